This design comes from an exercise in tuning for small area, a short achievable clock period and few clock cycles on the open sky130 flow, not from production work. At most, simulation tests tie the RTL to the original design; equivalence was not proved. Runs are listed by start time; runs that overlapped did not see each other's results, and the first one shown may already differ from the original design. Not every run is shown, and edits may drop behaviour that the tests do not exercise. The RTL of runs 2 to 4, 9, 11, 13, 15, 16 and 31 was laid out without a check of its function. Power figures rest on the tool's default switching activity, not on a simulated workload.

==> flow/constraint.sdc <==
create_clock -name core_clock -period 10.0 [get_ports {clk_i}]
set_input_delay 2.0000 -clock core_clock [delete_from_list [all_inputs] [get_ports {clk_i}]]
set_output_delay 2.0000 -clock core_clock [all_outputs]
set_load 0.01 [all_outputs]
==> flow/config.mk <==
export PLATFORM = sky130hd
export DESIGN_NAME = accq_top
export DESIGN_NICKNAME = accq_top
export VERILOG_FILES = /design/flow/design.v
export SDC_FILE = /design/flow/constraint.sdc
export NUM_CORES = 4
export LEC_CHECK = 0
export CAP_MARGIN = 20
export CORE_MARGIN = 2
export CORE_UTILIZATION = 40
export SLEW_MARGIN = 20
==> flow/design.v <==
package accq_pkg;
  localparam int unsigned NUM_ACC = 8;   
  localparam int unsigned ACC_W   = 32;  
  localparam int unsigned QNT_W   = 8;   
  localparam int unsigned SCALE_W = 8;   
  localparam int unsigned SHIFT_W = 5;   
  localparam int unsigned ADDR_W  = 3;   
  localparam int unsigned LEN_W   = 8;   
  localparam int unsigned PROD_W = ACC_W + SCALE_W + 1;
  localparam int Q_MAX = (2 ** (QNT_W - 1)) - 1;
  localparam int Q_MIN = -(2 ** (QNT_W - 1));
  typedef logic signed [ACC_W-1:0] acc_t;
  typedef struct packed {
    acc_t value;   
  } psum_beat_t;
  typedef struct packed {
    logic [SCALE_W-1:0] scale;
    logic [SHIFT_W-1:0] shift;
  } norm_beat_t;
  typedef enum logic [1:0] {
    OP_CLEAR,
    OP_ACCUM,
    OP_NORMQUANT,
    OP_STREAMOUT
  } op_e;
  typedef struct packed {
    op_e              op;
    logic [LEN_W-1:0] len;   
  } cmd_t;
  typedef struct packed {
    logic [ADDR_W-1:0]  addr;
    acc_t               acc;
    logic [SCALE_W-1:0] scale;
    logic [SHIFT_W-1:0] shift;
  } nq_req_t;
  typedef struct packed {
    logic [ADDR_W-1:0]       addr;
    logic signed [QNT_W-1:0] q;
  } nq_rsp_t;
  typedef logic [NUM_ACC*QNT_W-1:0] out_beat_t;   
  typedef enum logic [2:0] {
    IDLE,
    ACCUM,
    NQ_ISSUE,
    NQ_DRAIN,
    STREAMOUT
  } state_e;
endpackage
module accq_fifo #(
  parameter int unsigned W = 1
) (
  input  logic clk_i,
  input  logic rst_ni,
  input  logic in_valid_i,
  input  logic [W-1:0] in_data_i,
  output logic in_ready_o,
  output logic out_valid_o,
  output logic [W-1:0] out_data_o,
  input  logic out_ready_i
);
  logic [W-1:0] mem_q [2];
  logic       wr_ptr_q;
  logic       rd_ptr_q;
  logic [1:0] count_q;
  logic       push;
  logic       pop;
  assign in_ready_o  = (count_q != 2'd2);
  assign out_valid_o = (count_q != 2'd0);
  assign out_data_o  = mem_q[rd_ptr_q];
  assign push = in_valid_i & in_ready_o;
  assign pop  = out_valid_o & out_ready_i;
  always_ff @(posedge clk_i or negedge rst_ni) begin
    if (!rst_ni) begin
      wr_ptr_q <= 1'b0;
      rd_ptr_q <= 1'b0;
      count_q  <= 2'd0;
    end else begin
      if (push) wr_ptr_q <= ~wr_ptr_q;
      if (pop)  rd_ptr_q <= ~rd_ptr_q;
      case ({push, pop})
        2'b10:   count_q <= count_q + 2'd1;
        2'b01:   count_q <= count_q - 2'd1;
        default: count_q <= count_q;   
      endcase
    end
  end
  always_ff @(posedge clk_i) begin
    if (push) begin
      mem_q[wr_ptr_q] <= in_data_i;
    end
  end
endmodule
module accq_bank (
  input  logic                                      clk_i,
  input  logic                                      rst_ni,
  input  logic                                      clear_i,
  input  logic                                      add_en_i,
  input  logic [accq_pkg::ADDR_W-1:0]               add_addr_i,
  input  accq_pkg::acc_t                            add_val_i,
  input  logic                                      wr_en_i,
  input  logic [accq_pkg::ADDR_W-1:0]               wr_addr_i,
  input  logic signed [accq_pkg::QNT_W-1:0]         wr_q_i,
  input  logic [accq_pkg::ADDR_W-1:0]               rd_addr_i,
  output accq_pkg::acc_t                            rd_data_o,
  output accq_pkg::acc_t [accq_pkg::NUM_ACC-1:0]    all_o
);
  accq_pkg::acc_t [accq_pkg::NUM_ACC-1:0] acc_q;
  accq_pkg::acc_t                         sum;
  accq_pkg::acc_t                         wr_ext;
  assign sum    = acc_q[add_addr_i] + add_val_i;   
  assign wr_ext = {{(accq_pkg::ACC_W - accq_pkg::QNT_W){wr_q_i[accq_pkg::QNT_W-1]}}, wr_q_i};
  always_ff @(posedge clk_i or negedge rst_ni) begin
    if (!rst_ni) begin
      acc_q <= '0;
    end else if (clear_i) begin
      acc_q <= '0;
    end else begin
      if (add_en_i) begin
        acc_q[add_addr_i] <= sum;
      end
      if (wr_en_i) begin
        acc_q[wr_addr_i] <= wr_ext;
      end
    end
  end
  assign rd_data_o = acc_q[rd_addr_i];   
  assign all_o     = acc_q;              
endmodule
module accq_normquant (
  input  logic              clk_i,
  input  logic              rst_ni,
  input  logic              req_valid_i,
  input  accq_pkg::nq_req_t req_i,
  output logic              rsp_valid_o,
  output accq_pkg::nq_rsp_t rsp_o
);
  logic signed [accq_pkg::PROD_W-1:0] prod;
  logic signed [accq_pkg::PROD_W-1:0] shifted;
  logic signed [accq_pkg::QNT_W-1:0]  q_d;
  logic                               rsp_valid_q;
  accq_pkg::nq_rsp_t                  rsp_q;
  assign prod    = req_i.acc * $signed({1'b0, req_i.scale});
  assign shifted = prod >>> req_i.shift;
  always_comb begin
    if (shifted > accq_pkg::Q_MAX) begin
      q_d = accq_pkg::QNT_W'(accq_pkg::Q_MAX);
    end else if (shifted < accq_pkg::Q_MIN) begin
      q_d = accq_pkg::QNT_W'(accq_pkg::Q_MIN);
    end else begin
      q_d = shifted[accq_pkg::QNT_W-1:0];
    end
  end
  always_ff @(posedge clk_i or negedge rst_ni) begin
    if (!rst_ni) begin
      rsp_valid_q <= 1'b0;
    end else begin
      rsp_valid_q <= req_valid_i;
    end
  end
  always_ff @(posedge clk_i) begin
    if (req_valid_i) begin
      rsp_q.addr <= req_i.addr;
      rsp_q.q    <= q_d;
    end
  end
  assign rsp_valid_o = rsp_valid_q;
  assign rsp_o       = rsp_q;
endmodule
module accq_ctrl (
  input  logic                          clk_i,
  input  logic                          rst_ni,
  input  logic                          cmd_valid_i,
  input  accq_pkg::cmd_t                cmd_i,
  output logic                          cmd_ready_o,
  input  logic                          psum_valid_i,
  input  accq_pkg::psum_beat_t          psum_i,
  output logic                          psum_ready_o,
  input  logic                          norm_valid_i,
  input  accq_pkg::norm_beat_t          norm_i,
  output logic                          norm_ready_o,
  input  accq_pkg::acc_t                rd_data_i,
  output logic                          bank_clear_o,
  output logic                          add_en_o,
  output logic [accq_pkg::ADDR_W-1:0]   add_addr_o,
  output accq_pkg::acc_t                add_val_o,
  output logic [accq_pkg::ADDR_W-1:0]   rd_addr_o,
  output logic                          nq_valid_o,
  output accq_pkg::nq_req_t             nq_req_o,
  output logic                          out_load_o,
  input  logic                          out_ready_i,
  output logic                          busy_o
);
  accq_pkg::state_e                state_q, state_d;
  logic [accq_pkg::LEN_W-1:0]      len_q;
  logic [accq_pkg::ADDR_W-1:0]     addr_q;
  logic                            cmd_hs;
  logic                            psum_hs;
  logic                            norm_hs;
  logic                            addr_last;
  assign cmd_ready_o  = (state_q == accq_pkg::IDLE);
  assign busy_o       = (state_q != accq_pkg::IDLE);
  assign psum_ready_o = (state_q == accq_pkg::ACCUM);
  assign norm_ready_o = (state_q == accq_pkg::NQ_ISSUE);
  assign cmd_hs    = cmd_valid_i & cmd_ready_o;
  assign psum_hs   = psum_valid_i & psum_ready_o;
  assign norm_hs   = norm_valid_i & norm_ready_o;
  assign addr_last = (addr_q == accq_pkg::ADDR_W'(accq_pkg::NUM_ACC - 1));
  assign bank_clear_o = cmd_hs & (cmd_i.op == accq_pkg::OP_CLEAR);
  assign out_load_o   = cmd_hs & (cmd_i.op == accq_pkg::OP_STREAMOUT);
  assign add_en_o   = psum_hs;
  assign add_addr_o = addr_q;
  assign add_val_o  = psum_i.value;
  assign rd_addr_o  = addr_q;
  assign nq_valid_o = norm_hs;   
  always_comb begin
    nq_req_o.addr  = addr_q;
    nq_req_o.acc   = rd_data_i;
    nq_req_o.scale = norm_i.scale;
    nq_req_o.shift = norm_i.shift;
  end
  always_comb begin
    state_d = state_q;
    case (state_q)
      accq_pkg::IDLE: begin
        if (cmd_hs) begin
          case (cmd_i.op)
            accq_pkg::OP_ACCUM:     if (cmd_i.len != '0) state_d = accq_pkg::ACCUM;
            accq_pkg::OP_NORMQUANT: state_d = accq_pkg::NQ_ISSUE;
            accq_pkg::OP_STREAMOUT: state_d = accq_pkg::STREAMOUT;
            default:                state_d = accq_pkg::IDLE;   
          endcase
        end
      end
      accq_pkg::ACCUM: begin
        if (psum_hs && len_q == accq_pkg::LEN_W'(1)) state_d = accq_pkg::IDLE;
      end
      accq_pkg::NQ_ISSUE: begin
        if (norm_hs && addr_last) state_d = accq_pkg::NQ_DRAIN;
      end
      accq_pkg::NQ_DRAIN:  state_d = accq_pkg::IDLE;   
      accq_pkg::STREAMOUT: begin
        if (out_ready_i) state_d = accq_pkg::IDLE;     
      end
      default: state_d = accq_pkg::IDLE;
    endcase
  end
  always_ff @(posedge clk_i or negedge rst_ni) begin
    if (!rst_ni) begin
      state_q <= accq_pkg::IDLE;
      len_q   <= '0;
      addr_q  <= '0;
    end else begin
      state_q <= state_d;
      if (cmd_hs && cmd_i.op == accq_pkg::OP_ACCUM) begin
        len_q <= cmd_i.len;
      end else if (psum_hs) begin
        len_q <= len_q - 1'b1;
      end
      if (cmd_hs && cmd_i.op == accq_pkg::OP_NORMQUANT) begin
        addr_q <= '0;
      end else if (psum_hs || norm_hs) begin
        addr_q <= addr_last ? '0 : addr_q + 1'b1;
      end
    end
  end
endmodule
module accq_top (
  input  logic                 clk_i,
  input  logic                 rst_ni,
  input  logic                 cmd_valid_i,
  input  accq_pkg::cmd_t       cmd_i,
  output logic                 cmd_ready_o,
  input  logic                 psum_valid_i,
  input  accq_pkg::psum_beat_t psum_i,
  output logic                 psum_ready_o,
  input  logic                 norm_valid_i,
  input  accq_pkg::norm_beat_t norm_i,
  output logic                 norm_ready_o,
  output logic                 out_valid_o,
  output accq_pkg::out_beat_t  out_o,
  input  logic                 out_ready_i,
  output logic                 busy_o
);
  logic                                   psum_f_valid, psum_f_ready;
  accq_pkg::psum_beat_t                   psum_f;
  logic                                   norm_f_valid, norm_f_ready;
  accq_pkg::norm_beat_t                   norm_f;
  logic                                   bank_clear, add_en;
  logic [accq_pkg::ADDR_W-1:0]            add_addr, rd_addr;
  accq_pkg::acc_t                         add_val, rd_data;
  accq_pkg::acc_t [accq_pkg::NUM_ACC-1:0] all_acc;
  logic                                   nq_valid, rsp_valid;
  accq_pkg::nq_req_t                      nq_req;
  accq_pkg::nq_rsp_t                      nq_rsp;
  logic                                   out_load;
  logic                                   out_valid_q;
  accq_pkg::out_beat_t                    out_q, packed_bytes;
  accq_fifo #(.W(accq_pkg::ACC_W)) u_psum_fifo (
    .clk_i(clk_i), .rst_ni(rst_ni),
    .in_valid_i (psum_valid_i), .in_data_i (psum_i), .in_ready_o (psum_ready_o),
    .out_valid_o(psum_f_valid), .out_data_o(psum_f), .out_ready_i(psum_f_ready)
  );
  accq_fifo #(.W(accq_pkg::SCALE_W + accq_pkg::SHIFT_W)) u_norm_fifo (
    .clk_i(clk_i), .rst_ni(rst_ni),
    .in_valid_i (norm_valid_i), .in_data_i (norm_i), .in_ready_o (norm_ready_o),
    .out_valid_o(norm_f_valid), .out_data_o(norm_f), .out_ready_i(norm_f_ready)
  );
  accq_ctrl u_ctrl (
    .clk_i(clk_i), .rst_ni(rst_ni), .cmd_valid_i(cmd_valid_i), .cmd_i(cmd_i), .cmd_ready_o(cmd_ready_o),
    .psum_valid_i(psum_f_valid), .psum_i(psum_f), .psum_ready_o(psum_f_ready),
    .norm_valid_i(norm_f_valid), .norm_i(norm_f), .norm_ready_o(norm_f_ready),
    .rd_data_i(rd_data), .bank_clear_o(bank_clear), .add_en_o(add_en),
    .add_addr_o(add_addr), .add_val_o(add_val), .rd_addr_o(rd_addr),
    .nq_valid_o(nq_valid), .nq_req_o(nq_req), .out_load_o(out_load),
    .out_ready_i(out_ready_i), .busy_o(busy_o)
  );
  accq_bank u_bank (
    .clk_i(clk_i), .rst_ni(rst_ni), .clear_i(bank_clear),
    .add_en_i(add_en), .add_addr_i(add_addr), .add_val_i(add_val),
    .wr_en_i(rsp_valid), .wr_addr_i(nq_rsp.addr), .wr_q_i(nq_rsp.q),   
    .rd_addr_i(rd_addr), .rd_data_o(rd_data), .all_o(all_acc)
  );
  accq_normquant u_nq (
    .clk_i(clk_i), .rst_ni(rst_ni), .req_valid_i(nq_valid), .req_i(nq_req),
    .rsp_valid_o(rsp_valid), .rsp_o(nq_rsp)
  );
  always_comb begin
    for (int i = 0; i < accq_pkg::NUM_ACC; i++) begin
      packed_bytes[i*accq_pkg::QNT_W +: accq_pkg::QNT_W] = all_acc[i][accq_pkg::QNT_W-1:0];
    end
  end
  always_ff @(posedge clk_i or negedge rst_ni) begin
    if (!rst_ni) begin
      out_valid_q <= 1'b0;
    end else if (out_load) begin
      out_valid_q <= 1'b1;
    end else if (out_ready_i) begin
      out_valid_q <= 1'b0;   
    end
  end
  always_ff @(posedge clk_i) begin
    if (out_load) out_q <= packed_bytes;
  end
  assign out_valid_o = out_valid_q;
  assign out_o       = out_q;
endmodule
==> flow/run.sh <==
#!/bin/bash
# synth_recipe.tcl (not shown) runs the flow's synth.tcl, then flattens the netlist and writes it again
# the make line also repeats each setting of config.mk as NAME=value (left out here)
make -C /OpenROAD-flow-scripts/flow DESIGN_CONFIG=/design/flow/config.mk WORK_HOME=/design/flow/orfs CLKGATE_MAP_FILE= SYNTH_SCRIPT=/design/flow/synth_recipe.tcl finish
==> notes.md, run 1 <==
antenna violations before repair 1; worst clock skew on the final layout 40.6 ps; transition at the pin with the smallest max-transition slack 1180 ps; share of post-route cells with drive strength above 1 0.0883; Synth Instances 3751; Skew-Pair Late Insertion Delay 650 ps; arrival time at the worst endpoint 9960 ps; highest-delay cell along the critical path sky130_fd_sc_hd__dfrtp_4; First-pass DRT Iterations 8; standard-cell rows 108; Setup Slack @ Placement 535 ps; top library cells by usage in the layout, fill and taps aside 579 x sky130_fd_sc_hd__nand2_1, 372 x sky130_fd_sc_hd__nor2_1, 281 x sky130_fd_sc_hd__a21oi_1; Seq/Total Area, Yosys 0.344; commonest non-fill, non-tap cell in the layout sky130_fd_sc_hd__nand2_1; detail-routed via count per cell between 5 and 6; count of nets after finishing 4146; total cell area at the placement stage 37200 sq um; DRC Markers 0; Max Transition Viols Final 0; Yosys warning count 6; Setup WS post-layout 495 ps; final RePlAce weighted congestion 0.926; count of cells resized by post-cts repair 0; mean instance size in the synthesized netlist 9.26 sq um; number of synthesized flops with an enable pin 165; mapped cell area roughly 35000 sq um; summed area of non-filler cells in the final layout 39100 sq um; HPWL after detailed placement between 80000 and 90000 um; result of the run complete, no violations; largest fanout on the critical path 39; global-route wire length before repair 179000 um; cell chosen for the clock root sky130_fd_sc_hd__clkbuf_16; sum of overflow across all layers after global routing 0; area delta synth->final 12.5%; Period minus WS final between 9000 and 10000 ps; RSZ-0062 raised after global routing no; data required time of the worst path 10450 ps; worst-case reg-to-reg path depth 25; number of max-capacitance violations reported 0; worst setup path class flip-flop to flip-flop; count of cell types in the netlist 100; die boundary height between 200 and 300 um; core outline area around 86000 sq um; CP dominant cell by count sky130_fd_sc_hd__fa_1; starting DRC count in detailed routing 2864; TritonCTS clock tree done; H-tree depth reported by CTS 2; total number of clock tree sinks 445; total wirelength of the detailed-routed design 117000 um; number of storage elements in the synthesis netlist 445; die outline area between 80000 and 90000 sq um; final hold violation count 0; class of the worst hold path flip-flop to flip-flop; Max Clock Freq 105 MHz; Post-Synthesis Net Count 4138; worst max-slew margin expressed relative to the limit 0.208; die width 299 um; via count of the first global-routing pass around 30000; pin count of the biggest net entering global routing between 200 and 250; Num CTS Buffers 53; endpoint class of the critical path flip-flop; kind of launch point of the worst setup path flip-flop; port bufs 129; number of vias after detailed routing 29596; # IOs 130; share of flip-flops with an asynchronous set or reset 0.629; buffer levels on the longest clock path 3; Antenna Nets Post-Route 0; Layout fillers between 8000 and 9000; most used flip-flop cell after synthesis sky130_fd_sc_hd__dfrtp_1; total negative slack for setup checks 0 ps; CTS clock-pin slew for the worst setup and hold paths 60 ps; hold_buf cts 0; CP max stage delay 920 ps; post-detailed-route wirelength per cell 23.5 um; starting density of the core 0.402; overall routing resource usage 0.258; core occupancy in the finished layout 0.452; Post-CTS Setup Inserts 0; final clock period utilization by the worst path 0.951; Cells on Worst Hold Path 0; final setup violation count 0
[area by class of cell]
type | instances | area, sq um | share of cell area
flip-flops and latches | 445 | 12000 | 0.306
repair buffers | 205 | 1930 | 0.0495
diodes | 1 | 2.50 | 0.0000641
inverters | 245 | 920 | 0.0235
clock inverters | 26 | 319 | 0.00817
clock buffers | 74 | 1480 | 0.0378
well taps | 1155 | 1450 | 0.0370
multi-input cells | 2809 | 21000 | 0.538
[per-stage QoR]
step,std cells,hold WS (ps)
finish,4960,495
global route,4959,510
floorplan,3751,441
detailed placement,4857,486
CTS,4957,498
global placement,4857,475
[Yosys cell counts (all sizes together), types with 24 or more instances]
cell type / number / area [sq um]
a21o: 33 / 248
nor2: 379 / 1430
a22oi: 70 / 526
o211ai: 32 / 240
mux4: 70 / 1580
a22o: 107 / 937
dfrtp: 280 / 7010
edfxtp: 165 / 4950
fa: 199 / 3980
buf: 45 / 196
a211oi: 28 / 215
inv: 243 / 912
nand2: 580 / 2180
ha: 127 / 1590
a32oi: 36 / 315
clkbuf: 207 / 786
nor3: 47 / 240
a21oi: 283 / 1420
and2: 40 / 250
and3: 24 / 155
nand3: 71 / 355
xnor2: 51 / 465
mux2i: 52 / 521
mux2: 52 / 589
o21ai: 214 / 1090
[cell families after synthesis]
group	Yosys count	share of synthesized area
buffers and inverters	497	0.0548
AND/OR/NAND/NOR	1246	0.154
multiplexers	174	0.0773
AO/OA/AOI/OAI	994	0.191
adder cells (fa/ha/maj)	326	0.160
XOR/XNOR	69	0.0179
flip-flops	445	0.344
[state kept, by name, summed over array words and instances, names as in the netlist]
register	count
out_valid_q	1
u_nq.rsp_q	11
u_ctrl.state_q	3
u_psum_fifo.count_q	2
u_bank.acc_q	256
u_norm_fifo.rd_ptr_q	1
u_norm_fifo.count_q	2
u_norm_fifo.wr_ptr_q	1
out_q	64
u_nq.rsp_valid_q	1
u_norm_fifo.mem_q	26
u_ctrl.len_q	8
u_psum_fifo.rd_ptr_q	1
u_psum_fifo.mem_q	64
u_psum_fifo.wr_ptr_q	1
u_ctrl.addr_q	3
[final timing paths]
| check | startpoint | end | slack, ps |
|---|---|---|---|
| max in group asynchronous | rst_ni | u_ctrl.addr_q[0] | 6570 |
| hold / removal | u_bank.acc_q[129] | out_q[33] | 490 |
| setup / recovery | u_ctrl.addr_q[0] | u_nq.rsp_q[4] | 490 |
| hold reg to reg | u_bank.acc_q[129] | out_q[33] | 490 |
| setup reg to reg | u_ctrl.addr_q[0] | u_nq.rsp_q[4] | 490 |
| min in group asynchronous | rst_ni | u_bank.acc_q[195] | 1380 |
[critical path, delay by kind of cell, from the launching register on]
family	cells	cell delay, ps
flops	1	920
xor+xnor	1	330
buf+inv	2	350
compound gates	8	2060
simple gates	7	2340
mux	2	810
fa+ha+maj	5	2440
[layer usage]
| layer | routed length, um | global-route usage | part of all wire |
|---|---|---|---|
| met4 | 3320 | 0.0741 | 0.028 |
| met3 | 9310 | 0.0462 | 0.080 |
| met5 | 13 | 0 | 0.00011 |
| met2 | 54500 | 0.422 | 0.47 |
| met1 | 49500 | 0.351 | 0.42 |
Testbench counts, summed over its fixed seeds: cycles 14,765.
Power of run 1 is left out: the tool's default activity adds up to more than one toggle a clock period on the data nets, which glitch-free logic cannot reach.
==> run 2: changes to the inputs <==
==> flow/design.v (replaced) <==
package accq_pkg;
  localparam int unsigned NUM_ACC = 8;   
  localparam int unsigned ACC_W   = 32;  
  localparam int unsigned QNT_W   = 8;   
  localparam int unsigned SCALE_W = 8;   
  localparam int unsigned SHIFT_W = 5;   
  localparam int unsigned ADDR_W  = 3;   
  localparam int unsigned LEN_W   = 8;   
  localparam int unsigned PROD_W = ACC_W + SCALE_W + 1;
  localparam int Q_MAX = (2 ** (QNT_W - 1)) - 1;
  localparam int Q_MIN = -(2 ** (QNT_W - 1));
  typedef logic signed [ACC_W-1:0] acc_t;
  typedef struct packed {
    acc_t value;   
  } psum_beat_t;
  typedef struct packed {
    logic [SCALE_W-1:0] scale;
    logic [SHIFT_W-1:0] shift;
  } norm_beat_t;
  typedef enum logic [1:0] {
    OP_CLEAR,
    OP_ACCUM,
    OP_NORMQUANT,
    OP_STREAMOUT
  } op_e;
  typedef struct packed {
    op_e              op;
    logic [LEN_W-1:0] len;   
  } cmd_t;
  typedef struct packed {
    logic [ADDR_W-1:0]  addr;
    acc_t               acc;
    logic [SCALE_W-1:0] scale;
    logic [SHIFT_W-1:0] shift;
  } nq_req_t;
  typedef struct packed {
    logic [ADDR_W-1:0]       addr;
    logic signed [QNT_W-1:0] q;
  } nq_rsp_t;
  typedef logic [NUM_ACC*QNT_W-1:0] out_beat_t;   
  typedef enum logic [2:0] {
    IDLE,
    ACCUM,
    NQ_ISSUE,
    NQ_DRAIN,
    STREAMOUT
  } state_e;
endpackage
module accq_nq_tree (
  input  logic [31:0] a,    
  input  logic [3:0]  one,   
  input  logic [3:0]  two,   
  input  logic [3:0]  neg,   
  input  logic        s7,    
  output logic [39:0] sum_o,
  output logic [39:0] carry_o
);
  wire one0 = one[0];
  wire two0 = two[0];
  wire neg0 = neg[0];
  wire one1 = one[1];
  wire two1 = two[1];
  wire neg1 = neg[1];
  wire one2 = one[2];
  wire two2 = two[2];
  wire neg2 = neg[2];
  wire one3 = one[3];
  wire two3 = two[3];
  wire neg3 = neg[3];
  wire fs1 = (((one0 & a[6]) | (two0 & a[5])) ^ neg0) ^ (((one1 & a[4]) | (two1 & a[3])) ^ neg1);
  wire fc2 = (((one0 & a[6]) | (two0 & a[5])) ^ neg0) & (((one1 & a[4]) | (two1 & a[3])) ^ neg1);
  wire fs3 = (((one0 & a[7]) | (two0 & a[6])) ^ neg0) ^ (((one1 & a[5]) | (two1 & a[4])) ^ neg1);
  wire fc4 = (((one0 & a[7]) | (two0 & a[6])) ^ neg0) & (((one1 & a[5]) | (two1 & a[4])) ^ neg1);
  wire fs5 = (((one0 & a[8]) | (two0 & a[7])) ^ neg0) ^ (((one1 & a[6]) | (two1 & a[5])) ^ neg1) ^ (((one2 & a[4]) | (two2 & a[3])) ^ neg2);
  wire fc6 = ((((one0 & a[8]) | (two0 & a[7])) ^ neg0) & (((one1 & a[6]) | (two1 & a[5])) ^ neg1)) | ((((one0 & a[8]) | (two0 & a[7])) ^ neg0) & (((one2 & a[4]) | (two2 & a[3])) ^ neg2)) | ((((one1 & a[6]) | (two1 & a[5])) ^ neg1) & (((one2 & a[4]) | (two2 & a[3])) ^ neg2));
  wire fs7 = (((one0 & a[9]) | (two0 & a[8])) ^ neg0) ^ (((one1 & a[7]) | (two1 & a[6])) ^ neg1) ^ (((one2 & a[5]) | (two2 & a[4])) ^ neg2);
  wire fc8 = ((((one0 & a[9]) | (two0 & a[8])) ^ neg0) & (((one1 & a[7]) | (two1 & a[6])) ^ neg1)) | ((((one0 & a[9]) | (two0 & a[8])) ^ neg0) & (((one2 & a[5]) | (two2 & a[4])) ^ neg2)) | ((((one1 & a[7]) | (two1 & a[6])) ^ neg1) & (((one2 & a[5]) | (two2 & a[4])) ^ neg2));
  wire fs9 = (((one0 & a[10]) | (two0 & a[9])) ^ neg0) ^ (((one1 & a[8]) | (two1 & a[7])) ^ neg1) ^ (((one2 & a[6]) | (two2 & a[5])) ^ neg2);
  wire fc10 = ((((one0 & a[10]) | (two0 & a[9])) ^ neg0) & (((one1 & a[8]) | (two1 & a[7])) ^ neg1)) | ((((one0 & a[10]) | (two0 & a[9])) ^ neg0) & (((one2 & a[6]) | (two2 & a[5])) ^ neg2)) | ((((one1 & a[8]) | (two1 & a[7])) ^ neg1) & (((one2 & a[6]) | (two2 & a[5])) ^ neg2));
  wire fs11 = (((one0 & a[11]) | (two0 & a[10])) ^ neg0) ^ (((one1 & a[9]) | (two1 & a[8])) ^ neg1) ^ (((one2 & a[7]) | (two2 & a[6])) ^ neg2);
  wire fc12 = ((((one0 & a[11]) | (two0 & a[10])) ^ neg0) & (((one1 & a[9]) | (two1 & a[8])) ^ neg1)) | ((((one0 & a[11]) | (two0 & a[10])) ^ neg0) & (((one2 & a[7]) | (two2 & a[6])) ^ neg2)) | ((((one1 & a[9]) | (two1 & a[8])) ^ neg1) & (((one2 & a[7]) | (two2 & a[6])) ^ neg2));
  wire fs13 = (((one0 & a[12]) | (two0 & a[11])) ^ neg0) ^ (((one1 & a[10]) | (two1 & a[9])) ^ neg1) ^ (((one2 & a[8]) | (two2 & a[7])) ^ neg2);
  wire fc14 = ((((one0 & a[12]) | (two0 & a[11])) ^ neg0) & (((one1 & a[10]) | (two1 & a[9])) ^ neg1)) | ((((one0 & a[12]) | (two0 & a[11])) ^ neg0) & (((one2 & a[8]) | (two2 & a[7])) ^ neg2)) | ((((one1 & a[10]) | (two1 & a[9])) ^ neg1) & (((one2 & a[8]) | (two2 & a[7])) ^ neg2));
  wire fs15 = (((one0 & a[13]) | (two0 & a[12])) ^ neg0) ^ (((one1 & a[11]) | (two1 & a[10])) ^ neg1) ^ (((one2 & a[9]) | (two2 & a[8])) ^ neg2);
  wire fc16 = ((((one0 & a[13]) | (two0 & a[12])) ^ neg0) & (((one1 & a[11]) | (two1 & a[10])) ^ neg1)) | ((((one0 & a[13]) | (two0 & a[12])) ^ neg0) & (((one2 & a[9]) | (two2 & a[8])) ^ neg2)) | ((((one1 & a[11]) | (two1 & a[10])) ^ neg1) & (((one2 & a[9]) | (two2 & a[8])) ^ neg2));
  wire fs17 = (((one0 & a[14]) | (two0 & a[13])) ^ neg0) ^ (((one1 & a[12]) | (two1 & a[11])) ^ neg1) ^ (((one2 & a[10]) | (two2 & a[9])) ^ neg2);
  wire fc18 = ((((one0 & a[14]) | (two0 & a[13])) ^ neg0) & (((one1 & a[12]) | (two1 & a[11])) ^ neg1)) | ((((one0 & a[14]) | (two0 & a[13])) ^ neg0) & (((one2 & a[10]) | (two2 & a[9])) ^ neg2)) | ((((one1 & a[12]) | (two1 & a[11])) ^ neg1) & (((one2 & a[10]) | (two2 & a[9])) ^ neg2));
  wire fs19 = (((one0 & a[15]) | (two0 & a[14])) ^ neg0) ^ (((one1 & a[13]) | (two1 & a[12])) ^ neg1) ^ (((one2 & a[11]) | (two2 & a[10])) ^ neg2);
  wire fc20 = ((((one0 & a[15]) | (two0 & a[14])) ^ neg0) & (((one1 & a[13]) | (two1 & a[12])) ^ neg1)) | ((((one0 & a[15]) | (two0 & a[14])) ^ neg0) & (((one2 & a[11]) | (two2 & a[10])) ^ neg2)) | ((((one1 & a[13]) | (two1 & a[12])) ^ neg1) & (((one2 & a[11]) | (two2 & a[10])) ^ neg2));
  wire fs21 = (((one0 & a[16]) | (two0 & a[15])) ^ neg0) ^ (((one1 & a[14]) | (two1 & a[13])) ^ neg1) ^ (((one2 & a[12]) | (two2 & a[11])) ^ neg2);
  wire fc22 = ((((one0 & a[16]) | (two0 & a[15])) ^ neg0) & (((one1 & a[14]) | (two1 & a[13])) ^ neg1)) | ((((one0 & a[16]) | (two0 & a[15])) ^ neg0) & (((one2 & a[12]) | (two2 & a[11])) ^ neg2)) | ((((one1 & a[14]) | (two1 & a[13])) ^ neg1) & (((one2 & a[12]) | (two2 & a[11])) ^ neg2));
  wire fs23 = (((one0 & a[17]) | (two0 & a[16])) ^ neg0) ^ (((one1 & a[15]) | (two1 & a[14])) ^ neg1) ^ (((one2 & a[13]) | (two2 & a[12])) ^ neg2);
  wire fc24 = ((((one0 & a[17]) | (two0 & a[16])) ^ neg0) & (((one1 & a[15]) | (two1 & a[14])) ^ neg1)) | ((((one0 & a[17]) | (two0 & a[16])) ^ neg0) & (((one2 & a[13]) | (two2 & a[12])) ^ neg2)) | ((((one1 & a[15]) | (two1 & a[14])) ^ neg1) & (((one2 & a[13]) | (two2 & a[12])) ^ neg2));
  wire fs25 = (((one0 & a[18]) | (two0 & a[17])) ^ neg0) ^ (((one1 & a[16]) | (two1 & a[15])) ^ neg1) ^ (((one2 & a[14]) | (two2 & a[13])) ^ neg2);
  wire fc26 = ((((one0 & a[18]) | (two0 & a[17])) ^ neg0) & (((one1 & a[16]) | (two1 & a[15])) ^ neg1)) | ((((one0 & a[18]) | (two0 & a[17])) ^ neg0) & (((one2 & a[14]) | (two2 & a[13])) ^ neg2)) | ((((one1 & a[16]) | (two1 & a[15])) ^ neg1) & (((one2 & a[14]) | (two2 & a[13])) ^ neg2));
  wire fs27 = (((one0 & a[19]) | (two0 & a[18])) ^ neg0) ^ (((one1 & a[17]) | (two1 & a[16])) ^ neg1) ^ (((one2 & a[15]) | (two2 & a[14])) ^ neg2);
  wire fc28 = ((((one0 & a[19]) | (two0 & a[18])) ^ neg0) & (((one1 & a[17]) | (two1 & a[16])) ^ neg1)) | ((((one0 & a[19]) | (two0 & a[18])) ^ neg0) & (((one2 & a[15]) | (two2 & a[14])) ^ neg2)) | ((((one1 & a[17]) | (two1 & a[16])) ^ neg1) & (((one2 & a[15]) | (two2 & a[14])) ^ neg2));
  wire fs29 = (((one0 & a[20]) | (two0 & a[19])) ^ neg0) ^ (((one1 & a[18]) | (two1 & a[17])) ^ neg1) ^ (((one2 & a[16]) | (two2 & a[15])) ^ neg2);
  wire fc30 = ((((one0 & a[20]) | (two0 & a[19])) ^ neg0) & (((one1 & a[18]) | (two1 & a[17])) ^ neg1)) | ((((one0 & a[20]) | (two0 & a[19])) ^ neg0) & (((one2 & a[16]) | (two2 & a[15])) ^ neg2)) | ((((one1 & a[18]) | (two1 & a[17])) ^ neg1) & (((one2 & a[16]) | (two2 & a[15])) ^ neg2));
  wire fs31 = (((one0 & a[21]) | (two0 & a[20])) ^ neg0) ^ (((one1 & a[19]) | (two1 & a[18])) ^ neg1) ^ (((one2 & a[17]) | (two2 & a[16])) ^ neg2);
  wire fc32 = ((((one0 & a[21]) | (two0 & a[20])) ^ neg0) & (((one1 & a[19]) | (two1 & a[18])) ^ neg1)) | ((((one0 & a[21]) | (two0 & a[20])) ^ neg0) & (((one2 & a[17]) | (two2 & a[16])) ^ neg2)) | ((((one1 & a[19]) | (two1 & a[18])) ^ neg1) & (((one2 & a[17]) | (two2 & a[16])) ^ neg2));
  wire fs33 = (((one0 & a[22]) | (two0 & a[21])) ^ neg0) ^ (((one1 & a[20]) | (two1 & a[19])) ^ neg1) ^ (((one2 & a[18]) | (two2 & a[17])) ^ neg2);
  wire fc34 = ((((one0 & a[22]) | (two0 & a[21])) ^ neg0) & (((one1 & a[20]) | (two1 & a[19])) ^ neg1)) | ((((one0 & a[22]) | (two0 & a[21])) ^ neg0) & (((one2 & a[18]) | (two2 & a[17])) ^ neg2)) | ((((one1 & a[20]) | (two1 & a[19])) ^ neg1) & (((one2 & a[18]) | (two2 & a[17])) ^ neg2));
  wire fs35 = (((one0 & a[23]) | (two0 & a[22])) ^ neg0) ^ (((one1 & a[21]) | (two1 & a[20])) ^ neg1) ^ (((one2 & a[19]) | (two2 & a[18])) ^ neg2);
  wire fc36 = ((((one0 & a[23]) | (two0 & a[22])) ^ neg0) & (((one1 & a[21]) | (two1 & a[20])) ^ neg1)) | ((((one0 & a[23]) | (two0 & a[22])) ^ neg0) & (((one2 & a[19]) | (two2 & a[18])) ^ neg2)) | ((((one1 & a[21]) | (two1 & a[20])) ^ neg1) & (((one2 & a[19]) | (two2 & a[18])) ^ neg2));
  wire fs37 = (((one0 & a[24]) | (two0 & a[23])) ^ neg0) ^ (((one1 & a[22]) | (two1 & a[21])) ^ neg1) ^ (((one2 & a[20]) | (two2 & a[19])) ^ neg2);
  wire fc38 = ((((one0 & a[24]) | (two0 & a[23])) ^ neg0) & (((one1 & a[22]) | (two1 & a[21])) ^ neg1)) | ((((one0 & a[24]) | (two0 & a[23])) ^ neg0) & (((one2 & a[20]) | (two2 & a[19])) ^ neg2)) | ((((one1 & a[22]) | (two1 & a[21])) ^ neg1) & (((one2 & a[20]) | (two2 & a[19])) ^ neg2));
  wire fs39 = (((one0 & a[25]) | (two0 & a[24])) ^ neg0) ^ (((one1 & a[23]) | (two1 & a[22])) ^ neg1) ^ (((one2 & a[21]) | (two2 & a[20])) ^ neg2);
  wire fc40 = ((((one0 & a[25]) | (two0 & a[24])) ^ neg0) & (((one1 & a[23]) | (two1 & a[22])) ^ neg1)) | ((((one0 & a[25]) | (two0 & a[24])) ^ neg0) & (((one2 & a[21]) | (two2 & a[20])) ^ neg2)) | ((((one1 & a[23]) | (two1 & a[22])) ^ neg1) & (((one2 & a[21]) | (two2 & a[20])) ^ neg2));
  wire fs41 = (((one0 & a[26]) | (two0 & a[25])) ^ neg0) ^ (((one1 & a[24]) | (two1 & a[23])) ^ neg1) ^ (((one2 & a[22]) | (two2 & a[21])) ^ neg2);
  wire fc42 = ((((one0 & a[26]) | (two0 & a[25])) ^ neg0) & (((one1 & a[24]) | (two1 & a[23])) ^ neg1)) | ((((one0 & a[26]) | (two0 & a[25])) ^ neg0) & (((one2 & a[22]) | (two2 & a[21])) ^ neg2)) | ((((one1 & a[24]) | (two1 & a[23])) ^ neg1) & (((one2 & a[22]) | (two2 & a[21])) ^ neg2));
  wire fs43 = (((one0 & a[27]) | (two0 & a[26])) ^ neg0) ^ (((one1 & a[25]) | (two1 & a[24])) ^ neg1) ^ (((one2 & a[23]) | (two2 & a[22])) ^ neg2);
  wire fc44 = ((((one0 & a[27]) | (two0 & a[26])) ^ neg0) & (((one1 & a[25]) | (two1 & a[24])) ^ neg1)) | ((((one0 & a[27]) | (two0 & a[26])) ^ neg0) & (((one2 & a[23]) | (two2 & a[22])) ^ neg2)) | ((((one1 & a[25]) | (two1 & a[24])) ^ neg1) & (((one2 & a[23]) | (two2 & a[22])) ^ neg2));
  wire fs45 = (((one0 & a[28]) | (two0 & a[27])) ^ neg0) ^ (((one1 & a[26]) | (two1 & a[25])) ^ neg1) ^ (((one2 & a[24]) | (two2 & a[23])) ^ neg2);
  wire fc46 = ((((one0 & a[28]) | (two0 & a[27])) ^ neg0) & (((one1 & a[26]) | (two1 & a[25])) ^ neg1)) | ((((one0 & a[28]) | (two0 & a[27])) ^ neg0) & (((one2 & a[24]) | (two2 & a[23])) ^ neg2)) | ((((one1 & a[26]) | (two1 & a[25])) ^ neg1) & (((one2 & a[24]) | (two2 & a[23])) ^ neg2));
  wire fs47 = (((one0 & a[29]) | (two0 & a[28])) ^ neg0) ^ (((one1 & a[27]) | (two1 & a[26])) ^ neg1) ^ (((one2 & a[25]) | (two2 & a[24])) ^ neg2);
  wire fc48 = ((((one0 & a[29]) | (two0 & a[28])) ^ neg0) & (((one1 & a[27]) | (two1 & a[26])) ^ neg1)) | ((((one0 & a[29]) | (two0 & a[28])) ^ neg0) & (((one2 & a[25]) | (two2 & a[24])) ^ neg2)) | ((((one1 & a[27]) | (two1 & a[26])) ^ neg1) & (((one2 & a[25]) | (two2 & a[24])) ^ neg2));
  wire fs49 = (((one0 & a[30]) | (two0 & a[29])) ^ neg0) ^ (((one1 & a[28]) | (two1 & a[27])) ^ neg1) ^ (((one2 & a[26]) | (two2 & a[25])) ^ neg2);
  wire fc50 = ((((one0 & a[30]) | (two0 & a[29])) ^ neg0) & (((one1 & a[28]) | (two1 & a[27])) ^ neg1)) | ((((one0 & a[30]) | (two0 & a[29])) ^ neg0) & (((one2 & a[26]) | (two2 & a[25])) ^ neg2)) | ((((one1 & a[28]) | (two1 & a[27])) ^ neg1) & (((one2 & a[26]) | (two2 & a[25])) ^ neg2));
  wire fs51 = (((one0 & a[31]) | (two0 & a[30])) ^ neg0) ^ (((one1 & a[29]) | (two1 & a[28])) ^ neg1) ^ (((one2 & a[27]) | (two2 & a[26])) ^ neg2);
  wire fc52 = ((((one0 & a[31]) | (two0 & a[30])) ^ neg0) & (((one1 & a[29]) | (two1 & a[28])) ^ neg1)) | ((((one0 & a[31]) | (two0 & a[30])) ^ neg0) & (((one2 & a[27]) | (two2 & a[26])) ^ neg2)) | ((((one1 & a[29]) | (two1 & a[28])) ^ neg1) & (((one2 & a[27]) | (two2 & a[26])) ^ neg2));
  wire fs53 = ~((((one0 & a[31]) | (two0 & a[31])) ^ neg0)) ^ (((one1 & a[30]) | (two1 & a[29])) ^ neg1) ^ (((one2 & a[28]) | (two2 & a[27])) ^ neg2);
  wire fc54 = (~((((one0 & a[31]) | (two0 & a[31])) ^ neg0)) & (((one1 & a[30]) | (two1 & a[29])) ^ neg1)) | (~((((one0 & a[31]) | (two0 & a[31])) ^ neg0)) & (((one2 & a[28]) | (two2 & a[27])) ^ neg2)) | ((((one1 & a[30]) | (two1 & a[29])) ^ neg1) & (((one2 & a[28]) | (two2 & a[27])) ^ neg2));
  wire fs55 = (((one3 & a[26]) | (two3 & a[25])) ^ neg3) ^ (a[24] & s7);
  wire fc56 = (((one3 & a[26]) | (two3 & a[25])) ^ neg3) & (a[24] & s7);
  wire fs57 = (((one1 & a[31]) | (two1 & a[30])) ^ neg1) ^ (((one2 & a[29]) | (two2 & a[28])) ^ neg2) ^ (((one3 & a[27]) | (two3 & a[26])) ^ neg3);
  wire fc58 = ((((one1 & a[31]) | (two1 & a[30])) ^ neg1) & (((one2 & a[29]) | (two2 & a[28])) ^ neg2)) | ((((one1 & a[31]) | (two1 & a[30])) ^ neg1) & (((one3 & a[27]) | (two3 & a[26])) ^ neg3)) | ((((one2 & a[29]) | (two2 & a[28])) ^ neg2) & (((one3 & a[27]) | (two3 & a[26])) ^ neg3));
  wire fs59 = (a[25] & s7) ^ 1'b1;
  wire fc60 = (a[25] & s7) & 1'b1;
  wire fs61 = ~((((one1 & a[31]) | (two1 & a[31])) ^ neg1)) ^ (((one2 & a[30]) | (two2 & a[29])) ^ neg2) ^ (((one3 & a[28]) | (two3 & a[27])) ^ neg3);
  wire fc62 = (~((((one1 & a[31]) | (two1 & a[31])) ^ neg1)) & (((one2 & a[30]) | (two2 & a[29])) ^ neg2)) | (~((((one1 & a[31]) | (two1 & a[31])) ^ neg1)) & (((one3 & a[28]) | (two3 & a[27])) ^ neg3)) | ((((one2 & a[30]) | (two2 & a[29])) ^ neg2) & (((one3 & a[28]) | (two3 & a[27])) ^ neg3));
  wire fs63 = (((one2 & a[31]) | (two2 & a[30])) ^ neg2) ^ (((one3 & a[29]) | (two3 & a[28])) ^ neg3);
  wire fc64 = (((one2 & a[31]) | (two2 & a[30])) ^ neg2) & (((one3 & a[29]) | (two3 & a[28])) ^ neg3);
  wire fs65 = (((one0 & a[4]) | (two0 & a[3])) ^ neg0) ^ (((one1 & a[2]) | (two1 & a[1])) ^ neg1);
  wire fc66 = (((one0 & a[4]) | (two0 & a[3])) ^ neg0) & (((one1 & a[2]) | (two1 & a[1])) ^ neg1);
  wire fs67 = (((one0 & a[5]) | (two0 & a[4])) ^ neg0) ^ (((one1 & a[3]) | (two1 & a[2])) ^ neg1);
  wire fc68 = (((one0 & a[5]) | (two0 & a[4])) ^ neg0) & (((one1 & a[3]) | (two1 & a[2])) ^ neg1);
  wire fs69 = (((one2 & a[2]) | (two2 & a[1])) ^ neg2) ^ ((one3 & a[0]) ^ neg3) ^ neg3;
  wire fc70 = ((((one2 & a[2]) | (two2 & a[1])) ^ neg2) & ((one3 & a[0]) ^ neg3)) | ((((one2 & a[2]) | (two2 & a[1])) ^ neg2) & neg3) | (((one3 & a[0]) ^ neg3) & neg3);
  wire fs71 = (((one2 & a[3]) | (two2 & a[2])) ^ neg2) ^ (((one3 & a[1]) | (two3 & a[0])) ^ neg3) ^ fs3;
  wire fc72 = ((((one2 & a[3]) | (two2 & a[2])) ^ neg2) & (((one3 & a[1]) | (two3 & a[0])) ^ neg3)) | ((((one2 & a[3]) | (two2 & a[2])) ^ neg2) & fs3) | ((((one3 & a[1]) | (two3 & a[0])) ^ neg3) & fs3);
  wire fs73 = (((one3 & a[2]) | (two3 & a[1])) ^ neg3) ^ (a[0] & s7) ^ fs5;
  wire fc74 = ((((one3 & a[2]) | (two3 & a[1])) ^ neg3) & (a[0] & s7)) | ((((one3 & a[2]) | (two3 & a[1])) ^ neg3) & fs5) | ((a[0] & s7) & fs5);
  wire fs75 = (((one3 & a[3]) | (two3 & a[2])) ^ neg3) ^ (a[1] & s7) ^ fs7;
  wire fc76 = ((((one3 & a[3]) | (two3 & a[2])) ^ neg3) & (a[1] & s7)) | ((((one3 & a[3]) | (two3 & a[2])) ^ neg3) & fs7) | ((a[1] & s7) & fs7);
  wire fs77 = (((one3 & a[4]) | (two3 & a[3])) ^ neg3) ^ (a[2] & s7) ^ fs9;
  wire fc78 = ((((one3 & a[4]) | (two3 & a[3])) ^ neg3) & (a[2] & s7)) | ((((one3 & a[4]) | (two3 & a[3])) ^ neg3) & fs9) | ((a[2] & s7) & fs9);
  wire fs79 = (((one3 & a[5]) | (two3 & a[4])) ^ neg3) ^ (a[3] & s7) ^ fs11;
  wire fc80 = ((((one3 & a[5]) | (two3 & a[4])) ^ neg3) & (a[3] & s7)) | ((((one3 & a[5]) | (two3 & a[4])) ^ neg3) & fs11) | ((a[3] & s7) & fs11);
  wire fs81 = (((one3 & a[6]) | (two3 & a[5])) ^ neg3) ^ (a[4] & s7) ^ fs13;
  wire fc82 = ((((one3 & a[6]) | (two3 & a[5])) ^ neg3) & (a[4] & s7)) | ((((one3 & a[6]) | (two3 & a[5])) ^ neg3) & fs13) | ((a[4] & s7) & fs13);
  wire fs83 = (((one3 & a[7]) | (two3 & a[6])) ^ neg3) ^ (a[5] & s7) ^ fs15;
  wire fc84 = ((((one3 & a[7]) | (two3 & a[6])) ^ neg3) & (a[5] & s7)) | ((((one3 & a[7]) | (two3 & a[6])) ^ neg3) & fs15) | ((a[5] & s7) & fs15);
  wire fs85 = (((one3 & a[8]) | (two3 & a[7])) ^ neg3) ^ (a[6] & s7) ^ fs17;
  wire fc86 = ((((one3 & a[8]) | (two3 & a[7])) ^ neg3) & (a[6] & s7)) | ((((one3 & a[8]) | (two3 & a[7])) ^ neg3) & fs17) | ((a[6] & s7) & fs17);
  wire fs87 = (((one3 & a[9]) | (two3 & a[8])) ^ neg3) ^ (a[7] & s7) ^ fs19;
  wire fc88 = ((((one3 & a[9]) | (two3 & a[8])) ^ neg3) & (a[7] & s7)) | ((((one3 & a[9]) | (two3 & a[8])) ^ neg3) & fs19) | ((a[7] & s7) & fs19);
  wire fs89 = (((one3 & a[10]) | (two3 & a[9])) ^ neg3) ^ (a[8] & s7) ^ fs21;
  wire fc90 = ((((one3 & a[10]) | (two3 & a[9])) ^ neg3) & (a[8] & s7)) | ((((one3 & a[10]) | (two3 & a[9])) ^ neg3) & fs21) | ((a[8] & s7) & fs21);
  wire fs91 = (((one3 & a[11]) | (two3 & a[10])) ^ neg3) ^ (a[9] & s7) ^ fs23;
  wire fc92 = ((((one3 & a[11]) | (two3 & a[10])) ^ neg3) & (a[9] & s7)) | ((((one3 & a[11]) | (two3 & a[10])) ^ neg3) & fs23) | ((a[9] & s7) & fs23);
  wire fs93 = (((one3 & a[12]) | (two3 & a[11])) ^ neg3) ^ (a[10] & s7) ^ fs25;
  wire fc94 = ((((one3 & a[12]) | (two3 & a[11])) ^ neg3) & (a[10] & s7)) | ((((one3 & a[12]) | (two3 & a[11])) ^ neg3) & fs25) | ((a[10] & s7) & fs25);
  wire fs95 = (((one3 & a[13]) | (two3 & a[12])) ^ neg3) ^ (a[11] & s7) ^ fs27;
  wire fc96 = ((((one3 & a[13]) | (two3 & a[12])) ^ neg3) & (a[11] & s7)) | ((((one3 & a[13]) | (two3 & a[12])) ^ neg3) & fs27) | ((a[11] & s7) & fs27);
  wire fs97 = (((one3 & a[14]) | (two3 & a[13])) ^ neg3) ^ (a[12] & s7) ^ fs29;
  wire fc98 = ((((one3 & a[14]) | (two3 & a[13])) ^ neg3) & (a[12] & s7)) | ((((one3 & a[14]) | (two3 & a[13])) ^ neg3) & fs29) | ((a[12] & s7) & fs29);
  wire fs99 = (((one3 & a[15]) | (two3 & a[14])) ^ neg3) ^ (a[13] & s7) ^ fs31;
  wire fc100 = ((((one3 & a[15]) | (two3 & a[14])) ^ neg3) & (a[13] & s7)) | ((((one3 & a[15]) | (two3 & a[14])) ^ neg3) & fs31) | ((a[13] & s7) & fs31);
  wire fs101 = (((one3 & a[16]) | (two3 & a[15])) ^ neg3) ^ (a[14] & s7) ^ fs33;
  wire fc102 = ((((one3 & a[16]) | (two3 & a[15])) ^ neg3) & (a[14] & s7)) | ((((one3 & a[16]) | (two3 & a[15])) ^ neg3) & fs33) | ((a[14] & s7) & fs33);
  wire fs103 = (((one3 & a[17]) | (two3 & a[16])) ^ neg3) ^ (a[15] & s7) ^ fs35;
  wire fc104 = ((((one3 & a[17]) | (two3 & a[16])) ^ neg3) & (a[15] & s7)) | ((((one3 & a[17]) | (two3 & a[16])) ^ neg3) & fs35) | ((a[15] & s7) & fs35);
  wire fs105 = (((one3 & a[18]) | (two3 & a[17])) ^ neg3) ^ (a[16] & s7) ^ fs37;
  wire fc106 = ((((one3 & a[18]) | (two3 & a[17])) ^ neg3) & (a[16] & s7)) | ((((one3 & a[18]) | (two3 & a[17])) ^ neg3) & fs37) | ((a[16] & s7) & fs37);
  wire fs107 = (((one3 & a[19]) | (two3 & a[18])) ^ neg3) ^ (a[17] & s7) ^ fs39;
  wire fc108 = ((((one3 & a[19]) | (two3 & a[18])) ^ neg3) & (a[17] & s7)) | ((((one3 & a[19]) | (two3 & a[18])) ^ neg3) & fs39) | ((a[17] & s7) & fs39);
  wire fs109 = (((one3 & a[20]) | (two3 & a[19])) ^ neg3) ^ (a[18] & s7) ^ fs41;
  wire fc110 = ((((one3 & a[20]) | (two3 & a[19])) ^ neg3) & (a[18] & s7)) | ((((one3 & a[20]) | (two3 & a[19])) ^ neg3) & fs41) | ((a[18] & s7) & fs41);
  wire fs111 = (((one3 & a[21]) | (two3 & a[20])) ^ neg3) ^ (a[19] & s7) ^ fs43;
  wire fc112 = ((((one3 & a[21]) | (two3 & a[20])) ^ neg3) & (a[19] & s7)) | ((((one3 & a[21]) | (two3 & a[20])) ^ neg3) & fs43) | ((a[19] & s7) & fs43);
  wire fs113 = (((one3 & a[22]) | (two3 & a[21])) ^ neg3) ^ (a[20] & s7) ^ fs45;
  wire fc114 = ((((one3 & a[22]) | (two3 & a[21])) ^ neg3) & (a[20] & s7)) | ((((one3 & a[22]) | (two3 & a[21])) ^ neg3) & fs45) | ((a[20] & s7) & fs45);
  wire fs115 = (((one3 & a[23]) | (two3 & a[22])) ^ neg3) ^ (a[21] & s7) ^ fs47;
  wire fc116 = ((((one3 & a[23]) | (two3 & a[22])) ^ neg3) & (a[21] & s7)) | ((((one3 & a[23]) | (two3 & a[22])) ^ neg3) & fs47) | ((a[21] & s7) & fs47);
  wire fs117 = (((one3 & a[24]) | (two3 & a[23])) ^ neg3) ^ (a[22] & s7) ^ fs49;
  wire fc118 = ((((one3 & a[24]) | (two3 & a[23])) ^ neg3) & (a[22] & s7)) | ((((one3 & a[24]) | (two3 & a[23])) ^ neg3) & fs49) | ((a[22] & s7) & fs49);
  wire fs119 = (((one3 & a[25]) | (two3 & a[24])) ^ neg3) ^ (a[23] & s7) ^ fs51;
  wire fc120 = ((((one3 & a[25]) | (two3 & a[24])) ^ neg3) & (a[23] & s7)) | ((((one3 & a[25]) | (two3 & a[24])) ^ neg3) & fs51) | ((a[23] & s7) & fs51);
  wire fs121 = 1'b1 ^ fs53 ^ fs55;
  wire fc122 = (1'b1 & fs53) | (1'b1 & fs55) | (fs53 & fs55);
  wire fs123 = fs57 ^ fs59 ^ fc54;
  wire fc124 = (fs57 & fs59) | (fs57 & fc54) | (fs59 & fc54);
  wire fs125 = (a[26] & s7) ^ fs61 ^ fc58;
  wire fc126 = ((a[26] & s7) & fs61) | ((a[26] & s7) & fc58) | (fs61 & fc58);
  wire fs127 = (a[27] & s7) ^ 1'b1 ^ fs63;
  wire fc128 = ((a[27] & s7) & 1'b1) | ((a[27] & s7) & fs63) | (1'b1 & fs63);
  wire fs129 = ~((((one2 & a[31]) | (two2 & a[31])) ^ neg2)) ^ (((one3 & a[30]) | (two3 & a[29])) ^ neg3) ^ (a[28] & s7);
  wire fc130 = (~((((one2 & a[31]) | (two2 & a[31])) ^ neg2)) & (((one3 & a[30]) | (two3 & a[29])) ^ neg3)) | (~((((one2 & a[31]) | (two2 & a[31])) ^ neg2)) & (a[28] & s7)) | ((((one3 & a[30]) | (two3 & a[29])) ^ neg3) & (a[28] & s7));
  wire fs131 = (((one3 & a[31]) | (two3 & a[30])) ^ neg3) ^ (a[29] & s7);
  wire fc132 = (((one3 & a[31]) | (two3 & a[30])) ^ neg3) & (a[29] & s7);
  wire fs133 = (((one0 & a[2]) | (two0 & a[1])) ^ neg0) ^ ((one1 & a[0]) ^ neg1);
  wire fc134 = (((one0 & a[2]) | (two0 & a[1])) ^ neg0) & ((one1 & a[0]) ^ neg1);
  wire fs135 = (((one0 & a[3]) | (two0 & a[2])) ^ neg0) ^ (((one1 & a[1]) | (two1 & a[0])) ^ neg1);
  wire fc136 = (((one0 & a[3]) | (two0 & a[2])) ^ neg0) & (((one1 & a[1]) | (two1 & a[0])) ^ neg1);
  wire fs137 = ((one2 & a[0]) ^ neg2) ^ neg2 ^ fs65;
  wire fc138 = (((one2 & a[0]) ^ neg2) & neg2) | (((one2 & a[0]) ^ neg2) & fs65) | (neg2 & fs65);
  wire fs139 = (((one2 & a[1]) | (two2 & a[0])) ^ neg2) ^ fs67 ^ fc66;
  wire fc140 = ((((one2 & a[1]) | (two2 & a[0])) ^ neg2) & fs67) | ((((one2 & a[1]) | (two2 & a[0])) ^ neg2) & fc66) | (fs67 & fc66);
  wire fs141 = fs1 ^ fs69 ^ fc68;
  wire fc142 = (fs1 & fs69) | (fs1 & fc68) | (fs69 & fc68);
  wire fs143 = fc2 ^ fs71 ^ fc70;
  wire fc144 = (fc2 & fs71) | (fc2 & fc70) | (fs71 & fc70);
  wire fs145 = fc4 ^ fs73 ^ fc72;
  wire fc146 = (fc4 & fs73) | (fc4 & fc72) | (fs73 & fc72);
  wire fs147 = fc6 ^ fs75 ^ fc74;
  wire fc148 = (fc6 & fs75) | (fc6 & fc74) | (fs75 & fc74);
  wire fs149 = fc8 ^ fs77 ^ fc76;
  wire fc150 = (fc8 & fs77) | (fc8 & fc76) | (fs77 & fc76);
  wire fs151 = fc10 ^ fs79 ^ fc78;
  wire fc152 = (fc10 & fs79) | (fc10 & fc78) | (fs79 & fc78);
  wire fs153 = fc12 ^ fs81 ^ fc80;
  wire fc154 = (fc12 & fs81) | (fc12 & fc80) | (fs81 & fc80);
  wire fs155 = fc14 ^ fs83 ^ fc82;
  wire fc156 = (fc14 & fs83) | (fc14 & fc82) | (fs83 & fc82);
  wire fs157 = fc16 ^ fs85 ^ fc84;
  wire fc158 = (fc16 & fs85) | (fc16 & fc84) | (fs85 & fc84);
  wire fs159 = fc18 ^ fs87 ^ fc86;
  wire fc160 = (fc18 & fs87) | (fc18 & fc86) | (fs87 & fc86);
  wire fs161 = fc20 ^ fs89 ^ fc88;
  wire fc162 = (fc20 & fs89) | (fc20 & fc88) | (fs89 & fc88);
  wire fs163 = fc22 ^ fs91 ^ fc90;
  wire fc164 = (fc22 & fs91) | (fc22 & fc90) | (fs91 & fc90);
  wire fs165 = fc24 ^ fs93 ^ fc92;
  wire fc166 = (fc24 & fs93) | (fc24 & fc92) | (fs93 & fc92);
  wire fs167 = fc26 ^ fs95 ^ fc94;
  wire fc168 = (fc26 & fs95) | (fc26 & fc94) | (fs95 & fc94);
  wire fs169 = fc28 ^ fs97 ^ fc96;
  wire fc170 = (fc28 & fs97) | (fc28 & fc96) | (fs97 & fc96);
  wire fs171 = fc30 ^ fs99 ^ fc98;
  wire fc172 = (fc30 & fs99) | (fc30 & fc98) | (fs99 & fc98);
  wire fs173 = fc32 ^ fs101 ^ fc100;
  wire fc174 = (fc32 & fs101) | (fc32 & fc100) | (fs101 & fc100);
  wire fs175 = fc34 ^ fs103 ^ fc102;
  wire fc176 = (fc34 & fs103) | (fc34 & fc102) | (fs103 & fc102);
  wire fs177 = fc36 ^ fs105 ^ fc104;
  wire fc178 = (fc36 & fs105) | (fc36 & fc104) | (fs105 & fc104);
  wire fs179 = fc38 ^ fs107 ^ fc106;
  wire fc180 = (fc38 & fs107) | (fc38 & fc106) | (fs107 & fc106);
  wire fs181 = fc40 ^ fs109 ^ fc108;
  wire fc182 = (fc40 & fs109) | (fc40 & fc108) | (fs109 & fc108);
  wire fs183 = fc42 ^ fs111 ^ fc110;
  wire fc184 = (fc42 & fs111) | (fc42 & fc110) | (fs111 & fc110);
  wire fs185 = fc44 ^ fs113 ^ fc112;
  wire fc186 = (fc44 & fs113) | (fc44 & fc112) | (fs113 & fc112);
  wire fs187 = fc46 ^ fs115 ^ fc114;
  wire fc188 = (fc46 & fs115) | (fc46 & fc114) | (fs115 & fc114);
  wire fs189 = fc48 ^ fs117 ^ fc116;
  wire fc190 = (fc48 & fs117) | (fc48 & fc116) | (fs117 & fc116);
  wire fs191 = fc50 ^ fs119 ^ fc118;
  wire fc192 = (fc50 & fs119) | (fc50 & fc118) | (fs119 & fc118);
  wire fs193 = fc52 ^ fs121 ^ fc120;
  wire fc194 = (fc52 & fs121) | (fc52 & fc120) | (fs121 & fc120);
  wire fs195 = fc56 ^ fs123 ^ fc122;
  wire fc196 = (fc56 & fs123) | (fc56 & fc122) | (fs123 & fc122);
  wire fs197 = fc60 ^ fs125 ^ fc124;
  wire fc198 = (fc60 & fs125) | (fc60 & fc124) | (fs125 & fc124);
  wire fs199 = fc62 ^ fs127 ^ fc126;
  wire fc200 = (fc62 & fs127) | (fc62 & fc126) | (fs127 & fc126);
  wire fs201 = fc64 ^ fs129 ^ fc128;
  wire fc202 = (fc64 & fs129) | (fc64 & fc128) | (fs129 & fc128);
  wire fs203 = 1'b1 ^ fs131 ^ fc130;
  wire fc204 = (1'b1 & fs131) | (1'b1 & fc130) | (fs131 & fc130);
  wire fs205 = ~((((one3 & a[31]) | (two3 & a[31])) ^ neg3)) ^ (a[30] & s7) ^ fc132;
  wire fc206 = (~((((one3 & a[31]) | (two3 & a[31])) ^ neg3)) & (a[30] & s7)) | (~((((one3 & a[31]) | (two3 & a[31])) ^ neg3)) & fc132) | ((a[30] & s7) & fc132);
  assign sum_o[0] = ((one0 & a[0]) ^ neg0);
  assign carry_o[0] = neg0;
  assign sum_o[1] = (((one0 & a[1]) | (two0 & a[0])) ^ neg0);
  assign carry_o[1] = 1'b0;
  assign sum_o[2] = neg1;
  assign carry_o[2] = fs133;
  assign sum_o[3] = fs135;
  assign carry_o[3] = fc134;
  assign sum_o[4] = fs137;
  assign carry_o[4] = fc136;
  assign sum_o[5] = fs139;
  assign carry_o[5] = fc138;
  assign sum_o[6] = fs141;
  assign carry_o[6] = fc140;
  assign sum_o[7] = fs143;
  assign carry_o[7] = fc142;
  assign sum_o[8] = fs145;
  assign carry_o[8] = fc144;
  assign sum_o[9] = fs147;
  assign carry_o[9] = fc146;
  assign sum_o[10] = fs149;
  assign carry_o[10] = fc148;
  assign sum_o[11] = fs151;
  assign carry_o[11] = fc150;
  assign sum_o[12] = fs153;
  assign carry_o[12] = fc152;
  assign sum_o[13] = fs155;
  assign carry_o[13] = fc154;
  assign sum_o[14] = fs157;
  assign carry_o[14] = fc156;
  assign sum_o[15] = fs159;
  assign carry_o[15] = fc158;
  assign sum_o[16] = fs161;
  assign carry_o[16] = fc160;
  assign sum_o[17] = fs163;
  assign carry_o[17] = fc162;
  assign sum_o[18] = fs165;
  assign carry_o[18] = fc164;
  assign sum_o[19] = fs167;
  assign carry_o[19] = fc166;
  assign sum_o[20] = fs169;
  assign carry_o[20] = fc168;
  assign sum_o[21] = fs171;
  assign carry_o[21] = fc170;
  assign sum_o[22] = fs173;
  assign carry_o[22] = fc172;
  assign sum_o[23] = fs175;
  assign carry_o[23] = fc174;
  assign sum_o[24] = fs177;
  assign carry_o[24] = fc176;
  assign sum_o[25] = fs179;
  assign carry_o[25] = fc178;
  assign sum_o[26] = fs181;
  assign carry_o[26] = fc180;
  assign sum_o[27] = fs183;
  assign carry_o[27] = fc182;
  assign sum_o[28] = fs185;
  assign carry_o[28] = fc184;
  assign sum_o[29] = fs187;
  assign carry_o[29] = fc186;
  assign sum_o[30] = fs189;
  assign carry_o[30] = fc188;
  assign sum_o[31] = fs191;
  assign carry_o[31] = fc190;
  assign sum_o[32] = fs193;
  assign carry_o[32] = fc192;
  assign sum_o[33] = fs195;
  assign carry_o[33] = fc194;
  assign sum_o[34] = fs197;
  assign carry_o[34] = fc196;
  assign sum_o[35] = fs199;
  assign carry_o[35] = fc198;
  assign sum_o[36] = fs201;
  assign carry_o[36] = fc200;
  assign sum_o[37] = fs203;
  assign carry_o[37] = fc202;
  assign sum_o[38] = fs205;
  assign carry_o[38] = fc204;
  assign sum_o[39] = ~((a[31] & s7));
  assign carry_o[39] = fc206;
endmodule
module accq_top (
  input  logic        clk_i,
  input  logic        rst_ni,
  input  logic        cmd_valid_i,
  input  logic [9:0]  cmd_i,
  output logic        cmd_ready_o,
  input  logic        psum_valid_i,
  input  logic [31:0] psum_i,
  output logic        psum_ready_o,
  input  logic        norm_valid_i,
  input  logic [12:0] norm_i,
  output logic        norm_ready_o,
  output logic        out_valid_o,
  output logic [63:0] out_o,
  input  logic        out_ready_i,
  output logic        busy_o
);
  localparam logic [1:0] OP_CLEAR = 2'd0;
  localparam logic [1:0] OP_ACCUM = 2'd1;
  localparam logic [1:0] OP_NQ    = 2'd2;
  localparam logic [1:0] OP_SO    = 2'd3;
  logic [31:0] ring [8];
  logic [2:0]  hp;
  logic        q0_v;
  logic [1:0]  q0_op;
  logic [7:0]  q0_len;
  logic        cmd_ready_q;
  logic [7:0]  rem;             
  logic [2:0]  ptr;             
  logic        add_after_nq;    
  logic        nq_since_add;    
  logic        nq_act;
  logic [2:0]  nq_idx;
  logic        so_after, clear_after;
  logic        tail_eng;        
  logic [7:0]  cleared;
  logic        fresh;           
  logic        so_busy, so_cap;
  logic        out_valid_q;
  logic [63:0] out_sh;
  logic        busy_q;
  logic        psum_ready_q, norm_ready_q;
  logic        add_fire_q;
  logic [31:0] psum_q;
  logic        head_clr_q;
  logic        sa_v, sb_v, sc_v;
  logic        sb_last_so, sc_last_so;
  logic [3:0]  b_one_q, b_two_q, b_neg_q;   
  logic        b_s7_q;
  logic [4:0]  ka_q, kb_q, kc_q;
  logic [7:0]  sa_hi_q;
  logic [39:0] ca_q;
  logic [7:0]  p_hi_q;
  logic [31:0] head, sum;
  logic [39:0] tree_s, tree_c;
  logic [39:0] pb;
  logic [39:0] pc;
  logic [7:0]  q;
  logic [7:0]  hbyte;
  logic        cap;
  assign head = head_clr_q ? 32'd0 : ring[0];
  assign sum  = head + psum_q;
  accq_nq_tree u_tree (.a(ring[7]), .one(b_one_q), .two(b_two_q), .neg(b_neg_q), .s7(b_s7_q),
                       .sum_o(tree_s), .carry_o(tree_c));
  assign pb = {sa_hi_q, ring[6]} + ca_q;
  assign pc = {p_hi_q, ring[5]};
  logic [22:0] x1;
  logic [14:0] x2;
  logic [10:0] x3;
  logic [8:0]  x4;
  logic [7:0]  win;
  logic [31:0] ne, ge;
  logic        ovf;
  always_comb begin
    x1  = kc_q[4] ? pc[38:16] : pc[22:0];
    x2  = kc_q[3] ? x1[22:8]  : x1[14:0];
    x3  = kc_q[2] ? x2[14:4]  : x2[10:0];
    x4  = kc_q[1] ? x3[10:2]  : x3[8:0];
    win = kc_q[0] ? x4[8:1]   : x4[7:0];
    ne  = pc[38:7] ^ {32{pc[39]}};
    for (int j = 0; j < 32; j++) ge[j] = (5'(j) >= kc_q);
    ovf = |(ne & ge);
    q   = ovf ? (pc[39] ? 8'h80 : 8'h7f) : win;
  end
  assign hbyte = head_clr_q ? 8'd0 : ring[0][7:0];
  always_ff @(posedge clk_i) begin
    for (int m = 0; m < 4; m++) ring[m] <= ring[m+1];
    ring[4] <= sc_v ? {{24{q[7]}}, q} : ring[5];
    ring[5] <= sb_v ? pb[31:0] : ring[6];
    ring[6] <= sa_v ? tree_s[31:0] : ring[7];
    ring[7] <= add_fire_q ? sum : ring[0];
    sa_hi_q <= tree_s[39:32];
    ca_q    <= tree_c;
    p_hi_q  <= pb[39:32];
    kb_q    <= ka_q;
    kc_q    <= kb_q;
    psum_q  <= psum_i;
    ka_q    <= norm_i[4:0];
    if (sc_v || cap) out_sh <= {(sc_v ? q : hbyte), out_sh[63:8]};
  end
  logic        psum_hs, norm_hs, cmd_hs;
  logic [7:0]  rem_n;
  logic [2:0]  ptr_n, nq_idx_n, hp_n;
  logic        nq_act_n, add_after_nq_n, nq_since_add_n, so_after_n, clear_after_n, tail_eng_n;
  logic [7:0]  cleared_n;
  logic        fresh_n, so_busy_n, so_cap_n, out_valid_n;
  logic        q0_v_n;
  logic [1:0]  q0_op_n;
  logic [7:0]  q0_len_n;
  logic        disp, fold;
  logic        pipe_busy;
  assign psum_hs   = psum_valid_i & psum_ready_q;
  assign norm_hs   = norm_valid_i & norm_ready_q;
  assign cmd_hs    = cmd_valid_i & cmd_ready_q;
  assign cap       = so_busy & (so_cap | (hp == 3'd0));
  assign hp_n      = hp + 3'd1;
  assign pipe_busy = sa_v | sb_v | sc_v;
  logic [7:0] e_rem    [4];
  logic [2:0] e_ptr    [4];
  logic [2:0] e_nq_idx [4];
  logic       e_nq_act [4];
  logic       e_aan    [4];
  logic       e_disp   [4];
  logic       e_prdy   [4];
  logic       e_nrdy   [4];
  for (genvar g = 0; g < 4; g++) begin : g_eng
    accq_eng u_eng (
      .ph_i(g[1]), .nh_i(g[0]),
      .rem_i(rem), .ptr_i(ptr), .nq_idx_i(nq_idx), .nq_act_i(nq_act),
      .add_after_nq_i(add_after_nq), .nq_since_add_i(nq_since_add),
      .q0_v_i(q0_v), .q0_op_i(q0_op), .q0_len_i(q0_len), .so_busy_i(so_busy),
      .pipe_busy_i(pipe_busy), .out_valid_i(out_valid_q), .hp_i(hp),
      .rem_o(e_rem[g]), .ptr_o(e_ptr[g]), .nq_idx_o(e_nq_idx[g]), .nq_act_o(e_nq_act[g]),
      .aan_o(e_aan[g]), .disp_acc_o(e_disp[g]), .psum_rdy_o(e_prdy[g]), .norm_rdy_o(e_nrdy[g])
    );
  end
  logic [1:0] hsel;
  logic       psum_ready_n, norm_ready_n;
  assign hsel         = {psum_hs, norm_hs};
  assign psum_ready_n = e_prdy[hsel];
  assign norm_ready_n = e_nrdy[hsel];
  always_comb begin
    rem_n          = e_rem[hsel];
    ptr_n          = e_ptr[hsel];
    nq_idx_n       = e_nq_idx[hsel];
    nq_act_n       = e_nq_act[hsel];
    add_after_nq_n = e_aan[hsel];
    nq_since_add_n = nq_since_add;
    so_after_n     = so_after;
    clear_after_n  = clear_after;
    tail_eng_n     = tail_eng;
    cleared_n      = cleared;
    fresh_n        = fresh;
    so_busy_n      = so_busy;
    so_cap_n       = so_cap;
    out_valid_n    = out_valid_q & ~out_ready_i;
    q0_v_n         = q0_v;
    q0_op_n        = q0_op;
    q0_len_n       = q0_len;
    if (add_fire_q) cleared_n[hp] = 1'b0;
    if (sa_v && clear_after) cleared_n[hp - 3'd1] = 1'b1;
    if (sc_v && sc_last_so) out_valid_n = 1'b1;
    if (cap) begin
      so_cap_n = (hp != 3'd7);
      if (hp == 3'd7) begin
        so_busy_n   = 1'b0;
        out_valid_n = 1'b1;
        fresh_n     = 1'b1;
      end
    end
    disp = 1'b0;
    if (q0_v && !so_busy) begin
      case (q0_op)
        OP_ACCUM: disp = e_disp[hsel];
        OP_NQ:    disp = !nq_act && !pipe_busy && !out_valid_q;
        OP_SO:    disp = (rem == 8'd0) && !nq_act && !pipe_busy && !out_valid_q;
        default:  disp = (rem == 8'd0) && !nq_act;
      endcase
    end
    if (disp) begin
      q0_v_n = 1'b0;
      case (q0_op)
        OP_ACCUM: begin
          nq_since_add_n = 1'b0;
          if (q0_len != 8'd0) fresh_n = 1'b0;
          tail_eng_n = 1'b0;
        end
        OP_NQ: begin
          so_after_n     = 1'b0;
          clear_after_n  = 1'b0;
          nq_since_add_n = 1'b1;
          fresh_n        = 1'b1;
          tail_eng_n     = 1'b1;
        end
        OP_SO: begin
          if (fresh) out_valid_n = 1'b1;
          else begin
            so_busy_n = 1'b1;
            so_cap_n  = 1'b0;
          end
          tail_eng_n = 1'b0;
        end
        default: begin
          cleared_n  = 8'hff;
          fresh_n    = 1'b0;
          tail_eng_n = 1'b0;
        end
      endcase
    end
    fold = 1'b0;
    if (cmd_hs) begin
      if (tail_eng && nq_act_n) begin
        if (cmd_i[9:8] == OP_SO && !so_after && !clear_after) fold = 1'b1;
        if (cmd_i[9:8] == OP_CLEAR) fold = 1'b1;
      end
      if (fold) begin
        if (cmd_i[9:8] == OP_SO) so_after_n = 1'b1;
        else begin
          clear_after_n = 1'b1;
          fresh_n       = 1'b0;
          for (int j = 0; j < 8; j++) if (3'(j) < nq_idx) cleared_n[j] = 1'b1;
        end
      end else begin
        q0_v_n     = 1'b1;
        q0_op_n    = cmd_i[9:8];
        q0_len_n   = cmd_i[7:0];
        tail_eng_n = 1'b0;
      end
    end
  end
  logic [7:0] s_eff;
  logic [9:0] by;
  logic [3:0] bd_one, bd_two, bd_neg;
  logic       bd_s7;
  always_comb begin
    s_eff = cleared_n[hp] ? 8'd0 : norm_i[12:5];
    by    = {1'b0, s_eff, 1'b0};
    for (int i = 0; i < 4; i++) begin
      bd_one[i] = by[2*i+1] ^ by[2*i];
      bd_two[i] = (by[2*i+2] & ~by[2*i+1] & ~by[2*i]) | (~by[2*i+2] & by[2*i+1] & by[2*i]);
      bd_neg[i] = by[2*i+2];
    end
    bd_s7 = s_eff[7];
  end
  logic busy_n;
  assign busy_n = q0_v_n || (rem_n != 8'd0) || nq_act_n || norm_hs || pipe_busy ||
                  so_busy_n || out_valid_n;
  always_ff @(posedge clk_i or negedge rst_ni) begin
    if (!rst_ni) begin
      hp           <= '0;
      q0_v         <= 1'b0;
      q0_op        <= '0;
      q0_len       <= '0;
      cmd_ready_q  <= 1'b0;
      rem          <= '0;
      ptr          <= '0;
      add_after_nq <= 1'b0;
      nq_since_add <= 1'b0;
      nq_act       <= 1'b0;
      nq_idx       <= '0;
      so_after     <= 1'b0;
      clear_after  <= 1'b0;
      tail_eng     <= 1'b0;
      cleared      <= 8'hff;
      fresh        <= 1'b0;
      so_busy      <= 1'b0;
      so_cap       <= 1'b0;
      out_valid_q  <= 1'b0;
      busy_q       <= 1'b0;
      psum_ready_q <= 1'b0;
      norm_ready_q <= 1'b0;
      add_fire_q   <= 1'b0;
      head_clr_q   <= 1'b1;
      b_one_q      <= '0;
      b_two_q      <= '0;
      b_neg_q      <= '0;
      b_s7_q       <= 1'b0;
      sa_v         <= 1'b0;
      sb_v         <= 1'b0;
      sc_v         <= 1'b0;
      sb_last_so   <= 1'b0;
      sc_last_so   <= 1'b0;
    end else begin
      hp           <= hp_n;
      q0_v         <= q0_v_n;
      q0_op        <= q0_op_n;
      q0_len       <= q0_len_n;
      cmd_ready_q  <= ~q0_v_n;
      rem          <= rem_n;
      ptr          <= ptr_n;
      add_after_nq <= add_after_nq_n;
      nq_since_add <= nq_since_add_n;
      nq_act       <= nq_act_n;
      nq_idx       <= nq_idx_n;
      so_after     <= so_after_n;
      clear_after  <= clear_after_n;
      tail_eng     <= tail_eng_n;
      cleared      <= cleared_n;
      fresh        <= fresh_n;
      so_busy      <= so_busy_n;
      so_cap       <= so_cap_n;
      out_valid_q  <= out_valid_n;
      busy_q       <= busy_n;
      psum_ready_q <= psum_ready_n;
      norm_ready_q <= norm_ready_n;
      add_fire_q   <= psum_hs;
      head_clr_q   <= cleared_n[hp_n];
      b_one_q      <= bd_one;
      b_two_q      <= bd_two;
      b_neg_q      <= bd_neg;
      b_s7_q       <= bd_s7;
      sa_v         <= norm_hs;
      sb_v         <= sa_v;
      sc_v         <= sb_v;
      sb_last_so   <= sa_v && (hp == 3'd0) && so_after;
      sc_last_so   <= sb_last_so;
    end
  end
  assign cmd_ready_o  = cmd_ready_q;
  assign psum_ready_o = psum_ready_q;
  assign norm_ready_o = norm_ready_q;
  assign out_valid_o  = out_valid_q;
  assign out_o        = out_sh;
  assign busy_o       = busy_q;
endmodule
module accq_eng (
  input  logic       ph_i,
  input  logic       nh_i,
  input  logic [7:0] rem_i,
  input  logic [2:0] ptr_i,
  input  logic [2:0] nq_idx_i,
  input  logic       nq_act_i,
  input  logic       add_after_nq_i,
  input  logic       nq_since_add_i,
  input  logic       q0_v_i,
  input  logic [1:0] q0_op_i,
  input  logic [7:0] q0_len_i,
  input  logic       so_busy_i,
  input  logic       pipe_busy_i,
  input  logic       out_valid_i,
  input  logic [2:0] hp_i,
  output logic [7:0] rem_o,
  output logic [2:0] ptr_o,
  output logic [2:0] nq_idx_o,
  output logic       nq_act_o,
  output logic       aan_o,
  output logic       disp_acc_o,
  output logic       psum_rdy_o,
  output logic       norm_rdy_o
);
  logic [2:0] hp_n, dd;
  always_comb begin
    rem_o      = rem_i - {7'd0, ph_i};
    ptr_o      = ptr_i + {2'd0, ph_i};
    nq_idx_o   = nq_idx_i + {2'd0, nh_i};
    nq_act_o   = nq_act_i & ~(nh_i & (nq_idx_i == 3'd7));
    aan_o      = add_after_nq_i & nq_act_o;
    disp_acc_o = q0_v_i && !so_busy_i && (q0_op_i == 2'd1) && (rem_o == 8'd0);
    if (disp_acc_o) begin
      rem_o = q0_len_i;
      if (nq_since_add_i) ptr_o = 3'd0;
      aan_o = nq_act_o;
    end
    if (q0_v_i && !so_busy_i && (q0_op_i == 2'd2) && !nq_act_i && !pipe_busy_i && !out_valid_i)
      nq_act_o = 1'b1;
    hp_n = hp_i + 3'd1;
    dd   = hp_n - ptr_o;
    psum_rdy_o = (rem_o != 8'd0) && (ptr_o == hp_i + 3'd2) &&
                 (!aan_o || !nq_act_o || (ptr_o < nq_idx_o));
    norm_rdy_o = nq_act_o && (nq_idx_o == hp_n) &&
                 (aan_o || (rem_o == 8'd0) || ((rem_o[7:3] == 5'd0) && (dd >= rem_o[2:0])));
  end
endmodule
--- a/flow/config.mk
+++ b/flow/config.mk
@@ -6,4 +6,5 @@
 export NUM_CORES = 4
 export LEC_CHECK = 0
+export ABC_AREA = 1
 export CAP_MARGIN = 20
 export CORE_MARGIN = 2
==> run 2 against run 1 <==
Still clean. Cell count shrank 23%. Worst setup slack gained 5400 ps. Clock skew shrank 21 ps. Sequential cell count grew 46. Global-route usage shrank 3.0 points. Count of clock-buffer cells in the layout shrank 2. Synthesized area shrank 28%. Core utilization grew 1.6 points. Sequential share of layout area grew 6.9 points. Critical path depth shrank 10. Critical path type unchanged.
==> notes.md, run 2 <==
result of the run complete, no violations; die width 253 um (-15%); antenna violations before repair 0 (-1); chain of cells forming the critical path clkinv_1 -> ha_1 -> inv_1 -> fa_1 -> xnor2_1 -> xor2_1 -> ha_1 -> inv_1 -> nor2_1 -> o21ai_0 -> nand3_1 -> nor2_1 -> nor4_2 -> nand2_1 -> nand2_1; highest ir drop seen on vdd 0.135 mV; transition at the pin with the smallest max-transition slack 1090 ps (-92.3 ps); # IOs 130 (unchanged); H-tree depth reported by CTS 2 (unchanged); sum of overflow across all layers after global routing 0 (unchanged); summed area of non-filler cells in the final layout 28800 sq um (-26%); largest fanout on the critical path 16 (-59%); DRC Markers 0 (unchanged); First-pass DRT Iterations 6 (-2); total negative slack for setup checks 0 ps (unchanged); endpoint class of the critical path flip-flop; highest-delay cell along the critical path sky130_fd_sc_hd__dfrtp_1; via count of the first global-routing pass 20021 (-32%); portion of total power attributed to combinational logic 0.479; share of post-route cells with drive strength above 1 0.0653 (-0.0230); Max Transition Viols Final 0 (unchanged); count of nets after finishing 3193 (-23%); power share of the sequential group 0.302; final cell count without fillers 3806 (-23%); mapped cell area 24800 sq um (-28%); number of storage elements in the synthesis netlist 491 (+10%); Top Registers ring x256, out_sh x64, ca_q x39; total number of clock tree sinks 491 (+10%); compound-gate portion of the synthesized area 0.134 (-0.0571); area of the multi-input gates 12200 sq um (-42%); antenna fix cells 0 (-1); RSZ-0062 raised after global routing no; ranking of synthesized cells by instance count 511 x sky130_fd_sc_hd__nand2_1, 358 x sky130_fd_sc_hd__dfxtp_1, 324 x sky130_fd_sc_hd__inv_1; CP max stage delay 760 ps (-160 ps); Synth Instances 2820 (-25%); cell internal pwr 5.48 mW; final hold violation count 0 (unchanged); buffer levels on the longest clock path 3 (unchanged); final setup violation count 0 (unchanged); starting DRC count in detailed routing 1726 (-40%); standard-cell rows 91 (-16%); share of flip-flops with an asynchronous set or reset 0.141 (-0.489); kind of launch point of the worst setup path flip-flop; final RePlAce weighted congestion 0.926 (about the same); mux cell area share after synthesis 0.00479 (-0.0726); commonest non-fill, non-tap cell in the layout sky130_fd_sc_hd__nand2_1; CTS clock-pin slew for the worst setup and hold paths 70 ps (about the same); port bufs 129 (unchanged); overall routing resource usage 0.228 (-0.0298); starting density of the core 0.403 (+0.000947); area delta synth->final 16.2%; total cell area at the placement stage 26800 sq um (-28%); power per unit of standard cell area 331 nW/um^2; total wirelength of the detailed-routed design 73000 um (-37%); data required time of the worst path 10500 ps (+50 ps); most frequently used cell type in the post-synthesis netlist sky130_fd_sc_hd__nand2_1; Period minus WS final 4110 ps (-5390 ps); area share of the leading cell type in the synthesized netlist 0.289 (+0.0868); arrival time at the worst endpoint 4620 ps (-5340 ps); Biggest register ring; Layout fillers 5893 (-29%); core occupancy in the finished layout 0.468 (+0.0159); Max Clock Freq 243 MHz (+130%); Storage cell area 10800 sq um (-9.5%); worst max-slew margin expressed relative to the limit 0.268 (+0.0600); hold_buf cts 0 (unchanged); final clock period utilization by the worst path 0.411 (-0.539); combinational family with the most area after synthesis simple AND/OR/NAND/NOR gates; most used flip-flop cell after synthesis sky130_fd_sc_hd__dfxtp_1; Post-CTS Setup Inserts 0 (unchanged); worst setup path class flip-flop to flip-flop; Antenna Nets Post-Route 0 (unchanged); die outline area 64100 sq um (-28%); post-detailed-route wirelength per cell 19.2 um (-18%); post-synthesis xor/xnor area fraction 0.0708 (+0.0529); HPWL after detailed placement 55000 um (-34%); top cell type by total area after synthesis sky130_fd_sc_hd__dfxtp_1; class of the worst hold path flip-flop to flip-flop; share of power burned in the clock network 0.219; Skew-Pair Late Insertion Delay 620 ps (-30 ps); count of cell types in the netlist 65 (-35%); Post-Synthesis Net Count 3090 (-25%); fraction of power spent switching nets 0.426; synth top area cells sky130_fd_sc_hd__dfxtp_1 29%, sky130_fd_sc_hd__edfxtp_1 7.7%, sky130_fd_sc_hd__nand2_1 7.7%, sky130_fd_sc_hd__fa_1 7.3%, sky130_fd_sc_hd__dfrtp_1 6.0%; global-route wire length before repair 114000 um (-37%); cell chosen for the clock root sky130_fd_sc_hd__clkbuf_16; number of max-capacitance violations reported 0 (unchanged); net switching component of the power 4.06 mW; mean instance size in the synthesized netlist 8.81 sq um (-4.9%); Seq/Total Area, Yosys 0.436 (+0.0915); TritonCTS clock tree done; adder and majority cell fraction of the synthesized area 0.133 (-0.0276); number of vias after detailed routing 20007 (-32%); Num CTS Buffers 54 (+1.9%); top library cells by usage in the layout, fill and taps aside 510 x sky130_fd_sc_hd__nand2_1, 358 x sky130_fd_sc_hd__dfxtp_1, 317 x sky130_fd_sc_hd__inv_1; simple-gate share of the synthesized area 0.149 (-0.00531); Yosys warning count 12 (+6); count of cells resized by post-cts repair 0 (unchanged); max FFs per register 256 (unchanged); number of synthesized flops with an enable pin 64 (-61%); die boundary height 253 um (-15%); count of placed standard cells including taps 3700 (-24%); static leakage 13.0 nW; core outline area 61600 sq um (-29%); detail-routed via count per cell 5.26 (-12%); pin count of the biggest net entering global routing 70 (-65%); worst clock skew on the final layout 19.2 ps (-21.4 ps)
## run 2: area by class of cell
class / count / area share
clock inverters: 30 / 0.0126
repair buffers: 141 / 0.0501
well taps: 837 / 0.0363
flip-flops and latches: 491 / 0.375
multi-input cells: 1860 / 0.423
clock buffers: 72 / 0.0539
inverters: 375 / 0.0488
## run 2: path summary, 6_finish.rpt
path | slack [ps] | end | cells past startpoint | start
worst min-delay path | 320 | kc_q[0] | 0 | kb_q[0]
max in group asynchronous | 7830 | b_neg_q[3] | 1 | rst_ni
worst max-delay path | 5890 | norm_ready_q | 15 | hp[0]
worst max register to register | 5890 | norm_ready_q | 15 | hp[0]
min in group asynchronous | 1510 | q0_len[1] | 1 | rst_ni
worst min register to register | 320 | kc_q[0] | 0 | kb_q[0]
## run 2: metrics by stage
step           setup slack (ps)  hold WS, ps  power (mW)
2_1_floorplan              6490          310        6.04
3_3_place_gp               5690          310        7.36
3_5_place_dp               5600          312        7.44
4_1_cts                    5840          314        9.58
5_1_grt                    5690          327        10.4
6_report                   5890          317        9.55
## run 2: power by group through the flow
stage               logic [mW]  registers, mW  clock network (mW)
finish                    4.57           2.89                2.09
global route              5.25           2.92                2.22
CTS                       4.55           2.89                2.14
detailed placement        4.52           2.92                   0
global placement          4.43           2.93                   0
floorplan                 3.33           2.71                   0
## run 2: worst max-delay path: cells and delay by family (launching register included)
family                     cells  cell delay, ps
adders and majority gates      3            1350
xor gates and xnor gates       2             350
DFF                            1             760
buffers and inverters          3             800
and+or+nand+nor                6             470
AOI/OAI and AO/OA              1             240
## run 2: logic make-up (layout without fill, tap and decap cells)
group,Yosys count,count (layout)
and+or+nand+nor,873,873
AOI/OAI and AO/OA,567,567
DFF,491,491
buffers and inverters,469,618
adders and majority gates,209,209
xor gates and xnor gates,200,200
muxes,11,11
## run 2: metal layers
layer | vias up | global-route usage | share of wire
met3 | 126 | 0.0358 | 0.063
met2 | 769 | 0.389 | 0.48
li1 | 9516 | - | -
met1 | 9596 | 0.298 | 0.44
met5 | - | 0 | 0
met4 | 0 | 0.0654 | 0.025
==> run 3: changes to the inputs <==
--- a/flow/design.v
+++ b/flow/design.v
@@ -47,4 +47,154 @@
   } state_e;
 endpackage
+module accq_add40 (input logic [39:0] a, input logic [39:0] b, output logic [39:0] y);
+  logic [39:0] p, g;
+  assign p = a ^ b;
+  assign g = a & b;
+  wire G1 = g[1] | (p[1] & g[0]);
+  wire G2 = g[3] | (p[3] & g[2]);
+  wire P2 = p[3] & p[2];
+  wire G3 = g[5] | (p[5] & g[4]);
+  wire P3 = p[5] & p[4];
+  wire G4 = g[7] | (p[7] & g[6]);
+  wire P4 = p[7] & p[6];
+  wire G5 = g[9] | (p[9] & g[8]);
+  wire P5 = p[9] & p[8];
+  wire G6 = g[11] | (p[11] & g[10]);
+  wire P6 = p[11] & p[10];
+  wire G7 = g[13] | (p[13] & g[12]);
+  wire P7 = p[13] & p[12];
+  wire G8 = g[15] | (p[15] & g[14]);
+  wire P8 = p[15] & p[14];
+  wire G9 = g[17] | (p[17] & g[16]);
+  wire P9 = p[17] & p[16];
+  wire G10 = g[19] | (p[19] & g[18]);
+  wire P10 = p[19] & p[18];
+  wire G11 = g[21] | (p[21] & g[20]);
+  wire P11 = p[21] & p[20];
+  wire G12 = g[23] | (p[23] & g[22]);
+  wire P12 = p[23] & p[22];
+  wire G13 = g[25] | (p[25] & g[24]);
+  wire P13 = p[25] & p[24];
+  wire G14 = g[27] | (p[27] & g[26]);
+  wire P14 = p[27] & p[26];
+  wire G15 = g[29] | (p[29] & g[28]);
+  wire P15 = p[29] & p[28];
+  wire G16 = g[31] | (p[31] & g[30]);
+  wire P16 = p[31] & p[30];
+  wire G17 = g[33] | (p[33] & g[32]);
+  wire P17 = p[33] & p[32];
+  wire G18 = g[35] | (p[35] & g[34]);
+  wire P18 = p[35] & p[34];
+  wire G19 = g[37] | (p[37] & g[36]);
+  wire P19 = p[37] & p[36];
+  wire G20 = g[39] | (p[39] & g[38]);
+  wire P20 = p[39] & p[38];
+  wire G21 = G2 | (P2 & G1);
+  wire G22 = G4 | (P4 & G3);
+  wire P22 = P4 & P3;
+  wire G23 = G6 | (P6 & G5);
+  wire P23 = P6 & P5;
+  wire G24 = G8 | (P8 & G7);
+  wire P24 = P8 & P7;
+  wire G25 = G10 | (P10 & G9);
+  wire P25 = P10 & P9;
+  wire G26 = G12 | (P12 & G11);
+  wire P26 = P12 & P11;
+  wire G27 = G14 | (P14 & G13);
+  wire P27 = P14 & P13;
+  wire G28 = G16 | (P16 & G15);
+  wire P28 = P16 & P15;
+  wire G29 = G18 | (P18 & G17);
+  wire P29 = P18 & P17;
+  wire G30 = G20 | (P20 & G19);
+  wire P30 = P20 & P19;
+  wire G31 = G22 | (P22 & G21);
+  wire G32 = G24 | (P24 & G23);
+  wire P32 = P24 & P23;
+  wire G33 = G26 | (P26 & G25);
+  wire P33 = P26 & P25;
+  wire G34 = G28 | (P28 & G27);
+  wire P34 = P28 & P27;
+  wire G35 = G30 | (P30 & G29);
+  wire P35 = P30 & P29;
+  wire G36 = G32 | (P32 & G31);
+  wire G37 = G34 | (P34 & G33);
+  wire P37 = P34 & P33;
+  wire G38 = G37 | (P37 & G36);
+  wire G39 = G33 | (P33 & G36);
+  wire G40 = G35 | (P35 & G38);
+  wire G41 = G23 | (P23 & G31);
+  wire G42 = G25 | (P25 & G36);
+  wire G43 = G27 | (P27 & G39);
+  wire G44 = G29 | (P29 & G38);
+  wire G45 = G3 | (P3 & G21);
+  wire G46 = G5 | (P5 & G31);
+  wire G47 = G7 | (P7 & G41);
+  wire G48 = G9 | (P9 & G36);
+  wire G49 = G11 | (P11 & G42);
+  wire G50 = G13 | (P13 & G39);
+  wire G51 = G15 | (P15 & G43);
+  wire G52 = G17 | (P17 & G38);
+  wire G53 = G19 | (P19 & G44);
+  wire G54 = g[2] | (p[2] & G1);
+  wire G55 = g[4] | (p[4] & G21);
+  wire G56 = g[6] | (p[6] & G45);
+  wire G57 = g[8] | (p[8] & G31);
+  wire G58 = g[10] | (p[10] & G46);
+  wire G59 = g[12] | (p[12] & G41);
+  wire G60 = g[14] | (p[14] & G47);
+  wire G61 = g[16] | (p[16] & G36);
+  wire G62 = g[18] | (p[18] & G48);
+  wire G63 = g[20] | (p[20] & G42);
+  wire G64 = g[22] | (p[22] & G49);
+  wire G65 = g[24] | (p[24] & G39);
+  wire G66 = g[26] | (p[26] & G50);
+  wire G67 = g[28] | (p[28] & G43);
+  wire G68 = g[30] | (p[30] & G51);
+  wire G69 = g[32] | (p[32] & G38);
+  wire G70 = g[34] | (p[34] & G52);
+  wire G71 = g[36] | (p[36] & G44);
+  wire G72 = g[38] | (p[38] & G53);
+  assign y[0] = p[0];
+  assign y[1] = p[1] ^ g[0];
+  assign y[2] = p[2] ^ G1;
+  assign y[3] = p[3] ^ G54;
+  assign y[4] = p[4] ^ G21;
+  assign y[5] = p[5] ^ G55;
+  assign y[6] = p[6] ^ G45;
+  assign y[7] = p[7] ^ G56;
+  assign y[8] = p[8] ^ G31;
+  assign y[9] = p[9] ^ G57;
+  assign y[10] = p[10] ^ G46;
+  assign y[11] = p[11] ^ G58;
+  assign y[12] = p[12] ^ G41;
+  assign y[13] = p[13] ^ G59;
+  assign y[14] = p[14] ^ G47;
+  assign y[15] = p[15] ^ G60;
+  assign y[16] = p[16] ^ G36;
+  assign y[17] = p[17] ^ G61;
+  assign y[18] = p[18] ^ G48;
+  assign y[19] = p[19] ^ G62;
+  assign y[20] = p[20] ^ G42;
+  assign y[21] = p[21] ^ G63;
+  assign y[22] = p[22] ^ G49;
+  assign y[23] = p[23] ^ G64;
+  assign y[24] = p[24] ^ G39;
+  assign y[25] = p[25] ^ G65;
+  assign y[26] = p[26] ^ G50;
+  assign y[27] = p[27] ^ G66;
+  assign y[28] = p[28] ^ G43;
+  assign y[29] = p[29] ^ G67;
+  assign y[30] = p[30] ^ G51;
+  assign y[31] = p[31] ^ G68;
+  assign y[32] = p[32] ^ G38;
+  assign y[33] = p[33] ^ G69;
+  assign y[34] = p[34] ^ G52;
+  assign y[35] = p[35] ^ G70;
+  assign y[36] = p[36] ^ G44;
+  assign y[37] = p[37] ^ G71;
+  assign y[38] = p[38] ^ G53;
+  assign y[39] = p[39] ^ G72;
+endmodule
 module accq_nq_tree (
   input  logic [31:0] a,    
@@ -378,4 +528,6 @@
   logic [31:0] ring [8];
   logic [2:0]  hp;
+  logic [2:0]  pr_q;    
+  logic [2:0]  nr_q;    
   logic        q0_v;
   logic [1:0]  q0_op;
@@ -419,5 +571,5 @@
   accq_nq_tree u_tree (.a(ring[7]), .one(b_one_q), .two(b_two_q), .neg(b_neg_q), .s7(b_s7_q),
                        .sum_o(tree_s), .carry_o(tree_c));
-  assign pb = {sa_hi_q, ring[6]} + ca_q;
+  accq_add40 u_add40 (.a({sa_hi_q, ring[6]}), .b(ca_q), .y(pb));
   assign pc = {p_hi_q, ring[5]};
   logic [22:0] x1;
@@ -486,5 +638,5 @@
       .add_after_nq_i(add_after_nq), .nq_since_add_i(nq_since_add),
       .q0_v_i(q0_v), .q0_op_i(q0_op), .q0_len_i(q0_len), .so_busy_i(so_busy),
-      .pipe_busy_i(pipe_busy), .out_valid_i(out_valid_q), .hp_i(hp),
+      .pipe_busy_i(pipe_busy), .out_valid_i(out_valid_q), .hp_i(hp), .pr_i(pr_q), .nr_i(nr_q),
       .rem_o(e_rem[g]), .ptr_o(e_ptr[g]), .nq_idx_o(e_nq_idx[g]), .nq_act_o(e_nq_act[g]),
       .aan_o(e_aan[g]), .disp_acc_o(e_disp[g]), .psum_rdy_o(e_prdy[g]), .norm_rdy_o(e_nrdy[g])
@@ -566,5 +718,5 @@
     fold = 1'b0;
     if (cmd_hs) begin
-      if (tail_eng && nq_act_n) begin
+      if (tail_eng && nq_act && !(norm_ready_q && nq_idx == 3'd7)) begin
         if (cmd_i[9:8] == OP_SO && !so_after && !clear_after) fold = 1'b1;
         if (cmd_i[9:8] == OP_CLEAR) fold = 1'b1;
@@ -590,5 +742,5 @@
   logic       bd_s7;
   always_comb begin
-    s_eff = cleared_n[hp] ? 8'd0 : norm_i[12:5];
+    s_eff = (head_clr_q & ~add_fire_q) ? 8'd0 : norm_i[12:5];
     by    = {1'b0, s_eff, 1'b0};
     for (int i = 0; i < 4; i++) begin
@@ -605,4 +757,6 @@
     if (!rst_ni) begin
       hp           <= '0;
+      pr_q         <= '0;
+      nr_q         <= '0;
       q0_v         <= 1'b0;
       q0_op        <= '0;
@@ -639,4 +793,6 @@
     end else begin
       hp           <= hp_n;
+      pr_q         <= ptr_n - hp_n;
+      nr_q         <= nq_idx_n - hp_n;
       q0_v         <= q0_v_n;
       q0_op        <= q0_op_n;
@@ -696,4 +852,6 @@
   input  logic       out_valid_i,
   input  logic [2:0] hp_i,
+  input  logic [2:0] pr_i,       
+  input  logic [2:0] nr_i,       
   output logic [7:0] rem_o,
   output logic [2:0] ptr_o,
@@ -705,5 +863,6 @@
   output logic       norm_rdy_o
 );
-  logic [2:0] hp_n, dd;
+  logic [2:0] pr_o, nr_o;   
+  logic [2:0] dd;
   always_comb begin
     rem_o      = rem_i - {7'd0, ph_i};
@@ -715,14 +874,18 @@
     if (disp_acc_o) begin
       rem_o = q0_len_i;
-      if (nq_since_add_i) ptr_o = 3'd0;
       aan_o = nq_act_o;
     end
     if (q0_v_i && !so_busy_i && (q0_op_i == 2'd2) && !nq_act_i && !pipe_busy_i && !out_valid_i)
       nq_act_o = 1'b1;
-    hp_n = hp_i + 3'd1;
-    dd   = hp_n - ptr_o;
-    psum_rdy_o = (rem_o != 8'd0) && (ptr_o == hp_i + 3'd2) &&
+    pr_o = pr_i + {2'd0, ph_i} - 3'd1;
+    if (disp_acc_o && nq_since_add_i) begin
+      ptr_o = 3'd0;
+      pr_o  = 3'd7 - hp_i;
+    end
+    nr_o = nr_i + {2'd0, nh_i} - 3'd1;
+    dd   = 3'd0 - pr_o;
+    psum_rdy_o = (rem_o != 8'd0) && (pr_o == 3'd1) &&
                  (!aan_o || !nq_act_o || (ptr_o < nq_idx_o));
-    norm_rdy_o = nq_act_o && (nq_idx_o == hp_n) &&
+    norm_rdy_o = nq_act_o && (nr_o == 3'd0) &&
                  (aan_o || (rem_o == 8'd0) || ((rem_o[7:3] == 5'd0) && (dd >= rem_o[2:0])));
   end
--- a/flow/config.mk
+++ b/flow/config.mk
@@ -9,4 +9,6 @@
 export CAP_MARGIN = 20
 export CORE_MARGIN = 2
-export CORE_UTILIZATION = 40
+export CORE_UTILIZATION = 60
+export CTS_BUF_LIST = sky130_fd_sc_hd__clkbuf_8
+export CTS_CLUSTER_SIZE = 30
 export SLEW_MARGIN = 20
==> run 3 against run 2 <==
Clock power is 13% lower. Critical endpoint is now pr_q[2]. Non-clock buffer count is 4 higher. Core utilization is 22 points higher. Critical path type is now input pin to flip-flop. Global-route usage is 8.2 points higher. Count of clock-buffer cells in the layout is 25 higher. Synthesized cell count is 2.1% lower. Routed wire length is 8.5% lower. Fmax is 3.1% higher. Sequential cell count is 6 higher. Cell area is 1.9% lower. Cell count is 8.2% lower.
==> notes.md, run 3 <==
share of post-route cells with drive strength above 1 0.0689 (+0.00358); most frequently used cell type in the post-synthesis netlist sky130_fd_sc_hd__nand2_1; H-tree depth reported by CTS 3 (+1); area share of the leading cell type in the synthesized netlist 0.288 (about the same); buffer levels on the longest clock path 3 (unchanged); kind of launch point of the worst setup path input pin; FF-to-FF End ring[6][18]; total cell area at the placement stage 26500 sq um (-1.2%); count of cell types in the netlist 64 (-1.5%); top cell type by total area after synthesis sky130_fd_sc_hd__dfxtp_1; Max Clock Freq 251 MHz (+3.1%); Max Transition Viols Final 0 (unchanged); largest fanout on the critical path 17 (+1); port bufs 129 (unchanged); First-pass DRT Iterations 5 (-1); starting density of the core 0.608 (+0.205); starting DRC count in detailed routing 1583 (-8.3%); max FFs per register 256 (unchanged); global-route wire length before repair 105000 um (-7.4%); Hold Crit Start ring[1][7]; synth top area cells sky130_fd_sc_hd__dfxtp_1 29%, sky130_fd_sc_hd__fa_1 8.9%, sky130_fd_sc_hd__nand2_1 8.3%, sky130_fd_sc_hd__edfxtp_1 7.7%, sky130_fd_sc_hd__dfrtp_1 6.6%; total chip power 9.36 mW (-1.9%); HPWL after detailed placement 49100 um (-11%); number of synthesized flops with an enable pin 64 (unchanged); Post-CTS Setup Inserts 0 (unchanged); commonest non-fill, non-tap cell in the layout sky130_fd_sc_hd__nand2_1; count of cells resized by post-cts repair 0 (unchanged); Top Registers ring x256, out_sh x64, ca_q x39; worst-case reg-to-reg path depth 9 (-6); result of the run complete, no violations; detail-routed via count per cell 5.62 (+6.8%); final cell count without fillers 3493 (-8.2%); CTS clock-pin slew for the worst setup and hold paths 60 ps (about the same); Biggest register ring; Synth Instances 2762 (-2.1%); mapped cell area 24800 sq um (about the same); worst setup path class input pin to flip-flop; Post-Synthesis Net Count 3054 (-1.2%); Reg2Reg Setup Slack 6050 ps (+160 ps); Skew-Pair Late Insertion Delay 670 ps (+50 ps); worst clock skew on the final layout 27.2 ps (+7.99 ps); count of placed standard cells including taps 3343 (-9.6%); overall routing resource usage 0.310 (+0.0824); static leakage 13.3 nW (+2.9%); total wirelength of the detailed-routed design 66800 um (-8.5%); share of flip-flops with an asynchronous set or reset 0.151 (+0.0104); mean instance size in the synthesized netlist 8.99 sq um (+2.1%); top library cells by usage in the layout, fill and taps aside 549 x sky130_fd_sc_hd__nand2_1, 358 x sky130_fd_sc_hd__dfxtp_1, 353 x sky130_fd_sc_hd__inv_1; power per unit of standard cell area 331 nW/um^2 (about the same); worst-case hold path end point ring[0][7]; Setup Slack @ Placement 5360 ps (-247 ps); highest ir drop seen on vdd 0.237 mV (+75%); class of the worst hold path flip-flop to flip-flop; Antenna Nets Post-Route 0 (unchanged); via count of the first global-routing pass 19328 (-3.5%); worst max-slew margin expressed relative to the limit 0.265 (-0.00312); number of vias after detailed routing 19618 (-1.9%); final hold violation count 0 (unchanged); total negative slack for setup checks 0 ps (unchanged); ranking of synthesized cells by instance count 550 x sky130_fd_sc_hd__nand2_1, 358 x sky130_fd_sc_hd__dfxtp_1, 332 x sky130_fd_sc_hd__inv_1; area delta synth->final 13.9%; die outline area 43100 sq um (-33%); DRC Markers 0 (unchanged); Cells on Worst Hold Path 0 (unchanged); data required time of the worst path 10530 ps (+30 ps); endpoint class of the critical path flip-flop; most used flip-flop cell after synthesis sky130_fd_sc_hd__dfxtp_1; cell chosen for the clock root sky130_fd_sc_hd__clkbuf_8; # IOs 130 (unchanged); die boundary height 207 um (-18%); die width 207 um (-18%); standard-cell rows 74 (-19%); antenna violations before repair 1 (+1); final RePlAce weighted congestion 0.950 (+2.6%); core outline area 40800 sq um (-34%); Setup WS post-layout 6010 ps (+123 ps); number of max-capacitance violations reported 0 (unchanged); sum of overflow across all layers after global routing 0 (unchanged); pin count of the biggest net entering global routing 70 (unchanged); post-detailed-route wirelength per cell 19.1 um (-0.30%); Seq/Total Area, Yosys 0.442 (+0.00589); Yosys warning count 12 (unchanged); RSZ-0062 raised after global routing no; total number of clock tree sinks 497 (+1.2%); Worst R2R Start b_neg_q[0]; transition at the pin with the smallest max-transition slack 1100 ps (+4.66 ps); number of storage elements in the synthesis netlist 497 (+1.2%); Period minus WS final 3990 ps (-123 ps); TritonCTS clock tree done; hold_buf cts 0 (unchanged); Num CTS Buffers 81 (+50%); count of nets after finishing 3190 (-0.094%); final clock period utilization by the worst path 0.399 (-0.0123); summed area of non-filler cells in the final layout 28300 sq um (-1.9%); arrival time at the worst endpoint 4520 ps (-100 ps); final setup violation count 0 (unchanged)
==> run 3: cell types whose count changed in the layout (fill, tap and decap cells not counted), sizes merged, moves of 9 or more <==
cell / previous run / this run
o21ai: 222 / 205
clkbuf: 72 / 97
nand3: 99 / 89
a21oi: 116 / 87
or2: 18 / 9
xor2: 166 / 157
fa: 91 / 110
nand2: 520 / 558
inv: 347 / 368
nor2: 168 / 154
==> run 3: cell families (layout without fill, tap and decap cells) <==
family                     Yosys count  count (layout)  synth area share
xor gates and xnor gates           191             191            0.0676
adders and majority gates          231             231             0.150
other                                0               1                 0
muxes                                1               1          0.000453
DFF                                497             497             0.442
and+or+nand+nor                    882             882             0.151
AOI/OAI and AO/OA                  495             495             0.116
buffers and inverters              465             663            0.0731
==> run 3: how the worst max path moves through the flow <==
stage,slack [ps],depth (start not counted),endpoint,start
after CTS,6060,8,pr_q[2],psum_valid_i
after global routing,5840,8,pr_q[2],psum_valid_i
after floorplan,6250,8,pr_q[2],psum_valid_i
after detailed placement,5360,8,pr_q[2],psum_valid_i
after global placement,5390,8,pr_q[2],psum_valid_i
final,6010,8,pr_q[2],psum_valid_i
==> run 3: metal layers <==
layer	routed length (um)	track usage	up-vias	share of wire
met2	30700	0.497	786	0.46
li1	-	-	9291	-
met1	29300	0.426	9396	0.44
met5	0	0	-	0
met4	2000	0.103	0	0.030
met3	4830	0.0596	145	0.072
==> run 3: power by group <==
part / switching [mW] / total (mW) / internal [mW]
logic: 2.49 / 4.08 / 1.59
clock network: 0.825 / 1.82 / 0.995
registers: 0.579 / 3.47 / 2.89
total: 3.89 / 9.36 / 5.47
==> run 3: critical path, cell delays in order <==
cell and delay, ps:
sky130_fd_sc_hd__clkdlybuf4s50_1 460, sky130_fd_sc_hd__nand2_1 320, sky130_fd_sc_hd__inv_1 520, sky130_fd_sc_hd__o21ai_0 220
sky130_fd_sc_hd__ha_1 260, sky130_fd_sc_hd__fa_1 390, sky130_fd_sc_hd__xor2_1 160, sky130_fd_sc_hd__xor2_1 180
==> run 3: per-stage QoR <==
step | utilization | hold slack, ps
finish | 0.693 | 312
detailed placement | 0.649 | 312
floorplan | - | 310
global placement | 0.648 | 310
CTS | 0.691 | 312
global route | 0.693 | 324
==> run 3: layout make-up <==
| cell class | count | area [sq um] |
|---|---|---|
| fillers | 3275 | 12500 |
| multi-input cells | 1800 | 12100 |
| flip-flops and latches | 497 | 11000 |
| repair buffers | 145 | 1500 |
| inverters | 373 | 1400 |
| clock buffers | 97 | 1340 |
| well taps | 532 | 666 |
| clock inverters | 48 | 355 |
| diodes | 1 | 2.50 |
==> run 4: changes to the inputs <==
--- a/flow/config.mk
+++ b/flow/config.mk
@@ -10,5 +10,3 @@
 export CORE_MARGIN = 2
 export CORE_UTILIZATION = 60
-export CTS_BUF_LIST = sky130_fd_sc_hd__clkbuf_8
-export CTS_CLUSTER_SIZE = 30
 export SLEW_MARGIN = 20
==> run 4 against run 3 <==
Non-clock buffer count fell by 1. Sequential cell count did not move. Synthesized cell count did not move. Count of clock-buffer cells in the layout fell by 24. Routed wire length fell by 0.24%. Critical path depth did not move. Clock power rose by 9.9%. Global-route usage fell by 0.14 points. Hold slack got worse by 7.6 ps. Via count fell by 1.1%. Worst setup slack got worse by 64 ps. Synthesized area did not move. Largest cell class unchanged.
==> notes.md, run 4 <==
result of the run complete, no violations; mean instance size in the synthesized netlist 8.99 sq um (unchanged); CP max stage delay 520 ps (about the same); number of max-capacitance violations reported 0 (unchanged); area delta synth->final 14.3%; starting DRC count in detailed routing 1595 (+0.76%); final hold violation count 0 (unchanged); TritonCTS clock tree done; via count of the first global-routing pass 19099 (-1.2%); core occupancy in the finished layout 0.695 (+0.00236); cell internal pwr 5.67 mW (+3.6%); number of storage elements in the synthesis netlist 497 (unchanged); most used flip-flop cell after synthesis sky130_fd_sc_hd__dfxtp_1; Reg2Reg Setup Slack 6030 ps (-20 ps); post-detailed-route wirelength per cell 19.4 um (+1.3%); die boundary height 207 um (unchanged); Biggest register ring; portion of total power attributed to combinational logic 0.428 (-0.008); number of vias after detailed routing 19408 (-1.1%); commonest non-fill, non-tap cell in the layout sky130_fd_sc_hd__nand2_1; Met2 Routed Length 30500 um (-0.51%); power share of the sequential group 0.363 (-0.007); core outline area 40800 sq um (unchanged); # IOs 130 (unchanged); Antenna Nets Post-Route 0 (unchanged); standard-cell rows 74 (unchanged); net switching component of the power 3.89 mW (about the same); HPWL after detailed placement 49100 um (unchanged); Synth Instances 2762 (unchanged); most frequently used cell type in the post-synthesis netlist sky130_fd_sc_hd__nand2_1; total wirelength of the detailed-routed design 66600 um (-0.24%); First-pass DRT Iterations 6 (+1); hold_buf cts 0 (unchanged); count of cells resized by post-cts repair 0 (unchanged); top cell type by total area after synthesis sky130_fd_sc_hd__dfxtp_1; H-tree depth reported by CTS 2 (-1); total negative slack for setup checks 0 ps (unchanged); ranking of synthesized cells by instance count 550 x sky130_fd_sc_hd__nand2_1, 358 x sky130_fd_sc_hd__dfxtp_1, 332 x sky130_fd_sc_hd__inv_1; number of synthesized flops with an enable pin 64 (unchanged); static leakage 13.3 nW (-0.72%); CTS clock-pin slew for the worst setup and hold paths 60 ps (about the same); highest ir drop seen on vdd 0.231 mV (-2.7%); mapped cell area 24800 sq um (unchanged); endpoint class of the critical path flip-flop; total number of clock tree sinks 497 (unchanged); worst setup path class input pin to flip-flop; starting density of the core 0.608 (unchanged); summed area of non-filler cells in the final layout 28400 sq um (+0.34%); detailed-routed wire length on met3 4930 um (+2.0%); global-route wire length before repair 105000 um (-0.26%); final setup violation count 0 (unchanged); share of power burned in the clock network 0.209 (+0.015); count of cell types in the netlist 64 (unchanged); kind of launch point of the worst setup path input pin; DRC Markers 0 (unchanged); share of post-route cells with drive strength above 1 0.0557 (-0.0132); transition at the pin with the smallest max-transition slack 1080 ps (-12.4 ps); Num CTS Buffers 50 (-38%); worst hold slack after final layout 304 ps (-7.62 ps); worst clock skew on the final layout 28.4 ps (+1.18 ps); pin count of the biggest net entering global routing 70 (unchanged); RSZ-0062 raised after global routing no; max FFs per register 256 (unchanged); port bufs 129 (unchanged); cell chosen for the clock root sky130_fd_sc_hd__clkbuf_16; chain of cells forming the critical path clkdlybuf4s50_1 -> nand2_1 -> inv_1 -> o21ai_0 -> ha_1 -> fa_1 -> xor2_1 -> xor2_1; Max Transition Viols Final 0 (unchanged); CP dominant cell by count sky130_fd_sc_hd__xor2_1; Period minus WS final 4050 ps (+64.4 ps); die outline area 43100 sq um (unchanged); overall routing resource usage 0.309 (-0.00144); worst max-slew margin expressed relative to the limit 0.273 (+0.00829); synth top area cells sky130_fd_sc_hd__dfxtp_1 29%, sky130_fd_sc_hd__fa_1 8.9%, sky130_fd_sc_hd__nand2_1 8.3%, sky130_fd_sc_hd__edfxtp_1 7.7%, sky130_fd_sc_hd__dfrtp_1 6.6%; Highest Signal Layer met5; top library cells by usage in the layout, fill and taps aside 549 x sky130_fd_sc_hd__nand2_1, 358 x sky130_fd_sc_hd__dfxtp_1, 327 x sky130_fd_sc_hd__inv_1; final RePlAce weighted congestion 0.950 (unchanged); die width 207 um (unchanged); Seq/Total Area, Yosys 0.442 (unchanged); buffer levels on the longest clock path 3 (unchanged); Yosys warning count 12 (unchanged); M1 wire length 29100 um (-0.58%); total cell area at the placement stage 26500 sq um (unchanged); Max Clock Freq 247 MHz (-1.6%); data required time of the worst path 10480 ps (-50 ps); Post-CTS Setup Inserts 0 (unchanged); share of flip-flops with an asynchronous set or reset 0.151 (unchanged); Post-Synthesis Net Count 3054 (unchanged); arrival time at the worst endpoint 4530 ps (about the same); count of nets after finishing 3158 (-1.0%); largest fanout on the critical path 17 (unchanged); fraction of power spent switching nets 0.407 (-0.00875); highest-delay cell along the critical path sky130_fd_sc_hd__inv_1; sum of overflow across all layers after global routing 0 (unchanged); detail-routed via count per cell 5.64 (+0.42%); final clock period utilization by the worst path 0.405 (+0.00644); antenna violations before repair 2 (+1); Top Registers ring x256, out_sh x64, ca_q x39; area share of the leading cell type in the synthesized netlist 0.288 (unchanged); class of the worst hold path flip-flop to flip-flop; Skew-Pair Late Insertion Delay 610 ps (-60 ps); power per unit of standard cell area 337 nW/um^2 (+1.7%)
[run 4: cells by family after synthesis]
group           after synthesis  synth area share
simple gates                882             0.151
flops                       497             0.442
compound gates              495             0.116
buf+inv                     465            0.0731
fa+ha+maj                   231             0.150
xor+xnor                    191            0.0676
mux                           1          0.000453
[run 4: cell type report]
class                           count  area, sq um
Clock buffer                       73         1470
Fill cell                        3230        12400
Antenna cell                        1         2.50
Inverter                          373         1400
Multi-Input combinational cell   1800        12100
Tap cell                          532          666
Clock inverter                     21          322
Timing Repair Buffer              144         1490
Sequential cell                   497        11000
[run 4: final timing paths]
kind / cells past startpoint / from / end
max: 8 / psum_valid_i / pr_q[2]
min: 0 / ring[1][7] / ring[0][7]
max reg2reg: 9 / b_neg_q[0] / ring[6][14]
min reg2reg: 0 / ring[1][7] / ring[0][7]
max in group asynchronous: 2 / rst_ni / sa_v
min in group asynchronous: 1 / rst_ni / b_neg_q[3]
[run 4: per-stage QoR]
step           instances  power (mW)  setup slack [ps]
5_1_grt             3440        10.2              5770
3_3_place_gp        3341        7.27              5390
2_1_floorplan       2762        6.12              6250
6_report            3441        9.56              5950
4_1_cts             3437        9.53              5990
3_5_place_dp        3343        7.49              5360
[run 4: critical path: cells and delay by family]
| family | cells | cell delay, ps |
|---|---|---|
| buf+inv | 2 | 980 |
| fa+ha+maj | 2 | 640 |
| xor+xnor | 2 | 340 |
| simple gates | 1 | 320 |
| compound gates | 1 | 230 |
[run 4: layer usage]
metal,vias up,GRT usage
met1,9293,0.430
met3,143,0.0505
met5,-,0
met2,757,0.496
li1,9213,-
met4,2,0.0988
[run 4: power by group through the flow]
stage | sequential [mW] | clock, mW | combinational [mW]
final | 3.47 | 2.00 | 4.09
after global routing | 3.54 | 2.11 | 4.60
after CTS | 3.46 | 2.03 | 4.04
after detailed placement | 3.49 | 0 | 4.01
after global placement | 3.46 | 0 | 3.81
after floorplan | 3.26 | 0 | 2.86
==> run 5: changes to the inputs <==
--- a/flow/design.v
+++ b/flow/design.v
@@ -597,5 +597,5 @@
     ring[5] <= sb_v ? pb[31:0] : ring[6];
     ring[6] <= sa_v ? tree_s[31:0] : ring[7];
-    ring[7] <= add_fire_q ? sum : ring[0];
+    ring[7] <= sum;   
     sa_hi_q <= tree_s[39:32];
     ca_q    <= tree_c;
@@ -603,5 +603,5 @@
     kb_q    <= ka_q;
     kc_q    <= kb_q;
-    psum_q  <= psum_i;
+    psum_q  <= psum_hs ? psum_i : 32'd0;
     ka_q    <= norm_i[4:0];
     if (sc_v || cap) out_sh <= {(sc_v ? q : hbyte), out_sh[63:8]};
==> run 5 against run 4 <==
Combinational power is 25% lower. Fmax shrank 8.2%. Core utilization grew 0.094 points. Register-to-register slack about the same. Via count decreased by 1.1%. Critical path type unchanged. Largest power group unchanged. Die area shrank 0.39%. Cell area hardly changed.
==> notes.md, run 5 <==
result of the run complete, no violations; total negative slack for setup checks 0 ps (unchanged); pin count of the biggest net entering global routing 69 (-1.4%); post-detailed-route wirelength per cell 19.0 um (-1.9%); number of synthesized flops with an enable pin 64 (unchanged); global-route wire length before repair 104000 um (-0.99%); die boundary height 207 um (-0.20%); detail-routed via count per cell 5.57 (-1.2%); Num CTS Buffers 51 (+2.0%); final RePlAce weighted congestion 0.942 (-0.84%); Max Clock Freq 227 MHz (-8.2%); final setup violation count 0 (unchanged); power per unit of standard cell area 286 nW/um^2 (-15%); final hold violation count 0 (unchanged); adder and majority cell fraction of the synthesized area 0.150 (+0.000597); hold_buf cts 0 (unchanged); share of post-route cells with drive strength above 1 0.0522 (-0.00349); data required time of the worst path 10470 ps (about the same); cell chosen for the clock root sky130_fd_sc_hd__clkbuf_16; Layout fillers 3179 (-1.6%); port bufs 129 (unchanged); ranking of synthesized cells by instance count 537 x sky130_fd_sc_hd__nand2_1, 360 x sky130_fd_sc_hd__inv_1, 358 x sky130_fd_sc_hd__dfxtp_1; CTS clock-pin slew for the worst setup and hold paths 70 ps (about the same); mux cell area share after synthesis 0 (-0.000453); largest fanout on the critical path 49 (+32); overall routing resource usage 0.305 (-0.00387); total number of clock tree sinks 497 (unchanged); DRC Markers 0 (unchanged); Synth Instances 2767 (+0.18%); combinational family with the most area after synthesis simple AND/OR/NAND/NOR gates; core outline area 40700 sq um (-0.23%); final clock period utilization by the worst path 0.441 (+0.0360); total cell area at the placement stage 26400 sq um (-0.40%); via count of the first global-routing pass 19081 (-0.094%); die outline area 42900 sq um (-0.39%); area share of the leading cell type in the synthesized netlist 0.290 (+0.00115); die width 207 um (-0.20%); Post-Synthesis Net Count 3059 (+0.16%); worst setup path class input pin to flip-flop; buffer levels on the longest clock path 3 (unchanged); most used flip-flop cell after synthesis sky130_fd_sc_hd__dfxtp_1; Biggest register ring; post-synthesis xor/xnor area fraction 0.0722 (+0.00457); mean instance size in the synthesized netlist 8.94 sq um (-0.58%); highest ir drop seen on vdd 0.200 mV (-14%); Period minus WS final 4410 ps (+360 ps); count of nets after finishing 3161 (+0.095%); mapped cell area 24700 sq um (-0.40%); number of max-capacitance violations reported 0 (unchanged); worst max-slew margin expressed relative to the limit 0.239 (-0.0345); summed area of non-filler cells in the final layout 28400 sq um (about the same); Yosys warning count 12 (unchanged); synth top area cells sky130_fd_sc_hd__dfxtp_1 29%, sky130_fd_sc_hd__fa_1 8.9%, sky130_fd_sc_hd__nand2_1 8.1%, sky130_fd_sc_hd__edfxtp_1 7.8%, sky130_fd_sc_hd__dfrtp_1 6.7%; endpoint class of the critical path flip-flop; max FFs per register 256 (unchanged); kind of launch point of the worst setup path input pin; HPWL after detailed placement 47200 um (-4.0%); sum of overflow across all layers after global routing 0 (unchanged); arrival time at the worst endpoint 4890 ps (+360 ps); area delta synth->final 14.6%; starting DRC count in detailed routing 1768 (+11%); First-pass DRT Iterations 6 (unchanged); TritonCTS clock tree done; commonest non-fill, non-tap cell in the layout sky130_fd_sc_hd__nand2_1; Seq/Total Area, Yosys 0.444 (+0.00176); Antenna Nets Post-Route 0 (unchanged); number of storage elements in the synthesis netlist 497 (unchanged); count of cells resized by post-cts repair 0 (unchanged); compound-gate portion of the synthesized area 0.106 (-0.0107); most frequently used cell type in the post-synthesis netlist sky130_fd_sc_hd__nand2_1; count of cell types in the netlist 56 (-13%); static leakage 13.3 nW (about the same); transition at the pin with the smallest max-transition slack 1140 ps (+57.2 ps); antenna violations before repair 2 (unchanged); class of the worst hold path flip-flop to flip-flop; Skew-Pair Late Insertion Delay 610 ps (about the same); starting density of the core 0.607 (-0.00104); number of vias after detailed routing 19198 (-1.1%); RSZ-0062 raised after global routing no; standard-cell rows 74 (unchanged); top cell type by total area after synthesis sky130_fd_sc_hd__dfxtp_1; Post-CTS Setup Inserts 0 (unchanged); share of flip-flops with an asynchronous set or reset 0.151 (unchanged); Top Registers ring x256, out_sh x64, ca_q x39; total wirelength of the detailed-routed design 65400 um (-1.8%); worst clock skew on the final layout 15.4 ps (-13.0 ps); simple-gate share of the synthesized area 0.152 (+0.000907); # IOs 130 (unchanged); Max Transition Viols Final 0 (unchanged); top library cells by usage in the layout, fill and taps aside 535 x sky130_fd_sc_hd__nand2_1, 358 x sky130_fd_sc_hd__dfxtp_1, 355 x sky130_fd_sc_hd__inv_1; H-tree depth reported by CTS 2 (unchanged)
[run 5: cell types whose count changed in the layout (fill, tap and decap cells not counted), moves of 7 or more]
cell                      delta
sky130_fd_sc_hd__xor2_1     +12
sky130_fd_sc_hd__nand3_1    +15
sky130_fd_sc_hd__nand2_1    -14
sky130_fd_sc_hd__inv_1      +28
sky130_fd_sc_hd__nor2_1     +19
sky130_fd_sc_hd__or2_2       -7
sky130_fd_sc_hd__o21ai_0    -39
[run 5: stage by stage]
step | setup WS (ps) | instances | utilization | total power [mW] | hold slack, ps
6_report | 5590 | 3444 | 0.696 | 8.11 | 321
3_5_place_dp | 5020 | 3344 | 0.648 | 6.02 | 312
3_3_place_gp | 5040 | 3343 | 0.648 | 5.87 | 310
2_1_floorplan | 6320 | 2767 | - | 5.01 | 310
4_1_cts | 5660 | 3439 | 0.694 | 8.08 | 318
5_1_grt | 5360 | 3443 | 0.696 | 8.67 | 325
[run 5: path summary, 6_finish.rpt]
path,from,to,slack (ps),cells past startpoint
max,psum_valid_i,pr_q[2],5590,10
min,ring[4][22],ring[3][22],320,0
max reg2reg,b_neg_q[0],ring[6][22],6040,9
min reg2reg,ring[4][22],ring[3][22],320,0
max in group asynchronous,rst_ni,b_neg_q[3],7670,2
min in group asynchronous,rst_ni,nq_idx[0],1350,1
[run 5: routing by layer]
metal / wire [um] / up-vias / GRT usage / share of wire
li1: - / 9139 / - / -
met1: 28300 / 9141 / 0.418 / 0.43
met2: 29700 / 787 / 0.484 / 0.45
met3: 5480 / 131 / 0.0672 / 0.084
met4: 1960 / 0 / 0.0980 / 0.030
met5: 0 / - / 0 / 0
[run 5: kinds of logic after synthesis]
kind of cell | after synthesis
DFF | 497
xor gates and xnor gates | 204
AOI/OAI and AO/OA | 447
and+or+nand+nor | 894
buffers and inverters | 494
adders and majority gates | 231
[run 5: cell type report]
type / instances / area [sq um] / area share
Antenna cell: 1 / 2.50 / 0.0000882
Clock buffer: 66 / 1440 / 0.0506
Clock inverter: 29 / 412 / 0.0145
Inverter: 400 / 1500 / 0.0529
Multi-Input combinational cell: 1776 / 11900 / 0.419
Sequential cell: 497 / 11000 / 0.387
Tap cell: 532 / 666 / 0.0235
Timing Repair Buffer: 143 / 1480 / 0.0521
[run 5: worst max-delay path: stages]
cell and delay (ps):
sky130_fd_sc_hd__clkdlybuf4s50_1 410, sky130_fd_sc_hd__nand2_2 70, sky130_fd_sc_hd__buf_4 460, sky130_fd_sc_hd__clkinv_1 610
sky130_fd_sc_hd__o21ai_0 200, sky130_fd_sc_hd__o21ai_0 150, sky130_fd_sc_hd__ha_1 250, sky130_fd_sc_hd__fa_1 380
sky130_fd_sc_hd__xor2_1 160, sky130_fd_sc_hd__xor2_1 170
[run 5: report_power, final]
part	internal (mW)	switching (mW)
combinational	1.25	1.83
sequential	2.60	0.388
clock	1.21	0.827
Testbench counts for the RTL of run 5, summed over its fixed seeds: cycles 13,168.
==> run 6: changes to the inputs <==
==> flow/flow/run.sh (new file) <==
#!/bin/bash
# Own flow: the standard layout (standard.sh, standard synthesis unchanged) with
#  - port buffers of buf_2 instead of the default delay buffer,
#  - a clock tree without dummy loads, built from clkbuf_8,
#  - a tighter setup repair target.
# make's own output goes to standard_flow.log; ORFS keeps each step's log under orfs/logs.
set -euo pipefail
bash standard.sh \
  "BUFFER_PORTS_ARGS=-buffer_cell sky130_fd_sc_hd__buf_2" \
  "CTS_ARGS=-sink_clustering_enable -repair_clock_nets -dont_use_dummy_load -buf_list sky130_fd_sc_hd__clkbuf_8" \
  "SETUP_SLACK_MARGIN=6.3" \
  finish > standard_flow.log 2>&1
==> flow/standard.sh (new file) <==
#!/bin/bash
# synth_recipe.tcl (not shown) runs the flow's synth.tcl, then flattens the netlist and writes it again
# the make line also repeats each setting of config.mk as NAME=value (left out here)
make -C /OpenROAD-flow-scripts/flow DESIGN_CONFIG=/design/flow/config.mk WORK_HOME=/design/flow/orfs CLKGATE_MAP_FILE= SYNTH_SCRIPT=/design/flow/synth_recipe.tcl "${@:-finish}"
removed: flow/run.sh
==> run 6 against run 5 <==
Still clean on timing, DRC and antenna. Count of clock-buffer cells in the layout rose by 15. Sequential share of layout area grew 2.0 points. Clock power is about 30% lower. Cell count is 0.32% lower. Critical endpoint is now norm_ready_q. Largest power group is now sequential cells. Highest routed layer is now met5.
==> notes.md, run 6 <==
synth top area cells sky130_fd_sc_hd__dfxtp_1 29%, sky130_fd_sc_hd__fa_1 8.9%, sky130_fd_sc_hd__nand2_1 8.1%, sky130_fd_sc_hd__edfxtp_1 7.8%, sky130_fd_sc_hd__dfrtp_1 6.7%; power per unit of standard cell area 272 nW/um^2 (-4.7%); Layout fillers 3439 (+8.2%); number of max-capacitance violations reported 0 (unchanged); cell chosen for the clock root sky130_fd_sc_hd__clkbuf_8; final setup violation count 0 (unchanged); Num CTS Buffers 81 (+59%); pin count of the biggest net entering global routing 69 (unchanged); global-route wire length before repair 102000 um (-1.3%); worst hold slack after final layout 302 ps (-19.4 ps); Max Clock Freq 288 MHz (+27%); starting DRC count in detailed routing 1472 (-17%); mapped cell area 24700 sq um (unchanged); kind of launch point of the worst setup path flip-flop; share of post-route cells with drive strength above 1 0.0997 (+0.0474); Skew-Pair Late Insertion Delay 660 ps (+50 ps); via count of the first global-routing pass 18840 (-1.3%); starting density of the core 0.607 (unchanged); most frequently used cell type in the post-synthesis netlist sky130_fd_sc_hd__nand2_1; die outline area 42900 sq um (unchanged); Post-Synthesis Net Count 3059 (unchanged); highest ir drop seen on vdd 0.256 mV (+28%); standard-cell rows 74 (unchanged); port bufs 129 (unchanged); arrival time at the worst endpoint 4050 ps (-840 ps); most used flip-flop cell after synthesis sky130_fd_sc_hd__dfxtp_1; final clock period utilization by the worst path 0.348 (-0.0937); First-pass DRT Iterations 5 (-1); # IOs 130 (unchanged); max FFs per register 256 (unchanged); buffer levels on the longest clock path 3 (unchanged); area of the multi-input gates 11900 sq um (+0.19%); static leakage 12.9 nW (-2.4%); die boundary height 207 um (unchanged); Biggest register ring; TritonCTS clock tree done; count of cell types in the netlist 56 (unchanged); RSZ-0062 raised after global routing no; area share of the leading cell type in the synthesized netlist 0.290 (unchanged); hold_buf cts 0 (unchanged); number of synthesized flops with an enable pin 64 (unchanged); total negative slack for setup checks 0 ps (unchanged); HPWL after detailed placement 47500 um (+0.68%); sum of overflow across all layers after global routing 0 (unchanged); area delta synth->final 9.02%; transition at the pin with the smallest max-transition slack 1070 ps (-68.8 ps); worst clock skew on the final layout 50.7 ps (+35.4 ps); ranking of synthesized cells by instance count 537 x sky130_fd_sc_hd__nand2_1, 360 x sky130_fd_sc_hd__inv_1, 358 x sky130_fd_sc_hd__dfxtp_1; largest fanout on the critical path 6 (-88%); commonest non-fill, non-tap cell in the layout sky130_fd_sc_hd__nand2_1; number of vias after detailed routing 19201 (+0.016%); Yosys warning count 12 (unchanged); total wirelength of the detailed-routed design 65000 um (-0.60%); mean instance size in the synthesized netlist 8.94 sq um (unchanged); count of nets after finishing 3194 (+1.0%); top cell type by total area after synthesis sky130_fd_sc_hd__dfxtp_1; DRC Markers 0 (unchanged); Top Registers ring x256, out_sh x64, ca_q x39; Antenna Nets Post-Route 0 (unchanged); Max Transition Viols Final 0 (unchanged); post-detailed-route wirelength per cell 18.9 um (-0.29%); number of storage elements in the synthesis netlist 497 (unchanged); worst setup path class flip-flop to flip-flop; final RePlAce weighted congestion 0.934 (-0.82%); total number of clock tree sinks 497 (unchanged); top library cells by usage in the layout, fill and taps aside 535 x sky130_fd_sc_hd__nand2_1, 358 x sky130_fd_sc_hd__dfxtp_1, 353 x sky130_fd_sc_hd__inv_1; Period minus WS final 3480 ps (-937 ps); Storage cell area 11000 sq um (about the same); worst max-slew margin expressed relative to the limit 0.285 (+0.0459); final hold violation count 0 (unchanged); antenna violations before repair 2 (unchanged); Synth Instances 2767 (unchanged); Seq/Total Area, Yosys 0.444 (unchanged); CTS clock-pin slew for the worst setup and hold paths 60 ps (about the same); result of the run complete, no violations; endpoint class of the critical path flip-flop; die width 207 um (unchanged); detail-routed via count per cell 5.59 (+0.34%); class of the worst hold path flip-flop to flip-flop; data required time of the worst path 10580 ps (+110 ps); H-tree depth reported by CTS 3 (+1); core outline area 40700 sq um (unchanged); share of flip-flops with an asynchronous set or reset 0.151 (unchanged); overall routing resource usage 0.304 (-0.000871)
-- run 6: cell types whose count changed in the layout (fill, tap and decap cells not counted), sizes merged, moves of 2 or more --
cell | previous run | this run
buf | 14 | 145
clkdlybuf4s50 | 128 | 0
clkinv | 53 | 32
clkbuf | 67 | 81
bufinv | 7 | 0
inv | 368 | 365
clkinvlp | 1 | 3
-- run 6: layer usage --
metal | wire [um] | up-vias | track usage
li1 | - | 9152 | -
met1 | 28600 | 9176 | 0.419
met2 | 29300 | 744 | 0.477
met3 | 5120 | 127 | 0.0672
met4 | 1960 | 2 | 0.102
met5 | 13 | - | 0
-- run 6: cell families (layout without fill, tap and decap cells) --
kind of cell             Yosys count  after routing  synth area share
AND/OR/NAND/NOR                  894            895             0.152
AO/OA/AOI/OAI                    447            447             0.106
flip-flops                       497            497             0.444
buffers and inverters            494            626            0.0765
XOR/XNOR                         204            204            0.0722
adder cells (fa/ha/maj)          231            231             0.150
other                              0              1                 0
-- run 6: layout make-up --
| type | count | area share |
|---|---|---|
| diodes | 1 | 0.0000928 |
| clock buffers | 81 | 0.0413 |
| inverters | 400 | 0.0562 |
| multi-input cells | 1777 | 0.441 |
| flip-flops and latches | 497 | 0.407 |
| well taps | 532 | 0.0247 |
| repair buffers | 145 | 0.0294 |
-- run 6: final timing paths --
kind | slack, ps | end | from | cells past startpoint
max in group asynchronous | 7650 | b_neg_q[0] | rst_ni | 2
worst min register to register | 300 | kb_q[0] | ka_q[0] | 0
worst max register to register | 6520 | norm_ready_q | rem[0] | 22
min in group asynchronous | 1230 | nr_q[2] | rst_ni | 1
worst max-delay path | 6520 | norm_ready_q | rem[0] | 22
worst min-delay path | 300 | kb_q[0] | ka_q[0] | 0
-- run 6: worst max-delay path: stages, from the launching register on --
cell and delay, ps:
sky130_fd_sc_hd__dfrtp_1 420, sky130_fd_sc_hd__inv_2 140, sky130_fd_sc_hd__ha_2 250, sky130_fd_sc_hd__inv_1 50, sky130_fd_sc_hd__nand2_1 50, sky130_fd_sc_hd__nand2_1 100
sky130_fd_sc_hd__nor2_2 130, sky130_fd_sc_hd__nand3_4 100, sky130_fd_sc_hd__nor2_8 150, sky130_fd_sc_hd__nand3_4 150, sky130_fd_sc_hd__nor2_8 190, sky130_fd_sc_hd__nor2_1 80
sky130_fd_sc_hd__a21oi_2 140, sky130_fd_sc_hd__inv_1 80, sky130_fd_sc_hd__ha_1 190, sky130_fd_sc_hd__xor2_1 160, sky130_fd_sc_hd__ha_1 330, sky130_fd_sc_hd__nand2_1 60
sky130_fd_sc_hd__o211ai_1 200, sky130_fd_sc_hd__nand4_1 200, sky130_fd_sc_hd__nand3_1 120, sky130_fd_sc_hd__nand2_1 50, sky130_fd_sc_hd__nand2_1 60
-- run 6: what timing repair did --
item                                    CTS  global route
setup buffers                             1             4
cloned                                    0             1
endpoints found under the hold margin     0             0
endpoints found under the setup margin   16            30
resized for setup                         3            11
pin swaps                                 0             4
-- run 6: per-stage QoR --
stage / instances / setup slack [ps] / area (sq um) / power, mW / utilization
after floorplan: 2767 / 6320 / 24700 / 5.01 / -
after global placement: 3344 / 5410 / 25800 / 5.78 / 0.632
after detailed placement: 3345 / 5330 / 25800 / 5.92 / 0.633
after CTS: 3427 / 6260 / 26900 / 7.36 / 0.660
after global routing: 3433 / 6340 / 27000 / 7.92 / 0.662
final: 3433 / 6520 / 27000 / 7.35 / 0.662
-- run 6: power by group --
part,total [mW],internal [mW],switching [mW]
combinational,2.94,1.13,1.81
clock,1.42,0.712,0.708
sequential,2.99,2.60,0.390
==> run 7: changes to the inputs <==
--- a/flow/flow/run.sh
+++ b/flow/flow/run.sh
@@ -9,4 +9,4 @@
   "BUFFER_PORTS_ARGS=-buffer_cell sky130_fd_sc_hd__buf_2" \
   "CTS_ARGS=-sink_clustering_enable -repair_clock_nets -dont_use_dummy_load -buf_list sky130_fd_sc_hd__clkbuf_8" \
-  "SETUP_SLACK_MARGIN=6.3" \
+  "SETUP_SLACK_MARGIN=6.6" \
   finish > standard_flow.log 2>&1
==> run 7 against run 6 <==
Critical endpoint is now pr_q[2]. Global-route usage rose by 0.25 points. Non-clock buffer count rose by 13. Critical path type is now input pin to flip-flop. Worst setup slack improved by 130 ps. Hold slack got worse by 40 ps. Clock power barely moved. Die area did not move. Routed wire length rose by 1.8%. Sequential share of layout area fell by 0.37 points.
==> notes.md, run 7 <==
final setup violation count 0 (unchanged); cell internal pwr 4.48 mW (+0.79%); mean instance size in the synthesized netlist 8.94 sq um (unchanged); Period minus WS final 3340 ps (-131 ps); power share of the sequential group 0.404 (-0.003); antenna violations before repair 0 (-2); CP dominant cell by count sky130_fd_sc_hd__xor2_1; First-pass DRT Iterations 6 (+1); Num CTS Buffers 80 (-1.2%); Max Clock Freq 299 MHz (+3.9%); Post-Synthesis Net Count 3059 (unchanged); share of flip-flops with an asynchronous set or reset 0.151 (unchanged); total cell area at the placement stage 25800 sq um (unchanged); endpoint class of the critical path flip-flop; result of the run complete, no violations; number of max-capacitance violations reported 0 (unchanged); CTS clock-pin slew for the worst setup and hold paths 60 ps (about the same); RSZ-0062 raised after global routing yes; portion of total power attributed to combinational logic 0.406 (+0.006); number of synthesized flops with an enable pin 64 (unchanged); TritonCTS clock tree done; core outline area 40700 sq um (unchanged); top library cells by usage in the layout, fill and taps aside 534 x sky130_fd_sc_hd__nand2_1, 358 x sky130_fd_sc_hd__dfxtp_1, 350 x sky130_fd_sc_hd__inv_1; commonest non-fill, non-tap cell in the layout sky130_fd_sc_hd__nand2_1; max FFs per register 256 (unchanged); total number of clock tree sinks 497 (unchanged); share of post-route cells with drive strength above 1 0.108 (+0.00871); largest fanout on the critical path 49 (+43); die outline area 42900 sq um (unchanged); class of the worst hold path flip-flop to flip-flop; Max Transition Viols Final 0 (unchanged); synth top area cells sky130_fd_sc_hd__dfxtp_1 29%, sky130_fd_sc_hd__fa_1 8.9%, sky130_fd_sc_hd__nand2_1 8.1%, sky130_fd_sc_hd__edfxtp_1 7.8%, sky130_fd_sc_hd__dfrtp_1 6.7%; cell chosen for the clock root sky130_fd_sc_hd__clkbuf_8; Skew-Pair Late Insertion Delay 670 ps (about the same); power per unit of standard cell area 273 nW/um^2 (+0.24%); final RePlAce weighted congestion 0.965 (+3.2%); starting DRC count in detailed routing 1771 (+20%); Seq/Total Area, Yosys 0.444 (unchanged); worst clock skew on the final layout 77.9 ps (+27.1 ps); worst max-slew margin expressed relative to the limit 0.384 (+0.0990); net switching component of the power 2.96 mW (+1.8%); number of storage elements in the synthesis netlist 497 (unchanged); starting density of the core 0.607 (unchanged); arrival time at the worst endpoint 3840 ps (-210 ps); port bufs 129 (unchanged); CP max stage delay 330 ps (-90 ps); global-route wire length before repair 104000 um (+1.4%); static leakage 13.0 nW (+0.68%); highest-delay cell along the critical path sky130_fd_sc_hd__fa_2; kind of launch point of the worst setup path input pin; final clock period utilization by the worst path 0.334 (-0.0131); Yosys warning count 12 (unchanged); fraction of power spent switching nets 0.398 (+0.00238); chain of cells forming the critical path buf_2 -> nand2_8 -> clkinv_4 -> o21ai_0 -> o21ai_1 -> ha_2 -> fa_2 -> xor2_1 -> xor2_1; highest ir drop seen on vdd 0.225 mV (-12%); via count of the first global-routing pass 18900 (+0.32%); total negative slack for setup checks 0 ps (unchanged); pin count of the biggest net entering global routing 69 (unchanged); Antenna Nets Post-Route 0 (unchanged); area share of the leading cell type in the synthesized netlist 0.290 (unchanged); Top Registers ring x256, out_sh x64, ca_q x39; count of cell types in the netlist 56 (unchanged); transition at the pin with the smallest max-transition slack 915 ps (-157 ps); HPWL after detailed placement 47300 um (-0.45%); mapped cell area 24700 sq um (unchanged); count of nets after finishing 3210 (+0.50%); overall routing resource usage 0.307 (+0.00247); area delta synth->final 10.0%; Synth Instances 2767 (unchanged); post-detailed-route wirelength per cell 19.2 um (+1.4%); most frequently used cell type in the post-synthesis netlist sky130_fd_sc_hd__nand2_1; H-tree depth reported by CTS 3 (unchanged); Biggest register ring; die boundary height 207 um (unchanged); standard-cell rows 74 (unchanged); worst setup path class input pin to flip-flop; total wirelength of the detailed-routed design 66200 um (+1.8%); top cell type by total area after synthesis sky130_fd_sc_hd__dfxtp_1; hold_buf cts 0 (unchanged); data required time of the worst path 10490 ps (-90 ps); DRC Markers 0 (unchanged); share of power burned in the clock network 0.190 (-0.003); final hold violation count 0 (unchanged); antenna fix cells 0 (-1); # IOs 130 (unchanged); most used flip-flop cell after synthesis sky130_fd_sc_hd__dfxtp_1; summed area of non-filler cells in the final layout 27200 sq um (+0.95%); detail-routed via count per cell 5.61 (+0.35%); ranking of synthesized cells by instance count 537 x sky130_fd_sc_hd__nand2_1, 360 x sky130_fd_sc_hd__inv_1, 358 x sky130_fd_sc_hd__dfxtp_1; buffer levels on the longest clock path 3 (unchanged); sum of overflow across all layers after global routing 0 (unchanged); die width 207 um (unchanged); number of vias after detailed routing 19353 (+0.79%)
[run 7: cell counts after synthesis]
No cell type changed its count.
[run 7: path summary, 6_finish.rpt]
kind,start,to,slack (ps),depth (start not counted)
max,psum_valid_i,pr_q[2],6660,9
min in group asynchronous,rst_ni,b_neg_q[2],1210,1
max reg2reg,b_two_q[0],ring[6][20],6670,9
min reg2reg,ring[4][31],ring[3][31],260,0
min,ring[4][31],ring[3][31],260,0
max in group asynchronous,rst_ni,sa_v,7660,2
[run 7: per-stage QoR]
step	util	cells	setup WS (ps)	total power [mW]	hold slack, ps
finish	0.668	3448	6660	7.43	261
global route	0.668	3448	6540	8.01	260
CTS	0.662	3428	6610	7.38	250
detailed placement	0.633	3343	5850	5.92	312
global placement	0.632	3342	5940	5.78	310
floorplan	-	2767	6610	5.01	310
[run 7: routing by layer]
layer / GRT usage / vias to the layer above / part of all wire
met5: 0 / - / 0
met4: 0.0951 / 0 / 0.028
met3: 0.0600 / 151 / 0.089
met2: 0.484 / 834 / 0.45
met1: 0.428 / 9158 / 0.43
li1: - / 9210 / -
[run 7: repair_timing]
| action | CTS | global route |
|---|---|---|
| gates cloned | 0 | 5 |
| pin swaps | 3 | 14 |
| resized for setup | 18 | 23 |
| setup endpoints to repair | 45 | 39 |
| setup buffers | 5 | 14 |
[run 7: critical path: cells and delay by family]
kind | cells | cell delay (ps)
xor+xnor | 2 | 320
compound gates | 2 | 340
buf+inv | 2 | 350
fa+ha+maj | 2 | 550
simple gates | 1 | 260
[run 7: logic make-up (layout without fill, tap and decap cells)]
family | count (synthesis) | in the layout | synth area share
flops | 497 | 497 | 0.444
compound gates | 447 | 447 | 0.106
fa+ha+maj | 231 | 231 | 0.150
simple gates | 894 | 894 | 0.152
xor+xnor | 204 | 204 | 0.0722
buf+inv | 494 | 643 | 0.0765
[run 7: area by class of cell]
class / instances / area [sq um]
Timing Repair Buffer: 158 / 923
Fill cell: 3422 / 13500
Tap cell: 532 / 666
Sequential cell: 497 / 11000
Inverter: 400 / 1550
Timing Repair inverter: 5 / 37.5
Multi-Input combinational cell: 1776 / 12000
Clock buffer: 80 / 1100
[run 7: power by group through the flow]
stage                     clock (mW)  combinational [mW]  sequential, mW
final                           1.41                3.02            3.00
after global routing            1.53                3.42            3.06
after CTS                       1.45                2.94            2.99
after detailed placement           0                2.90            3.02
after global placement             0                2.78            3.00
after floorplan                    0                2.10            2.91
==> run 8: changes to the inputs <==
--- a/flow/flow/run.sh
+++ b/flow/flow/run.sh
@@ -9,4 +9,4 @@
   "BUFFER_PORTS_ARGS=-buffer_cell sky130_fd_sc_hd__buf_2" \
   "CTS_ARGS=-sink_clustering_enable -repair_clock_nets -dont_use_dummy_load -buf_list sky130_fd_sc_hd__clkbuf_8" \
-  "SETUP_SLACK_MARGIN=6.6" \
+  "SETUP_SLACK_MARGIN=6.9" \
   finish > standard_flow.log 2>&1
==> run 8 against run 7 <==
Die area stayed put. Sequential cell count unchanged. Synthesized cell count unchanged. Clock power about the same. Sequential share of layout area is 1.9 points lower. Sequential power barely moved. First-iteration DRC count fell by 6.9%. Count of clock-buffer cells in the layout is the same. Critical endpoint is now out_o[53]. Highest routed layer unchanged.
==> notes.md, run 8 <==
share of flip-flops with an asynchronous set or reset 0.151 (unchanged); Antenna Nets Post-Route 0 (unchanged); simple-gate share of the synthesized area 0.152 (unchanged); antenna violations before repair 1 (+1); top library cells by usage in the layout, fill and taps aside 529 x sky130_fd_sc_hd__nand2_1, 348 x sky130_fd_sc_hd__inv_1, 345 x sky130_fd_sc_hd__dfxtp_1; top cell type by total area after synthesis sky130_fd_sc_hd__dfxtp_1; worst setup path class flip-flop to output port; overall routing resource usage 0.318 (+0.0113); ranking of synthesized cells by instance count 537 x sky130_fd_sc_hd__nand2_1, 360 x sky130_fd_sc_hd__inv_1, 358 x sky130_fd_sc_hd__dfxtp_1; TritonCTS clock tree done; standard-cell rows 74 (unchanged); mean instance size in the synthesized netlist 8.94 sq um (unchanged); DRC Markers 0 (unchanged); number of storage elements in the synthesis netlist 497 (unchanged); total number of clock tree sinks 497 (unchanged); Seq/Total Area, Yosys 0.444 (unchanged); area delta synth->final 15.8%; worst max-slew margin expressed relative to the limit 0.341 (-0.0428); final hold violation count 0 (unchanged); via count of the first global-routing pass 19672 (+4.1%); global-route wire length before repair 107000 um (+2.8%); post-detailed-route wirelength per cell 19.8 um (+3.2%); total negative slack for setup checks 0 ps (unchanged); Highest Signal Layer met4; port bufs 129 (unchanged); chain of cells forming the critical path buf_2; number of max-capacitance violations reported 0 (unchanged); core outline area 40700 sq um (unchanged); highest ir drop seen on vdd 0.229 mV (+1.8%); Biggest register ring; critical path depth in cells 1 (-8); die outline area 42900 sq um (unchanged); combinational family with the most area after synthesis simple AND/OR/NAND/NOR gates; FF-to-FF End ring[7][30]; highest-delay cell along the critical path sky130_fd_sc_hd__edfxtp_1; CP max stage delay 400 ps (+70 ps); hold_buf cts 0 (unchanged); Period minus WS final 3220 ps (-125 ps); count of cell types in the netlist 56 (unchanged); post-synthesis xor/xnor area fraction 0.0722 (unchanged); die width 207 um (unchanged); Synth Instances 2767 (unchanged); Met2 Routed Length 32200 um (+7.5%); detailed-routed wire length on met3 6460 um (+9.5%); detail-routed via count per cell 5.62 (about the same); Max Transition Viols Final 0 (unchanged); synth top area cells sky130_fd_sc_hd__dfxtp_1 29%, sky130_fd_sc_hd__fa_1 8.9%, sky130_fd_sc_hd__nand2_1 8.1%, sky130_fd_sc_hd__edfxtp_1 7.8%, sky130_fd_sc_hd__dfrtp_1 6.7%; class of the worst hold path flip-flop to flip-flop; area share of the leading cell type in the synthesized netlist 0.290 (unchanged); total wirelength of the detailed-routed design 71000 um (+7.2%); data required time of the worst path 8000 ps (-2490 ps); mux cell area share after synthesis 0 (unchanged); Setup Slack @ Placement 6180 ps (+332 ps); share of post-route cells with drive strength above 1 0.175 (+0.0670); count of nets after finishing 3344 (+4.2%); number of synthesized flops with an enable pin 64 (unchanged); total cell area at the placement stage 25900 sq um (+0.32%); final clock period utilization by the worst path 0.322 (-0.0125); Reg2Reg Setup Slack 6920 ps (+250 ps); result of the run complete, no violations; starting density of the core 0.607 (unchanged); Cells on Worst Hold Path 0 (unchanged); Max Clock Freq 311 MHz (+3.9%); Skew-Pair Late Insertion Delay 660 ps (about the same); Setup WS post-layout 6780 ps (+125 ps); arrival time at the worst endpoint 1220 ps (-2620 ps); Top Registers ring x256, out_sh x64, ca_q x39; CTS clock-pin slew for the worst setup and hold paths 60 ps (about the same); adder and majority cell fraction of the synthesized area 0.150 (unchanged); worst-case hold path end point ring[2][6]; max FFs per register 256 (unchanged); summed area of non-filler cells in the final layout 28700 sq um (+5.2%); Worst R2R Start head_clr_q; starting DRC count in detailed routing 1648 (-6.9%); Post-Synthesis Net Count 3059 (unchanged); final RePlAce weighted congestion 0.959 (-0.60%); cell chosen for the clock root sky130_fd_sc_hd__clkbuf_8; endpoint class of the critical path output port; H-tree depth reported by CTS 3 (unchanged); HPWL after detailed placement 47800 um (+1.1%); static leakage 13.6 nW (+4.7%); pin count of the biggest net entering global routing 75 (+8.7%); largest fanout on the critical path 2 (-96%); Storage cell area 11000 sq um (+0.27%); # IOs 130 (unchanged); M1 wire length 29600 um (+3.9%); critical path's top delay family flip-flops; number of vias after detailed routing 20124 (+4.0%); Buf/Inv on CP 1 (-1); Num CTS Buffers 80 (unchanged); buffer levels on the longest clock path 3 (unchanged); Hold Crit Start ring[3][6]; worst-case reg-to-reg path depth 10 (+1); transition at the pin with the smallest max-transition slack 989 ps (+73.8 ps); worst clock skew on the final layout 51.5 ps (-26.4 ps); kind of launch point of the worst setup path flip-flop; Layout fillers 3186 (-6.9%); commonest non-fill, non-tap cell in the layout sky130_fd_sc_hd__nand2_1; area of the multi-input gates 12200 sq um (+1.7%); RSZ-0062 raised after global routing yes; die boundary height 207 um (unchanged); Yosys warning count 12 (unchanged); final setup violation count 0 (unchanged); most frequently used cell type in the post-synthesis netlist sky130_fd_sc_hd__nand2_1; compound-gate portion of the synthesized area 0.106 (unchanged); worst hold slack after final layout 301 ps (+39.7 ps); First-pass DRT Iterations 6 (unchanged); mapped cell area 24700 sq um (unchanged); most used flip-flop cell after synthesis sky130_fd_sc_hd__dfxtp_1; sum of overflow across all layers after global routing 0 (unchanged); power per unit of standard cell area 270 nW/um^2 (-0.97%)
run 8: area by class of cell:
cell class                 count  share of cell area
inverter                     400              0.0579
sequential                   497               0.384
tap                          532              0.0232
timing repair buffer         279              0.0678
timing repair inverter        16             0.00349
multi-input combinational   1778               0.425
antenna                        1           0.0000873
clock buffer                  80              0.0384
run 8: what timing repair did:
item,in CTS,in global routing
cloned,8,10
setup endpoints to repair,144,141
pin swaps,10,18
setup buffers,60,80
gates resized for setup,46,93
run 8: cell families (layout without fill, tap and decap cells):
family          after synthesis  after routing
simple gates                894            896
flops                       497            497
buf+inv                     494            775
compound gates              447            447
fa+ha+maj                   231            231
xor+xnor                    204            204
other cells                   0              1
run 8: worst max-delay path by stage:
stage / slack, ps / end / from
2_1_floorplan: 6640 / pr_q[2] / psum_valid_i
6_report: 6780 / out_o[53] / out_sh[53]
5_1_grt: 6690 / norm_ready_q / rem[0]
4_1_cts: 6740 / out_o[53] / out_sh[53]
3_5_place_dp: 6180 / ring[6][26] / b_neg_q[0]
3_3_place_gp: 6020 / ring[6][9] / b_neg_q[0]
run 8: metrics by stage:
step / util / power, mW / instances
final: 0.703 / 7.75 / 3583
after global routing: 0.703 / 8.29 / 3582
after CTS: 0.679 / 7.53 / 3491
after detailed placement: 0.635 / 5.94 / 3343
after global placement: 0.634 / 5.80 / 3342
after floorplan: - / 5.01 / 2767
run 8: power breakdown:
| group | internal [mW] | leakage [nW] | switching (mW) | total [mW] |
|---|---|---|---|---|
| Combinational | 1.35 | 8.62 | 1.98 | 3.33 |
| Sequential | 2.61 | 4.44 | 0.411 | 3.02 |
| Clock | 0.703 | 0.575 | 0.698 | 1.40 |
run 8: routing by layer:
| layer | track usage | up-vias |
|---|---|---|
| met5 | 0 | - |
| met4 | 0.133 | 0 |
| met3 | 0.0814 | 217 |
| met2 | 0.496 | 969 |
| met1 | 0.423 | 9458 |
| li1 | - | 9480 |
==> run 9: changes to the inputs <==
--- a/flow/design.v
+++ b/flow/design.v
@@ -549,7 +549,6 @@
   logic        busy_q;
   logic        psum_ready_q, norm_ready_q;
-  logic        add_fire_q;
-  logic [31:0] psum_q;
   logic        head_clr_q;
+  logic        r7_clr_q;      
   logic        sa_v, sb_v, sc_v;
   logic        sb_last_so, sc_last_so;
@@ -568,9 +567,9 @@
   logic        cap;
   assign head = head_clr_q ? 32'd0 : ring[0];
-  assign sum  = head + psum_q;
-  accq_nq_tree u_tree (.a(ring[7]), .one(b_one_q), .two(b_two_q), .neg(b_neg_q), .s7(b_s7_q),
+  assign sum  = head + psum_i;
+  accq_nq_tree u_tree (.a(ring[6]), .one(b_one_q), .two(b_two_q), .neg(b_neg_q), .s7(b_s7_q),
                        .sum_o(tree_s), .carry_o(tree_c));
-  accq_add40 u_add40 (.a({sa_hi_q, ring[6]}), .b(ca_q), .y(pb));
-  assign pc = {p_hi_q, ring[5]};
+  accq_add40 u_add40 (.a({sa_hi_q, ring[5]}), .b(ca_q), .y(pb));
+  assign pc = {p_hi_q, ring[4]};
   logic [22:0] x1;
   logic [14:0] x2;
@@ -593,9 +592,10 @@
   assign hbyte = head_clr_q ? 8'd0 : ring[0][7:0];
   always_ff @(posedge clk_i) begin
-    for (int m = 0; m < 4; m++) ring[m] <= ring[m+1];
-    ring[4] <= sc_v ? {{24{q[7]}}, q} : ring[5];
-    ring[5] <= sb_v ? pb[31:0] : ring[6];
-    ring[6] <= sa_v ? tree_s[31:0] : ring[7];
-    ring[7] <= sum;   
+    for (int m = 0; m < 3; m++) ring[m] <= ring[m+1];
+    ring[3] <= sc_v ? {{24{q[7]}}, q} : ring[4];
+    ring[4] <= sb_v ? pb[31:0] : ring[5];
+    ring[5] <= sa_v ? tree_s[31:0] : ring[6];
+    ring[6] <= ring[7];
+    ring[7] <= psum_hs ? sum : head;
     sa_hi_q <= tree_s[39:32];
     ca_q    <= tree_c;
@@ -603,5 +603,4 @@
     kb_q    <= ka_q;
     kc_q    <= kb_q;
-    psum_q  <= psum_hs ? psum_i : 32'd0;
     ka_q    <= norm_i[4:0];
     if (sc_v || cap) out_sh <= {(sc_v ? q : hbyte), out_sh[63:8]};
@@ -631,13 +630,24 @@
   logic       e_disp   [4];
   logic       e_prdy   [4];
+  logic       e_rz     [4];
+  logic       e_r1     [4];
+  logic       e_rlt8   [4];
+  logic       e_rlt9   [4];
+  logic [2:0] e_pr     [4];
+  logic [2:0] e_nr     [4];
+  logic [7:0] rem_dec;
+  logic       rz_q, r1_q, rlt8_q, rlt9_q;
+  assign rem_dec = rem - 8'd1;
   logic       e_nrdy   [4];
   for (genvar g = 0; g < 4; g++) begin : g_eng
     accq_eng u_eng (
       .ph_i(g[1]), .nh_i(g[0]),
-      .rem_i(rem), .ptr_i(ptr), .nq_idx_i(nq_idx), .nq_act_i(nq_act),
+      .rem_i(rem), .rem_dec_i(rem_dec), .rz_i(rz_q), .r1_i(r1_q), .rlt8_i(rlt8_q), .rlt9_i(rlt9_q),
+      .ptr_i(ptr), .nq_idx_i(nq_idx), .nq_act_i(nq_act),
       .add_after_nq_i(add_after_nq), .nq_since_add_i(nq_since_add),
       .q0_v_i(q0_v), .q0_op_i(q0_op), .q0_len_i(q0_len), .so_busy_i(so_busy),
       .pipe_busy_i(pipe_busy), .out_valid_i(out_valid_q), .hp_i(hp), .pr_i(pr_q), .nr_i(nr_q),
-      .rem_o(e_rem[g]), .ptr_o(e_ptr[g]), .nq_idx_o(e_nq_idx[g]), .nq_act_o(e_nq_act[g]),
+      .rem_o(e_rem[g]), .rz_o(e_rz[g]), .r1_o(e_r1[g]), .rlt8_o(e_rlt8[g]), .rlt9_o(e_rlt9[g]),
+      .ptr_o(e_ptr[g]), .pr_o(e_pr[g]), .nq_idx_o(e_nq_idx[g]), .nr_o(e_nr[g]), .nq_act_o(e_nq_act[g]),
       .aan_o(e_aan[g]), .disp_acc_o(e_disp[g]), .psum_rdy_o(e_prdy[g]), .norm_rdy_o(e_nrdy[g])
     );
@@ -666,6 +676,6 @@
     q0_op_n        = q0_op;
     q0_len_n       = q0_len;
-    if (add_fire_q) cleared_n[hp] = 1'b0;
-    if (sa_v && clear_after) cleared_n[hp - 3'd1] = 1'b1;
+    if (psum_hs) cleared_n[hp] = 1'b0;
+    if (sa_v && clear_after) cleared_n[hp - 3'd2] = 1'b1;
     if (sc_v && sc_last_so) out_valid_n = 1'b1;
     if (cap) begin
@@ -682,6 +692,6 @@
         OP_ACCUM: disp = e_disp[hsel];
         OP_NQ:    disp = !nq_act && !pipe_busy && !out_valid_q;
-        OP_SO:    disp = (rem == 8'd0) && !nq_act && !pipe_busy && !out_valid_q;
-        default:  disp = (rem == 8'd0) && !nq_act;
+        OP_SO:    disp = rz_q && !nq_act && !pipe_busy && !out_valid_q;
+        default:  disp = rz_q && !nq_act;
       endcase
     end
@@ -742,5 +752,5 @@
   logic       bd_s7;
   always_comb begin
-    s_eff = (head_clr_q & ~add_fire_q) ? 8'd0 : norm_i[12:5];
+    s_eff = r7_clr_q ? 8'd0 : norm_i[12:5];
     by    = {1'b0, s_eff, 1'b0};
     for (int i = 0; i < 4; i++) begin
@@ -752,5 +762,5 @@
   end
   logic busy_n;
-  assign busy_n = q0_v_n || (rem_n != 8'd0) || nq_act_n || norm_hs || pipe_busy ||
+  assign busy_n = q0_v_n || !e_rz[hsel] || nq_act_n || norm_hs || pipe_busy ||
                   so_busy_n || out_valid_n;
   always_ff @(posedge clk_i or negedge rst_ni) begin
@@ -759,4 +769,8 @@
       pr_q         <= '0;
       nr_q         <= '0;
+      rz_q         <= 1'b1;
+      r1_q         <= 1'b0;
+      rlt8_q       <= 1'b1;
+      rlt9_q       <= 1'b1;
       q0_v         <= 1'b0;
       q0_op        <= '0;
@@ -780,6 +794,6 @@
       psum_ready_q <= 1'b0;
       norm_ready_q <= 1'b0;
-      add_fire_q   <= 1'b0;
       head_clr_q   <= 1'b1;
+      r7_clr_q     <= 1'b1;
       b_one_q      <= '0;
       b_two_q      <= '0;
@@ -793,6 +807,10 @@
     end else begin
       hp           <= hp_n;
-      pr_q         <= ptr_n - hp_n;
-      nr_q         <= nq_idx_n - hp_n;
+      pr_q         <= e_pr[hsel];
+      nr_q         <= e_nr[hsel];
+      rz_q         <= e_rz[hsel];
+      r1_q         <= e_r1[hsel];
+      rlt8_q       <= e_rlt8[hsel];
+      rlt9_q       <= e_rlt9[hsel];
       q0_v         <= q0_v_n;
       q0_op        <= q0_op_n;
@@ -816,6 +834,6 @@
       psum_ready_q <= psum_ready_n;
       norm_ready_q <= norm_ready_n;
-      add_fire_q   <= psum_hs;
       head_clr_q   <= cleared_n[hp_n];
+      r7_clr_q     <= cleared_n[hp];
       b_one_q      <= bd_one;
       b_two_q      <= bd_two;
@@ -825,5 +843,5 @@
       sb_v         <= sa_v;
       sc_v         <= sb_v;
-      sb_last_so   <= sa_v && (hp == 3'd0) && so_after;
+      sb_last_so   <= sa_v && (hp == 3'd1) && so_after;
       sc_last_so   <= sb_last_so;
     end
@@ -840,4 +858,9 @@
   input  logic       nh_i,
   input  logic [7:0] rem_i,
+  input  logic [7:0] rem_dec_i,      
+  input  logic       rz_i,           
+  input  logic       r1_i,           
+  input  logic       rlt8_i,         
+  input  logic       rlt9_i,         
   input  logic [2:0] ptr_i,
   input  logic [2:0] nq_idx_i,
@@ -855,6 +878,12 @@
   input  logic [2:0] nr_i,       
   output logic [7:0] rem_o,
+  output logic       rz_o,
+  output logic       r1_o,
+  output logic       rlt8_o,
+  output logic       rlt9_o,
   output logic [2:0] ptr_o,
+  output logic [2:0] pr_o,       
   output logic [2:0] nq_idx_o,
+  output logic [2:0] nr_o,       
   output logic       nq_act_o,
   output logic       aan_o,
@@ -863,30 +892,40 @@
   output logic       norm_rdy_o
 );
-  logic [2:0] pr_o, nr_o;   
-  logic [2:0] dd;
+  logic       zero, lt8;
+  logic [2:0] lo, dd;
   always_comb begin
-    rem_o      = rem_i - {7'd0, ph_i};
+    rem_o      = ph_i ? rem_dec_i : rem_i;
+    zero       = ph_i ? r1_i : rz_i;
+    lt8        = ph_i ? rlt9_i : rlt8_i;
+    lo         = rem_o[2:0];
     ptr_o      = ptr_i + {2'd0, ph_i};
+    pr_o       = pr_i + {2'd0, ph_i} - 3'd1;
     nq_idx_o   = nq_idx_i + {2'd0, nh_i};
+    nr_o       = nr_i + {2'd0, nh_i} - 3'd1;
     nq_act_o   = nq_act_i & ~(nh_i & (nq_idx_i == 3'd7));
     aan_o      = add_after_nq_i & nq_act_o;
-    disp_acc_o = q0_v_i && !so_busy_i && (q0_op_i == 2'd1) && (rem_o == 8'd0);
+    disp_acc_o = q0_v_i && !so_busy_i && (q0_op_i == 2'd1) && zero;
     if (disp_acc_o) begin
       rem_o = q0_len_i;
+      zero  = (q0_len_i == 8'd0);
+      lt8   = (q0_len_i[7:3] == 5'd0);
+      lo    = q0_len_i[2:0];
       aan_o = nq_act_o;
+      if (nq_since_add_i) begin
+        ptr_o = 3'd0;
+        pr_o  = ~hp_i;
+      end
     end
     if (q0_v_i && !so_busy_i && (q0_op_i == 2'd2) && !nq_act_i && !pipe_busy_i && !out_valid_i)
       nq_act_o = 1'b1;
-    pr_o = pr_i + {2'd0, ph_i} - 3'd1;
-    if (disp_acc_o && nq_since_add_i) begin
-      ptr_o = 3'd0;
-      pr_o  = 3'd7 - hp_i;
-    end
-    nr_o = nr_i + {2'd0, nh_i} - 3'd1;
-    dd   = 3'd0 - pr_o;
-    psum_rdy_o = (rem_o != 8'd0) && (pr_o == 3'd1) &&
+    rz_o   = (rem_o == 8'd0);
+    r1_o   = (rem_o == 8'd1);
+    rlt8_o = (rem_o[7:3] == 5'd0);
+    rlt9_o = (rem_o[7:3] == 5'd0) || (rem_o == 8'd8);
+    dd     = 3'd7 - pr_o;    
+    psum_rdy_o = !zero && (pr_o == 3'd0) &&
                  (!aan_o || !nq_act_o || (ptr_o < nq_idx_o));
-    norm_rdy_o = nq_act_o && (nr_o == 3'd0) &&
-                 (aan_o || (rem_o == 8'd0) || ((rem_o[7:3] == 5'd0) && (dd >= rem_o[2:0])));
+    norm_rdy_o = nq_act_o && (nr_o == 3'd7) &&
+                 (aan_o || zero || (lt8 && (dd >= lo)));
   end
 endmodule
--- a/flow/flow/run.sh
+++ b/flow/flow/run.sh
@@ -9,4 +9,4 @@
   "BUFFER_PORTS_ARGS=-buffer_cell sky130_fd_sc_hd__buf_2" \
   "CTS_ARGS=-sink_clustering_enable -repair_clock_nets -dont_use_dummy_load -buf_list sky130_fd_sc_hd__clkbuf_8" \
-  "SETUP_SLACK_MARGIN=6.9" \
+  "SETUP_SLACK_MARGIN=6.6" \
   finish > standard_flow.log 2>&1
==> run 9 against run 8 <==
Still clean. Routed wire length fell by 0.68%. Clock skew decreased by 8.0 ps. First-iteration DRC count increased by 9.0%. Core utilization down 3.9 points. Via count increased by 3.2%. Sequential share of layout area shrank 0.10 points. Die area grew 0.99%. Critical path type is now flip-flop to flip-flop. Critical endpoint is now ring[5][30]. Largest power group is now sequential cells. Highest routed layer unchanged.
==> notes.md, run 9 <==
Hold Crit Start ring[2][19]; core outline area 41000 sq um (+0.68%); antenna violations before repair 0 (-1); Synth Instances 3013 (+8.9%); count of nets after finishing 3434 (+2.7%); DRC Markers 0 (unchanged); die width 208 um (+0.49%); M1 wire length 30600 um (+3.3%); data required time of the worst path 10470 ps (+2470 ps); global-route wire length before repair 109000 um (+1.8%); cell chosen for the clock root sky130_fd_sc_hd__clkbuf_8; final setup violation count 0 (unchanged); count of cell types in the netlist 54 (-3.6%); starting density of the core 0.609 (+0.00196); most used flip-flop cell after synthesis sky130_fd_sc_hd__dfxtp_1; die outline area 43300 sq um (+0.99%); worst setup path class flip-flop to flip-flop; kind of launch point of the worst setup path flip-flop; share of flip-flops with an asynchronous set or reset 0.168 (+0.0175); number of max-capacitance violations reported 0 (unchanged); HPWL after detailed placement 51900 um (+8.6%); buffer levels on the longest clock path 3 (unchanged); largest fanout on the critical path 15 (+13); arrival time at the worst endpoint 3780 ps (+2560 ps); Num CTS Buffers 77 (-3.8%); overall routing resource usage 0.321 (+0.00292); count of placed standard cells including taps 3581 (+7.1%); static leakage 13.2 nW (-3.5%); result of the run complete, no violations; die boundary height 208 um (+0.49%); First-pass DRT Iterations 5 (-1); most frequently used cell type in the post-synthesis netlist sky130_fd_sc_hd__nand2_1; top cell type by total area after synthesis sky130_fd_sc_hd__dfxtp_1; power per unit of standard cell area 210 nW/um^2 (-22%); Post-Synthesis Net Count 3300 (+7.9%); via count of the first global-routing pass 20049 (+1.9%); # IOs 130 (unchanged); number of vias after detailed routing 20771 (+3.2%); Period minus WS final 3310 ps (+89.9 ps); Worst R2R Start b_one_q[1]; total negative slack for setup checks 0 ps (unchanged); Antenna Nets Post-Route 0 (unchanged); worst clock skew on the final layout 43.5 ps (-7.99 ps); Top Registers ring x256, out_sh x64, ca_q x39; detailed-routed wire length on met3 5300 um (-18%); Max Transition Viols Final 0 (unchanged); class of the worst hold path flip-flop to flip-flop; final cell count without fillers 3679 (+2.7%); launch point of the critical path b_one_q[1]; area share of the leading cell type in the synthesized netlist 0.261 (-0.0285); detail-routed via count per cell 5.65 (+0.52%); starting DRC count in detailed routing 1797 (+9.0%); Max Clock Freq 302 MHz (-2.7%); CTS clock-pin slew for the worst setup and hold paths 60 ps (about the same); ranking of synthesized cells by instance count 780 x sky130_fd_sc_hd__nand2_1, 372 x sky130_fd_sc_hd__inv_1, 326 x sky130_fd_sc_hd__dfxtp_1; max FFs per register 256 (unchanged); final RePlAce weighted congestion 0.970 (+1.2%); final clock period utilization by the worst path 0.331 (+0.00899); post-detailed-route wirelength per cell 19.2 um (-3.3%); Highest Signal Layer met4; synth top area cells sky130_fd_sc_hd__dfxtp_1 26%, sky130_fd_sc_hd__nand2_1 12%, sky130_fd_sc_hd__fa_1 8.7%, sky130_fd_sc_hd__edfxtp_1 7.7%, sky130_fd_sc_hd__dfrtp_1 6.6%; Skew-Pair Late Insertion Delay 650 ps (about the same); final hold violation count 0 (unchanged); Met2 Routed Length 32000 um (-0.59%); mean instance size in the synthesized netlist 8.30 sq um (-7.2%); Seq/Total Area, Yosys 0.418 (-0.0258); Yosys warning count 18 (+6); total chip power 5.73 mW (-26%); number of storage elements in the synthesis netlist 469 (-5.6%); transition at the pin with the smallest max-transition slack 1080 ps (+88.8 ps); worst max-slew margin expressed relative to the limit 0.282 (-0.0592); area delta synth->final 9.07%; RSZ-0062 raised after global routing yes; pin count of the biggest net entering global routing 80 (+6.7%); total wirelength of the detailed-routed design 70500 um (-0.68%); endpoint class of the critical path flip-flop; total number of clock tree sinks 469 (-5.6%); port bufs 129 (unchanged); TritonCTS clock tree done; standard-cell rows 74 (unchanged); H-tree depth reported by CTS 3 (unchanged); Layout fillers 3514 (+10%); commonest non-fill, non-tap cell in the layout sky130_fd_sc_hd__nand2_1; number of synthesized flops with an enable pin 64 (unchanged); share of post-route cells with drive strength above 1 0.0973 (-0.0781); sum of overflow across all layers after global routing 0 (unchanged); Biggest register ring; hold_buf cts 0 (unchanged); mapped cell area 25000 sq um (+1.0%); highest ir drop seen on vdd 0.169 mV (-26%); top library cells by usage in the layout, fill and taps aside 777 x sky130_fd_sc_hd__nand2_1, 361 x sky130_fd_sc_hd__inv_1, 326 x sky130_fd_sc_hd__dfxtp_1
[run 9: per-stage QoR]
step                 util  instance area [sq um]  hold WS [ps]  setup WS (ps)
CTS                 0.660                  27100           310           6650
global route        0.665                  27300           319           6560
floorplan               -                  25000           310           6610
finish              0.665                  27300           317           6690
detailed placement  0.633                  26000           312           5870
global placement    0.633                  26000           310           5960
[run 9: path summary, 6_finish.rpt]
| path | endpoint | slack [ps] | depth (start not counted) |
|---|---|---|---|
| setup / recovery | ring[5][30] | 6690 | 8 |
| min in group asynchronous | b_one_q[0] | 1400 | 1 |
| setup reg to reg | ring[5][30] | 6690 | 8 |
| max in group asynchronous | sa_v | 8030 | 1 |
| hold / removal | ring[1][19] | 320 | 0 |
| hold reg to reg | ring[1][19] | 320 | 0 |
[run 9: cells by family after synthesis]
group / after synthesis / share of synthesized area
AO/OA/AOI/OAI: 442 / 0.101
XOR/XNOR: 172 / 0.0603
adder cells (fa/ha/maj): 226 / 0.146
buffers and inverters: 518 / 0.0817
flip-flops: 469 / 0.418
multiplexers: 2 / 0.000851
AND/OR/NAND/NOR: 1184 / 0.193
[run 9: cell type report]
type	instances	area, sq um	area share
Sequential cell	469	10400	0.383
Multi-Input combinational cell	2026	12600	0.461
Tap cell	532	666	0.0244
Clock buffer	77	1060	0.0389
Inverter	415	1610	0.0589
Timing Repair inverter	6	45.0	0.00165
Antenna cell	2	5.00	0.000184
Timing Repair Buffer	152	861	0.0316
[run 9: routing by layer]
layer	vias to the layer above	track usage
met5	-	0
met4	0	0.122
met3	190	0.0584
met2	840	0.511
met1	9860	0.438
li1	9881	-
[run 9: timing repair]
| action | CTS | global route |
|---|---|---|
| endpoints found under the setup margin | 56 | 43 |
| cloned | 0 | 6 |
| gates resized for setup | 10 | 15 |
| setup buffers | 3 | 9 |
[run 9: critical path: stages, from the launching register on]
cell,delay (ps)
sky130_fd_sc_hd__dfrtp_1,510
sky130_fd_sc_hd__clkinvlp_4,470
sky130_fd_sc_hd__o22ai_1,340
sky130_fd_sc_hd__xor2_1,230
sky130_fd_sc_hd__fa_1,490
sky130_fd_sc_hd__fa_1,520
sky130_fd_sc_hd__fa_1,410
sky130_fd_sc_hd__nand2_1,70
sky130_fd_sc_hd__o21ai_0,100
[run 9: report_power, final]
part	leakage [nW]	switching, mW	internal (mW)
Clock	0.554	0.667	0.677
Combinational	8.40	1.21	0.682
Sequential	4.20	0.236	2.26
==> run 10: changes to the inputs <==
--- a/flow/design.v
+++ b/flow/design.v
@@ -774,6 +774,4 @@
       rlt9_q       <= 1'b1;
       q0_v         <= 1'b0;
-      q0_op        <= '0;
-      q0_len       <= '0;
       cmd_ready_q  <= 1'b0;
       rem          <= '0;
@@ -783,11 +781,8 @@
       nq_act       <= 1'b0;
       nq_idx       <= '0;
-      so_after     <= 1'b0;
-      clear_after  <= 1'b0;
       tail_eng     <= 1'b0;
       cleared      <= 8'hff;
       fresh        <= 1'b0;
       so_busy      <= 1'b0;
-      so_cap       <= 1'b0;
       out_valid_q  <= 1'b0;
       busy_q       <= 1'b0;
@@ -796,13 +791,7 @@
       head_clr_q   <= 1'b1;
       r7_clr_q     <= 1'b1;
-      b_one_q      <= '0;
-      b_two_q      <= '0;
-      b_neg_q      <= '0;
-      b_s7_q       <= 1'b0;
       sa_v         <= 1'b0;
       sb_v         <= 1'b0;
       sc_v         <= 1'b0;
-      sb_last_so   <= 1'b0;
-      sc_last_so   <= 1'b0;
     end else begin
       hp           <= hp_n;
@@ -814,6 +803,4 @@
       rlt9_q       <= e_rlt9[hsel];
       q0_v         <= q0_v_n;
-      q0_op        <= q0_op_n;
-      q0_len       <= q0_len_n;
       cmd_ready_q  <= ~q0_v_n;
       rem          <= rem_n;
@@ -823,11 +810,8 @@
       nq_act       <= nq_act_n;
       nq_idx       <= nq_idx_n;
-      so_after     <= so_after_n;
-      clear_after  <= clear_after_n;
       tail_eng     <= tail_eng_n;
       cleared      <= cleared_n;
       fresh        <= fresh_n;
       so_busy      <= so_busy_n;
-      so_cap       <= so_cap_n;
       out_valid_q  <= out_valid_n;
       busy_q       <= busy_n;
@@ -836,15 +820,22 @@
       head_clr_q   <= cleared_n[hp_n];
       r7_clr_q     <= cleared_n[hp];
-      b_one_q      <= bd_one;
-      b_two_q      <= bd_two;
-      b_neg_q      <= bd_neg;
-      b_s7_q       <= bd_s7;
       sa_v         <= norm_hs;
       sb_v         <= sa_v;
       sc_v         <= sb_v;
-      sb_last_so   <= sa_v && (hp == 3'd1) && so_after;
-      sc_last_so   <= sb_last_so;
     end
   end
+  always_ff @(posedge clk_i) begin
+    q0_op        <= q0_op_n;
+    q0_len       <= q0_len_n;
+    so_after     <= so_after_n;
+    clear_after  <= clear_after_n;
+    so_cap       <= so_cap_n;
+    b_one_q      <= bd_one;
+    b_two_q      <= bd_two;
+    b_neg_q      <= bd_neg;
+    b_s7_q       <= bd_s7;
+    sb_last_so   <= sa_v && (hp == 3'd1) && so_after;
+    sc_last_so   <= sb_last_so;
+  end
   assign cmd_ready_o  = cmd_ready_q;
   assign psum_ready_o = psum_ready_q;
--- a/flow/config.mk
+++ b/flow/config.mk
@@ -9,4 +9,4 @@
 export CAP_MARGIN = 20
 export CORE_MARGIN = 2
-export CORE_UTILIZATION = 60
+export CORE_UTILIZATION = 70
 export SLEW_MARGIN = 20
==> run 10 against run 9 <==
Global-route usage increased by 8.2 points. Fmax fell by 4.6%. Routed wire length rose by 6.4%. Via count rose by 3.6%. Cell area shrank 0.97%. Combinational power up 84%. Still clean on timing, DRC and antenna. Critical endpoint is now ring[5][29].
==> notes.md, run 10 <==
die boundary height 192 um (-7.6%); largest fanout on the critical path 16 (+1); share of power burned in the clock network 0.174 (-0.061); final clock period utilization by the worst path 0.347 (+0.0158); portion of total power attributed to combinational logic 0.444 (+0.114); highest ir drop seen on vdd 0.191 mV (+13%); DRC Markers 0 (unchanged); standard-cell rows 68 (-8.1%); top cell type by total area after synthesis sky130_fd_sc_hd__dfxtp_1; total wirelength of the detailed-routed design 75100 um (+6.4%); final cell count without fillers 3554 (-3.4%); Seq/Total Area, Yosys 0.419 (+0.00126); Layout fillers 2297 (-35%); Max Transition Viols Final 0 (unchanged); mean instance size in the synthesized netlist 8.37 sq um (+0.87%); starting DRC count in detailed routing 2628 (+46%); result of the run complete, no violations; die outline area 37000 sq um (-15%); Period minus WS final 3470 ps (+158 ps); Top Registers ring x256, out_sh x64, ca_q x39; buffer levels on the longest clock path 3 (unchanged); post-detailed-route wirelength per cell 21.1 um (+10%); Post-Synthesis Net Count 3255 (-1.4%); core occupancy in the finished layout 0.778 (+0.113); port bufs 129 (unchanged); worst setup path class flip-flop to flip-flop; data required time of the worst path 10510 ps (+40 ps); static leakage 13.1 nW (-0.68%); number of vias after detailed routing 21512 (+3.6%); worst max-slew margin expressed relative to the limit 0.389 (+0.107); fraction of power spent switching nets 0.426 (+0.0572); summed area of non-filler cells in the final layout 27000 sq um (-0.97%); area share of the leading cell type in the synthesized netlist 0.276 (+0.0154); Synth Instances 2968 (-1.5%); mapped cell area 24800 sq um (-0.64%); area of the multi-input gates 12400 sq um (-1.4%); cell chosen for the clock root sky130_fd_sc_hd__clkbuf_8; Num CTS Buffers 76 (-1.3%); transition at the pin with the smallest max-transition slack 915 ps (-162 ps); final setup violation count 0 (unchanged); most frequently used cell type in the post-synthesis netlist sky130_fd_sc_hd__nand2_1; overall routing resource usage 0.403 (+0.0824); ranking of synthesized cells by instance count 727 x sky130_fd_sc_hd__nand2_1, 386 x sky130_fd_sc_hd__inv_1, 343 x sky130_fd_sc_hd__dfxtp_1; Antenna Nets Post-Route 0 (unchanged); count of placed standard cells including taps 3461 (-3.4%); area delta synth->final 8.71%; via count of the first global-routing pass 21336 (+6.4%); cell internal pwr 4.49 mW (+24%); Max Clock Freq 288 MHz (-4.6%); detail-routed via count per cell 6.05 (+7.2%); synth top area cells sky130_fd_sc_hd__dfxtp_1 28%, sky130_fd_sc_hd__nand2_1 11%, sky130_fd_sc_hd__edfxtp_1 8.9%, sky130_fd_sc_hd__fa_1 8.7%, sky130_fd_sc_hd__ha_1 5.9%; starting density of the core 0.715 (+0.106); class of the worst hold path flip-flop to flip-flop; number of max-capacitance violations reported 0 (unchanged); CTS clock-pin slew for the worst setup and hold paths 60 ps (about the same); total negative slack for setup checks 0 ps (unchanged); First-pass DRT Iterations 9 (+4); worst clock skew on the final layout 66.3 ps (+22.8 ps); power per unit of standard cell area 290 nW/um^2 (+38%); sum of overflow across all layers after global routing 0 (unchanged); core outline area 34700 sq um (-15%); number of synthesized flops with an enable pin 74 (+16%); total cell area at the placement stage 25700 sq um (-1.1%); kind of launch point of the worst setup path flip-flop; most used flip-flop cell after synthesis sky130_fd_sc_hd__dfxtp_1; final hold violation count 0 (unchanged); antenna violations before repair 7 (+7); Biggest register ring; # IOs 130 (unchanged); arrival time at the worst endpoint 3980 ps (+200 ps); die width 192 um (-7.6%); share of flip-flops with an asynchronous set or reset 0.111 (-0.0576); count of nets after finishing 3387 (-1.4%); global-route wire length before repair 114000 um (+4.6%); worst-case reg-to-reg path depth 9 (+1); number of storage elements in the synthesis netlist 469 (unchanged); final RePlAce weighted congestion 0.975 (+0.47%); hold_buf cts 0 (unchanged); net switching component of the power 3.33 mW (+58%); pin count of the biggest net entering global routing 69 (-14%); Worst R2R Start b_two_q[2]; total number of clock tree sinks 469 (unchanged); count of cell types in the netlist 54 (unchanged); total chip power 7.82 mW (+37%); Skew-Pair Late Insertion Delay 660 ps (about the same); H-tree depth reported by CTS 3 (unchanged); TritonCTS clock tree done; Reg2Reg Setup Slack 6530 ps (-160 ps); RSZ-0062 raised after global routing yes; share of post-route cells with drive strength above 1 0.0975 (+0.000185); max FFs per register 256 (unchanged); HPWL after detailed placement 52800 um (+1.7%); launch point of the critical path b_two_q[2]; top library cells by usage in the layout, fill and taps aside 725 x sky130_fd_sc_hd__nand2_1, 377 x sky130_fd_sc_hd__inv_1, 341 x sky130_fd_sc_hd__dfxtp_1; commonest non-fill, non-tap cell in the layout sky130_fd_sc_hd__nand2_1; worst setup path endpoint ring[5][29]; power share of the sequential group 0.382 (-0.053); FF-to-FF End ring[5][29]; Yosys warning count 18 (unchanged); Storage cell area 10400 sq um (-0.31%); endpoint class of the critical path flip-flop
==> run 10: cell types whose count changed after synthesis, moves of 6 or more <==
cell,before,now
sky130_fd_sc_hd__buf_2,17,9
sky130_fd_sc_hd__nor2_1,183,176
sky130_fd_sc_hd__o21ai_0,176,162
sky130_fd_sc_hd__a21oi_1,69,76
sky130_fd_sc_hd__nor3_1,13,19
sky130_fd_sc_hd__xnor2_1,17,25
sky130_fd_sc_hd__nand2_1,780,727
sky130_fd_sc_hd__dfrtp_1,66,39
sky130_fd_sc_hd__o21ai_1,13,7
sky130_fd_sc_hd__edfxtp_1,64,74
sky130_fd_sc_hd__dfxtp_1,326,343
sky130_fd_sc_hd__nand3_1,152,161
sky130_fd_sc_hd__inv_1,372,386
==> run 10: metal layers <==
metal / track usage / up-vias / part of all wire
met2: 0.657 / 1426 / 0.45
met3: 0.0998 / 417 / 0.11
li1: - / 9708 / -
met5: 0 / - / 0.00093
met4: 0.227 / 12 / 0.069
met1: 0.491 / 9949 / 0.37
==> run 10: kinds of logic (layout without fill, tap and decap cells) <==
kind of cell	count (synthesis)	after routing	share of synthesized area
simple gates	1144	1144	0.190
buf+inv	528	658	0.0847
flops	469	469	0.419
compound gates	420	420	0.0959
fa+ha+maj	226	226	0.147
xor+xnor	178	178	0.0628
mux	3	3	0.00126
other cells	0	1	0
==> run 10: power groups by stage <==
| stage | combinational [mW] | sequential (mW) | clock (mW) |
|---|---|---|---|
| after floorplan | 2.34 | 2.82 | 0 |
| after global placement | 2.94 | 2.94 | 0 |
| after detailed placement | 3.22 | 2.97 | 0 |
| after CTS | 3.30 | 2.96 | 1.36 |
| after global routing | 3.83 | 3.02 | 1.43 |
| final | 3.47 | 2.99 | 1.36 |
==> run 10: critical path, cell delays in order, from the launching register on <==
cell                         delay, ps
sky130_fd_sc_hd__dfxtp_1           520
sky130_fd_sc_hd__clkinvlp_4        450
sky130_fd_sc_hd__o22ai_1           340
sky130_fd_sc_hd__xor2_1            310
sky130_fd_sc_hd__fa_1              480
sky130_fd_sc_hd__inv_1              90
sky130_fd_sc_hd__fa_1              450
sky130_fd_sc_hd__fa_1              500
sky130_fd_sc_hd__nand2_1           110
sky130_fd_sc_hd__o21ai_0           100
==> run 10: worst min path at each step <==
stage,startpoint,cells past startpoint,slack [ps],endpoint
3_5_place_dp,ring[3][2],0,310,ring[2][2]
5_1_grt,ring[2][24],0,290,ring[1][24]
4_1_cts,ring[7][18],0,280,ring[6][18]
6_report,ring[1][11],0,280,ring[0][11]
3_3_place_gp,ka_q[2],0,310,kb_q[2]
2_1_floorplan,ka_q[0],0,310,kb_q[0]
==> run 10: timing repair <==
action                     4_1_cts  5_1_grt
resized for setup               13       13
setup buffers                    0        9
setup endpoints to repair       52       46
cloned                           1        5
==> run 10: final cells by class <==
class,count,share of cell area
Multi-Input combinational cell,1971,0.459
Timing Repair Buffer,148,0.0324
Clock buffer,76,0.0387
Tap cell,455,0.0211
Timing Repair inverter,6,0.00167
Antenna cell,1,0.0000927
Inverter,428,0.0611
Sequential cell,469,0.386
==> run 10: stage by stage <==
stage	setup slack [ps]	hold WS (ps)
3_3_place_gp	5790	311
4_1_cts	6580	283
5_1_grt	6540	288
6_report	6530	281
3_5_place_dp	5750	312
2_1_floorplan	6610	310
Testbench counts for the RTL of run 10, summed over its fixed seeds: cycles 13,176.
==> run 11: changes to the inputs <==
--- a/flow/design.v
+++ b/flow/design.v
@@ -640,7 +640,7 @@
   assign rem_dec = rem - 8'd1;
   logic       e_nrdy   [4];
-  for (genvar g = 0; g < 4; g++) begin : g_eng
+  if (1) begin : g_eng1
     accq_eng u_eng (
-      .ph_i(g[1]), .nh_i(g[0]),
+      .ph_i(psum_hs), .nh_i(norm_hs),
       .rem_i(rem), .rem_dec_i(rem_dec), .rz_i(rz_q), .r1_i(r1_q), .rlt8_i(rlt8_q), .rlt9_i(rlt9_q),
       .ptr_i(ptr), .nq_idx_i(nq_idx), .nq_act_i(nq_act),
@@ -648,12 +648,12 @@
       .q0_v_i(q0_v), .q0_op_i(q0_op), .q0_len_i(q0_len), .so_busy_i(so_busy),
       .pipe_busy_i(pipe_busy), .out_valid_i(out_valid_q), .hp_i(hp), .pr_i(pr_q), .nr_i(nr_q),
-      .rem_o(e_rem[g]), .rz_o(e_rz[g]), .r1_o(e_r1[g]), .rlt8_o(e_rlt8[g]), .rlt9_o(e_rlt9[g]),
-      .ptr_o(e_ptr[g]), .pr_o(e_pr[g]), .nq_idx_o(e_nq_idx[g]), .nr_o(e_nr[g]), .nq_act_o(e_nq_act[g]),
-      .aan_o(e_aan[g]), .disp_acc_o(e_disp[g]), .psum_rdy_o(e_prdy[g]), .norm_rdy_o(e_nrdy[g])
+      .rem_o(e_rem[0]), .rz_o(e_rz[0]), .r1_o(e_r1[0]), .rlt8_o(e_rlt8[0]), .rlt9_o(e_rlt9[0]),
+      .ptr_o(e_ptr[0]), .pr_o(e_pr[0]), .nq_idx_o(e_nq_idx[0]), .nr_o(e_nr[0]), .nq_act_o(e_nq_act[0]),
+      .aan_o(e_aan[0]), .disp_acc_o(e_disp[0]), .psum_rdy_o(e_prdy[0]), .norm_rdy_o(e_nrdy[0])
     );
   end
   logic [1:0] hsel;
   logic       psum_ready_n, norm_ready_n;
-  assign hsel         = {psum_hs, norm_hs};
+  assign hsel         = 2'd0;
   assign psum_ready_n = e_prdy[hsel];
   assign norm_ready_n = e_nrdy[hsel];
--- a/flow/flow/run.sh
+++ b/flow/flow/run.sh
@@ -8,5 +8,5 @@
 bash standard.sh \
   "BUFFER_PORTS_ARGS=-buffer_cell sky130_fd_sc_hd__buf_2" \
-  "CTS_ARGS=-sink_clustering_enable -repair_clock_nets -dont_use_dummy_load -buf_list sky130_fd_sc_hd__clkbuf_8" \
+  "CTS_ARGS=-sink_clustering_enable -repair_clock_nets -dont_use_dummy_load -buf_list sky130_fd_sc_hd__clkbuf_8 -sink_clustering_size 16 -sink_clustering_max_diameter 60" \
   "SETUP_SLACK_MARGIN=6.6" \
   finish > standard_flow.log 2>&1
--- a/flow/config.mk
+++ b/flow/config.mk
@@ -9,4 +9,4 @@
 export CAP_MARGIN = 20
 export CORE_MARGIN = 2
-export CORE_UTILIZATION = 70
+export CORE_UTILIZATION = 60
 export SLEW_MARGIN = 20
==> run 11 against run 10 <==
Sequential cell count unchanged. Largest power group is now sequential cells. Register-to-register slack improved by 120 ps. Count of clock-buffer cells in the layout decreased by 35. Via count is 13% lower. Sequential share of layout area up 1.5 points. Clock skew increased by 19 ps. Combinational power shrank 38%. Synthesized area fell by 3.9%.
==> notes.md, run 11 <==
standard-cell rows 73 (+7.4%); Max Clock Freq 294 MHz (+2.1%); Setup Slack @ Placement 5340 ps (-412 ps); share of flip-flops with an asynchronous set or reset 0.111 (unchanged); kind of launch point of the worst setup path input pin; # IOs 130 (unchanged); cell chosen for the clock root sky130_fd_sc_hd__clkbuf_8; synth top area cells sky130_fd_sc_hd__dfxtp_1 29%, sky130_fd_sc_hd__edfxtp_1 9.3%, sky130_fd_sc_hd__fa_1 9.1%, sky130_fd_sc_hd__nand2_1 8.7%, sky130_fd_sc_hd__xor2_1 6.0%; overall routing resource usage 0.312 (-0.0915); antenna violations before repair 2 (-5); Setup WS post-layout 6600 ps (+70.6 ps); pin count of the biggest net entering global routing 67 (-2.9%); HPWL after detailed placement 47800 um (-9.4%); transition at the pin with the smallest max-transition slack 866 ps (-48.8 ps); chain of cells forming the critical path buf_12 -> nand2_8 -> inv_16 -> nand2_1 -> nand2_4 -> nand2_8 -> buf_12 -> o211ai_1 -> o21a_1 -> inv_1 -> ha_4 -> nand2_2 -> o211ai_1 -> o21ai_1 -> a31oi_1 -> nor3_1 -> nor2_1; power per unit of standard cell area 219 nW/um^2 (-24%); worst setup path class input pin to flip-flop; post-detailed-route wirelength per cell 19.4 um (-8.1%); antenna fix cells 0 (-1); total wirelength of the detailed-routed design 65200 um (-13%); share of post-route cells with drive strength above 1 0.115 (+0.0175); die width 203 um (+5.7%); Post-Synthesis Net Count 2998 (-7.9%); RSZ-0062 raised after global routing yes; area share of the leading cell type in the synthesized netlist 0.288 (+0.0113); mean instance size in the synthesized netlist 8.78 sq um (+4.9%); via count of the first global-routing pass 18380 (-14%); Max Transition Viols Final 0 (unchanged); top library cells by usage in the layout, fill and taps aside 544 x sky130_fd_sc_hd__nand2_1, 342 x sky130_fd_sc_hd__inv_1, 339 x sky130_fd_sc_hd__dfxtp_1; most used flip-flop cell after synthesis sky130_fd_sc_hd__dfxtp_1; cell internal pwr 3.50 mW (-22%); Layout fillers 3426 (+49%); sum of overflow across all layers after global routing 0 (unchanged); Skew-Pair Late Insertion Delay 650 ps (about the same); final setup violation count 0 (unchanged); Biggest register ring; final RePlAce weighted congestion 0.924 (-5.2%); starting density of the core 0.605 (-0.111); global-route wire length before repair 100000 um (-12%); Num CTS Buffers 41 (-46%); result of the run complete, no violations; Synth Instances 2719 (-8.4%); mapped cell area 23900 sq um (-3.9%); power share of the sequential group 0.453 (+0.071); die outline area 41400 sq um (+12%); area delta synth->final 8.96%; total negative slack for setup checks 0 ps (unchanged); count of cell types in the netlist 52 (-3.7%); worst max-slew margin expressed relative to the limit 0.419 (+0.0302); critical path's top delay family compound AO/OA/AOI/OAI gates; commonest non-fill, non-tap cell in the layout sky130_fd_sc_hd__nand2_1; data required time of the worst path 10530 ps (+20 ps); DRC Markers 0 (unchanged); CP max stage delay 290 ps (-230 ps); ranking of synthesized cells by instance count 550 x sky130_fd_sc_hd__nand2_1, 352 x sky130_fd_sc_hd__inv_1, 343 x sky130_fd_sc_hd__dfxtp_1; top cell type by total area after synthesis sky130_fd_sc_hd__dfxtp_1; portion of total power attributed to combinational logic 0.380 (-0.064); First-pass DRT Iterations 8 (-1); number of storage elements in the synthesis netlist 469 (unchanged); endpoint class of the critical path flip-flop; arrival time at the worst endpoint 3930 ps (-50 ps); Period minus WS final 3400 ps (-70.6 ps); static leakage 12.2 nW (-6.6%); core outline area 39500 sq um (+14%); die boundary height 203 um (+5.7%); CTS clock-pin slew for the worst setup and hold paths 90 ps (+30 ps); number of vias after detailed routing 18771 (-13%); detail-routed via count per cell 5.59 (-7.7%); fraction of power spent switching nets 0.386 (-0.0396); net switching component of the power 2.20 mW (-34%); Seq/Total Area, Yosys 0.436 (+0.0171); Yosys warning count 105 (+87); largest fanout on the critical path 6 (-10); Antenna Nets Post-Route 0 (unchanged); total number of clock tree sinks 469 (unchanged); Buf/Inv on CP 4 (+2); max FFs per register 256 (unchanged); H-tree depth reported by CTS 2 (-1); share of power burned in the clock network 0.167 (-0.007); highest-delay cell along the critical path sky130_fd_sc_hd__ha_4; final clock period utilization by the worst path 0.340 (-0.00706); worst clock skew on the final layout 85.6 ps (+19.3 ps); Top Registers ring x256, out_sh x64, ca_q x39; count of nets after finishing 3116 (-8.0%); number of synthesized flops with an enable pin 74 (unchanged); highest ir drop seen on vdd 0.215 mV (+13%); class of the worst hold path flip-flop to flip-flop; buffer levels on the longest clock path 3 (unchanged); number of max-capacitance violations reported 0 (unchanged); Reg2Reg Setup Slack 6650 ps (+120 ps); TritonCTS clock tree done; most frequently used cell type in the post-synthesis netlist sky130_fd_sc_hd__nand2_1; port bufs 129 (unchanged); worst hold slack after final layout 270 ps (-11.5 ps); final hold violation count 0 (unchanged); starting DRC count in detailed routing 1477 (-44%)
run 11: logic make-up (layout without fill, tap and decap cells):
group / count (synthesis) / in the layout / synth area share
AND/OR/NAND/NOR: 930 / 932 / 0.164
flip-flops: 469 / 469 / 0.436
buffers and inverters: 486 / 600 / 0.0808
AO/OA/AOI/OAI: 428 / 428 / 0.102
XOR/XNOR: 188 / 188 / 0.0690
adder cells (fa/ha/maj): 218 / 218 / 0.148
run 11: final timing paths:
check,from,to,depth (start not counted)
setup / recovery,psum_valid_i,norm_ready_q,17
hold / removal,ring[3][15],ring[2][15],0
setup reg to reg,b_two_q[0],ring[5][15],9
hold reg to reg,ring[3][15],ring[2][15],0
max in group asynchronous,rst_ni,psum_ready_q,2
min in group asynchronous,rst_ni,hp[0],2
run 11: area by class of cell:
class / instances / area [sq um] / area share
multi-input cells: 1766 / 11900 / 0.456
repair buffers: 158 / 918 / 0.0353
clock buffers: 41 / 564 / 0.0217
inverters: 394 / 1540 / 0.0591
repair inverters: 7 / 52.6 / 0.00202
flip-flops and latches: 469 / 10400 / 0.401
well taps: 525 / 657 / 0.0253
run 11: power groups by stage:
| stage | clock network, mW | registers (mW) | logic, mW |
|---|---|---|---|
| floorplan | 0 | 2.50 | 1.55 |
| global placement | 0 | 2.59 | 1.97 |
| detailed placement | 0 | 2.60 | 2.04 |
| CTS | 0.977 | 2.56 | 2.07 |
| global route | 1.04 | 2.61 | 2.45 |
| finish | 0.954 | 2.58 | 2.16 |
run 11: through the flow:
step           power, mW  utilization  instance area (sq um)  cells
2_1_floorplan       4.05            -                  24100   2719
3_3_place_gp        4.56        0.632                  25000   3288
3_5_place_dp        4.64        0.632                  25000   3288
4_1_cts             5.61        0.652                  25700   3343
5_1_grt             6.10        0.659                  26000   3360
6_report            5.69        0.659                  26000   3360
run 11: metal layers:
layer  wire [um]  GRT usage
met1       28200      0.425
met2       29900      0.513
met3        4550     0.0451
met4        2550      0.103
met5           0          0
run 11: what timing repair did:
action	in CTS	in global routing
setup endpoints to repair	53	138
setup buffers	10	11
hold buffers	0	0
cloned	4	5
resized for setup	22	41
pin swaps	3	10
==> run 12: changes to the inputs <==
--- a/flow/design.v
+++ b/flow/design.v
@@ -640,7 +640,7 @@
   assign rem_dec = rem - 8'd1;
   logic       e_nrdy   [4];
-  if (1) begin : g_eng1
+  for (genvar g = 0; g < 4; g++) begin : g_eng
     accq_eng u_eng (
-      .ph_i(psum_hs), .nh_i(norm_hs),
+      .ph_i(g[1]), .nh_i(g[0]),
       .rem_i(rem), .rem_dec_i(rem_dec), .rz_i(rz_q), .r1_i(r1_q), .rlt8_i(rlt8_q), .rlt9_i(rlt9_q),
       .ptr_i(ptr), .nq_idx_i(nq_idx), .nq_act_i(nq_act),
@@ -648,12 +648,12 @@
       .q0_v_i(q0_v), .q0_op_i(q0_op), .q0_len_i(q0_len), .so_busy_i(so_busy),
       .pipe_busy_i(pipe_busy), .out_valid_i(out_valid_q), .hp_i(hp), .pr_i(pr_q), .nr_i(nr_q),
-      .rem_o(e_rem[0]), .rz_o(e_rz[0]), .r1_o(e_r1[0]), .rlt8_o(e_rlt8[0]), .rlt9_o(e_rlt9[0]),
-      .ptr_o(e_ptr[0]), .pr_o(e_pr[0]), .nq_idx_o(e_nq_idx[0]), .nr_o(e_nr[0]), .nq_act_o(e_nq_act[0]),
-      .aan_o(e_aan[0]), .disp_acc_o(e_disp[0]), .psum_rdy_o(e_prdy[0]), .norm_rdy_o(e_nrdy[0])
+      .rem_o(e_rem[g]), .rz_o(e_rz[g]), .r1_o(e_r1[g]), .rlt8_o(e_rlt8[g]), .rlt9_o(e_rlt9[g]),
+      .ptr_o(e_ptr[g]), .pr_o(e_pr[g]), .nq_idx_o(e_nq_idx[g]), .nr_o(e_nr[g]), .nq_act_o(e_nq_act[g]),
+      .aan_o(e_aan[g]), .disp_acc_o(e_disp[g]), .psum_rdy_o(e_prdy[g]), .norm_rdy_o(e_nrdy[g])
     );
   end
   logic [1:0] hsel;
   logic       psum_ready_n, norm_ready_n;
-  assign hsel         = 2'd0;
+  assign hsel         = {psum_hs, norm_hs};
   assign psum_ready_n = e_prdy[hsel];
   assign norm_ready_n = e_nrdy[hsel];
--- a/flow/flow/run.sh
+++ b/flow/flow/run.sh
@@ -8,5 +8,5 @@
 bash standard.sh \
   "BUFFER_PORTS_ARGS=-buffer_cell sky130_fd_sc_hd__buf_2" \
-  "CTS_ARGS=-sink_clustering_enable -repair_clock_nets -dont_use_dummy_load -buf_list sky130_fd_sc_hd__clkbuf_8 -sink_clustering_size 16 -sink_clustering_max_diameter 60" \
+  "CTS_ARGS=-sink_clustering_enable -repair_clock_nets -dont_use_dummy_load -buf_list sky130_fd_sc_hd__clkbuf_16 -sink_clustering_size 24 -sink_clustering_max_diameter 80" \
   "SETUP_SLACK_MARGIN=6.6" \
   finish > standard_flow.log 2>&1
==> run 12 against run 11 <==
Count of clock-buffer cells in the layout shrank 14. Clock skew fell by 10 ps. Fmax is 1.9% higher. Synthesized cell count up 9.2%. Register-to-register slack better by 40 ps. Clock power up 12%. Routed wire length grew 7.4%. Cell area increased by 2.8%. Non-clock buffer count is 9 lower. Hold slack worse by 4.5 ps. Sequential power is 15% higher. Critical path depth decreased by 16. Highest routed layer is now met5.
==> notes.md, run 12 <==
critical path's top delay family flip-flops; Antenna Nets Post-Route 0 (unchanged); port bufs 129 (unchanged); standard-cell rows 74 (+1.4%); total number of clock tree sinks 469 (unchanged); core outline area 40800 sq um (+3.5%); largest fanout on the critical path 4 (-2); die width 207 um (+2.0%); synth top area cells sky130_fd_sc_hd__dfxtp_1 28%, sky130_fd_sc_hd__nand2_1 11%, sky130_fd_sc_hd__edfxtp_1 8.9%, sky130_fd_sc_hd__fa_1 8.7%, sky130_fd_sc_hd__ha_1 5.9%; transition at the pin with the smallest max-transition slack 1140 ps (+275 ps); die boundary height 207 um (+2.0%); cell chosen for the clock root sky130_fd_sc_hd__clkbuf_16; DRC Markers 0 (unchanged); compound-gate portion of the synthesized area 0.0959 (-0.00565); Top Registers ring x256, out_sh x64, ca_q x39; result of the run complete, no violations; post-synthesis xor/xnor area fraction 0.0628 (-0.00623); kind of launch point of the worst setup path flip-flop; top library cells by usage in the layout, fill and taps aside 724 x sky130_fd_sc_hd__nand2_1, 379 x sky130_fd_sc_hd__inv_1, 340 x sky130_fd_sc_hd__dfxtp_1; starting DRC count in detailed routing 1922 (+30%); Seq/Total Area, Yosys 0.419 (-0.0171); top cell type by total area after synthesis sky130_fd_sc_hd__dfxtp_1; post-detailed-route wirelength per cell 19.5 um (+0.73%); TritonCTS clock tree done; Skew-Pair Late Insertion Delay 610 ps (-40 ps); data required time of the worst path 8000 ps (-2530 ps); final RePlAce weighted congestion 0.920 (-0.43%); max FFs per register 256 (unchanged); most used flip-flop cell after synthesis sky130_fd_sc_hd__dfxtp_1; simple-gate share of the synthesized area 0.190 (+0.0256); chain of cells forming the critical path buf_2; endpoint class of the critical path output port; Period minus WS final 3330 ps (-63.7 ps); Post-Synthesis Net Count 3255 (+8.6%); total cell area at the placement stage 25800 sq um (+3.3%); combinational family with the most area after synthesis simple AND/OR/NAND/NOR gates; worst clock skew on the final layout 75.3 ps (-10.3 ps); final hold violation count 0 (unchanged); share of post-route cells with drive strength above 1 0.0836 (-0.0314); number of synthesized flops with an enable pin 74 (unchanged); First-pass DRT Iterations 6 (-2); mux cell area share after synthesis 0.00126 (+0.00126); H-tree depth reported by CTS 1 (-1); net switching component of the power 3.02 mW (+38%); global-route wire length before repair 107000 um (+6.8%); CP max stage delay 530 ps (+240 ps); Setup WS post-layout 6670 ps (+63.7 ps); most frequently used cell type in the post-synthesis netlist sky130_fd_sc_hd__nand2_1; Max Transition Viols Final 0 (unchanged); number of max-capacitance violations reported 0 (unchanged); adder and majority cell fraction of the synthesized area 0.147 (-0.00179); highest-delay cell along the critical path sky130_fd_sc_hd__dfrtp_1; HPWL after detailed placement 51700 um (+8.2%); fraction of power spent switching nets 0.416 (+0.0301); worst max-slew margin expressed relative to the limit 0.238 (-0.181); summed area of non-filler cells in the final layout 26700 sq um (+2.8%); static leakage 12.9 nW (+5.4%); share of flip-flops with an asynchronous set or reset 0.111 (unchanged); die outline area 43000 sq um (+4.0%); mean instance size in the synthesized netlist 8.37 sq um (-4.6%); area delta synth->final 7.59%; Storage cell area 10400 sq um (about the same); Setup Slack @ Placement 5730 ps (+390 ps); via count of the first global-routing pass 19421 (+5.7%); Yosys warning count 18 (-83%); final clock period utilization by the worst path 0.333 (-0.00637); number of storage elements in the synthesis netlist 469 (unchanged); # IOs 130 (unchanged); overall routing resource usage 0.314 (+0.00271); Buf/Inv on CP 1 (-3); buffer levels on the longest clock path 3 (unchanged); highest ir drop seen on vdd 0.204 mV (-5.5%); mapped cell area 24800 sq um (+4.1%); power per unit of standard cell area 272 nW/um^2 (+24%); share of power burned in the clock network 0.147 (-0.020); area share of the leading cell type in the synthesized netlist 0.276 (-0.0113); Layout fillers 3421 (-0.15%); RSZ-0062 raised after global routing yes; antenna violations before repair 2 (unchanged); power share of the sequential group 0.407 (-0.046); ranking of synthesized cells by instance count 727 x sky130_fd_sc_hd__nand2_1, 386 x sky130_fd_sc_hd__inv_1, 343 x sky130_fd_sc_hd__dfxtp_1; cell internal pwr 4.24 mW (+21%); Max Clock Freq 300 MHz (+1.9%); Synth Instances 2968 (+9.2%); class of the worst hold path flip-flop to flip-flop; starting density of the core 0.608 (+0.00352); final setup violation count 0 (unchanged); total negative slack for setup checks 0 ps (unchanged); Num CTS Buffers 27 (-34%); Biggest register ring; worst hold slack after final layout 265 ps (-4.52 ps); pin count of the biggest net entering global routing 69 (+3.0%); count of cell types in the netlist 54 (+3.8%); CTS clock-pin slew for the worst setup and hold paths 80 ps (about the same); sum of overflow across all layers after global routing 0 (unchanged); total wirelength of the detailed-routed design 70000 um (+7.4%); number of vias after detailed routing 20169 (+7.4%); commonest non-fill, non-tap cell in the layout sky130_fd_sc_hd__nand2_1; portion of total power attributed to combinational logic 0.446 (+0.066); count of nets after finishing 3339 (+7.2%); area of the multi-input gates 12400 sq um (+4.6%); arrival time at the worst endpoint 1330 ps (-2600 ps); worst setup path class flip-flop to output port; detail-routed via count per cell 5.63 (+0.76%)
[run 12: cell count changes after synthesis, sizes merged, moves of 3 or more]
cell	delta
nand2	+171
nand3	+35
inv	+34
nor2	+16
o21ai	-14
xor2	-10
a21oi	+9
buf	+9
ha	+8
nand4	-7
or2	-6
a21o	-4
a21boi	+3
nor3	+3
[run 12: cells by family (layout without fill, tap and decap cells)]
kind of cell    after synthesis  after routing
buf+inv                     528            610
flops                       469            469
simple gates               1144           1144
other cells                   0              1
xor+xnor                    178            178
fa+ha+maj                   226            226
mux                           3              3
compound gates              420            420
[run 12: power by group through the flow]
stage               Sequential [mW]  Combinational [mW]  Clock (mW)
finish                         2.96                3.24        1.07
global route                   3.01                3.69        1.14
CTS                            2.94                3.16        1.08
detailed placement             2.97                3.14           0
global placement               2.96                2.97           0
floorplan                      2.82                2.34           0
[run 12: through the flow]
stage,instances,util,power [mW]
4_1_cts,3564,0.648,7.18
6_report,3583,0.654,7.26
5_1_grt,3582,0.654,7.85
3_5_place_dp,3537,0.631,6.12
2_1_floorplan,2968,-,5.16
3_3_place_gp,3537,0.631,5.94
[run 12: area by class of cell]
class                           count  area share
Clock buffer                       27      0.0253
Inverter                          428      0.0616
Antenna cell                        1   0.0000937
Timing Repair Buffer              149      0.0329
Multi-Input combinational cell   1971       0.464
Sequential cell                   469       0.390
Tap cell                          532      0.0249
Timing Repair inverter              6     0.00169
[run 12: layer usage]
metal | GRT usage | routed length, um | share of wire
met5 | 0 | 11 | 0.00016
met4 | 0.0931 | 2360 | 0.034
met3 | 0.0508 | 5630 | 0.080
met2 | 0.513 | 32100 | 0.46
met1 | 0.433 | 29900 | 0.43
[run 12: path summary, 6_finish.rpt]
check	startpoint	to	slack [ps]	cells past startpoint
setup / recovery	out_valid_q	out_valid_o	6670	1
hold / removal	ring[2][16]	ring[1][16]	270	0
setup reg to reg	b_one_q[0]	ring[5][24]	6690	9
hold reg to reg	ring[2][16]	ring[1][16]	270	0
max in group asynchronous	rst_ni	hp[0]	7950	2
min in group asynchronous	rst_ni	rem[1]	1520	2
[run 12: repair_timing]
action                                  in CTS  in global routing
hold buffers                                 0                  0
resized for setup                           10                 17
endpoints found under the hold margin        0                  0
cloned                                       0                  6
endpoints found under the setup margin      55                 35
setup buffers                                0                 11
Testbench counts for the RTL of run 12, summed over its fixed seeds: cycles 13,176.
==> run 13: changes to the inputs <==
--- a/flow/design.v
+++ b/flow/design.v
@@ -197,4 +197,124 @@
   assign y[39] = p[39] ^ G72;
 endmodule
+module accq_add32 (input logic [31:0] a, input logic [31:0] b, output logic [31:0] y);
+  logic [31:0] p, g;
+  assign p = a ^ b;
+  assign g = a & b;
+  wire G1 = g[1] | (p[1] & g[0]);
+  wire G2 = g[3] | (p[3] & g[2]);
+  wire P2 = p[3] & p[2];
+  wire G3 = g[5] | (p[5] & g[4]);
+  wire P3 = p[5] & p[4];
+  wire G4 = g[7] | (p[7] & g[6]);
+  wire P4 = p[7] & p[6];
+  wire G5 = g[9] | (p[9] & g[8]);
+  wire P5 = p[9] & p[8];
+  wire G6 = g[11] | (p[11] & g[10]);
+  wire P6 = p[11] & p[10];
+  wire G7 = g[13] | (p[13] & g[12]);
+  wire P7 = p[13] & p[12];
+  wire G8 = g[15] | (p[15] & g[14]);
+  wire P8 = p[15] & p[14];
+  wire G9 = g[17] | (p[17] & g[16]);
+  wire P9 = p[17] & p[16];
+  wire G10 = g[19] | (p[19] & g[18]);
+  wire P10 = p[19] & p[18];
+  wire G11 = g[21] | (p[21] & g[20]);
+  wire P11 = p[21] & p[20];
+  wire G12 = g[23] | (p[23] & g[22]);
+  wire P12 = p[23] & p[22];
+  wire G13 = g[25] | (p[25] & g[24]);
+  wire P13 = p[25] & p[24];
+  wire G14 = g[27] | (p[27] & g[26]);
+  wire P14 = p[27] & p[26];
+  wire G15 = g[29] | (p[29] & g[28]);
+  wire P15 = p[29] & p[28];
+  wire G16 = g[31] | (p[31] & g[30]);
+  wire P16 = p[31] & p[30];
+  wire G17 = G2 | (P2 & G1);
+  wire G18 = G4 | (P4 & G3);
+  wire P18 = P4 & P3;
+  wire G19 = G6 | (P6 & G5);
+  wire P19 = P6 & P5;
+  wire G20 = G8 | (P8 & G7);
+  wire P20 = P8 & P7;
+  wire G21 = G10 | (P10 & G9);
+  wire P21 = P10 & P9;
+  wire G22 = G12 | (P12 & G11);
+  wire P22 = P12 & P11;
+  wire G23 = G14 | (P14 & G13);
+  wire P23 = P14 & P13;
+  wire G24 = G16 | (P16 & G15);
+  wire P24 = P16 & P15;
+  wire G25 = G18 | (P18 & G17);
+  wire G26 = G20 | (P20 & G19);
+  wire P26 = P20 & P19;
+  wire G27 = G22 | (P22 & G21);
+  wire P27 = P22 & P21;
+  wire G28 = G24 | (P24 & G23);
+  wire P28 = P24 & P23;
+  wire G29 = G26 | (P26 & G25);
+  wire G30 = G28 | (P28 & G27);
+  wire P30 = P28 & P27;
+  wire G31 = G30 | (P30 & G29);
+  wire G32 = G27 | (P27 & G29);
+  wire G33 = G19 | (P19 & G25);
+  wire G34 = G21 | (P21 & G29);
+  wire G35 = G23 | (P23 & G32);
+  wire G36 = G3 | (P3 & G17);
+  wire G37 = G5 | (P5 & G25);
+  wire G38 = G7 | (P7 & G33);
+  wire G39 = G9 | (P9 & G29);
+  wire G40 = G11 | (P11 & G34);
+  wire G41 = G13 | (P13 & G32);
+  wire G42 = G15 | (P15 & G35);
+  wire G43 = g[2] | (p[2] & G1);
+  wire G44 = g[4] | (p[4] & G17);
+  wire G45 = g[6] | (p[6] & G36);
+  wire G46 = g[8] | (p[8] & G25);
+  wire G47 = g[10] | (p[10] & G37);
+  wire G48 = g[12] | (p[12] & G33);
+  wire G49 = g[14] | (p[14] & G38);
+  wire G50 = g[16] | (p[16] & G29);
+  wire G51 = g[18] | (p[18] & G39);
+  wire G52 = g[20] | (p[20] & G34);
+  wire G53 = g[22] | (p[22] & G40);
+  wire G54 = g[24] | (p[24] & G32);
+  wire G55 = g[26] | (p[26] & G41);
+  wire G56 = g[28] | (p[28] & G35);
+  wire G57 = g[30] | (p[30] & G42);
+  assign y[0] = p[0];
+  assign y[1] = p[1] ^ g[0];
+  assign y[2] = p[2] ^ G1;
+  assign y[3] = p[3] ^ G43;
+  assign y[4] = p[4] ^ G17;
+  assign y[5] = p[5] ^ G44;
+  assign y[6] = p[6] ^ G36;
+  assign y[7] = p[7] ^ G45;
+  assign y[8] = p[8] ^ G25;
+  assign y[9] = p[9] ^ G46;
+  assign y[10] = p[10] ^ G37;
+  assign y[11] = p[11] ^ G47;
+  assign y[12] = p[12] ^ G33;
+  assign y[13] = p[13] ^ G48;
+  assign y[14] = p[14] ^ G38;
+  assign y[15] = p[15] ^ G49;
+  assign y[16] = p[16] ^ G29;
+  assign y[17] = p[17] ^ G50;
+  assign y[18] = p[18] ^ G39;
+  assign y[19] = p[19] ^ G51;
+  assign y[20] = p[20] ^ G34;
+  assign y[21] = p[21] ^ G52;
+  assign y[22] = p[22] ^ G40;
+  assign y[23] = p[23] ^ G53;
+  assign y[24] = p[24] ^ G32;
+  assign y[25] = p[25] ^ G54;
+  assign y[26] = p[26] ^ G41;
+  assign y[27] = p[27] ^ G55;
+  assign y[28] = p[28] ^ G35;
+  assign y[29] = p[29] ^ G56;
+  assign y[30] = p[30] ^ G42;
+  assign y[31] = p[31] ^ G57;
+endmodule
 module accq_nq_tree (
   input  logic [31:0] a,    
@@ -549,6 +669,7 @@
   logic        busy_q;
   logic        psum_ready_q, norm_ready_q;
+  logic        add_fire_q;
+  logic [31:0] psum_q;
   logic        head_clr_q;
-  logic        r7_clr_q;      
   logic        sa_v, sb_v, sc_v;
   logic        sb_last_so, sc_last_so;
@@ -567,9 +688,9 @@
   logic        cap;
   assign head = head_clr_q ? 32'd0 : ring[0];
-  assign sum  = head + psum_i;
-  accq_nq_tree u_tree (.a(ring[6]), .one(b_one_q), .two(b_two_q), .neg(b_neg_q), .s7(b_s7_q),
+  accq_add32 u_add32 (.a(head), .b(psum_q), .y(sum));
+  accq_nq_tree u_tree (.a(ring[7]), .one(b_one_q), .two(b_two_q), .neg(b_neg_q), .s7(b_s7_q),
                        .sum_o(tree_s), .carry_o(tree_c));
-  accq_add40 u_add40 (.a({sa_hi_q, ring[5]}), .b(ca_q), .y(pb));
-  assign pc = {p_hi_q, ring[4]};
+  accq_add40 u_add40 (.a({sa_hi_q, ring[6]}), .b(ca_q), .y(pb));
+  assign pc = {p_hi_q, ring[5]};
   logic [22:0] x1;
   logic [14:0] x2;
@@ -592,10 +713,9 @@
   assign hbyte = head_clr_q ? 8'd0 : ring[0][7:0];
   always_ff @(posedge clk_i) begin
-    for (int m = 0; m < 3; m++) ring[m] <= ring[m+1];
-    ring[3] <= sc_v ? {{24{q[7]}}, q} : ring[4];
-    ring[4] <= sb_v ? pb[31:0] : ring[5];
-    ring[5] <= sa_v ? tree_s[31:0] : ring[6];
-    ring[6] <= ring[7];
-    ring[7] <= psum_hs ? sum : head;
+    for (int m = 0; m < 4; m++) ring[m] <= ring[m+1];
+    ring[4] <= sc_v ? {{24{q[7]}}, q} : ring[5];
+    ring[5] <= sb_v ? pb[31:0] : ring[6];
+    ring[6] <= sa_v ? tree_s[31:0] : ring[7];
+    ring[7] <= sum;   
     sa_hi_q <= tree_s[39:32];
     ca_q    <= tree_c;
@@ -603,4 +723,5 @@
     kb_q    <= ka_q;
     kc_q    <= kb_q;
+    psum_q  <= psum_hs ? psum_i : 32'd0;
     ka_q    <= norm_i[4:0];
     if (sc_v || cap) out_sh <= {(sc_v ? q : hbyte), out_sh[63:8]};
@@ -676,6 +797,6 @@
     q0_op_n        = q0_op;
     q0_len_n       = q0_len;
-    if (psum_hs) cleared_n[hp] = 1'b0;
-    if (sa_v && clear_after) cleared_n[hp - 3'd2] = 1'b1;
+    if (add_fire_q) cleared_n[hp] = 1'b0;
+    if (sa_v && clear_after) cleared_n[hp - 3'd1] = 1'b1;
     if (sc_v && sc_last_so) out_valid_n = 1'b1;
     if (cap) begin
@@ -752,5 +873,5 @@
   logic       bd_s7;
   always_comb begin
-    s_eff = r7_clr_q ? 8'd0 : norm_i[12:5];
+    s_eff = (head_clr_q & ~add_fire_q) ? 8'd0 : norm_i[12:5];
     by    = {1'b0, s_eff, 1'b0};
     for (int i = 0; i < 4; i++) begin
@@ -789,6 +910,6 @@
       psum_ready_q <= 1'b0;
       norm_ready_q <= 1'b0;
+      add_fire_q   <= 1'b0;
       head_clr_q   <= 1'b1;
-      r7_clr_q     <= 1'b1;
       sa_v         <= 1'b0;
       sb_v         <= 1'b0;
@@ -818,6 +939,6 @@
       psum_ready_q <= psum_ready_n;
       norm_ready_q <= norm_ready_n;
+      add_fire_q   <= psum_hs;
       head_clr_q   <= cleared_n[hp_n];
-      r7_clr_q     <= cleared_n[hp];
       sa_v         <= norm_hs;
       sb_v         <= sa_v;
@@ -835,5 +956,5 @@
     b_neg_q      <= bd_neg;
     b_s7_q       <= bd_s7;
-    sb_last_so   <= sa_v && (hp == 3'd1) && so_after;
+    sb_last_so   <= sa_v && (hp == 3'd0) && so_after;
     sc_last_so   <= sb_last_so;
   end
@@ -914,8 +1035,8 @@
     rlt8_o = (rem_o[7:3] == 5'd0);
     rlt9_o = (rem_o[7:3] == 5'd0) || (rem_o == 8'd8);
-    dd     = 3'd7 - pr_o;    
-    psum_rdy_o = !zero && (pr_o == 3'd0) &&
+    dd     = 3'd0 - pr_o;
+    psum_rdy_o = !zero && (pr_o == 3'd1) &&
                  (!aan_o || !nq_act_o || (ptr_o < nq_idx_o));
-    norm_rdy_o = nq_act_o && (nr_o == 3'd7) &&
+    norm_rdy_o = nq_act_o && (nr_o == 3'd0) &&
                  (aan_o || zero || (lt8 && (dd >= lo)));
   end
--- a/flow/flow/run.sh
+++ b/flow/flow/run.sh
@@ -8,5 +8,5 @@
 bash standard.sh \
   "BUFFER_PORTS_ARGS=-buffer_cell sky130_fd_sc_hd__buf_2" \
-  "CTS_ARGS=-sink_clustering_enable -repair_clock_nets -dont_use_dummy_load -buf_list sky130_fd_sc_hd__clkbuf_16 -sink_clustering_size 24 -sink_clustering_max_diameter 80" \
+  "CTS_ARGS=-sink_clustering_enable -repair_clock_nets -dont_use_dummy_load -buf_list sky130_fd_sc_hd__clkbuf_8 -sink_clustering_size 16 -sink_clustering_max_diameter 60" \
   "SETUP_SLACK_MARGIN=6.6" \
   finish > standard_flow.log 2>&1
==> run 13 against run 12 <==
Global-route usage is 2.9 points lower. Critical endpoint is now sa_hi_q[1]. Cell count down 5.7%. Count of clock-buffer cells in the layout rose by 16. Still clean on timing, DRC and antenna. Synthesized cell count is 7.6% lower.
==> notes.md, run 13 <==
area of the multi-input gates 11600 sq um (-6.4%); mapped cell area 24600 sq um (-1.1%); DRC Markers 0 (unchanged); buffer levels on the longest clock path 3 (unchanged); global-route wire length before repair 93700 um (-12%); cell chosen for the clock root sky130_fd_sc_hd__clkbuf_8; sum of overflow across all layers after global routing 0 (unchanged); Yosys warning count 18 (unchanged); power per unit of standard cell area 211 nW/um^2 (-22%); result of the run complete, no violations; static leakage 12.6 nW (-1.8%); worst max-slew margin expressed relative to the limit 0.350 (+0.112); net switching component of the power 2.06 mW (-32%); final hold violation count 0 (unchanged); pin count of the biggest net entering global routing 67 (-2.9%); worst setup path class flip-flop to flip-flop; data required time of the worst path 10510 ps (+2510 ps); First-pass DRT Iterations 6 (unchanged); power share of the sequential group 0.482 (+0.075); hold_buf cts 0 (unchanged); die width 206 um (-0.52%); post-detailed-route wirelength per cell 17.9 um (-8.3%); final setup violation count 0 (unchanged); port bufs 129 (unchanged); Skew-Pair Late Insertion Delay 620 ps (about the same); worst hold slack after final layout 295 ps (+29.5 ps); class of the worst hold path flip-flop to flip-flop; count of nets after finishing 3148 (-5.7%); die boundary height 206 um (-0.52%); final RePlAce weighted congestion 0.945 (+2.7%); worst clock skew on the final layout 41.6 ps (-33.7 ps); max FFs per register 256 (unchanged); die outline area 42600 sq um (-1.0%); share of power burned in the clock network 0.180 (+0.033); Layout fillers 3452 (+0.91%); Period minus WS final 3310 ps (-26.8 ps); HPWL after detailed placement 43900 um (-15%); mean instance size in the synthesized netlist 8.96 sq um (+7.1%); Synth Instances 2743 (-7.6%); Storage cell area 11100 sq um (+6.2%); total number of clock tree sinks 501 (+6.8%); Antenna Nets Post-Route 0 (unchanged); # IOs 130 (unchanged); most used flip-flop cell after synthesis sky130_fd_sc_hd__dfxtp_1; number of synthesized flops with an enable pin 74 (unchanged); via count of the first global-routing pass 17991 (-7.4%); number of vias after detailed routing 18645 (-7.6%); standard-cell rows 74 (unchanged); largest fanout on the critical path 31 (+27); detail-routed via count per cell 5.52 (-1.9%); Num CTS Buffers 43 (+59%); total negative slack for setup checks 0 ps (unchanged); antenna violations before repair 1 (-1); most frequently used cell type in the post-synthesis netlist sky130_fd_sc_hd__nand2_1; ranking of synthesized cells by instance count 594 x sky130_fd_sc_hd__nand2_1, 377 x sky130_fd_sc_hd__inv_1, 375 x sky130_fd_sc_hd__dfxtp_1; top cell type by total area after synthesis sky130_fd_sc_hd__dfxtp_1; starting density of the core 0.605 (-0.00369); starting DRC count in detailed routing 1390 (-28%); total wirelength of the detailed-routed design 60500 um (-14%); share of flip-flops with an asynchronous set or reset 0.104 (-0.00708); Post-Synthesis Net Count 3044 (-6.5%); final clock period utilization by the worst path 0.331 (-0.00268); area delta synth->final 7.33%; share of post-route cells with drive strength above 1 0.0900 (+0.00638); transition at the pin with the smallest max-transition slack 971 ps (-170 ps); RSZ-0062 raised after global routing no; overall routing resource usage 0.285 (-0.0289); kind of launch point of the worst setup path flip-flop; endpoint class of the critical path flip-flop; core outline area 40600 sq um (-0.45%); H-tree depth reported by CTS 2 (+1); Seq/Total Area, Yosys 0.450 (+0.0305); Biggest register ring; top library cells by usage in the layout, fill and taps aside 590 x sky130_fd_sc_hd__nand2_1, 372 x sky130_fd_sc_hd__dfxtp_1, 369 x sky130_fd_sc_hd__inv_1; CTS clock-pin slew for the worst setup and hold paths 90 ps (about the same); Top Registers ring x256, out_sh x64, ca_q x39; TritonCTS clock tree done; commonest non-fill, non-tap cell in the layout sky130_fd_sc_hd__nand2_1; portion of total power attributed to combinational logic 0.338 (-0.108); fraction of power spent switching nets 0.370 (-0.0465); antenna fix cells 0 (-1); Max Clock Freq 303 MHz (+0.81%); count of cell types in the netlist 53 (-1.9%); synth top area cells sky130_fd_sc_hd__dfxtp_1 31%, sky130_fd_sc_hd__fa_1 10%, sky130_fd_sc_hd__nand2_1 9.1%, sky130_fd_sc_hd__edfxtp_1 9.0%, sky130_fd_sc_hd__xor2_1 6.3%; area share of the leading cell type in the synthesized netlist 0.306 (+0.0290); cell internal pwr 3.51 mW (-17%); number of max-capacitance violations reported 0 (unchanged); highest ir drop seen on vdd 0.233 mV (+15%); Max Transition Viols Final 0 (unchanged); number of storage elements in the synthesis netlist 501 (+6.8%); arrival time at the worst endpoint 3810 ps (+2480 ps)
[run 13: layout make-up]
| cell class | count | area share |
|---|---|---|
| tap | 532 | 0.0252 |
| inverter | 416 | 0.0607 |
| sequential | 501 | 0.419 |
| timing repair buffer | 147 | 0.0312 |
| clock buffer | 43 | 0.0224 |
| multi-input combinational | 1733 | 0.440 |
| timing repair inverter | 5 | 0.00142 |
[run 13: critical path, stage by stage (launching register included)]
cell                         delay [ps]
sky130_fd_sc_hd__dfxtp_1            460
sky130_fd_sc_hd__clkinvlp_4         610
sky130_fd_sc_hd__o22ai_1            420
sky130_fd_sc_hd__xor2_1             200
sky130_fd_sc_hd__fa_1               460
sky130_fd_sc_hd__fa_1               540
sky130_fd_sc_hd__inv_1               50
sky130_fd_sc_hd__fa_1               430
[run 13: final timing paths]
kind | start | endpoint | slack (ps) | cells past startpoint
worst min register to register | ring[4][22] | ring[3][22] | 290 | 0
min in group asynchronous | rst_ni | nq_idx[0] | 1510 | 2
worst max register to register | b_one_q[3] | sa_hi_q[1] | 6690 | 7
max in group asynchronous | rst_ni | sa_v | 7980 | 2
worst min-delay path | ring[4][22] | ring[3][22] | 290 | 0
worst max-delay path | b_one_q[3] | sa_hi_q[1] | 6690 | 7
[run 13: cells by family after synthesis]
kind of cell,count (synthesis),share of synthesized area
mux,2,0.000866
xor+xnor,193,0.0688
simple gates,931,0.155
fa+ha+maj,240,0.160
flops,501,0.450
buf+inv,510,0.0809
compound gates,366,0.0851
[run 13: routing by layer]
metal / share of wire / track usage / vias to the layer above
met2: 0.44 / 0.442 / 737
met1: 0.44 / 0.394 / 8895
met4: 0.036 / 0.106 / 0
li1: - / - / 8870
met3: 0.087 / 0.0617 / 143
met5: 0 / 0 / -
[run 13: timing repair]
action,in CTS,in global routing
setup endpoints to repair,71,36
setup buffers,1,5
hold endpoints to repair,0,0
pin swaps,0,6
resized for setup,15,19
gates cloned,1,5
[run 13: through the flow]
| stage | setup WS (ps) | std cells | area, sq um | util | total power [mW] |
|---|---|---|---|---|---|
| floorplan | 6830 | 2743 | 24600 | - | 4.00 |
| global placement | 5630 | 3321 | 25600 | 0.629 | 4.47 |
| detailed placement | 5600 | 3322 | 25600 | 0.629 | 4.55 |
| CTS | 6620 | 3367 | 26200 | 0.646 | 5.56 |
| global route | 6600 | 3377 | 26400 | 0.649 | 5.99 |
| finish | 6690 | 3377 | 26400 | 0.649 | 5.57 |
[run 13: power groups by stage]
stage,logic (mW),clock network (mW),registers [mW]
3_3_place_gp,1.77,0,2.70
6_report,1.88,1.00,2.68
4_1_cts,1.85,1.04,2.68
3_5_place_dp,1.83,0,2.72
5_1_grt,2.16,1.10,2.72
2_1_floorplan,1.33,0,2.67
==> run 14: changes to the inputs <==
==> flow/design.v: back to that of run 10 <==
==> run 14 against run 13 <==
Still clean. Fmax down 0.67%. Hold slack improved by 8.7 ps. Cell area is 1.2% higher. Clock power about the same. Routed wire length increased by 16%. Worst setup slack got worse by 22 ps. Via count rose by 8.5%. Critical endpoint is now out_valid_o. Largest cell class unchanged. Largest power group is now combinational cells. Highest routed layer is now met5.
==> notes.md, run 14 <==
Max Transition Viols Final 0 (unchanged); commonest non-fill, non-tap cell in the layout sky130_fd_sc_hd__nand2_1; summed area of non-filler cells in the final layout 26700 sq um (+1.2%); data required time of the worst path 8000 ps (-2510 ps); Num CTS Buffers 42 (-2.3%); H-tree depth reported by CTS 2 (unchanged); Antenna Nets Post-Route 0 (unchanged); combinational family with the most area after synthesis simple AND/OR/NAND/NOR gates; adder and majority cell fraction of the synthesized area 0.147 (-0.0133); starting DRC count in detailed routing 2033 (+46%); total chip power 7.19 mW (+29%); CP max stage delay 520 ps (-90 ps); final cell count without fillers 3604 (+6.7%); number of synthesized flops with an enable pin 74 (unchanged); critical path's top delay family flip-flops; met3 track demand over resource 0.0522 (-0.00946); compound-gate portion of the synthesized area 0.0959 (+0.0108); power per unit of standard cell area 269 nW/um^2 (+28%); detail-routed via count per cell 5.61 (+1.6%); total cell area at the placement stage 25800 sq um (+0.72%); Biggest register ring; CTS clock-pin slew for the worst setup and hold paths 90 ps (about the same); count of cell types in the netlist 54 (+1.9%); pin count of the biggest net entering global routing 69 (+3.0%); hold_buf cts 0 (unchanged); number of storage elements in the synthesis netlist 469 (-6.4%); area delta synth->final 7.48%; most frequently used cell type in the post-synthesis netlist sky130_fd_sc_hd__nand2_1; met2 usage in global routing 0.513 (+0.0706); TritonCTS clock tree done; post-synthesis xor/xnor area fraction 0.0628 (-0.00602); top cell type by total area after synthesis sky130_fd_sc_hd__dfxtp_1; synth top area cells sky130_fd_sc_hd__dfxtp_1 28%, sky130_fd_sc_hd__nand2_1 11%, sky130_fd_sc_hd__edfxtp_1 8.9%, sky130_fd_sc_hd__fa_1 8.7%, sky130_fd_sc_hd__ha_1 5.9%; DRC Markers 0 (unchanged); # IOs 130 (unchanged); Yosys warning count 18 (unchanged); die boundary height 207 um (+0.52%); antenna violations before repair 3 (+2); count of placed standard cells including taps 3537 (+6.5%); number of vias after detailed routing 20225 (+8.5%); Layout fillers 3459 (+0.20%); worst setup path class flip-flop to output port; buffer levels on the longest clock path 3 (unchanged); starting density of the core 0.608 (+0.00369); simple-gate share of the synthesized area 0.190 (+0.0348); core outline area 40800 sq um (+0.46%); ranking of synthesized cells by instance count 727 x sky130_fd_sc_hd__nand2_1, 386 x sky130_fd_sc_hd__inv_1, 343 x sky130_fd_sc_hd__dfxtp_1; share of flip-flops with an asynchronous set or reset 0.111 (+0.00708); sum of overflow across all layers after global routing 0 (unchanged); via count of the first global-routing pass 19648 (+9.2%); transition at the pin with the smallest max-transition slack 1110 ps (+144 ps); final RePlAce weighted congestion 0.920 (-2.7%); kind of launch point of the worst setup path flip-flop; final hold violation count 0 (unchanged); Period minus WS final 3330 ps (+22.5 ps); chain of cells forming the critical path buf_2; most used flip-flop cell after synthesis sky130_fd_sc_hd__dfxtp_1; final clock period utilization by the worst path 0.333 (+0.00225); cell chosen for the clock root sky130_fd_sc_hd__clkbuf_8; area of the multi-input gates 12400 sq um (+6.9%); mapped cell area 24800 sq um (+1.1%); worst hold slack after final layout 303 ps (+8.69 ps); Seq/Total Area, Yosys 0.419 (-0.0305); static leakage 12.9 nW (+1.9%); mux cell area share after synthesis 0.00126 (+0.000394); total number of clock tree sinks 469 (-6.4%); Synth Instances 2968 (+8.2%); RSZ-0062 raised after global routing no; Top Registers ring x256, out_sh x64, ca_q x39; max FFs per register 256 (unchanged); post-detailed-route wirelength per cell 19.5 um (+8.8%); highest ir drop seen on vdd 0.207 mV (-11%); class of the worst hold path flip-flop to flip-flop; top library cells by usage in the layout, fill and taps aside 725 x sky130_fd_sc_hd__nand2_1, 379 x sky130_fd_sc_hd__inv_1, 339 x sky130_fd_sc_hd__dfxtp_1; share of post-route cells with drive strength above 1 0.0899 (about the same); Post-Synthesis Net Count 3255 (+6.9%); Max Clock Freq 300 MHz (-0.67%); Storage cell area 10400 sq um (-5.8%); die width 207 um (+0.52%); worst clock skew on the final layout 64.4 ps (+22.7 ps); count of nets after finishing 3359 (+6.7%); highest-delay cell along the critical path sky130_fd_sc_hd__dfrtp_1; overall routing resource usage 0.318 (+0.0321); number of max-capacitance violations reported 0 (unchanged); HPWL after detailed placement 51700 um (+18%); First-pass DRT Iterations 6 (unchanged); port bufs 129 (unchanged); total negative slack for setup checks 0 ps (unchanged); largest fanout on the critical path 4 (-87%); endpoint class of the critical path output port; worst max-slew margin expressed relative to the limit 0.256 (-0.0941); most congested layer reported by global routing met2; die outline area 43000 sq um (+1.0%); final setup violation count 0 (unchanged); Buf/Inv on CP 1 (-1); global-route wire length before repair 108000 um (+15%); area share of the leading cell type in the synthesized netlist 0.276 (-0.0290); standard-cell rows 74 (unchanged); arrival time at the worst endpoint 1330 ps (-2480 ps); Skew-Pair Late Insertion Delay 650 ps (+30 ps); mean instance size in the synthesized netlist 8.37 sq um (-6.6%); met1 routing resource usage after global routing 0.434 (+0.0395); total wirelength of the detailed-routed design 70300 um (+16%); result of the run complete, no violations
-- run 14: routing by layer --
metal,wire length (um),share of wire
met4,2520,0.036
met1,30200,0.43
met3,5140,0.073
met2,32300,0.46
met5,13,0.00019
-- run 14: stage by stage --
| step | util | setup slack [ps] |
|---|---|---|
| 4_1_cts | 0.646 | 6600 |
| 3_3_place_gp | 0.631 | 5730 |
| 2_1_floorplan | - | 6610 |
| 5_1_grt | 0.654 | 6610 |
| 6_report | 0.654 | 6670 |
| 3_5_place_dp | 0.631 | 5730 |
-- run 14: where the power goes --
part	total, mW	internal, mW	switching [mW]	leakage (nW)
Combinational	3.27	1.24	2.03	8.42
Clock	0.967	0.375	0.592	0.302
Sequential	2.96	2.54	0.416	4.13
Total	7.19	4.15	3.04	12.9
-- run 14: final timing paths --
| path | start | to | slack (ps) | cells past startpoint |
|---|---|---|---|---|
| min in group asynchronous | rst_ni | sc_v | 1510 | 2 |
| min reg2reg | ring[1][9] | ring[0][9] | 300 | 0 |
| max | out_valid_q | out_valid_o | 6670 | 1 |
| max reg2reg | b_two_q[2] | ring[5][12] | 6710 | 9 |
| max in group asynchronous | rst_ni | sa_v | 7980 | 2 |
| min | ring[1][9] | ring[0][9] | 300 | 0 |
-- run 14: cells by family (layout without fill, tap and decap cells) --
| group | count (synthesis) | after routing |
|---|---|---|
| and+or+nand+nor | 1144 | 1144 |
| AOI/OAI and AO/OA | 420 | 420 |
| xor gates and xnor gates | 178 | 178 |
| adders and majority gates | 226 | 226 |
| muxes | 3 | 3 |
| DFF | 469 | 469 |
| buffers and inverters | 528 | 630 |
| other | 0 | 2 |
-- run 14: final cells by class --
type | instances | area share
antenna | 2 | 0.000187
timing repair buffer | 154 | 0.0352
timing repair inverter | 6 | 0.00169
multi-input combinational | 1971 | 0.464
inverter | 428 | 0.0617
clock buffer | 42 | 0.0217
sequential | 469 | 0.390
tap | 532 | 0.0249
-- run 14: timing repair --
action / 4_1_cts / 5_1_grt
setup buffers: 0 / 16
endpoints found under the setup margin: 53 / 45
cloned: 0 / 6
gates resized for setup: 12 / 17
Testbench counts for the RTL of run 14, summed over its fixed seeds: cycles 13,176.
==> run 15: changes to the inputs <==
==> flow/design.v: back to that of run 13 <==
--- a/flow/flow/run.sh
+++ b/flow/flow/run.sh
@@ -9,4 +9,4 @@
   "BUFFER_PORTS_ARGS=-buffer_cell sky130_fd_sc_hd__buf_2" \
   "CTS_ARGS=-sink_clustering_enable -repair_clock_nets -dont_use_dummy_load -buf_list sky130_fd_sc_hd__clkbuf_8 -sink_clustering_size 16 -sink_clustering_max_diameter 60" \
-  "SETUP_SLACK_MARGIN=6.6" \
+  "SETUP_SLACK_MARGIN=6.9" \
   finish > standard_flow.log 2>&1
==> run 15 against run 14 <==
Critical endpoint is now psum_ready_o. Critical path depth did not move. Fmax up 3.3%. Sequential cell count rose by 32. Clock skew decreased by 16 ps. Die area fell by 1.0%. Sequential share of layout area grew 1.4 points. Power is 20% lower. Worst setup slack improved by 100 ps. Synthesized cell count down 7.6%. First-iteration DRC count shrank 21%. Clock power rose by 2.5%.
==> notes.md, run 15 <==
final clock period utilization by the worst path 0.322 (-0.0105); Met2 Routed Length 28800 um (-11%); highest-delay cell along the critical path sky130_fd_sc_hd__dfrtp_1; antenna violations before repair 0 (-3); starting DRC count in detailed routing 1607 (-21%); via count of the first global-routing pass 18373 (-6.5%); synth top area cells sky130_fd_sc_hd__dfxtp_1 31%, sky130_fd_sc_hd__fa_1 10%, sky130_fd_sc_hd__nand2_1 9.1%, sky130_fd_sc_hd__edfxtp_1 9.0%, sky130_fd_sc_hd__xor2_1 6.3%; total number of clock tree sinks 501 (+6.8%); Period minus WS final 3220 ps (-105 ps); TritonCTS clock tree done; chain of cells forming the critical path buf_2; post-detailed-route wirelength per cell 18.4 um (-5.5%); detailed-routed wire length on met3 4870 um (-5.3%); starting density of the core 0.605 (-0.00369); endpoint class of the critical path output port; die outline area 42600 sq um (-1.0%); final RePlAce weighted congestion 0.937 (+1.9%); number of storage elements in the synthesis netlist 501 (+6.8%); Num CTS Buffers 42 (unchanged); final hold violation count 0 (unchanged); max FFs per register 256 (unchanged); number of synthesized flops with an enable pin 74 (unchanged); cell internal pwr 3.61 mW (-13%); fraction of power spent switching nets 0.370 (-0.0526); Skew-Pair Late Insertion Delay 620 ps (-30 ps); Yosys warning count 18 (unchanged); net switching component of the power 2.12 mW (-30%); Post-Synthesis Net Count 3044 (-6.5%); share of flip-flops with an asynchronous set or reset 0.104 (-0.00708); portion of total power attributed to combinational logic 0.355 (-0.099); area delta synth->final 11.6%; power share of the sequential group 0.472 (+0.061); # IOs 130 (unchanged); data required time of the worst path 8000 ps (about the same); Layout fillers 3345 (-3.3%); worst max-slew margin expressed relative to the limit 0.364 (+0.108); overall routing resource usage 0.299 (-0.0183); First-pass DRT Iterations 6 (unchanged); Seq/Total Area, Yosys 0.450 (+0.0305); largest fanout on the critical path 2 (-2); share of power burned in the clock network 0.173 (+0.038); H-tree depth reported by CTS 2 (unchanged); area share of the leading cell type in the synthesized netlist 0.306 (+0.0290); total wirelength of the detailed-routed design 64200 um (-8.7%); class of the worst hold path flip-flop to flip-flop; die width 206 um (-0.52%); HPWL after detailed placement 44900 um (-13%); most used flip-flop cell after synthesis sky130_fd_sc_hd__dfxtp_1; hold_buf cts 0 (unchanged); CTS clock-pin slew for the worst setup and hold paths 110 ps (+20 ps); Synth Instances 2743 (-7.6%); Hold Crit Start ring[4][1]; Max Clock Freq 310 MHz (+3.3%); DRC Markers 0 (unchanged); worst clock skew on the final layout 47.9 ps (-16.4 ps); port bufs 129 (unchanged); buffer levels on the longest clock path 3 (unchanged); number of max-capacitance violations reported 0 (unchanged); standard-cell rows 74 (unchanged); cell chosen for the clock root sky130_fd_sc_hd__clkbuf_8; highest ir drop seen on vdd 0.289 mV (+40%); Top Registers ring x256, out_sh x64, ca_q x39; detail-routed via count per cell 5.45 (-2.8%); static leakage 13.1 nW (+2.2%); share of post-route cells with drive strength above 1 0.142 (+0.0522); Worst R2R Start head_clr_q; Highest Signal Layer met4; M1 wire length 28200 um (-6.7%); commonest non-fill, non-tap cell in the layout sky130_fd_sc_hd__nand2_1; top cell type by total area after synthesis sky130_fd_sc_hd__dfxtp_1; arrival time at the worst endpoint 1220 ps (-110 ps); launch point of the critical path psum_ready_q; RSZ-0062 raised after global routing yes; most frequently used cell type in the post-synthesis netlist sky130_fd_sc_hd__nand2_1; top library cells by usage in the layout, fill and taps aside 588 x sky130_fd_sc_hd__nand2_1, 369 x sky130_fd_sc_hd__inv_1, 344 x sky130_fd_sc_hd__dfxtp_1; Buf/Inv on CP 1 (unchanged); worst setup path class flip-flop to output port; Max Transition Viols Final 0 (unchanged); ranking of synthesized cells by instance count 594 x sky130_fd_sc_hd__nand2_1, 377 x sky130_fd_sc_hd__inv_1, 375 x sky130_fd_sc_hd__dfxtp_1; number of vias after detailed routing 18984 (-6.1%); antenna fix cells 0 (-2); mapped cell area 24600 sq um (-1.1%); mean instance size in the synthesized netlist 8.96 sq um (+7.1%); Antenna Nets Post-Route 0 (unchanged); pin count of the biggest net entering global routing 66 (-4.3%); global-route wire length before repair 97600 um (-9.3%); transition at the pin with the smallest max-transition slack 951 ps (-164 ps); Reg2Reg Setup Slack 6880 ps (+170 ps); result of the run complete, no violations; count of cell types in the netlist 53 (-1.9%); core outline area 40600 sq um (-0.45%); kind of launch point of the worst setup path flip-flop; sum of overflow across all layers after global routing 0 (unchanged); total negative slack for setup checks 0 ps (unchanged); Biggest register ring; worst hold slack after final layout 307 ps (+3.35 ps); CP max stage delay 430 ps (-90 ps); die boundary height 206 um (-0.52%); power per unit of standard cell area 209 nW/um^2 (-23%); final setup violation count 0 (unchanged); count of nets after finishing 3252 (-3.2%); critical path's top delay family flip-flops
[run 15: repair_timing]
action / 4_1_cts / 5_1_grt
setup buffers: 45 / 59
cloned: 8 / 5
pin swaps: 1 / 8
endpoints found under the setup margin: 170 / 124
gates resized for setup: 31 / 80
[run 15: path summary, 6_finish.rpt]
kind                                endpoint  cells after the start
worst min register to register    ring[3][1]                      0
worst max-delay path            psum_ready_o                      1
worst min-delay path              ring[3][1]                      0
min in group asynchronous        cmd_ready_q                      2
worst max register to register   ring[7][31]                     18
max in group asynchronous             rem[6]                      2
[run 15: per-stage QoR]
stage               instance area [sq um]  std cells  setup WS (ps)   util  power (mW)
floorplan                           24600       2743           6910      -        4.00
global placement                    25600       3321           5980  0.629        4.47
detailed placement                  25600       3322           5880  0.629        4.56
CTS                                 26700       3417           6730  0.657        5.65
global route                        27400       3481           6720  0.675        6.14
finish                              27400       3481           6780  0.675        5.72
[run 15: cell type report]
class                           count  area [sq um]  area share
Clock buffer                       42           578      0.0211
Sequential cell                   501         11100       0.404
Timing Repair inverter             10          67.6     0.00246
Tap cell                          532           666      0.0243
Multi-Input combinational cell   1733         11600       0.424
Inverter                          416          1710      0.0624
Timing Repair Buffer              247          1680      0.0614
[run 15: worst reg2reg max path, cell delays in order, from the launching register on]
cell and delay (ps):
sky130_fd_sc_hd__dfstp_4 720, sky130_fd_sc_hd__buf_12 140, sky130_fd_sc_hd__buf_4 130, sky130_fd_sc_hd__nor2_1 50, sky130_fd_sc_hd__ha_1 310, sky130_fd_sc_hd__a21o_1 170
sky130_fd_sc_hd__inv_1 60, sky130_fd_sc_hd__o21ai_0 80, sky130_fd_sc_hd__a21oi_1 150, sky130_fd_sc_hd__nand2_2 110, sky130_fd_sc_hd__nand2_1 70, sky130_fd_sc_hd__nand2_1 80
sky130_fd_sc_hd__nand2_1 80, sky130_fd_sc_hd__nand2_2 60, sky130_fd_sc_hd__nand2_1 70, sky130_fd_sc_hd__nand2_1 60, sky130_fd_sc_hd__fa_1 370, sky130_fd_sc_hd__xnor2_1 140
sky130_fd_sc_hd__xor2_1 140
[run 15: per-layer routing]
layer / up-vias / track usage
li1: 9073 / -
met1: 9010 / 0.414
met2: 749 / 0.470
met3: 152 / 0.0538
met4: 0 / 0.114
met5: - / 0
[run 15: power by group through the flow]
stage,registers [mW],logic (mW),clock network [mW]
after floorplan,2.67,1.33,0
after global placement,2.71,1.76,0
after detailed placement,2.72,1.84,0
after CTS,2.68,1.95,1.02
after global routing,2.74,2.31,1.10
final,2.70,2.03,0.991
[run 15: kinds of logic (layout without fill, tap and decap cells)]
family / count (synthesis) / after routing / synth area share
simple gates: 931 / 932 / 0.155
buf+inv: 510 / 715 / 0.0809
flops: 501 / 501 / 0.450
compound gates: 366 / 366 / 0.0851
fa+ha+maj: 240 / 240 / 0.160
xor+xnor: 193 / 193 / 0.0688
mux: 2 / 2 / 0.000866
==> run 16: changes to the inputs <==
--- a/flow/design.v
+++ b/flow/design.v
@@ -761,7 +761,7 @@
   assign rem_dec = rem - 8'd1;
   logic       e_nrdy   [4];
-  for (genvar g = 0; g < 4; g++) begin : g_eng
+  if (1) begin : g_eng1
     accq_eng u_eng (
-      .ph_i(g[1]), .nh_i(g[0]),
+      .ph_i(psum_hs), .nh_i(norm_hs),
       .rem_i(rem), .rem_dec_i(rem_dec), .rz_i(rz_q), .r1_i(r1_q), .rlt8_i(rlt8_q), .rlt9_i(rlt9_q),
       .ptr_i(ptr), .nq_idx_i(nq_idx), .nq_act_i(nq_act),
@@ -769,12 +769,12 @@
       .q0_v_i(q0_v), .q0_op_i(q0_op), .q0_len_i(q0_len), .so_busy_i(so_busy),
       .pipe_busy_i(pipe_busy), .out_valid_i(out_valid_q), .hp_i(hp), .pr_i(pr_q), .nr_i(nr_q),
-      .rem_o(e_rem[g]), .rz_o(e_rz[g]), .r1_o(e_r1[g]), .rlt8_o(e_rlt8[g]), .rlt9_o(e_rlt9[g]),
-      .ptr_o(e_ptr[g]), .pr_o(e_pr[g]), .nq_idx_o(e_nq_idx[g]), .nr_o(e_nr[g]), .nq_act_o(e_nq_act[g]),
-      .aan_o(e_aan[g]), .disp_acc_o(e_disp[g]), .psum_rdy_o(e_prdy[g]), .norm_rdy_o(e_nrdy[g])
+      .rem_o(e_rem[0]), .rz_o(e_rz[0]), .r1_o(e_r1[0]), .rlt8_o(e_rlt8[0]), .rlt9_o(e_rlt9[0]),
+      .ptr_o(e_ptr[0]), .pr_o(e_pr[0]), .nq_idx_o(e_nq_idx[0]), .nr_o(e_nr[0]), .nq_act_o(e_nq_act[0]),
+      .aan_o(e_aan[0]), .disp_acc_o(e_disp[0]), .psum_rdy_o(e_prdy[0]), .norm_rdy_o(e_nrdy[0])
     );
   end
   logic [1:0] hsel;
   logic       psum_ready_n, norm_ready_n;
-  assign hsel         = {psum_hs, norm_hs};
+  assign hsel         = 2'd0;
   assign psum_ready_n = e_prdy[hsel];
   assign norm_ready_n = e_nrdy[hsel];
--- a/flow/flow/run.sh
+++ b/flow/flow/run.sh
@@ -9,4 +9,4 @@
   "BUFFER_PORTS_ARGS=-buffer_cell sky130_fd_sc_hd__buf_2" \
   "CTS_ARGS=-sink_clustering_enable -repair_clock_nets -dont_use_dummy_load -buf_list sky130_fd_sc_hd__clkbuf_8 -sink_clustering_size 16 -sink_clustering_max_diameter 60" \
-  "SETUP_SLACK_MARGIN=6.9" \
+  "SETUP_SLACK_MARGIN=6.6" \
   finish > standard_flow.log 2>&1
==> run 16 against run 15 <==
Count of clock-buffer cells in the layout is 3 higher. First-iteration DRC count shrank 9.3%. Largest cell class is now registers. Cell area fell by 6.7%.
==> notes.md, run 16 <==
chain of cells forming the critical path buf_12 -> nand2_8 -> buf_6 -> ha_4 -> ha_4 -> o21ai_4 -> inv_2 -> ha_2 -> xnor2_1 -> ha_1 -> nand2_1 -> o211ai_1 -> o21ai_1 -> a31oi_1 -> nor3_1 -> nor2_1; kind of launch point of the worst setup path input pin; critical path's top delay family adder cells; First-pass DRT Iterations 5 (-1); compound-gate portion of the synthesized area 0.0897 (+0.00460); HPWL after detailed placement 40800 um (-9.0%); starting DRC count in detailed routing 1457 (-9.3%); top library cells by usage in the layout, fill and taps aside 424 x sky130_fd_sc_hd__nand2_1, 371 x sky130_fd_sc_hd__dfxtp_1, 349 x sky130_fd_sc_hd__inv_1; data required time of the worst path 10570 ps (+2570 ps); final clock period utilization by the worst path 0.352 (+0.0293); power share of the sequential group 0.513 (+0.041); endpoint class of the critical path flip-flop; count of placed standard cells including taps 3073 (-7.5%); max FFs per register 256 (unchanged); antenna violations before repair 5 (+5); total chip power 5.36 mW (-6.4%); power per unit of standard cell area 209 nW/um^2 (+0.28%); cell internal pwr 3.49 mW (-3.1%); Met2 Routed Length 24600 um (-15%); Synth Instances 2503 (-8.7%); portion of total power attributed to combinational logic 0.296 (-0.059); fraction of power spent switching nets 0.348 (-0.0222); commonest non-fill, non-tap cell in the layout sky130_fd_sc_hd__nand2_1; Setup Slack @ Placement 4930 ps (-943 ps); global-route wire length before repair 90400 um (-7.4%); Setup WS post-layout 6480 ps (-293 ps); class of the worst hold path flip-flop to flip-flop; arrival time at the worst endpoint 4090 ps (+2870 ps); mux cell area share after synthesis 0 (-0.000866); # IOs 130 (unchanged); Buf/Inv on CP 3 (+2); standard-cell rows 72 (-2.7%); Max Clock Freq 284 MHz (-8.3%); post-detailed-route wirelength per cell 18.3 um (-0.70%); result of the run complete, no violations; final setup violation count 0 (unchanged); core outline area 38600 sq um (-4.9%); net switching component of the power 1.86 mW (-12%); highest-delay cell along the critical path sky130_fd_sc_hd__ha_1; DRC Markers 0 (unchanged); TritonCTS clock tree done; Num CTS Buffers 45 (+7.1%); worst clock skew on the final layout 64.1 ps (+16.2 ps); count of nets after finishing 2929 (-9.9%); Highest Signal Layer met5; RSZ-0062 raised after global routing yes; mean instance size in the synthesized netlist 9.39 sq um (+4.8%); share of post-route cells with drive strength above 1 0.110 (-0.0321); final cell count without fillers 3154 (-9.4%); cell chosen for the clock root sky130_fd_sc_hd__clkbuf_8; simple-gate share of the synthesized area 0.126 (-0.0293); post-synthesis xor/xnor area fraction 0.0723 (+0.00349); Skew-Pair Late Insertion Delay 650 ps (+30 ps); port bufs 129 (unchanged); count of cell types in the netlist 48 (-9.4%); most frequently used cell type in the post-synthesis netlist sky130_fd_sc_hd__nand2_1; number of vias after detailed routing 17054 (-10%); die boundary height 202 um (-2.1%); sum of overflow across all layers after global routing 0 (unchanged); number of storage elements in the synthesis netlist 501 (unchanged); overall routing resource usage 0.286 (-0.0133); starting density of the core 0.608 (+0.00372); Antenna Nets Post-Route 0 (unchanged); pin count of the biggest net entering global routing 69 (+4.5%); final hold violation count 0 (unchanged); most used flip-flop cell after synthesis sky130_fd_sc_hd__dfxtp_1; die width 202 um (-2.1%); CTS clock-pin slew for the worst setup and hold paths 110 ps (about the same); share of power burned in the clock network 0.191 (+0.018); number of max-capacitance violations reported 0 (unchanged); Yosys warning count 105 (+87); static leakage 12.0 nW (-8.3%); CP dominant cell by count sky130_fd_sc_hd__ha_4; die outline area 40800 sq um (-4.3%); number of synthesized flops with an enable pin 74 (unchanged); H-tree depth reported by CTS 2 (unchanged); via count of the first global-routing pass 16914 (-7.9%); Max Transition Viols Final 0 (unchanged); final RePlAce weighted congestion 0.932 (-0.53%); area delta synth->final 8.88%; synth top area cells sky130_fd_sc_hd__dfxtp_1 32%, sky130_fd_sc_hd__fa_1 10%, sky130_fd_sc_hd__edfxtp_1 9.5%, sky130_fd_sc_hd__nand2_1 6.9%, sky130_fd_sc_hd__xor2_1 6.4%; buffer levels on the longest clock path 3 (unchanged); antenna fix cells 0 (unchanged); largest fanout on the critical path 5 (+3); total wirelength of the detailed-routed design 57700 um (-10%); combinational family with the most area after synthesis adder cells; worst max-slew margin expressed relative to the limit 0.255 (-0.108); worst setup path class input pin to flip-flop; detail-routed via count per cell 5.41 (-0.85%); share of flip-flops with an asynchronous set or reset 0.104 (unchanged); CP max stage delay 320 ps (-110 ps); mapped cell area 23500 sq um (-4.3%); M1 wire length 25600 um (-9.5%); Period minus WS final 3520 ps (+293 ps); adder and majority cell fraction of the synthesized area 0.162 (+0.00191); transition at the pin with the smallest max-transition slack 1120 ps (+165 ps); total negative slack for setup checks 0 ps (unchanged); Biggest register ring; highest ir drop seen on vdd 0.134 mV (-54%); top cell type by total area after synthesis sky130_fd_sc_hd__dfxtp_1; Top Registers ring x256, out_sh x64, ca_q x39; total number of clock tree sinks 501 (unchanged); area share of the leading cell type in the synthesized netlist 0.319 (+0.0138); ranking of synthesized cells by instance count 429 x sky130_fd_sc_hd__nand2_1, 375 x sky130_fd_sc_hd__dfxtp_1, 357 x sky130_fd_sc_hd__inv_1; Seq/Total Area, Yosys 0.470 (+0.0204); detailed-routed wire length on met3 5070 um (+4.1%); Post-Synthesis Net Count 2794 (-8.2%)
==> run 16: what timing repair did <==
action | CTS | global route
resized for setup | 28 | 17
setup buffers | 11 | 17
pin swaps | 5 | 2
gates cloned | 6 | 2
hold buffers | 0 | 0
endpoints found under the setup margin | 74 | 29
==> run 16: cell families after synthesis <==
group                    count (synthesis)
adder cells (fa/ha/maj)                230
buffers and inverters                  487
AO/OA/AOI/OAI                          368
XOR/XNOR                               194
flip-flops                             501
AND/OR/NAND/NOR                        723
==> run 16: power by group through the flow <==
stage                     Sequential [mW]  Combinational [mW]  Clock, mW
after global placement               2.77                1.47          0
after CTS                            2.74                1.56       1.06
final                                2.74                1.59       1.02
after detailed placement             2.79                1.52          0
after global routing                 2.79                1.80       1.13
after floorplan                      2.74                1.09          0
==> run 16: cell type report <==
cell class              instances  area, sq um
flip-flops and latches        501        11100
clock buffers                  45          619
repair buffers                165          976
inverters                     402         1550
multi-input cells            1517        10700
well taps                     518          648
fillers                      3154        13100
repair inverters                6         45.0
==> run 16: path summary, 6_finish.rpt <==
check / from / endpoint / slack, ps / depth (start not counted)
setup reg to reg: ring[7][27] / ring[6][31] / 6700 / 8
min in group asynchronous: rst_ni / cmd_ready_q / 1480 / 2
hold reg to reg: ring[3][0] / ring[2][0] / 280 / 0
max in group asynchronous: rst_ni / psum_ready_q / 7990 / 2
hold / removal: ring[3][0] / ring[2][0] / 280 / 0
setup / recovery: psum_valid_i / norm_ready_q / 6480 / 16
==> run 16: worst register-to-register path: stages (launching register included) <==
cell	delay, ps
sky130_fd_sc_hd__dfxtp_1	440
sky130_fd_sc_hd__clkinv_1	350
sky130_fd_sc_hd__o22ai_1	350
sky130_fd_sc_hd__xor2_1	210
sky130_fd_sc_hd__fa_1	450
sky130_fd_sc_hd__fa_1	530
sky130_fd_sc_hd__fa_1	420
sky130_fd_sc_hd__nand2_1	70
sky130_fd_sc_hd__o21ai_0	220
==> run 16: stage by stage <==
step	util	area, sq um	hold WS, ps
global route	0.662	25600	280
floorplan	-	23600	310
finish	0.662	25600	279
global placement	0.635	24500	310
CTS	0.656	25400	274
detailed placement	0.635	24500	312
==> run 16: per-layer routing <==
metal	GRT usage	vias up
met5	0	-
met4	0.138	2
met3	0.0735	154
met1	0.395	8029
met2	0.421	680
li1	-	8189
==> run 17: changes to the inputs <==
--- a/flow/design.v
+++ b/flow/design.v
@@ -676,12 +676,11 @@
   logic [3:0]  b_one_q, b_two_q, b_neg_q;   
   logic        b_s7_q;
-  logic [4:0]  ka_q, kb_q, kc_q;
+  logic [4:0]  ka_q, kb_q;
+  logic [2:0]  kc_q;
   logic [7:0]  sa_hi_q;
   logic [39:0] ca_q;
-  logic [7:0]  p_hi_q;
   logic [31:0] head, sum;
   logic [39:0] tree_s, tree_c;
   logic [39:0] pb;
-  logic [39:0] pc;
   logic [7:0]  q;
   logic [7:0]  hbyte;
@@ -692,22 +691,39 @@
                        .sum_o(tree_s), .carry_o(tree_c));
   accq_add40 u_add40 (.a({sa_hi_q, ring[6]}), .b(ca_q), .y(pb));
-  assign pc = {p_hi_q, ring[5]};
-  logic [22:0] x1;
-  logic [14:0] x2;
-  logic [10:0] x3;
-  logic [8:0]  x4;
+  logic [1:0]  cs;
+  logic [15:0] qb;
+  logic [39:0] neb;
+  logic        hi_ok;
+  always_comb begin
+    cs = kb_q[4:3];
+    case (cs)
+      2'd0:    qb = pb[15:0];
+      2'd1:    qb = pb[23:8];
+      2'd2:    qb = pb[31:16];
+      default: qb = pb[39:24];
+    endcase
+    neb   = pb ^ {40{pb[39]}};
+    hi_ok = (cs == 2'd3) ||
+            ((neb[38:32] == 7'd0) && ((cs == 2'd2) ||
+             ((neb[31:24] == 8'd0) && ((cs == 2'd1) || (neb[23:16] == 8'd0)))));
+  end
+  logic [15:0] qc;
+  logic        sgn_c, hi_ok_c;
+  logic [11:0] x3;
+  logic [9:0]  x4;
   logic [7:0]  win;
-  logic [31:0] ne, ge;
+  logic [8:0]  ne, ge;
   logic        ovf;
   always_comb begin
-    x1  = kc_q[4] ? pc[38:16] : pc[22:0];
-    x2  = kc_q[3] ? x1[22:8]  : x1[14:0];
-    x3  = kc_q[2] ? x2[14:4]  : x2[10:0];
-    x4  = kc_q[1] ? x3[10:2]  : x3[8:0];
-    win = kc_q[0] ? x4[8:1]   : x4[7:0];
-    ne  = pc[38:7] ^ {32{pc[39]}};
-    for (int j = 0; j < 32; j++) ge[j] = (5'(j) >= kc_q);
-    ovf = |(ne & ge);
-    q   = ovf ? (pc[39] ? 8'h80 : 8'h7f) : win;
+    qc      = ring[5][15:0];
+    sgn_c   = ring[5][16];
+    hi_ok_c = ring[5][17];
+    x3  = kc_q[2] ? qc[15:4] : qc[11:0];
+    x4  = kc_q[1] ? x3[11:2] : x3[9:0];
+    win = kc_q[0] ? x4[8:1]  : x4[7:0];
+    ne  = qc[15:7] ^ {9{sgn_c}};
+    for (int j = 0; j < 9; j++) ge[j] = (4'(j) >= {1'b0, kc_q});
+    ovf = !hi_ok_c || |(ne & ge);
+    q   = ovf ? (sgn_c ? 8'h80 : 8'h7f) : win;
   end
   assign hbyte = head_clr_q ? 8'd0 : ring[0][7:0];
@@ -715,12 +731,11 @@
     for (int m = 0; m < 4; m++) ring[m] <= ring[m+1];
     ring[4] <= sc_v ? {{24{q[7]}}, q} : ring[5];
-    ring[5] <= sb_v ? pb[31:0] : ring[6];
+    ring[5] <= {ring[6][31:18], sb_v ? {hi_ok, pb[39], qb} : ring[6][17:0]};
     ring[6] <= sa_v ? tree_s[31:0] : ring[7];
     ring[7] <= sum;   
     sa_hi_q <= tree_s[39:32];
     ca_q    <= tree_c;
-    p_hi_q  <= pb[39:32];
     kb_q    <= ka_q;
-    kc_q    <= kb_q;
+    kc_q    <= kb_q[2:0];
     psum_q  <= psum_hs ? psum_i : 32'd0;
     ka_q    <= norm_i[4:0];
@@ -761,7 +776,7 @@
   assign rem_dec = rem - 8'd1;
   logic       e_nrdy   [4];
-  if (1) begin : g_eng1
+  for (genvar g = 0; g < 4; g++) begin : g_eng
     accq_eng u_eng (
-      .ph_i(psum_hs), .nh_i(norm_hs),
+      .ph_i(g[1]), .nh_i(g[0]),
       .rem_i(rem), .rem_dec_i(rem_dec), .rz_i(rz_q), .r1_i(r1_q), .rlt8_i(rlt8_q), .rlt9_i(rlt9_q),
       .ptr_i(ptr), .nq_idx_i(nq_idx), .nq_act_i(nq_act),
@@ -769,12 +784,12 @@
       .q0_v_i(q0_v), .q0_op_i(q0_op), .q0_len_i(q0_len), .so_busy_i(so_busy),
       .pipe_busy_i(pipe_busy), .out_valid_i(out_valid_q), .hp_i(hp), .pr_i(pr_q), .nr_i(nr_q),
-      .rem_o(e_rem[0]), .rz_o(e_rz[0]), .r1_o(e_r1[0]), .rlt8_o(e_rlt8[0]), .rlt9_o(e_rlt9[0]),
-      .ptr_o(e_ptr[0]), .pr_o(e_pr[0]), .nq_idx_o(e_nq_idx[0]), .nr_o(e_nr[0]), .nq_act_o(e_nq_act[0]),
-      .aan_o(e_aan[0]), .disp_acc_o(e_disp[0]), .psum_rdy_o(e_prdy[0]), .norm_rdy_o(e_nrdy[0])
+      .rem_o(e_rem[g]), .rz_o(e_rz[g]), .r1_o(e_r1[g]), .rlt8_o(e_rlt8[g]), .rlt9_o(e_rlt9[g]),
+      .ptr_o(e_ptr[g]), .pr_o(e_pr[g]), .nq_idx_o(e_nq_idx[g]), .nr_o(e_nr[g]), .nq_act_o(e_nq_act[g]),
+      .aan_o(e_aan[g]), .disp_acc_o(e_disp[g]), .psum_rdy_o(e_prdy[g]), .norm_rdy_o(e_nrdy[g])
     );
   end
   logic [1:0] hsel;
   logic       psum_ready_n, norm_ready_n;
-  assign hsel         = 2'd0;
+  assign hsel         = {psum_hs, norm_hs};
   assign psum_ready_n = e_prdy[hsel];
   assign norm_ready_n = e_nrdy[hsel];
==> run 17 against run 16 <==
Global-route usage fell by 0.36 points. Cell count rose by 1.6%. First-iteration DRC count fell by 7.7%. Synthesized area rose by 0.87%. Sequential share of layout area fell by 0.82 points. Worst setup slack improved by 220 ps. Clock power fell by 5%. Die area rose by 0.85%. Combinational power rose by 140%. Critical path type is now flip-flop to flip-flop. Critical endpoint is now ring[6][11]. Highest routed layer is now met4.
==> notes.md, run 17 <==
Worst R2R Start b_two_q[1]; number of vias after detailed routing 17567 (+3.0%); worst clock skew on the final layout 69.2 ps (+5.07 ps); final hold violation count 0 (unchanged); final clock period utilization by the worst path 0.330 (-0.0220); count of nets after finishing 2990 (+2.1%); mux cell area share after synthesis 0.000897 (+0.000897); cell chosen for the clock root sky130_fd_sc_hd__clkbuf_8; commonest non-fill, non-tap cell in the layout sky130_fd_sc_hd__nand2_1; class of the worst hold path flip-flop to flip-flop; via count of the first global-routing pass 17161 (+1.5%); number of storage elements in the synthesis netlist 491 (-2.0%); Reg2Reg Setup Slack 6700 ps (about the same); pin count of the biggest net entering global routing 69 (unchanged); share of flip-flops with an asynchronous set or reset 0.106 (+0.00211); static leakage 12.4 nW (+3.1%); overall routing resource usage 0.282 (-0.00358); detail-routed via count per cell 5.48 (+1.4%); transition at the pin with the smallest max-transition slack 988 ps (-128 ps); highest-delay cell along the critical path sky130_fd_sc_hd__dfxtp_1; number of max-capacitance violations reported 0 (unchanged); Synth Instances 2572 (+2.8%); Max Transition Viols Final 0 (unchanged); simple-gate share of the synthesized area 0.135 (+0.00958); worst max-slew margin expressed relative to the limit 0.340 (+0.0846); die outline area 41100 sq um (+0.85%); hold_buf cts 0 (unchanged); adder and majority cell fraction of the synthesized area 0.166 (+0.00441); chain of cells forming the critical path clkinvlp_4 -> o22ai_1 -> xor2_1 -> fa_1 -> inv_1 -> fa_1 -> fa_1 -> nand2_1 -> o21ai_0; ranking of synthesized cells by instance count 467 x sky130_fd_sc_hd__nand2_1, 384 x sky130_fd_sc_hd__inv_1, 365 x sky130_fd_sc_hd__dfxtp_1; Post-Synthesis Net Count 2874 (+2.9%); CP dominant cell by count sky130_fd_sc_hd__fa_1; endpoint class of the critical path flip-flop; combinational family with the most area after synthesis adder cells; number of synthesized flops with an enable pin 74 (unchanged); compound-gate portion of the synthesized area 0.0924 (+0.00271); starting density of the core 0.611 (+0.00243); Antenna Nets Post-Route 0 (unchanged); worst setup path class flip-flop to flip-flop; mean instance size in the synthesized netlist 9.22 sq um (-1.8%); Biggest register ring; critical path depth in cells 9 (-7); mapped cell area 23700 sq um (+0.87%); area share of the leading cell type in the synthesized netlist 0.308 (-0.0112); total negative slack for setup checks 0 ps (unchanged); DRC Markers 0 (unchanged); Yosys warning count 18 (-83%); total cell area at the placement stage 24700 sq um (+0.91%); RSZ-0062 raised after global routing yes; port bufs 129 (unchanged); post-detailed-route wirelength per cell 18.2 um (-0.67%); synth top area cells sky130_fd_sc_hd__dfxtp_1 31%, sky130_fd_sc_hd__fa_1 10%, sky130_fd_sc_hd__edfxtp_1 9.4%, sky130_fd_sc_hd__nand2_1 7.4%, sky130_fd_sc_hd__ha_1 6.2%; standard-cell rows 72 (unchanged); Layout fillers 3227 (+2.3%); sum of overflow across all layers after global routing 0 (unchanged); share of post-route cells with drive strength above 1 0.0968 (-0.0132); Top Registers ring x256, out_sh x64, ca_q x39; Storage cell area 10900 sq um (-1.9%); Skew-Pair Late Insertion Delay 640 ps (about the same); CP max stage delay 510 ps (+190 ps); summed area of non-filler cells in the final layout 25600 sq um (about the same); most frequently used cell type in the post-synthesis netlist sky130_fd_sc_hd__nand2_1; TritonCTS clock tree done; data required time of the worst path 10460 ps (-110 ps); most used flip-flop cell after synthesis sky130_fd_sc_hd__dfxtp_1; antenna violations before repair 1 (-4); top library cells by usage in the layout, fill and taps aside 464 x sky130_fd_sc_hd__nand2_1, 379 x sky130_fd_sc_hd__inv_1, 361 x sky130_fd_sc_hd__dfxtp_1; final RePlAce weighted congestion 0.920 (-1.3%); area of the multi-input gates 11000 sq um (+3.1%); H-tree depth reported by CTS 2 (unchanged); highest ir drop seen on vdd 0.229 mV (+71%); largest fanout on the critical path 15 (+10); Cells on Worst Hold Path 0 (unchanged); worst-case reg-to-reg path depth 9 (+1); power per unit of standard cell area 301 nW/um^2 (+44%); total wirelength of the detailed-routed design 58300 um (+0.93%); global-route wire length before repair 91300 um (+0.95%); Seq/Total Area, Yosys 0.457 (-0.0125); total number of clock tree sinks 491 (-2.0%); kind of launch point of the worst setup path flip-flop; post-synthesis xor/xnor area fraction 0.0661 (-0.00616); result of the run complete, no violations; arrival time at the worst endpoint 3760 ps (-330 ps); max FFs per register 256 (unchanged); final setup violation count 0 (unchanged); Num CTS Buffers 41 (-8.9%); core outline area 38800 sq um (+0.47%); CTS clock-pin slew for the worst setup and hold paths 100 ps (about the same); area delta synth->final 7.98%; count of cell types in the netlist 57 (+19%); # IOs 130 (unchanged); Buf/Inv on CP 2 (-1); starting DRC count in detailed routing 1345 (-7.7%); die width 203 um (+0.43%); die boundary height 203 um (+0.43%); Period minus WS final 3300 ps (-220 ps); top cell type by total area after synthesis sky130_fd_sc_hd__dfxtp_1; FF-to-FF End ring[6][11]; launch point of the critical path b_two_q[1]; First-pass DRT Iterations 6 (+1); Max Clock Freq 303 MHz (+6.7%); HPWL after detailed placement 42300 um (+3.5%); worst setup path endpoint ring[6][11]; critical path's top delay family adder cells; buffer levels on the longest clock path 3 (unchanged)
run 17: changes by cell type in the layout (fill, tap and decap cells not counted), moves of 8 or more:
cell and change:
sky130_fd_sc_hd__a21o_1 -9, sky130_fd_sc_hd__inv_1 +30, sky130_fd_sc_hd__o21ai_0 -27, sky130_fd_sc_hd__ha_1 +11, sky130_fd_sc_hd__xnor2_1 -9, sky130_fd_sc_hd__xor2_1 -10
sky130_fd_sc_hd__a21oi_1 +16, sky130_fd_sc_hd__nand2_1 +40, sky130_fd_sc_hd__dfxtp_1 -10, sky130_fd_sc_hd__nor2_1 +24, sky130_fd_sc_hd__buf_4 -21, sky130_fd_sc_hd__o22ai_1 +8
run 17: worst min path at each step:
stage | from | slack (ps) | endpoint
after floorplan | ka_q[0] | 310 | kb_q[0]
after global placement | ring[2][28] | 310 | ring[1][28]
after detailed placement | ring[1][9] | 310 | ring[0][9]
after CTS | ring[1][14] | 320 | ring[0][14]
after global routing | ring[2][29] | 330 | ring[1][29]
final | ring[2][29] | 320 | ring[1][29]
run 17: final cells by class:
type | instances | share of cell area
Tap cell | 518 | 0.0253
Sequential cell | 491 | 0.424
Inverter | 428 | 0.0640
Clock buffer | 41 | 0.0220
Timing Repair inverter | 5 | 0.00147
Multi-Input combinational cell | 1575 | 0.431
Timing Repair Buffer | 146 | 0.0325
Antenna cell | 1 | 0.0000977
run 17: stage by stage:
stage | util | std cells | power (mW) | hold slack (ps) | setup slack [ps]
after floorplan | - | 2572 | 5.38 | 310 | 6890
after global placement | 0.637 | 3148 | 6.44 | 310 | 5900
after detailed placement | 0.637 | 3148 | 6.58 | 312 | 5840
after CTS | 0.653 | 3189 | 7.58 | 320 | 6620
after global routing | 0.659 | 3204 | 8.33 | 329 | 6510
final | 0.659 | 3205 | 7.70 | 316 | 6700
run 17: cell families after synthesis:
family	Yosys count
buf+inv	506
xor+xnor	179
simple gates	782
mux	2
compound gates	371
fa+ha+maj	241
flops	491
run 17: where the power goes:
part	switching, mW	leakage (nW)	internal (mW)
logic	2.46	7.81	1.37
clock network	0.599	0.295	0.367
registers	0.318	4.31	2.58
run 17: worst register-to-register path, stage by stage, from the launching register on:
cell	delay [ps]
sky130_fd_sc_hd__dfxtp_1	510
sky130_fd_sc_hd__clkinvlp_4	470
sky130_fd_sc_hd__o22ai_1	320
sky130_fd_sc_hd__xor2_1	220
sky130_fd_sc_hd__fa_1	440
sky130_fd_sc_hd__inv_1	70
sky130_fd_sc_hd__fa_1	450
sky130_fd_sc_hd__fa_1	480
sky130_fd_sc_hd__nand2_1	70
sky130_fd_sc_hd__o21ai_0	80
run 17: layer usage:
metal	part of all wire	vias up	global-route usage
li1	-	8392	-
met1	0.45	8352	0.404
met2	0.44	708	0.436
met3	0.083	115	0.0541
met4	0.028	0	0.0905
met5	0	-	0
run 17: what timing repair did:
action / in CTS / in global routing
cloned: 0 / 5
setup buffers: 0 / 9
setup endpoints to repair: 51 / 37
pin swaps: 0 / 2
resized for setup: 13 / 23
hold endpoints to repair: 0 / 0
Testbench counts for the RTL of run 17, summed over its fixed seeds: cycles 13,168.
==> run 18: changes to the inputs <==
--- a/flow/flow/run.sh
+++ b/flow/flow/run.sh
@@ -9,4 +9,4 @@
   "BUFFER_PORTS_ARGS=-buffer_cell sky130_fd_sc_hd__buf_2" \
   "CTS_ARGS=-sink_clustering_enable -repair_clock_nets -dont_use_dummy_load -buf_list sky130_fd_sc_hd__clkbuf_8 -sink_clustering_size 16 -sink_clustering_max_diameter 60" \
-  "SETUP_SLACK_MARGIN=6.6" \
+  "SETUP_SLACK_MARGIN=7.1" \
   finish > standard_flow.log 2>&1
==> run 18 against run 17 <==
Clock power hardly changed. Sequential power rose by 2%. Clock skew grew 24 ps. Sequential share of layout area decreased by 4.4 points. Hold slack better by 2.5 ps. Non-clock buffer count rose by 142. Power is 14% higher. Core utilization up 8.1 points. Count of clock-buffer cells in the layout grew 1. Via count increased by 7.4%. Largest cell class unchanged. Critical path depth fell by 8.
==> notes.md, run 18 <==
DRC Markers 0 (unchanged); chain of cells forming the critical path buf_2; post-detailed-route wirelength per cell 20.1 um (+11%); count of nets after finishing 3138 (+4.9%); result of the run complete, no violations; Yosys warning count 18 (unchanged); buffer levels on the longest clock path 3 (unchanged); count of cell types in the netlist 57 (unchanged); worst setup path class flip-flop to output port; number of storage elements in the synthesis netlist 491 (unchanged); detail-routed via count per cell 5.63 (+2.6%); core outline area 38800 sq um (unchanged); die boundary height 203 um (unchanged); class of the worst hold path flip-flop to flip-flop; compound-gate portion of the synthesized area 0.0924 (unchanged); pin count of the biggest net entering global routing 69 (unchanged); final RePlAce weighted congestion 0.933 (+1.4%); Period minus WS final 3270 ps (-28.2 ps); CP max stage delay 450 ps (-60 ps); Antenna Nets Post-Route 0 (unchanged); sum of overflow across all layers after global routing 0 (unchanged); top cell type by total area after synthesis sky130_fd_sc_hd__dfxtp_1; mean instance size in the synthesized netlist 9.22 sq um (unchanged); via count of the first global-routing pass 18014 (+5.0%); Biggest register ring; total number of clock tree sinks 491 (unchanged); arrival time at the worst endpoint 1270 ps (-2490 ps); static leakage 13.5 nW (+8.4%); number of max-capacitance violations reported 0 (unchanged); Setup Slack @ Placement 5860 ps (+20.6 ps); First-pass DRT Iterations 6 (unchanged); antenna fix cells 0 (-1); share of flip-flops with an asynchronous set or reset 0.106 (unchanged); summed area of non-filler cells in the final layout 28800 sq um (+12%); total negative slack for setup checks 0 ps (unchanged); share of post-route cells with drive strength above 1 0.249 (+0.153); global-route wire length before repair 97300 um (+6.7%); total wirelength of the detailed-routed design 67500 um (+16%); final setup violation count 0 (unchanged); Max Transition Viols Final 0 (unchanged); worst clock skew on the final layout 93.0 ps (+23.8 ps); standard-cell rows 72 (unchanged); Seq/Total Area, Yosys 0.457 (unchanged); mux cell area share after synthesis 0.000897 (unchanged); adder and majority cell fraction of the synthesized area 0.166 (unchanged); hold_buf cts 0 (unchanged); mapped cell area 23700 sq um (unchanged); TritonCTS clock tree done; largest fanout on the critical path 2 (-13); total cell area at the placement stage 24800 sq um (about the same); RSZ-0062 raised after global routing yes; data required time of the worst path 8000 ps (-2460 ps); starting density of the core 0.611 (unchanged); CTS clock-pin slew for the worst setup and hold paths 100 ps (about the same); kind of launch point of the worst setup path flip-flop; worst max-slew margin expressed relative to the limit 0.289 (-0.0506); combinational family with the most area after synthesis adder cells; final clock period utilization by the worst path 0.327 (-0.00282); overall routing resource usage 0.305 (+0.0225); power per unit of standard cell area 304 nW/um^2 (+1.1%); post-synthesis xor/xnor area fraction 0.0661 (unchanged); HPWL after detailed placement 42400 um (+0.34%); simple-gate share of the synthesized area 0.135 (unchanged); commonest non-fill, non-tap cell in the layout sky130_fd_sc_hd__nand2_1; area share of the leading cell type in the synthesized netlist 0.308 (unchanged); most frequently used cell type in the post-synthesis netlist sky130_fd_sc_hd__nand2_1; highest-delay cell along the critical path sky130_fd_sc_hd__edfxtp_1; ranking of synthesized cells by instance count 467 x sky130_fd_sc_hd__nand2_1, 384 x sky130_fd_sc_hd__inv_1, 365 x sky130_fd_sc_hd__dfxtp_1; most used flip-flop cell after synthesis sky130_fd_sc_hd__dfxtp_1; highest ir drop seen on vdd 0.237 mV (+3.7%); Setup WS post-layout 6730 ps (+28.2 ps); starting DRC count in detailed routing 1643 (+22%); number of synthesized flops with an enable pin 74 (unchanged); port bufs 129 (unchanged); Layout fillers 2718 (-16%); die width 203 um (unchanged); antenna violations before repair 0 (-1); cell chosen for the clock root sky130_fd_sc_hd__clkbuf_8; final hold violation count 0 (unchanged); top library cells by usage in the layout, fill and taps aside 424 x sky130_fd_sc_hd__nand2_1, 356 x sky130_fd_sc_hd__inv_1, 319 x sky130_fd_sc_hd__dfxtp_1; die outline area 41100 sq um (unchanged); Max Clock Freq 306 MHz (+0.86%); transition at the pin with the smallest max-transition slack 1060 ps (+75.7 ps); Buf/Inv on CP 1 (-1); core occupancy in the finished layout 0.741 (+0.0813); Top Registers ring x256, out_sh x64, ca_q x39; Skew-Pair Late Insertion Delay 670 ps (+30 ps); # IOs 130 (unchanged); Synth Instances 2572 (unchanged); Post-Synthesis Net Count 2874 (unchanged); critical path's top delay family flip-flops; synth top area cells sky130_fd_sc_hd__dfxtp_1 31%, sky130_fd_sc_hd__fa_1 10%, sky130_fd_sc_hd__edfxtp_1 9.4%, sky130_fd_sc_hd__nand2_1 7.4%, sky130_fd_sc_hd__ha_1 6.2%; area delta synth->final 21.3%; max FFs per register 256 (unchanged); endpoint class of the critical path output port; total chip power 8.75 mW (+14%); H-tree depth reported by CTS 2 (unchanged); Num CTS Buffers 42 (+2.4%); number of vias after detailed routing 18859 (+7.4%)
-- run 18: layout make-up --
type | count | area (sq um) | share of cell area
timing repair buffer | 288 | 2210 | 0.0769
clock buffer | 42 | 578 | 0.0201
tap | 518 | 648 | 0.0225
timing repair inverter | 10 | 70.1 | 0.00244
sequential | 491 | 10900 | 0.380
inverter | 428 | 1750 | 0.0609
multi-input combinational | 1575 | 12600 | 0.437
-- run 18: logic make-up after synthesis --
logic type      after synthesis
flops                       491
xor+xnor                    179
buf+inv                     506
simple gates                782
fa+ha+maj                   241
mux                           2
compound gates              371
-- run 18: worst paths after layout --
path	slack (ps)	end	cells after the start	startpoint
worst min register to register	320	ring[1][14]	0	ring[2][14]
min in group asynchronous	1510	out_valid_q	2	rst_ni
worst max-delay path	6730	out_o[8]	1	out_sh[8]
worst min-delay path	320	ring[1][14]	0	ring[2][14]
max in group asynchronous	7970	sa_v	2	rst_ni
worst max register to register	6930	ring[7][31]	19	head_clr_q
-- run 18: metal layers --
| metal | track usage | part of all wire | vias to the layer above |
|---|---|---|---|
| met1 | 0.423 | 0.41 | 9029 |
| met5 | 0 | 0 | - |
| met4 | 0.0980 | 0.037 | 0 |
| li1 | - | - | 8667 |
| met2 | 0.479 | 0.46 | 952 |
| met3 | 0.0669 | 0.090 | 211 |
-- run 18: per-stage QoR --
step,std cells,hold WS [ps]
after floorplan,2572,310
after global placement,3147,309
after detailed placement,3147,312
after CTS,3274,312
after global routing,3352,313
final,3352,318
-- run 18: repair_timing --
item / 4_1_cts / 5_1_grt
setup buffers: 76 / 71
endpoints found under the setup margin: 185 / 128
pin swaps: 37 / 134
gates resized for setup: 153 / 328
gates cloned: 9 / 7
-- run 18: where the power goes --
| part | total (mW) | switching (mW) | internal (mW) | leakage, nW |
|---|---|---|---|---|
| Sequential | 2.97 | 0.371 | 2.59 | 4.33 |
| Combinational | 4.78 | 2.90 | 1.88 | 8.83 |
| Clock | 1.00 | 0.629 | 0.376 | 0.302 |
| Total | 8.75 | 3.90 | 4.85 | 13.5 |
==> run 19: changes to the inputs <==
--- a/flow/flow/run.sh
+++ b/flow/flow/run.sh
@@ -9,4 +9,4 @@
   "BUFFER_PORTS_ARGS=-buffer_cell sky130_fd_sc_hd__buf_2" \
   "CTS_ARGS=-sink_clustering_enable -repair_clock_nets -dont_use_dummy_load -buf_list sky130_fd_sc_hd__clkbuf_8 -sink_clustering_size 16 -sink_clustering_max_diameter 60" \
-  "SETUP_SLACK_MARGIN=7.1" \
+  "SETUP_SLACK_MARGIN=6.85" \
   finish > standard_flow.log 2>&1
--- a/flow/config.mk
+++ b/flow/config.mk
@@ -9,4 +9,4 @@
 export CAP_MARGIN = 20
 export CORE_MARGIN = 2
-export CORE_UTILIZATION = 60
+export CORE_UTILIZATION = 65
 export SLEW_MARGIN = 20
==> run 19 against run 18 <==
Still clean. Via count is 3.4% lower. Worst setup slack better by 20 ps. Sequential cell count did not move.
==> notes.md, run 19 <==
die width 195 um (-3.8%); core outline area 35700 sq um (-7.9%); worst setup path class flip-flop to output port; post-detailed-route wirelength per cell 19.1 um (-5.4%); most used flip-flop cell after synthesis sky130_fd_sc_hd__dfxtp_1; Top Registers ring x256, out_sh x64, ca_q x39; chain of cells forming the critical path buf_6; result of the run complete, no violations; port bufs 129 (unchanged); mapped cell area 23700 sq um (unchanged); Worst R2R Start ring[6][15]; starting density of the core 0.663 (+0.0527); synth top area cells sky130_fd_sc_hd__dfxtp_1 31%, sky130_fd_sc_hd__fa_1 10%, sky130_fd_sc_hd__edfxtp_1 9.4%, sky130_fd_sc_hd__nand2_1 7.4%, sky130_fd_sc_hd__ha_1 6.2%; die boundary height 195 um (-3.8%); die outline area 38000 sq um (-7.5%); worst max-slew margin expressed relative to the limit 0.335 (+0.0461); antenna fix cells 0 (unchanged); static leakage 12.9 nW (-4.2%); DRC Markers 0 (unchanged); number of vias after detailed routing 18219 (-3.4%); Hold Crit Start ring[4][26]; mean instance size in the synthesized netlist 9.22 sq um (unchanged); Antenna Nets Post-Route 0 (unchanged); total number of clock tree sinks 491 (unchanged); total negative slack for setup checks 0 ps (unchanged); share of post-route cells with drive strength above 1 0.154 (-0.0953); Post-Synthesis Net Count 2874 (unchanged); cell chosen for the clock root sky130_fd_sc_hd__clkbuf_8; max FFs per register 256 (unchanged); First-pass DRT Iterations 5 (-1); Setup WS post-layout 6750 ps (+20.4 ps); H-tree depth reported by CTS 2 (unchanged); Biggest register ring; top library cells by usage in the layout, fill and taps aside 452 x sky130_fd_sc_hd__nand2_1, 375 x sky130_fd_sc_hd__inv_1, 347 x sky130_fd_sc_hd__dfxtp_1; transition at the pin with the smallest max-transition slack 994 ps (-69.0 ps); ranking of synthesized cells by instance count 467 x sky130_fd_sc_hd__nand2_1, 384 x sky130_fd_sc_hd__inv_1, 365 x sky130_fd_sc_hd__dfxtp_1; count of cell types in the netlist 57 (unchanged); kind of launch point of the worst setup path flip-flop; number of storage elements in the synthesis netlist 491 (unchanged); commonest non-fill, non-tap cell in the layout sky130_fd_sc_hd__nand2_1; top cell type by total area after synthesis sky130_fd_sc_hd__dfxtp_1; detail-routed via count per cell 5.62 (-0.15%); Cells on Worst Hold Path 0 (unchanged); highest-delay cell along the critical path sky130_fd_sc_hd__edfxtp_1; final clock period utilization by the worst path 0.325 (-0.00204); CP max stage delay 460 ps (about the same); global-route wire length before repair 95300 um (-2.1%); # IOs 130 (unchanged); pin count of the biggest net entering global routing 69 (unchanged); standard-cell rows 69 (-4.2%); arrival time at the worst endpoint 1250 ps (-20 ps); Synth Instances 2572 (unchanged); final hold violation count 0 (unchanged); final setup violation count 0 (unchanged); Num CTS Buffers 41 (-2.4%); count of placed standard cells including taps 3089 (-1.8%); FF-to-FF End ring[5][17]; final RePlAce weighted congestion 0.914 (-2.1%); HPWL after detailed placement 41800 um (-1.5%); Skew-Pair Late Insertion Delay 630 ps (-40 ps); data required time of the worst path 8000 ps (about the same); final cell count without fillers 3243 (-3.3%); area delta synth->final 12.1%; RSZ-0062 raised after global routing yes; highest ir drop seen on vdd 0.306 mV (+29%); Yosys warning count 18 (unchanged); antenna violations before repair 0 (unchanged); Max Clock Freq 308 MHz (+0.63%); endpoint class of the critical path output port; count of nets after finishing 3086 (-1.7%); starting DRC count in detailed routing 1527 (-7.1%); via count of the first global-routing pass 17882 (-0.73%); worst-case reg-to-reg path depth 20 (+1); area share of the leading cell type in the synthesized netlist 0.308 (unchanged); worst clock skew on the final layout 65.4 ps (-27.5 ps); hold_buf cts 0 (unchanged); most frequently used cell type in the post-synthesis netlist sky130_fd_sc_hd__nand2_1; buffer levels on the longest clock path 3 (unchanged); Reg2Reg Setup Slack 6800 ps (-130 ps); total wirelength of the detailed-routed design 61800 um (-8.5%); class of the worst hold path flip-flop to flip-flop; worst-case hold path end point ring[3][26]; Buf/Inv on CP 1 (unchanged); Period minus WS final 3250 ps (-20.4 ps); largest fanout on the critical path 2 (unchanged); TritonCTS clock tree done; total chip power 8.04 mW (-8.0%); Seq/Total Area, Yosys 0.457 (unchanged); CTS clock-pin slew for the worst setup and hold paths 90 ps (about the same); sum of overflow across all layers after global routing 0 (unchanged); overall routing resource usage 0.321 (+0.0157); worst hold slack after final layout 308 ps (-10.7 ps); number of max-capacitance violations reported 0 (unchanged); Max Transition Viols Final 0 (unchanged); share of flip-flops with an asynchronous set or reset 0.106 (unchanged); critical path's top delay family flip-flops; number of synthesized flops with an enable pin 74 (unchanged); Setup Slack @ Placement 5790 ps (-64.8 ps); power per unit of standard cell area 303 nW/um^2 (-0.49%)
## run 19: cell counts after synthesis
No cell type changed its count.
## run 19: area by class of cell
cell class	instances	area [sq um]
Timing Repair inverter	9	65.1
Fill cell	2612	9160
Inverter	428	1730
Timing Repair Buffer	238	1570
Sequential cell	491	10900
Multi-Input combinational cell	1575	11200
Clock buffer	41	564
Tap cell	461	577
## run 19: worst max-delay path by stage
| stage | to | cells after the start | slack [ps] | from |
|---|---|---|---|---|
| after floorplan | out_sh[0] | 5 | 6890 | hp[0] |
| after global placement | r1_q | 9 | 5910 | psum_valid_i |
| after detailed placement | psum_ready_q | 9 | 5790 | psum_valid_i |
| after CTS | out_o[63] | 1 | 6730 | out_sh[63] |
| after global routing | ring[5][17] | 20 | 6690 | ring[6][15] |
| final | out_o[16] | 1 | 6750 | out_sh[16] |
## run 19: repair_timing
| action | 4_1_cts | 5_1_grt |
|---|---|---|
| endpoints found under the setup margin | 146 | 121 |
| pin swaps | 4 | 16 |
| gates cloned | 8 | 1 |
| gates resized for setup | 38 | 91 |
| setup buffers | 43 | 61 |
## run 19: kinds of logic (layout without fill, tap and decap cells)
group,Yosys count,after routing,share of synthesized area
buffers and inverters,506,716,0.0818
xor gates and xnor gates,179,179,0.0661
AOI/OAI and AO/OA,371,371,0.0924
adders and majority gates,241,241,0.166
muxes,2,2,0.000897
and+or+nand+nor,782,782,0.135
DFF,491,491,0.457
## run 19: power breakdown
part / leakage (nW) / switching (mW) / internal, mW
sequential: 4.32 / 0.344 / 2.58
clock: 0.295 / 0.605 / 0.367
combinational: 8.29 / 2.59 / 1.56
## run 19: layer usage
metal	track usage	wire, um
met1	0.437	25700
met2	0.511	28200
met3	0.0836	6220
met4	0.0885	1760
met5	0	0
## run 19: through the flow
| step | utilization | instance area (sq um) |
|---|---|---|
| 2_1_floorplan | - | 23700 |
| 3_3_place_gp | 0.690 | 24700 |
| 3_5_place_dp | 0.690 | 24700 |
| 4_1_cts | 0.722 | 25800 |
| 5_1_grt | 0.744 | 26600 |
| 6_report | 0.744 | 26600 |
==> run 20: changes to the inputs <==
--- a/flow/config.mk
+++ b/flow/config.mk
@@ -9,4 +9,4 @@
 export CAP_MARGIN = 20
 export CORE_MARGIN = 2
-export CORE_UTILIZATION = 65
+export CORE_UTILIZATION = 60
 export SLEW_MARGIN = 20
==> run 20 against run 19 <==
Combinational power about the same. Largest power group unchanged. Global-route usage down 2.5 points. Largest cell class unchanged. Synthesized area unchanged. Hold slack better by 7.0 ps. Critical path type unchanged. Core utilization down 5.6 points. Sequential share of layout area down 0.16 points. Register-to-register slack better by 110 ps. Cell count up 1.4%. Critical endpoint is now out_o[10]. Clock skew down 0.89 ps. Via count down 1.4%.
==> notes.md, run 20 <==
worst clock skew on the final layout 64.6 ps (-0.887 ps); power share of the sequential group 0.365 (about the same); ranking of synthesized cells by instance count 467 x sky130_fd_sc_hd__nand2_1, 384 x sky130_fd_sc_hd__inv_1, 365 x sky130_fd_sc_hd__dfxtp_1; worst setup path class flip-flop to output port; final setup violation count 0 (unchanged); final cell count without fillers 3290 (+1.4%); Hold Crit Start ring[1][14]; port bufs 129 (unchanged); critical path depth in cells 1 (unchanged); kind of launch point of the worst setup path flip-flop; Num CTS Buffers 41 (unchanged); overall routing resource usage 0.296 (-0.0250); cell internal pwr 4.51 mW (+0.11%); endpoint class of the critical path output port; top cell type by total area after synthesis sky130_fd_sc_hd__dfxtp_1; total negative slack for setup checks 0 ps (unchanged); Cells on Worst Hold Path 0 (unchanged); hold_buf cts 0 (unchanged); post-detailed-route wirelength per cell 18.4 um (-3.5%); total chip power 8.01 mW (-0.42%); HPWL after detailed placement 42300 um (+1.2%); highest-delay cell along the critical path sky130_fd_sc_hd__edfxtp_1; RSZ-0062 raised after global routing yes; via count of the first global-routing pass 17700 (-1.0%); DRC Markers 0 (unchanged); Max Clock Freq 312 MHz (+1.2%); number of max-capacitance violations reported 0 (unchanged); total number of clock tree sinks 491 (unchanged); power per unit of standard cell area 300 nW/um^2 (-0.81%); fraction of power spent switching nets 0.437 (-0.00297); final RePlAce weighted congestion 0.920 (+0.70%); # IOs 130 (unchanged); area delta synth->final 12.6%; FF-to-FF End ring[5][17]; arrival time at the worst endpoint 1210 ps (-40 ps); static leakage 12.9 nW (-0.28%); Yosys warning count 18 (unchanged); count of cell types in the netlist 57 (unchanged); Layout fillers 3085 (+18%); Max Transition Viols Final 0 (unchanged); Skew-Pair Late Insertion Delay 630 ps (about the same); net switching component of the power 3.50 mW (-1.1%); result of the run complete, no violations; core outline area 38800 sq um (+8.6%); top library cells by usage in the layout, fill and taps aside 441 x sky130_fd_sc_hd__nand2_1, 375 x sky130_fd_sc_hd__inv_1, 346 x sky130_fd_sc_hd__dfxtp_1; Biggest register ring; CP max stage delay 430 ps (-30 ps); die outline area 41100 sq um (+8.2%); count of placed standard cells including taps 3148 (+1.9%); detail-routed via count per cell 5.46 (-2.8%); standard-cell rows 72 (+4.3%); Worst R2R Start ring[6][17]; sum of overflow across all layers after global routing 0 (unchanged); die width 203 um (+4.0%); chain of cells forming the critical path buf_2; number of vias after detailed routing 17966 (-1.4%); highest ir drop seen on vdd 0.220 mV (-28%); antenna fix cells 0 (unchanged); Post-Synthesis Net Count 2874 (unchanged); share of flip-flops with an asynchronous set or reset 0.106 (unchanged); mean instance size in the synthesized netlist 9.22 sq um (unchanged); synth top area cells sky130_fd_sc_hd__dfxtp_1 31%, sky130_fd_sc_hd__fa_1 10%, sky130_fd_sc_hd__edfxtp_1 9.4%, sky130_fd_sc_hd__nand2_1 7.4%, sky130_fd_sc_hd__ha_1 6.2%; commonest non-fill, non-tap cell in the layout sky130_fd_sc_hd__nand2_1; antenna violations before repair 0 (unchanged); data required time of the worst path 8000 ps (about the same); starting DRC count in detailed routing 1301 (-15%); Seq/Total Area, Yosys 0.457 (unchanged); number of storage elements in the synthesis netlist 491 (unchanged); Period minus WS final 3210 ps (-39.5 ps); total wirelength of the detailed-routed design 60500 um (-2.1%); buffer levels on the longest clock path 3 (unchanged); Reg2Reg Setup Slack 6910 ps (+110 ps); Buf/Inv on CP 1 (unchanged); share of post-route cells with drive strength above 1 0.158 (+0.00380); final hold violation count 0 (unchanged); CTS clock-pin slew for the worst setup and hold paths 100 ps (about the same); most frequently used cell type in the post-synthesis netlist sky130_fd_sc_hd__nand2_1; max FFs per register 256 (unchanged); cell chosen for the clock root sky130_fd_sc_hd__clkbuf_8; mapped cell area 23700 sq um (unchanged); pin count of the biggest net entering global routing 69 (unchanged); H-tree depth reported by CTS 2 (unchanged); portion of total power attributed to combinational logic 0.514 (about the same); transition at the pin with the smallest max-transition slack 1000 ps (+7.83 ps); most used flip-flop cell after synthesis sky130_fd_sc_hd__dfxtp_1; Synth Instances 2572 (unchanged); worst-case reg-to-reg path depth 20 (unchanged); class of the worst hold path flip-flop to flip-flop; TritonCTS clock tree done; share of power burned in the clock network 0.121 (about the same); worst max-slew margin expressed relative to the limit 0.330 (-0.00523); starting density of the core 0.611 (-0.0527); count of nets after finishing 3076 (-0.32%); Antenna Nets Post-Route 0 (unchanged); area share of the leading cell type in the synthesized netlist 0.308 (unchanged); number of synthesized flops with an enable pin 74 (unchanged); core occupancy in the finished layout 0.687 (-0.0564); die boundary height 203 um (+4.0%); final clock period utilization by the worst path 0.321 (-0.00395); worst-case hold path end point ring[0][14]; global-route wire length before repair 94900 um (-0.41%); largest fanout on the critical path 2 (unchanged); First-pass DRT Iterations 5 (unchanged); Top Registers ring x256, out_sh x64, ca_q x39; critical path's top delay family flip-flops
==> run 20: power by group through the flow <==
stage          logic [mW]  clock network (mW)  registers (mW)
5_1_grt              4.61                1.07            2.97
3_5_place_dp         3.65                   0            2.93
2_1_floorplan        2.57                   0            2.82
6_report             4.12               0.966            2.92
4_1_cts              3.86                1.00            2.89
3_3_place_gp         3.53                   0            2.92
==> run 20: cell type report <==
class / count / area (sq um) / share of cell area
multi-input combinational: 1575 / 11300 / 0.424
sequential: 491 / 10900 / 0.407
inverter: 428 / 1710 / 0.0640
timing repair buffer: 230 / 1530 / 0.0575
tap: 518 / 648 / 0.0243
clock buffer: 41 / 564 / 0.0211
timing repair inverter: 7 / 50.0 / 0.00188
==> run 20: kinds of logic (layout without fill, tap and decap cells) <==
family	count (synthesis)	in the layout	share of synthesized area
adders and majority gates	241	241	0.166
and+or+nand+nor	782	782	0.135
muxes	2	2	0.000897
DFF	491	491	0.457
AOI/OAI and AO/OA	371	371	0.0924
xor gates and xnor gates	179	179	0.0661
buffers and inverters	506	706	0.0818
==> run 20: layer usage <==
layer | routed length, um | vias to the layer above | global-route usage
li1 | - | 8541 | -
met1 | 26400 | 8603 | 0.408
met2 | 27300 | 700 | 0.458
met3 | 4980 | 120 | 0.0706
met4 | 1740 | 2 | 0.105
met5 | 71 | - | 0
==> run 20: worst max path at each step <==
stage,start,end,slack [ps]
4_1_cts,out_sh[56],out_o[56],6750
3_5_place_dp,psum_valid_i,r1_q,5840
2_1_floorplan,hp[0],out_sh[0],6890
6_report,out_sh[10],out_o[10],6790
3_3_place_gp,psum_valid_i,r1_q,5900
5_1_grt,out_sh[10],out_o[10],6730
==> run 20: metrics by stage <==
| step | hold WS, ps | setup slack, ps | area [sq um] |
|---|---|---|---|
| floorplan | 310 | 6890 | 23700 |
| global placement | 310 | 5900 | 24700 |
| detailed placement | 312 | 5840 | 24700 |
| CTS | 320 | 6750 | 25900 |
| global route | 325 | 6730 | 26700 |
| finish | 315 | 6790 | 26700 |
==> run 20: repair_timing <==
item / CTS / global route
gates resized for setup: 37 / 114
endpoints found under the setup margin: 148 / 117
setup buffers: 49 / 45
endpoints found under the hold margin: 0 / 0
cloned: 6 / 1
pin swaps: 3 / 19
==> run 21: changes to the inputs <==
--- a/flow/config.mk
+++ b/flow/config.mk
@@ -10,3 +10,4 @@
 export CORE_MARGIN = 2
 export CORE_UTILIZATION = 60
+export PLACE_DENSITY = 0.75
 export SLEW_MARGIN = 20
==> run 21 against run 20 <==
Synthesized area did not move. Clock skew rose by 15 ps. Fmax rose by 0.35%. Combinational power rose by 2%. Routed wire length rose by 0.94%. Synthesized cell count did not move. Sequential share of layout area barely moved. Critical endpoint is now out_o[31]. Largest power group unchanged.
==> notes.md, run 21 <==
Buf/Inv on CP 1 (unchanged); core outline area 38800 sq um (unchanged); worst-case hold path end point ring[0][28]; worst hold slack after final layout 296 ps (-19.1 ps); Setup Slack @ Placement 5830 ps (-9.62 ps); Post-Synthesis Net Count 2874 (unchanged); final hold violation count 0 (unchanged); TritonCTS clock tree done; post-detailed-route wirelength per cell 18.5 um (+0.91%); RSZ-0062 raised after global routing yes; total number of clock tree sinks 491 (unchanged); Top Registers ring x256, out_sh x64, ca_q x39; sum of overflow across all layers after global routing 0 (unchanged); kind of launch point of the worst setup path flip-flop; synth top area cells sky130_fd_sc_hd__dfxtp_1 31%, sky130_fd_sc_hd__fa_1 10%, sky130_fd_sc_hd__edfxtp_1 9.4%, sky130_fd_sc_hd__nand2_1 7.4%, sky130_fd_sc_hd__ha_1 6.2%; share of flip-flops with an asynchronous set or reset 0.106 (unchanged); DRC Markers 0 (unchanged); arrival time at the worst endpoint 1200 ps (about the same); max FFs per register 256 (unchanged); Synth Instances 2572 (unchanged); antenna violations before repair 0 (unchanged); final setup violation count 0 (unchanged); # IOs 130 (unchanged); worst-case reg-to-reg path depth 9 (-55%); commonest non-fill, non-tap cell in the layout sky130_fd_sc_hd__nand2_1; largest fanout on the critical path 2 (unchanged); most used flip-flop cell after synthesis sky130_fd_sc_hd__dfxtp_1; hold_buf cts 0 (unchanged); Worst R2R Start ring[7][27]; data required time of the worst path 8000 ps (about the same); most frequently used cell type in the post-synthesis netlist sky130_fd_sc_hd__nand2_1; area delta synth->final 12.6% (about the same); Seq/Total Area, Yosys 0.457 (unchanged); overall routing resource usage 0.293 (-0.00246); port bufs 129 (unchanged); Layout fillers 2957 (-4.1%); highest-delay cell along the critical path sky130_fd_sc_hd__edfxtp_1; final clock period utilization by the worst path 0.320 (-0.00112); worst max-slew margin expressed relative to the limit 0.332 (+0.00218); top cell type by total area after synthesis sky130_fd_sc_hd__dfxtp_1; most congested layer reported by global routing met2; worst clock skew on the final layout 79.8 ps (+15.3 ps); met1 routing resource usage after global routing 0.394 (-0.0137); area share of the leading cell type in the synthesized netlist 0.308 (unchanged); share of post-route cells with drive strength above 1 0.160 (+0.00247); static leakage 12.9 nW (about the same); starting DRC count in detailed routing 1480 (+14%); transition at the pin with the smallest max-transition slack 999 ps (-3.27 ps); core occupancy in the finished layout 0.688 (about the same); number of vias after detailed routing 18248 (+1.6%); met2 usage in global routing 0.472 (+0.0138); die outline area 41100 sq um (unchanged); Biggest register ring; mapped cell area 23700 sq um (unchanged); Setup WS post-layout 6800 ps (+11.2 ps); worst setup path class flip-flop to output port; First-pass DRT Iterations 7 (+2); highest ir drop seen on vdd 0.165 mV (-25%); Skew-Pair Late Insertion Delay 640 ps (about the same); starting density of the core 0.611 (unchanged); mean instance size in the synthesized netlist 9.22 sq um (unchanged); total wirelength of the detailed-routed design 61000 um (+0.94%); buffer levels on the longest clock path 3 (unchanged); Reg2Reg Setup Slack 6880 ps (-30 ps); ranking of synthesized cells by instance count 467 x sky130_fd_sc_hd__nand2_1, 384 x sky130_fd_sc_hd__inv_1, 365 x sky130_fd_sc_hd__dfxtp_1; count of cell types in the netlist 57 (unchanged); HPWL after detailed placement 42100 um (-0.34%); Hold Crit Start ring[1][28]; result of the run complete, no violations; cell chosen for the clock root sky130_fd_sc_hd__clkbuf_8; Period minus WS final 3200 ps (-11.2 ps); met3 track demand over resource 0.0631 (-0.00754); chain of cells forming the critical path buf_2; global-route wire length before repair 94800 um (-0.11%); CTS clock-pin slew for the worst setup and hold paths 90 ps (about the same); power per unit of standard cell area 303 nW/um^2 (+0.96%); die width 203 um (unchanged); die boundary height 203 um (unchanged); Max Clock Freq 313 MHz (+0.35%); pin count of the biggest net entering global routing 69 (unchanged); number of storage elements in the synthesis netlist 491 (unchanged); Antenna Nets Post-Route 0 (unchanged); FF-to-FF End ring[6][28]; total negative slack for setup checks 0 ps (unchanged); Yosys warning count 18 (unchanged); Max Transition Viols Final 0 (unchanged); class of the worst hold path flip-flop to flip-flop; number of max-capacitance violations reported 0 (unchanged); H-tree depth reported by CTS 2 (unchanged); top library cells by usage in the layout, fill and taps aside 445 x sky130_fd_sc_hd__nand2_1, 374 x sky130_fd_sc_hd__inv_1, 346 x sky130_fd_sc_hd__dfxtp_1; CP max stage delay 420 ps (about the same); via count of the first global-routing pass 18058 (+2.0%); critical path's top delay family flip-flops; detail-routed via count per cell 5.54 (+1.5%); antenna fix cells 0 (unchanged); count of placed standard cells including taps 3148 (unchanged); final cell count without fillers 3291 (+0.030%); standard-cell rows 72 (unchanged); final RePlAce weighted congestion 0.936 (+1.7%); count of nets after finishing 3077 (+0.033%); number of synthesized flops with an enable pin 74 (unchanged); Cells on Worst Hold Path 0 (unchanged); Num CTS Buffers 41 (unchanged); endpoint class of the critical path output port
-- run 21: logic make-up after synthesis --
kind of cell    Yosys count  share of synthesized area
compound gates          371                     0.0924
xor+xnor                179                     0.0661
fa+ha+maj               241                      0.166
buf+inv                 506                     0.0818
flops                   491                      0.457
mux                       2                   0.000897
simple gates            782                      0.135
-- run 21: timing repair --
item	CTS	global route
setup buffers	46	49
pin swaps	4	21
resized for setup	36	115
gates cloned	6	1
setup endpoints to repair	156	114
-- run 21: metal layers --
layer / wire [um] / up-vias
li1: - / 8561
met1: 25200 / 8674
met2: 27900 / 858
met3: 5840 / 155
met4: 2130 / 0
met5: 0 / -
-- run 21: report_power, final --
group          total, mW  switching (mW)  internal, mW
clock network      0.966           0.599         0.367
logic               4.19            2.59          1.60
registers           2.93           0.350          2.58
total               8.09            3.54          4.55
-- run 21: how the worst max path moves through the flow --
stage	from	endpoint	slack, ps	cells past startpoint
3_5_place_dp	b_neg_q[0]	ring[6][24]	5830	8
3_3_place_gp	psum_valid_i	r1_q	5910	9
2_1_floorplan	hp[0]	out_sh[0]	6890	5
6_report	out_sh[31]	out_o[31]	6800	1
5_1_grt	q0_op[1]	norm_ready_q	6690	17
4_1_cts	out_sh[61]	out_o[61]	6760	1
-- run 21: cell type report --
class                           count  area [sq um]  area share
Clock buffer                       41           564      0.0211
Inverter                          428          1710      0.0641
Multi-Input combinational cell   1575         11300       0.425
Sequential cell                   491         10900       0.407
Tap cell                          518           648      0.0243
Timing Repair Buffer              231          1500      0.0562
Timing Repair inverter              7          50.0     0.00187
-- run 21: through the flow --
step | total power, mW | instance area, sq um
final | 8.09 | 26700
after global routing | 8.68 | 26700
after CTS | 7.73 | 25900
after detailed placement | 6.58 | 24700
after global placement | 6.43 | 24700
after floorplan | 5.38 | 23700
==> run 22: changes to the inputs <==
--- a/flow/config.mk
+++ b/flow/config.mk
@@ -10,4 +10,4 @@
 export CORE_MARGIN = 2
 export CORE_UTILIZATION = 60
-export PLACE_DENSITY = 0.75
+export PLACE_DENSITY = 0.5
 export SLEW_MARGIN = 20
==> run 22 against run 21 <==
Still clean. Critical path depth did not move. Cell area barely moved. Core utilization barely moved. Synthesized area did not move. Combinational power fell by 2%. Sequential share of layout area barely moved. Largest cell class unchanged.
==> notes.md, run 22 <==
die boundary height 203 um (unchanged); mean instance size in the synthesized netlist 9.22 sq um (unchanged); H-tree depth reported by CTS 2 (unchanged); Max Transition Viols Final 0 (unchanged); ranking of synthesized cells by instance count 467 x sky130_fd_sc_hd__nand2_1, 384 x sky130_fd_sc_hd__inv_1, 365 x sky130_fd_sc_hd__dfxtp_1; Seq/Total Area, Yosys 0.457 (unchanged); standard-cell rows 72 (unchanged); number of storage elements in the synthesis netlist 491 (unchanged); RSZ-0062 raised after global routing yes; critical path's top delay family flip-flops; highest ir drop seen on vdd 0.220 mV (+33%); area delta synth->final 12.6% (about the same); share of flip-flops with an asynchronous set or reset 0.106 (unchanged); most used flip-flop cell after synthesis sky130_fd_sc_hd__dfxtp_1; First-pass DRT Iterations 5 (-2); commonest non-fill, non-tap cell in the layout sky130_fd_sc_hd__nand2_1; total wirelength of the detailed-routed design 60500 um (-0.94%); global-route wire length before repair 94900 um (+0.11%); worst-case reg-to-reg path depth 20 (+11); Synth Instances 2572 (unchanged); most frequently used cell type in the post-synthesis netlist sky130_fd_sc_hd__nand2_1; final setup violation count 0 (unchanged); synth top area cells sky130_fd_sc_hd__dfxtp_1 31%, sky130_fd_sc_hd__fa_1 10%, sky130_fd_sc_hd__edfxtp_1 9.4%, sky130_fd_sc_hd__nand2_1 7.4%, sky130_fd_sc_hd__ha_1 6.2%; count of nets after finishing 3076 (-0.032%); sum of overflow across all layers after global routing 0 (unchanged); port bufs 129 (unchanged); starting density of the core 0.611 (unchanged); met3 track demand over resource 0.0706 (+0.00754); Skew-Pair Late Insertion Delay 630 ps (about the same); largest fanout on the critical path 2 (unchanged); buffer levels on the longest clock path 3 (unchanged); area share of the leading cell type in the synthesized netlist 0.308 (unchanged); share of post-route cells with drive strength above 1 0.158 (-0.00247); endpoint class of the critical path output port; Num CTS Buffers 41 (unchanged); HPWL after detailed placement 42300 um (+0.34%); kind of launch point of the worst setup path flip-flop; data required time of the worst path 8000 ps (about the same); core outline area 38800 sq um (unchanged); transition at the pin with the smallest max-transition slack 1000 ps (+3.27 ps); via count of the first global-routing pass 17700 (-2.0%); class of the worst hold path flip-flop to flip-flop; max FFs per register 256 (unchanged); CP max stage delay 430 ps (about the same); die outline area 41100 sq um (unchanged); Top Registers ring x256, out_sh x64, ca_q x39; chain of cells forming the critical path buf_2; mapped cell area 23700 sq um (unchanged); DRC Markers 0 (unchanged); final RePlAce weighted congestion 0.920 (-1.6%); die width 203 um (unchanged); Storage cell area 10900 sq um (about the same); number of vias after detailed routing 17966 (-1.5%); total number of clock tree sinks 491 (unchanged); cell chosen for the clock root sky130_fd_sc_hd__clkbuf_8; antenna fix cells 0 (unchanged); area of the multi-input gates 11300 sq um (-0.33%); starting DRC count in detailed routing 1301 (-12%); worst-case hold path end point ring[0][14]; Period minus WS final 3210 ps (+11.2 ps); top cell type by total area after synthesis sky130_fd_sc_hd__dfxtp_1; Max Clock Freq 312 MHz (-0.35%); # IOs 130 (unchanged); final cell count without fillers 3290 (-0.030%); worst clock skew on the final layout 64.6 ps (-15.3 ps); Buf/Inv on CP 1 (unchanged); count of cell types in the netlist 57 (unchanged); Yosys warning count 18 (unchanged); FF-to-FF End ring[5][17]; CTS clock-pin slew for the worst setup and hold paths 100 ps (about the same); final clock period utilization by the worst path 0.321 (+0.00112); number of max-capacitance violations reported 0 (unchanged); final hold violation count 0 (unchanged); met1 routing resource usage after global routing 0.408 (+0.0137); worst setup path class flip-flop to output port; total negative slack for setup checks 0 ps (unchanged); Cells on Worst Hold Path 0 (unchanged); Biggest register ring; core occupancy in the finished layout 0.687 (about the same); top library cells by usage in the layout, fill and taps aside 441 x sky130_fd_sc_hd__nand2_1, 375 x sky130_fd_sc_hd__inv_1, 346 x sky130_fd_sc_hd__dfxtp_1; Antenna Nets Post-Route 0 (unchanged); TritonCTS clock tree done; static leakage 12.9 nW (about the same); worst max-slew margin expressed relative to the limit 0.330 (-0.00218); hold_buf cts 0 (unchanged); most congested layer reported by global routing met2; overall routing resource usage 0.296 (+0.00246); pin count of the biggest net entering global routing 69 (unchanged); count of placed standard cells including taps 3148 (unchanged); post-detailed-route wirelength per cell 18.4 um (-0.91%); arrival time at the worst endpoint 1210 ps (about the same); power per unit of standard cell area 300 nW/um^2 (-0.95%); Hold Crit Start ring[1][14]; result of the run complete, no violations; Post-Synthesis Net Count 2874 (unchanged); Reg2Reg Setup Slack 6910 ps (+30 ps); Worst R2R Start ring[6][17]; antenna violations before repair 0 (unchanged); Layout fillers 3085 (+4.3%); highest-delay cell along the critical path sky130_fd_sc_hd__edfxtp_1; number of synthesized flops with an enable pin 74 (unchanged); detail-routed via count per cell 5.46 (-1.5%); met2 usage in global routing 0.458 (-0.0138)
-- run 22: cell counts after synthesis --
Identical to the previous run, type by type.
-- run 22: metal layers --
metal,vias up,part of all wire,wire (um)
li1,8541,-,-
met1,8603,0.44,26400
met2,700,0.45,27300
met3,120,0.082,4980
met4,2,0.029,1740
met5,-,0.0012,71
-- run 22: how the worst max path moves through the flow --
stage	startpoint	to	slack (ps)	depth (start not counted)
2_1_floorplan	hp[0]	out_sh[0]	6890	5
3_5_place_dp	psum_valid_i	r1_q	5840	9
4_1_cts	out_sh[56]	out_o[56]	6750	1
5_1_grt	out_sh[10]	out_o[10]	6730	1
6_report	out_sh[10]	out_o[10]	6790	1
3_3_place_gp	psum_valid_i	r1_q	5900	9
-- run 22: logic make-up after synthesis --
group,synth area share
compound gates,0.0924
flops,0.457
mux,0.000897
buf+inv,0.0818
xor+xnor,0.0661
simple gates,0.135
fa+ha+maj,0.166
-- run 22: report_power, final --
part	total [mW]	leakage, nW	switching, mW	internal (mW)
sequential	2.92	4.32	0.343	2.58
combinational	4.12	8.25	2.56	1.56
clock	0.966	0.295	0.599	0.367
total	8.01	12.9	3.50	4.51
-- run 22: cell type report --
cell class / count / share of cell area
Clock buffer: 41 / 0.0211
Tap cell: 518 / 0.0243
Multi-Input combinational cell: 1575 / 0.424
Sequential cell: 491 / 0.407
Timing Repair Buffer: 230 / 0.0575
Timing Repair inverter: 7 / 0.00188
Inverter: 428 / 0.0640
-- run 22: repair_timing --
item	4_1_cts	5_1_grt
pin swaps	3	19
gates resized for setup	37	114
endpoints found under the setup margin	148	117
gates cloned	6	1
setup buffers	49	45
-- run 22: metrics by stage --
stage | hold slack, ps | instance area [sq um] | total power, mW | setup WS [ps]
3_3_place_gp | 310 | 24700 | 6.44 | 5900
4_1_cts | 320 | 25900 | 7.76 | 6750
2_1_floorplan | 310 | 23700 | 5.38 | 6890
3_5_place_dp | 312 | 24700 | 6.58 | 5840
5_1_grt | 325 | 26700 | 8.65 | 6730
6_report | 315 | 26700 | 8.01 | 6790
==> run 23: changes to the inputs <==
--- a/flow/design.v
+++ b/flow/design.v
@@ -662,5 +662,8 @@
   logic        so_after, clear_after;
   logic        tail_eng;        
-  logic [7:0]  cleared;
+  logic [3:0]  lap_cnt;         
+  logic        all_zero;        
+  logic        zero_pend;       
+  logic        wb_started;      
   logic        fresh;           
   logic        so_busy, so_cap;
@@ -669,7 +672,5 @@
   logic        busy_q;
   logic        psum_ready_q, norm_ready_q;
-  logic        add_fire_q;
   logic [31:0] psum_q;
-  logic        head_clr_q;
   logic        sa_v, sb_v, sc_v;
   logic        sb_last_so, sc_last_so;
@@ -686,5 +687,5 @@
   logic [7:0]  hbyte;
   logic        cap;
-  assign head = head_clr_q ? 32'd0 : ring[0];
+  assign head = ring[0];
   accq_add32 u_add32 (.a(head), .b(psum_q), .y(sum));
   accq_nq_tree u_tree (.a(ring[7]), .one(b_one_q), .two(b_two_q), .neg(b_neg_q), .s7(b_s7_q),
@@ -727,8 +728,10 @@
     q   = ovf ? (sgn_c ? 8'h80 : 8'h7f) : win;
   end
-  assign hbyte = head_clr_q ? 8'd0 : ring[0][7:0];
+  assign hbyte = ring[0][7:0];
   always_ff @(posedge clk_i) begin
     for (int m = 0; m < 4; m++) ring[m] <= ring[m+1];
-    ring[4] <= sc_v ? {{24{q[7]}}, q} : ring[5];
+    if (lap_busy || (sc_v && clear_after)) ring[4] <= 32'd0;
+    else if (sc_v)                      ring[4] <= {{24{q[7]}}, q};
+    else                                ring[4] <= ring[5];
     ring[5] <= {ring[6][31:18], sb_v ? {hi_ok, pb[39], qb} : ring[6][17:0]};
     ring[6] <= sa_v ? tree_s[31:0] : ring[7];
@@ -746,5 +749,6 @@
   logic [2:0]  ptr_n, nq_idx_n, hp_n;
   logic        nq_act_n, add_after_nq_n, nq_since_add_n, so_after_n, clear_after_n, tail_eng_n;
-  logic [7:0]  cleared_n;
+  logic [3:0]  lap_cnt_n;
+  logic        all_zero_n, zero_pend_n, wb_started_n, lap_busy, lap_early;
   logic        fresh_n, so_busy_n, so_cap_n, out_valid_n;
   logic        q0_v_n;
@@ -759,4 +763,6 @@
   assign hp_n      = hp + 3'd1;
   assign pipe_busy = sa_v | sb_v | sc_v;
+  assign lap_busy  = (lap_cnt != 4'd0);
+  assign lap_early = (lap_cnt > 4'd5);
   logic [7:0] e_rem    [4];
   logic [2:0] e_ptr    [4];
@@ -783,4 +789,5 @@
       .add_after_nq_i(add_after_nq), .nq_since_add_i(nq_since_add),
       .q0_v_i(q0_v), .q0_op_i(q0_op), .q0_len_i(q0_len), .so_busy_i(so_busy),
+      .acc_hold_i(lap_early), .nq_hold_i(lap_busy),
       .pipe_busy_i(pipe_busy), .out_valid_i(out_valid_q), .hp_i(hp), .pr_i(pr_q), .nr_i(nr_q),
       .rem_o(e_rem[g]), .rz_o(e_rz[g]), .r1_o(e_r1[g]), .rlt8_o(e_rlt8[g]), .rlt9_o(e_rlt9[g]),
@@ -804,5 +811,8 @@
     clear_after_n  = clear_after;
     tail_eng_n     = tail_eng;
-    cleared_n      = cleared;
+    lap_cnt_n      = lap_busy ? lap_cnt - 4'd1 : 4'd0;
+    all_zero_n     = all_zero | ((lap_cnt == 4'd1) & zero_pend);
+    zero_pend_n    = zero_pend;
+    wb_started_n   = wb_started | sc_v;
     fresh_n        = fresh;
     so_busy_n      = so_busy;
@@ -812,6 +822,4 @@
     q0_op_n        = q0_op;
     q0_len_n       = q0_len;
-    if (add_fire_q) cleared_n[hp] = 1'b0;
-    if (sa_v && clear_after) cleared_n[hp - 3'd1] = 1'b1;
     if (sc_v && sc_last_so) out_valid_n = 1'b1;
     if (cap) begin
@@ -827,7 +835,7 @@
       case (q0_op)
         OP_ACCUM: disp = e_disp[hsel];
-        OP_NQ:    disp = !nq_act && !pipe_busy && !out_valid_q;
-        OP_SO:    disp = rz_q && !nq_act && !pipe_busy && !out_valid_q;
-        default:  disp = rz_q && !nq_act;
+        OP_NQ:    disp = !lap_busy && !nq_act && !pipe_busy && !out_valid_q;
+        OP_SO:    disp = !lap_busy && rz_q && !nq_act && !pipe_busy && !out_valid_q;
+        default:  disp = rz_q && !nq_act && !pipe_busy && (!lap_busy || zero_pend);
       endcase
     end
@@ -837,5 +845,9 @@
         OP_ACCUM: begin
           nq_since_add_n = 1'b0;
-          if (q0_len != 8'd0) fresh_n = 1'b0;
+          if (q0_len != 8'd0) begin
+            fresh_n     = 1'b0;
+            all_zero_n  = 1'b0;
+            zero_pend_n = 1'b0;
+          end
           tail_eng_n = 1'b0;
         end
@@ -846,4 +858,5 @@
           fresh_n        = 1'b1;
           tail_eng_n     = 1'b1;
+          wb_started_n   = 1'b0;
         end
         OP_SO: begin
@@ -856,6 +869,9 @@
         end
         default: begin
-          cleared_n  = 8'hff;
-          fresh_n    = 1'b0;
+          if (!all_zero && !lap_busy) begin
+            lap_cnt_n   = 4'd8;
+            zero_pend_n = 1'b1;
+            fresh_n   = 1'b0;
+          end
           tail_eng_n = 1'b0;
         end
@@ -864,8 +880,7 @@
     fold = 1'b0;
     if (cmd_hs) begin
-      if (tail_eng && nq_act && !(norm_ready_q && nq_idx == 3'd7)) begin
-        if (cmd_i[9:8] == OP_SO && !so_after && !clear_after) fold = 1'b1;
-        if (cmd_i[9:8] == OP_CLEAR) fold = 1'b1;
-      end
+      if (tail_eng && nq_act && !(norm_ready_q && nq_idx == 3'd7) &&
+          cmd_i[9:8] == OP_SO && !so_after && !clear_after) fold = 1'b1;
+      if (tail_eng && !wb_started && !sc_v && cmd_i[9:8] == OP_CLEAR) fold = 1'b1;
       if (fold) begin
         if (cmd_i[9:8] == OP_SO) so_after_n = 1'b1;
@@ -873,5 +888,4 @@
           clear_after_n = 1'b1;
           fresh_n       = 1'b0;
-          for (int j = 0; j < 8; j++) if (3'(j) < nq_idx) cleared_n[j] = 1'b1;
         end
       end else begin
@@ -888,5 +902,5 @@
   logic       bd_s7;
   always_comb begin
-    s_eff = (head_clr_q & ~add_fire_q) ? 8'd0 : norm_i[12:5];
+    s_eff = norm_i[12:5];
     by    = {1'b0, s_eff, 1'b0};
     for (int i = 0; i < 4; i++) begin
@@ -899,5 +913,5 @@
   logic busy_n;
   assign busy_n = q0_v_n || !e_rz[hsel] || nq_act_n || norm_hs || pipe_busy ||
-                  so_busy_n || out_valid_n;
+                  so_busy_n || out_valid_n || (lap_cnt_n != 4'd0);
   always_ff @(posedge clk_i or negedge rst_ni) begin
     if (!rst_ni) begin
@@ -918,5 +932,8 @@
       nq_idx       <= '0;
       tail_eng     <= 1'b0;
-      cleared      <= 8'hff;
+      lap_cnt      <= 4'd8;
+      all_zero     <= 1'b0;
+      zero_pend    <= 1'b1;
+      wb_started   <= 1'b0;
       fresh        <= 1'b0;
       so_busy      <= 1'b0;
@@ -925,6 +942,4 @@
       psum_ready_q <= 1'b0;
       norm_ready_q <= 1'b0;
-      add_fire_q   <= 1'b0;
-      head_clr_q   <= 1'b1;
       sa_v         <= 1'b0;
       sb_v         <= 1'b0;
@@ -947,5 +962,8 @@
       nq_idx       <= nq_idx_n;
       tail_eng     <= tail_eng_n;
-      cleared      <= cleared_n;
+      lap_cnt      <= lap_cnt_n;
+      all_zero     <= all_zero_n;
+      zero_pend    <= zero_pend_n;
+      wb_started   <= wb_started_n;
       fresh        <= fresh_n;
       so_busy      <= so_busy_n;
@@ -954,6 +972,4 @@
       psum_ready_q <= psum_ready_n;
       norm_ready_q <= norm_ready_n;
-      add_fire_q   <= psum_hs;
-      head_clr_q   <= cleared_n[hp_n];
       sa_v         <= norm_hs;
       sb_v         <= sa_v;
@@ -999,4 +1015,6 @@
   input  logic [7:0] q0_len_i,
   input  logic       so_busy_i,
+  input  logic       acc_hold_i,     
+  input  logic       nq_hold_i,      
   input  logic       pipe_busy_i,
   input  logic       out_valid_i,
@@ -1032,5 +1050,5 @@
     nq_act_o   = nq_act_i & ~(nh_i & (nq_idx_i == 3'd7));
     aan_o      = add_after_nq_i & nq_act_o;
-    disp_acc_o = q0_v_i && !so_busy_i && (q0_op_i == 2'd1) && zero;
+    disp_acc_o = q0_v_i && !so_busy_i && !acc_hold_i && (q0_op_i == 2'd1) && zero;
     if (disp_acc_o) begin
       rem_o = q0_len_i;
@@ -1044,5 +1062,5 @@
       end
     end
-    if (q0_v_i && !so_busy_i && (q0_op_i == 2'd2) && !nq_act_i && !pipe_busy_i && !out_valid_i)
+    if (q0_v_i && !so_busy_i && !nq_hold_i && (q0_op_i == 2'd2) && !nq_act_i && !pipe_busy_i && !out_valid_i)
       nq_act_o = 1'b1;
     rz_o   = (rem_o == 8'd0);
--- a/flow/config.mk
+++ b/flow/config.mk
@@ -10,4 +10,3 @@
 export CORE_MARGIN = 2
 export CORE_UTILIZATION = 60
-export PLACE_DENSITY = 0.5
 export SLEW_MARGIN = 20
==> run 23 against run 22 <==
Clock skew increased by 16 ps. Cell count decreased by 5.8%. Hold slack got worse by 9.9 ps. Synthesized cell count decreased by 5.6%. Synthesized area decreased by 2.5%. Sequential share of layout area increased by 1.3 points. Global-route usage decreased by 1.5 points. Largest cell class unchanged. Highest routed layer is now met4.
==> notes.md, run 23 <==
Num CTS Buffers 42 (+2.4%); core occupancy in the finished layout 0.679 (-0.00875); commonest non-fill, non-tap cell in the layout sky130_fd_sc_hd__nand2_1; core outline area 37800 sq um (-2.8%); buffer levels on the longest clock path 3 (unchanged); final setup violation count 0 (unchanged); area share of the leading cell type in the synthesized netlist 0.316 (+0.00803); DRC Markers 0 (unchanged); Setup Slack @ Placement 5930 ps (+91.1 ps); total wirelength of the detailed-routed design 55300 um (-8.6%); result of the run complete, no violations; die boundary height 200 um (-1.3%); HPWL after detailed placement 39200 um (-7.2%); Antenna Nets Post-Route 0 (unchanged); worst hold slack after final layout 305 ps (-9.89 ps); detail-routed via count per cell 5.48 (+0.39%); global-route wire length before repair 89800 um (-5.4%); RSZ-0062 raised after global routing yes; worst-case reg-to-reg path depth 17 (-15%); standard-cell rows 71 (-1.4%); area delta synth->final 10.9%; First-pass DRT Iterations 8 (+3); summed area of non-filler cells in the final layout 25600 sq um (-4.0%); starting DRC count in detailed routing 1306 (+0.38%); final clock period utilization by the worst path 0.325 (+0.00449); synth top area cells sky130_fd_sc_hd__dfxtp_1 32%, sky130_fd_sc_hd__fa_1 11%, sky130_fd_sc_hd__edfxtp_1 9.6%, sky130_fd_sc_hd__nand2_1 6.4%, sky130_fd_sc_hd__xor2_1 6.1%; Cells on Worst Hold Path 0 (unchanged); worst setup path class flip-flop to output port; Biggest register ring; starting density of the core 0.612 (+0.00140); port bufs 129 (unchanged); static leakage 12.0 nW (-7.1%); most used flip-flop cell after synthesis sky130_fd_sc_hd__dfxtp_1; Yosys warning count 18 (unchanged); overall routing resource usage 0.281 (-0.0150); via count of the first global-routing pass 17233 (-2.6%); transition at the pin with the smallest max-transition slack 979 ps (-23.3 ps); cell chosen for the clock root sky130_fd_sc_hd__clkbuf_8; max FFs per register 256 (unchanged); die width 200 um (-1.3%); number of max-capacitance violations reported 0 (unchanged); CP max stage delay 440 ps (about the same); class of the worst hold path flip-flop to flip-flop; H-tree depth reported by CTS 2 (unchanged); critical path's top delay family flip-flops; Period minus WS final 3250 ps (+44.9 ps); post-detailed-route wirelength per cell 17.8 um (-3.0%); critical path depth in cells 1 (unchanged); CTS clock-pin slew for the worst setup and hold paths 100 ps (about the same); arrival time at the worst endpoint 1250 ps (+40 ps); share of flip-flops with an asynchronous set or reset 0.100 (-0.00550); mean instance size in the synthesized netlist 9.51 sq um (+3.2%); Post-Synthesis Net Count 2725 (-5.2%); total number of clock tree sinks 488 (-0.61%); Max Transition Viols Final 0 (unchanged); total cell area at the placement stage 24200 sq um (-2.1%); TritonCTS clock tree done; sum of overflow across all layers after global routing 0 (unchanged); mapped cell area 23100 sq um (-2.5%); antenna violations before repair 0 (unchanged); # IOs 130 (unchanged); Synth Instances 2429 (-5.6%); antenna fix cells 0 (unchanged); power per unit of standard cell area 238 nW/um^2 (-21%); Seq/Total Area, Yosys 0.466 (+0.00828); total negative slack for setup checks 0 ps (unchanged); final hold violation count 0 (unchanged); highest ir drop seen on vdd 0.159 mV (-28%); top cell type by total area after synthesis sky130_fd_sc_hd__dfxtp_1; Top Registers ring x256, out_sh x64, ca_q x39; count of nets after finishing 2887 (-6.1%); top library cells by usage in the layout, fill and taps aside 389 x sky130_fd_sc_hd__nand2_1, 355 x sky130_fd_sc_hd__dfxtp_1, 335 x sky130_fd_sc_hd__inv_1; Setup WS post-layout 6750 ps (-44.9 ps); worst max-slew margin expressed relative to the limit 0.347 (+0.0165); ranking of synthesized cells by instance count 397 x sky130_fd_sc_hd__nand2_1, 365 x sky130_fd_sc_hd__dfxtp_1, 343 x sky130_fd_sc_hd__inv_1; worst clock skew on the final layout 80.7 ps (+16.1 ps); number of vias after detailed routing 16995 (-5.4%); kind of launch point of the worst setup path flip-flop; most frequently used cell type in the post-synthesis netlist sky130_fd_sc_hd__nand2_1; highest-delay cell along the critical path sky130_fd_sc_hd__edfxtp_1; chain of cells forming the critical path buf_2; hold_buf cts 0 (unchanged); endpoint class of the critical path output port; Max Clock Freq 307 MHz (-1.4%); Skew-Pair Late Insertion Delay 650 ps (+20 ps); data required time of the worst path 8000 ps (about the same); number of synthesized flops with an enable pin 74 (unchanged); final RePlAce weighted congestion 0.911 (-0.96%); count of cell types in the netlist 56 (-1.8%); pin count of the biggest net entering global routing 68 (-1.4%); share of post-route cells with drive strength above 1 0.136 (-0.0220); Buf/Inv on CP 1 (unchanged); number of storage elements in the synthesis netlist 488 (-0.61%); largest fanout on the critical path 2 (unchanged); die outline area 40100 sq um (-2.5%)
-- run 23: cell count changes after synthesis, moves of 12 or more --
cell,delta
sky130_fd_sc_hd__a21oi_1,+25
sky130_fd_sc_hd__inv_1,-41
sky130_fd_sc_hd__nand2_1,-70
sky130_fd_sc_hd__nand3_1,-12
sky130_fd_sc_hd__nor2_1,-24
sky130_fd_sc_hd__o21ai_0,-16
-- run 23: metrics by stage --
| step | total power [mW] | instances |
|---|---|---|
| final | 6.10 | 3100 |
| after global routing | 6.57 | 3100 |
| after CTS | 6.05 | 3075 |
| after detailed placement | 5.00 | 3003 |
| after global placement | 4.93 | 3000 |
| after floorplan | 4.23 | 2429 |
-- run 23: layer usage --
layer  wire length, um  part of all wire  GRT usage  vias up
met5                 0                 0          0        -
met4              1730             0.031     0.0926        0
met3              4340             0.078     0.0550      126
met2             25700              0.46      0.460      710
met1             23500              0.43      0.377     8067
li1                  -                 -          -     8092
-- run 23: path summary, 6_finish.rpt --
path	from	slack (ps)	endpoint
worst max-delay path	out_sh[48]	6750	out_o[48]
worst min-delay path	ring[2][16]	300	ring[1][16]
worst max register to register	ca_q[3]	6930	ring[5][17]
worst min register to register	ring[2][16]	300	ring[1][16]
max in group asynchronous	rst_ni	8000	pr_q[0]
min in group asynchronous	rst_ni	1450	wb_started
-- run 23: layout make-up --
| type | count | area [sq um] |
|---|---|---|
| sequential | 488 | 10800 |
| timing repair buffer | 189 | 1240 |
| inverter | 379 | 1500 |
| timing repair inverter | 6 | 37.5 |
| tap | 511 | 639 |
| clock buffer | 42 | 578 |
| multi-input combinational | 1485 | 10800 |
| fill | 3067 | 12100 |
-- run 23: cell families (layout without fill, tap and decap cells) --
kind of cell / count (synthesis) / after routing / share of synthesized area
multiplexers: 5 / 5 / 0.00238
buffers and inverters: 456 / 616 / 0.0754
XOR/XNOR: 181 / 181 / 0.0686
adder cells (fa/ha/maj): 235 / 235 / 0.167
AND/OR/NAND/NOR: 679 / 679 / 0.122
AO/OA/AOI/OAI: 385 / 385 / 0.0988
flip-flops: 488 / 488 / 0.466
-- run 23: where the power goes --
| group | switching, mW | internal, mW |
|---|---|---|
| clock | 0.587 | 0.375 |
| combinational | 1.55 | 0.964 |
| sequential | 0.227 | 2.40 |
| total | 2.36 | 3.74 |
-- run 23: what timing repair did --
item	in CTS	in global routing
cloned	3	3
setup endpoints to repair	145	114
resized for setup	33	57
setup buffers	27	22
pin swaps	7	15
Testbench counts for the RTL of run 23, summed over its fixed seeds: cycles 13,168.
==> run 24: changes to the inputs <==
--- a/flow/flow/run.sh
+++ b/flow/flow/run.sh
@@ -9,4 +9,4 @@
   "BUFFER_PORTS_ARGS=-buffer_cell sky130_fd_sc_hd__buf_2" \
   "CTS_ARGS=-sink_clustering_enable -repair_clock_nets -dont_use_dummy_load -buf_list sky130_fd_sc_hd__clkbuf_8 -sink_clustering_size 16 -sink_clustering_max_diameter 60" \
-  "SETUP_SLACK_MARGIN=6.85" \
+  "SETUP_SLACK_MARGIN=7.0" \
   finish > standard_flow.log 2>&1
==> run 24 against run 23 <==
Global-route usage increased by 0.41 points. Routed wire length increased by 5.9%. Cell area increased by 3.8%. Clock power increased by 2%. Largest power group is now combinational cells. Critical endpoint is now out_o[57]. Count of clock-buffer cells in the layout unchanged. Die area unchanged. Critical path type unchanged. Sequential power about the same. Via count increased by 2.7%. Register-to-register slack improved by 70 ps. Critical path depth unchanged.
==> notes.md, run 24 <==
power share of the sequential group 0.417 (-0.013); Max Clock Freq 312 MHz (+1.5%); fraction of power spent switching nets 0.390 (+0.00289); Max Transition Viols Final 0 (unchanged); Cells on Worst Hold Path 0 (unchanged); max FFs per register 256 (unchanged); Biggest register ring; pin count of the biggest net entering global routing 68 (unchanged); Worst R2R Start ca_q[3]; Top Registers ring x256, out_sh x64, ca_q x39; TritonCTS clock tree done; share of flip-flops with an asynchronous set or reset 0.100 (unchanged); buffer levels on the longest clock path 3 (unchanged); standard-cell rows 71 (unchanged); worst clock skew on the final layout 56.1 ps (-24.6 ps); area of the multi-input gates 11200 sq um (+3.2%); die outline area 40100 sq um (unchanged); count of cell types in the netlist 56 (unchanged); CTS clock-pin slew for the worst setup and hold paths 90 ps (about the same); power per unit of standard cell area 239 nW/um^2 (+0.50%); highest ir drop seen on vdd 0.199 mV (+25%); core outline area 37800 sq um (unchanged); starting density of the core 0.612 (unchanged); count of nets after finishing 2957 (+2.4%); top library cells by usage in the layout, fill and taps aside 384 x sky130_fd_sc_hd__nand2_1, 332 x sky130_fd_sc_hd__dfxtp_1, 330 x sky130_fd_sc_hd__inv_1; worst setup path class flip-flop to output port; die width 200 um (unchanged); Synth Instances 2429 (unchanged); class of the worst hold path flip-flop to flip-flop; HPWL after detailed placement 39500 um (+0.81%); Yosys warning count 18 (unchanged); Reg2Reg Setup Slack 7000 ps (+70 ps); RSZ-0062 raised after global routing yes; antenna violations before repair 1 (+1); H-tree depth reported by CTS 2 (unchanged); highest-delay cell along the critical path sky130_fd_sc_hd__edfxtp_1; DRC Markers 0 (unchanged); Skew-Pair Late Insertion Delay 630 ps (-20 ps); commonest non-fill, non-tap cell in the layout sky130_fd_sc_hd__nand2_1; Setup Slack @ Placement 5960 ps (+31.8 ps); total negative slack for setup checks 0 ps (unchanged); synth top area cells sky130_fd_sc_hd__dfxtp_1 32%, sky130_fd_sc_hd__fa_1 11%, sky130_fd_sc_hd__edfxtp_1 9.6%, sky130_fd_sc_hd__nand2_1 6.4%, sky130_fd_sc_hd__xor2_1 6.1%; mean instance size in the synthesized netlist 9.51 sq um (unchanged); via count of the first global-routing pass 17585 (+2.0%); most frequently used cell type in the post-synthesis netlist sky130_fd_sc_hd__nand2_1; # IOs 130 (unchanged); ranking of synthesized cells by instance count 397 x sky130_fd_sc_hd__nand2_1, 365 x sky130_fd_sc_hd__dfxtp_1, 343 x sky130_fd_sc_hd__inv_1; kind of launch point of the worst setup path flip-flop; share of post-route cells with drive strength above 1 0.189 (+0.0528); largest fanout on the critical path 2 (unchanged); port bufs 129 (unchanged); net switching component of the power 2.48 mW (+5.1%); cell chosen for the clock root sky130_fd_sc_hd__clkbuf_8; data required time of the worst path 8000 ps (about the same); transition at the pin with the smallest max-transition slack 983 ps (+3.81 ps); number of storage elements in the synthesis netlist 488 (unchanged); area delta synth->final 15.1%; portion of total power attributed to combinational logic 0.429 (+0.017); number of max-capacitance violations reported 0 (unchanged); most used flip-flop cell after synthesis sky130_fd_sc_hd__dfxtp_1; Seq/Total Area, Yosys 0.466 (unchanged); worst max-slew margin expressed relative to the limit 0.344 (-0.00254); area share of the leading cell type in the synthesized netlist 0.316 (unchanged); endpoint class of the critical path output port; Hold Crit Start ring[1][31]; final clock period utilization by the worst path 0.321 (-0.00472); result of the run complete, no violations; Buf/Inv on CP 1 (unchanged); post-detailed-route wirelength per cell 18.5 um (+3.6%); chain of cells forming the critical path buf_2; overall routing resource usage 0.285 (+0.00414); top cell type by total area after synthesis sky130_fd_sc_hd__dfxtp_1; static leakage 12.3 nW (+2.7%); CP max stage delay 420 ps (-20 ps); Post-Synthesis Net Count 2725 (unchanged); mapped cell area 23100 sq um (unchanged); worst-case hold path end point ring[0][31]; number of vias after detailed routing 17458 (+2.7%); final setup violation count 0 (unchanged); First-pass DRT Iterations 5 (-3); total wirelength of the detailed-routed design 58600 um (+5.9%); number of synthesized flops with an enable pin 74 (unchanged); Period minus WS final 3210 ps (-47.2 ps); share of power burned in the clock network 0.154 (-0.004); die boundary height 200 um (unchanged); final RePlAce weighted congestion 0.909 (-0.32%); Antenna Nets Post-Route 0 (unchanged); Num CTS Buffers 42 (unchanged); cell internal pwr 3.88 mW (+3.8%); final hold violation count 0 (unchanged); Setup WS post-layout 6790 ps (+47.2 ps); sum of overflow across all layers after global routing 0 (unchanged); FF-to-FF End ring[5][17]; arrival time at the worst endpoint 1210 ps (-40 ps); worst-case reg-to-reg path depth 19 (+2); detail-routed via count per cell 5.51 (+0.42%); Storage cell area 10800 sq um (+0.35%); starting DRC count in detailed routing 1312 (+0.46%); critical path's top delay family flip-flops; Layout fillers 2922 (-4.7%); global-route wire length before repair 90900 um (+1.3%); total number of clock tree sinks 488 (unchanged)
-- run 24: cell counts after synthesis --
No cell type changed its count.
-- run 24: layout make-up --
type / instances / share of cell area
diodes: 1 / 0.0000941
clock buffers: 42 / 0.0217
inverters: 379 / 0.0583
multi-input cells: 1485 / 0.421
flip-flops and latches: 488 / 0.407
well taps: 511 / 0.0240
repair buffers: 250 / 0.0649
repair inverters: 15 / 0.00320
-- run 24: repair_timing --
item	in CTS	in global routing
setup buffers	43	67
gates cloned	4	13
pin swaps	14	21
hold buffers	0	0
endpoints found under the setup margin	160	123
resized for setup	66	123
-- run 24: how the worst max path moves through the flow --
stage / start / end / cells after the start
after global placement: psum_valid_i / busy_q / 13
after CTS: out_sh[57] / out_o[57] / 1
final: out_sh[57] / out_o[57] / 1
after global routing: out_sh[50] / out_o[50] / 1
after detailed placement: psum_valid_i / zero_pend / 11
after floorplan: psum_valid_i / r1_q / 7
-- run 24: metrics by stage --
step	hold WS (ps)	util	instance area, sq um	power, mW	instances
global route	322	0.704	26600	6.82	3170
finish	317	0.704	26600	6.36	3171
global placement	309	0.640	24200	4.93	3000
CTS	319	0.674	25500	6.14	3090
floorplan	310	-	23100	4.23	2429
detailed placement	312	0.641	24200	4.99	3001
-- run 24: routing by layer --
| metal | vias to the layer above | GRT usage | share of wire |
|---|---|---|---|
| met5 | - | 0 | 0 |
| met4 | 0 | 0.108 | 0.042 |
| met3 | 162 | 0.0589 | 0.074 |
| met2 | 719 | 0.474 | 0.47 |
| met1 | 8347 | 0.368 | 0.41 |
| li1 | 8230 | - | - |
-- run 24: power by group through the flow --
stage | Clock, mW | Combinational, mW | Sequential [mW]
6_report | 0.980 | 2.73 | 2.65
5_1_grt | 1.08 | 3.05 | 2.69
4_1_cts | 1.01 | 2.51 | 2.62
3_5_place_dp | 0 | 2.34 | 2.66
3_3_place_gp | 0 | 2.28 | 2.64
2_1_floorplan | 0 | 1.63 | 2.61
-- run 24: kinds of logic after synthesis --
group	synth area share
mux	0.00238
compound gates	0.0988
fa+ha+maj	0.167
flops	0.466
simple gates	0.122
buf+inv	0.0754
xor+xnor	0.0686
==> run 25: changes to the inputs <==
--- a/flow/flow/run.sh
+++ b/flow/flow/run.sh
@@ -9,4 +9,4 @@
   "BUFFER_PORTS_ARGS=-buffer_cell sky130_fd_sc_hd__buf_2" \
   "CTS_ARGS=-sink_clustering_enable -repair_clock_nets -dont_use_dummy_load -buf_list sky130_fd_sc_hd__clkbuf_8 -sink_clustering_size 16 -sink_clustering_max_diameter 60" \
-  "SETUP_SLACK_MARGIN=7.0" \
+  "SETUP_SLACK_MARGIN=6.5" \
   finish > standard_flow.log 2>&1
==> run 25 against run 24 <==
Clock power hardly changed. Via count fell by 4.7%. Combinational power fell by 12%. Critical path depth increased by 8. Count of clock-buffer cells in the layout is 2 higher. Non-clock buffer count is 103 lower. Die area is the same. Sequential cell count did not move. Register-to-register slack lost 410 ps. Global-route usage shrank 1.2 points. Power fell by 5.6%.
==> notes.md, run 25 <==
standard-cell rows 71 (unchanged); hold_buf cts 0 (unchanged); number of vias after detailed routing 16637 (-4.7%); share of post-route cells with drive strength above 1 0.100 (-0.0883); cell chosen for the clock root sky130_fd_sc_hd__clkbuf_8; largest fanout on the critical path 16 (+14); pin count of the biggest net entering global routing 68 (unchanged); die width 200 um (unchanged); antenna violations before repair 2 (+1); via count of the first global-routing pass 16548 (-5.9%); HPWL after detailed placement 39300 um (-0.71%); starting density of the core 0.612 (unchanged); Layout fillers 3142 (+7.5%); max FFs per register 256 (unchanged); area delta synth->final 8.16%; static leakage 11.7 nW (-4.6%); mapped cell area 23100 sq um (unchanged); die outline area 40100 sq um (unchanged); total wirelength of the detailed-routed design 54900 um (-6.2%); ranking of synthesized cells by instance count 397 x sky130_fd_sc_hd__nand2_1, 365 x sky130_fd_sc_hd__dfxtp_1, 343 x sky130_fd_sc_hd__inv_1; core outline area 37800 sq um (unchanged); CTS clock-pin slew for the worst setup and hold paths 90 ps (about the same); final setup violation count 0 (unchanged); mean instance size in the synthesized netlist 9.51 sq um (unchanged); power per unit of standard cell area 240 nW/um^2 (+0.40%); sum of overflow across all layers after global routing 0 (unchanged); count of cell types in the netlist 56 (unchanged); total chip power 6.00 mW (-5.6%); Setup Slack @ Placement 5920 ps (-40.5 ps); post-detailed-route wirelength per cell 18.0 um (-2.8%); area share of the leading cell type in the synthesized netlist 0.316 (unchanged); Max Clock Freq 294 MHz (-5.9%); Yosys warning count 18 (unchanged); worst hold slack after final layout 309 ps (-7.85 ps); Synth Instances 2429 (unchanged); # IOs 130 (unchanged); Storage cell area 10800 sq um (-0.49%); result of the run complete, no violations; worst max-slew margin expressed relative to the limit 0.394 (+0.0503); Max Transition Viols Final 0 (unchanged); TritonCTS clock tree done; die boundary height 200 um (unchanged); RSZ-0062 raised after global routing yes; final hold violation count 0 (unchanged); Antenna Nets Post-Route 0 (unchanged); endpoint class of the critical path flip-flop; core occupancy in the finished layout 0.662 (-0.0423); total negative slack for setup checks 0 ps (unchanged); commonest non-fill, non-tap cell in the layout sky130_fd_sc_hd__nand2_1; detail-routed via count per cell 5.44 (-1.2%); data required time of the worst path 10450 ps (+2450 ps); transition at the pin with the smallest max-transition slack 907 ps (-75.3 ps); kind of launch point of the worst setup path flip-flop; most frequently used cell type in the post-synthesis netlist sky130_fd_sc_hd__nand2_1; port bufs 129 (unchanged); H-tree depth reported by CTS 2 (unchanged); highest ir drop seen on vdd 0.141 mV (-29%); Biggest register ring; number of max-capacitance violations reported 0 (unchanged); overall routing resource usage 0.273 (-0.0122); final clock period utilization by the worst path 0.341 (+0.0200); buffer levels on the longest clock path 3 (unchanged); number of synthesized flops with an enable pin 74 (unchanged); worst clock skew on the final layout 60.0 ps (+3.87 ps); global-route wire length before repair 87400 um (-3.9%); summed area of non-filler cells in the final layout 25000 sq um (-6.0%); Top Registers ring x256, out_sh x64, ca_q x39; top library cells by usage in the layout, fill and taps aside 395 x sky130_fd_sc_hd__nand2_1, 363 x sky130_fd_sc_hd__dfxtp_1, 336 x sky130_fd_sc_hd__inv_1; Seq/Total Area, Yosys 0.466 (unchanged); final cell count without fillers 3060 (-3.5%); Skew-Pair Late Insertion Delay 640 ps (about the same); count of nets after finishing 2846 (-3.8%); final RePlAce weighted congestion 0.903 (-0.57%); worst setup path class flip-flop to flip-flop; Num CTS Buffers 44 (+4.8%); Post-Synthesis Net Count 2725 (unchanged); top cell type by total area after synthesis sky130_fd_sc_hd__dfxtp_1; Period minus WS final 3410 ps (+200 ps); most used flip-flop cell after synthesis sky130_fd_sc_hd__dfxtp_1; arrival time at the worst endpoint 3850 ps (+2640 ps); First-pass DRT Iterations 6 (+1); total cell area at the placement stage 24200 sq um (-0.10%); synth top area cells sky130_fd_sc_hd__dfxtp_1 32%, sky130_fd_sc_hd__fa_1 11%, sky130_fd_sc_hd__edfxtp_1 9.6%, sky130_fd_sc_hd__nand2_1 6.4%, sky130_fd_sc_hd__xor2_1 6.1%; DRC Markers 0 (unchanged); class of the worst hold path flip-flop to flip-flop; share of flip-flops with an asynchronous set or reset 0.100 (unchanged); count of placed standard cells including taps 3001 (unchanged); starting DRC count in detailed routing 1104 (-16%); number of storage elements in the synthesis netlist 488 (unchanged); Setup WS post-layout 6590 ps (-200 ps); area of the multi-input gates 10600 sq um (-4.9%); total number of clock tree sinks 488 (unchanged)
==> run 25: layout make-up <==
cell class                      instances  share of cell area
Antenna cell                            1            0.000100
Sequential cell                       488               0.431
Timing Repair inverter                  5             0.00150
Clock buffer                           44              0.0242
Timing Repair Buffer                  147              0.0345
Inverter                              379              0.0578
Tap cell                              511              0.0256
Multi-Input combinational cell       1485               0.426
==> run 25: final timing paths <==
path / start / endpoint / slack [ps] / depth (start not counted)
max: b_two_q[0] / ring[6][25] / 6590 / 9
min: ka_q[4] / kb_q[4] / 310 / 0
max reg2reg: b_two_q[0] / ring[6][25] / 6590 / 9
min reg2reg: ka_q[4] / kb_q[4] / 310 / 0
max in group asynchronous: rst_ni / sa_v / 8060 / 2
min in group asynchronous: rst_ni / all_zero / 1460 / 2
==> run 25: layer usage <==
layer	global-route usage	wire [um]	vias to the layer above
li1	-	-	8013
met1	0.366	23600	7940
met2	0.451	25900	571
met3	0.0483	3680	113
met4	0.0881	1770	0
met5	0	0	-
==> run 25: what timing repair did <==
| action | in CTS | in global routing |
|---|---|---|
| resized for setup | 6 | 12 |
| setup buffers | 0 | 8 |
| cloned | 0 | 5 |
| endpoints found under the setup margin | 15 | 33 |
| endpoints found under the hold margin | 0 | 0 |
| pin swaps | 0 | 2 |
==> run 25: cell families after synthesis <==
kind of cell             Yosys count  synth area share
AO/OA/AOI/OAI                    385            0.0988
XOR/XNOR                         181            0.0686
adder cells (fa/ha/maj)          235             0.167
buffers and inverters            456            0.0754
flip-flops                       488             0.466
multiplexers                       5           0.00238
AND/OR/NAND/NOR                  679             0.122
==> run 25: report_power, final <==
| group | internal [mW] | leakage, nW | total [mW] | switching [mW] |
|---|---|---|---|---|
| Combinational | 0.885 | 7.15 | 2.39 | 1.50 |
| Sequential | 2.40 | 4.25 | 2.62 | 0.222 |
| Clock | 0.392 | 0.316 | 1.00 | 0.608 |
==> run 25: critical path, cell delays in order, from the launching register on <==
cell and delay [ps]:
sky130_fd_sc_hd__dfxtp_1 510, sky130_fd_sc_hd__clkinvlp_4 460, sky130_fd_sc_hd__o22ai_1 340, sky130_fd_sc_hd__xor2_1 140, sky130_fd_sc_hd__fa_1 570, sky130_fd_sc_hd__inv_1 50, sky130_fd_sc_hd__fa_1 530, sky130_fd_sc_hd__fa_1 430
sky130_fd_sc_hd__nand2_1 80, sky130_fd_sc_hd__o21ai_0 100
==> run 26: changes to the inputs <==
--- a/flow/flow/run.sh
+++ b/flow/flow/run.sh
@@ -9,4 +9,4 @@
   "BUFFER_PORTS_ARGS=-buffer_cell sky130_fd_sc_hd__buf_2" \
   "CTS_ARGS=-sink_clustering_enable -repair_clock_nets -dont_use_dummy_load -buf_list sky130_fd_sc_hd__clkbuf_8 -sink_clustering_size 16 -sink_clustering_max_diameter 60" \
-  "SETUP_SLACK_MARGIN=6.5" \
+  "SETUP_SLACK_MARGIN=6.7" \
   finish > standard_flow.log 2>&1
==> run 26 against run 25 <==
Still clean on timing, DRC and antenna. Sequential share of layout area fell by 0.23 points. Fmax rose by 5.4%. Core utilization rose by 0.36 points.
==> notes.md, run 26 <==
port bufs 129 (unchanged); die outline area 40100 sq um (unchanged); worst-case hold path end point ring[3][4]; result of the run complete, no violations; share of flip-flops with an asynchronous set or reset 0.100 (unchanged); core outline area 37800 sq um (unchanged); transition at the pin with the smallest max-transition slack 975 ps (+67.6 ps); count of nets after finishing 2856 (+0.35%); chain of cells forming the critical path buf_2; Max Clock Freq 309 MHz (+5.4%); summed area of non-filler cells in the final layout 25100 sq um (+0.55%); cell chosen for the clock root sky130_fd_sc_hd__clkbuf_8; Biggest register ring; TritonCTS clock tree done; HPWL after detailed placement 39100 um (-0.33%); final cell count without fillers 3070 (+0.33%); max FFs per register 256 (unchanged); Setup WS post-layout 6770 ps (+173 ps); top library cells by usage in the layout, fill and taps aside 393 x sky130_fd_sc_hd__nand2_1, 362 x sky130_fd_sc_hd__dfxtp_1, 335 x sky130_fd_sc_hd__inv_1; First-pass DRT Iterations 7 (+1); met2 usage in global routing 0.450 (-0.00124); H-tree depth reported by CTS 2 (unchanged); Cells on Worst Hold Path 0 (unchanged); starting DRC count in detailed routing 1280 (+16%); overall routing resource usage 0.273 (+0.000472); mapped cell area 23100 sq um (unchanged); Post-Synthesis Net Count 2725 (unchanged); Top Registers ring x256, out_sh x64, ca_q x39; Hold Crit Start ring[4][4]; worst-case reg-to-reg path depth 9 (unchanged); Reg2Reg Setup Slack 6830 ps (+240 ps); area delta synth->final 8.75%; final hold violation count 0 (unchanged); FF-to-FF End ring[6][24]; Synth Instances 2429 (unchanged); area share of the leading cell type in the synthesized netlist 0.316 (unchanged); synth top area cells sky130_fd_sc_hd__dfxtp_1 32%, sky130_fd_sc_hd__fa_1 11%, sky130_fd_sc_hd__edfxtp_1 9.6%, sky130_fd_sc_hd__nand2_1 6.4%, sky130_fd_sc_hd__xor2_1 6.1%; final clock period utilization by the worst path 0.323 (-0.0173); Antenna Nets Post-Route 0 (unchanged); die width 200 um (unchanged); Yosys warning count 18 (unchanged); arrival time at the worst endpoint 1230 ps (-2620 ps); Max Transition Viols Final 0 (unchanged); Worst R2R Start ring[7][24]; total chip power 6.02 mW (+0.32%); count of cell types in the netlist 56 (unchanged); detail-routed via count per cell 5.47 (+0.66%); number of max-capacitance violations reported 0 (unchanged); via count of the first global-routing pass 16791 (+1.5%); total number of clock tree sinks 488 (unchanged); number of storage elements in the synthesis netlist 488 (unchanged); highest ir drop seen on vdd 0.211 mV (+49%); # IOs 130 (unchanged); RSZ-0062 raised after global routing yes; commonest non-fill, non-tap cell in the layout sky130_fd_sc_hd__nand2_1; worst clock skew on the final layout 80.4 ps (+20.4 ps); total wirelength of the detailed-routed design 54200 um (-1.4%); kind of launch point of the worst setup path flip-flop; antenna violations before repair 0 (-2); met3 track demand over resource 0.0462 (-0.00212); most used flip-flop cell after synthesis sky130_fd_sc_hd__dfxtp_1; CTS clock-pin slew for the worst setup and hold paths 90 ps (about the same); ranking of synthesized cells by instance count 397 x sky130_fd_sc_hd__nand2_1, 365 x sky130_fd_sc_hd__dfxtp_1, 343 x sky130_fd_sc_hd__inv_1; Num CTS Buffers 44 (unchanged); Buf/Inv on CP 1 (-1); total cell area at the placement stage 24200 sq um (about the same); Period minus WS final 3230 ps (-173 ps); static leakage 11.8 nW (+0.47%); endpoint class of the critical path output port; standard-cell rows 71 (unchanged); Setup Slack @ Placement 5900 ps (-22.7 ps); largest fanout on the critical path 2 (-14); pin count of the biggest net entering global routing 68 (unchanged); worst hold slack after final layout 297 ps (-11.6 ps); most frequently used cell type in the post-synthesis netlist sky130_fd_sc_hd__nand2_1; critical path's top delay family flip-flops; worst setup path class flip-flop to output port; number of synthesized flops with an enable pin 74 (unchanged); mean instance size in the synthesized netlist 9.51 sq um (unchanged); core occupancy in the finished layout 0.666 (+0.00361); post-detailed-route wirelength per cell 17.6 um (-1.7%); total negative slack for setup checks 0 ps (unchanged); class of the worst hold path flip-flop to flip-flop; DRC Markers 0 (unchanged); starting density of the core 0.612 (unchanged); Seq/Total Area, Yosys 0.466 (unchanged); top cell type by total area after synthesis sky130_fd_sc_hd__dfxtp_1; share of post-route cells with drive strength above 1 0.111 (+0.0106); count of placed standard cells including taps 3002 (+0.033%); global-route wire length before repair 87500 um (+0.20%); Skew-Pair Late Insertion Delay 640 ps (about the same); worst max-slew margin expressed relative to the limit 0.349 (-0.0451); most congested layer reported by global routing met2; CP max stage delay 430 ps (-140 ps); hold_buf cts 0 (unchanged); met1 routing resource usage after global routing 0.362 (-0.00352); number of vias after detailed routing 16801 (+0.99%); data required time of the worst path 8000 ps (-2450 ps); buffer levels on the longest clock path 3 (unchanged); final setup violation count 0 (unchanged); final RePlAce weighted congestion 0.879 (-2.7%); sum of overflow across all layers after global routing 0 (unchanged); highest-delay cell along the critical path sky130_fd_sc_hd__edfxtp_1; die boundary height 200 um (unchanged); power per unit of standard cell area 240 nW/um^2 (-0.23%)
-- run 26: cell counts after synthesis --
No cell type changed its count.
-- run 26: timing repair --
action / CTS / global route
endpoints found under the setup margin: 37 / 47
setup buffers: 2 / 19
cloned: 1 / 1
hold endpoints to repair: 0 / 0
pin swaps: 1 / 7
gates resized for setup: 9 / 32
-- run 26: power breakdown --
group	total, mW	internal, mW	switching (mW)
Clock	0.985	0.393	0.593
Combinational	2.42	0.903	1.52
Sequential	2.62	2.40	0.223
-- run 26: layout make-up --
class                      instances  area (sq um)
fill                            3083         12600
clock buffer                      44           606
inverter                         379          1450
tap                              511           639
antenna                            1          2.50
sequential                       488         10800
timing repair inverter             2          15.0
timing repair buffer             160           930
multi-input combinational       1485         10700
-- run 26: how the worst max path moves through the flow --
stage	from	to	slack, ps	cells past startpoint
finish	out_sh[50]	out_o[50]	6770	1
floorplan	cmd_i[9]	busy_q	6820	7
detailed placement	psum_valid_i	zero_pend	5900	11
global route	ring[6][3]	ring[5][17]	6610	17
CTS	b_one_q[2]	ring[6][23]	6690	9
global placement	psum_valid_i	tail_eng	5960	10
-- run 26: metal layers --
| metal | vias to the layer above | part of all wire |
|---|---|---|
| met2 | 688 | 0.47 |
| li1 | 8015 | - |
| met4 | 0 | 0.037 |
| met3 | 132 | 0.075 |
| met1 | 7966 | 0.42 |
| met5 | - | 0 |
-- run 26: cell families (layout without fill, tap and decap cells) --
group                    after synthesis  count (layout)  synth area share
AO/OA/AOI/OAI                        385             385            0.0988
XOR/XNOR                             181             181            0.0686
adder cells (fa/ha/maj)              235             235             0.167
buffers and inverters                456             585            0.0754
flip-flops                           488             488             0.466
multiplexers                           5               5           0.00238
other                                  0               1                 0
AND/OR/NAND/NOR                      679             679             0.122
==> run 27: changes to the inputs <==
--- a/flow/config.mk
+++ b/flow/config.mk
@@ -7,6 +7,6 @@
 export LEC_CHECK = 0
 export ABC_AREA = 1
-export CAP_MARGIN = 20
+export CAP_MARGIN = 10
 export CORE_MARGIN = 2
 export CORE_UTILIZATION = 60
-export SLEW_MARGIN = 20
+export SLEW_MARGIN = 10
==> run 27 against run 26 <==
Sequential cell count unchanged. Combinational power about the same. Still clean. Hold slack worse by 5.5 ps. Cell area up 0.70%. Register-to-register slack about the same. Global-route usage up 0.45 points. Cell count up 0.36%. Clock skew down 12 ps. Largest power group unchanged. Sequential power about the same. First-iteration DRC count up 7.8%. Fmax down 0.21%. Die area unchanged. Highest routed layer unchanged.
==> notes.md, run 27 <==
compound-gate portion of the synthesized area 0.0988 (unchanged); worst clock skew on the final layout 68.0 ps (-12.4 ps); power per unit of standard cell area 240 nW/um^2 (about the same); post-synthesis xor/xnor area fraction 0.0686 (unchanged); starting DRC count in detailed routing 1380 (+7.8%); die outline area 40100 sq um (unchanged); area delta synth->final 9.51%; chain of cells forming the critical path buf_2; area of the multi-input gates 10800 sq um (+0.28%); CP max stage delay 430 ps (about the same); total number of clock tree sinks 488 (unchanged); Storage cell area 10800 sq um (unchanged); port bufs 129 (unchanged); Buf/Inv on CP 1 (unchanged); kind of launch point of the worst setup path flip-flop; mean instance size in the synthesized netlist 9.51 sq um (unchanged); Top Registers ring x256, out_sh x64, ca_q x39; pin count of the biggest net entering global routing 68 (unchanged); Period minus WS final 3240 ps (+6.89 ps); hold_buf cts 0 (unchanged); transition at the pin with the smallest max-transition slack 977 ps (+2.34 ps); Reg2Reg Setup Slack 6840 ps (about the same); endpoint class of the critical path output port; HPWL after detailed placement 38800 um (-0.75%); number of storage elements in the synthesis netlist 488 (unchanged); static leakage 11.8 nW (+0.39%); DRC Markers 0 (unchanged); Skew-Pair Late Insertion Delay 640 ps (about the same); number of vias after detailed routing 16905 (+0.62%); Synth Instances 2429 (unchanged); result of the run complete, no violations; total negative slack for setup checks 0 ps (unchanged); TritonCTS clock tree done; Setup Slack @ Placement 5920 ps (+25.2 ps); highest ir drop seen on vdd 0.216 mV (+2.8%); max FFs per register 256 (unchanged); top library cells by usage in the layout, fill and taps aside 393 x sky130_fd_sc_hd__nand2_1, 362 x sky130_fd_sc_hd__dfxtp_1, 335 x sky130_fd_sc_hd__inv_1; Max Clock Freq 309 MHz (-0.21%); final cell count without fillers 3081 (+0.36%); mapped cell area 23100 sq um (unchanged); Biggest register ring; global-route wire length before repair 88500 um (+1.1%); Post-Synthesis Net Count 2725 (unchanged); mux cell area share after synthesis 0.00238 (unchanged); synth top area cells sky130_fd_sc_hd__dfxtp_1 32%, sky130_fd_sc_hd__fa_1 11%, sky130_fd_sc_hd__edfxtp_1 9.6%, sky130_fd_sc_hd__nand2_1 6.4%, sky130_fd_sc_hd__xor2_1 6.1%; die boundary height 200 um (unchanged); cell chosen for the clock root sky130_fd_sc_hd__clkbuf_8; number of synthesized flops with an enable pin 74 (unchanged); critical path's top delay family flip-flops; total wirelength of the detailed-routed design 55700 um (+2.7%); die width 200 um (unchanged); antenna violations before repair 1 (+1); standard-cell rows 71 (unchanged); share of post-route cells with drive strength above 1 0.117 (+0.00575); worst setup path class flip-flop to output port; adder and majority cell fraction of the synthesized area 0.167 (unchanged); First-pass DRT Iterations 7 (unchanged); final setup violation count 0 (unchanged); final RePlAce weighted congestion 0.879 (unchanged); simple-gate share of the synthesized area 0.122 (unchanged); class of the worst hold path flip-flop to flip-flop; starting density of the core 0.612 (unchanged); Seq/Total Area, Yosys 0.466 (unchanged); Max Transition Viols Final 0 (unchanged); combinational family with the most area after synthesis adder cells; Layout fillers 3058 (-0.81%); commonest non-fill, non-tap cell in the layout sky130_fd_sc_hd__nand2_1; H-tree depth reported by CTS 2 (unchanged); # IOs 130 (unchanged); RSZ-0062 raised after global routing yes; worst max-slew margin expressed relative to the limit 0.348 (-0.00156); CTS clock-pin slew for the worst setup and hold paths 90 ps (about the same); detail-routed via count per cell 5.49 (+0.26%); Setup WS post-layout 6760 ps (-6.89 ps); highest-delay cell along the critical path sky130_fd_sc_hd__edfxtp_1; most used flip-flop cell after synthesis sky130_fd_sc_hd__dfxtp_1; post-detailed-route wirelength per cell 18.1 um (+2.4%); Yosys warning count 18 (unchanged); number of max-capacitance violations reported 0 (unchanged); Num CTS Buffers 44 (unchanged); largest fanout on the critical path 2 (unchanged); count of cell types in the netlist 56 (unchanged); count of nets after finishing 2867 (+0.39%); most frequently used cell type in the post-synthesis netlist sky130_fd_sc_hd__nand2_1; data required time of the worst path 8000 ps (about the same); buffer levels on the longest clock path 3 (unchanged); Antenna Nets Post-Route 0 (unchanged); arrival time at the worst endpoint 1240 ps (about the same); count of placed standard cells including taps 3000 (-0.067%); via count of the first global-routing pass 16804 (+0.077%); final clock period utilization by the worst path 0.324 (+0.000689); area share of the leading cell type in the synthesized netlist 0.316 (unchanged); final hold violation count 0 (unchanged); overall routing resource usage 0.278 (+0.00452); share of flip-flops with an asynchronous set or reset 0.100 (unchanged); ranking of synthesized cells by instance count 397 x sky130_fd_sc_hd__nand2_1, 365 x sky130_fd_sc_hd__dfxtp_1, 343 x sky130_fd_sc_hd__inv_1; top cell type by total area after synthesis sky130_fd_sc_hd__dfxtp_1; sum of overflow across all layers after global routing 0 (unchanged); core outline area 37800 sq um (unchanged)
-- run 27: cell count changes in the layout (fill, tap and decap cells not counted), moves of 3 or more --
cell | before | now
sky130_fd_sc_hd__clkinvlp_4 | 6 | 14
sky130_fd_sc_hd__buf_4 | 25 | 28
sky130_fd_sc_hd__inv_2 | 6 | 3
sky130_fd_sc_hd__buf_8 | 3 | 0
sky130_fd_sc_hd__buf_12 | 2 | 8
-- run 27: per-layer routing --
layer | wire (um) | vias up | global-route usage
met5 | 0 | - | 0
met4 | 2180 | 0 | 0.111
met3 | 4260 | 156 | 0.0542
met2 | 25900 | 683 | 0.454
met1 | 23300 | 8009 | 0.365
li1 | - | 8057 | -
-- run 27: cells by family after synthesis --
group / after synthesis
fa+ha+maj: 235
buf+inv: 456
mux: 5
simple gates: 679
compound gates: 385
xor+xnor: 181
flops: 488
-- run 27: cell type report --
type	count	share of cell area
flip-flops and latches	488	0.425
multi-input cells	1485	0.425
inverters	379	0.0575
repair buffers	166	0.0406
well taps	511	0.0253
clock buffers	44	0.0239
repair inverters	7	0.00208
diodes	1	0.0000989
-- run 27: through the flow --
step | utilization | cell area, sq um | total power [mW] | hold WS [ps]
after floorplan | - | 23100 | 4.23 | 310
after global placement | 0.640 | 24100 | 4.93 | 310
after detailed placement | 0.640 | 24100 | 4.99 | 312
after CTS | 0.659 | 24900 | 6.02 | 295
after global routing | 0.670 | 25300 | 6.53 | 292
final | 0.670 | 25300 | 6.06 | 292
-- run 27: worst paths after layout --
kind,start,to,cells after the start
min in group asynchronous,rst_ni,lap_cnt[2],2
hold reg to reg,ring[4][15],ring[3][15],0
setup / recovery,out_sh[50],out_o[50],1
setup reg to reg,ring[6][5],ring[5][17],18
max in group asynchronous,rst_ni,nq_idx[2],2
hold / removal,ring[4][15],ring[3][15],0
-- run 27: timing repair --
item	in CTS	in global routing
pin swaps	1	10
gates cloned	4	3
setup endpoints to repair	37	55
resized for setup	16	39
setup buffers	2	27
-- run 27: where the power goes --
part	leakage, nW	switching [mW]	internal [mW]
combinational	7.25	1.53	0.918
sequential	4.25	0.225	2.40
clock	0.316	0.598	0.392
total	11.8	2.36	3.71
==> run 28: changes to the inputs <==
--- a/flow/config.mk
+++ b/flow/config.mk
@@ -7,6 +7,7 @@
 export LEC_CHECK = 0
 export ABC_AREA = 1
-export CAP_MARGIN = 10
+export CAP_MARGIN = 20
 export CORE_MARGIN = 2
 export CORE_UTILIZATION = 60
-export SLEW_MARGIN = 10
+export SLEW_MARGIN = 20
+export TNS_END_PERCENT = 20
==> run 28 against run 27 <==
Still clean on timing, DRC and antenna. First-iteration DRC count shrank 12%. Non-clock buffer count shrank 7. Fmax down 1.2%. Register-to-register slack got worse by 120 ps. Power shrank 0.45%. Synthesized cell count is the same. Sequential cell count unchanged. Sequential power about the same. Combinational power about the same. Clock power about the same. Cell area shrank 0.79%. Die area is the same. Largest cell class unchanged. Highest routed layer unchanged.
==> notes.md, run 28 <==
Period minus WS final 3280 ps (+39.3 ps); First-pass DRT Iterations 6 (-1); class of the worst hold path flip-flop to flip-flop; area delta synth->final 8.65%; count of nets after finishing 2855 (-0.42%); core occupancy in the finished layout 0.665 (-0.00527); Worst R2R Start b_neg_q[3]; area share of the leading cell type in the synthesized netlist 0.316 (unchanged); mapped cell area 23100 sq um (unchanged); # IOs 130 (unchanged); share of post-route cells with drive strength above 1 0.109 (-0.00766); Top Registers ring x256, out_sh x64, ca_q x39; max FFs per register 256 (unchanged); top library cells by usage in the layout, fill and taps aside 395 x sky130_fd_sc_hd__nand2_1, 362 x sky130_fd_sc_hd__dfxtp_1, 335 x sky130_fd_sc_hd__inv_1; sum of overflow across all layers after global routing 0 (unchanged); Seq/Total Area, Yosys 0.466 (unchanged); die outline area 40100 sq um (unchanged); Max Clock Freq 305 MHz (-1.2%); detail-routed via count per cell 5.48 (about the same); total cell area at the placement stage 24200 sq um (+0.12%); RSZ-0062 raised after global routing yes; Synth Instances 2429 (unchanged); endpoint class of the critical path flip-flop; Max Transition Viols Final 0 (unchanged); Skew-Pair Late Insertion Delay 640 ps (about the same); kind of launch point of the worst setup path flip-flop; HPWL after detailed placement 39100 um (+0.76%); Yosys warning count 18 (unchanged); Setup Slack @ Placement 5900 ps (-25.2 ps); Reg2Reg Setup Slack 6720 ps (-120 ps); TritonCTS clock tree done; standard-cell rows 71 (unchanged); FF-to-FF End sa_hi_q[1]; Antenna Nets Post-Route 0 (unchanged); via count of the first global-routing pass 16740 (-0.38%); final hold violation count 0 (unchanged); launch point of the critical path b_neg_q[3]; final RePlAce weighted congestion 0.879 (unchanged); most used flip-flop cell after synthesis sky130_fd_sc_hd__dfxtp_1; antenna violations before repair 0 (-1); Setup WS post-layout 6720 ps (-39.3 ps); power per unit of standard cell area 240 nW/um^2 (+0.34%); final setup violation count 0 (unchanged); cell chosen for the clock root sky130_fd_sc_hd__clkbuf_8; highest ir drop seen on vdd 0.211 mV (-2.6%); mean instance size in the synthesized netlist 9.51 sq um (unchanged); worst-case reg-to-reg path depth 7 (-11); worst clock skew on the final layout 81.1 ps (+13.1 ps); highest-delay cell along the critical path sky130_fd_sc_hd__buf_4; arrival time at the worst endpoint 3750 ps (+2510 ps); total negative slack for setup checks 0 ps (unchanged); data required time of the worst path 10470 ps (+2470 ps); transition at the pin with the smallest max-transition slack 957 ps (-20.5 ps); summed area of non-filler cells in the final layout 25100 sq um (-0.79%); Post-Synthesis Net Count 2725 (unchanged); buffer levels on the longest clock path 3 (unchanged); total wirelength of the detailed-routed design 54400 um (-2.3%); CP max stage delay 640 ps (+210 ps); worst hold slack after final layout 298 ps (+5.60 ps); DRC Markers 0 (unchanged); number of synthesized flops with an enable pin 74 (unchanged); worst setup path class flip-flop to flip-flop; pin count of the biggest net entering global routing 68 (unchanged); count of cell types in the netlist 56 (unchanged); die width 200 um (unchanged); worst setup path endpoint sa_hi_q[1]; Biggest register ring; core outline area 37800 sq um (unchanged); ranking of synthesized cells by instance count 397 x sky130_fd_sc_hd__nand2_1, 365 x sky130_fd_sc_hd__dfxtp_1, 343 x sky130_fd_sc_hd__inv_1; number of storage elements in the synthesis netlist 488 (unchanged); most frequently used cell type in the post-synthesis netlist sky130_fd_sc_hd__nand2_1; final clock period utilization by the worst path 0.328 (+0.00393); global-route wire length before repair 87300 um (-1.3%); worst max-slew margin expressed relative to the limit 0.361 (+0.0137); total number of clock tree sinks 488 (unchanged); overall routing resource usage 0.272 (-0.00577); number of max-capacitance violations reported 0 (unchanged); CTS clock-pin slew for the worst setup and hold paths 90 ps (about the same); static leakage 11.8 nW (-0.46%); starting DRC count in detailed routing 1214 (-12%); commonest non-fill, non-tap cell in the layout sky130_fd_sc_hd__nand2_1; Num CTS Buffers 44 (unchanged); die boundary height 200 um (unchanged); H-tree depth reported by CTS 2 (unchanged); top cell type by total area after synthesis sky130_fd_sc_hd__dfxtp_1; post-detailed-route wirelength per cell 17.7 um (-1.9%); share of flip-flops with an asynchronous set or reset 0.100 (unchanged); CP dominant cell by count sky130_fd_sc_hd__fa_1; synth top area cells sky130_fd_sc_hd__dfxtp_1 32%, sky130_fd_sc_hd__fa_1 11%, sky130_fd_sc_hd__edfxtp_1 9.6%, sky130_fd_sc_hd__nand2_1 6.4%, sky130_fd_sc_hd__xor2_1 6.1%; number of vias after detailed routing 16827 (-0.46%); chain of cells forming the critical path buf_4 -> inv_1 -> xor2_1 -> fa_1 -> fa_1 -> inv_1 -> fa_1; port bufs 129 (unchanged); largest fanout on the critical path 61 (+59); result of the run complete, no violations; starting density of the core 0.612 (unchanged)
run 28: cell counts after synthesis:
Identical to the previous run, type by type.
run 28: kinds of logic after synthesis:
logic type / count (synthesis) / synth area share
buffers and inverters: 456 / 0.0754
AND/OR/NAND/NOR: 679 / 0.122
XOR/XNOR: 181 / 0.0686
adder cells (fa/ha/maj): 235 / 0.167
AO/OA/AOI/OAI: 385 / 0.0988
flip-flops: 488 / 0.466
multiplexers: 5 / 0.00238
run 28: power breakdown:
| part | leakage, nW | total [mW] | internal, mW | switching (mW) |
|---|---|---|---|---|
| combinational | 7.20 | 2.43 | 0.907 | 1.52 |
| sequential | 4.25 | 2.62 | 2.40 | 0.223 |
| clock | 0.316 | 0.988 | 0.393 | 0.595 |
run 28: per-stage QoR:
stage / total power, mW / std cells
3_3_place_gp: 4.93 / 3000
4_1_cts: 6.00 / 3046
2_1_floorplan: 4.23 / 2429
3_5_place_dp: 5.00 / 3002
5_1_grt: 6.49 / 3068
6_report: 6.04 / 3069
run 28: layout make-up:
cell class,count,area (sq um)
clock buffer,44,606
tap,511,639
timing repair inverter,2,15.0
timing repair buffer,159,927
antenna,1,2.50
fill,3085,12600
sequential,488,10800
inverter,379,1450
multi-input combinational,1485,10700
run 28: repair_timing:
action | 4_1_cts | 5_1_grt
gates resized for setup | 6 | 28
setup buffers | 0 | 20
cloned | 0 | 2
hold buffers | 0 | 0
endpoints found under the setup margin | 37 | 55
pin swaps | 0 | 8
run 28: worst min path at each step:
stage | start | endpoint | slack (ps) | cells after the start
after global routing | ring[4][4] | ring[3][4] | 310 | 0
after CTS | ring[4][4] | ring[3][4] | 300 | 0
after floorplan | ka_q[0] | kb_q[0] | 310 | 0
after detailed placement | ka_q[3] | kb_q[3] | 310 | 0
final | ring[4][4] | ring[3][4] | 300 | 0
after global placement | ring[3][31] | ring[2][31] | 310 | 0
run 28: routing by layer:
layer  vias up  global-route usage  routed length, um
met5         -                   0                  0
met4         0               0.107               2090
met3       137              0.0454               3650
met2       652               0.448              25300
met1      8027               0.361              23300
li1       8011                   -                  -
run 28: worst max-delay path: cells and delay by family, from the launching register on:
kind,cells,cell delay [ps]
xor+xnor,1,310
fa+ha+maj,3,1450
buf+inv,3,1060
flops,1,310
==> run 29: changes to the inputs <==
--- a/flow/config.mk
+++ b/flow/config.mk
@@ -6,8 +6,7 @@
 export NUM_CORES = 4
 export LEC_CHECK = 0
-export ABC_AREA = 1
+export ABC_AREA = 0
 export CAP_MARGIN = 20
 export CORE_MARGIN = 2
 export CORE_UTILIZATION = 60
 export SLEW_MARGIN = 20
-export TNS_END_PERCENT = 20
==> run 29 against run 28 <==
Worst setup slack got worse by 790 ps. Synthesized cell count decreased by 16%. Clock skew decreased by 22 ps. Critical path type unchanged. Largest power group is now combinational cells.
==> notes.md, run 29 <==
worst hold slack after final layout 299 ps (+1.75 ps); Hold Crit Start ring[3][4]; max FFs per register 256 (unchanged); Biggest register ring; simple-gate share of the synthesized area 0.0793 (-0.0428); buffer levels on the longest clock path 3 (unchanged); final RePlAce weighted congestion 0.918 (+4.5%); pin count of the biggest net entering global routing 66 (-2.9%); cell chosen for the clock root sky130_fd_sc_hd__clkbuf_8; Top Registers ring x256, out_sh x64, ca_q x39; data required time of the worst path 10530 ps (+60 ps); standard-cell rows 71 (unchanged); count of nets after finishing 2438 (-15%); total wirelength of the detailed-routed design 52600 um (-3.2%); antenna fix cells 0 (-1); global-route wire length before repair 83000 um (-4.9%); largest fanout on the critical path 4 (-93%); Max Transition Viols Final 0 (unchanged); share of post-route cells with drive strength above 1 0.178 (+0.0689); number of synthesized flops with an enable pin 74 (unchanged); TritonCTS clock tree done; die outline area 39700 sq um (-0.95%); Max Clock Freq 246 MHz (-19%); transition at the pin with the smallest max-transition slack 967 ps (+9.66 ps); highest ir drop seen on vdd 0.176 mV (-16%); adder and majority cell fraction of the synthesized area 0.169 (+0.00164); post-detailed-route wirelength per cell 19.9 um (+12%); H-tree depth reported by CTS 2 (unchanged); Worst R2R Start ring[6][5]; worst clock skew on the final layout 59.5 ps (-21.6 ps); # IOs 130 (unchanged); overall routing resource usage 0.272 (about the same); die boundary height 199 um (-0.48%); Reg2Reg Setup Slack 5930 ps (-790 ps); final hold violation count 0 (unchanged); number of storage elements in the synthesis netlist 488 (unchanged); static leakage 10.8 nW (-8.0%); class of the worst hold path flip-flop to flip-flop; mapped cell area 22900 sq um (-0.97%); starting DRC count in detailed routing 1082 (-11%); kind of launch point of the worst setup path flip-flop; Synth Instances 2037 (-16%); final setup violation count 0 (unchanged); compound-gate portion of the synthesized area 0.116 (+0.0176); DRC Markers 0 (unchanged); result of the run complete, no violations; number of vias after detailed routing 15189 (-9.7%); Antenna Nets Post-Route 0 (unchanged); total negative slack for setup checks 0 ps (unchanged); mux cell area share after synthesis 0.0465 (+0.0441); worst-case hold path end point ring[2][4]; combinational family with the most area after synthesis adder cells; total number of clock tree sinks 488 (unchanged); area delta synth->final 10.4%; commonest non-fill, non-tap cell in the layout sky130_fd_sc_hd__dfxtp_1; Num CTS Buffers 43 (-2.3%); hold_buf cts 0 (unchanged); port bufs 129 (unchanged); Period minus WS final 4070 ps (+788 ps); sum of overflow across all layers after global routing 0 (unchanged); top cell type by total area after synthesis sky130_fd_sc_hd__dfxtp_1; number of max-capacitance violations reported 0 (unchanged); final clock period utilization by the worst path 0.407 (+0.0788); mean instance size in the synthesized netlist 11.2 sq um (+18%); worst-case reg-to-reg path depth 18 (+11); ranking of synthesized cells by instance count 365 x sky130_fd_sc_hd__dfxtp_1, 166 x sky130_fd_sc_hd__inv_1, 124 x sky130_fd_sc_hd__a22oi_1; die width 199 um (-0.48%); synth top area cells sky130_fd_sc_hd__dfxtp_1 32%, sky130_fd_sc_hd__fa_1 11%, sky130_fd_sc_hd__edfxtp_1 9.7%, sky130_fd_sc_hd__ha_1 6.1%, sky130_fd_sc_hd__dfrtp_1 4.8%; Cells on Worst Hold Path 0 (unchanged); arrival time at the worst endpoint 4590 ps (+840 ps); most used flip-flop cell after synthesis sky130_fd_sc_hd__dfxtp_1; area share of the leading cell type in the synthesized netlist 0.319 (+0.00309); Yosys warning count 18 (unchanged); detail-routed via count per cell 5.73 (+4.5%); Post-Synthesis Net Count 2333 (-14%); endpoint class of the critical path flip-flop; share of flip-flops with an asynchronous set or reset 0.100 (unchanged); post-synthesis xor/xnor area fraction 0.0704 (+0.00182); Skew-Pair Late Insertion Delay 640 ps (about the same); CTS clock-pin slew for the worst setup and hold paths 100 ps (about the same); RSZ-0062 raised after global routing yes; FF-to-FF End ring[5][17]; HPWL after detailed placement 36100 um (-7.8%); core occupancy in the finished layout 0.672 (+0.00741); core outline area 37600 sq um (-0.47%); First-pass DRT Iterations 5 (-1); top library cells by usage in the layout, fill and taps aside 350 x sky130_fd_sc_hd__dfxtp_1, 165 x sky130_fd_sc_hd__inv_1, 127 x sky130_fd_sc_hd__buf_2; Seq/Total Area, Yosys 0.470 (+0.00456); power per unit of standard cell area 311 nW/um^2 (+29%); via count of the first global-routing pass 15243 (-8.9%); count of cell types in the netlist 79 (+41%); worst max-slew margin expressed relative to the limit 0.354 (-0.00730); antenna violations before repair 3 (+3); most frequently used cell type in the post-synthesis netlist sky130_fd_sc_hd__dfxtp_1; starting density of the core 0.609 (-0.00307); worst setup path class flip-flop to flip-flop
[run 29: cell count changes after synthesis, moves of 66 or more]
| cell | change |
|---|---|
| sky130_fd_sc_hd__nor2_1 | -95 |
| sky130_fd_sc_hd__nand2_1 | -312 |
| sky130_fd_sc_hd__inv_1 | -177 |
| sky130_fd_sc_hd__xnor2_1 | +66 |
| sky130_fd_sc_hd__a22oi_1 | +123 |
| sky130_fd_sc_hd__o22ai_1 | -131 |
[run 29: repair_timing]
action / in CTS / in global routing
setup endpoints to repair: 40 / 25
pin swaps: 21 / 16
gates cloned: 1 / 1
resized for setup: 60 / 29
setup buffers: 22 / 10
[run 29: worst max path at each step]
stage,from,endpoint,slack [ps]
after CTS,ring[6][5],ring[5][17],6020
final,ring[6][5],ring[5][17],5930
after global placement,psum_valid_i,busy_q,5290
after detailed placement,psum_valid_i,busy_q,5200
after floorplan,ring[6][5],ring[5][17],6140
after global routing,ring[6][5],ring[5][17],5700
[run 29: cell families after synthesis]
| logic type | count (synthesis) |
|---|---|
| AOI/OAI and AO/OA | 410 |
| xor gates and xnor gates | 184 |
| adders and majority gates | 235 |
| buffers and inverters | 291 |
| DFF | 488 |
| muxes | 83 |
| and+or+nand+nor | 346 |
[run 29: through the flow]
stage	total power, mW	setup slack [ps]	cell area, sq um	instances
finish	7.86	5930	25300	2651
global route	8.53	5700	25300	2651
CTS	7.83	6020	25000	2639
detailed placement	6.63	5200	24000	2573
global placement	6.54	5290	24000	2573
floorplan	5.53	6140	23000	2037
[run 29: area by class of cell]
class	count	area [sq um]
clock buffers	43	592
fillers	2899	12300
inverters	169	634
multi-input cells	1258	11500
flip-flops and latches	488	10800
well taps	511	639
repair buffers	182	1140
[run 29: worst max-delay path, cell delays in order (launching register included)]
cell and delay [ps]:
sky130_fd_sc_hd__dfxtp_2 350, sky130_fd_sc_hd__ha_4 270, sky130_fd_sc_hd__o211ai_1 110, sky130_fd_sc_hd__o21ai_2 200, sky130_fd_sc_hd__a211oi_2 80, sky130_fd_sc_hd__o31ai_4 350, sky130_fd_sc_hd__a32oi_2 220, sky130_fd_sc_hd__o31ai_4 320
sky130_fd_sc_hd__a221oi_2 100, sky130_fd_sc_hd__o21a_1 210, sky130_fd_sc_hd__o21a_1 190, sky130_fd_sc_hd__fa_2 350, sky130_fd_sc_hd__xnor2_2 160, sky130_fd_sc_hd__xnor2_2 220, sky130_fd_sc_hd__nand3_1 100, sky130_fd_sc_hd__or4_1 400
sky130_fd_sc_hd__a21oi_1 130, sky130_fd_sc_hd__o221ai_1 110, sky130_fd_sc_hd__o21ai_1 110
[run 29: per-layer routing]
layer	share of wire	wire [um]	global-route usage	up-vias
li1	-	-	-	7111
met1	0.47	24700	0.403	7458
met2	0.44	22900	0.404	525
met3	0.074	3880	0.0554	93
met4	0.022	1140	0.0807	2
met5	0.00025	13	0	-
[run 29: where the power goes]
part / switching, mW / internal, mW
logic: 1.93 / 1.65
registers: 0.577 / 2.71
clock network: 0.604 / 0.384
==> run 30: changes to the inputs <==
==> flow/run.sh (new file) <==
#!/bin/bash
# synth_recipe.tcl (not shown) runs the flow's synth.tcl, then flattens the netlist and writes it again
# the make line also repeats each setting of config.mk as NAME=value (left out here)
make -C /OpenROAD-flow-scripts/flow DESIGN_CONFIG=/design/flow/config.mk WORK_HOME=/design/flow/orfs CLKGATE_MAP_FILE= SYNTH_SCRIPT=/design/flow/synth_recipe.tcl finish
--- a/flow/config.mk
+++ b/flow/config.mk
@@ -6,7 +6,11 @@
 export NUM_CORES = 4
 export LEC_CHECK = 0
-export ABC_AREA = 0
+export ABC_AREA = 1
 export CAP_MARGIN = 20
 export CORE_MARGIN = 2
 export CORE_UTILIZATION = 60
+export CTS_BUF_LIST = sky130_fd_sc_hd__clkbuf_8
+export CTS_CLUSTER_DIAMETER = 60
+export CTS_CLUSTER_SIZE = 16
+export SETUP_SLACK_MARGIN = 5
 export SLEW_MARGIN = 20
removed: flow/flow/run.sh
removed: flow/standard.sh
==> run 30 against run 29 <==
Worst setup slack better by 330 ps. Clock power up 19%. Sequential share of layout area decreased by 0.83 points. Via count rose by 10%. Critical path depth is 7 lower. Largest cell class is now registers.
==> notes.md, run 30 <==
critical path depth in cells 11 (-7); kind of launch point of the worst setup path input pin; endpoint class of the critical path flip-flop; mapped cell area 23100 sq um (+0.98%); count of cell types in the netlist 56 (-29%); area share of the leading cell type in the synthesized netlist 0.316 (-0.00309); antenna fix cells 0 (unchanged); port bufs 129 (unchanged); DRC Markers 0 (unchanged); buffer levels on the longest clock path 3 (unchanged); top library cells by usage in the layout, fill and taps aside 396 x sky130_fd_sc_hd__nand2_1, 364 x sky130_fd_sc_hd__dfxtp_1, 349 x sky130_fd_sc_hd__inv_1; final RePlAce weighted congestion 0.892 (-2.9%); CTS clock-pin slew for the worst setup and hold paths 100 ps (about the same); number of vias after detailed routing 16748 (+10%); number of max-capacitance violations reported 0 (unchanged); die outline area 40100 sq um (+0.96%); worst hold slack after final layout 321 ps (+21.3 ps); global-route wire length before repair 88700 um (+6.8%); arrival time at the worst endpoint 4290 ps (-300 ps); worst max-slew margin expressed relative to the limit 0.367 (+0.0134); hold_buf cts 0 (unchanged); share of post-route cells with drive strength above 1 0.0491 (-0.129); Max Transition Viols Final 0 (unchanged); sum of overflow across all layers after global routing 0 (unchanged); pin count of the biggest net entering global routing 68 (+3.0%); ranking of synthesized cells by instance count 397 x sky130_fd_sc_hd__nand2_1, 365 x sky130_fd_sc_hd__dfxtp_1, 343 x sky130_fd_sc_hd__inv_1; transition at the pin with the smallest max-transition slack 948 ps (-18.8 ps); HPWL after detailed placement 39400 um (+9.0%); Top Registers ring x256, out_sh x64, ca_q x39; Yosys warning count 18 (unchanged); Num CTS Buffers 42 (-2.3%); H-tree depth reported by CTS 2 (unchanged); detail-routed via count per cell 5.45 (-4.9%); core outline area 37800 sq um (+0.47%); overall routing resource usage 0.276 (+0.00422); Post-Synthesis Net Count 2725 (+17%); result of the run complete, no violations; starting density of the core 0.612 (+0.00307); worst clock skew on the final layout 41.9 ps (-17.6 ps); worst setup path class input pin to flip-flop; total number of clock tree sinks 488 (unchanged); most frequently used cell type in the post-synthesis netlist sky130_fd_sc_hd__nand2_1; area delta synth->final 11.3%; via count of the first global-routing pass 17080 (+12%); final clock period utilization by the worst path 0.374 (-0.0331); final hold violation count 0 (unchanged); Period minus WS final 3740 ps (-331 ps); starting DRC count in detailed routing 1170 (+8.1%); chain of cells forming the critical path clkdlybuf4s50_1 -> nand2_2 -> buf_4 -> inv_2 -> nand3_1 -> nand2_1 -> o21ai_2 -> inv_1 -> nand3_1 -> nand2_1 -> o21ai_0; number of synthesized flops with an enable pin 74 (unchanged); total wirelength of the detailed-routed design 54300 um (+3.1%); number of storage elements in the synthesis netlist 488 (unchanged); die width 200 um (+0.48%); Biggest register ring; Max Clock Freq 268 MHz (+8.9%); data required time of the worst path 10560 ps (+30 ps); cell chosen for the clock root sky130_fd_sc_hd__clkbuf_8; Seq/Total Area, Yosys 0.466 (-0.00456); Buf/Inv on CP 4 (+4); Post-CTS Setup Inserts 0 (-100%); power per unit of standard cell area 242 nW/um^2 (-22%); worst-case reg-to-reg path depth 8 (-10); Cells on Worst Hold Path 0 (unchanged); total negative slack for setup checks 0 ps (unchanged); Synth Instances 2429 (+19%); CP max stage delay 530 ps (+130 ps); highest-delay cell along the critical path sky130_fd_sc_hd__buf_4; commonest non-fill, non-tap cell in the layout sky130_fd_sc_hd__nand2_1; highest ir drop seen on vdd 0.143 mV (-19%); RSZ-0062 raised after global routing no; largest fanout on the critical path 52 (+48); static leakage 11.8 nW (+9.5%); count of cells resized by post-cts repair 0 (-100%); mean instance size in the synthesized netlist 9.51 sq um (-15%); class of the worst hold path flip-flop to flip-flop; critical path's top delay family buffers and inverters; antenna violations before repair 0 (-3); # IOs 130 (unchanged); count of nets after finishing 2833 (+16%); die boundary height 200 um (+0.48%); final setup violation count 0 (unchanged); top cell type by total area after synthesis sky130_fd_sc_hd__dfxtp_1; standard-cell rows 71 (unchanged); First-pass DRT Iterations 6 (+1); post-detailed-route wirelength per cell 17.6 um (-11%); max FFs per register 256 (unchanged); Skew-Pair Late Insertion Delay 650 ps (about the same); share of flip-flops with an asynchronous set or reset 0.100 (unchanged); Antenna Nets Post-Route 0 (unchanged); most used flip-flop cell after synthesis sky130_fd_sc_hd__dfxtp_1; synth top area cells sky130_fd_sc_hd__dfxtp_1 32%, sky130_fd_sc_hd__fa_1 11%, sky130_fd_sc_hd__edfxtp_1 9.6%, sky130_fd_sc_hd__nand2_1 6.4%, sky130_fd_sc_hd__xor2_1 6.1%; TritonCTS clock tree done
-- run 30: worst register-to-register path: cells and delay by family (launching register included) --
kind                     cells  cell delay, ps
XOR/XNOR                     1             320
flip-flops                   1             820
adder cells (fa/ha/maj)      3            1590
buffers and inverters        2             600
AO/OA/AOI/OAI                1              80
AND/OR/NAND/NOR              1              80
-- run 30: cell type report --
class                           count  area [sq um]
Sequential cell                   488         10800
Tap cell                          511           639
Timing Repair Buffer              141          1420
Fill cell                        3069         12000
Multi-Input combinational cell   1485         10600
Clock buffer                       42           578
Inverter                          379          1420
Clock inverter                     29           275
-- run 30: final timing paths --
check / from / end / slack (ps)
max in group asynchronous: rst_ni / sa_v / 8040
max reg2reg: b_neg_q[0] / ring[6][24] / 6390
min reg2reg: ring[1][5] / ring[0][5] / 320
min: ring[1][5] / ring[0][5] / 320
max: psum_valid_i / zero_pend / 6260
min in group asynchronous: rst_ni / lap_cnt[2] / 1470
-- run 30: where the power goes --
group	internal (mW)	switching (mW)	leakage, nW	total, mW
clock network	0.495	0.684	0.473	1.18
registers	2.40	0.223	4.25	2.62
logic	0.944	1.49	7.13	2.44
-- run 30: layer usage --
layer | vias up | GRT usage | routed length, um | part of all wire
li1 | 8013 | - | - | -
met1 | 8006 | 0.360 | 22800 | 0.42
met2 | 613 | 0.460 | 25900 | 0.48
met3 | 116 | 0.0501 | 3780 | 0.070
met4 | 0 | 0.107 | 1800 | 0.033
met5 | - | 0 | 0 | 0
-- run 30: logic make-up after synthesis --
group / count (synthesis) / synth area share
AO/OA/AOI/OAI: 385 / 0.0988
XOR/XNOR: 181 / 0.0686
adder cells (fa/ha/maj): 235 / 0.167
buffers and inverters: 456 / 0.0754
flip-flops: 488 / 0.466
multiplexers: 5 / 0.00238
AND/OR/NAND/NOR: 679 / 0.122
-- run 30: metrics by stage --
stage | utilization | area (sq um) | cells | setup WS (ps) | total power, mW
2_1_floorplan | - | 23100 | 2429 | 6670 | 4.23
3_3_place_gp | 0.657 | 24800 | 3001 | 5700 | 4.99
3_5_place_dp | 0.657 | 24800 | 3002 | 5620 | 5.07
4_1_cts | 0.680 | 25700 | 3073 | 6250 | 6.26
5_1_grt | 0.681 | 25700 | 3075 | 6120 | 6.68
6_report | 0.681 | 25700 | 3075 | 6260 | 6.24
==> run 31: changes to the inputs <==
--- a/flow/design.v
+++ b/flow/design.v
@@ -654,5 +654,5 @@
   logic [7:0]  q0_len;
   logic        cmd_ready_q;
-  logic [7:0]  rem;             
+  logic [8:0]  rem;             
   logic [2:0]  ptr;             
   logic        add_after_nq;    
@@ -746,5 +746,5 @@
   end
   logic        psum_hs, norm_hs, cmd_hs;
-  logic [7:0]  rem_n;
+  logic [8:0]  rem_n;
   logic [2:0]  ptr_n, nq_idx_n, hp_n;
   logic        nq_act_n, add_after_nq_n, nq_since_add_n, so_after_n, clear_after_n, tail_eng_n;
@@ -765,5 +765,5 @@
   assign lap_busy  = (lap_cnt != 4'd0);
   assign lap_early = (lap_cnt > 4'd5);
-  logic [7:0] e_rem    [4];
+  logic [8:0] e_rem    [4];
   logic [2:0] e_ptr    [4];
   logic [2:0] e_nq_idx [4];
@@ -778,12 +778,15 @@
   logic [2:0] e_pr     [4];
   logic [2:0] e_nr     [4];
-  logic [7:0] rem_dec;
+  logic [8:0] rem_dec;
   logic       rz_q, r1_q, rlt8_q, rlt9_q;
-  assign rem_dec = rem - 8'd1;
+  assign rem_dec = rem - 9'd1;
+  logic [8:0] rem_add, rem_dec_add;    
+  assign rem_add     = rem + {1'b0, q0_len};
+  assign rem_dec_add = rem_dec + {1'b0, q0_len};
   logic       e_nrdy   [4];
   for (genvar g = 0; g < 4; g++) begin : g_eng
     accq_eng u_eng (
       .ph_i(g[1]), .nh_i(g[0]),
-      .rem_i(rem), .rem_dec_i(rem_dec), .rz_i(rz_q), .r1_i(r1_q), .rlt8_i(rlt8_q), .rlt9_i(rlt9_q),
+      .rem_i(rem), .rem_dec_i(rem_dec), .rem_add_i(rem_add), .rem_dec_add_i(rem_dec_add), .rz_i(rz_q), .r1_i(r1_q), .rlt8_i(rlt8_q), .rlt9_i(rlt9_q),
       .ptr_i(ptr), .nq_idx_i(nq_idx), .nq_act_i(nq_act),
       .add_after_nq_i(add_after_nq), .nq_since_add_i(nq_since_add),
@@ -1000,6 +1003,8 @@
   input  logic       ph_i,
   input  logic       nh_i,
-  input  logic [7:0] rem_i,
-  input  logic [7:0] rem_dec_i,      
+  input  logic [8:0] rem_i,
+  input  logic [8:0] rem_dec_i,      
+  input  logic [8:0] rem_add_i,      
+  input  logic [8:0] rem_dec_add_i,  
   input  logic       rz_i,           
   input  logic       r1_i,           
@@ -1022,5 +1027,5 @@
   input  logic [2:0] pr_i,       
   input  logic [2:0] nr_i,       
-  output logic [7:0] rem_o,
+  output logic [8:0] rem_o,
   output logic       rz_o,
   output logic       r1_o,
@@ -1050,22 +1055,27 @@
     nq_act_o   = nq_act_i & ~(nh_i & (nq_idx_i == 3'd7));
     aan_o      = add_after_nq_i & nq_act_o;
-    disp_acc_o = q0_v_i && !so_busy_i && !acc_hold_i && (q0_op_i == 2'd1) && zero;
+    disp_acc_o = q0_v_i && !so_busy_i && !acc_hold_i && (q0_op_i == 2'd1) &&
+                 (zero || (!nq_since_add_i && !rem_i[8]));
     if (disp_acc_o) begin
-      rem_o = q0_len_i;
-      zero  = (q0_len_i == 8'd0);
-      lt8   = (q0_len_i[7:3] == 5'd0);
-      lo    = q0_len_i[2:0];
-      aan_o = nq_act_o;
-      if (nq_since_add_i) begin
-        ptr_o = 3'd0;
-        pr_o  = ~hp_i;
+      if (zero) begin
+        rem_o = {1'b0, q0_len_i};
+        aan_o = nq_act_o;
+        if (nq_since_add_i) begin
+          ptr_o = 3'd0;
+          pr_o  = ~hp_i;
+        end
+      end else begin
+        rem_o = ph_i ? rem_dec_add_i : rem_add_i;
       end
+      zero = (rem_o == 9'd0);
+      lt8  = (rem_o[8:3] == 6'd0);
+      lo   = rem_o[2:0];
     end
     if (q0_v_i && !so_busy_i && !nq_hold_i && (q0_op_i == 2'd2) && !nq_act_i && !pipe_busy_i && !out_valid_i)
       nq_act_o = 1'b1;
-    rz_o   = (rem_o == 8'd0);
-    r1_o   = (rem_o == 8'd1);
-    rlt8_o = (rem_o[7:3] == 5'd0);
-    rlt9_o = (rem_o[7:3] == 5'd0) || (rem_o == 8'd8);
+    rz_o   = (rem_o == 9'd0);
+    r1_o   = (rem_o == 9'd1);
+    rlt8_o = (rem_o[8:3] == 6'd0);
+    rlt9_o = (rem_o[8:3] == 6'd0) || (rem_o == 9'd8);
     dd     = 3'd0 - pr_o;
     psum_rdy_o = !zero && (pr_o == 3'd1) &&
==> flow/flow/run.sh (new file) <==
#!/bin/bash
# Own flow: the standard layout (standard.sh, standard synthesis unchanged) with
#  - port buffers of buf_2 instead of the default delay buffer,
#  - a clock tree without dummy loads, built from clkbuf_8,
#  - a tighter setup repair target.
# make's own output goes to standard_flow.log; ORFS keeps each step's log under orfs/logs.
set -euo pipefail
bash standard.sh \
  "BUFFER_PORTS_ARGS=-buffer_cell sky130_fd_sc_hd__buf_2" \
  "CTS_ARGS=-sink_clustering_enable -repair_clock_nets -dont_use_dummy_load -buf_list sky130_fd_sc_hd__clkbuf_8 -sink_clustering_size 16 -sink_clustering_max_diameter 60" \
  "SETUP_SLACK_MARGIN=6.7" \
  finish > standard_flow.log 2>&1
==> flow/standard.sh (new file) <==
#!/bin/bash
# synth_recipe.tcl (not shown) runs the flow's synth.tcl, then flattens the netlist and writes it again
# the make line also repeats each setting of config.mk as NAME=value (left out here)
make -C /OpenROAD-flow-scripts/flow DESIGN_CONFIG=/design/flow/config.mk WORK_HOME=/design/flow/orfs CLKGATE_MAP_FILE= SYNTH_SCRIPT=/design/flow/synth_recipe.tcl "${@:-finish}"
--- a/flow/config.mk
+++ b/flow/config.mk
@@ -10,7 +10,3 @@
 export CORE_MARGIN = 2
 export CORE_UTILIZATION = 60
-export CTS_BUF_LIST = sky130_fd_sc_hd__clkbuf_8
-export CTS_CLUSTER_DIAMETER = 60
-export CTS_CLUSTER_SIZE = 16
-export SETUP_SLACK_MARGIN = 5
 export SLEW_MARGIN = 20
removed: flow/run.sh
==> run 31 against run 30 <==
Clock power shrank 16%. Synthesized cell count grew 6.3%. First-iteration DRC count grew 0.85%. Count of clock-buffer cells in the layout is the same. Cell count grew 5.1%. Global-route usage grew 1.4 points. Non-clock buffer count grew 20. Clock skew grew 9.0 ps. Hold slack lost 12 ps. Critical path type is now flip-flop to flip-flop.
==> notes.md, run 31 <==
result of the run complete, no violations; detail-routed via count per cell 5.59 (+2.6%); most used flip-flop cell after synthesis sky130_fd_sc_hd__dfxtp_1; highest-delay cell along the critical path sky130_fd_sc_hd__or4_4; HPWL after detailed placement 43800 um (+11%); most frequently used cell type in the post-synthesis netlist sky130_fd_sc_hd__nand2_1; Skew-Pair Late Insertion Delay 630 ps (-20 ps); core occupancy in the finished layout 0.664 (-0.0170); area share of the leading cell type in the synthesized netlist 0.304 (-0.0121); # IOs 130 (unchanged); total wirelength of the detailed-routed design 60500 um (+11%); number of storage elements in the synthesis netlist 489 (+0.20%); highest ir drop seen on vdd 0.195 mV (+36%); antenna fix cells 0 (unchanged); number of vias after detailed routing 18066 (+7.9%); Setup WS post-layout 6490 ps (+228 ps); CP max stage delay 580 ps (+50 ps); Top Registers ring x256, out_sh x64, ca_q x39; RSZ-0062 raised after global routing yes; worst setup path class flip-flop to flip-flop; Post-Synthesis Net Count 2895 (+6.2%); Worst R2R Start ring[6][9]; TritonCTS clock tree done; post-detailed-route wirelength per cell 18.7 um (+6.0%); mapped cell area 24000 sq um (+4.0%); static leakage 12.3 nW (+4.3%); core outline area 39600 sq um (+5.0%); largest fanout on the critical path 4 (-92%); Max Transition Viols Final 0 (unchanged); standard-cell rows 73 (+2.8%); count of nets after finishing 3024 (+6.7%); H-tree depth reported by CTS 2 (unchanged); number of synthesized flops with an enable pin 74 (unchanged); top cell type by total area after synthesis sky130_fd_sc_hd__dfxtp_1; Antenna Nets Post-Route 0 (unchanged); sum of overflow across all layers after global routing 0 (unchanged); final setup violation count 0 (unchanged); Num CTS Buffers 42 (unchanged); Reg2Reg Setup Slack 6490 ps (+100 ps); DRC Markers 0 (unchanged); synth top area cells sky130_fd_sc_hd__dfxtp_1 30%, sky130_fd_sc_hd__fa_1 10%, sky130_fd_sc_hd__edfxtp_1 9.2%, sky130_fd_sc_hd__ha_1 6.7%, sky130_fd_sc_hd__nand2_1 6.5%; worst max-slew margin expressed relative to the limit 0.334 (-0.0336); Max Clock Freq 285 MHz (+6.5%); buffer levels on the longest clock path 3 (unchanged); kind of launch point of the worst setup path flip-flop; total number of clock tree sinks 489 (+0.20%); pin count of the biggest net entering global routing 67 (-1.5%); overall routing resource usage 0.291 (+0.0143); final RePlAce weighted congestion 0.925 (+3.7%); Seq/Total Area, Yosys 0.449 (-0.0168); global-route wire length before repair 94900 um (+7.1%); top library cells by usage in the layout, fill and taps aside 402 x sky130_fd_sc_hd__nand2_1, 368 x sky130_fd_sc_hd__inv_1, 356 x sky130_fd_sc_hd__dfxtp_1; Yosys warning count 18 (unchanged); total negative slack for setup checks 0 ps (unchanged); count of cell types in the netlist 64 (+14%); number of max-capacitance violations reported 0 (unchanged); power per unit of standard cell area 260 nW/um^2 (+7.1%); Hold Crit Start sb_last_so; final hold violation count 0 (unchanged); Biggest register ring; First-pass DRT Iterations 7 (+1); die outline area 41700 sq um (+3.9%); total chip power 6.84 mW (+9.7%); worst clock skew on the final layout 50.9 ps (+9.00 ps); max FFs per register 256 (unchanged); antenna violations before repair 0 (unchanged); launch point of the critical path ring[6][9]; chain of cells forming the critical path ha_1 -> a21o_1 -> nand3_1 -> a21oi_1 -> a211oi_2 -> nand2_4 -> nand2_2 -> nand2_2 -> inv_2 -> o21a_1 -> fa_2 -> or4_4 -> nor3_4 -> nand3_1 -> o41ai_2 -> nand2_1 -> a21oi_1; share of flip-flops with an asynchronous set or reset 0.102 (+0.00184); share of post-route cells with drive strength above 1 0.123 (+0.0742); commonest non-fill, non-tap cell in the layout sky130_fd_sc_hd__nand2_1; mean instance size in the synthesized netlist 9.31 sq um (-2.1%); CTS clock-pin slew for the worst setup and hold paths 90 ps (about the same); cell chosen for the clock root sky130_fd_sc_hd__clkbuf_8; final clock period utilization by the worst path 0.351 (-0.0228); ranking of synthesized cells by instance count 413 x sky130_fd_sc_hd__nand2_1, 375 x sky130_fd_sc_hd__inv_1, 365 x sky130_fd_sc_hd__dfxtp_1; area delta synth->final 9.55%; starting density of the core 0.606 (-0.00588); die width 204 um (+1.9%); class of the worst hold path flip-flop to flip-flop; transition at the pin with the smallest max-transition slack 990 ps (+42.3 ps); Setup Slack @ Placement 5650 ps (+23.7 ps); die boundary height 204 um (+1.9%); Synth Instances 2581 (+6.3%); arrival time at the worst endpoint 4060 ps (-230 ps); endpoint class of the critical path flip-flop; Period minus WS final 3510 ps (-228 ps); port bufs 129 (unchanged); data required time of the worst path 10550 ps (about the same); starting DRC count in detailed routing 1180 (+0.85%); via count of the first global-routing pass 18126 (+6.1%)
## run 31: where the power goes
group / internal, mW / switching (mW) / total (mW)
Clock: 0.376 / 0.610 / 0.986
Sequential: 2.45 / 0.276 / 2.73
Combinational: 1.17 / 1.95 / 3.12
Total: 4.00 / 2.84 / 6.84
## run 31: worst max-delay path: cells and delay by family, from the launching register on
kind                     cells  cell delay (ps)
AO/OA/AOI/OAI                6              920
adder cells (fa/ha/maj)      2              850
buffers and inverters        1               80
flip-flops                   1              340
AND/OR/NAND/NOR              8             1280
## run 31: final cells by class
type | instances | area [sq um]
fillers | 3261 | 13300
multi-input cells | 1594 | 11700
flip-flops and latches | 489 | 10800
inverters | 419 | 1600
repair buffers | 161 | 1010
well taps | 525 | 657
clock buffers | 42 | 578
repair inverters | 3 | 22.5
## run 31: per-stage QoR
stage / cells / area, sq um / hold WS (ps)
5_1_grt: 3233 / 26300 / 319
6_report: 3233 / 26300 / 309
4_1_cts: 3219 / 25900 / 318
3_3_place_gp: 3165 / 25100 / 309
2_1_floorplan: 2581 / 24000 / 310
3_5_place_dp: 3168 / 25200 / 312
## run 31: final timing paths
| check | to | cells after the start |
|---|---|---|
| hold / removal | sc_last_so | 0 |
| setup / recovery | ring[5][17] | 17 |
| min in group asynchronous | wb_started | 2 |
| setup reg to reg | ring[5][17] | 17 |
| max in group asynchronous | rem[2] | 2 |
| hold reg to reg | sc_last_so | 0 |
## run 31: repair_timing
action | CTS | global route
gates resized for setup | 43 | 61
setup endpoints to repair | 78 | 47
gates cloned | 2 | 2
pin swaps | 12 | 23
setup buffers | 7 | 12
hold buffers | 0 | 0
## run 31: kinds of logic after synthesis
family                   count (synthesis)  synth area share
AND/OR/NAND/NOR                        713             0.124
multiplexers                             9           0.00391
adder cells (fa/ha/maj)                253             0.171
XOR/XNOR                               179            0.0652
buffers and inverters                  498            0.0790
AO/OA/AOI/OAI                          440             0.108
flip-flops                             489             0.449
## run 31: layer usage
| layer | global-route usage | share of wire | vias up |
|---|---|---|---|
| met1 | 0.378 | 0.42 | 8715 |
| li1 | - | - | 8553 |
| met5 | 0 | 0 | - |
| met4 | 0.121 | 0.034 | 0 |
| met3 | 0.0418 | 0.060 | 156 |
| met2 | 0.488 | 0.48 | 642 |

==> static timing again, ports no longer ideal <==
Ports are ideal in the flow. The routed layouts listed here were re-timed in OpenROAD. Step 1: set_driving_cell puts a clkbuf_16 on clk_i and a buf_2 on each other input, an assumption about the parent block. Step 2 adds t to the input delays and takes it off the output delays; t is the mean of the earliest and latest rising clock arrival at the registers after step 1. Input paths then give back, and output paths get back, about the clock's delay inside the block. Three values: ideal, step 1, step 2; two values: the first two.
| run | shift t [ns] | setup WS [ns] | clock arrival spread, ns | worst register clock-pin slew, ns |
|---|---|---|---|---|
| run 1 | 0.692 | 0.495 / 0.495 / 0.495 | 0.041 / 0.041 | 0.07 / 0.07 |
| run 2 | 0.677 | 5.889 / 5.889 / 5.588 | 0.022 / 0.021 | 0.07 / 0.07 |
| run 3 | 0.714 | 6.012 / 6.044 / 5.330 | 0.027 / 0.027 | 0.07 / 0.07 |
| run 4 | 0.659 | 5.948 / 5.984 / 5.325 | 0.029 / 0.029 | 0.07 / 0.07 |
| run 5 | 0.657 | 5.587 / 5.615 / 4.958 | 0.016 / 0.015 | 0.07 / 0.07 |
| run 6 | 0.692 | 6.525 / 6.525 / 5.935 | 0.051 / 0.051 | 0.07 / 0.07 |
| run 7 | 0.682 | 6.656 / 6.673 / 6.003 | 0.079 / 0.078 | 0.07 / 0.07 |
| run 8 | 0.691 | 6.781 / 6.724 / 6.345 | 0.053 / 0.053 | 0.06 / 0.06 |
| run 9 | 0.681 | 6.691 / 6.691 / 6.050 | 0.043 / 0.044 | 0.06 / 0.06 |
| run 10 | 0.684 | 6.533 / 6.533 / 6.082 | 0.072 / 0.071 | 0.07 / 0.07 |
| run 11 | 0.660 | 6.604 / 6.591 / 5.936 | 0.086 / 0.085 | 0.11 / 0.11 |
| run 12 | 0.639 | 6.668 / 6.605 / 6.098 | 0.076 / 0.076 | 0.09 / 0.09 |
| run 13 | 0.657 | 6.694 / 6.694 / 6.202 | 0.041 / 0.042 | 0.10 / 0.10 |
| run 14 | 0.679 | 6.672 / 6.614 / 6.091 | 0.066 / 0.066 | 0.10 / 0.10 |
| run 15 | 0.655 | 6.777 / 6.724 / 6.377 | 0.064 / 0.065 | 0.11 / 0.11 |
| run 16 | 0.670 | 6.484 / 6.471 / 5.801 | 0.064 / 0.064 | 0.11 / 0.11 |
| run 17 | 0.657 | 6.704 / 6.704 / 6.301 | 0.069 / 0.069 | 0.10 / 0.10 |
| run 18 | 0.682 | 6.732 / 6.677 / 6.531 | 0.096 / 0.096 | 0.10 / 0.10 |
| run 19 | 0.655 | 6.753 / 6.701 / 6.376 | 0.068 / 0.068 | 0.11 / 0.11 |
| run 20 | 0.655 | 6.792 / 6.740 / 6.408 | 0.064 / 0.065 | 0.10 / 0.10 |
| run 21 | 0.652 | 6.803 / 6.750 / 6.363 | 0.082 / 0.082 | 0.10 / 0.10 |
| run 22 | 0.655 | 6.792 / 6.740 / 6.408 | 0.064 / 0.065 | 0.10 / 0.10 |
| run 23 | 0.657 | 6.747 / 6.696 / 6.400 | 0.082 / 0.082 | 0.10 / 0.10 |
| run 24 | 0.653 | 6.794 / 6.741 / 6.509 | 0.057 / 0.057 | 0.10 / 0.10 |
| run 25 | 0.659 | 6.595 / 6.595 / 6.152 | 0.060 / 0.060 | 0.10 / 0.10 |
| run 26 | 0.653 | 6.768 / 6.716 / 6.226 | 0.082 / 0.082 | 0.10 / 0.10 |
| run 27 | 0.662 | 6.761 / 6.707 / 6.358 | 0.071 / 0.071 | 0.10 / 0.10 |
| run 28 | 0.655 | 6.721 / 6.709 / 6.105 | 0.083 / 0.083 | 0.10 / 0.10 |
| run 29 | 0.659 | 5.934 / 5.934 / 5.934 | 0.059 / 0.059 | 0.10 / 0.10 |
| run 30 | 0.676 | 6.265 / 6.257 / 5.618 | 0.043 / 0.043 | 0.10 / 0.10 |
| run 31 | 0.658 | 6.492 / 6.492 / 6.141 | 0.052 / 0.052 | 0.10 / 0.10 |
After both steps setup and hold are still met in every run listed. The setup slack of run 16, which loses most, moves by -0.013 ns with the drivers and by -0.683 ns with both steps.
